Context: an optimization exercise on an open-source flow, tuned for small area and a short achievable clock period. The choices shown serve that exercise and are no tape-out recipe.
At most, simulation tests tie the RTL to the original design; equivalence was not proved.
The runs stand in the order in which they began. Some may have run side by side, so a run need not build on the results above it, and the first need not be the original design.
Some runs may be left out. An edit can pass the tests and still lose a function that they never use.
No functional check of the RTL was part of runs 2, 3, 9, 11, 12 and 15. The clock port is modelled as an ideal driver; clocking choices that lean on that would not hold on a real chip.

==> flow/design.v <==
`timescale 1ns / 1ps
module rhsl_div #(
  parameter int QW = 13,
  parameter int DW = 12
) (
  input  logic               clk,
  input  logic [DW+QW-1:0]   dividend,
  input  logic [DW-1:0]      divisor,
  output logic [QW-1:0]      quotient
);
  logic [DW-1:0] rem_q [QW];
  logic [QW-1:0] low_q [QW];
  logic [QW-1:0] quo_q [QW];
  logic [DW-1:0] dv_q  [QW];
  for (genvar i = 0; i < QW; i++) begin : g_stage
    logic [DW-1:0] rem_in;
    logic [QW-1:0] low_in;
    logic [QW-1:0] quo_in;
    logic [DW-1:0] dv_in;
    logic [DW+1:0] diff;
    logic          borrow;
    if (i == 0) begin : g_first
      assign rem_in = dividend[DW+QW-1:QW];
      assign low_in = dividend[QW-1:0];
      assign quo_in = '0;
      assign dv_in  = divisor;
    end else begin : g_rest
      assign rem_in = rem_q[i-1];
      assign low_in = low_q[i-1];
      assign quo_in = quo_q[i-1];
      assign dv_in  = dv_q[i-1];
    end
    assign diff   = {1'b0, rem_in, low_in[QW-1]} - {2'b00, dv_in};
    assign borrow = diff[DW+1];
    always_ff @(posedge clk) begin
      rem_q[i] <= borrow ? {rem_in[DW-2:0], low_in[QW-1]} : diff[DW-1:0];
      low_q[i] <= {low_in[QW-2:0], 1'b0};
      quo_q[i] <= {quo_in[QW-2:0], ~borrow};
      dv_q[i]  <= dv_in;
    end
  end
  assign quotient = quo_q[QW-1];
endmodule
`timescale 1ns / 1ps
module rgb_to_hsl_converter_core #(
  parameter int HUE_BITS = 12
) (
  input  logic                clk,
  input  logic                rst,
  input  logic                start,
  output logic                busy,
  input  logic [23:0]         pixel,
  output logic                done,
  output logic [HUE_BITS-1:0] hue,
  output logic [7:0]          saturation,
  output logic [7:0]          lightness,
  output logic                achromatic
);
  localparam int CH_W      = 8;
  localparam int SUM_W     = 9;
  localparam int SAT_DIV_W = 9;    
  localparam int HUE_DIV_W = 12;   
  localparam int NUM_W     = 11;   
  localparam logic [1:0] SEC_RED   = 2'd0;
  localparam logic [1:0] SEC_GREEN = 2'd1;
  localparam logic [1:0] SEC_BLUE  = 2'd2;
  localparam int QW = HUE_BITS + 1;
  assign busy = rst;
  logic            s1_valid;
  logic [CH_W-1:0] s1_r, s1_g, s1_b;
  always_ff @(posedge clk) begin
    if (rst) begin
      s1_valid <= 1'b0;
    end else begin
      s1_valid <= start && !busy;
    end
  end
  always_ff @(posedge clk) begin
    s1_r <= pixel[23:16];
    s1_g <= pixel[15:8];
    s1_b <= pixel[7:0];
  end
  logic             s2_valid;
  logic [CH_W-1:0]  s2_r, s2_g, s2_b, s2_delta;
  logic [SUM_W-1:0] s2_sum;
  logic [1:0]       s2_sec;
  logic [CH_W-1:0]  hi, lo;
  logic [1:0]       sec_next;
  always_comb begin
    if (s1_r >= s1_g && s1_r >= s1_b) begin
      sec_next = SEC_RED;
      hi       = s1_r;
    end else if (s1_g >= s1_b) begin
      sec_next = SEC_GREEN;
      hi       = s1_g;
    end else begin
      sec_next = SEC_BLUE;
      hi       = s1_b;
    end
    lo = (s1_r <= s1_g) ? s1_r : s1_g;
    lo = (lo <= s1_b) ? lo : s1_b;
  end
  always_ff @(posedge clk) begin
    if (rst) begin
      s2_valid <= 1'b0;
    end else begin
      s2_valid <= s1_valid;
    end
  end
  always_ff @(posedge clk) begin
    s2_r     <= s1_r;
    s2_g     <= s1_g;
    s2_b     <= s1_b;
    s2_delta <= hi - lo;
    s2_sum   <= {1'b0, hi} + {1'b0, lo};
    s2_sec   <= sec_next;
  end
  logic                  s3_valid;
  logic                  s3_gray;
  logic [7:0]            s3_light;
  logic [SAT_DIV_W+QW-1:0] s3_sat_n;
  logic [SAT_DIV_W-1:0]  s3_sat_d;
  logic [HUE_DIV_W+QW-1:0] s3_hue_n;
  logic [HUE_DIV_W-1:0]  s3_hue_d;
  logic [CH_W-1:0]  den;
  logic [16:0]      sat_num;
  logic [NUM_W-1:0] full;
  logic [11:0]      num12;
  logic [SUM_W:0]   sum_rnd;
  always_comb begin
    den = (s2_sum <= SUM_W'(255)) ? s2_sum[CH_W-1:0] : CH_W'(SUM_W'(510) - s2_sum);
    sat_num = {s2_delta, 9'b0} - {8'b0, s2_delta, 1'b0} + {9'b0, den};
    full    = {1'b0, s2_delta, 2'b00} + {2'b00, s2_delta, 1'b0};
    case (s2_sec)
      SEC_RED: begin
        if (s2_g >= s2_b) begin
          num12 = {4'b0, s2_g} - {4'b0, s2_b};
        end else begin
          num12 = {1'b0, full} + {4'b0, s2_g} - {4'b0, s2_b};
        end
      end
      SEC_GREEN: num12 = {3'b0, s2_delta, 1'b0} + {4'b0, s2_b} - {4'b0, s2_r};
      SEC_BLUE:  num12 = {2'b0, s2_delta, 2'b0} + {4'b0, s2_r} - {4'b0, s2_g};
      default:   num12 = '0;
    endcase
    sum_rnd = {1'b0, s2_sum} + (SUM_W+1)'(1);
  end
  always_ff @(posedge clk) begin
    if (rst) begin
      s3_valid <= 1'b0;
    end else begin
      s3_valid <= s2_valid;
    end
  end
  always_ff @(posedge clk) begin
    s3_gray  <= (s2_delta == '0);
    s3_light <= sum_rnd[8:1];
    s3_sat_n <= {{(SAT_DIV_W+QW-17){1'b0}}, sat_num};
    s3_sat_d <= {den, 1'b0};
    s3_hue_n <= {1'b0, num12[NUM_W-1:0], {QW{1'b0}}} + {{(QW+1){1'b0}}, full};
    s3_hue_d <= {full, 1'b0};
  end
  logic [QW-1:0] hue_q, sat_q;
  rhsl_div #(.QW(QW), .DW(HUE_DIV_W)) u_hue_div (
    .clk      (clk),
    .dividend (s3_hue_n),
    .divisor  (s3_hue_d),
    .quotient (hue_q)
  );
  rhsl_div #(.QW(QW), .DW(SAT_DIV_W)) u_sat_div (
    .clk      (clk),
    .dividend (s3_sat_n),
    .divisor  (s3_sat_d),
    .quotient (sat_q)
  );
  logic       dl_valid [QW];
  logic       dl_gray  [QW];
  logic [7:0] dl_light [QW];
  always_ff @(posedge clk) begin
    if (rst) begin
      for (int i = 0; i < QW; i++) begin
        dl_valid[i] <= 1'b0;
      end
    end else begin
      dl_valid[0] <= s3_valid;
      for (int i = 1; i < QW; i++) begin
        dl_valid[i] <= dl_valid[i-1];
      end
    end
  end
  always_ff @(posedge clk) begin
    dl_gray[0]  <= s3_gray;
    dl_light[0] <= s3_light;
    for (int i = 1; i < QW; i++) begin
      dl_gray[i]  <= dl_gray[i-1];
      dl_light[i] <= dl_light[i-1];
    end
  end
  always_ff @(posedge clk) begin
    if (rst) begin
      done <= 1'b0;
    end else begin
      done <= dl_valid[QW-1];
    end
  end
  always_ff @(posedge clk) begin
    hue        <= dl_gray[QW-1] ? '0 : hue_q[HUE_BITS-1:0];
    saturation <= dl_gray[QW-1] ? '0 : sat_q[7:0];
    lightness  <= dl_light[QW-1];
    achromatic <= dl_gray[QW-1];
  end
endmodule
==> flow/run.sh <==
#!/bin/bash
# synth_recipe.tcl (not shown) runs the flow's synth.tcl, then flattens the netlist and writes it again
# the make line also repeats each setting of config.mk as NAME=value (left out here)
make -C /OpenROAD-flow-scripts/flow DESIGN_CONFIG=/design/flow/config.mk WORK_HOME=/design/flow/orfs CLKGATE_MAP_FILE= SYNTH_SCRIPT=/design/flow/synth_recipe.tcl finish
==> flow/config.mk <==
export PLATFORM = sky130hd
export DESIGN_NAME = rgb_to_hsl_converter_core
export DESIGN_NICKNAME = rgb_to_hsl_converter_core
export VERILOG_FILES = /design/flow/design.v
export SDC_FILE = /design/flow/constraint.sdc
export NUM_CORES = 4
export LEC_CHECK = 0
export CAP_MARGIN = 20
export CORE_MARGIN = 2
export CORE_UTILIZATION = 40
export SLEW_MARGIN = 20
==> flow/constraint.sdc <==
create_clock -name core_clock -period 5.2 [get_ports {clk}]
set_input_delay 1.0400 -clock core_clock [delete_from_list [all_inputs] [get_ports {clk}]]
set_output_delay 1.0400 -clock core_clock [all_outputs]
set_load 0.01 [all_outputs]
==> results of run 1 <==
## layout make-up
class / count / share of cell area
tap: 1144 / 0.0356
timing repair buffer: 72 / 0.0172
antenna: 1 / 0.0000623
sequential: 895 / 0.446
clock buffer: 111 / 0.0616
inverter: 395 / 0.0369
multi-input combinational: 1821 / 0.381
clock inverter: 58 / 0.0215
## cell families after synthesis
kind of cell,count (synthesis)
AOI/OAI and AO/OA,473
DFF,895
buffers and inverters,405
other,1
adders and majority gates,392
muxes,233
and+or+nand+nor,540
xor gates and xnor gates,181
## cells in the mapped netlist, types with 5 or more instances
master      n
o21bai_1   11
mux2_2    158
o21ai_2    11
a21boi_0   23
nand2_1    51
inv_1     394
xor2_1     70
and2_1      5
ha_1      341
o21ai_0   127
clkbuf_1    5
a211oi_1   39
a21boi_2    9
nor2b_1   120
nand4_1     7
fa_1       51
mux2i_1    69
o21ai_1    10
or2_2       5
xnor2_1   110
nor3_1     56
or3_1      17
a31oi_1    14
o21a_1     42
a21oi_1    81
a21o_1     66
nor2_1    212
nor4_1      9
dfxtp_1   895
nand3_1    12
mux2_4      6
nand2b_1   36
o221ai_1    5
## timing repair
action	4_1_cts	5_1_grt
gates resized for setup	2	25
setup buffers	0	6
hold buffers	0	0
setup endpoints to repair	2	6
pin swaps	0	10
## registers in the layout (all words and copies together), names as in the netlist, 13 cells and up
name,count
dl_gray,13
dl_light,104
dl_valid,13
s3_sat_n,16
u_hue_div.dv_q,45
u_hue_div.low_q,53
u_hue_div.quo_q,78
u_hue_div.rem_q,138
u_sat_div.dv_q,85
u_sat_div.low_q,70
u_sat_div.quo_q,36
u_sat_div.rem_q,108
## layout by cell type, fill, tap and decap left out, types with 42 or more instances in the layout
cell,instances
dfxtp_1,894
inv_1,393
ha_1,338
nor2_1,212
mux2_2,155
o21ai_0,125
nor2b_1,119
xnor2_1,110
clkbuf_16,93
a21oi_1,73
xor2_1,70
mux2i_1,68
a21o_1,66
clkdlybuf4s50_1,57
nor3_1,56
nand2_1,51
fa_1,50
o21a_1,42
## metal layers
layer	wire, um	up-vias
li1	-	10705
met1	23100	9173
met2	28000	224
met3	1790	141
met4	2340	0
met5	0	-
## through the flow
stage / hold WS (ns) / cell area (um^2) / cells / worst slack [ns]
6_report: 0.293 / 40200 / 4497 / 0.278
5_1_grt: 0.305 / 40200 / 4496 / -0.0147
4_1_cts: 0.287 / 40000 / 4490 / -0.00307
3_5_place_dp: 0.312 / 36700 / 4321 / -0.0340
3_3_place_gp: 0.310 / 36700 / 4321 / 0.0333
2_1_floorplan: 0.310 / 34700 / 3121 / 0.0305
## path summary, 6_finish.rpt
check,startpoint,endpoint,depth (start not counted)
worst max-delay path,s1_g[1]$_DFF_P_,s2_sum[8]$_DFF_P_,26
worst min-delay path,u_hue_div.quo_q[8][3]$_DFF_P_,u_hue_div.quo_q[9][4]$_DFF_P_,0
worst max register to register,s1_g[1]$_DFF_P_,s2_sum[8]$_DFF_P_,26
worst min register to register,u_hue_div.quo_q[8][3]$_DFF_P_,u_hue_div.quo_q[9][4]$_DFF_P_,0
==> metrics.csv, run 1 <==
stage,metric,value,unit
drt,post-DR vias/cell,4.50,
global_route,largest net degree at the start of global routing,22,
place,dpl hpwl,41900,um
logic_synthesis,Async SR Flop Fraction,0,
timing,min cycle time layout,4.92,ns
critical_path,kind of start point of the critical path,register,
layout,area grow syn2layout,15.9,%
global_route,grt total ovfl,0,
critical_path,Worst Path Buf+Inv,2,
logic_synthesis,largest family of logic cells by synthesized area,adder cells,
critical_path,CP peak stage delay,0.36,ns
clock_tree,H-tree depth,3,
global_route,gr busiest metal,met2,
drt,Iter 0 DRT Violations,556,
timing,Setup TNS,0,ns
layout,multi-input logic area,15300,um^2
floorplanning,Chip Height,298,um
layout,FF/Latch Area,17900,um^2
clock_tree,Skew-Pair Late Insertion Delay,0.67,ns
place,Port Buf Inserts,57,
logic_synthesis,mux contribution to synthesized area,0.0738,
clock_tree,TritonCTS clock tree,done,
logic_synthesis,Post-synth EDFFs,0,
timing,clock skew,0.0364,ns
floorplanning,core area,85500,um^2
logic_synthesis,yosys warns,14,
floorplanning,chip width,298,um
global_route,All-Layer GR Usage,0.127,
logic_synthesis,ys flop type,dfxtp_1,
global_route,antenna violations before repair,0,
critical_path,cell repeated most along the worst path,o21a_1,
global_route,GR Util met1,0.136,
flow_run,Max-cap violations,0,
logic_synthesis,flop and latch count out of synthesis,895,
logic_synthesis,Synth top area share,0.517,
logic_synthesis,leading area contributor after synthesis,dfxtp_1,
place,GPL Wtd Cong,0.839,
logic_synthesis,simple-gate portion of the synthesized area,0.0773,
floorplanning,die area,89100,um^2
drt,Residual DRC,0,
floorplanning,Ports,58,
logic_synthesis,sequential fraction of the synthesis area,0.517,
logic_synthesis,Mapped Cells,3120,
layout,# nets final,3697,
drt,average wire per standard cell,12.3,um
drt,first-pass detailed-route iteration total,4,
floorplanning,Cell Rows,107,
critical_path,CP required,5.78,ns
timing,Final Cycle Share,0.947,
critical_path,Setup crit end kind,register,
timing,Final Setup Violations,0,
logic_synthesis,syn_area_per_cell,11.1,um^2
drt,via count,20243,
min_path,Hold Path Class,reg2reg,
clock_tree,total clock sinks,895,
drt,Routed WL,55300,um
timing,Slew Limit Headroom,0.356,
logic_synthesis,adder-cell share of the synthesized area,0.152,
timing,Least-Margin Pin Slew,0.965,ns
logic_synthesis,largest cells by area after synthesis,"dfxtp_1 (52%), ha_1 (12%), mux2_2 (5.1%)",
global_route,GR Util met3,0.0251,
layout,share of cells above drive strength 1,0.117,
layout,Filler Cells Inserted,7816,
floorplanning,Initial Utilization,0.405,
drt,Routed Antenna Nets,0,
critical_path,Worst path slowest cell,fa_2,
global_route,vias in the first global route,20662,
critical_path,"delay-heaviest family, CP",compound AO/OA/AOI/OAI gates,
critical_path,Worst Path Arrival,5.50,ns
clock_tree,Clock transition at path regs,0.06,ns
timing,Final Max Slew Viols,0,
layout,final core occ,0.470,
critical_path,CP max FO,3,
global_route,met2 usage in global routing,0.238,
global_route,global-route wire length before repair,94300,um
run_status,status,"complete, no violations",
clock_tree,clk buf depth,3,
logic_synthesis,complex-gate fraction of the synthesized area,0.0894,
clock_tree,clk root buf,clkbuf_16,
timing,Final Hold Viols,0,
timing,FMAX,203,MHz
logic_synthesis,Netlist cell types,67,
logic_synthesis,post-synth design cell area,34700,um^2
logic_synthesis,xor/xnor share of the synthesized area,0.0461,
critical_path,worst setup path category,reg2reg,
clock_tree,CTS Buf Count,93,
critical_path,R2R Setup Slk,0.28,ns
Power of run 1 is left out: the tool's default activity adds up to more than one toggle a clock period on the data nets, which glitch-free logic cannot reach.
==> inputs of run 2 (changes only) <==
==> flow/design.v (replaced) <==
`timescale 1ns / 1ps
`timescale 1ns / 1ps
module rgb_to_hsl_converter_core #(
  parameter int HUE_BITS = 12
) (
  input  logic                clk,
  input  logic                rst,
  input  logic                start,
  output logic                busy,
  input  logic [23:0]         pixel,
  output logic                done,
  output logic [HUE_BITS-1:0] hue,
  output logic [7:0]          saturation,
  output logic [7:0]          lightness,
  output logic                achromatic
);
  assign busy = rst;
  logic       valid_in;
  logic [7:0] r_in, g_in, b_in;
  always_ff @(posedge clk) begin
    if (rst) valid_in <= 1'b0;
    else     valid_in <= start;
  end
  always_ff @(posedge clk) begin
    r_in <= pixel[23:16];
    g_in <= pixel[15:8];
    b_in <= pixel[7:0];
  end
  logic f1_rg, f1_rb, f1_gb;
  logic [2:0] f1_hs, f1_ls, f1_ps, f1_qs;
  logic [1:0] f1_off;
  assign f1_rg = r_in >= g_in;
  assign f1_rb = r_in >= b_in;
  assign f1_gb = g_in >= b_in;
  assign f1_hs[0] = f1_rg & f1_rb;
  assign f1_hs[1] = ~f1_hs[0] & f1_gb;
  assign f1_hs[2] = ~f1_hs[0] & ~f1_gb;
  assign f1_ls[2] = f1_rb & f1_gb;
  assign f1_ls[1] = ~f1_ls[2] & f1_rg;
  assign f1_ls[0] = ~f1_ls[2] & ~f1_rg;
  assign f1_ps = {f1_hs[1], f1_hs[0], f1_hs[2]};
  assign f1_qs = {f1_hs[0], f1_hs[2], f1_hs[1]};
  assign f1_off = f1_hs[0] ? (f1_gb ? 2'd0 : 2'd3) : (f1_hs[1] ? 2'd1 : 2'd2);
  logic [7:0] r_c0;
  logic [7:0] g_c0;
  logic [7:0] b_c0;
  logic [2:0] hs_c0;
  logic [2:0] ls_c0;
  logic [2:0] ps_c0;
  logic [2:0] qs_c0;
  logic [1:0] off_c0;
  logic valid_c0;
  always_ff @(posedge clk) begin
    if (rst) valid_c0 <= 1'b0;
    else     valid_c0 <= valid_in;
  end
  always_ff @(posedge clk) begin
    r_c0 <= r_in;
    g_c0 <= g_in;
    b_c0 <= b_in;
    hs_c0 <= f1_hs;
    ls_c0 <= f1_ls;
    ps_c0 <= f1_ps;
    qs_c0 <= f1_qs;
    off_c0 <= f1_off;
  end
  logic [7:0] f2_hi, f2_lo, f2_d, f2_p, f2_q;
  logic [8:0] f2_sum, f2_x;
  assign f2_hi  = ({8{hs_c0[0]}} & r_c0) | ({8{hs_c0[1]}} & g_c0) | ({8{hs_c0[2]}} & b_c0);
  assign f2_lo  = ({8{ls_c0[0]}} & r_c0) | ({8{ls_c0[1]}} & g_c0) | ({8{ls_c0[2]}} & b_c0);
  assign f2_p   = ({8{ps_c0[0]}} & r_c0) | ({8{ps_c0[1]}} & g_c0) | ({8{ps_c0[2]}} & b_c0);
  assign f2_q   = ({8{qs_c0[0]}} & r_c0) | ({8{qs_c0[1]}} & g_c0) | ({8{qs_c0[2]}} & b_c0);
  assign f2_d   = f2_hi - f2_lo;
  assign f2_sum = {1'b0, f2_hi} + {1'b0, f2_lo};
  assign f2_x   = {1'b0, f2_p} - {1'b0, f2_q};
  logic [1:0] off_c1;
  logic [7:0] d_c1;
  logic [8:0] sum_c1;
  logic [8:0] x_c1;
  logic valid_c1;
  always_ff @(posedge clk) begin
    if (rst) valid_c1 <= 1'b0;
    else     valid_c1 <= valid_c0;
  end
  always_ff @(posedge clk) begin
    off_c1 <= off_c0;
    d_c1 <= f2_d;
    sum_c1 <= f2_sum;
    x_c1 <= f2_x;
  end
  logic [9:0]  f3_v;
  logic [10:0] f3_num;
  logic [7:0]  f3_den, f3_light;
  assign f3_v     = {2'b0, d_c1} + {1'b0, d_c1, 1'b0};    
  logic [10:0] f3_a, f3_b, f3_c, f3_cs, f3_cc;
  assign f3_a  = off_c1[0] ? {2'b0, d_c1, 1'b0} : 11'd0;
  assign f3_b  = off_c1[1] ? {1'b0, d_c1, 2'b0} : 11'd0;
  assign f3_c  = {{2{x_c1[8]}}, x_c1};
  assign f3_cs = f3_a ^ f3_b ^ f3_c;
  assign f3_cc = {(f3_a[9:0] & f3_b[9:0]) | (f3_a[9:0] & f3_c[9:0]) | (f3_b[9:0] & f3_c[9:0]), 1'b0};
  assign f3_num = f3_cs + f3_cc;
  assign f3_den   = sum_c1[8] ? 8'(9'd510 - sum_c1) : sum_c1[7:0];
  assign f3_light = 8'(({1'b0, sum_c1} + 10'd1) >> 1);
  logic [7:0] d_c2;
  logic [9:0] v_c2;
  logic [9:0] hr_c2;
  logic hb_c2;
  logic [7:0] den_c2;
  logic [7:0] light_c2;
  logic valid_c2;
  always_ff @(posedge clk) begin
    if (rst) valid_c2 <= 1'b0;
    else     valid_c2 <= valid_c1;
  end
  always_ff @(posedge clk) begin
    d_c2 <= d_c1;
    v_c2 <= f3_v;
    hr_c2 <= f3_num[10:1];
    hb_c2 <= f3_num[0];
    den_c2 <= f3_den;
    light_c2 <= f3_light;
  end
  logic [8:0] sp_slb;
  logic [7:0] sp_dm1;
  assign sp_slb = {2'b0, den_c2[7:1]} - {1'b0, d_c2};
  assign sp_dm1 = d_c2 - 8'd1;
  logic [10:0] h0_t;
  logic [11:0] h0_df;
  logic [9:0]  h0_r;
  assign h0_t  = {hr_c2, hb_c2};
  assign h0_df = {1'b0, h0_t} - {2'b0, v_c2};
  assign h0_r  = h0_df[11] ? h0_t[9:0] : h0_df[9:0];
  logic [9:0] v_c3;
  logic [9:0] hr_c3;
  logic [7:0] den_c3;
  logic [7:0] light_c3;
  logic [7:0] sr_c3;
  logic [7:0] sl_c3;
  logic hq_c3;
  logic valid_c3;
  always_ff @(posedge clk) begin
    if (rst) valid_c3 <= 1'b0;
    else     valid_c3 <= valid_c2;
  end
  always_ff @(posedge clk) begin
    v_c3 <= v_c2;
    hr_c3 <= h0_r;
    den_c3 <= den_c2;
    light_c3 <= light_c2;
    sr_c3 <= (sp_slb[8] ? sp_dm1 : d_c2);
    sl_c3 <= sp_slb[7:0];
    hq_c3 <= ~h0_df[11];
  end
  logic [8:0] s0_t;
  logic [9:0] s0_df;
  logic [7:0] s0_r;
  assign s0_t  = {sr_c3, sl_c3[7]};
  assign s0_df = {1'b0, s0_t} - {2'b0, den_c3};
  assign s0_r  = s0_df[9] ? s0_t[7:0] : s0_df[7:0];
  logic [10:0] h1_t;
  logic [11:0] h1_df;
  logic [9:0]  h1_r;
  assign h1_t  = {hr_c3, 1'b0};
  assign h1_df = {1'b0, h1_t} - {2'b0, v_c3};
  assign h1_r  = h1_df[11] ? h1_t[9:0] : h1_df[9:0];
  logic [1:0] h1_q;
  assign h1_q = {hq_c3, ~h1_df[11]};
  logic [9:0] v_c4;
  logic [9:0] hr_c4;
  logic [7:0] den_c4;
  logic [7:0] light_c4;
  logic [7:0] sr_c4;
  logic [7:0] sl_c4;
  logic [1:0] hq_c4;
  logic sq_c4;
  logic valid_c4;
  always_ff @(posedge clk) begin
    if (rst) valid_c4 <= 1'b0;
    else     valid_c4 <= valid_c3;
  end
  always_ff @(posedge clk) begin
    v_c4 <= v_c3;
    hr_c4 <= h1_r;
    den_c4 <= den_c3;
    light_c4 <= light_c3;
    sr_c4 <= s0_r;
    sl_c4 <= sl_c3;
    hq_c4 <= h1_q;
    sq_c4 <= ~s0_df[9];
  end
  logic [8:0] s1_t;
  logic [9:0] s1_df;
  logic [7:0] s1_r;
  assign s1_t  = {sr_c4, sl_c4[6]};
  assign s1_df = {1'b0, s1_t} - {2'b0, den_c4};
  assign s1_r  = s1_df[9] ? s1_t[7:0] : s1_df[7:0];
  logic [1:0] s1_q;
  assign s1_q = {sq_c4, ~s1_df[9]};
  logic [10:0] h2_t;
  logic [11:0] h2_df;
  logic [9:0]  h2_r;
  assign h2_t  = {hr_c4, 1'b0};
  assign h2_df = {1'b0, h2_t} - {2'b0, v_c4};
  assign h2_r  = h2_df[11] ? h2_t[9:0] : h2_df[9:0];
  logic [2:0] h2_q;
  assign h2_q = {hq_c4, ~h2_df[11]};
  logic [9:0] v_c5;
  logic [9:0] hr_c5;
  logic [7:0] den_c5;
  logic [7:0] light_c5;
  logic [7:0] sr_c5;
  logic [7:0] sl_c5;
  logic [2:0] hq_c5;
  logic [1:0] sq_c5;
  logic valid_c5;
  always_ff @(posedge clk) begin
    if (rst) valid_c5 <= 1'b0;
    else     valid_c5 <= valid_c4;
  end
  always_ff @(posedge clk) begin
    v_c5 <= v_c4;
    hr_c5 <= h2_r;
    den_c5 <= den_c4;
    light_c5 <= light_c4;
    sr_c5 <= s1_r;
    sl_c5 <= sl_c4;
    hq_c5 <= h2_q;
    sq_c5 <= s1_q;
  end
  logic [8:0] s2_t;
  logic [9:0] s2_df;
  logic [7:0] s2_r;
  assign s2_t  = {sr_c5, sl_c5[5]};
  assign s2_df = {1'b0, s2_t} - {2'b0, den_c5};
  assign s2_r  = s2_df[9] ? s2_t[7:0] : s2_df[7:0];
  logic [2:0] s2_q;
  assign s2_q = {sq_c5, ~s2_df[9]};
  logic [10:0] h3_t;
  logic [11:0] h3_df;
  logic [9:0]  h3_r;
  assign h3_t  = {hr_c5, v_c5[9]};
  assign h3_df = {1'b0, h3_t} - {2'b0, v_c5};
  assign h3_r  = h3_df[11] ? h3_t[9:0] : h3_df[9:0];
  logic [3:0] h3_q;
  assign h3_q = {hq_c5, ~h3_df[11]};
  logic [9:0] v_c6;
  logic [9:0] hr_c6;
  logic [7:0] den_c6;
  logic [7:0] light_c6;
  logic [7:0] sr_c6;
  logic [7:0] sl_c6;
  logic [3:0] hq_c6;
  logic [2:0] sq_c6;
  logic valid_c6;
  always_ff @(posedge clk) begin
    if (rst) valid_c6 <= 1'b0;
    else     valid_c6 <= valid_c5;
  end
  always_ff @(posedge clk) begin
    v_c6 <= v_c5;
    hr_c6 <= h3_r;
    den_c6 <= den_c5;
    light_c6 <= light_c5;
    sr_c6 <= s2_r;
    sl_c6 <= sl_c5;
    hq_c6 <= h3_q;
    sq_c6 <= s2_q;
  end
  logic [8:0] s3_t;
  logic [9:0] s3_df;
  logic [7:0] s3_r;
  assign s3_t  = {sr_c6, sl_c6[4]};
  assign s3_df = {1'b0, s3_t} - {2'b0, den_c6};
  assign s3_r  = s3_df[9] ? s3_t[7:0] : s3_df[7:0];
  logic [3:0] s3_q;
  assign s3_q = {sq_c6, ~s3_df[9]};
  logic [10:0] h4_t;
  logic [11:0] h4_df;
  logic [9:0]  h4_r;
  assign h4_t  = {hr_c6, v_c6[8]};
  assign h4_df = {1'b0, h4_t} - {2'b0, v_c6};
  assign h4_r  = h4_df[11] ? h4_t[9:0] : h4_df[9:0];
  logic [4:0] h4_q;
  assign h4_q = {hq_c6, ~h4_df[11]};
  logic [9:0] v_c7;
  logic [9:0] hr_c7;
  logic [7:0] den_c7;
  logic [7:0] light_c7;
  logic [7:0] sr_c7;
  logic [7:0] sl_c7;
  logic [4:0] hq_c7;
  logic [3:0] sq_c7;
  logic valid_c7;
  always_ff @(posedge clk) begin
    if (rst) valid_c7 <= 1'b0;
    else     valid_c7 <= valid_c6;
  end
  always_ff @(posedge clk) begin
    v_c7 <= v_c6;
    hr_c7 <= h4_r;
    den_c7 <= den_c6;
    light_c7 <= light_c6;
    sr_c7 <= s3_r;
    sl_c7 <= sl_c6;
    hq_c7 <= h4_q;
    sq_c7 <= s3_q;
  end
  logic [8:0] s4_t;
  logic [9:0] s4_df;
  logic [7:0] s4_r;
  assign s4_t  = {sr_c7, sl_c7[3]};
  assign s4_df = {1'b0, s4_t} - {2'b0, den_c7};
  assign s4_r  = s4_df[9] ? s4_t[7:0] : s4_df[7:0];
  logic [4:0] s4_q;
  assign s4_q = {sq_c7, ~s4_df[9]};
  logic [10:0] h5_t;
  logic [11:0] h5_df;
  logic [9:0]  h5_r;
  assign h5_t  = {hr_c7, v_c7[7]};
  assign h5_df = {1'b0, h5_t} - {2'b0, v_c7};
  assign h5_r  = h5_df[11] ? h5_t[9:0] : h5_df[9:0];
  logic [5:0] h5_q;
  assign h5_q = {hq_c7, ~h5_df[11]};
  logic [9:0] v_c8;
  logic [9:0] hr_c8;
  logic [7:0] den_c8;
  logic [7:0] light_c8;
  logic [7:0] sr_c8;
  logic [7:0] sl_c8;
  logic [5:0] hq_c8;
  logic [4:0] sq_c8;
  logic valid_c8;
  always_ff @(posedge clk) begin
    if (rst) valid_c8 <= 1'b0;
    else     valid_c8 <= valid_c7;
  end
  always_ff @(posedge clk) begin
    v_c8 <= v_c7;
    hr_c8 <= h5_r;
    den_c8 <= den_c7;
    light_c8 <= light_c7;
    sr_c8 <= s4_r;
    sl_c8 <= sl_c7;
    hq_c8 <= h5_q;
    sq_c8 <= s4_q;
  end
  logic [8:0] s5_t;
  logic [9:0] s5_df;
  logic [7:0] s5_r;
  assign s5_t  = {sr_c8, sl_c8[2]};
  assign s5_df = {1'b0, s5_t} - {2'b0, den_c8};
  assign s5_r  = s5_df[9] ? s5_t[7:0] : s5_df[7:0];
  logic [5:0] s5_q;
  assign s5_q = {sq_c8, ~s5_df[9]};
  logic [10:0] h6_t;
  logic [11:0] h6_df;
  logic [9:0]  h6_r;
  assign h6_t  = {hr_c8, v_c8[6]};
  assign h6_df = {1'b0, h6_t} - {2'b0, v_c8};
  assign h6_r  = h6_df[11] ? h6_t[9:0] : h6_df[9:0];
  logic [6:0] h6_q;
  assign h6_q = {hq_c8, ~h6_df[11]};
  logic [9:0] v_c9;
  logic [9:0] hr_c9;
  logic [7:0] den_c9;
  logic [7:0] light_c9;
  logic [7:0] sr_c9;
  logic [7:0] sl_c9;
  logic [6:0] hq_c9;
  logic [5:0] sq_c9;
  logic valid_c9;
  always_ff @(posedge clk) begin
    if (rst) valid_c9 <= 1'b0;
    else     valid_c9 <= valid_c8;
  end
  always_ff @(posedge clk) begin
    v_c9 <= v_c8;
    hr_c9 <= h6_r;
    den_c9 <= den_c8;
    light_c9 <= light_c8;
    sr_c9 <= s5_r;
    sl_c9 <= sl_c8;
    hq_c9 <= h6_q;
    sq_c9 <= s5_q;
  end
  logic [8:0] s6_t;
  logic [9:0] s6_df;
  logic [7:0] s6_r;
  assign s6_t  = {sr_c9, sl_c9[1]};
  assign s6_df = {1'b0, s6_t} - {2'b0, den_c9};
  assign s6_r  = s6_df[9] ? s6_t[7:0] : s6_df[7:0];
  logic [6:0] s6_q;
  assign s6_q = {sq_c9, ~s6_df[9]};
  logic [10:0] h7_t;
  logic [11:0] h7_df;
  logic [9:0]  h7_r;
  assign h7_t  = {hr_c9, v_c9[5]};
  assign h7_df = {1'b0, h7_t} - {2'b0, v_c9};
  assign h7_r  = h7_df[11] ? h7_t[9:0] : h7_df[9:0];
  logic [7:0] h7_q;
  assign h7_q = {hq_c9, ~h7_df[11]};
  logic [9:0] v_c10;
  logic [9:0] hr_c10;
  logic [7:0] den_c10;
  logic [7:0] light_c10;
  logic [7:0] sr_c10;
  logic [7:0] sl_c10;
  logic [7:0] hq_c10;
  logic [6:0] sq_c10;
  logic valid_c10;
  always_ff @(posedge clk) begin
    if (rst) valid_c10 <= 1'b0;
    else     valid_c10 <= valid_c9;
  end
  always_ff @(posedge clk) begin
    v_c10 <= v_c9;
    hr_c10 <= h7_r;
    den_c10 <= den_c9;
    light_c10 <= light_c9;
    sr_c10 <= s6_r;
    sl_c10 <= sl_c9;
    hq_c10 <= h7_q;
    sq_c10 <= s6_q;
  end
  logic [8:0] s7_t;
  logic [9:0] s7_df;
  logic [7:0] s7_r;
  assign s7_t  = {sr_c10, sl_c10[0]};
  assign s7_df = {1'b0, s7_t} - {2'b0, den_c10};
  assign s7_r  = s7_df[9] ? s7_t[7:0] : s7_df[7:0];
  logic [7:0] s7_q;
  assign s7_q = {sq_c10, ~s7_df[9]};
  logic [10:0] h8_t;
  logic [11:0] h8_df;
  logic [9:0]  h8_r;
  assign h8_t  = {hr_c10, v_c10[4]};
  assign h8_df = {1'b0, h8_t} - {2'b0, v_c10};
  assign h8_r  = h8_df[11] ? h8_t[9:0] : h8_df[9:0];
  logic [8:0] h8_q;
  assign h8_q = {hq_c10, ~h8_df[11]};
  logic [9:0] v_c11;
  logic [9:0] hr_c11;
  logic [7:0] light_c11;
  logic [8:0] hq_c11;
  logic [7:0] sq_c11;
  logic valid_c11;
  always_ff @(posedge clk) begin
    if (rst) valid_c11 <= 1'b0;
    else     valid_c11 <= valid_c10;
  end
  always_ff @(posedge clk) begin
    v_c11 <= v_c10;
    hr_c11 <= h8_r;
    light_c11 <= light_c10;
    hq_c11 <= h8_q;
    sq_c11 <= s7_q;
  end
  logic [10:0] h9_t;
  logic [11:0] h9_df;
  logic [9:0]  h9_r;
  assign h9_t  = {hr_c11, v_c11[3]};
  assign h9_df = {1'b0, h9_t} - {2'b0, v_c11};
  assign h9_r  = h9_df[11] ? h9_t[9:0] : h9_df[9:0];
  logic [9:0] h9_q;
  assign h9_q = {hq_c11, ~h9_df[11]};
  logic [9:0] v_c12;
  logic [9:0] hr_c12;
  logic [7:0] light_c12;
  logic [9:0] hq_c12;
  logic [7:0] sq_c12;
  logic valid_c12;
  always_ff @(posedge clk) begin
    if (rst) valid_c12 <= 1'b0;
    else     valid_c12 <= valid_c11;
  end
  always_ff @(posedge clk) begin
    v_c12 <= v_c11;
    hr_c12 <= h9_r;
    light_c12 <= light_c11;
    hq_c12 <= h9_q;
    sq_c12 <= sq_c11;
  end
  logic [10:0] h10_t;
  logic [11:0] h10_df;
  logic [9:0]  h10_r;
  assign h10_t  = {hr_c12, v_c12[2]};
  assign h10_df = {1'b0, h10_t} - {2'b0, v_c12};
  assign h10_r  = h10_df[11] ? h10_t[9:0] : h10_df[9:0];
  logic [10:0] h10_q;
  assign h10_q = {hq_c12, ~h10_df[11]};
  logic [9:0] v_c13;
  logic [9:0] hr_c13;
  logic [7:0] light_c13;
  logic [10:0] hq_c13;
  logic [7:0] sq_c13;
  logic valid_c13;
  always_ff @(posedge clk) begin
    if (rst) valid_c13 <= 1'b0;
    else     valid_c13 <= valid_c12;
  end
  always_ff @(posedge clk) begin
    v_c13 <= v_c12;
    hr_c13 <= h10_r;
    light_c13 <= light_c12;
    hq_c13 <= h10_q;
    sq_c13 <= sq_c12;
  end
  logic [10:0] h11_t;
  logic [11:0] h11_df;
  logic [9:0]  h11_r;
  assign h11_t  = {hr_c13, v_c13[1]};
  assign h11_df = {1'b0, h11_t} - {2'b0, v_c13};
  assign h11_r  = h11_df[11] ? h11_t[9:0] : h11_df[9:0];
  logic [11:0] h11_q;
  assign h11_q = {hq_c13, ~h11_df[11]};
  logic h11_gray;
  assign h11_gray = (v_c13 == 10'd0);
  always_ff @(posedge clk) begin
    if (rst) done <= 1'b0;
    else     done <= valid_c13;
  end
  always_ff @(posedge clk) begin
    hue        <= h11_gray ? 12'd0 : h11_q;
    saturation <= h11_gray ? 8'd0 : sq_c13;
    lightness  <= light_c13;
    achromatic <= h11_gray;
  end
endmodule
--- a/flow/config.mk
+++ b/flow/config.mk
@@ -8,4 +8,5 @@
 export CAP_MARGIN = 20
 export CORE_MARGIN = 2
 export CORE_UTILIZATION = 40
+export SETUP_SLACK_MARGIN = 2.6
 export SLEW_MARGIN = 20
==> metrics.csv, run 2 <==
stage,metric,value,unit,change
logic_synthesis,simple-gate portion of the synthesized area,0.0915,,was 0.0773
place,dpl hpwl,35900,um,was 41900 um
layout,Filler Cells Inserted,6403,,was 7816
layout,# nets final,3033,,was 3697
logic_synthesis,complex-gate fraction of the synthesized area,0.127,,was 0.0894
critical_path,CP required,5.74,ns,was 5.78 ns
logic_synthesis,mux contribution to synthesized area,0.0193,,was 0.0738
floorplanning,Cell Rows,97,,was 107
timing,Final Max Slew Viols,0,,unchanged
logic_synthesis,Netlist cell types,58,,was 67
logic_synthesis,Post-synth EDFFs,0,,unchanged
layout,max FFs per register,12,,was 138
drt,Iter 0 DRT Violations,988,,was 556
drt,via count,17749,,was 20243
critical_path,worst setup path category,reg2reg,,unchanged
floorplanning,die area,72700,um^2,was 89100 um^2
drt,Routed Antenna Nets,0,,unchanged
drt,average wire per standard cell,12.9,um,was 12.3 um
timing,Least-Margin Pin Slew,0.995,ns,was 0.965 ns
layout,top flop regs,"hue (12), hq_c13 (11)",,"was u_hue_div.rem_q (138), u_sat_div.rem_q (108), dl_light (104)"
clock_tree,CTS Buf Count,76,,was 93
logic_synthesis,adder-cell share of the synthesized area,0.136,,was 0.152
clock_tree,clk buf depth,3,,unchanged
logic_synthesis,Mapped Cells,2603,,was 3120
critical_path,CP max FO,8,,was 3
clock_tree,post-cts hold buffer count,0,,unchanged
critical_path,worst setup path end,hr_c2[9]$_DFF_P_,,was s2_sum[8]$_DFF_P_
drt,post-DR vias/cell,4.78,,was 4.50
critical_path,CP startpoint,off_c1[0]$_DFF_P_,,was s1_g[1]$_DFF_P_
global_route,largest net degree at the start of global routing,25,,was 22
layout,"commonest cells after routing, fill and taps aside","dfxtp_1 (745), inv_1 (311), ha_1 (255), o21ai_0 (164), nand2_1 (119)",,"was dfxtp_1 (894), inv_1 (393), ha_1 (338), nor2_1 (212), mux2_2 (155)"
logic_synthesis,xor/xnor share of the synthesized area,0.0441,,was 0.0461
place,GPL Wtd Cong,0.847,,was 0.839
critical_path,Setup crit end kind,register,,unchanged
logic_synthesis,"count leader, synth",dfxtp_1,,unchanged
timing,Slew Limit Headroom,0.337,,was 0.356
critical_path,kind of start point of the critical path,register,,unchanged
critical_path,CP peak stage delay,0.45,ns,was 0.36 ns
place,Port Buf Inserts,57,,unchanged
layout,area grow syn2layout,16.0,%,was 15.9%
global_route,global-route wire length before repair,81800,um,was 94300 um
clock_tree,total clock sinks,753,,was 895
drt,Residual DRC,0,,unchanged
logic_synthesis,Async SR Flop Fraction,0,,unchanged
clock_tree,H-tree depth,3,,unchanged
critical_path,Worst path slowest cell,fa_1,,was fa_2
global_route,antenna violations before repair,0,,unchanged
critical_path,worst r2r dst,hr_c2[9]$_DFF_P_,,was s2_sum[8]$_DFF_P_
clock_tree,Clock transition at path regs,0.06,ns,about the same
critical_path,R2R Setup Slk,2.51,ns,was 0.28 ns
clock_tree,Skew-Pair Late Insertion Delay,0.62,ns,was 0.67 ns
logic_synthesis,"top cells by count, synth","dfxtp_1 (753), inv_1 (311), ha_1 (258), o21ai_0 (168), nand2_1 (119)",,"was dfxtp_1 (895), inv_1 (394), ha_1 (341), nor2_1 (212), mux2_2 (158)"
min_path,HP Start,sq_c12[1]$_DFF_P_,,was u_hue_div.quo_q[8][3]$_DFF_P_
layout,Biggest register,hue,,was u_hue_div.rem_q
floorplanning,Ports,58,,unchanged
logic_synthesis,largest cells by area after synthesis,"dfxtp_1 (53%), ha_1 (11%), inv_1 (4.1%)",,"was dfxtp_1 (52%), ha_1 (12%), mux2_2 (5.1%)"
timing,RSZ-0062 raised after global routing,yes,,
global_route,All-Layer GR Usage,0.131,,was 0.127
floorplanning,core area,69900,um^2,was 85500 um^2
logic_synthesis,ys flop type,dfxtp_1,,unchanged
min_path,Hold Path Class,reg2reg,,unchanged
critical_path,Register-to-Register Path Depth,10,,was 26
run_status,status,"complete, no violations",,unchanged
floorplanning,Initial Utilization,0.404,,was 0.405
drt,Routed WL,48100,um,was 55300 um
floorplanning,Chip Height,270,um,was 298 um
critical_path,worst reg2reg path startpoint,off_c1[0]$_DFF_P_,,was s1_g[1]$_DFF_P_
timing,Final Hold Viols,0,,unchanged
global_route,grt total ovfl,0,,unchanged
logic_synthesis,syn_area_per_cell,10.8,um^2,was 11.1 um^2
logic_synthesis,post-synth design cell area,28200,um^2,was 34700 um^2
timing,min cycle time layout,2.69,ns,was 4.92 ns
drt,first-pass detailed-route iteration total,11,,was 4
clock_tree,clk root buf,clkbuf_16,,unchanged
floorplanning,chip width,270,um,was 298 um
layout,share of cells above drive strength 1,0.0861,,was 0.117
critical_path,cell repeated most along the worst path,o21ai_2,,was o21a_1
global_route,vias in the first global route,17966,,was 20662
timing,Final Cycle Share,0.517,,was 0.947
layout,ANT cells,0,,was 1
logic_synthesis,leading area contributor after synthesis,dfxtp_1,,unchanged
layout,"commonest non-fill, non-tap cell in the layout",dfxtp_1,,unchanged
critical_path,worst-path cell chain,and2_1 > fa_1 > ha_2 > fa_2 > a21o_1 > a21oi_2 > o21ai_2 > or4_4 > o21ai_2 > xnor2_1,,
logic_synthesis,sequential fraction of the synthesis area,0.534,,was 0.517
logic_synthesis,largest family of logic cells by synthesized area,adder cells,,unchanged
logic_synthesis,flop and latch count out of synthesis,753,,was 895
flow_run,Max-cap violations,0,,unchanged
logic_synthesis,Synth top area share,0.534,,was 0.517
timing,Setup TNS,0,ns,unchanged
timing,FMAX,372,MHz,was 203 MHz
logic_synthesis,yosys warns,1,,was 14
critical_path,Worst Path Arrival,3.22,ns,was 5.50 ns
timing,Final Setup Violations,0,,unchanged
timing,clock skew,0.0245,ns,was 0.0364 ns
clock_tree,TritonCTS clock tree,done,,unchanged
==> run 2: changes by cell type after synthesis, sizes merged, moves of 55 or more <==
cell   delta
nand3    +56
ha       -83
mux2i    -55
inv      -83
nor2b    -56
dfxtp   -142
mux2    -128
nand2    +72
nor2    -102
==> run 2: kinds of logic after synthesis <==
| logic type | Yosys count |
|---|---|
| adder cells (fa/ha/maj) | 289 |
| XOR/XNOR | 142 |
| AND/OR/NAND/NOR | 518 |
| buffers and inverters | 343 |
| AO/OA/AOI/OAI | 508 |
| multiplexers | 50 |
| flip-flops | 753 |
==> run 2: cell type report <==
cell class / instances / area (um^2) / area share
sequential: 753 / 15100 / 0.461
timing repair buffer: 68 / 649 / 0.0199
clock inverter: 40 / 607 / 0.0186
clock buffer: 98 / 2130 / 0.0650
multi-input combinational: 1507 / 11900 / 0.364
tap: 940 / 1180 / 0.0360
inverter: 311 / 1170 / 0.0357
==> run 2: what timing repair did <==
action	CTS	global route
pin swaps	3	8
setup buffers	5	6
endpoints found under the setup margin	12	26
gates resized for setup	19	24
==> run 2: metrics by stage <==
step	instances	hold WS, ns	utilization	area, um^2	setup slack [ns]
after global routing	3717	0.324	0.468	32700	2.36
after floorplan	2603	0.310	-	28200	2.61
after global placement	3568	0.310	0.426	29800	1.70
final	3717	0.309	0.468	32700	2.51
after detailed placement	3568	0.312	0.426	29800	1.67
after CTS	3711	0.311	0.466	32600	2.54
==> run 2: layer usage <==
layer / track usage / vias up / part of all wire
li1: - / 9093 / -
met2: 0.240 / 310 / 0.51
met5: 0 / - / 0
met3: 0.0280 / 105 / 0.037
met1: 0.149 / 8241 / 0.43
met4: 0.0497 / 0 / 0.028
==> run 2: worst min path at each step <==
stage                           end  slack, ns  depth (start not counted)
2_1_floorplan         hb_c2$_DFF_P_       0.31                          0
3_3_place_gp   light_c12[6]$_DFF_P_       0.31                          0
3_5_place_dp      hq_c11[3]$_DFF_P_       0.31                          0
4_1_cts           sq_c13[1]$_DFF_P_       0.31                          0
5_1_grt           sq_c10[2]$_DFF_P_       0.32                          0
6_report          sq_c13[1]$_DFF_P_       0.31                          0
==> run 2: worst max-delay path: cells and delay by family, from the launching register on <==
kind | cells | cell delay, ns
AOI/OAI and AO/OA | 4 | 0.52
xor gates and xnor gates | 1 | 0.12
and+or+nand+nor | 2 | 0.60
DFF | 1 | 0.36
adders and majority gates | 3 | 0.99
Power of run 2 is left out for the same reason.
==> inputs of run 3 (changes only) <==
--- a/flow/config.mk
+++ b/flow/config.mk
@@ -8,5 +8,4 @@
 export CAP_MARGIN = 20
 export CORE_MARGIN = 2
 export CORE_UTILIZATION = 40
-export SETUP_SLACK_MARGIN = 2.6
 export SLEW_MARGIN = 20
==> metrics.csv, run 3 <==
stage,metric,value,unit,change
timing,FMAX,284,MHz,was 372 MHz
logic_synthesis,Synth top area share,0.534,,unchanged
critical_path,Worst Path Arrival,2.48,ns,was 3.22 ns
logic_synthesis,leading area contributor after synthesis,dfxtp_1,,unchanged
critical_path,CP required,4.16,ns,was 5.74 ns
min_path,Hold Path Class,reg2reg,,unchanged
timing,Slew Limit Headroom,0.338,,was 0.337
layout,multi-input logic area,11800,um^2,was 11900 um^2
critical_path,Worst path slowest cell,clkdlybuf4s50_1,,was fa_1
layout,FF/Latch Area,15100,um^2,about the same
global_route,vias in the first global route,17835,,was 17966
global_route,antenna violations before repair,0,,unchanged
logic_synthesis,yosys warns,1,,unchanged
clock_tree,clk buf depth,3,,unchanged
layout,Biggest register,hue,,unchanged
place,Port Buf Inserts,57,,unchanged
floorplanning,die area,72700,um^2,unchanged
clock_tree,total clock sinks,753,,unchanged
critical_path,Worst Path Buf+Inv,2,,was 0
global_route,All-Layer GR Usage,0.131,,about the same
layout,# nets final,3023,,was 3033
timing,Final Max Slew Viols,0,,unchanged
drt,via count,17669,,was 17749
layout,"commonest non-fill, non-tap cell in the layout",dfxtp_1,,unchanged
critical_path,worst-path cell chain,clkdlybuf4s50_1 > clkdlybuf4s50_1,,was and2_1 > fa_1 > ha_2 > fa_2 > a21o_1 > a21oi_2 > o21ai_2 > or4_4 > o21ai_2 > xnor2_1
logic_synthesis,Netlist cell types,58,,unchanged
logic_synthesis,syn_area_per_cell,10.8,um^2,unchanged
global_route,largest net degree at the start of global routing,25,,unchanged
drt,first-pass detailed-route iteration total,9,,was 11
clock_tree,Skew-Pair Late Insertion Delay,0.61,ns,was 0.62 ns
drt,post-DR vias/cell,4.77,,was 4.78
drt,Routed Antenna Nets,0,,unchanged
clock_tree,clk root buf,clkbuf_16,,unchanged
critical_path,worst setup path category,in2out,,was reg2reg
place,GPL Wtd Cong,0.852,,was 0.847
global_route,global-route wire length before repair,81300,um,was 81800 um
floorplanning,Ports,58,,unchanged
floorplanning,Initial Utilization,0.404,,unchanged
floorplanning,Cell Rows,97,,unchanged
critical_path,cell repeated most along the worst path,clkdlybuf4s50_1,,was o21ai_2
logic_synthesis,Mapped Cells,2603,,unchanged
clock_tree,number of gates resized after cts,0,,was 19
drt,Residual DRC,0,,unchanged
timing,Setup TNS,0,ns,unchanged
logic_synthesis,"top cells by count, synth","dfxtp_1 (753), inv_1 (311), ha_1 (258), o21ai_0 (168), nand2_1 (119)",,unchanged
logic_synthesis,ys flop type,dfxtp_1,,unchanged
critical_path,kind of start point of the critical path,input pin,,was register
timing,Least-Margin Pin Slew,0.992,ns,was 0.995 ns
layout,ANT cells,0,,unchanged
timing,Final Cycle Share,0.676,,was 0.517
critical_path,"delay-heaviest family, CP",buffers and inverters,,was adder cells
layout,area grow syn2layout,15.1,%,was 16.0%
layout,final cell count without fillers,3708,,was 3717
layout,max FFs per register,12,,unchanged
timing,Final Hold Viols,0,,unchanged
logic_synthesis,sequential fraction of the synthesis area,0.534,,unchanged
critical_path,CP max FO,17,,was 8
layout,share of cells above drive strength 1,0.0726,,was 0.0861
layout,"commonest cells after routing, fill and taps aside","dfxtp_1 (753), inv_1 (311), ha_1 (258), o21ai_0 (168), nand2_1 (119)",,"was dfxtp_1 (745), inv_1 (311), ha_1 (255), o21ai_0 (164), nand2_1 (119)"
global_route,grt total ovfl,0,,unchanged
critical_path,CP peak stage delay,0.80,ns,was 0.45 ns
clock_tree,postcts setup bufs,0,,was 5
logic_synthesis,Post-synth EDFFs,0,,unchanged
logic_synthesis,"count leader, synth",dfxtp_1,,unchanged
logic_synthesis,post-synth design cell area,28200,um^2,unchanged
clock_tree,TritonCTS clock tree,done,,unchanged
timing,clock skew,0.0156,ns,was 0.0245 ns
critical_path,Setup crit end kind,output pin,,was register
drt,Routed WL,47600,um,was 48100 um
logic_synthesis,flop and latch count out of synthesis,753,,unchanged
timing,RSZ-0062 raised after global routing,no,,was yes
drt,average wire per standard cell,12.8,um,was 12.9 um
run_status,status,"complete, no violations",,unchanged
place,Placed Cells,3568,,unchanged
flow_run,Max-cap violations,0,,unchanged
clock_tree,CTS Buf Count,77,,was 76
layout,Filler Cells Inserted,6432,,was 6403
logic_synthesis,Async SR Flop Fraction,0,,unchanged
timing,min cycle time layout,3.52,ns,was 2.69 ns
drt,Iter 0 DRT Violations,969,,was 988
logic_synthesis,largest cells by area after synthesis,"dfxtp_1 (53%), ha_1 (11%), inv_1 (4.1%)",,unchanged
clock_tree,post-cts hold buffer count,0,,unchanged
clock_tree,Clock transition at path regs,0.06,ns,about the same
floorplanning,chip width,270,um,unchanged
floorplanning,core area,69900,um^2,unchanged
timing,Final Setup Violations,0,,unchanged
floorplanning,Chip Height,270,um,unchanged
place,dpl hpwl,35900,um,about the same
layout,top flop regs,"hue (12), hq_c13 (11)",,unchanged
clock_tree,H-tree depth,3,,unchanged
-- run 3: cell counts after synthesis --
No cell type changed its count.
-- run 3: layer usage --
| metal | GRT usage | part of all wire | wire length (um) |
|---|---|---|---|
| met1 | 0.149 | 0.43 | 20500 |
| met4 | 0.0512 | 0.030 | 1430 |
| met5 | 0 | 0 | 0 |
| met2 | 0.237 | 0.50 | 24000 |
| met3 | 0.0280 | 0.036 | 1730 |
-- run 3: logic make-up (layout without fill, tap and decap cells) --
logic type                 Yosys count  count (layout)  share of synthesized area
AOI/OAI and AO/OA                  508             508                      0.127
xor gates and xnor gates           142             142                     0.0441
adders and majority gates          289             289                      0.136
buffers and inverters              343             508                     0.0476
DFF                                753             753                      0.534
muxes                               50              50                     0.0193
and+or+nand+nor                    518             518                     0.0915
-- run 3: final timing paths --
path	to	depth (start not counted)	start	slack [ns]
hold reg to reg	sq_c11[7]$_DFF_P_	0	sq_c10[6]$_DFF_P_	0.32
setup reg to reg	d_c1[7]$_DFF_P_	9	ps_c0[1]$_DFF_P_	2.12
setup / recovery	busy	2	rst	1.68
hold / removal	sq_c11[7]$_DFF_P_	0	sq_c10[6]$_DFF_P_	0.32
-- run 3: stage by stage --
stage | hold WS [ns] | worst slack (ns) | instance area (um^2) | util
6_report | 0.320 | 1.68 | 32500 | 0.465
2_1_floorplan | 0.310 | 2.52 | 28200 | -
5_1_grt | 0.322 | 1.57 | 32500 | 0.465
4_1_cts | 0.323 | 1.66 | 32500 | 0.464
3_3_place_gp | 0.310 | 1.70 | 29800 | 0.426
3_5_place_dp | 0.312 | 1.65 | 29800 | 0.426
-- run 3: area by class of cell --
class,count,area share
Clock buffer,96,0.0656
Clock inverter,44,0.0173
Multi-Input combinational cell,1507,0.363
Tap cell,940,0.0362
Sequential cell,753,0.464
Timing Repair Buffer,57,0.0176
Inverter,311,0.0359
Power of run 3 is left out for the same reason.
==> inputs of run 4 (changes only) <==
==> flow/design.v (replaced) <==
`timescale 1ns / 1ps
`timescale 1ns / 1ps
module rgb_to_hsl_converter_core #(
  parameter int HUE_BITS = 12
) (
  input  logic                clk,
  input  logic                rst,
  input  logic                start,
  output logic                busy,
  input  logic [23:0]         pixel,
  output logic                done,
  output logic [HUE_BITS-1:0] hue,
  output logic [7:0]          saturation,
  output logic [7:0]          lightness,
  output logic                achromatic
);
  assign busy = rst;
  logic rst_q;
  always_ff @(posedge clk) rst_q <= rst;
  logic       valid_in;
  logic [7:0] r_in, g_in, b_in;
  always_ff @(posedge clk) begin
    if (rst) valid_in <= 1'b0;
    else     valid_in <= start;
  end
  always_ff @(posedge clk) begin
    r_in <= pixel[23:16];
    g_in <= pixel[15:8];
    b_in <= pixel[7:0];
  end
  logic f1_rg, f1_rb, f1_gb, f1_bg, f1_red, f1_blu, f1_grn;
  logic [5:0] f1_x;
  logic [2:0] f1_hs, f1_ls, f1_ps, f1_qs;
  logic [1:0] f1_j;
  assign f1_rg = r_in >= g_in;
  assign f1_rb = r_in >= b_in;
  assign f1_gb = g_in >= b_in;
  assign f1_bg = b_in >= g_in;
  assign f1_red = f1_rg & f1_rb;
  assign f1_blu = ~f1_red & f1_bg;
  assign f1_grn = ~f1_red & ~f1_bg;
  assign f1_x[0] = f1_red & f1_gb;
  assign f1_x[5] = f1_red & ~f1_gb;
  assign f1_x[1] = f1_grn & f1_rb;
  assign f1_x[2] = f1_grn & ~f1_rb;
  assign f1_x[3] = f1_blu & ~f1_rg;
  assign f1_x[4] = f1_blu & f1_rg;
  assign f1_hs = {f1_blu, f1_grn, f1_red};
  assign f1_ls = {f1_x[0] | f1_x[1], f1_x[4] | f1_x[5], f1_x[2] | f1_x[3]};
  assign f1_ps = {f1_x[2] | f1_x[3], f1_x[0] | f1_x[1], f1_x[4] | f1_x[5]};
  assign f1_qs = {f1_x[0] | f1_x[5], f1_x[3] | f1_x[4], f1_x[1] | f1_x[2]};
  assign f1_j  = {f1_x[2] | f1_x[5], f1_x[1] | f1_x[4]};
  logic [7:0] f1_hi, f1_lo, f1_p, f1_q;
  assign f1_hi = ({8{f1_hs[0]}} & r_in) | ({8{f1_hs[1]}} & g_in) | ({8{f1_hs[2]}} & b_in);
  assign f1_lo = ({8{f1_ls[0]}} & r_in) | ({8{f1_ls[1]}} & g_in) | ({8{f1_ls[2]}} & b_in);
  assign f1_p  = ({8{f1_ps[0]}} & r_in) | ({8{f1_ps[1]}} & g_in) | ({8{f1_ps[2]}} & b_in);
  assign f1_q  = ({8{f1_qs[0]}} & r_in) | ({8{f1_qs[1]}} & g_in) | ({8{f1_qs[2]}} & b_in);
  logic [7:0] hi_c0;
  logic [7:0] lo_c0;
  logic [7:0] p_c0;
  logic [7:0] q_c0;
  logic [1:0] j_c0;
  logic hq_c0;
  logic valid_c0;
  always_ff @(posedge clk) begin
    valid_c0 <= valid_in & ~rst_q;
  end
  always_ff @(posedge clk) begin
    hi_c0 <= f1_hi;
    lo_c0 <= f1_lo;
    p_c0 <= f1_p;
    q_c0 <= f1_q;
    j_c0 <= f1_j;
    hq_c0 <= f1_x[3] | f1_x[4] | f1_x[5];
  end
  logic [7:0] f2_hi, f2_lo, f2_p, f2_q, f2_d, f2_y;
  logic [8:0] f2_sum;
  assign f2_hi = hi_c0;
  assign f2_lo = lo_c0;
  assign f2_p = p_c0;
  assign f2_q = q_c0;
  assign f2_d   = f2_hi - f2_lo;
  assign f2_sum = {1'b0, f2_hi} + {1'b0, f2_lo};
  assign f2_y   = f2_p - f2_q;
  logic [1:0] j_c1;
  logic hq_c1;
  logic [7:0] d_c1;
  logic [8:0] sum_c1;
  logic [7:0] y_c1;
  logic valid_c1;
  always_ff @(posedge clk) begin
    valid_c1 <= valid_c0 & ~rst_q;
  end
  always_ff @(posedge clk) begin
    j_c1 <= j_c0;
    hq_c1 <= hq_c0;
    d_c1 <= f2_d;
    sum_c1 <= f2_sum;
    y_c1 <= f2_y;
  end
  logic [9:0] f3_v, f3_jd, f3_r1;
  logic [7:0] f3_den;
  assign f3_v   = {2'b0, d_c1} + {1'b0, d_c1, 1'b0};
  assign f3_jd  = j_c1[0] ? {2'b0, d_c1} : (j_c1[1] ? {1'b0, d_c1, 1'b0} : 10'd0);
  assign f3_r1  = {2'b0, y_c1} + f3_jd;
  assign f3_den = sum_c1[8] ? 8'(9'd510 - sum_c1) : sum_c1[7:0];
  logic hq_c2;
  logic [7:0] d_c2;
  logic [9:0] v_c2;
  logic [9:0] hr_c2;
  logic [7:0] den_c2;
  logic s8_c2;
  logic valid_c2;
  always_ff @(posedge clk) begin
    valid_c2 <= valid_c1 & ~rst_q;
  end
  always_ff @(posedge clk) begin
    hq_c2 <= hq_c1;
    d_c2 <= d_c1;
    v_c2 <= f3_v;
    hr_c2 <= f3_r1;
    den_c2 <= f3_den;
    s8_c2 <= sum_c1[8];
  end
  logic [8:0] sp_slb;
  logic [7:0] sp_dm1;
  assign sp_slb = {2'b0, den_c2[7:1]} - {1'b0, d_c2};
  assign sp_dm1 = d_c2 - 8'd1;
  logic [10:0] h1_t;
  logic [11:0] h1_df;
  logic [9:0]  h1_r;
  logic [1:0]  h1_q;
  assign h1_t  = {hr_c2, 1'b0};
  assign h1_df = {1'b0, h1_t} - {2'b0, v_c2};
  assign h1_r  = h1_df[11] ? h1_t[9:0] : h1_df[9:0];
  assign h1_q  = {hq_c2, ~h1_df[11]};
  logic [1:0] hq_c3;
  logic [9:0] v_c3;
  logic [9:0] hr_c3;
  logic [7:0] den_c3;
  logic s8_c3;
  logic [7:0] sr_c3;
  logic [7:0] sl_c3;
  logic valid_c3;
  always_ff @(posedge clk) begin
    valid_c3 <= valid_c2 & ~rst_q;
  end
  always_ff @(posedge clk) begin
    hq_c3 <= h1_q;
    v_c3 <= v_c2;
    hr_c3 <= h1_r;
    den_c3 <= den_c2;
    s8_c3 <= s8_c2;
    sr_c3 <= (sp_slb[8] ? sp_dm1 : d_c2);
    sl_c3 <= sp_slb[7:0];
  end
  logic [8:0] s0_t;
  logic [9:0] s0_df;
  logic [7:0] s0_r;
  assign s0_t  = {sr_c3, sl_c3[7]};
  assign s0_df = {1'b0, s0_t} - {2'b0, den_c3};
  assign s0_r  = s0_df[9] ? s0_t[7:0] : s0_df[7:0];
  logic [10:0] h2_t;
  logic [11:0] h2_df;
  logic [9:0]  h2_r;
  logic [2:0]  h2_q;
  assign h2_t  = {hr_c3, 1'b0};
  assign h2_df = {1'b0, h2_t} - {2'b0, v_c3};
  assign h2_r  = h2_df[11] ? h2_t[9:0] : h2_df[9:0];
  assign h2_q  = {hq_c3, ~h2_df[11]};
  logic [2:0] hq_c4;
  logic [9:0] v_c4;
  logic [9:0] hr_c4;
  logic [7:0] den_c4;
  logic s8_c4;
  logic [7:0] sr_c4;
  logic [7:0] sl_c4;
  logic sq_c4;
  logic valid_c4;
  always_ff @(posedge clk) begin
    valid_c4 <= valid_c3 & ~rst_q;
  end
  always_ff @(posedge clk) begin
    hq_c4 <= h2_q;
    v_c4 <= v_c3;
    hr_c4 <= h2_r;
    den_c4 <= den_c3;
    s8_c4 <= s8_c3;
    sr_c4 <= s0_r;
    sl_c4 <= sl_c3;
    sq_c4 <= ~s0_df[9];
  end
  logic [8:0] s1_t;
  logic [9:0] s1_df;
  logic [7:0] s1_r;
  assign s1_t  = {sr_c4, sl_c4[6]};
  assign s1_df = {1'b0, s1_t} - {2'b0, den_c4};
  assign s1_r  = s1_df[9] ? s1_t[7:0] : s1_df[7:0];
  logic [1:0] s1_q;
  assign s1_q  = {sq_c4, ~s1_df[9]};
  logic [10:0] h3_t;
  logic [11:0] h3_df;
  logic [9:0]  h3_r;
  logic [3:0]  h3_q;
  assign h3_t  = {hr_c4, v_c4[9]};
  assign h3_df = {1'b0, h3_t} - {2'b0, v_c4};
  assign h3_r  = h3_df[11] ? h3_t[9:0] : h3_df[9:0];
  assign h3_q  = {hq_c4, ~h3_df[11]};
  logic [3:0] hq_c5;
  logic [9:0] v_c5;
  logic [9:0] hr_c5;
  logic [7:0] den_c5;
  logic s8_c5;
  logic [7:0] sr_c5;
  logic [7:0] sl_c5;
  logic [1:0] sq_c5;
  logic valid_c5;
  always_ff @(posedge clk) begin
    valid_c5 <= valid_c4 & ~rst_q;
  end
  always_ff @(posedge clk) begin
    hq_c5 <= h3_q;
    v_c5 <= v_c4;
    hr_c5 <= h3_r;
    den_c5 <= den_c4;
    s8_c5 <= s8_c4;
    sr_c5 <= s1_r;
    sl_c5 <= sl_c4;
    sq_c5 <= s1_q;
  end
  logic [8:0] s2_t;
  logic [9:0] s2_df;
  logic [7:0] s2_r;
  assign s2_t  = {sr_c5, sl_c5[5]};
  assign s2_df = {1'b0, s2_t} - {2'b0, den_c5};
  assign s2_r  = s2_df[9] ? s2_t[7:0] : s2_df[7:0];
  logic [2:0] s2_q;
  assign s2_q  = {sq_c5, ~s2_df[9]};
  logic [10:0] h4_t;
  logic [11:0] h4_df;
  logic [9:0]  h4_r;
  logic [4:0]  h4_q;
  assign h4_t  = {hr_c5, v_c5[8]};
  assign h4_df = {1'b0, h4_t} - {2'b0, v_c5};
  assign h4_r  = h4_df[11] ? h4_t[9:0] : h4_df[9:0];
  assign h4_q  = {hq_c5, ~h4_df[11]};
  logic [4:0] hq_c6;
  logic [9:0] v_c6;
  logic [9:0] hr_c6;
  logic [7:0] den_c6;
  logic s8_c6;
  logic [7:0] sr_c6;
  logic [7:0] sl_c6;
  logic [2:0] sq_c6;
  logic valid_c6;
  always_ff @(posedge clk) begin
    valid_c6 <= valid_c5 & ~rst_q;
  end
  always_ff @(posedge clk) begin
    hq_c6 <= h4_q;
    v_c6 <= v_c5;
    hr_c6 <= h4_r;
    den_c6 <= den_c5;
    s8_c6 <= s8_c5;
    sr_c6 <= s2_r;
    sl_c6 <= sl_c5;
    sq_c6 <= s2_q;
  end
  logic [8:0] s3_t;
  logic [9:0] s3_df;
  logic [7:0] s3_r;
  assign s3_t  = {sr_c6, sl_c6[4]};
  assign s3_df = {1'b0, s3_t} - {2'b0, den_c6};
  assign s3_r  = s3_df[9] ? s3_t[7:0] : s3_df[7:0];
  logic [3:0] s3_q;
  assign s3_q  = {sq_c6, ~s3_df[9]};
  logic [10:0] h5_t;
  logic [11:0] h5_df;
  logic [9:0]  h5_r;
  logic [5:0]  h5_q;
  assign h5_t  = {hr_c6, v_c6[7]};
  assign h5_df = {1'b0, h5_t} - {2'b0, v_c6};
  assign h5_r  = h5_df[11] ? h5_t[9:0] : h5_df[9:0];
  assign h5_q  = {hq_c6, ~h5_df[11]};
  logic [5:0] hq_c7;
  logic [9:0] v_c7;
  logic [9:0] hr_c7;
  logic [7:0] den_c7;
  logic s8_c7;
  logic [7:0] sr_c7;
  logic [7:0] sl_c7;
  logic [3:0] sq_c7;
  logic valid_c7;
  always_ff @(posedge clk) begin
    valid_c7 <= valid_c6 & ~rst_q;
  end
  always_ff @(posedge clk) begin
    hq_c7 <= h5_q;
    v_c7 <= v_c6;
    hr_c7 <= h5_r;
    den_c7 <= den_c6;
    s8_c7 <= s8_c6;
    sr_c7 <= s3_r;
    sl_c7 <= sl_c6;
    sq_c7 <= s3_q;
  end
  logic [8:0] s4_t;
  logic [9:0] s4_df;
  logic [7:0] s4_r;
  assign s4_t  = {sr_c7, sl_c7[3]};
  assign s4_df = {1'b0, s4_t} - {2'b0, den_c7};
  assign s4_r  = s4_df[9] ? s4_t[7:0] : s4_df[7:0];
  logic [4:0] s4_q;
  assign s4_q  = {sq_c7, ~s4_df[9]};
  logic [10:0] h6_t;
  logic [11:0] h6_df;
  logic [9:0]  h6_r;
  logic [6:0]  h6_q;
  assign h6_t  = {hr_c7, v_c7[6]};
  assign h6_df = {1'b0, h6_t} - {2'b0, v_c7};
  assign h6_r  = h6_df[11] ? h6_t[9:0] : h6_df[9:0];
  assign h6_q  = {hq_c7, ~h6_df[11]};
  logic [6:0] hq_c8;
  logic [9:0] v_c8;
  logic [9:0] hr_c8;
  logic [7:0] den_c8;
  logic s8_c8;
  logic [7:0] sr_c8;
  logic [7:0] sl_c8;
  logic [4:0] sq_c8;
  logic valid_c8;
  always_ff @(posedge clk) begin
    valid_c8 <= valid_c7 & ~rst_q;
  end
  always_ff @(posedge clk) begin
    hq_c8 <= h6_q;
    v_c8 <= v_c7;
    hr_c8 <= h6_r;
    den_c8 <= den_c7;
    s8_c8 <= s8_c7;
    sr_c8 <= s4_r;
    sl_c8 <= sl_c7;
    sq_c8 <= s4_q;
  end
  logic [8:0] s5_t;
  logic [9:0] s5_df;
  logic [7:0] s5_r;
  assign s5_t  = {sr_c8, sl_c8[2]};
  assign s5_df = {1'b0, s5_t} - {2'b0, den_c8};
  assign s5_r  = s5_df[9] ? s5_t[7:0] : s5_df[7:0];
  logic [5:0] s5_q;
  assign s5_q  = {sq_c8, ~s5_df[9]};
  logic [10:0] h7_t;
  logic [11:0] h7_df;
  logic [9:0]  h7_r;
  logic [7:0]  h7_q;
  assign h7_t  = {hr_c8, v_c8[5]};
  assign h7_df = {1'b0, h7_t} - {2'b0, v_c8};
  assign h7_r  = h7_df[11] ? h7_t[9:0] : h7_df[9:0];
  assign h7_q  = {hq_c8, ~h7_df[11]};
  logic [7:0] hq_c9;
  logic [9:0] v_c9;
  logic [9:0] hr_c9;
  logic [7:0] den_c9;
  logic s8_c9;
  logic [7:0] sr_c9;
  logic [7:0] sl_c9;
  logic [5:0] sq_c9;
  logic valid_c9;
  always_ff @(posedge clk) begin
    valid_c9 <= valid_c8 & ~rst_q;
  end
  always_ff @(posedge clk) begin
    hq_c9 <= h7_q;
    v_c9 <= v_c8;
    hr_c9 <= h7_r;
    den_c9 <= den_c8;
    s8_c9 <= s8_c8;
    sr_c9 <= s5_r;
    sl_c9 <= sl_c8;
    sq_c9 <= s5_q;
  end
  logic [8:0] s6_t;
  logic [9:0] s6_df;
  logic [7:0] s6_r;
  assign s6_t  = {sr_c9, sl_c9[1]};
  assign s6_df = {1'b0, s6_t} - {2'b0, den_c9};
  assign s6_r  = s6_df[9] ? s6_t[7:0] : s6_df[7:0];
  logic [6:0] s6_q;
  assign s6_q  = {sq_c9, ~s6_df[9]};
  logic [10:0] h8_t;
  logic [11:0] h8_df;
  logic [9:0]  h8_r;
  logic [8:0]  h8_q;
  assign h8_t  = {hr_c9, v_c9[4]};
  assign h8_df = {1'b0, h8_t} - {2'b0, v_c9};
  assign h8_r  = h8_df[11] ? h8_t[9:0] : h8_df[9:0];
  assign h8_q  = {hq_c9, ~h8_df[11]};
  logic [8:0] hq_c10;
  logic [9:0] v_c10;
  logic [9:0] hr_c10;
  logic [7:0] den_c10;
  logic s8_c10;
  logic [7:0] sr_c10;
  logic [7:0] sl_c10;
  logic [6:0] sq_c10;
  logic valid_c10;
  always_ff @(posedge clk) begin
    valid_c10 <= valid_c9 & ~rst_q;
  end
  always_ff @(posedge clk) begin
    hq_c10 <= h8_q;
    v_c10 <= v_c9;
    hr_c10 <= h8_r;
    den_c10 <= den_c9;
    s8_c10 <= s8_c9;
    sr_c10 <= s6_r;
    sl_c10 <= sl_c9;
    sq_c10 <= s6_q;
  end
  logic [8:0] s7_t;
  logic [9:0] s7_df;
  logic [7:0] s7_r;
  assign s7_t  = {sr_c10, sl_c10[0]};
  assign s7_df = {1'b0, s7_t} - {2'b0, den_c10};
  assign s7_r  = s7_df[9] ? s7_t[7:0] : s7_df[7:0];
  logic [7:0] s7_q;
  assign s7_q  = {sq_c10, ~s7_df[9]};
  logic [10:0] h9_t;
  logic [11:0] h9_df;
  logic [9:0]  h9_r;
  logic [9:0]  h9_q;
  assign h9_t  = {hr_c10, v_c10[3]};
  assign h9_df = {1'b0, h9_t} - {2'b0, v_c10};
  assign h9_r  = h9_df[11] ? h9_t[9:0] : h9_df[9:0];
  assign h9_q  = {hq_c10, ~h9_df[11]};
  logic [9:0] hq_c11;
  logic [9:0] v_c11;
  logic [9:0] hr_c11;
  logic [7:0] den_c11;
  logic s8_c11;
  logic [7:0] sq_c11;
  logic valid_c11;
  always_ff @(posedge clk) begin
    valid_c11 <= valid_c10 & ~rst_q;
  end
  always_ff @(posedge clk) begin
    hq_c11 <= h9_q;
    v_c11 <= v_c10;
    hr_c11 <= h9_r;
    den_c11 <= den_c10;
    s8_c11 <= s8_c10;
    sq_c11 <= s7_q;
  end
  logic [10:0] h10_t;
  logic [11:0] h10_df;
  logic [9:0]  h10_r;
  logic [10:0]  h10_q;
  assign h10_t  = {hr_c11, v_c11[2]};
  assign h10_df = {1'b0, h10_t} - {2'b0, v_c11};
  assign h10_r  = h10_df[11] ? h10_t[9:0] : h10_df[9:0];
  assign h10_q  = {hq_c11, ~h10_df[11]};
  logic [10:0] hq_c12;
  logic [9:0] v_c12;
  logic [9:0] hr_c12;
  logic [7:0] den_c12;
  logic s8_c12;
  logic [7:0] sq_c12;
  logic valid_c12;
  always_ff @(posedge clk) begin
    valid_c12 <= valid_c11 & ~rst_q;
  end
  always_ff @(posedge clk) begin
    hq_c12 <= h10_q;
    v_c12 <= v_c11;
    hr_c12 <= h10_r;
    den_c12 <= den_c11;
    s8_c12 <= s8_c11;
    sq_c12 <= sq_c11;
  end
  logic [10:0] h11_t;
  logic [11:0] h11_df;
  logic [9:0]  h11_r;
  logic [11:0]  h11_q;
  assign h11_t  = {hr_c12, v_c12[1]};
  assign h11_df = {1'b0, h11_t} - {2'b0, v_c12};
  assign h11_r  = h11_df[11] ? h11_t[9:0] : h11_df[9:0];
  assign h11_q  = {hq_c12, ~h11_df[11]};
  logic h11_gray;
  assign h11_gray = (v_c12 == 10'd0);
  logic [8:0] o_sum;
  assign o_sum = s8_c12 ? 9'(9'd510 - {1'b0, den_c12}) : {1'b0, den_c12};
  always_ff @(posedge clk) begin
    if (rst) done <= 1'b0;
    else     done <= valid_c12 & ~rst_q;
  end
  always_ff @(posedge clk) begin
    hue        <= h11_gray ? 12'd0 : h11_q;
    saturation <= h11_gray ? 8'd0 : sq_c12;
    lightness  <= 8'(({1'b0, o_sum} + 10'd1) >> 1);
    achromatic <= h11_gray;
  end
endmodule
--- a/flow/config.mk
+++ b/flow/config.mk
@@ -8,4 +8,5 @@
 export CAP_MARGIN = 20
 export CORE_MARGIN = 2
 export CORE_UTILIZATION = 40
+export SETUP_SLACK_MARGIN = 2.7
 export SLEW_MARGIN = 20
==> metrics.csv, run 4 <==
stage,metric,value,unit,change
run_status,status,"complete, no violations",,unchanged
floorplanning,die area,67100,um^2,was 72700 um^2
logic_synthesis,Async SR Flop Fraction,0,,unchanged
clock_tree,post-cts hold buffer count,0,,unchanged
global_route,global-route wire length before repair,78800,um,was 81300 um
critical_path,CP max FO,7,,was 17
layout,Biggest register,hue,,unchanged
drt,Residual DRC,0,,unchanged
logic_synthesis,syn_area_per_cell,10.6,um^2,was 10.8 um^2
critical_path,Worst Path Buf+Inv,1,,was 2
logic_synthesis,Netlist cell types,69,,was 58
layout,"commonest non-fill, non-tap cell in the layout",dfxtp_1,,unchanged
global_route,grt total ovfl,0,,unchanged
logic_synthesis,Post-synth EDFFs,0,,unchanged
logic_synthesis,leading area contributor after synthesis,dfxtp_1,,unchanged
floorplanning,chip width,259,um,was 270 um
timing,clock skew,0.0138,ns,was 0.0156 ns
timing,min cycle time layout,2.46,ns,was 3.52 ns
clock_tree,total clock sinks,656,,was 753
clock_tree,Skew-Pair Late Insertion Delay,0.60,ns,was 0.61 ns
drt,Iter 0 DRT Violations,683,,was 969
logic_synthesis,sequential fraction of the synthesis area,0.505,,was 0.534
logic_synthesis,Synth top area share,0.505,,was 0.534
timing,Setup TNS,0,ns,unchanged
clock_tree,H-tree depth,3,,unchanged
critical_path,worst-path cell chain,inv_1 > ha_1 > and3_1 > o21a_2 > o31a_1 > nor4_4 > or2_4 > a221o_1,,was clkdlybuf4s50_1 > clkdlybuf4s50_1
clock_tree,clk buf depth,3,,unchanged
timing,Final Max Slew Viols,0,,unchanged
logic_synthesis,yosys warns,1,,unchanged
critical_path,CP required,5.67,ns,was 4.16 ns
logic_synthesis,largest cells by area after synthesis,"dfxtp_1 (51%), ha_1 (12%), xnor2_1 (3.9%)",,"was dfxtp_1 (53%), ha_1 (11%), inv_1 (4.1%)"
global_route,All-Layer GR Usage,0.141,,was 0.131
layout,ANT cells,0,,unchanged
place,Port Buf Inserts,57,,unchanged
critical_path,Worst Path Arrival,2.92,ns,was 2.48 ns
layout,area grow syn2layout,17.4,%,was 15.1%
timing,Least-Margin Pin Slew,0.880,ns,was 0.992 ns
drt,post-DR vias/cell,4.81,,was 4.77
floorplanning,core area,64300,um^2,was 69900 um^2
min_path,Hold Path Class,reg2reg,,unchanged
place,dpl hpwl,34300,um,was 35900 um
critical_path,Setup crit end kind,register,,was output pin
floorplanning,Chip Height,259,um,was 270 um
drt,Routed WL,47000,um,was 47600 um
logic_synthesis,flop and latch count out of synthesis,656,,was 753
layout,max FFs per register,12,,unchanged
floorplanning,Cell Rows,93,,was 97
logic_synthesis,ys flop type,dfxtp_1,,unchanged
logic_synthesis,"count leader, synth",dfxtp_1,,unchanged
timing,Final Cycle Share,0.472,,was 0.676
critical_path,worst setup path category,reg2reg,,was in2out
layout,Filler Cells Inserted,5793,,was 6432
critical_path,Worst path slowest cell,dfxtp_1,,was clkdlybuf4s50_1
floorplanning,Ports,58,,unchanged
layout,"commonest cells after routing, fill and taps aside","dfxtp_1 (651), inv_1 (268), ha_1 (241), nor2_1 (130), xnor2_1 (116)",,"was dfxtp_1 (753), inv_1 (311), ha_1 (258), o21ai_0 (168), nand2_1 (119)"
floorplanning,Initial Utilization,0.404,,about the same
timing,Slew Limit Headroom,0.407,,was 0.338
timing,RSZ-0062 raised after global routing,yes,,was no
timing,Final Hold Viols,0,,unchanged
logic_synthesis,Mapped Cells,2446,,was 2603
critical_path,R2R Setup Slk,2.74,ns,was 2.12 ns
layout,share of cells above drive strength 1,0.120,,was 0.0726
clock_tree,Clock transition at path regs,0.06,ns,about the same
layout,top flop regs,"hue (12), hq_c12 (11)",,"was hue (12), hq_c13 (11)"
critical_path,kind of start point of the critical path,register,,was input pin
drt,average wire per standard cell,13.4,um,was 12.8 um
clock_tree,TritonCTS clock tree,done,,unchanged
flow_run,Max-cap violations,0,,unchanged
global_route,antenna violations before repair,0,,unchanged
drt,via count,16822,,was 17669
timing,Final Setup Violations,0,,unchanged
logic_synthesis,"top cells by count, synth","dfxtp_1 (656), inv_1 (270), ha_1 (243), nor2_1 (131), o21ai_0 (117)",,"was dfxtp_1 (753), inv_1 (311), ha_1 (258), o21ai_0 (168), nand2_1 (119)"
drt,first-pass detailed-route iteration total,7,,was 9
global_route,vias in the first global route,17599,,was 17835
place,GPL Wtd Cong,0.831,,was 0.852
layout,# nets final,2883,,was 3023
clock_tree,clk root buf,clkbuf_16,,unchanged
timing,FMAX,407,MHz,was 284 MHz
critical_path,CP peak stage delay,0.39,ns,was 0.80 ns
critical_path,"delay-heaviest family, CP",compound AO/OA/AOI/OAI gates,,was buffers and inverters
global_route,largest net degree at the start of global routing,36,,was 25
clock_tree,CTS Buf Count,71,,was 77
drt,Routed Antenna Nets,0,,unchanged
logic_synthesis,post-synth design cell area,26000,um^2,was 28200 um^2
## run 4: cell types whose count changed in the layout (fill, tap and decap cells not counted), moves of 30 or more
cell / previous run / this run
dfxtp_1: 753 / 651
o21ai_0: 168 / 110
mux2_2: 28 / 77
inv_1: 311 / 268
nor3_1: 21 / 62
xor2_1: 52 / 13
buf_4: 0 / 38
nand2_1: 119 / 83
a222oi_1: 32 / 0
clkdlybuf4s50_1: 57 / 25
mux2i_1: 14 / 44
nand3_1: 69 / 39
o31ai_1: 33 / 3
## run 4: metrics by stage
stage          instance area [um^2]  setup WS (ns)  std cells  hold slack, ns  utilization
2_1_floorplan                 26000           2.95       2446           0.310            -
6_report                      30500           2.74       3496           0.312        0.474
3_5_place_dp                  27600           2.05       3336           0.312        0.428
5_1_grt                       30500           2.67       3496           0.316        0.474
4_1_cts                       30100           2.62       3471           0.306        0.468
3_3_place_gp                  27600           2.06       3336           0.310        0.428
## run 4: final cells by class
type,instances,area (um^2),share of cell area
Clock inverter,24,273,0.00894
Clock buffer,100,2120,0.0694
Inverter,270,1010,0.0332
Multi-Input combinational cell,1493,12000,0.395
Sequential cell,656,13100,0.431
Tap cell,855,1070,0.0351
Timing Repair Buffer,98,862,0.0282
## run 4: repair_timing
| action | in CTS | in global routing |
|---|---|---|
| pin swaps | 7 | 16 |
| endpoints found under the setup margin | 97 | 126 |
| resized for setup | 57 | 52 |
| gates cloned | 0 | 3 |
| setup buffers | 11 | 22 |
## run 4: worst register-to-register path: stages (launching register included)
cell     delay (ns)
dfxtp_1        0.39
inv_1          0.12
ha_1           0.31
and3_1         0.19
o21a_2         0.22
o31a_1         0.35
nor4_4         0.08
or2_4          0.30
a221o_1        0.37
## run 4: layer usage
| metal | wire (um) | vias to the layer above | GRT usage |
|---|---|---|---|
| met5 | 0 | - | 0 |
| met4 | 1890 | 0 | 0.0654 |
| met2 | 25100 | 252 | 0.276 |
| met3 | 1680 | 115 | 0.0304 |
| met1 | 18300 | 7779 | 0.139 |
| li1 | - | 8676 | - |
## run 4: final timing paths
path / cells past startpoint / endpoint / from
min: 0 / sq_c9[4]$_DFF_P_ / sq_c8[3]$_DFF_P_
min reg2reg: 0 / sq_c9[4]$_DFF_P_ / sq_c8[3]$_DFF_P_
max: 8 / lo_c0[2]$_DFF_P_ / g_in[4]$_DFF_P_
max reg2reg: 8 / lo_c0[2]$_DFF_P_ / g_in[4]$_DFF_P_
## run 4: logic make-up (layout without fill, tap and decap cells)
| logic type | after synthesis | after routing | share of synthesized area |
|---|---|---|---|
| AO/OA/AOI/OAI | 460 | 461 | 0.118 |
| flip-flops | 656 | 656 | 0.505 |
| XOR/XNOR | 129 | 129 | 0.0434 |
| buffers and inverters | 299 | 492 | 0.0444 |
| AND/OR/NAND/NOR | 497 | 498 | 0.0955 |
| multiplexers | 139 | 139 | 0.0589 |
| adder cells (fa/ha/maj) | 266 | 266 | 0.135 |
Power of run 4 is not shown: the default activity estimate is doubtful for this run.
==> inputs of run 5 (changes only) <==
--- a/flow/config.mk
+++ b/flow/config.mk
@@ -8,5 +8,5 @@
 export CAP_MARGIN = 20
 export CORE_MARGIN = 2
 export CORE_UTILIZATION = 40
-export SETUP_SLACK_MARGIN = 2.7
+export SETUP_SLACK_MARGIN = 2.9
 export SLEW_MARGIN = 20
==> metrics.csv, run 5 <==
stage,metric,value,unit,change
run_status,status,"complete, no violations",,unchanged
timing,Final Setup Violations,0,,unchanged
floorplanning,chip width,259,um,unchanged
drt,Routed Antenna Nets,0,,unchanged
critical_path,Worst path slowest cell,buf_2,,was dfxtp_1
logic_synthesis,Mapped Cells,2446,,unchanged
layout,Biggest register,hue,,unchanged
logic_synthesis,ys flop type,dfxtp_1,,unchanged
layout,share of cells above drive strength 1,0.184,,was 0.120
critical_path,CP peak stage delay,0.14,ns,was 0.39 ns
logic_synthesis,yosys warns,1,,unchanged
floorplanning,Initial Utilization,0.404,,unchanged
layout,"commonest non-fill, non-tap cell in the layout",dfxtp_1,,unchanged
logic_synthesis,Post-synth EDFFs,0,,unchanged
logic_synthesis,post-synth design cell area,26000,um^2,unchanged
timing,Least-Margin Pin Slew,0.975,ns,was 0.880 ns
logic_synthesis,leading area contributor after synthesis,dfxtp_1,,unchanged
global_route,antenna violations before repair,0,,unchanged
drt,first-pass detailed-route iteration total,5,,was 7
global_route,grt total ovfl,0,,unchanged
clock_tree,Clock transition at path regs,0.06,ns,about the same
global_route,All-Layer GR Usage,0.146,,was 0.141
logic_synthesis,Synth top area share,0.505,,unchanged
clock_tree,total clock sinks,656,,unchanged
drt,via count,17180,,was 16822
layout,ANT cells,0,,unchanged
logic_synthesis,"count leader, synth",dfxtp_1,,unchanged
floorplanning,Ports,58,,unchanged
logic_synthesis,"top cells by count, synth","dfxtp_1 (656), inv_1 (270), ha_1 (243), nor2_1 (131), o21ai_0 (117)",,unchanged
timing,Final Hold Viols,0,,unchanged
critical_path,Setup crit end kind,output pin,,was register
clock_tree,H-tree depth,3,,unchanged
critical_path,kind of start point of the critical path,input pin,,was register
critical_path,"delay-heaviest family, CP",buffers and inverters,,was compound AO/OA/AOI/OAI gates
clock_tree,clk root buf,clkbuf_16,,unchanged
timing,FMAX,431,MHz,was 407 MHz
critical_path,CP max FO,4,,was 7
logic_synthesis,sequential fraction of the synthesis area,0.505,,unchanged
critical_path,CP required,4.16,ns,was 5.67 ns
drt,post-DR vias/cell,4.84,,was 4.81
floorplanning,Chip Height,259,um,unchanged
logic_synthesis,Async SR Flop Fraction,0,,unchanged
clock_tree,TritonCTS clock tree,done,,unchanged
timing,min cycle time layout,2.32,ns,was 2.46 ns
timing,Final Max Slew Viols,0,,unchanged
floorplanning,Cell Rows,93,,unchanged
clock_tree,post-cts hold buffer count,0,,unchanged
clock_tree,clk buf depth,3,,unchanged
drt,Residual DRC,0,,unchanged
timing,RSZ-0062 raised after global routing,yes,,unchanged
clock_tree,CTS Buf Count,71,,unchanged
drt,average wire per standard cell,13.8,um,was 13.4 um
layout,"commonest cells after routing, fill and taps aside","dfxtp_1 (609), inv_1 (255), ha_1 (216), nor2_1 (130), xnor2_1 (116)",,"was dfxtp_1 (651), inv_1 (268), ha_1 (241), nor2_1 (130), xnor2_1 (116)"
logic_synthesis,flop and latch count out of synthesis,656,,unchanged
timing,Final Cycle Share,0.447,,was 0.472
global_route,largest net degree at the start of global routing,36,,unchanged
layout,max FFs per register,12,,unchanged
drt,Routed WL,48800,um,was 47000 um
layout,# nets final,2933,,was 2883
timing,clock skew,0.0148,ns,was 0.0138 ns
layout,top flop regs,"hue (12), hq_c12 (11)",,unchanged
critical_path,Worst Path Buf+Inv,2,,was 1
place,dpl hpwl,34300,um,unchanged
drt,Iter 0 DRT Violations,635,,was 683
critical_path,worst setup path category,in2out,,was reg2reg
layout,area grow syn2layout,22.0,%,was 17.4%
global_route,global-route wire length before repair,81600,um,was 78800 um
min_path,Hold Path Class,reg2reg,,unchanged
place,Port Buf Inserts,57,,unchanged
timing,Slew Limit Headroom,0.343,,was 0.407
place,GPL Wtd Cong,0.831,,unchanged
logic_synthesis,Netlist cell types,69,,unchanged
floorplanning,die area,67100,um^2,unchanged
critical_path,worst-path cell chain,clkbuf_2 > buf_2,,was inv_1 > ha_1 > and3_1 > o21a_2 > o31a_1 > nor4_4 > or2_4 > a221o_1
logic_synthesis,largest cells by area after synthesis,"dfxtp_1 (51%), ha_1 (12%), xnor2_1 (3.9%)",,unchanged
clock_tree,Skew-Pair Late Insertion Delay,0.60,ns,about the same
timing,Setup TNS,0,ns,unchanged
critical_path,Worst Path Arrival,1.28,ns,was 2.92 ns
global_route,vias in the first global route,17908,,was 17599
flow_run,Max-cap violations,0,,unchanged
logic_synthesis,syn_area_per_cell,10.6,um^2,unchanged
floorplanning,core area,64300,um^2,unchanged
==> run 5: repair_timing <==
action                                  4_1_cts  5_1_grt
setup buffers                                51       29
pin swaps                                    46       75
gates cloned                                  6        0
endpoints found under the setup margin      202      158
gates resized for setup                     191      122
==> run 5: cell type report <==
cell class / count / area (um^2)
clock buffers: 100 / 2120
clock inverters: 24 / 273
fillers: 5648 / 32600
inverters: 270 / 1020
multi-input cells: 1495 / 12800
flip-flops and latches: 656 / 13200
well taps: 855 / 1070
repair buffers: 146 / 1280
==> run 5: stage by stage <==
stage / setup WS (ns) / instance area, um^2 / util / std cells / hold WS (ns)
after floorplan: 2.95 / 26000 / - / 2446 / 0.310
final: 2.88 / 31700 / 0.493 / 3546 / 0.312
after global placement: 2.06 / 27600 / 0.428 / 3336 / 0.310
after global routing: 2.83 / 31700 / 0.493 / 3546 / 0.316
after detailed placement: 2.05 / 27600 / 0.428 / 3336 / 0.312
after CTS: 2.71 / 31000 / 0.482 / 3517 / 0.306
==> run 5: path summary, 6_finish.rpt <==
| path | slack, ns | start | end | cells past startpoint |
|---|---|---|---|---|
| min reg2reg | 0.31 | sq_c8[3]$_DFF_P_ | sq_c9[4]$_DFF_P_ | 0 |
| max | 2.88 | rst | busy | 2 |
| max reg2reg | 2.91 | v_c3[1]$_DFF_P_ | hr_c4[8]$_DFF_P_ | 8 |
| min | 0.31 | sq_c8[3]$_DFF_P_ | sq_c9[4]$_DFF_P_ | 0 |
==> run 5: logic make-up after synthesis <==
family                   synth area share
AO/OA/AOI/OAI                       0.118
XOR/XNOR                           0.0434
buffers and inverters              0.0444
AND/OR/NAND/NOR                    0.0955
multiplexers                       0.0589
flip-flops                          0.505
adder cells (fa/ha/maj)             0.135
==> run 5: metal layers <==
metal / track usage / part of all wire / vias to the layer above / routed length (um)
li1: - / - / 8785 / -
met1: 0.143 / 0.39 / 8010 / 18900
met2: 0.290 / 0.54 / 268 / 26400
met5: 0 / 0 / - / 0
met4: 0.0663 / 0.038 / 0 / 1870
met3: 0.0307 / 0.035 / 117 / 1720
Power of run 5 is not shown: the default activity estimate is doubtful for this run.
==> inputs of run 6 (changes only) <==
--- a/flow/config.mk
+++ b/flow/config.mk
@@ -8,5 +8,5 @@
 export CAP_MARGIN = 20
 export CORE_MARGIN = 2
 export CORE_UTILIZATION = 40
-export SETUP_SLACK_MARGIN = 2.9
+export SETUP_SLACK_MARGIN = 3.1
 export SLEW_MARGIN = 20
==> metrics.csv, run 6 <==
stage,metric,value,unit,change
run_status,status,"complete, no violations",,unchanged
place,Placed Cells,3332,,was 3336
place,dpl hpwl,33200,um,was 34300 um
critical_path,worst r2r dst,hr_c5[8]$_DFF_P_,,was hr_c4[8]$_DFF_P_
critical_path,Worst path slowest cell,o41a_1,,was buf_2
layout,final core occ,0.525,,was 0.493
logic_synthesis,sequential fraction of the synthesis area,0.505,,unchanged
timing,Final Hold Viols,0,,unchanged
logic_synthesis,Post-synth EDFFs,0,,unchanged
logic_synthesis,largest family of logic cells by synthesized area,adder cells,,unchanged
critical_path,CP required,5.69,ns,was 4.16 ns
drt,via count,17683,,was 17180
critical_path,Worst Path Arrival,2.84,ns,was 1.28 ns
clock_tree,clk buf depth,3,,unchanged
logic_synthesis,Mapped Cells,2446,,unchanged
clock_tree,Skew-Pair Late Insertion Delay,0.61,ns,was 0.60 ns
logic_synthesis,largest cells by area after synthesis,"dfxtp_1 (51%), ha_1 (12%), xnor2_1 (3.9%)",,unchanged
logic_synthesis,adder-cell share of the synthesized area,0.135,,unchanged
logic_synthesis,leading area contributor after synthesis,dfxtp_1,,unchanged
floorplanning,chip width,259,um,unchanged
drt,post-DR vias/cell,4.88,,was 4.84
timing,Final Setup Violations,0,,unchanged
layout,final cell count without fillers,3622,,was 3546
timing,min cycle time layout,2.35,ns,was 2.32 ns
clock_tree,TritonCTS clock tree,done,,unchanged
place,GPL Wtd Cong,0.849,,was 0.831
floorplanning,die area,67100,um^2,unchanged
logic_synthesis,mux contribution to synthesized area,0.0589,,unchanged
logic_synthesis,simple-gate portion of the synthesized area,0.0955,,unchanged
clock_tree,total clock sinks,656,,unchanged
critical_path,R2R Setup Slk,2.85,ns,was 2.91 ns
layout,# nets final,3007,,was 2933
critical_path,kind of start point of the critical path,register,,was input pin
clock_tree,CTS Buf Count,70,,was 71
logic_synthesis,yosys warns,1,,unchanged
timing,Final Max Slew Viols,0,,unchanged
clock_tree,Clock transition at path regs,0.06,ns,about the same
logic_synthesis,"count leader, synth",dfxtp_1,,unchanged
drt,Routed WL,50900,um,was 48800 um
drt,first-pass detailed-route iteration total,5,,unchanged
logic_synthesis,Netlist cell types,69,,unchanged
critical_path,worst reg2reg path startpoint,v_c4[1]$_DFF_P_,,was v_c3[1]$_DFF_P_
global_route,GR Util met3,0.0287,,was 0.0307
logic_synthesis,post-synth design cell area,26000,um^2,unchanged
drt,average wire per standard cell,14.1,um,was 13.8 um
layout,ANT cells,0,,unchanged
logic_synthesis,"top cells by count, synth","dfxtp_1 (656), inv_1 (270), ha_1 (243), nor2_1 (131), o21ai_0 (117)",,unchanged
global_route,GR Util met1,0.147,,was 0.143
critical_path,"delay-heaviest family, CP",compound AO/OA/AOI/OAI gates,,was buffers and inverters
critical_path,worst setup path category,reg2reg,,was in2out
timing,Slew Limit Headroom,0.439,,was 0.343
logic_synthesis,complex-gate fraction of the synthesized area,0.118,,unchanged
place,Port Buf Inserts,57,,unchanged
layout,Filler Cells Inserted,5343,,was 5648
floorplanning,Cell Rows,93,,unchanged
layout,max FFs per register,12,,unchanged
logic_synthesis,syn_area_per_cell,10.6,um^2,unchanged
global_route,met2 usage in global routing,0.292,,was 0.290
critical_path,cell repeated most along the worst path,buf_6,,
clock_tree,H-tree depth,3,,unchanged
global_route,global-route wire length before repair,82900,um,was 81600 um
global_route,grt total ovfl,0,,unchanged
layout,Biggest register,hue,,unchanged
timing,Least-Margin Pin Slew,0.833,ns,was 0.975 ns
timing,Final Cycle Share,0.452,,was 0.447
logic_synthesis,xor/xnor share of the synthesized area,0.0434,,unchanged
layout,top flop regs,"hue (12), hq_c12 (11)",,unchanged
logic_synthesis,Synth top area share,0.505,,unchanged
drt,Iter 0 DRT Violations,712,,was 635
critical_path,Setup crit end kind,register,,was output pin
timing,RSZ-0062 raised after global routing,yes,,unchanged
floorplanning,Initial Utilization,0.404,,unchanged
layout,share of cells above drive strength 1,0.287,,was 0.184
global_route,antenna violations before repair,0,,unchanged
timing,clock skew,0.0193,ns,was 0.0148 ns
layout,"commonest non-fill, non-tap cell in the layout",dfxtp_1,,unchanged
layout,area grow syn2layout,29.9,%,was 22.0%
global_route,largest net degree at the start of global routing,20,,was 36
floorplanning,Ports,58,,unchanged
critical_path,CP max FO,6,,was 4
critical_path,Register-to-Register Path Depth,10,,was 8
global_route,vias in the first global route,18321,,was 17908
critical_path,Critical Path Stages,10,,was 2
timing,Setup TNS,0,ns,unchanged
critical_path,CP startpoint,v_c4[1]$_DFF_P_,,was rst
floorplanning,Chip Height,259,um,unchanged
drt,Residual DRC,0,,unchanged
drt,Routed Antenna Nets,0,,unchanged
logic_synthesis,flop and latch count out of synthesis,656,,unchanged
global_route,All-Layer GR Usage,0.148,,was 0.146
critical_path,worst-path cell chain,inv_2 > ha_4 > nor2b_4 > o31a_1 > o41a_1 > o21ai_2 > o211ai_1 > buf_6 > buf_6 > mux2_4,,was clkbuf_2 > buf_2
logic_synthesis,ys flop type,dfxtp_1,,unchanged
critical_path,Worst Path Buf+Inv,3,,was 2
layout,"commonest cells after routing, fill and taps aside","dfxtp_1 (576), inv_1 (239), ha_1 (168), nor2_1 (128), xnor2_1 (112)",,"was dfxtp_1 (609), inv_1 (255), ha_1 (216), nor2_1 (130), xnor2_1 (116)"
critical_path,worst setup path end,hr_c5[8]$_DFF_P_,,was busy
timing,FMAX,426,MHz,was 431 MHz
clock_tree,clk root buf,clkbuf_16,,unchanged
min_path,Hold Crit Depth,0,,unchanged
logic_synthesis,Async SR Flop Fraction,0,,unchanged
floorplanning,core area,64300,um^2,unchanged
min_path,Hold Path Class,reg2reg,,unchanged
critical_path,CP peak stage delay,0.38,ns,was 0.14 ns
global_route,gr busiest metal,met2,,unchanged
flow_run,Max-cap violations,0,,unchanged
run 6: cell counts after synthesis:
Identical to the previous run, type by type.
run 6: layout make-up:
class                   count  area, um^2  area share
multi-input cells        1497       14000       0.414
flip-flops and latches    656       13300       0.393
clock buffers             100        2030      0.0600
repair buffers            219        2010      0.0595
well taps                 855        1070      0.0317
inverters                 270        1040      0.0307
clock inverters            25         377      0.0112
run 6: cell families after synthesis:
group,after synthesis
adder cells (fa/ha/maj),266
AND/OR/NAND/NOR,497
flip-flops,656
AO/OA/AOI/OAI,460
buffers and inverters,299
XOR/XNOR,129
multiplexers,139
run 6: worst min-delay path by stage:
stage / slack, ns / start / endpoint
global route: 0.31 / hq_c5[1]$_DFF_P_ / hq_c6[2]$_DFF_P_
CTS: 0.31 / hq_c5[1]$_DFF_P_ / hq_c6[2]$_DFF_P_
floorplan: 0.31 / den_c11[1]$_DFF_P_ / den_c12[1]$_DFF_P_
finish: 0.31 / sl_c4[3]$_DFF_P_ / sl_c5[3]$_DFF_P_
global placement: 0.31 / den_c11[5]$_DFF_P_ / den_c12[5]$_DFF_P_
detailed placement: 0.31 / hq_c9[6]$_DFF_P_ / hq_c10[7]$_DFF_P_
run 6: metal layers:
metal	wire length, um	vias to the layer above	share of wire
met5	0	-	0
met4	2130	0	0.042
met3	1850	153	0.036
met2	27700	316	0.54
met1	19200	8268	0.38
li1	-	8946	-
run 6: stage by stage:
| step | cell area, um^2 | worst slack (ns) | hold slack [ns] |
|---|---|---|---|
| after global placement | 27700 | 2.05 | 0.310 |
| after CTS | 32500 | 2.80 | 0.309 |
| after floorplan | 26200 | 2.99 | 0.310 |
| after detailed placement | 27700 | 2.05 | 0.312 |
| final | 33800 | 2.85 | 0.306 |
| after global routing | 33800 | 2.78 | 0.314 |
run 6: what timing repair did:
action,CTS,global route
cloned,9,2
endpoints found under the setup margin,252,230
gates resized for setup,483,216
pin swaps,112,110
hold buffers,0,0
setup buffers,122,32
Power of run 6 is not shown: the default activity estimate is doubtful for this run.
==> inputs of run 7 (changes only) <==
--- a/flow/config.mk
+++ b/flow/config.mk
@@ -8,5 +8,7 @@
 export CAP_MARGIN = 20
 export CORE_MARGIN = 2
 export CORE_UTILIZATION = 40
-export SETUP_SLACK_MARGIN = 3.1
+export CTS_BUF_LIST = sky130_fd_sc_hd__clkbuf_8
+export CTS_CLUSTER_SIZE = 20
+export SETUP_SLACK_MARGIN = 2.9
 export SLEW_MARGIN = 20
==> metrics.csv, run 7 <==
stage,metric,value,unit,change
critical_path,Setup crit end kind,output pin,,was register
logic_synthesis,yosys warns,1,,unchanged
clock_tree,CTS Buf Count,108,,was 70
timing,FMAX,431,MHz,was 426 MHz
timing,RSZ-0062 raised after global routing,yes,,unchanged
global_route,antenna violations before repair,1,,was 0
layout,# nets final,2969,,was 3007
global_route,grt total ovfl,0,,unchanged
layout,"commonest non-fill, non-tap cell in the layout",dfxtp_1,,unchanged
floorplanning,core area,64300,um^2,unchanged
logic_synthesis,post-synth design cell area,26000,um^2,unchanged
logic_synthesis,leading area contributor after synthesis,dfxtp_1,,unchanged
critical_path,Register-to-Register Path Depth,9,,was 10
place,GPL Wtd Cong,0.831,,was 0.849
floorplanning,Chip Height,259,um,unchanged
logic_synthesis,Async SR Flop Fraction,0,,unchanged
timing,Least-Margin Pin Slew,0.920,ns,was 0.833 ns
layout,area grow syn2layout,21.8,%,was 29.9%
critical_path,Worst path slowest cell,buf_2,,was o41a_1
logic_synthesis,syn_area_per_cell,10.6,um^2,unchanged
timing,Final Hold Viols,0,,unchanged
logic_synthesis,flop and latch count out of synthesis,656,,unchanged
min_path,HP Start,s8_c5$_DFF_P_,,was sl_c4[3]$_DFF_P_
clock_tree,H-tree depth,3,,unchanged
drt,first-pass detailed-route iteration total,5,,unchanged
drt,Iter 0 DRT Violations,673,,was 712
min_path,Hold Crit Depth,0,,unchanged
critical_path,worst-path cell chain,clkbuf_2 > buf_2,,was inv_2 > ha_4 > nor2b_4 > o31a_1 > o41a_1 > o21ai_2 > o211ai_1 > buf_6 > buf_6 > mux2_4
layout,final cell count without fillers,3618,,was 3622
place,pre-CTS setup slack,2.05,ns,about the same
critical_path,CP max FO,4,,was 6
logic_synthesis,largest cells by area after synthesis,"dfxtp_1 (51%), ha_1 (12%), xnor2_1 (3.9%)",,unchanged
logic_synthesis,"top cells by count, synth","dfxtp_1 (656), inv_1 (270), ha_1 (243), nor2_1 (131), o21ai_0 (117)",,unchanged
timing,clock skew,0.0320,ns,was 0.0193 ns
timing,slack of the critical path,2.88,ns,was 2.85 ns
layout,"commonest cells after routing, fill and taps aside","dfxtp_1 (608), inv_1 (280), ha_1 (214), clkbuf_8 (141), nor2_1 (130)",,"was dfxtp_1 (576), inv_1 (239), ha_1 (168), nor2_1 (128), xnor2_1 (112)"
layout,max FFs per register,12,,unchanged
drt,via count,17395,,was 17683
critical_path,Worst Path Buf+Inv,2,,was 3
layout,Filler Cells Inserted,5718,,was 5343
floorplanning,chip width,259,um,unchanged
logic_synthesis,ys flop type,dfxtp_1,,unchanged
flow_run,Max-cap violations,0,,unchanged
logic_synthesis,sequential fraction of the synthesis area,0.505,,unchanged
layout,top flop regs,"hue (12), hq_c12 (11)",,unchanged
floorplanning,die area,67100,um^2,unchanged
critical_path,CP required,4.16,ns,was 5.69 ns
floorplanning,Cell Rows,93,,unchanged
global_route,vias in the first global route,18107,,was 18321
logic_synthesis,Mapped Cells,2446,,unchanged
critical_path,CP peak stage delay,0.14,ns,was 0.38 ns
logic_synthesis,Netlist cell types,69,,unchanged
global_route,All-Layer GR Usage,0.146,,was 0.148
timing,worst hold slack,0.306,ns,about the same
timing,Setup TNS,0,ns,unchanged
logic_synthesis,"count leader, synth",dfxtp_1,,unchanged
min_path,Hold Path Class,reg2reg,,unchanged
drt,post-DR vias/cell,4.81,,was 4.88
timing,Final Setup Violations,0,,unchanged
global_route,largest net degree at the start of global routing,36,,was 20
critical_path,"delay-heaviest family, CP",buffers and inverters,,was compound AO/OA/AOI/OAI gates
critical_path,worst r2r dst,p_c0[4]$_DFF_P_,,was hr_c5[8]$_DFF_P_
timing,Slew Limit Headroom,0.380,,was 0.439
place,dpl hpwl,34300,um,was 33200 um
critical_path,worst setup path category,in2out,,was reg2reg
logic_synthesis,Synth top area share,0.505,,unchanged
clock_tree,clk root buf,clkbuf_8,,was clkbuf_16
drt,Routed Antenna Nets,0,,unchanged
clock_tree,Clock transition at path regs,0.06,ns,about the same
layout,Biggest register,hue,,unchanged
clock_tree,clk buf depth,3,,unchanged
place,Placed Cells,3336,,was 3332
layout,share of cells above drive strength 1,0.213,,was 0.287
critical_path,Worst Path Arrival,1.28,ns,was 2.84 ns
timing,Final Cycle Share,0.447,,was 0.452
critical_path,CP startpoint,rst,,was v_c4[1]$_DFF_P_
clock_tree,Skew-Pair Late Insertion Delay,0.72,ns,was 0.61 ns
clock_tree,TritonCTS clock tree,done,,unchanged
critical_path,R2R Setup Slk,2.92,ns,was 2.85 ns
drt,average wire per standard cell,13.6,um,was 14.1 um
critical_path,kind of start point of the critical path,input pin,,was register
min_path,hold path endpoint,s8_c6$_DFF_P_,,was sl_c5[3]$_DFF_P_
critical_path,worst reg2reg path startpoint,r_in[3]$_DFF_P_,,was v_c4[1]$_DFF_P_
run_status,status,"complete, no violations",,unchanged
floorplanning,Ports,58,,unchanged
timing,min cycle time layout,2.32,ns,was 2.35 ns
global_route,global-route wire length before repair,81800,um,was 82900 um
place,Port Buf Inserts,57,,unchanged
logic_synthesis,Post-synth EDFFs,0,,unchanged
floorplanning,Initial Utilization,0.404,,unchanged
timing,Final Max Slew Viols,0,,unchanged
drt,Residual DRC,0,,unchanged
clock_tree,total clock sinks,656,,unchanged
drt,Routed WL,49400,um,was 50900 um
run 7: cell count changes in the layout (fill, tap and decap cells not counted), moves of 16 or more:
| cell | previous run | this run |
|---|---|---|
| dfxtp_2 | 66 | 43 |
| clkbuf_16 | 75 | 2 |
| inv_1 | 239 | 280 |
| dfxtp_1 | 576 | 608 |
| mux2_2 | 28 | 68 |
| buf_4 | 111 | 81 |
| ha_1 | 168 | 214 |
| nor2b_1 | 37 | 54 |
| buf_6 | 43 | 3 |
| clkbuf_8 | 12 | 141 |
| mux2_4 | 66 | 27 |
| ha_4 | 62 | 24 |
| o21ai_0 | 80 | 105 |
| clkbuf_1 | 16 | 0 |
run 7: cell families (layout without fill, tap and decap cells):
family                     after synthesis  in the layout  synth area share
other                                    0              1                 0
adders and majority gates              266            266             0.135
xor gates and xnor gates               129            129            0.0434
AOI/OAI and AO/OA                      460            462             0.118
buffers and inverters                  299            612            0.0444
DFF                                    656            656             0.505
muxes                                  139            139            0.0589
and+or+nand+nor                        497            498            0.0955
run 7: what timing repair did:
item,CTS,global route
setup buffers,49,31
gates resized for setup,271,121
endpoints found under the setup margin,199,159
gates cloned,4,1
pin swaps,41,69
hold buffers,0,0
run 7: layout make-up:
| type | count | area (um^2) | share of cell area |
|---|---|---|---|
| flip-flops and latches | 656 | 13200 | 0.417 |
| clock inverters | 55 | 559 | 0.0177 |
| multi-input cells | 1494 | 12700 | 0.401 |
| well taps | 855 | 1070 | 0.0338 |
| inverters | 270 | 1020 | 0.0322 |
| clock buffers | 141 | 1940 | 0.0613 |
| repair buffers | 146 | 1160 | 0.0367 |
| diodes | 1 | 2.50 | 0.0000790 |
run 7: worst max path at each step:
stage	cells past startpoint	slack, ns	end
2_1_floorplan	9	2.95	lo_c0[2]$_DFF_P_
3_3_place_gp	2	2.06	busy
3_5_place_dp	2	2.05	busy
4_1_cts	2	2.71	busy
5_1_grt	8	2.84	sr_c9[6]$_DFF_P_
6_report	2	2.88	busy
run 7: layer usage:
layer	part of all wire	vias up	GRT usage
li1	-	8875	-
met1	0.39	8088	0.144
met2	0.53	292	0.286
met3	0.037	140	0.0333
met4	0.044	0	0.0702
met5	0	-	0
run 7: metrics by stage:
| stage | area (um^2) | utilization |
|---|---|---|
| floorplan | 26000 | - |
| global placement | 27600 | 0.428 |
| detailed placement | 27600 | 0.428 |
| CTS | 31000 | 0.481 |
| global route | 31700 | 0.492 |
| finish | 31700 | 0.492 |
Power of run 7 is not shown: the default activity estimate is doubtful for this run.
==> inputs of run 8 (changes only) <==
--- a/flow/config.mk
+++ b/flow/config.mk
@@ -8,7 +8,7 @@
 export CAP_MARGIN = 20
 export CORE_MARGIN = 2
 export CORE_UTILIZATION = 40
-export CTS_BUF_LIST = sky130_fd_sc_hd__clkbuf_8
-export CTS_CLUSTER_SIZE = 20
+export CTS_CLUSTER_DIAMETER = 150
+export CTS_CLUSTER_SIZE = 30
 export SETUP_SLACK_MARGIN = 2.9
 export SLEW_MARGIN = 20
==> metrics.csv, run 8 <==
stage,metric,value,unit,change
run_status,status,"complete, no violations",,unchanged
floorplanning,die area,67100,um^2,unchanged
global_route,global-route wire length before repair,78700,um,was 81800 um
layout,top flop regs,"hue (12), hq_c12 (11)",,unchanged
floorplanning,Ports,58,,unchanged
layout,ANT cells,0,,was 1
layout,multi-input logic area,12800,um^2,was 12700 um^2
min_path,HP Start,hq_c4[0]$_DFF_P_,,was s8_c5$_DFF_P_
floorplanning,Chip Height,259,um,unchanged
timing,Final Setup Violations,0,,unchanged
clock_tree,post-cts hold buffer count,0,,unchanged
timing,Least-Margin Pin Slew,0.940,ns,was 0.920 ns
logic_synthesis,Mapped Cells,2446,,unchanged
clock_tree,Skew-Pair Late Insertion Delay,0.60,ns,was 0.72 ns
timing,clock skew,0.0167,ns,was 0.0320 ns
logic_synthesis,sequential fraction of the synthesis area,0.505,,unchanged
layout,Filler Cells Inserted,5824,,was 5718
global_route,gr busiest metal,met2,,unchanged
logic_synthesis,Async SR Flop Fraction,0,,unchanged
drt,via count,16755,,was 17395
clock_tree,CTS Buf Count,25,,was 108
logic_synthesis,ys flop type,dfxtp_1,,unchanged
drt,first-pass detailed-route iteration total,5,,unchanged
global_route,All-Layer GR Usage,0.139,,was 0.146
clock_tree,clk buf depth,3,,unchanged
place,GPL Wtd Cong,0.831,,unchanged
logic_synthesis,Netlist cell types,69,,unchanged
floorplanning,Cell Rows,93,,unchanged
timing,worst hold slack,0.332,ns,was 0.306 ns
clock_tree,total clock sinks,656,,unchanged
critical_path,Worst Path Buf+Inv,2,,unchanged
drt,post-DR vias/cell,4.85,,was 4.81
layout,Biggest register,hue,,unchanged
critical_path,R2R Setup Slk,2.91,ns,was 2.92 ns
clock_tree,clk root buf,clkbuf_16,,was clkbuf_8
drt,Routed WL,47400,um,was 49400 um
critical_path,Worst path slowest cell,o41a_1,,was buf_2
drt,Iter 0 DRT Violations,645,,was 673
drt,Residual DRC,0,,unchanged
logic_synthesis,syn_area_per_cell,10.6,um^2,unchanged
drt,average wire per standard cell,13.7,um,was 13.6 um
global_route,GR Util met3,0.0151,,was 0.0333
place,dpl hpwl,34300,um,unchanged
critical_path,CP peak stage delay,0.37,ns,was 0.14 ns
critical_path,worst reg2reg path startpoint,v_c9[1]$_DFF_P_,,was r_in[3]$_DFF_P_
critical_path,Register-to-Register Path Depth,9,,unchanged
critical_path,"delay-heaviest family, CP",compound AO/OA/AOI/OAI gates,,was buffers and inverters
layout,"commonest cells after routing, fill and taps aside","dfxtp_1 (609), inv_1 (253), ha_1 (216), nor2_1 (130), xnor2_1 (116)",,"was dfxtp_1 (608), inv_1 (280), ha_1 (214), clkbuf_8 (141), nor2_1 (130)"
layout,area grow syn2layout,15.7,%,was 21.8%
layout,# nets final,2891,,was 2969
critical_path,CP max FO,5,,was 4
place,Port Buf Inserts,57,,unchanged
global_route,largest net degree at the start of global routing,36,,unchanged
layout,max FFs per register,12,,unchanged
clock_tree,Clock transition at path regs,0.11,ns,was 0.06 ns
layout,final core occ,0.468,,was 0.492
drt,Routed Antenna Nets,0,,unchanged
timing,FMAX,436,MHz,was 431 MHz
logic_synthesis,Post-synth EDFFs,0,,unchanged
global_route,antenna violations before repair,0,,was 1
logic_synthesis,Synth top area share,0.505,,unchanged
timing,min cycle time layout,2.29,ns,was 2.32 ns
layout,share of cells above drive strength 1,0.162,,was 0.213
layout,FF/Latch Area,13200,um^2,about the same
logic_synthesis,"top cells by count, synth","dfxtp_1 (656), inv_1 (270), ha_1 (243), nor2_1 (131), o21ai_0 (117)",,unchanged
timing,Final Max Slew Viols,0,,unchanged
timing,RSZ-0062 raised after global routing,yes,,unchanged
timing,Slew Limit Headroom,0.367,,was 0.380
critical_path,worst r2r dst,hr_c10[2]$_DFF_P_,,was p_c0[4]$_DFF_P_
logic_synthesis,"count leader, synth",dfxtp_1,,unchanged
flow_run,Max-cap violations,0,,unchanged
critical_path,Worst Path Arrival,2.77,ns,was 1.28 ns
min_path,Hold Crit Depth,0,,unchanged
critical_path,Setup crit end kind,register,,was output pin
layout,"commonest non-fill, non-tap cell in the layout",dfxtp_1,,unchanged
timing,Setup TNS,0,ns,unchanged
floorplanning,chip width,259,um,unchanged
global_route,GR Util met1,0.140,,was 0.144
global_route,met2 usage in global routing,0.284,,was 0.286
floorplanning,core area,64300,um^2,unchanged
global_route,grt total ovfl,0,,unchanged
critical_path,CP required,5.68,ns,was 4.16 ns
timing,Final Hold Viols,0,,unchanged
clock_tree,H-tree depth,1,,was 3
global_route,vias in the first global route,17348,,was 18107
clock_tree,TritonCTS clock tree,done,,unchanged
critical_path,worst setup path category,reg2reg,,was in2out
logic_synthesis,flop and latch count out of synthesis,656,,unchanged
logic_synthesis,yosys warns,1,,unchanged
timing,Final Cycle Share,0.441,,was 0.447
critical_path,worst-path cell chain,inv_2 > ha_4 > nor2b_4 > o31a_1 > o41a_1 > o21ai_2 > o211ai_1 > buf_4 > mux2_1,,was clkbuf_2 > buf_2
critical_path,kind of start point of the critical path,register,,was input pin
logic_synthesis,post-synth design cell area,26000,um^2,unchanged
logic_synthesis,largest cells by area after synthesis,"dfxtp_1 (51%), ha_1 (12%), xnor2_1 (3.9%)",,unchanged
min_path,Hold Path Class,reg2reg,,unchanged
logic_synthesis,leading area contributor after synthesis,dfxtp_1,,unchanged
min_path,hold path endpoint,hq_c5[1]$_DFF_P_,,was s8_c6$_DFF_P_
floorplanning,Initial Utilization,0.404,,unchanged
-- run 8: cell counts after synthesis --
Identical to the previous run, type by type.
-- run 8: worst register-to-register path, cell delays in order, from the launching register on --
cell and delay (ns):
dfxtp_2 0.35, inv_2 0.04, ha_4 0.22, nor2b_4 0.12
o31a_1 0.25, o41a_1 0.37, o21ai_2 0.16, o211ai_1 0.14
buf_4 0.21, mux2_1 0.32
-- run 8: final cells by class --
class,instances,area share
clock inverters,2,0.00129
repair buffers,150,0.0431
inverters,270,0.0340
well taps,855,0.0356
clock buffers,25,0.0208
multi-input cells,1495,0.426
flip-flops and latches,656,0.439
-- run 8: worst max path at each step --
stage | slack, ns | end | startpoint | cells after the start
2_1_floorplan | 2.95 | lo_c0[2]$_DFF_P_ | g_in[7]$_DFF_P_ | 9
3_3_place_gp | 2.06 | busy | rst | 2
3_5_place_dp | 2.05 | busy | rst | 2
4_1_cts | 2.71 | busy | rst | 2
5_1_grt | 2.84 | sr_c9[6]$_DFF_P_ | den_c8[0]$_DFF_P_ | 8
6_report | 2.91 | hr_c10[2]$_DFF_P_ | v_c9[1]$_DFF_P_ | 9
-- run 8: stage by stage --
step	setup slack, ns	area, um^2	cells
5_1_grt	2.84	30100	3453
2_1_floorplan	2.95	26000	2446
3_5_place_dp	2.05	27600	3336
4_1_cts	2.71	29200	3414
3_3_place_gp	2.06	27600	3336
6_report	2.91	30100	3453
-- run 8: repair_timing --
| item | in CTS | in global routing |
|---|---|---|
| pin swaps | 35 | 66 |
| resized for setup | 178 | 153 |
| gates cloned | 4 | 2 |
| setup buffers | 47 | 37 |
| endpoints found under the setup margin | 200 | 156 |
-- run 8: kinds of logic after synthesis --
kind of cell | synth area share
buf+inv | 0.0444
xor+xnor | 0.0434
compound gates | 0.118
simple gates | 0.0955
fa+ha+maj | 0.135
flops | 0.505
mux | 0.0589
-- run 8: layer usage --
layer / up-vias / part of all wire
met2: 195 / 0.55
met1: 7831 / 0.39
met4: 0 / 0.036
met3: 87 / 0.026
li1: 8642 / -
met5: - / 0
Power of run 8 is not shown: the default activity estimate is doubtful for this run.
## Run 9: large edit since run 8, in outline
flow/design.v: 503 -> 1974 lines; modules unchanged: 0
  rgb_to_hsl_converter_core: edited, 501 -> 1972 lines, shown in part
==> module rgb_to_hsl_converter_core, changes in run 9, first 45 of 1641 lines <==
@@ -129,7 +129,92 @@
   logic [9:0]  h1_r;
   logic [1:0]  h1_q;
   assign h1_t  = {hr_c2, 1'b0};
-  assign h1_df = {1'b0, h1_t} - {2'b0, v_c2};
+  logic [10:0] h1s_g, h1s_p;
+  assign h1s_g[0] = ~h1_t[0] & v_c2[0];
+  assign h1s_p[0] = ~(h1_t[0] ^ v_c2[0]);
+  assign h1s_g[1] = ~h1_t[1] & v_c2[1];
+  assign h1s_p[1] = ~(h1_t[1] ^ v_c2[1]);
+  assign h1s_g[2] = ~h1_t[2] & v_c2[2];
+  assign h1s_p[2] = ~(h1_t[2] ^ v_c2[2]);
+  assign h1s_g[3] = ~h1_t[3] & v_c2[3];
+  assign h1s_p[3] = ~(h1_t[3] ^ v_c2[3]);
+  assign h1s_g[4] = ~h1_t[4] & v_c2[4];
+  assign h1s_p[4] = ~(h1_t[4] ^ v_c2[4]);
+  assign h1s_g[5] = ~h1_t[5] & v_c2[5];
+  assign h1s_p[5] = ~(h1_t[5] ^ v_c2[5]);
+  assign h1s_g[6] = ~h1_t[6] & v_c2[6];
+  assign h1s_p[6] = ~(h1_t[6] ^ v_c2[6]);
+  assign h1s_g[7] = ~h1_t[7] & v_c2[7];
+  assign h1s_p[7] = ~(h1_t[7] ^ v_c2[7]);
+  assign h1s_g[8] = ~h1_t[8] & v_c2[8];
+  assign h1s_p[8] = ~(h1_t[8] ^ v_c2[8]);
+  assign h1s_g[9] = ~h1_t[9] & v_c2[9];
+  assign h1s_p[9] = ~(h1_t[9] ^ v_c2[9]);
+  assign h1s_g[10] = ~h1_t[10] & 1'b0;
+  assign h1s_p[10] = ~(h1_t[10] ^ 1'b0);
+  logic h1s_G1, h1s_P1;
+  assign h1s_G1 = h1s_g[1] | (h1s_p[1] & h1s_g[0]);
+  assign h1s_P1 = h1s_p[1] & h1s_p[0];
+  logic h1s_G2, h1s_P2;
+  assign h1s_G2 = h1s_g[3] | (h1s_p[3] & h1s_g[2]);
+  assign h1s_P2 = h1s_p[3] & h1s_p[2];
+  logic h1s_G3, h1s_P3;
+  assign h1s_G3 = h1s_g[5] | (h1s_p[5] & h1s_g[4]);
+  assign h1s_P3 = h1s_p[5] & h1s_p[4];
+  logic h1s_G4, h1s_P4;
+  assign h1s_G4 = h1s_g[7] | (h1s_p[7] & h1s_g[6]);
+  assign h1s_P4 = h1s_p[7] & h1s_p[6];
+  logic h1s_G5, h1s_P5;
+  assign h1s_G5 = h1s_g[9] | (h1s_p[9] & h1s_g[8]);
+  assign h1s_P5 = h1s_p[9] & h1s_p[8];
+  logic h1s_G6, h1s_P6;
+  assign h1s_G6 = h1s_g[2] | (h1s_p[2] & h1s_G1);
--- a/flow/config.mk
+++ b/flow/config.mk
@@ -8,7 +8,5 @@
 export CAP_MARGIN = 20
 export CORE_MARGIN = 2
 export CORE_UTILIZATION = 40
-export CTS_CLUSTER_DIAMETER = 150
-export CTS_CLUSTER_SIZE = 30
 export SETUP_SLACK_MARGIN = 2.9
 export SLEW_MARGIN = 20
==> metrics.csv, run 9 <==
stage,metric,value,unit,change
run_status,status,"complete, no violations",,unchanged
layout,fin area,32100,um^2,was 30100 um^2
logic_synthesis,largest cells by area after synthesis,"dfxtp_1 (52%), ha_1 (11%), fa_1 (5.3%)",,"was dfxtp_1 (51%), ha_1 (12%), xnor2_1 (3.9%)"
clock_tree,CTS Buf Count,69,,was 25
drt,average wire per standard cell,13.7,um,about the same
drt,via count,16318,,was 16755
drt,first-pass detailed-route iteration total,5,,unchanged
global_route,global-route wire length before repair,78100,um,was 78700 um
drt,Routed WL,47800,um,was 47400 um
critical_path,Worst Path Arrival,2.96,ns,was 2.77 ns
timing,Final Cycle Share,0.471,,was 0.441
logic_synthesis,"top cells by count, synth","dfxtp_1 (656), inv_1 (301), ha_1 (226), nor2_1 (158), a21oi_1 (131)",,"was dfxtp_1 (656), inv_1 (270), ha_1 (243), nor2_1 (131), o21ai_0 (117)"
timing,RSZ-0062 raised after global routing,yes,,unchanged
critical_path,CP max FO,2,,was 5
floorplanning,Cell Rows,92,,was 93
place,Placed Cells,3179,,was 3336
timing,Setup TNS,0,ns,unchanged
global_route,All-Layer GR Usage,0.143,,was 0.139
place,dpl hpwl,29600,um,was 34300 um
logic_synthesis,Synth top area share,0.516,,was 0.505
timing,Slew Limit Headroom,0.451,,was 0.367
place,"Cell Area, Placed",26800,um^2,was 27600 um^2
drt,Residual DRC,0,,unchanged
clock_tree,TritonCTS clock tree,done,,unchanged
layout,final cell count without fillers,3480,,was 3453
critical_path,CP required,5.71,ns,was 5.68 ns
critical_path,worst setup path category,reg2reg,,unchanged
logic_synthesis,mux contribution to synthesized area,0.0260,,was 0.0589
drt,Iter 0 DRT Violations,534,,was 645
logic_synthesis,leading area contributor after synthesis,dfxtp_1,,unchanged
layout,# nets final,2902,,was 2891
logic_synthesis,simple-gate portion of the synthesized area,0.0802,,was 0.0955
layout,ANT cells,0,,unchanged
timing,Final Setup Violations,0,,unchanged
clock_tree,post-cts hold buffer count,0,,unchanged
global_route,antenna violations before repair,0,,unchanged
logic_synthesis,"count leader, synth",dfxtp_1,,unchanged
layout,"commonest non-fill, non-tap cell in the layout",dfxtp_1,,unchanged
critical_path,Setup crit end kind,register,,unchanged
logic_synthesis,xor/xnor share of the synthesized area,0.0441,,was 0.0434
logic_synthesis,adder-cell share of the synthesized area,0.164,,was 0.135
floorplanning,Chip Height,256,um,was 259 um
clock_tree,clk buf depth,3,,unchanged
clock_tree,H-tree depth,3,,was 1
floorplanning,chip width,256,um,was 259 um
floorplanning,die area,65600,um^2,was 67100 um^2
place,Port Buf Inserts,57,,unchanged
layout,top flop regs,"hue (12), hq_c12 (11)",,unchanged
timing,Final Max Slew Viols,0,,unchanged
logic_synthesis,largest family of logic cells by synthesized area,adder cells,,unchanged
logic_synthesis,syn_area_per_cell,11.0,um^2,was 10.6 um^2
place,GPL Wtd Cong,0.812,,was 0.831
floorplanning,Initial Utilization,0.404,,about the same
critical_path,kind of start point of the critical path,register,,unchanged
logic_synthesis,Mapped Cells,2312,,was 2446
logic_synthesis,post-synth design cell area,25400,um^2,was 26000 um^2
global_route,vias in the first global route,16794,,was 17348
floorplanning,Ports,58,,unchanged
layout,share of cells above drive strength 1,0.218,,was 0.162
logic_synthesis,Netlist cell types,78,,was 69
layout,Biggest register,hue,,unchanged
clock_tree,Skew-Pair Late Insertion Delay,0.60,ns,about the same
floorplanning,core area,63000,um^2,was 64300 um^2
timing,min cycle time layout,2.45,ns,was 2.29 ns
drt,Routed Antenna Nets,0,,unchanged
logic_synthesis,yosys warns,1,,unchanged
layout,max FFs per register,12,,unchanged
logic_synthesis,Post-synth EDFFs,0,,unchanged
clock_tree,total clock sinks,656,,unchanged
global_route,grt total ovfl,0,,unchanged
logic_synthesis,Async SR Flop Fraction,0,,unchanged
logic_synthesis,sequential fraction of the synthesis area,0.516,,was 0.505
clock_tree,clk root buf,clkbuf_16,,unchanged
layout,area grow syn2layout,26.2,%,was 15.7%
flow_run,Max-cap violations,0,,unchanged
logic_synthesis,complex-gate fraction of the synthesized area,0.115,,was 0.118
timing,FMAX,409,MHz,was 436 MHz
drt,post-DR vias/cell,4.69,,was 4.85
clock_tree,Clock transition at path regs,0.06,ns,was 0.11 ns
logic_synthesis,ys flop type,dfxtp_1,,unchanged
timing,Least-Margin Pin Slew,0.821,ns,was 0.940 ns
global_route,largest net degree at the start of global routing,36,,unchanged
layout,"commonest cells after routing, fill and taps aside","dfxtp_1 (624), inv_1 (274), ha_1 (209), nor2_1 (138), a21oi_1 (114)",,"was dfxtp_1 (609), inv_1 (253), ha_1 (216), nor2_1 (130), xnor2_1 (116)"
timing,clock skew,0.0242,ns,was 0.0167 ns
logic_synthesis,flop and latch count out of synthesis,656,,unchanged
min_path,Hold Path Class,reg2reg,,unchanged
timing,Final Hold Viols,0,,unchanged
==> run 9: cell count changes after synthesis, sizes merged, moves of 26 or more <==
cell | previous run | this run
mux2 | 95 | 11
nor2 | 133 | 159
nor2b | 64 | 36
fa | 23 | 67
xor2 | 13 | 40
a211oi | 30 | 3
xnor2 | 116 | 88
nor3 | 65 | 9
o21ai | 123 | 67
inv | 270 | 301
a21oi | 95 | 158
==> run 9: cells by family after synthesis <==
kind of cell,Yosys count
adders and majority gates,293
muxes,64
AOI/OAI and AO/OA,404
DFF,656
and+or+nand+nor,425
xor gates and xnor gates,128
buffers and inverters,342
==> run 9: worst max-delay path, cell delays in order (launching register included) <==
cell	delay (ns)
dfxtp_2	0.32
inv_2	0.05
buf_4	0.12
buf_6	0.10
buf_6	0.10
buf_6	0.11
buf_4	0.13
buf_4	0.12
buf_4	0.12
buf_4	0.12
buf_4	0.12
buf_4	0.12
buf_4	0.12
buf_4	0.12
buf_4	0.12
buf_4	0.12
buf_4	0.12
buf_4	0.12
mux2i_1	0.13
==> run 9: repair_timing <==
action                                 CTS  global route
pin swaps                               90            98
gates cloned                            13             3
setup buffers                          122            40
setup endpoints to repair              211           185
endpoints found under the hold margin    0             0
resized for setup                      230           181
==> run 9: per-layer routing <==
layer | track usage | vias up | wire, um
li1 | - | 8260 | -
met3 | 0.0280 | 110 | 1620
met1 | 0.141 | 7666 | 17900
met4 | 0.0596 | 0 | 1650
met2 | 0.285 | 282 | 26700
met5 | 0 | - | 0
==> run 9: area by class of cell <==
type	count	area, um^2
multi-input combinational	1327	12100
clock buffer	98	1990
inverter	301	1140
sequential	656	13200
timing repair buffer	227	2240
clock inverter	25	309
fill	5477	30900
tap	846	1060
==> run 9: per-stage QoR <==
| step | utilization | setup slack [ns] | hold slack (ns) |
|---|---|---|---|
| after floorplan | - | 2.86 | 0.310 |
| after global placement | 0.426 | 2.03 | 0.310 |
| after detailed placement | 0.426 | 2.01 | 0.312 |
| after CTS | 0.494 | 2.67 | 0.302 |
| after global routing | 0.510 | 2.69 | 0.315 |
| final | 0.510 | 2.75 | 0.311 |
==> run 9: worst paths after layout <==
check                   startpoint               end  slack [ns]  cells past startpoint
setup / recovery  sl_c7[3]$_DFF_P_  sr_c8[0]$_DFF_P_        2.75                     18
hold / removal    sl_c4[0]$_DFF_P_  sl_c5[0]$_DFF_P_        0.31                      0
setup reg to reg  sl_c7[3]$_DFF_P_  sr_c8[0]$_DFF_P_        2.75                     18
hold reg to reg   sl_c4[0]$_DFF_P_  sl_c5[0]$_DFF_P_        0.31                      0
Power of run 9 is not shown: the default activity estimate is doubtful for this run.
==> inputs of run 10 (changes only) <==
==> flow/design.v: back to that of run 4 <==
--- a/flow/config.mk
+++ b/flow/config.mk
@@ -7,6 +7,8 @@
 export LEC_CHECK = 0
 export CAP_MARGIN = 20
 export CORE_MARGIN = 2
-export CORE_UTILIZATION = 40
+export CORE_UTILIZATION = 60
+export CTS_CLUSTER_DIAMETER = 150
+export CTS_CLUSTER_SIZE = 30
 export SETUP_SLACK_MARGIN = 2.9
 export SLEW_MARGIN = 20
==> metrics.csv, run 10 <==
stage,metric,value,unit,change
run_status,status,"complete, no violations",,unchanged
global_route,largest net degree at the start of global routing,36,,unchanged
critical_path,Setup crit end kind,register,,unchanged
clock_tree,Clock transition at path regs,0.10,ns,was 0.06 ns
floorplanning,chip width,212,um,was 256 um
drt,Routed Antenna Nets,0,,unchanged
critical_path,worst-path cell chain,inv_2 > ha_4 > nor2b_4 > o31a_1 > o41a_1 > o21ai_4 > o211ai_4 > mux2_4,,was inv_2 > buf_4 > buf_6 > buf_6 > buf_6 > buf_4 > buf_4 > buf_4 > buf_4 > buf_4 > buf_4 > buf_4 > buf_4 > buf_4 > buf_4 > buf_4 > buf_4 > mux2i_1
floorplanning,Ports,58,,unchanged
timing,Final Setup Violations,0,,unchanged
timing,FMAX,434,MHz,was 409 MHz
logic_synthesis,Async SR Flop Fraction,0,,unchanged
logic_synthesis,leading area contributor after synthesis,dfxtp_1,,unchanged
drt,Routed WL,47500,um,was 47800 um
drt,post-DR vias/cell,5.31,,was 4.69
min_path,Hold Path Class,reg2reg,,unchanged
timing,Final Cycle Share,0.443,,was 0.471
drt,first-pass detailed-route iteration total,5,,unchanged
clock_tree,clk buf depth,3,,unchanged
critical_path,CP max FO,5,,was 2
timing,Setup TNS,0,ns,unchanged
clock_tree,Skew-Pair Late Insertion Delay,0.59,ns,was 0.60 ns
drt,Iter 0 DRT Violations,597,,was 534
clock_tree,post-cts hold buffer count,0,,unchanged
global_route,met2 usage in global routing,0.404,,was 0.285
critical_path,Worst Path Buf+Inv,1,,was 17
critical_path,CP peak stage delay,0.38,ns,was 0.32 ns
logic_synthesis,Synth top area share,0.505,,was 0.516
critical_path,CP required,5.68,ns,was 5.71 ns
global_route,global-route wire length before repair,75700,um,was 78100 um
logic_synthesis,Post-synth EDFFs,0,,unchanged
clock_tree,clk root buf,clkbuf_16,,unchanged
critical_path,kind of start point of the critical path,register,,unchanged
logic_synthesis,ys flop type,dfxtp_1,,unchanged
layout,max FFs per register,12,,unchanged
layout,area grow syn2layout,13.8,%,was 26.2%
logic_synthesis,Netlist cell types,69,,was 78
layout,"commonest cells after routing, fill and taps aside","dfxtp_1 (613), inv_1 (258), ha_1 (222), nor2_1 (130), xnor2_1 (115)",,"was dfxtp_1 (624), inv_1 (274), ha_1 (209), nor2_1 (138), a21oi_1 (114)"
drt,average wire per standard cell,14.9,um,was 13.7 um
timing,Slew Limit Headroom,0.411,,was 0.451
timing,clock skew,0.0229,ns,was 0.0242 ns
layout,Biggest register,hue,,unchanged
place,Port Buf Inserts,57,,unchanged
logic_synthesis,yosys warns,1,,unchanged
global_route,antenna violations before repair,0,,unchanged
floorplanning,die area,45000,um^2,was 65600 um^2
floorplanning,core area,42900,um^2,was 63000 um^2
timing,Final Max Slew Viols,0,,unchanged
logic_synthesis,Mapped Cells,2446,,was 2312
logic_synthesis,largest cells by area after synthesis,"dfxtp_1 (51%), ha_1 (12%), xnor2_1 (3.9%)",,"was dfxtp_1 (52%), ha_1 (11%), fa_1 (5.3%)"
timing,Least-Margin Pin Slew,0.875,ns,was 0.821 ns
logic_synthesis,flop and latch count out of synthesis,656,,unchanged
timing,Final Hold Viols,0,,unchanged
logic_synthesis,"top cells by count, synth","dfxtp_1 (656), inv_1 (270), ha_1 (243), nor2_1 (131), o21ai_0 (117)",,"was dfxtp_1 (656), inv_1 (301), ha_1 (226), nor2_1 (158), a21oi_1 (131)"
critical_path,"delay-heaviest family, CP",compound AO/OA/AOI/OAI gates,,was buffers and inverters
layout,# nets final,2899,,was 2902
global_route,gr busiest metal,met2,,unchanged
floorplanning,Chip Height,212,um,was 256 um
floorplanning,Initial Utilization,0.606,,was 0.404
critical_path,Worst path slowest cell,o41a_1,,was dfxtp_2
logic_synthesis,sequential fraction of the synthesis area,0.505,,was 0.516
global_route,grt total ovfl,0,,unchanged
timing,RSZ-0062 raised after global routing,yes,,unchanged
global_route,GR Util met3,0.0223,,was 0.0280
place,dpl hpwl,34100,um,was 29600 um
drt,Residual DRC,0,,unchanged
global_route,vias in the first global route,16716,,was 16794
flow_run,Max-cap violations,0,,unchanged
global_route,GR Util met1,0.222,,was 0.141
layout,"commonest non-fill, non-tap cell in the layout",dfxtp_1,,unchanged
place,GPL Wtd Cong,0.855,,was 0.812
timing,min cycle time layout,2.30,ns,was 2.45 ns
floorplanning,Cell Rows,76,,was 92
global_route,All-Layer GR Usage,0.205,,was 0.143
clock_tree,TritonCTS clock tree,done,,unchanged
drt,via count,16945,,was 16318
logic_synthesis,syn_area_per_cell,10.6,um^2,was 11.0 um^2
clock_tree,CTS Buf Count,25,,was 69
logic_synthesis,post-synth design cell area,26000,um^2,was 25400 um^2
logic_synthesis,"count leader, synth",dfxtp_1,,unchanged
critical_path,Worst Path Arrival,2.79,ns,was 2.96 ns
critical_path,worst setup path category,reg2reg,,unchanged
clock_tree,total clock sinks,656,,unchanged
clock_tree,H-tree depth,1,,was 3
layout,share of cells above drive strength 1,0.159,,was 0.218
layout,top flop regs,"hue (12), hq_c12 (11)",,unchanged
==> run 10: cell types whose count changed after synthesis, moves of 31 or more <==
| cell | previous run | this run |
|---|---|---|
| fa_1 | 67 | 23 |
| o21ai_0 | 59 | 117 |
| inv_1 | 301 | 270 |
| a21oi_1 | 131 | 94 |
| mux2_2 | 8 | 77 |
| nor3_1 | 9 | 65 |
==> run 10: final timing paths <==
kind | startpoint | end | slack, ns | cells past startpoint
setup reg to reg | v_c2[1]$_DFF_P_ | hr_c3[4]$_DFF_P_ | 2.90 | 8
setup / recovery | v_c2[1]$_DFF_P_ | hr_c3[4]$_DFF_P_ | 2.90 | 8
hold reg to reg | sl_c7[2]$_DFF_P_ | sl_c8[2]$_DFF_P_ | 0.32 | 0
hold / removal | sl_c7[2]$_DFF_P_ | sl_c8[2]$_DFF_P_ | 0.32 | 0
==> run 10: final cells by class <==
type,count,area (um^2)
clock inverter,1,30.0
clock buffer,25,626
fill,3223,13300
timing repair buffer,157,1330
tap,585,732
sequential,656,13200
inverter,270,1020
antenna,1,2.50
multi-input combinational,1496,12600
==> run 10: kinds of logic after synthesis <==
group                      count (synthesis)  synth area share
and+or+nand+nor                          497            0.0955
buffers and inverters                    299            0.0444
adders and majority gates                266             0.135
xor gates and xnor gates                 129            0.0434
AOI/OAI and AO/OA                        460             0.118
DFF                                      656             0.505
muxes                                    139            0.0589
==> run 10: timing repair <==
item | 4_1_cts | 5_1_grt
resized for setup | 147 | 144
cloned | 5 | 3
pin swaps | 31 | 70
setup buffers | 43 | 47
endpoints found under the setup margin | 203 | 176
==> run 10: stage by stage <==
stage	hold slack, ns	instance area, um^2	utilization	setup slack (ns)	std cells
3_3_place_gp	0.310	27200	0.635	2.06	3066
2_1_floorplan	0.310	26000	-	2.95	2446
4_1_cts	0.323	28600	0.668	2.68	3140
5_1_grt	0.334	29600	0.690	2.83	3190
6_report	0.322	29600	0.690	2.90	3191
3_5_place_dp	0.312	27200	0.635	2.03	3066
==> run 10: per-layer routing <==
layer  up-vias  part of all wire
met2       214              0.53
met5         -                 0
li1       8678                 -
met1      7954              0.41
met4         0             0.032
met3        99             0.025
Power of run 10 is not shown: the default activity estimate is doubtful for this run.
==> inputs of run 11 (changes only) <==
--- a/flow/design.v
+++ b/flow/design.v
@@ -107,8 +107,8 @@
   logic hq_c2;
   logic [7:0] d_c2;
   logic [9:0] v_c2;
-  logic [9:0] hr_c2;
   logic [7:0] den_c2;
+  logic [9:0] hr_c2;
   logic s8_c2;
   logic valid_c2;
   always_ff @(posedge clk) begin
@@ -117,27 +117,27 @@
   always_ff @(posedge clk) begin
     hq_c2 <= hq_c1;
     d_c2 <= d_c1;
-    v_c2 <= f3_v;
+    v_c2 <= ~f3_v;
+    den_c2 <= ~f3_den;
     hr_c2 <= f3_r1;
-    den_c2 <= f3_den;
     s8_c2 <= sum_c1[8];
   end
   logic [8:0] sp_slb;
   logic [7:0] sp_dm1;
-  assign sp_slb = {2'b0, den_c2[7:1]} - {1'b0, d_c2};
+  assign sp_slb = {2'b0, ~den_c2[7:1]} - {1'b0, d_c2};
   assign sp_dm1 = d_c2 - 8'd1;
   logic [10:0] h1_t;
   logic [11:0] h1_df;
   logic [9:0]  h1_r;
   logic [1:0]  h1_q;
   assign h1_t  = {hr_c2, 1'b0};
-  assign h1_df = {1'b0, h1_t} - {2'b0, v_c2};
+  assign h1_df = {1'b0, h1_t} + {2'b11, v_c2} + 12'd1;
   assign h1_r  = h1_df[11] ? h1_t[9:0] : h1_df[9:0];
   assign h1_q  = {hq_c2, ~h1_df[11]};
   logic [1:0] hq_c3;
   logic [9:0] v_c3;
-  logic [9:0] hr_c3;
   logic [7:0] den_c3;
+  logic [9:0] hr_c3;
   logic s8_c3;
   logic [7:0] sr_c3;
   logic [7:0] sl_c3;
@@ -148,8 +148,8 @@
   always_ff @(posedge clk) begin
     hq_c3 <= h1_q;
     v_c3 <= v_c2;
-    hr_c3 <= h1_r;
     den_c3 <= den_c2;
+    hr_c3 <= h1_r;
     s8_c3 <= s8_c2;
     sr_c3 <= (sp_slb[8] ? sp_dm1 : d_c2);
     sl_c3 <= sp_slb[7:0];
@@ -158,20 +158,20 @@
   logic [9:0] s0_df;
   logic [7:0] s0_r;
   assign s0_t  = {sr_c3, sl_c3[7]};
-  assign s0_df = {1'b0, s0_t} - {2'b0, den_c3};
+  assign s0_df = {1'b0, s0_t} + {2'b11, den_c3} + 10'd1;
   assign s0_r  = s0_df[9] ? s0_t[7:0] : s0_df[7:0];
   logic [10:0] h2_t;
   logic [11:0] h2_df;
   logic [9:0]  h2_r;
   logic [2:0]  h2_q;
   assign h2_t  = {hr_c3, 1'b0};
-  assign h2_df = {1'b0, h2_t} - {2'b0, v_c3};
+  assign h2_df = {1'b0, h2_t} + {2'b11, v_c3} + 12'd1;
   assign h2_r  = h2_df[11] ? h2_t[9:0] : h2_df[9:0];
   assign h2_q  = {hq_c3, ~h2_df[11]};
   logic [2:0] hq_c4;
   logic [9:0] v_c4;
-  logic [9:0] hr_c4;
   logic [7:0] den_c4;
+  logic [9:0] hr_c4;
   logic s8_c4;
   logic [7:0] sr_c4;
   logic [7:0] sl_c4;
@@ -183,8 +183,8 @@
   always_ff @(posedge clk) begin
     hq_c4 <= h2_q;
     v_c4 <= v_c3;
-    hr_c4 <= h2_r;
     den_c4 <= den_c3;
+    hr_c4 <= h2_r;
     s8_c4 <= s8_c3;
     sr_c4 <= s0_r;
     sl_c4 <= sl_c3;
@@ -194,7 +194,7 @@
   logic [9:0] s1_df;
   logic [7:0] s1_r;
   assign s1_t  = {sr_c4, sl_c4[6]};
-  assign s1_df = {1'b0, s1_t} - {2'b0, den_c4};
+  assign s1_df = {1'b0, s1_t} + {2'b11, den_c4} + 10'd1;
   assign s1_r  = s1_df[9] ? s1_t[7:0] : s1_df[7:0];
   logic [1:0] s1_q;
   assign s1_q  = {sq_c4, ~s1_df[9]};
@@ -202,14 +202,14 @@
   logic [11:0] h3_df;
   logic [9:0]  h3_r;
   logic [3:0]  h3_q;
-  assign h3_t  = {hr_c4, v_c4[9]};
-  assign h3_df = {1'b0, h3_t} - {2'b0, v_c4};
+  assign h3_t  = {hr_c4, ~v_c4[9]};
+  assign h3_df = {1'b0, h3_t} + {2'b11, v_c4} + 12'd1;
   assign h3_r  = h3_df[11] ? h3_t[9:0] : h3_df[9:0];
   assign h3_q  = {hq_c4, ~h3_df[11]};
   logic [3:0] hq_c5;
   logic [9:0] v_c5;
-  logic [9:0] hr_c5;
   logic [7:0] den_c5;
+  logic [9:0] hr_c5;
   logic s8_c5;
   logic [7:0] sr_c5;
   logic [7:0] sl_c5;
@@ -221,8 +221,8 @@
   always_ff @(posedge clk) begin
     hq_c5 <= h3_q;
     v_c5 <= v_c4;
-    hr_c5 <= h3_r;
     den_c5 <= den_c4;
+    hr_c5 <= h3_r;
     s8_c5 <= s8_c4;
     sr_c5 <= s1_r;
     sl_c5 <= sl_c4;
@@ -232,7 +232,7 @@
   logic [9:0] s2_df;
   logic [7:0] s2_r;
   assign s2_t  = {sr_c5, sl_c5[5]};
-  assign s2_df = {1'b0, s2_t} - {2'b0, den_c5};
+  assign s2_df = {1'b0, s2_t} + {2'b11, den_c5} + 10'd1;
   assign s2_r  = s2_df[9] ? s2_t[7:0] : s2_df[7:0];
   logic [2:0] s2_q;
   assign s2_q  = {sq_c5, ~s2_df[9]};
@@ -240,14 +240,14 @@
   logic [11:0] h4_df;
   logic [9:0]  h4_r;
   logic [4:0]  h4_q;
-  assign h4_t  = {hr_c5, v_c5[8]};
-  assign h4_df = {1'b0, h4_t} - {2'b0, v_c5};
+  assign h4_t  = {hr_c5, ~v_c5[8]};
+  assign h4_df = {1'b0, h4_t} + {2'b11, v_c5} + 12'd1;
   assign h4_r  = h4_df[11] ? h4_t[9:0] : h4_df[9:0];
   assign h4_q  = {hq_c5, ~h4_df[11]};
   logic [4:0] hq_c6;
   logic [9:0] v_c6;
-  logic [9:0] hr_c6;
   logic [7:0] den_c6;
+  logic [9:0] hr_c6;
   logic s8_c6;
   logic [7:0] sr_c6;
   logic [7:0] sl_c6;
@@ -259,8 +259,8 @@
   always_ff @(posedge clk) begin
     hq_c6 <= h4_q;
     v_c6 <= v_c5;
-    hr_c6 <= h4_r;
     den_c6 <= den_c5;
+    hr_c6 <= h4_r;
     s8_c6 <= s8_c5;
     sr_c6 <= s2_r;
     sl_c6 <= sl_c5;
@@ -270,7 +270,7 @@
   logic [9:0] s3_df;
   logic [7:0] s3_r;
   assign s3_t  = {sr_c6, sl_c6[4]};
-  assign s3_df = {1'b0, s3_t} - {2'b0, den_c6};
+  assign s3_df = {1'b0, s3_t} + {2'b11, den_c6} + 10'd1;
   assign s3_r  = s3_df[9] ? s3_t[7:0] : s3_df[7:0];
   logic [3:0] s3_q;
   assign s3_q  = {sq_c6, ~s3_df[9]};
@@ -278,14 +278,14 @@
   logic [11:0] h5_df;
   logic [9:0]  h5_r;
   logic [5:0]  h5_q;
-  assign h5_t  = {hr_c6, v_c6[7]};
-  assign h5_df = {1'b0, h5_t} - {2'b0, v_c6};
+  assign h5_t  = {hr_c6, ~v_c6[7]};
+  assign h5_df = {1'b0, h5_t} + {2'b11, v_c6} + 12'd1;
   assign h5_r  = h5_df[11] ? h5_t[9:0] : h5_df[9:0];
   assign h5_q  = {hq_c6, ~h5_df[11]};
   logic [5:0] hq_c7;
   logic [9:0] v_c7;
-  logic [9:0] hr_c7;
   logic [7:0] den_c7;
+  logic [9:0] hr_c7;
   logic s8_c7;
   logic [7:0] sr_c7;
   logic [7:0] sl_c7;
@@ -297,8 +297,8 @@
   always_ff @(posedge clk) begin
     hq_c7 <= h5_q;
     v_c7 <= v_c6;
-    hr_c7 <= h5_r;
     den_c7 <= den_c6;
+    hr_c7 <= h5_r;
     s8_c7 <= s8_c6;
     sr_c7 <= s3_r;
     sl_c7 <= sl_c6;
@@ -308,7 +308,7 @@
   logic [9:0] s4_df;
   logic [7:0] s4_r;
   assign s4_t  = {sr_c7, sl_c7[3]};
-  assign s4_df = {1'b0, s4_t} - {2'b0, den_c7};
+  assign s4_df = {1'b0, s4_t} + {2'b11, den_c7} + 10'd1;
   assign s4_r  = s4_df[9] ? s4_t[7:0] : s4_df[7:0];
   logic [4:0] s4_q;
   assign s4_q  = {sq_c7, ~s4_df[9]};
@@ -316,14 +316,14 @@
   logic [11:0] h6_df;
   logic [9:0]  h6_r;
   logic [6:0]  h6_q;
-  assign h6_t  = {hr_c7, v_c7[6]};
-  assign h6_df = {1'b0, h6_t} - {2'b0, v_c7};
+  assign h6_t  = {hr_c7, ~v_c7[6]};
+  assign h6_df = {1'b0, h6_t} + {2'b11, v_c7} + 12'd1;
   assign h6_r  = h6_df[11] ? h6_t[9:0] : h6_df[9:0];
   assign h6_q  = {hq_c7, ~h6_df[11]};
   logic [6:0] hq_c8;
   logic [9:0] v_c8;
-  logic [9:0] hr_c8;
   logic [7:0] den_c8;
+  logic [9:0] hr_c8;
   logic s8_c8;
   logic [7:0] sr_c8;
   logic [7:0] sl_c8;
@@ -335,8 +335,8 @@
   always_ff @(posedge clk) begin
     hq_c8 <= h6_q;
     v_c8 <= v_c7;
-    hr_c8 <= h6_r;
     den_c8 <= den_c7;
+    hr_c8 <= h6_r;
     s8_c8 <= s8_c7;
     sr_c8 <= s4_r;
     sl_c8 <= sl_c7;
@@ -346,7 +346,7 @@
   logic [9:0] s5_df;
   logic [7:0] s5_r;
   assign s5_t  = {sr_c8, sl_c8[2]};
-  assign s5_df = {1'b0, s5_t} - {2'b0, den_c8};
+  assign s5_df = {1'b0, s5_t} + {2'b11, den_c8} + 10'd1;
   assign s5_r  = s5_df[9] ? s5_t[7:0] : s5_df[7:0];
   logic [5:0] s5_q;
   assign s5_q  = {sq_c8, ~s5_df[9]};
@@ -354,14 +354,14 @@
   logic [11:0] h7_df;
   logic [9:0]  h7_r;
   logic [7:0]  h7_q;
-  assign h7_t  = {hr_c8, v_c8[5]};
-  assign h7_df = {1'b0, h7_t} - {2'b0, v_c8};
+  assign h7_t  = {hr_c8, ~v_c8[5]};
+  assign h7_df = {1'b0, h7_t} + {2'b11, v_c8} + 12'd1;
   assign h7_r  = h7_df[11] ? h7_t[9:0] : h7_df[9:0];
   assign h7_q  = {hq_c8, ~h7_df[11]};
   logic [7:0] hq_c9;
   logic [9:0] v_c9;
-  logic [9:0] hr_c9;
   logic [7:0] den_c9;
+  logic [9:0] hr_c9;
   logic s8_c9;
   logic [7:0] sr_c9;
   logic [7:0] sl_c9;
@@ -373,8 +373,8 @@
   always_ff @(posedge clk) begin
     hq_c9 <= h7_q;
     v_c9 <= v_c8;
-    hr_c9 <= h7_r;
     den_c9 <= den_c8;
+    hr_c9 <= h7_r;
     s8_c9 <= s8_c8;
     sr_c9 <= s5_r;
     sl_c9 <= sl_c8;
@@ -384,7 +384,7 @@
   logic [9:0] s6_df;
   logic [7:0] s6_r;
   assign s6_t  = {sr_c9, sl_c9[1]};
-  assign s6_df = {1'b0, s6_t} - {2'b0, den_c9};
+  assign s6_df = {1'b0, s6_t} + {2'b11, den_c9} + 10'd1;
   assign s6_r  = s6_df[9] ? s6_t[7:0] : s6_df[7:0];
   logic [6:0] s6_q;
   assign s6_q  = {sq_c9, ~s6_df[9]};
@@ -392,14 +392,14 @@
   logic [11:0] h8_df;
   logic [9:0]  h8_r;
   logic [8:0]  h8_q;
-  assign h8_t  = {hr_c9, v_c9[4]};
-  assign h8_df = {1'b0, h8_t} - {2'b0, v_c9};
+  assign h8_t  = {hr_c9, ~v_c9[4]};
+  assign h8_df = {1'b0, h8_t} + {2'b11, v_c9} + 12'd1;
   assign h8_r  = h8_df[11] ? h8_t[9:0] : h8_df[9:0];
   assign h8_q  = {hq_c9, ~h8_df[11]};
   logic [8:0] hq_c10;
   logic [9:0] v_c10;
-  logic [9:0] hr_c10;
   logic [7:0] den_c10;
+  logic [9:0] hr_c10;
   logic s8_c10;
   logic [7:0] sr_c10;
   logic [7:0] sl_c10;
@@ -411,8 +411,8 @@
   always_ff @(posedge clk) begin
     hq_c10 <= h8_q;
     v_c10 <= v_c9;
-    hr_c10 <= h8_r;
     den_c10 <= den_c9;
+    hr_c10 <= h8_r;
     s8_c10 <= s8_c9;
     sr_c10 <= s6_r;
     sl_c10 <= sl_c9;
@@ -422,7 +422,7 @@
   logic [9:0] s7_df;
   logic [7:0] s7_r;
   assign s7_t  = {sr_c10, sl_c10[0]};
-  assign s7_df = {1'b0, s7_t} - {2'b0, den_c10};
+  assign s7_df = {1'b0, s7_t} + {2'b11, den_c10} + 10'd1;
   assign s7_r  = s7_df[9] ? s7_t[7:0] : s7_df[7:0];
   logic [7:0] s7_q;
   assign s7_q  = {sq_c10, ~s7_df[9]};
@@ -430,14 +430,14 @@
   logic [11:0] h9_df;
   logic [9:0]  h9_r;
   logic [9:0]  h9_q;
-  assign h9_t  = {hr_c10, v_c10[3]};
-  assign h9_df = {1'b0, h9_t} - {2'b0, v_c10};
+  assign h9_t  = {hr_c10, ~v_c10[3]};
+  assign h9_df = {1'b0, h9_t} + {2'b11, v_c10} + 12'd1;
   assign h9_r  = h9_df[11] ? h9_t[9:0] : h9_df[9:0];
   assign h9_q  = {hq_c10, ~h9_df[11]};
   logic [9:0] hq_c11;
   logic [9:0] v_c11;
-  logic [9:0] hr_c11;
   logic [7:0] den_c11;
+  logic [9:0] hr_c11;
   logic s8_c11;
   logic [7:0] sq_c11;
   logic valid_c11;
@@ -447,8 +447,8 @@
   always_ff @(posedge clk) begin
     hq_c11 <= h9_q;
     v_c11 <= v_c10;
-    hr_c11 <= h9_r;
     den_c11 <= den_c10;
+    hr_c11 <= h9_r;
     s8_c11 <= s8_c10;
     sq_c11 <= s7_q;
   end
@@ -456,14 +456,14 @@
   logic [11:0] h10_df;
   logic [9:0]  h10_r;
   logic [10:0]  h10_q;
-  assign h10_t  = {hr_c11, v_c11[2]};
-  assign h10_df = {1'b0, h10_t} - {2'b0, v_c11};
+  assign h10_t  = {hr_c11, ~v_c11[2]};
+  assign h10_df = {1'b0, h10_t} + {2'b11, v_c11} + 12'd1;
   assign h10_r  = h10_df[11] ? h10_t[9:0] : h10_df[9:0];
   assign h10_q  = {hq_c11, ~h10_df[11]};
   logic [10:0] hq_c12;
   logic [9:0] v_c12;
-  logic [9:0] hr_c12;
   logic [7:0] den_c12;
+  logic [9:0] hr_c12;
   logic s8_c12;
   logic [7:0] sq_c12;
   logic valid_c12;
@@ -473,8 +473,8 @@
   always_ff @(posedge clk) begin
     hq_c12 <= h10_q;
     v_c12 <= v_c11;
-    hr_c12 <= h10_r;
     den_c12 <= den_c11;
+    hr_c12 <= h10_r;
     s8_c12 <= s8_c11;
     sq_c12 <= sq_c11;
   end
@@ -482,14 +482,14 @@
   logic [11:0] h11_df;
   logic [9:0]  h11_r;
   logic [11:0]  h11_q;
-  assign h11_t  = {hr_c12, v_c12[1]};
-  assign h11_df = {1'b0, h11_t} - {2'b0, v_c12};
+  assign h11_t  = {hr_c12, ~v_c12[1]};
+  assign h11_df = {1'b0, h11_t} + {2'b11, v_c12} + 12'd1;
   assign h11_r  = h11_df[11] ? h11_t[9:0] : h11_df[9:0];
   assign h11_q  = {hq_c12, ~h11_df[11]};
   logic h11_gray;
-  assign h11_gray = (v_c12 == 10'd0);
+  assign h11_gray = (v_c12 == 10'h3ff);
   logic [8:0] o_sum;
-  assign o_sum = s8_c12 ? 9'(9'd510 - {1'b0, den_c12}) : {1'b0, den_c12};
+  assign o_sum = s8_c12 ? 9'(9'd510 - {1'b0, (~den_c12)}) : {1'b0, (~den_c12)};
   always_ff @(posedge clk) begin
     if (rst) done <= 1'b0;
     else     done <= valid_c12 & ~rst_q;
--- a/flow/config.mk
+++ b/flow/config.mk
@@ -7,8 +7,8 @@
 export LEC_CHECK = 0
 export CAP_MARGIN = 20
 export CORE_MARGIN = 2
-export CORE_UTILIZATION = 60
+export CORE_UTILIZATION = 40
 export CTS_CLUSTER_DIAMETER = 150
 export CTS_CLUSTER_SIZE = 30
-export SETUP_SLACK_MARGIN = 2.9
+export SETUP_SLACK_MARGIN = 2.85
 export SLEW_MARGIN = 20
==> metrics.csv, run 11 <==
stage,metric,value,unit,change
run_status,status,"complete, no violations",,unchanged
flow_run,Max-cap violations,0,,unchanged
layout,area grow syn2layout,14.6,%,was 13.8%
layout,ANT cells,0,,was 1
layout,"commonest non-fill, non-tap cell in the layout",dfxtp_1,,unchanged
drt,average wire per standard cell,14.3,um,was 14.9 um
floorplanning,chip width,255,um,was 212 um
timing,Final Max Slew Viols,0,,unchanged
clock_tree,CTS Buf Count,25,,unchanged
logic_synthesis,post-synth design cell area,25300,um^2,was 26000 um^2
critical_path,Setup crit end kind,register,,unchanged
logic_synthesis,Netlist cell types,64,,was 69
clock_tree,clk root buf,clkbuf_16,,unchanged
drt,Routed WL,46100,um,was 47500 um
floorplanning,die area,65200,um^2,was 45000 um^2
critical_path,Worst Path Arrival,2.93,ns,was 2.79 ns
drt,Routed Antenna Nets,0,,unchanged
critical_path,CP max FO,5,,unchanged
drt,Residual DRC,0,,unchanged
floorplanning,Initial Utilization,0.403,,was 0.606
timing,Slew Limit Headroom,0.440,,was 0.411
timing,Final Hold Viols,0,,unchanged
clock_tree,clk buf depth,3,,unchanged
global_route,antenna violations before repair,0,,unchanged
critical_path,CP required,5.70,ns,was 5.68 ns
global_route,vias in the first global route,16403,,was 16716
clock_tree,Clock transition at path regs,0.11,ns,was 0.10 ns
logic_synthesis,largest cells by area after synthesis,"dfxtp_1 (52%), ha_1 (12%), mux2_2 (4.8%)",,"was dfxtp_1 (51%), ha_1 (12%), xnor2_1 (3.9%)"
layout,"commonest cells after routing, fill and taps aside","dfxtp_1 (616), ha_1 (219), inv_1 (129), a21oi_1 (114), nor2_1 (109)",,"was dfxtp_1 (613), inv_1 (258), ha_1 (222), nor2_1 (130), xnor2_1 (115)"
logic_synthesis,yosys warns,1,,unchanged
layout,Filler Cells Inserted,5737,,was 3223
critical_path,worst setup path category,reg2reg,,unchanged
layout,# nets final,2675,,was 2899
floorplanning,Cell Rows,92,,was 76
timing,RSZ-0062 raised after global routing,yes,,unchanged
logic_synthesis,flop and latch count out of synthesis,657,,was 656
global_route,largest net degree at the start of global routing,31,,was 36
clock_tree,TritonCTS clock tree,done,,unchanged
floorplanning,core area,62700,um^2,was 42900 um^2
global_route,grt total ovfl,0,,unchanged
critical_path,kind of start point of the critical path,register,,unchanged
clock_tree,total clock sinks,657,,was 656
layout,top flop regs,"hue (12), hq_c12 (11)",,unchanged
place,GPL Wtd Cong,0.801,,was 0.855
drt,post-DR vias/cell,4.94,,was 5.31
layout,share of cells above drive strength 1,0.163,,was 0.159
drt,Iter 0 DRT Violations,489,,was 597
logic_synthesis,Synth top area share,0.521,,was 0.505
logic_synthesis,Async SR Flop Fraction,0,,unchanged
clock_tree,Skew-Pair Late Insertion Delay,0.59,ns,about the same
logic_synthesis,Mapped Cells,2251,,was 2446
logic_synthesis,"count leader, synth",dfxtp_1,,unchanged
layout,Biggest register,hue,,unchanged
place,dpl hpwl,32200,um,was 34100 um
logic_synthesis,ys flop type,dfxtp_1,,unchanged
logic_synthesis,sequential fraction of the synthesis area,0.521,,was 0.505
global_route,global-route wire length before repair,73800,um,was 75700 um
floorplanning,Chip Height,255,um,was 212 um
timing,clock skew,0.0241,ns,was 0.0229 ns
global_route,All-Layer GR Usage,0.132,,was 0.205
place,Port Buf Inserts,57,,unchanged
logic_synthesis,leading area contributor after synthesis,dfxtp_1,,unchanged
timing,Least-Margin Pin Slew,0.831,ns,was 0.875 ns
logic_synthesis,Post-synth EDFFs,0,,unchanged
drt,first-pass detailed-route iteration total,5,,unchanged
timing,FMAX,411,MHz,was 434 MHz
logic_synthesis,"top cells by count, synth","dfxtp_1 (657), ha_1 (243), inv_1 (138), a21oi_1 (135), nor2_1 (110)",,"was dfxtp_1 (656), inv_1 (270), ha_1 (243), nor2_1 (131), o21ai_0 (117)"
floorplanning,Ports,58,,unchanged
timing,min cycle time layout,2.43,ns,was 2.30 ns
timing,Final Setup Violations,0,,unchanged
drt,via count,15945,,was 16945
clock_tree,H-tree depth,1,,unchanged
timing,Setup TNS,0,ns,unchanged
min_path,Hold Path Class,reg2reg,,unchanged
layout,max FFs per register,12,,unchanged
logic_synthesis,syn_area_per_cell,11.2,um^2,was 10.6 um^2
timing,Final Cycle Share,0.468,,was 0.443
==> run 11: routing by layer <==
| layer | track usage | up-vias | wire, um |
|---|---|---|---|
| li1 | - | 8128 | - |
| met1 | 0.133 | 7521 | 17400 |
| met2 | 0.277 | 208 | 26100 |
| met3 | 0.0157 | 88 | 1280 |
| met4 | 0.0382 | 0 | 1410 |
| met5 | 0 | - | 0 |
==> run 11: repair_timing <==
item                       4_1_cts  5_1_grt
hold buffers                     0        0
hold endpoints to repair         0        0
gates cloned                     3        7
pin swaps                       27       37
setup buffers                   35       24
gates resized for setup        114      128
setup endpoints to repair      185      151
==> run 11: stage by stage <==
| stage | area (um^2) | hold WS (ns) | instances | util | setup slack [ns] |
|---|---|---|---|---|---|
| floorplan | 25400 | 0.310 | 2251 | - | 2.85 |
| global placement | 26900 | 0.310 | 3132 | 0.429 | 1.69 |
| detailed placement | 26900 | 0.312 | 3132 | 0.429 | 1.74 |
| CTS | 28100 | 0.329 | 3197 | 0.448 | 2.78 |
| global route | 28900 | 0.339 | 3228 | 0.461 | 2.71 |
| finish | 28900 | 0.329 | 3228 | 0.461 | 2.77 |
==> run 11: cells by family (layout without fill, tap and decap cells) <==
group / count (synthesis) / count (layout) / share of synthesized area
adders and majority gates: 266 / 266 / 0.139
xor gates and xnor gates: 147 / 147 / 0.0510
muxes: 137 / 138 / 0.0612
AOI/OAI and AO/OA: 458 / 465 / 0.120
and+or+nand+nor: 421 / 421 / 0.0830
buffers and inverters: 165 / 288 / 0.0260
DFF: 657 / 657 / 0.521
==> run 11: path summary, 6_finish.rpt <==
check	cells after the start	start	end	slack, ns
setup / recovery	8	hr_c5[0]$_DFF_P_	hr_c6[0]$_DFF_P_	2.77
hold / removal	0	hq_c10[1]$_DFF_P_	hq_c11[2]$_DFF_P_	0.33
setup reg to reg	8	hr_c5[0]$_DFF_P_	hr_c6[0]$_DFF_P_	2.77
hold reg to reg	0	hq_c10[1]$_DFF_P_	hq_c11[2]$_DFF_P_	0.33
==> run 11: final cells by class <==
class / count / area [um^2] / area share
clock buffers: 25 / 626 / 0.0216
flip-flops and latches: 657 / 13200 / 0.457
clock inverters: 2 / 13.8 / 0.000475
well taps: 846 / 1060 / 0.0366
inverters: 138 / 518 / 0.0179
multi-input cells: 1437 / 12400 / 0.430
repair buffers: 123 / 1060 / 0.0367
==> run 11: critical path, cell delays in order, from the launching register on <==
cell      delay (ns)
dfxtp_2         0.35
ha_4            0.23
nor2b_4         0.12
o31a_1          0.32
o41a_1          0.48
o21ai_4         0.27
o221ai_4        0.21
buf_6           0.20
mux2i_2         0.18
Power of run 11 is left out: the tool's default activity adds up to more than one toggle a clock period on the data nets, which glitch-free logic cannot reach.
==> inputs of run 12 (changes only) <==
--- a/flow/design.v
+++ b/flow/design.v
@@ -1,4 +1,26 @@
 `timescale 1ns / 1ps
+module rhsl_hrow (
+  input  logic [10:0] t,
+  input  logic [9:0]  v,
+  output logic [9:0]  r,
+  output logic        q
+);
+  logic [11:0] df;
+  assign df = {1'b0, t} + {2'b11, v} + 12'd1;
+  assign q  = ~df[11];
+  assign r  = df[11] ? t[9:0] : df[9:0];
+endmodule
+module rhsl_srow (
+  input  logic [8:0] t,
+  input  logic [7:0] d,
+  output logic [7:0] r,
+  output logic       q
+);
+  logic [9:0] df;
+  assign df = {1'b0, t} + {2'b11, d} + 10'd1;
+  assign q  = ~df[9];
+  assign r  = df[9] ? t[7:0] : df[7:0];
+endmodule
 `timescale 1ns / 1ps
 module rgb_to_hsl_converter_core #(
   parameter int HUE_BITS = 12
@@ -131,8 +153,9 @@
   logic [9:0]  h1_r;
   logic [1:0]  h1_q;
   assign h1_t  = {hr_c2, 1'b0};
-  assign h1_df = {1'b0, h1_t} + {2'b11, v_c2} + 12'd1;
-  assign h1_r  = h1_df[11] ? h1_t[9:0] : h1_df[9:0];
+  logic h1_qb;
+  rhsl_hrow u_h1 (.t(h1_t), .v(v_c2), .r(h1_r), .q(h1_qb));
+  assign h1_df = {~h1_qb, 11'd0};
   assign h1_q  = {hq_c2, ~h1_df[11]};
   logic [1:0] hq_c3;
   logic [9:0] v_c3;
@@ -158,15 +181,17 @@
   logic [9:0] s0_df;
   logic [7:0] s0_r;
   assign s0_t  = {sr_c3, sl_c3[7]};
-  assign s0_df = {1'b0, s0_t} + {2'b11, den_c3} + 10'd1;
-  assign s0_r  = s0_df[9] ? s0_t[7:0] : s0_df[7:0];
+  logic s0_qb;
+  rhsl_srow u_s0 (.t(s0_t), .d(den_c3), .r(s0_r), .q(s0_qb));
+  assign s0_df = {~s0_qb, 9'd0};
   logic [10:0] h2_t;
   logic [11:0] h2_df;
   logic [9:0]  h2_r;
   logic [2:0]  h2_q;
   assign h2_t  = {hr_c3, 1'b0};
-  assign h2_df = {1'b0, h2_t} + {2'b11, v_c3} + 12'd1;
-  assign h2_r  = h2_df[11] ? h2_t[9:0] : h2_df[9:0];
+  logic h2_qb;
+  rhsl_hrow u_h2 (.t(h2_t), .v(v_c3), .r(h2_r), .q(h2_qb));
+  assign h2_df = {~h2_qb, 11'd0};
   assign h2_q  = {hq_c3, ~h2_df[11]};
   logic [2:0] hq_c4;
   logic [9:0] v_c4;
@@ -194,8 +219,9 @@
   logic [9:0] s1_df;
   logic [7:0] s1_r;
   assign s1_t  = {sr_c4, sl_c4[6]};
-  assign s1_df = {1'b0, s1_t} + {2'b11, den_c4} + 10'd1;
-  assign s1_r  = s1_df[9] ? s1_t[7:0] : s1_df[7:0];
+  logic s1_qb;
+  rhsl_srow u_s1 (.t(s1_t), .d(den_c4), .r(s1_r), .q(s1_qb));
+  assign s1_df = {~s1_qb, 9'd0};
   logic [1:0] s1_q;
   assign s1_q  = {sq_c4, ~s1_df[9]};
   logic [10:0] h3_t;
@@ -203,8 +229,9 @@
   logic [9:0]  h3_r;
   logic [3:0]  h3_q;
   assign h3_t  = {hr_c4, ~v_c4[9]};
-  assign h3_df = {1'b0, h3_t} + {2'b11, v_c4} + 12'd1;
-  assign h3_r  = h3_df[11] ? h3_t[9:0] : h3_df[9:0];
+  logic h3_qb;
+  rhsl_hrow u_h3 (.t(h3_t), .v(v_c4), .r(h3_r), .q(h3_qb));
+  assign h3_df = {~h3_qb, 11'd0};
   assign h3_q  = {hq_c4, ~h3_df[11]};
   logic [3:0] hq_c5;
   logic [9:0] v_c5;
@@ -232,8 +259,9 @@
   logic [9:0] s2_df;
   logic [7:0] s2_r;
   assign s2_t  = {sr_c5, sl_c5[5]};
-  assign s2_df = {1'b0, s2_t} + {2'b11, den_c5} + 10'd1;
-  assign s2_r  = s2_df[9] ? s2_t[7:0] : s2_df[7:0];
+  logic s2_qb;
+  rhsl_srow u_s2 (.t(s2_t), .d(den_c5), .r(s2_r), .q(s2_qb));
+  assign s2_df = {~s2_qb, 9'd0};
   logic [2:0] s2_q;
   assign s2_q  = {sq_c5, ~s2_df[9]};
   logic [10:0] h4_t;
@@ -241,8 +269,9 @@
   logic [9:0]  h4_r;
   logic [4:0]  h4_q;
   assign h4_t  = {hr_c5, ~v_c5[8]};
-  assign h4_df = {1'b0, h4_t} + {2'b11, v_c5} + 12'd1;
-  assign h4_r  = h4_df[11] ? h4_t[9:0] : h4_df[9:0];
+  logic h4_qb;
+  rhsl_hrow u_h4 (.t(h4_t), .v(v_c5), .r(h4_r), .q(h4_qb));
+  assign h4_df = {~h4_qb, 11'd0};
   assign h4_q  = {hq_c5, ~h4_df[11]};
   logic [4:0] hq_c6;
   logic [9:0] v_c6;
@@ -270,8 +299,9 @@
   logic [9:0] s3_df;
   logic [7:0] s3_r;
   assign s3_t  = {sr_c6, sl_c6[4]};
-  assign s3_df = {1'b0, s3_t} + {2'b11, den_c6} + 10'd1;
-  assign s3_r  = s3_df[9] ? s3_t[7:0] : s3_df[7:0];
+  logic s3_qb;
+  rhsl_srow u_s3 (.t(s3_t), .d(den_c6), .r(s3_r), .q(s3_qb));
+  assign s3_df = {~s3_qb, 9'd0};
   logic [3:0] s3_q;
   assign s3_q  = {sq_c6, ~s3_df[9]};
   logic [10:0] h5_t;
@@ -279,8 +309,9 @@
   logic [9:0]  h5_r;
   logic [5:0]  h5_q;
   assign h5_t  = {hr_c6, ~v_c6[7]};
-  assign h5_df = {1'b0, h5_t} + {2'b11, v_c6} + 12'd1;
-  assign h5_r  = h5_df[11] ? h5_t[9:0] : h5_df[9:0];
+  logic h5_qb;
+  rhsl_hrow u_h5 (.t(h5_t), .v(v_c6), .r(h5_r), .q(h5_qb));
+  assign h5_df = {~h5_qb, 11'd0};
   assign h5_q  = {hq_c6, ~h5_df[11]};
   logic [5:0] hq_c7;
   logic [9:0] v_c7;
@@ -308,8 +339,9 @@
   logic [9:0] s4_df;
   logic [7:0] s4_r;
   assign s4_t  = {sr_c7, sl_c7[3]};
-  assign s4_df = {1'b0, s4_t} + {2'b11, den_c7} + 10'd1;
-  assign s4_r  = s4_df[9] ? s4_t[7:0] : s4_df[7:0];
+  logic s4_qb;
+  rhsl_srow u_s4 (.t(s4_t), .d(den_c7), .r(s4_r), .q(s4_qb));
+  assign s4_df = {~s4_qb, 9'd0};
   logic [4:0] s4_q;
   assign s4_q  = {sq_c7, ~s4_df[9]};
   logic [10:0] h6_t;
@@ -317,8 +349,9 @@
   logic [9:0]  h6_r;
   logic [6:0]  h6_q;
   assign h6_t  = {hr_c7, ~v_c7[6]};
-  assign h6_df = {1'b0, h6_t} + {2'b11, v_c7} + 12'd1;
-  assign h6_r  = h6_df[11] ? h6_t[9:0] : h6_df[9:0];
+  logic h6_qb;
+  rhsl_hrow u_h6 (.t(h6_t), .v(v_c7), .r(h6_r), .q(h6_qb));
+  assign h6_df = {~h6_qb, 11'd0};
   assign h6_q  = {hq_c7, ~h6_df[11]};
   logic [6:0] hq_c8;
   logic [9:0] v_c8;
@@ -346,8 +379,9 @@
   logic [9:0] s5_df;
   logic [7:0] s5_r;
   assign s5_t  = {sr_c8, sl_c8[2]};
-  assign s5_df = {1'b0, s5_t} + {2'b11, den_c8} + 10'd1;
-  assign s5_r  = s5_df[9] ? s5_t[7:0] : s5_df[7:0];
+  logic s5_qb;
+  rhsl_srow u_s5 (.t(s5_t), .d(den_c8), .r(s5_r), .q(s5_qb));
+  assign s5_df = {~s5_qb, 9'd0};
   logic [5:0] s5_q;
   assign s5_q  = {sq_c8, ~s5_df[9]};
   logic [10:0] h7_t;
@@ -355,8 +389,9 @@
   logic [9:0]  h7_r;
   logic [7:0]  h7_q;
   assign h7_t  = {hr_c8, ~v_c8[5]};
-  assign h7_df = {1'b0, h7_t} + {2'b11, v_c8} + 12'd1;
-  assign h7_r  = h7_df[11] ? h7_t[9:0] : h7_df[9:0];
+  logic h7_qb;
+  rhsl_hrow u_h7 (.t(h7_t), .v(v_c8), .r(h7_r), .q(h7_qb));
+  assign h7_df = {~h7_qb, 11'd0};
   assign h7_q  = {hq_c8, ~h7_df[11]};
   logic [7:0] hq_c9;
   logic [9:0] v_c9;
@@ -384,8 +419,9 @@
   logic [9:0] s6_df;
   logic [7:0] s6_r;
   assign s6_t  = {sr_c9, sl_c9[1]};
-  assign s6_df = {1'b0, s6_t} + {2'b11, den_c9} + 10'd1;
-  assign s6_r  = s6_df[9] ? s6_t[7:0] : s6_df[7:0];
+  logic s6_qb;
+  rhsl_srow u_s6 (.t(s6_t), .d(den_c9), .r(s6_r), .q(s6_qb));
+  assign s6_df = {~s6_qb, 9'd0};
   logic [6:0] s6_q;
   assign s6_q  = {sq_c9, ~s6_df[9]};
   logic [10:0] h8_t;
@@ -393,8 +429,9 @@
   logic [9:0]  h8_r;
   logic [8:0]  h8_q;
   assign h8_t  = {hr_c9, ~v_c9[4]};
-  assign h8_df = {1'b0, h8_t} + {2'b11, v_c9} + 12'd1;
-  assign h8_r  = h8_df[11] ? h8_t[9:0] : h8_df[9:0];
+  logic h8_qb;
+  rhsl_hrow u_h8 (.t(h8_t), .v(v_c9), .r(h8_r), .q(h8_qb));
+  assign h8_df = {~h8_qb, 11'd0};
   assign h8_q  = {hq_c9, ~h8_df[11]};
   logic [8:0] hq_c10;
   logic [9:0] v_c10;
@@ -422,8 +459,9 @@
   logic [9:0] s7_df;
   logic [7:0] s7_r;
   assign s7_t  = {sr_c10, sl_c10[0]};
-  assign s7_df = {1'b0, s7_t} + {2'b11, den_c10} + 10'd1;
-  assign s7_r  = s7_df[9] ? s7_t[7:0] : s7_df[7:0];
+  logic s7_qb;
+  rhsl_srow u_s7 (.t(s7_t), .d(den_c10), .r(s7_r), .q(s7_qb));
+  assign s7_df = {~s7_qb, 9'd0};
   logic [7:0] s7_q;
   assign s7_q  = {sq_c10, ~s7_df[9]};
   logic [10:0] h9_t;
@@ -431,8 +469,9 @@
   logic [9:0]  h9_r;
   logic [9:0]  h9_q;
   assign h9_t  = {hr_c10, ~v_c10[3]};
-  assign h9_df = {1'b0, h9_t} + {2'b11, v_c10} + 12'd1;
-  assign h9_r  = h9_df[11] ? h9_t[9:0] : h9_df[9:0];
+  logic h9_qb;
+  rhsl_hrow u_h9 (.t(h9_t), .v(v_c10), .r(h9_r), .q(h9_qb));
+  assign h9_df = {~h9_qb, 11'd0};
   assign h9_q  = {hq_c10, ~h9_df[11]};
   logic [9:0] hq_c11;
   logic [9:0] v_c11;
@@ -457,8 +496,9 @@
   logic [9:0]  h10_r;
   logic [10:0]  h10_q;
   assign h10_t  = {hr_c11, ~v_c11[2]};
-  assign h10_df = {1'b0, h10_t} + {2'b11, v_c11} + 12'd1;
-  assign h10_r  = h10_df[11] ? h10_t[9:0] : h10_df[9:0];
+  logic h10_qb;
+  rhsl_hrow u_h10 (.t(h10_t), .v(v_c11), .r(h10_r), .q(h10_qb));
+  assign h10_df = {~h10_qb, 11'd0};
   assign h10_q  = {hq_c11, ~h10_df[11]};
   logic [10:0] hq_c12;
   logic [9:0] v_c12;
@@ -483,8 +523,9 @@
   logic [9:0]  h11_r;
   logic [11:0]  h11_q;
   assign h11_t  = {hr_c12, ~v_c12[1]};
-  assign h11_df = {1'b0, h11_t} + {2'b11, v_c12} + 12'd1;
-  assign h11_r  = h11_df[11] ? h11_t[9:0] : h11_df[9:0];
+  logic h11_qb;
+  rhsl_hrow u_h11 (.t(h11_t), .v(v_c12), .r(h11_r), .q(h11_qb));
+  assign h11_df = {~h11_qb, 11'd0};
   assign h11_q  = {hq_c12, ~h11_df[11]};
   logic h11_gray;
   assign h11_gray = (v_c12 == 10'h3ff);
--- a/flow/config.mk
+++ b/flow/config.mk
@@ -12,3 +12,4 @@
 export CTS_CLUSTER_SIZE = 30
 export SETUP_SLACK_MARGIN = 2.85
 export SLEW_MARGIN = 20
+export SYNTH_HIERARCHICAL = 1
==> metrics.csv, run 12 <==
stage,metric,value,unit,change
global_route,global-route wire length before repair,77800,um,was 73800 um
global_route,largest net degree at the start of global routing,36,,was 31
floorplanning,Initial Utilization,0.406,,was 0.403
timing,Setup TNS,0,ns,unchanged
timing,Final Setup Violations,0,,unchanged
drt,first-pass detailed-route iteration total,5,,unchanged
floorplanning,core area,66100,um^2,was 62700 um^2
layout,ANT cells,0,,unchanged
place,Port Buf Inserts,57,,unchanged
clock_tree,Clock transition at path regs,0.12,ns,was 0.11 ns
critical_path,Worst path slowest cell,buf_2,,was o41a_1
timing,Least-Margin Pin Slew,0.775,ns,was 0.831 ns
drt,Iter 0 DRT Violations,492,,was 489
critical_path,Register-to-Register Path Depth,9,,was 8
clock_tree,post-cts hold buffer count,0,,unchanged
logic_synthesis,Mapped Cells,2372,,was 2251
clock_tree,Skew-Pair Late Insertion Delay,0.59,ns,about the same
min_path,Hold Path Class,reg2reg,,unchanged
critical_path,Worst Path Arrival,1.29,ns,was 2.93 ns
critical_path,"delay-heaviest family, CP",buffers and inverters,,was compound AO/OA/AOI/OAI gates
clock_tree,CTS Buf Count,25,,unchanged
critical_path,Worst Path Buf+Inv,2,,was 1
floorplanning,Chip Height,263,um,was 255 um
logic_synthesis,syn_area_per_cell,11.3,um^2,was 11.2 um^2
layout,area grow syn2layout,10.9,%,was 14.6%
layout,final core occ,0.450,,was 0.461
timing,Slew Limit Headroom,0.480,,was 0.440
place,GPL Wtd Cong,0.854,,was 0.801
critical_path,worst r2r dst,hr_c10[8]$_DFF_P_,,was hr_c6[0]$_DFF_P_
clock_tree,clk root buf,clkbuf_16,,unchanged
global_route,All-Layer GR Usage,0.130,,was 0.132
drt,Routed WL,45700,um,was 46100 um
drt,average wire per standard cell,13.6,um,was 14.3 um
timing,Final Hold Viols,0,,unchanged
drt,post-DR vias/cell,4.91,,was 4.94
floorplanning,Ports,58,,unchanged
critical_path,Setup crit end kind,output pin,,was register
layout,max FFs per register,12,,unchanged
timing,Final Cycle Share,0.447,,was 0.468
timing,clock skew,0.0184,ns,was 0.0241 ns
place,dpl hpwl,34900,um,was 32200 um
critical_path,CP peak stage delay,0.14,ns,was 0.48 ns
critical_path,Critical Path Stages,2,,was 8
layout,# nets final,2787,,was 2675
flow_run,Max-cap violations,0,,unchanged
layout,"commonest cells after routing, fill and taps aside","dfxtp_1 (649), ha_1 (246), inv_1 (191), mux2_2 (113), nand2_1 (96)",,"was dfxtp_1 (616), ha_1 (219), inv_1 (129), a21oi_1 (114), nor2_1 (109)"
timing,FMAX,430,MHz,was 411 MHz
clock_tree,H-tree depth,1,,unchanged
critical_path,worst setup path category,in2out,,was reg2reg
global_route,grt total ovfl,0,,unchanged
clock_tree,TritonCTS clock tree,done,,unchanged
drt,Residual DRC,0,,unchanged
timing,RSZ-0062 raised after global routing,yes,,unchanged
layout,Biggest register,hue,,unchanged
drt,via count,16480,,was 15945
layout,share of cells above drive strength 1,0.145,,was 0.163
floorplanning,Cell Rows,94,,was 92
logic_synthesis,post-synth design cell area,26800,um^2,was 25300 um^2
clock_tree,total clock sinks,657,,unchanged
layout,top flop regs,"hue (12), hq_c12 (11)",,unchanged
logic_synthesis,yosys warns,7,,was 1
floorplanning,die area,69200,um^2,was 65200 um^2
run_status,status,"complete, no violations",,unchanged
clock_tree,clk buf depth,3,,unchanged
timing,min cycle time layout,2.33,ns,was 2.43 ns
critical_path,R2R Setup Slk,2.88,ns,was 2.77 ns
global_route,vias in the first global route,17189,,was 16403
critical_path,worst setup path end,busy,,was hr_c6[0]$_DFF_P_
layout,"commonest non-fill, non-tap cell in the layout",dfxtp_1,,unchanged
drt,Routed Antenna Nets,0,,unchanged
critical_path,CP required,4.16,ns,was 5.70 ns
critical_path,kind of start point of the critical path,input pin,,was register
global_route,antenna violations before repair,0,,unchanged
floorplanning,chip width,263,um,was 255 um
critical_path,CP startpoint,rst,,was hr_c5[0]$_DFF_P_
critical_path,CP max FO,4,,was 5
critical_path,worst reg2reg path startpoint,v_c9[4]$_DFF_P_,,was hr_c5[0]$_DFF_P_
timing,Final Max Slew Viols,0,,unchanged
critical_path,worst-path cell chain,clkbuf_2 > buf_2,,was ha_4 > nor2b_4 > o31a_1 > o41a_1 > o21ai_4 > o221ai_4 > buf_6 > mux2i_2
-- run 12: through the flow --
| step | cells | cell area [um^2] | hold WS (ns) | setup slack, ns |
|---|---|---|---|---|
| after floorplan | 2373 | 26800 | 0.310 | 2.91 |
| after global placement | 3278 | 28400 | 0.311 | 2.04 |
| after detailed placement | 3278 | 28400 | 0.312 | 2.04 |
| after CTS | 3335 | 29400 | 0.330 | 2.71 |
| after global routing | 3355 | 29700 | 0.333 | 2.84 |
| final | 3355 | 29700 | 0.325 | 2.87 |
-- run 12: how the worst min path moves through the flow --
stage / startpoint / endpoint / slack [ns] / cells past startpoint
global placement: den_c11[4]$_DFF_P_ / den_c12[4]$_DFF_P_ / 0.31 / 0
CTS: sl_c5[4]$_DFF_P_ / sl_c6[4]$_DFF_P_ / 0.33 / 0
detailed placement: den_c11[5]$_DFF_P_ / den_c12[5]$_DFF_P_ / 0.31 / 0
global route: sl_c4[0]$_DFF_P_ / sl_c5[0]$_DFF_P_ / 0.33 / 0
finish: hq_c11[1]$_DFF_P_ / hq_c12[2]$_DFF_P_ / 0.33 / 0
floorplan: den_c11[1]$_DFF_P_ / den_c12[1]$_DFF_P_ / 0.31 / 0
-- run 12: final cells by class --
class / instances / area, um^2
clock buffer: 25 / 626
clock inverter: 2 / 13.8
fill: 6073 / 36400
inverter: 192 / 721
multi-input combinational: 1508 / 13100
sequential: 657 / 13200
tap: 864 / 1080
timing repair buffer: 107 / 1020
-- run 12: routing by layer --
metal,vias to the layer above,GRT usage,wire length [um]
met5,-,0,0
met4,0,0.0409,1140
met3,72,0.0139,1010
met2,166,0.265,25000
li1,8500,-,-
met1,7742,0.137,18500
-- run 12: repair_timing --
action	CTS	global route
hold endpoints to repair	0	0
pin swaps	16	22
gates cloned	1	1
setup endpoints to repair	150	112
setup buffers	29	19
gates resized for setup	54	39
Power of run 12 is left out for the same reason.
==> inputs of run 13 (changes only) <==
==> flow/design.v: back to that of run 4 <==
--- a/flow/config.mk
+++ b/flow/config.mk
@@ -12,4 +12,3 @@
 export CTS_CLUSTER_SIZE = 30
 export SETUP_SLACK_MARGIN = 2.85
 export SLEW_MARGIN = 20
-export SYNTH_HIERARCHICAL = 1
==> metrics.csv, run 13 <==
stage,metric,value,unit,change
run_status,status,"complete, no violations",,unchanged
logic_synthesis,syn_area_per_cell,10.6,um^2,was 11.3 um^2
floorplanning,chip width,259,um,was 263 um
critical_path,CP max FO,6,,was 4
timing,RSZ-0062 raised after global routing,yes,,unchanged
timing,Slew Limit Headroom,0.367,,was 0.480
layout,"commonest non-fill, non-tap cell in the layout",dfxtp_1,,unchanged
critical_path,Worst Path Buf+Inv,2,,unchanged
logic_synthesis,Post-synth EDFFs,0,,
global_route,All-Layer GR Usage,0.138,,was 0.130
timing,Final Max Slew Viols,0,,unchanged
clock_tree,H-tree depth,1,,unchanged
layout,"commonest cells after routing, fill and taps aside","dfxtp_1 (616), inv_1 (257), ha_1 (222), nor2_1 (130), xnor2_1 (116)",,"was dfxtp_1 (649), ha_1 (246), inv_1 (191), mux2_2 (113), nand2_1 (96)"
min_path,HP Start,sq_c10[2]$_DFF_P_,,was hq_c11[1]$_DFF_P_
logic_synthesis,adder-cell share of the synthesized area,0.135,,
clock_tree,CTS Buf Count,25,,unchanged
global_route,grt total ovfl,0,,unchanged
critical_path,worst r2r dst,p_c0[4]$_DFF_P_,,was hr_c10[8]$_DFF_P_
timing,Setup TNS,0,ns,unchanged
clock_tree,post-cts hold buffer count,0,,unchanged
logic_synthesis,largest cells by area after synthesis,"dfxtp_1 (51%), ha_1 (12%), xnor2_1 (3.9%)",,
logic_synthesis,Synth top area share,0.505,,
layout,area grow syn2layout,13.8,%,was 10.9%
critical_path,Worst path slowest cell,dfxtp_2,,was buf_2
timing,clock skew,0.0183,ns,was 0.0184 ns
layout,# nets final,2874,,was 2787
logic_synthesis,post-synth design cell area,26000,um^2,was 26800 um^2
floorplanning,Ports,58,,unchanged
logic_synthesis,yosys warns,1,,was 7
timing,FMAX,427,MHz,was 430 MHz
critical_path,R2R Setup Slk,2.86,ns,was 2.88 ns
logic_synthesis,ys flop type,dfxtp_1,,
floorplanning,Chip Height,259,um,was 263 um
layout,share of cells above drive strength 1,0.138,,was 0.145
layout,Filler Cells Inserted,5869,,was 6073
logic_synthesis,xor/xnor share of the synthesized area,0.0434,,
logic_synthesis,Async SR Flop Fraction,0,,
place,GPL Wtd Cong,0.831,,was 0.854
critical_path,kind of start point of the critical path,register,,was input pin
drt,Routed WL,46900,um,was 45700 um
logic_synthesis,flop and latch count out of synthesis,656,,
timing,Final Cycle Share,0.450,,was 0.447
drt,first-pass detailed-route iteration total,5,,unchanged
floorplanning,core area,64300,um^2,was 66100 um^2
place,Port Buf Inserts,57,,unchanged
logic_synthesis,"top cells by count, synth","dfxtp_1 (656), inv_1 (270), ha_1 (243), nor2_1 (131), o21ai_0 (117)",,
timing,min cycle time layout,2.34,ns,was 2.33 ns
clock_tree,TritonCTS clock tree,done,,unchanged
clock_tree,clk root buf,clkbuf_16,,unchanged
floorplanning,die area,67100,um^2,was 69200 um^2
logic_synthesis,leading area contributor after synthesis,dfxtp_1,,
drt,Iter 0 DRT Violations,629,,was 492
min_path,hold path endpoint,sq_c11[3]$_DFF_P_,,was hq_c12[2]$_DFF_P_
place,dpl hpwl,34300,um,was 34900 um
critical_path,"delay-heaviest family, CP",compound AO/OA/AOI/OAI gates,,was buffers and inverters
logic_synthesis,largest family of logic cells by synthesized area,adder cells,,
layout,Biggest register,hue,,unchanged
clock_tree,Skew-Pair Late Insertion Delay,0.60,ns,was 0.59 ns
timing,Final Setup Violations,0,,unchanged
min_path,Hold Path Class,reg2reg,,unchanged
drt,average wire per standard cell,13.6,um,about the same
logic_synthesis,"count leader, synth",dfxtp_1,,
drt,Routed Antenna Nets,0,,unchanged
timing,Least-Margin Pin Slew,0.939,ns,was 0.775 ns
global_route,vias in the first global route,17337,,was 17189
logic_synthesis,simple-gate portion of the synthesized area,0.0955,,
critical_path,worst setup path category,reg2reg,,was in2out
flow_run,Max-cap violations,0,,unchanged
critical_path,worst reg2reg path startpoint,r_in[2]$_DFF_P_,,was v_c9[4]$_DFF_P_
logic_synthesis,Netlist cell types,69,,
critical_path,Worst Path Arrival,2.83,ns,was 1.29 ns
critical_path,CP peak stage delay,0.42,ns,was 0.14 ns
logic_synthesis,sequential fraction of the synthesis area,0.505,,
timing,Final Hold Viols,0,,unchanged
floorplanning,Cell Rows,93,,was 94
critical_path,CP required,5.69,ns,was 4.16 ns
clock_tree,Clock transition at path regs,0.11,ns,was 0.12 ns
global_route,largest net degree at the start of global routing,36,,unchanged
drt,via count,16668,,was 16480
floorplanning,Initial Utilization,0.404,,was 0.406
layout,top flop regs,"hue (12), hq_c12 (11)",,unchanged
layout,ANT cells,0,,unchanged
clock_tree,total clock sinks,656,,was 657
clock_tree,clk buf depth,3,,unchanged
drt,Residual DRC,0,,unchanged
drt,post-DR vias/cell,4.85,,was 4.91
logic_synthesis,Mapped Cells,2446,,was 2372
global_route,global-route wire length before repair,78600,um,was 77800 um
logic_synthesis,mux contribution to synthesized area,0.0589,,
global_route,antenna violations before repair,0,,unchanged
logic_synthesis,complex-gate fraction of the synthesized area,0.118,,
layout,max FFs per register,12,,unchanged
min_path,Hold Crit Depth,0,,unchanged
critical_path,Register-to-Register Path Depth,9,,unchanged
critical_path,Setup crit end kind,register,,was output pin
critical_path,worst-path cell chain,ha_4 > a211o_1 > a31oi_4 > o21ai_4 > buf_4 > o22ai_4 > clkbuf_16 > nor3_1 > a221o_1,,was clkbuf_2 > buf_2
[run 13: layout make-up]
class / count / area, um^2 / area share
Sequential cell: 656 / 13200 / 0.446
Timing Repair Buffer: 134 / 1170 / 0.0395
Clock buffer: 25 / 626 / 0.0211
Inverter: 270 / 1020 / 0.0344
Tap cell: 855 / 1070 / 0.0361
Multi-Input combinational cell: 1494 / 12500 / 0.422
Clock inverter: 2 / 38.8 / 0.00131
[run 13: stage by stage]
stage | hold WS, ns | util | worst slack (ns) | std cells | instance area (um^2)
5_1_grt | 0.330 | 0.460 | 2.77 | 3436 | 29600
3_5_place_dp | 0.312 | 0.428 | 2.05 | 3336 | 27600
4_1_cts | 0.327 | 0.450 | 2.71 | 3409 | 29000
6_report | 0.329 | 0.460 | 2.86 | 3436 | 29600
3_3_place_gp | 0.310 | 0.428 | 2.06 | 3336 | 27600
2_1_floorplan | 0.310 | - | 2.95 | 2446 | 26000
[run 13: kinds of logic (layout without fill, tap and decap cells)]
kind of cell / Yosys count / after routing
AOI/OAI and AO/OA: 460 / 462
buffers and inverters: 299 / 431
DFF: 656 / 656
muxes: 139 / 139
and+or+nand+nor: 497 / 498
adders and majority gates: 266 / 266
xor gates and xnor gates: 129 / 129
[run 13: worst max path at each step]
stage                       endpoint  slack [ns]             from  cells past startpoint
finish               p_c0[4]$_DFF_P_        2.86  r_in[2]$_DFF_P_                      9
floorplan           lo_c0[2]$_DFF_P_        2.95  g_in[7]$_DFF_P_                      9
CTS                             busy        2.71              rst                      2
global route        hr_c5[4]$_DFF_P_        2.77  v_c4[1]$_DFF_P_                      9
global placement                busy        2.06              rst                      2
detailed placement              busy        2.05              rst                      2
[run 13: metal layers]
metal | GRT usage | share of wire
met3 | 0.0151 | 0.027
met5 | 0 | 0
met4 | 0.0567 | 0.038
met2 | 0.282 | 0.54
met1 | 0.141 | 0.39
[run 13: repair_timing]
item | 4_1_cts | 5_1_grt
pin swaps | 24 | 39
cloned | 3 | 2
setup buffers | 43 | 25
setup endpoints to repair | 186 | 148
endpoints found under the hold margin | 0 | 0
resized for setup | 135 | 101
Power of run 13 is not shown: the default activity estimate is doubtful for this run.
==> inputs of run 14 (changes only) <==
--- a/flow/config.mk
+++ b/flow/config.mk
@@ -7,8 +7,9 @@
 export LEC_CHECK = 0
 export CAP_MARGIN = 20
 export CORE_MARGIN = 2
-export CORE_UTILIZATION = 40
+export CORE_UTILIZATION = 60
 export CTS_CLUSTER_DIAMETER = 150
 export CTS_CLUSTER_SIZE = 30
+export PLACE_DENSITY = 0.8
 export SETUP_SLACK_MARGIN = 2.85
 export SLEW_MARGIN = 20
==> metrics.csv, run 14 <==
stage,metric,value,unit,change
logic_synthesis,post-synth design cell area,26000,um^2,unchanged
layout,Biggest register,hue,,unchanged
drt,Residual DRC,0,,unchanged
layout,final cell count without fillers,3173,,was 3436
drt,via count,17091,,was 16668
critical_path,CP max FO,8,,was 6
timing,Final Cycle Share,0.457,,was 0.450
logic_synthesis,"top cells by count, synth","dfxtp_1 (656), inv_1 (270), ha_1 (243), nor2_1 (131), o21ai_0 (117)",,unchanged
clock_tree,Skew-Pair Late Insertion Delay,0.59,ns,was 0.60 ns
logic_synthesis,mux contribution to synthesized area,0.0589,,unchanged
global_route,antenna violations before repair,0,,unchanged
logic_synthesis,ys flop type,dfxtp_1,,unchanged
logic_synthesis,syn_area_per_cell,10.6,um^2,unchanged
global_route,All-Layer GR Usage,0.205,,was 0.138
global_route,largest net degree at the start of global routing,36,,unchanged
drt,average wire per standard cell,15.2,um,was 13.6 um
floorplanning,Chip Height,212,um,was 259 um
timing,min cycle time layout,2.38,ns,was 2.34 ns
logic_synthesis,simple-gate portion of the synthesized area,0.0955,,unchanged
logic_synthesis,Netlist cell types,69,,unchanged
logic_synthesis,Post-synth EDFFs,0,,unchanged
drt,Routed Antenna Nets,0,,unchanged
clock_tree,post-cts hold buffer count,0,,unchanged
layout,ANT cells,0,,unchanged
floorplanning,Cell Rows,76,,was 93
timing,slack of the critical path,2.82,ns,was 2.86 ns
logic_synthesis,yosys warns,1,,unchanged
critical_path,CP required,5.68,ns,was 5.69 ns
layout,Filler Cells Inserted,3101,,was 5869
timing,Slew Limit Headroom,0.404,,was 0.367
global_route,gr busiest metal,met2,,unchanged
layout,"commonest cells after routing, fill and taps aside","dfxtp_1 (619), inv_1 (261), ha_1 (226), nor2_1 (130), xnor2_1 (116)",,"was dfxtp_1 (616), inv_1 (257), ha_1 (222), nor2_1 (130), xnor2_1 (116)"
clock_tree,clk root buf,clkbuf_16,,unchanged
clock_tree,CTS Buf Count,25,,unchanged
drt,Routed WL,48100,um,was 46900 um
global_route,GR Util met1,0.199,,was 0.141
layout,"commonest non-fill, non-tap cell in the layout",dfxtp_1,,unchanged
flow_run,Max-cap violations,0,,unchanged
logic_synthesis,largest family of logic cells by synthesized area,adder cells,,unchanged
critical_path,CP peak stage delay,0.43,ns,was 0.42 ns
clock_tree,total clock sinks,656,,unchanged
timing,FMAX,421,MHz,was 427 MHz
floorplanning,Ports,58,,unchanged
global_route,global-route wire length before repair,76900,um,was 78600 um
global_route,met2 usage in global routing,0.428,,was 0.282
logic_synthesis,flop and latch count out of synthesis,656,,unchanged
logic_synthesis,adder-cell share of the synthesized area,0.135,,unchanged
drt,Iter 0 DRT Violations,717,,was 629
place,GPL Wtd Cong,0.839,,was 0.831
timing,Setup TNS,0,ns,unchanged
floorplanning,chip width,212,um,was 259 um
logic_synthesis,Async SR Flop Fraction,0,,unchanged
timing,Final Setup Violations,0,,unchanged
layout,# nets final,2881,,was 2874
floorplanning,core area,42900,um^2,was 64300 um^2
global_route,grt total ovfl,0,,unchanged
layout,area grow syn2layout,12.6,%,was 13.8%
clock_tree,clk buf depth,3,,unchanged
critical_path,Setup crit end kind,register,,unchanged
place,pre-CTS setup slack,2.04,ns,was 2.05 ns
logic_synthesis,Mapped Cells,2446,,unchanged
critical_path,worst setup path category,reg2reg,,unchanged
critical_path,Worst Path Arrival,2.85,ns,was 2.83 ns
timing,clock skew,0.0161,ns,was 0.0183 ns
floorplanning,Initial Utilization,0.606,,was 0.404
logic_synthesis,complex-gate fraction of the synthesized area,0.118,,unchanged
min_path,Hold Path Class,reg2reg,,unchanged
layout,top flop regs,"hue (12), hq_c12 (11)",,unchanged
critical_path,Worst path slowest cell,o41a_1,,was dfxtp_2
place,Port Buf Inserts,57,,unchanged
clock_tree,H-tree depth,1,,unchanged
clock_tree,Clock transition at path regs,0.11,ns,about the same
clock_tree,TritonCTS clock tree,done,,unchanged
logic_synthesis,sequential fraction of the synthesis area,0.505,,unchanged
critical_path,worst-path cell chain,inv_2 > ha_4 > nor2b_4 > o31a_1 > o41a_1 > o21ai_2 > o211ai_1 > buf_4 > mux2_1,,was ha_4 > a211o_1 > a31oi_4 > o21ai_4 > buf_4 > o22ai_4 > clkbuf_16 > nor3_1 > a221o_1
timing,RSZ-0062 raised after global routing,yes,,unchanged
floorplanning,die area,45000,um^2,was 67100 um^2
logic_synthesis,xor/xnor share of the synthesized area,0.0434,,unchanged
global_route,GR Util met3,0.0210,,was 0.0151
logic_synthesis,leading area contributor after synthesis,dfxtp_1,,unchanged
logic_synthesis,largest cells by area after synthesis,"dfxtp_1 (51%), ha_1 (12%), xnor2_1 (3.9%)",,unchanged
timing,Final Hold Viols,0,,unchanged
timing,Least-Margin Pin Slew,0.885,ns,was 0.939 ns
layout,final core occ,0.683,,was 0.460
critical_path,kind of start point of the critical path,register,,unchanged
layout,max FFs per register,12,,unchanged
run_status,status,"complete, no violations",,unchanged
drt,post-DR vias/cell,5.39,,was 4.85
logic_synthesis,"count leader, synth",dfxtp_1,,unchanged
place,dpl hpwl,33800,um,was 34300 um
global_route,vias in the first global route,17344,,was 17337
logic_synthesis,Synth top area share,0.505,,unchanged
timing,Final Max Slew Viols,0,,unchanged
layout,share of cells above drive strength 1,0.141,,was 0.138
place,Placed Cells,3065,,was 3336
drt,first-pass detailed-route iteration total,6,,was 5
## run 14: per-stage QoR
stage / area, um^2 / hold slack (ns)
after floorplan: 26000 / 0.310
after global placement: 27200 / 0.310
after detailed placement: 27200 / 0.312
after CTS: 28700 / 0.332
after global routing: 29300 / 0.339
final: 29300 / 0.330
## run 14: layer usage
layer  vias up  routed length [um]
met5         -                   0
met4         0                1960
met3       114                1300
met2       290               26600
met1      8049               18200
li1       8638                   -
## run 14: timing repair
action | CTS | global route
setup buffers | 43 | 29
pin swaps | 37 | 52
gates cloned | 8 | 1
gates resized for setup | 149 | 102
endpoints found under the setup margin | 185 | 187
## run 14: worst paths after layout
kind / start / cells past startpoint / to / slack [ns]
worst min register to register: sl_c7[2]$_DFF_P_ / 0 / sl_c8[2]$_DFF_P_ / 0.33
worst max-delay path: v_c4[1]$_DFF_P_ / 9 / hr_c5[3]$_DFF_P_ / 2.82
worst max register to register: v_c4[1]$_DFF_P_ / 9 / hr_c5[3]$_DFF_P_ / 2.82
worst min-delay path: sl_c7[2]$_DFF_P_ / 0 / sl_c8[2]$_DFF_P_ / 0.33
## run 14: kinds of logic after synthesis
kind of cell,Yosys count
simple gates,497
flops,656
buf+inv,299
mux,139
compound gates,460
xor+xnor,129
fa+ha+maj,266
## run 14: worst max-delay path, delay by kind of cell (launching register included)
family | cells | cell delay [ns]
AOI/OAI and AO/OA | 4 | 1.04
DFF | 1 | 0.35
and+or+nand+nor | 1 | 0.12
muxes | 1 | 0.31
buffers and inverters | 2 | 0.24
adders and majority gates | 1 | 0.21
## run 14: area by class of cell
class / count / area, um^2 / area share
clock buffer: 25 / 626 / 0.0214
clock inverter: 2 / 38.8 / 0.00133
inverter: 270 / 1010 / 0.0346
multi-input combinational: 1496 / 12500 / 0.427
sequential: 656 / 13200 / 0.450
tap: 585 / 732 / 0.0250
timing repair buffer: 139 / 1190 / 0.0408
Power of run 14 is not shown: the default activity estimate is doubtful for this run.
==> inputs of run 15 (changes only) <==
--- a/flow/design.v
+++ b/flow/design.v
@@ -1,4 +1,26 @@
 `timescale 1ns / 1ps
+module rhsl_hrow (
+  input  logic [10:0] t,
+  input  logic [9:0] v,
+  output logic [9:0] r,
+  output logic        q
+);
+  logic [11:0] df;
+  assign df = {1'b0, t} + {2'b11, v} + 12'd1;
+  assign q  = ~df[11];
+  assign r  = df[11] ? t[9:0] : df[9:0];
+endmodule
+module rhsl_srow (
+  input  logic [8:0] t,
+  input  logic [7:0] d,
+  output logic [7:0] r,
+  output logic        q
+);
+  logic [9:0] df;
+  assign df = {1'b0, t} + {2'b11, d} + 10'd1;
+  assign q  = ~df[9];
+  assign r  = df[9] ? t[7:0] : df[7:0];
+endmodule
 `timescale 1ns / 1ps
 module rgb_to_hsl_converter_core #(
   parameter int HUE_BITS = 12
@@ -103,12 +125,14 @@
   assign f3_v   = {2'b0, d_c1} + {1'b0, d_c1, 1'b0};
   assign f3_jd  = j_c1[0] ? {2'b0, d_c1} : (j_c1[1] ? {1'b0, d_c1, 1'b0} : 10'd0);
   assign f3_r1  = {2'b0, y_c1} + f3_jd;
-  assign f3_den = sum_c1[8] ? 8'(9'd510 - sum_c1) : sum_c1[7:0];
+  logic [7:0] f3_dx;
+  assign f3_dx  = (sum_c1[7:0] ^ {8{sum_c1[8]}}) - {7'd0, sum_c1[8]};
+  assign f3_den = {f3_dx[7:1], sum_c1[0]};    
   logic hq_c2;
   logic [7:0] d_c2;
   logic [9:0] v_c2;
-  logic [9:0] hr_c2;
   logic [7:0] den_c2;
+  logic [9:0] hr_c2;
   logic s8_c2;
   logic valid_c2;
   always_ff @(posedge clk) begin
@@ -117,27 +141,28 @@
   always_ff @(posedge clk) begin
     hq_c2 <= hq_c1;
     d_c2 <= d_c1;
-    v_c2 <= f3_v;
+    v_c2 <= ~f3_v;
+    den_c2 <= ~f3_den;
     hr_c2 <= f3_r1;
-    den_c2 <= f3_den;
     s8_c2 <= sum_c1[8];
   end
   logic [8:0] sp_slb;
   logic [7:0] sp_dm1;
-  assign sp_slb = {2'b0, den_c2[7:1]} - {1'b0, d_c2};
+  assign sp_slb = {2'b0, ~den_c2[7:1]} - {1'b0, d_c2};
   assign sp_dm1 = d_c2 - 8'd1;
   logic [10:0] h1_t;
   logic [11:0] h1_df;
   logic [9:0]  h1_r;
   logic [1:0]  h1_q;
   assign h1_t  = {hr_c2, 1'b0};
-  assign h1_df = {1'b0, h1_t} - {2'b0, v_c2};
-  assign h1_r  = h1_df[11] ? h1_t[9:0] : h1_df[9:0];
+  logic h1_qb;
+  rhsl_hrow u_h1 (.t(h1_t), .v(v_c2), .r(h1_r), .q(h1_qb));
+  assign h1_df = {~h1_qb, 11'd0};
   assign h1_q  = {hq_c2, ~h1_df[11]};
   logic [1:0] hq_c3;
   logic [9:0] v_c3;
-  logic [9:0] hr_c3;
   logic [7:0] den_c3;
+  logic [9:0] hr_c3;
   logic s8_c3;
   logic [7:0] sr_c3;
   logic [7:0] sl_c3;
@@ -148,8 +173,8 @@
   always_ff @(posedge clk) begin
     hq_c3 <= h1_q;
     v_c3 <= v_c2;
-    hr_c3 <= h1_r;
     den_c3 <= den_c2;
+    hr_c3 <= h1_r;
     s8_c3 <= s8_c2;
     sr_c3 <= (sp_slb[8] ? sp_dm1 : d_c2);
     sl_c3 <= sp_slb[7:0];
@@ -158,20 +183,22 @@
   logic [9:0] s0_df;
   logic [7:0] s0_r;
   assign s0_t  = {sr_c3, sl_c3[7]};
-  assign s0_df = {1'b0, s0_t} - {2'b0, den_c3};
-  assign s0_r  = s0_df[9] ? s0_t[7:0] : s0_df[7:0];
+  logic s0_qb;
+  rhsl_srow u_s0 (.t(s0_t), .d(den_c3), .r(s0_r), .q(s0_qb));
+  assign s0_df = {~s0_qb, 9'd0};
   logic [10:0] h2_t;
   logic [11:0] h2_df;
   logic [9:0]  h2_r;
   logic [2:0]  h2_q;
   assign h2_t  = {hr_c3, 1'b0};
-  assign h2_df = {1'b0, h2_t} - {2'b0, v_c3};
-  assign h2_r  = h2_df[11] ? h2_t[9:0] : h2_df[9:0];
+  logic h2_qb;
+  rhsl_hrow u_h2 (.t(h2_t), .v(v_c3), .r(h2_r), .q(h2_qb));
+  assign h2_df = {~h2_qb, 11'd0};
   assign h2_q  = {hq_c3, ~h2_df[11]};
   logic [2:0] hq_c4;
   logic [9:0] v_c4;
-  logic [9:0] hr_c4;
   logic [7:0] den_c4;
+  logic [9:0] hr_c4;
   logic s8_c4;
   logic [7:0] sr_c4;
   logic [7:0] sl_c4;
@@ -183,8 +210,8 @@
   always_ff @(posedge clk) begin
     hq_c4 <= h2_q;
     v_c4 <= v_c3;
-    hr_c4 <= h2_r;
     den_c4 <= den_c3;
+    hr_c4 <= h2_r;
     s8_c4 <= s8_c3;
     sr_c4 <= s0_r;
     sl_c4 <= sl_c3;
@@ -194,22 +221,24 @@
   logic [9:0] s1_df;
   logic [7:0] s1_r;
   assign s1_t  = {sr_c4, sl_c4[6]};
-  assign s1_df = {1'b0, s1_t} - {2'b0, den_c4};
-  assign s1_r  = s1_df[9] ? s1_t[7:0] : s1_df[7:0];
+  logic s1_qb;
+  rhsl_srow u_s1 (.t(s1_t), .d(den_c4), .r(s1_r), .q(s1_qb));
+  assign s1_df = {~s1_qb, 9'd0};
   logic [1:0] s1_q;
   assign s1_q  = {sq_c4, ~s1_df[9]};
   logic [10:0] h3_t;
   logic [11:0] h3_df;
   logic [9:0]  h3_r;
   logic [3:0]  h3_q;
-  assign h3_t  = {hr_c4, v_c4[9]};
-  assign h3_df = {1'b0, h3_t} - {2'b0, v_c4};
-  assign h3_r  = h3_df[11] ? h3_t[9:0] : h3_df[9:0];
+  assign h3_t  = {hr_c4, ~v_c4[9]};
+  logic h3_qb;
+  rhsl_hrow u_h3 (.t(h3_t), .v(v_c4), .r(h3_r), .q(h3_qb));
+  assign h3_df = {~h3_qb, 11'd0};
   assign h3_q  = {hq_c4, ~h3_df[11]};
   logic [3:0] hq_c5;
   logic [9:0] v_c5;
-  logic [9:0] hr_c5;
   logic [7:0] den_c5;
+  logic [9:0] hr_c5;
   logic s8_c5;
   logic [7:0] sr_c5;
   logic [7:0] sl_c5;
@@ -221,8 +250,8 @@
   always_ff @(posedge clk) begin
     hq_c5 <= h3_q;
     v_c5 <= v_c4;
-    hr_c5 <= h3_r;
     den_c5 <= den_c4;
+    hr_c5 <= h3_r;
     s8_c5 <= s8_c4;
     sr_c5 <= s1_r;
     sl_c5 <= sl_c4;
@@ -232,22 +261,24 @@
   logic [9:0] s2_df;
   logic [7:0] s2_r;
   assign s2_t  = {sr_c5, sl_c5[5]};
-  assign s2_df = {1'b0, s2_t} - {2'b0, den_c5};
-  assign s2_r  = s2_df[9] ? s2_t[7:0] : s2_df[7:0];
+  logic s2_qb;
+  rhsl_srow u_s2 (.t(s2_t), .d(den_c5), .r(s2_r), .q(s2_qb));
+  assign s2_df = {~s2_qb, 9'd0};
   logic [2:0] s2_q;
   assign s2_q  = {sq_c5, ~s2_df[9]};
   logic [10:0] h4_t;
   logic [11:0] h4_df;
   logic [9:0]  h4_r;
   logic [4:0]  h4_q;
-  assign h4_t  = {hr_c5, v_c5[8]};
-  assign h4_df = {1'b0, h4_t} - {2'b0, v_c5};
-  assign h4_r  = h4_df[11] ? h4_t[9:0] : h4_df[9:0];
+  assign h4_t  = {hr_c5, ~v_c5[8]};
+  logic h4_qb;
+  rhsl_hrow u_h4 (.t(h4_t), .v(v_c5), .r(h4_r), .q(h4_qb));
+  assign h4_df = {~h4_qb, 11'd0};
   assign h4_q  = {hq_c5, ~h4_df[11]};
   logic [4:0] hq_c6;
   logic [9:0] v_c6;
-  logic [9:0] hr_c6;
   logic [7:0] den_c6;
+  logic [9:0] hr_c6;
   logic s8_c6;
   logic [7:0] sr_c6;
   logic [7:0] sl_c6;
@@ -259,8 +290,8 @@
   always_ff @(posedge clk) begin
     hq_c6 <= h4_q;
     v_c6 <= v_c5;
-    hr_c6 <= h4_r;
     den_c6 <= den_c5;
+    hr_c6 <= h4_r;
     s8_c6 <= s8_c5;
     sr_c6 <= s2_r;
     sl_c6 <= sl_c5;
@@ -270,22 +301,24 @@
   logic [9:0] s3_df;
   logic [7:0] s3_r;
   assign s3_t  = {sr_c6, sl_c6[4]};
-  assign s3_df = {1'b0, s3_t} - {2'b0, den_c6};
-  assign s3_r  = s3_df[9] ? s3_t[7:0] : s3_df[7:0];
+  logic s3_qb;
+  rhsl_srow u_s3 (.t(s3_t), .d(den_c6), .r(s3_r), .q(s3_qb));
+  assign s3_df = {~s3_qb, 9'd0};
   logic [3:0] s3_q;
   assign s3_q  = {sq_c6, ~s3_df[9]};
   logic [10:0] h5_t;
   logic [11:0] h5_df;
   logic [9:0]  h5_r;
   logic [5:0]  h5_q;
-  assign h5_t  = {hr_c6, v_c6[7]};
-  assign h5_df = {1'b0, h5_t} - {2'b0, v_c6};
-  assign h5_r  = h5_df[11] ? h5_t[9:0] : h5_df[9:0];
+  assign h5_t  = {hr_c6, ~v_c6[7]};
+  logic h5_qb;
+  rhsl_hrow u_h5 (.t(h5_t), .v(v_c6), .r(h5_r), .q(h5_qb));
+  assign h5_df = {~h5_qb, 11'd0};
   assign h5_q  = {hq_c6, ~h5_df[11]};
   logic [5:0] hq_c7;
   logic [9:0] v_c7;
-  logic [9:0] hr_c7;
   logic [7:0] den_c7;
+  logic [9:0] hr_c7;
   logic s8_c7;
   logic [7:0] sr_c7;
   logic [7:0] sl_c7;
@@ -297,8 +330,8 @@
   always_ff @(posedge clk) begin
     hq_c7 <= h5_q;
     v_c7 <= v_c6;
-    hr_c7 <= h5_r;
     den_c7 <= den_c6;
+    hr_c7 <= h5_r;
     s8_c7 <= s8_c6;
     sr_c7 <= s3_r;
     sl_c7 <= sl_c6;
@@ -308,22 +341,24 @@
   logic [9:0] s4_df;
   logic [7:0] s4_r;
   assign s4_t  = {sr_c7, sl_c7[3]};
-  assign s4_df = {1'b0, s4_t} - {2'b0, den_c7};
-  assign s4_r  = s4_df[9] ? s4_t[7:0] : s4_df[7:0];
+  logic s4_qb;
+  rhsl_srow u_s4 (.t(s4_t), .d(den_c7), .r(s4_r), .q(s4_qb));
+  assign s4_df = {~s4_qb, 9'd0};
   logic [4:0] s4_q;
   assign s4_q  = {sq_c7, ~s4_df[9]};
   logic [10:0] h6_t;
   logic [11:0] h6_df;
   logic [9:0]  h6_r;
   logic [6:0]  h6_q;
-  assign h6_t  = {hr_c7, v_c7[6]};
-  assign h6_df = {1'b0, h6_t} - {2'b0, v_c7};
-  assign h6_r  = h6_df[11] ? h6_t[9:0] : h6_df[9:0];
+  assign h6_t  = {hr_c7, ~v_c7[6]};
+  logic h6_qb;
+  rhsl_hrow u_h6 (.t(h6_t), .v(v_c7), .r(h6_r), .q(h6_qb));
+  assign h6_df = {~h6_qb, 11'd0};
   assign h6_q  = {hq_c7, ~h6_df[11]};
   logic [6:0] hq_c8;
   logic [9:0] v_c8;
-  logic [9:0] hr_c8;
   logic [7:0] den_c8;
+  logic [9:0] hr_c8;
   logic s8_c8;
   logic [7:0] sr_c8;
   logic [7:0] sl_c8;
@@ -335,8 +370,8 @@
   always_ff @(posedge clk) begin
     hq_c8 <= h6_q;
     v_c8 <= v_c7;
-    hr_c8 <= h6_r;
     den_c8 <= den_c7;
+    hr_c8 <= h6_r;
     s8_c8 <= s8_c7;
     sr_c8 <= s4_r;
     sl_c8 <= sl_c7;
@@ -346,22 +381,24 @@
   logic [9:0] s5_df;
   logic [7:0] s5_r;
   assign s5_t  = {sr_c8, sl_c8[2]};
-  assign s5_df = {1'b0, s5_t} - {2'b0, den_c8};
-  assign s5_r  = s5_df[9] ? s5_t[7:0] : s5_df[7:0];
+  logic s5_qb;
+  rhsl_srow u_s5 (.t(s5_t), .d(den_c8), .r(s5_r), .q(s5_qb));
+  assign s5_df = {~s5_qb, 9'd0};
   logic [5:0] s5_q;
   assign s5_q  = {sq_c8, ~s5_df[9]};
   logic [10:0] h7_t;
   logic [11:0] h7_df;
   logic [9:0]  h7_r;
   logic [7:0]  h7_q;
-  assign h7_t  = {hr_c8, v_c8[5]};
-  assign h7_df = {1'b0, h7_t} - {2'b0, v_c8};
-  assign h7_r  = h7_df[11] ? h7_t[9:0] : h7_df[9:0];
+  assign h7_t  = {hr_c8, ~v_c8[5]};
+  logic h7_qb;
+  rhsl_hrow u_h7 (.t(h7_t), .v(v_c8), .r(h7_r), .q(h7_qb));
+  assign h7_df = {~h7_qb, 11'd0};
   assign h7_q  = {hq_c8, ~h7_df[11]};
   logic [7:0] hq_c9;
   logic [9:0] v_c9;
-  logic [9:0] hr_c9;
   logic [7:0] den_c9;
+  logic [9:0] hr_c9;
   logic s8_c9;
   logic [7:0] sr_c9;
   logic [7:0] sl_c9;
@@ -373,8 +410,8 @@
   always_ff @(posedge clk) begin
     hq_c9 <= h7_q;
     v_c9 <= v_c8;
-    hr_c9 <= h7_r;
     den_c9 <= den_c8;
+    hr_c9 <= h7_r;
     s8_c9 <= s8_c8;
     sr_c9 <= s5_r;
     sl_c9 <= sl_c8;
@@ -384,22 +421,24 @@
   logic [9:0] s6_df;
   logic [7:0] s6_r;
   assign s6_t  = {sr_c9, sl_c9[1]};
-  assign s6_df = {1'b0, s6_t} - {2'b0, den_c9};
-  assign s6_r  = s6_df[9] ? s6_t[7:0] : s6_df[7:0];
+  logic s6_qb;
+  rhsl_srow u_s6 (.t(s6_t), .d(den_c9), .r(s6_r), .q(s6_qb));
+  assign s6_df = {~s6_qb, 9'd0};
   logic [6:0] s6_q;
   assign s6_q  = {sq_c9, ~s6_df[9]};
   logic [10:0] h8_t;
   logic [11:0] h8_df;
   logic [9:0]  h8_r;
   logic [8:0]  h8_q;
-  assign h8_t  = {hr_c9, v_c9[4]};
-  assign h8_df = {1'b0, h8_t} - {2'b0, v_c9};
-  assign h8_r  = h8_df[11] ? h8_t[9:0] : h8_df[9:0];
+  assign h8_t  = {hr_c9, ~v_c9[4]};
+  logic h8_qb;
+  rhsl_hrow u_h8 (.t(h8_t), .v(v_c9), .r(h8_r), .q(h8_qb));
+  assign h8_df = {~h8_qb, 11'd0};
   assign h8_q  = {hq_c9, ~h8_df[11]};
   logic [8:0] hq_c10;
   logic [9:0] v_c10;
-  logic [9:0] hr_c10;
   logic [7:0] den_c10;
+  logic [9:0] hr_c10;
   logic s8_c10;
   logic [7:0] sr_c10;
   logic [7:0] sl_c10;
@@ -411,8 +450,8 @@
   always_ff @(posedge clk) begin
     hq_c10 <= h8_q;
     v_c10 <= v_c9;
-    hr_c10 <= h8_r;
     den_c10 <= den_c9;
+    hr_c10 <= h8_r;
     s8_c10 <= s8_c9;
     sr_c10 <= s6_r;
     sl_c10 <= sl_c9;
@@ -422,22 +461,24 @@
   logic [9:0] s7_df;
   logic [7:0] s7_r;
   assign s7_t  = {sr_c10, sl_c10[0]};
-  assign s7_df = {1'b0, s7_t} - {2'b0, den_c10};
-  assign s7_r  = s7_df[9] ? s7_t[7:0] : s7_df[7:0];
+  logic s7_qb;
+  rhsl_srow u_s7 (.t(s7_t), .d(den_c10), .r(s7_r), .q(s7_qb));
+  assign s7_df = {~s7_qb, 9'd0};
   logic [7:0] s7_q;
   assign s7_q  = {sq_c10, ~s7_df[9]};
   logic [10:0] h9_t;
   logic [11:0] h9_df;
   logic [9:0]  h9_r;
   logic [9:0]  h9_q;
-  assign h9_t  = {hr_c10, v_c10[3]};
-  assign h9_df = {1'b0, h9_t} - {2'b0, v_c10};
-  assign h9_r  = h9_df[11] ? h9_t[9:0] : h9_df[9:0];
+  assign h9_t  = {hr_c10, ~v_c10[3]};
+  logic h9_qb;
+  rhsl_hrow u_h9 (.t(h9_t), .v(v_c10), .r(h9_r), .q(h9_qb));
+  assign h9_df = {~h9_qb, 11'd0};
   assign h9_q  = {hq_c10, ~h9_df[11]};
   logic [9:0] hq_c11;
   logic [9:0] v_c11;
-  logic [9:0] hr_c11;
   logic [7:0] den_c11;
+  logic [9:0] hr_c11;
   logic s8_c11;
   logic [7:0] sq_c11;
   logic valid_c11;
@@ -447,8 +488,8 @@
   always_ff @(posedge clk) begin
     hq_c11 <= h9_q;
     v_c11 <= v_c10;
-    hr_c11 <= h9_r;
     den_c11 <= den_c10;
+    hr_c11 <= h9_r;
     s8_c11 <= s8_c10;
     sq_c11 <= s7_q;
   end
@@ -456,14 +497,15 @@
   logic [11:0] h10_df;
   logic [9:0]  h10_r;
   logic [10:0]  h10_q;
-  assign h10_t  = {hr_c11, v_c11[2]};
-  assign h10_df = {1'b0, h10_t} - {2'b0, v_c11};
-  assign h10_r  = h10_df[11] ? h10_t[9:0] : h10_df[9:0];
+  assign h10_t  = {hr_c11, ~v_c11[2]};
+  logic h10_qb;
+  rhsl_hrow u_h10 (.t(h10_t), .v(v_c11), .r(h10_r), .q(h10_qb));
+  assign h10_df = {~h10_qb, 11'd0};
   assign h10_q  = {hq_c11, ~h10_df[11]};
   logic [10:0] hq_c12;
   logic [9:0] v_c12;
-  logic [9:0] hr_c12;
   logic [7:0] den_c12;
+  logic [9:0] hr_c12;
   logic s8_c12;
   logic [7:0] sq_c12;
   logic valid_c12;
@@ -473,8 +515,8 @@
   always_ff @(posedge clk) begin
     hq_c12 <= h10_q;
     v_c12 <= v_c11;
-    hr_c12 <= h10_r;
     den_c12 <= den_c11;
+    hr_c12 <= h10_r;
     s8_c12 <= s8_c11;
     sq_c12 <= sq_c11;
   end
@@ -482,14 +524,17 @@
   logic [11:0] h11_df;
   logic [9:0]  h11_r;
   logic [11:0]  h11_q;
-  assign h11_t  = {hr_c12, v_c12[1]};
-  assign h11_df = {1'b0, h11_t} - {2'b0, v_c12};
-  assign h11_r  = h11_df[11] ? h11_t[9:0] : h11_df[9:0];
+  assign h11_t  = {hr_c12, ~v_c12[1]};
+  logic h11_qb;
+  rhsl_hrow u_h11 (.t(h11_t), .v(v_c12), .r(h11_r), .q(h11_qb));
+  assign h11_df = {~h11_qb, 11'd0};
   assign h11_q  = {hq_c12, ~h11_df[11]};
   logic h11_gray;
-  assign h11_gray = (v_c12 == 10'd0);
-  logic [8:0] o_sum;
-  assign o_sum = s8_c12 ? 9'(9'd510 - {1'b0, den_c12}) : {1'b0, den_c12};
+  assign h11_gray = (v_c12 == 10'h3ff);
+  logic [7:0] o_den;
+  logic [7:0] o_light;
+  assign o_den = ~den_c12;
+  assign o_light = ({1'b0, o_den[7:1]} + {7'd0, o_den[0] & ~s8_c12}) ^ {8{s8_c12}};
   always_ff @(posedge clk) begin
     if (rst) done <= 1'b0;
     else     done <= valid_c12 & ~rst_q;
@@ -497,7 +542,7 @@
   always_ff @(posedge clk) begin
     hue        <= h11_gray ? 12'd0 : h11_q;
     saturation <= h11_gray ? 8'd0 : sq_c12;
-    lightness  <= 8'(({1'b0, o_sum} + 10'd1) >> 1);
+    lightness  <= o_light;
     achromatic <= h11_gray;
   end
 endmodule
--- a/flow/config.mk
+++ b/flow/config.mk
@@ -7,9 +7,9 @@
 export LEC_CHECK = 0
 export CAP_MARGIN = 20
 export CORE_MARGIN = 2
-export CORE_UTILIZATION = 60
+export CORE_UTILIZATION = 40
 export CTS_CLUSTER_DIAMETER = 150
 export CTS_CLUSTER_SIZE = 30
-export PLACE_DENSITY = 0.8
 export SETUP_SLACK_MARGIN = 2.85
 export SLEW_MARGIN = 20
+export SYNTH_HIERARCHICAL = 1
==> metrics.csv, run 15 <==
stage,metric,value,unit,change
run_status,status,"complete, no violations",,unchanged
timing,Slew Limit Headroom,0.475,,was 0.404
place,Port Buf Inserts,57,,unchanged
floorplanning,Initial Utilization,0.403,,was 0.606
timing,Final Max Slew Viols,0,,unchanged
floorplanning,Ports,58,,unchanged
layout,area grow syn2layout,12.1,%,was 12.6%
timing,Least-Margin Pin Slew,0.783,ns,was 0.885 ns
floorplanning,Chip Height,262,um,was 212 um
global_route,antenna violations before repair,1,,was 0
clock_tree,H-tree depth,1,,unchanged
global_route,vias in the first global route,17204,,was 17344
drt,Routed WL,47100,um,was 48100 um
place,"Cell Area, Placed",28100,um^2,was 27200 um^2
drt,average wire per standard cell,14.0,um,was 15.2 um
logic_synthesis,yosys warns,7,,was 1
logic_synthesis,Mapped Cells,2366,,was 2446
clock_tree,clk root buf,clkbuf_16,,unchanged
drt,post-DR vias/cell,4.94,,was 5.39
min_path,Hold Path Class,reg2reg,,unchanged
clock_tree,clk buf depth,3,,unchanged
clock_tree,CTS Buf Count,26,,was 25
floorplanning,chip width,262,um,was 212 um
critical_path,kind of start point of the critical path,input pin,,was register
floorplanning,core area,65700,um^2,was 42900 um^2
critical_path,Worst path slowest cell,buf_2,,was o41a_1
timing,Final Cycle Share,0.446,,was 0.457
timing,Final Setup Violations,0,,unchanged
critical_path,Worst Path Arrival,1.28,ns,was 2.85 ns
layout,fin area,29700,um^2,was 29300 um^2
drt,via count,16573,,was 17091
place,GPL Wtd Cong,0.840,,was 0.839
logic_synthesis,syn_area_per_cell,11.2,um^2,was 10.6 um^2
critical_path,CP required,4.16,ns,was 5.68 ns
layout,"commonest non-fill, non-tap cell in the layout",dfxtp_1,,unchanged
global_route,global-route wire length before repair,79200,um,was 76900 um
layout,max FFs per register,12,,unchanged
timing,clock skew,0.0266,ns,was 0.0161 ns
layout,top flop regs,"hue (12), hq_c12 (11)",,unchanged
timing,Setup TNS,0,ns,unchanged
timing,Final Hold Viols,0,,unchanged
critical_path,worst setup path category,in2out,,was reg2reg
place,dpl hpwl,35600,um,was 33800 um
logic_synthesis,post-synth design cell area,26500,um^2,was 26000 um^2
critical_path,CP peak stage delay,0.12,ns,was 0.43 ns
timing,FMAX,431,MHz,was 421 MHz
global_route,grt total ovfl,0,,unchanged
global_route,All-Layer GR Usage,0.137,,was 0.205
drt,Residual DRC,0,,unchanged
drt,Iter 0 DRT Violations,505,,was 717
critical_path,Setup crit end kind,output pin,,was register
timing,RSZ-0062 raised after global routing,yes,,unchanged
floorplanning,die area,68400,um^2,was 45000 um^2
layout,# nets final,2788,,was 2881
critical_path,"delay-heaviest family, CP",buffers and inverters,,was compound AO/OA/AOI/OAI gates
layout,"commonest cells after routing, fill and taps aside","dfxtp_1 (643), ha_1 (246), inv_1 (183), nor2_1 (116), a21oi_1 (116)",,"was dfxtp_1 (619), inv_1 (261), ha_1 (226), nor2_1 (130), xnor2_1 (116)"
flow_run,Max-cap violations,0,,unchanged
clock_tree,Skew-Pair Late Insertion Delay,0.61,ns,was 0.59 ns
critical_path,Worst Path Buf+Inv,2,,unchanged
clock_tree,Clock transition at path regs,0.10,ns,was 0.11 ns
layout,share of cells above drive strength 1,0.146,,was 0.141
global_route,largest net degree at the start of global routing,34,,was 36
layout,Biggest register,hue,,unchanged
layout,Filler Cells Inserted,6031,,was 3101
critical_path,CP max FO,4,,was 8
drt,first-pass detailed-route iteration total,5,,was 6
layout,ANT cells,0,,unchanged
drt,Routed Antenna Nets,0,,unchanged
floorplanning,Cell Rows,94,,was 76
timing,min cycle time layout,2.32,ns,was 2.38 ns
clock_tree,post-cts hold buffer count,0,,unchanged
clock_tree,TritonCTS clock tree,done,,unchanged
clock_tree,total clock sinks,657,,was 656
critical_path,worst-path cell chain,buf_2 > buf_6,,was inv_2 > ha_4 > nor2b_4 > o31a_1 > o41a_1 > o21ai_2 > o211ai_1 > buf_4 > mux2_1
## run 15: timing repair
item                                    in CTS  in global routing
resized for setup                           76                 49
gates cloned                                 0                  1
endpoints found under the setup margin     151                118
pin swaps                                   21                 30
setup buffers                               35                 23
## run 15: final cells by class
type,count,area (um^2),area share
timing repair buffer,116,1120,0.0377
clock inverter,3,52.6,0.00177
sequential,657,13200,0.443
multi-input combinational,1507,13000,0.436
inverter,183,687,0.0231
clock buffer,26,651,0.0219
tap,864,1080,0.0364
## run 15: metal layers
| metal | up-vias | share of wire | GRT usage |
|---|---|---|---|
| li1 | 8470 | - | - |
| met1 | 7861 | 0.40 | 0.144 |
| met2 | 166 | 0.55 | 0.278 |
| met3 | 76 | 0.022 | 0.0163 |
| met4 | 0 | 0.028 | 0.0423 |
| met5 | - | 0 | 0 |
## run 15: stage by stage
step	hold WS [ns]	utilization	setup WS [ns]	instances
after global placement	0.310	0.427	1.39	3268
after global routing	0.332	0.452	2.75	3356
after floorplan	0.310	-	2.85	2367
final	0.324	0.452	2.88	3356
after detailed placement	0.312	0.427	1.46	3268
after CTS	0.323	0.447	2.85	3332
## run 15: worst paths after layout
| path | start | to | slack (ns) | depth (start not counted) |
|---|---|---|---|---|
| setup / recovery | rst | busy | 2.88 | 2 |
| hold / removal | hq_c9[6]$_DFF_P_ | hq_c10[7]$_DFF_P_ | 0.32 | 0 |
| setup reg to reg | r_in[0]$_DFF_P_ | lo_c0[5]$_DFF_P_ | 2.90 | 9 |
| hold reg to reg | hq_c9[6]$_DFF_P_ | hq_c10[7]$_DFF_P_ | 0.32 | 0 |
Power of run 15 is left out: the tool's default activity adds up to more than one toggle a clock period on the data nets, which glitch-free logic cannot reach.
==> inputs of run 16 (changes only) <==
--- a/flow/design.v
+++ b/flow/design.v
@@ -1,26 +1,4 @@
 `timescale 1ns / 1ps
-module rhsl_hrow (
-  input  logic [10:0] t,
-  input  logic [9:0] v,
-  output logic [9:0] r,
-  output logic        q
-);
-  logic [11:0] df;
-  assign df = {1'b0, t} + {2'b11, v} + 12'd1;
-  assign q  = ~df[11];
-  assign r  = df[11] ? t[9:0] : df[9:0];
-endmodule
-module rhsl_srow (
-  input  logic [8:0] t,
-  input  logic [7:0] d,
-  output logic [7:0] r,
-  output logic        q
-);
-  logic [9:0] df;
-  assign df = {1'b0, t} + {2'b11, d} + 10'd1;
-  assign q  = ~df[9];
-  assign r  = df[9] ? t[7:0] : df[7:0];
-endmodule
 `timescale 1ns / 1ps
 module rgb_to_hsl_converter_core #(
   parameter int HUE_BITS = 12
@@ -155,9 +133,8 @@
   logic [9:0]  h1_r;
   logic [1:0]  h1_q;
   assign h1_t  = {hr_c2, 1'b0};
-  logic h1_qb;
-  rhsl_hrow u_h1 (.t(h1_t), .v(v_c2), .r(h1_r), .q(h1_qb));
-  assign h1_df = {~h1_qb, 11'd0};
+  assign h1_df = {1'b0, h1_t} + {2'b11, v_c2} + 12'd1;
+  assign h1_r  = h1_df[11] ? h1_t[9:0] : h1_df[9:0];
   assign h1_q  = {hq_c2, ~h1_df[11]};
   logic [1:0] hq_c3;
   logic [9:0] v_c3;
@@ -183,17 +160,15 @@
   logic [9:0] s0_df;
   logic [7:0] s0_r;
   assign s0_t  = {sr_c3, sl_c3[7]};
-  logic s0_qb;
-  rhsl_srow u_s0 (.t(s0_t), .d(den_c3), .r(s0_r), .q(s0_qb));
-  assign s0_df = {~s0_qb, 9'd0};
+  assign s0_df = {1'b0, s0_t} + {2'b11, den_c3} + 10'd1;
+  assign s0_r  = s0_df[9] ? s0_t[7:0] : s0_df[7:0];
   logic [10:0] h2_t;
   logic [11:0] h2_df;
   logic [9:0]  h2_r;
   logic [2:0]  h2_q;
   assign h2_t  = {hr_c3, 1'b0};
-  logic h2_qb;
-  rhsl_hrow u_h2 (.t(h2_t), .v(v_c3), .r(h2_r), .q(h2_qb));
-  assign h2_df = {~h2_qb, 11'd0};
+  assign h2_df = {1'b0, h2_t} + {2'b11, v_c3} + 12'd1;
+  assign h2_r  = h2_df[11] ? h2_t[9:0] : h2_df[9:0];
   assign h2_q  = {hq_c3, ~h2_df[11]};
   logic [2:0] hq_c4;
   logic [9:0] v_c4;
@@ -221,9 +196,8 @@
   logic [9:0] s1_df;
   logic [7:0] s1_r;
   assign s1_t  = {sr_c4, sl_c4[6]};
-  logic s1_qb;
-  rhsl_srow u_s1 (.t(s1_t), .d(den_c4), .r(s1_r), .q(s1_qb));
-  assign s1_df = {~s1_qb, 9'd0};
+  assign s1_df = {1'b0, s1_t} + {2'b11, den_c4} + 10'd1;
+  assign s1_r  = s1_df[9] ? s1_t[7:0] : s1_df[7:0];
   logic [1:0] s1_q;
   assign s1_q  = {sq_c4, ~s1_df[9]};
   logic [10:0] h3_t;
@@ -231,9 +205,8 @@
   logic [9:0]  h3_r;
   logic [3:0]  h3_q;
   assign h3_t  = {hr_c4, ~v_c4[9]};
-  logic h3_qb;
-  rhsl_hrow u_h3 (.t(h3_t), .v(v_c4), .r(h3_r), .q(h3_qb));
-  assign h3_df = {~h3_qb, 11'd0};
+  assign h3_df = {1'b0, h3_t} + {2'b11, v_c4} + 12'd1;
+  assign h3_r  = h3_df[11] ? h3_t[9:0] : h3_df[9:0];
   assign h3_q  = {hq_c4, ~h3_df[11]};
   logic [3:0] hq_c5;
   logic [9:0] v_c5;
@@ -261,9 +234,8 @@
   logic [9:0] s2_df;
   logic [7:0] s2_r;
   assign s2_t  = {sr_c5, sl_c5[5]};
-  logic s2_qb;
-  rhsl_srow u_s2 (.t(s2_t), .d(den_c5), .r(s2_r), .q(s2_qb));
-  assign s2_df = {~s2_qb, 9'd0};
+  assign s2_df = {1'b0, s2_t} + {2'b11, den_c5} + 10'd1;
+  assign s2_r  = s2_df[9] ? s2_t[7:0] : s2_df[7:0];
   logic [2:0] s2_q;
   assign s2_q  = {sq_c5, ~s2_df[9]};
   logic [10:0] h4_t;
@@ -271,9 +243,8 @@
   logic [9:0]  h4_r;
   logic [4:0]  h4_q;
   assign h4_t  = {hr_c5, ~v_c5[8]};
-  logic h4_qb;
-  rhsl_hrow u_h4 (.t(h4_t), .v(v_c5), .r(h4_r), .q(h4_qb));
-  assign h4_df = {~h4_qb, 11'd0};
+  assign h4_df = {1'b0, h4_t} + {2'b11, v_c5} + 12'd1;
+  assign h4_r  = h4_df[11] ? h4_t[9:0] : h4_df[9:0];
   assign h4_q  = {hq_c5, ~h4_df[11]};
   logic [4:0] hq_c6;
   logic [9:0] v_c6;
@@ -301,9 +272,8 @@
   logic [9:0] s3_df;
   logic [7:0] s3_r;
   assign s3_t  = {sr_c6, sl_c6[4]};
-  logic s3_qb;
-  rhsl_srow u_s3 (.t(s3_t), .d(den_c6), .r(s3_r), .q(s3_qb));
-  assign s3_df = {~s3_qb, 9'd0};
+  assign s3_df = {1'b0, s3_t} + {2'b11, den_c6} + 10'd1;
+  assign s3_r  = s3_df[9] ? s3_t[7:0] : s3_df[7:0];
   logic [3:0] s3_q;
   assign s3_q  = {sq_c6, ~s3_df[9]};
   logic [10:0] h5_t;
@@ -311,9 +281,8 @@
   logic [9:0]  h5_r;
   logic [5:0]  h5_q;
   assign h5_t  = {hr_c6, ~v_c6[7]};
-  logic h5_qb;
-  rhsl_hrow u_h5 (.t(h5_t), .v(v_c6), .r(h5_r), .q(h5_qb));
-  assign h5_df = {~h5_qb, 11'd0};
+  assign h5_df = {1'b0, h5_t} + {2'b11, v_c6} + 12'd1;
+  assign h5_r  = h5_df[11] ? h5_t[9:0] : h5_df[9:0];
   assign h5_q  = {hq_c6, ~h5_df[11]};
   logic [5:0] hq_c7;
   logic [9:0] v_c7;
@@ -341,9 +310,8 @@
   logic [9:0] s4_df;
   logic [7:0] s4_r;
   assign s4_t  = {sr_c7, sl_c7[3]};
-  logic s4_qb;
-  rhsl_srow u_s4 (.t(s4_t), .d(den_c7), .r(s4_r), .q(s4_qb));
-  assign s4_df = {~s4_qb, 9'd0};
+  assign s4_df = {1'b0, s4_t} + {2'b11, den_c7} + 10'd1;
+  assign s4_r  = s4_df[9] ? s4_t[7:0] : s4_df[7:0];
   logic [4:0] s4_q;
   assign s4_q  = {sq_c7, ~s4_df[9]};
   logic [10:0] h6_t;
@@ -351,9 +319,8 @@
   logic [9:0]  h6_r;
   logic [6:0]  h6_q;
   assign h6_t  = {hr_c7, ~v_c7[6]};
-  logic h6_qb;
-  rhsl_hrow u_h6 (.t(h6_t), .v(v_c7), .r(h6_r), .q(h6_qb));
-  assign h6_df = {~h6_qb, 11'd0};
+  assign h6_df = {1'b0, h6_t} + {2'b11, v_c7} + 12'd1;
+  assign h6_r  = h6_df[11] ? h6_t[9:0] : h6_df[9:0];
   assign h6_q  = {hq_c7, ~h6_df[11]};
   logic [6:0] hq_c8;
   logic [9:0] v_c8;
@@ -381,9 +348,8 @@
   logic [9:0] s5_df;
   logic [7:0] s5_r;
   assign s5_t  = {sr_c8, sl_c8[2]};
-  logic s5_qb;
-  rhsl_srow u_s5 (.t(s5_t), .d(den_c8), .r(s5_r), .q(s5_qb));
-  assign s5_df = {~s5_qb, 9'd0};
+  assign s5_df = {1'b0, s5_t} + {2'b11, den_c8} + 10'd1;
+  assign s5_r  = s5_df[9] ? s5_t[7:0] : s5_df[7:0];
   logic [5:0] s5_q;
   assign s5_q  = {sq_c8, ~s5_df[9]};
   logic [10:0] h7_t;
@@ -391,9 +357,8 @@
   logic [9:0]  h7_r;
   logic [7:0]  h7_q;
   assign h7_t  = {hr_c8, ~v_c8[5]};
-  logic h7_qb;
-  rhsl_hrow u_h7 (.t(h7_t), .v(v_c8), .r(h7_r), .q(h7_qb));
-  assign h7_df = {~h7_qb, 11'd0};
+  assign h7_df = {1'b0, h7_t} + {2'b11, v_c8} + 12'd1;
+  assign h7_r  = h7_df[11] ? h7_t[9:0] : h7_df[9:0];
   assign h7_q  = {hq_c8, ~h7_df[11]};
   logic [7:0] hq_c9;
   logic [9:0] v_c9;
@@ -421,9 +386,8 @@
   logic [9:0] s6_df;
   logic [7:0] s6_r;
   assign s6_t  = {sr_c9, sl_c9[1]};
-  logic s6_qb;
-  rhsl_srow u_s6 (.t(s6_t), .d(den_c9), .r(s6_r), .q(s6_qb));
-  assign s6_df = {~s6_qb, 9'd0};
+  assign s6_df = {1'b0, s6_t} + {2'b11, den_c9} + 10'd1;
+  assign s6_r  = s6_df[9] ? s6_t[7:0] : s6_df[7:0];
   logic [6:0] s6_q;
   assign s6_q  = {sq_c9, ~s6_df[9]};
   logic [10:0] h8_t;
@@ -431,9 +395,8 @@
   logic [9:0]  h8_r;
   logic [8:0]  h8_q;
   assign h8_t  = {hr_c9, ~v_c9[4]};
-  logic h8_qb;
-  rhsl_hrow u_h8 (.t(h8_t), .v(v_c9), .r(h8_r), .q(h8_qb));
-  assign h8_df = {~h8_qb, 11'd0};
+  assign h8_df = {1'b0, h8_t} + {2'b11, v_c9} + 12'd1;
+  assign h8_r  = h8_df[11] ? h8_t[9:0] : h8_df[9:0];
   assign h8_q  = {hq_c9, ~h8_df[11]};
   logic [8:0] hq_c10;
   logic [9:0] v_c10;
@@ -461,9 +424,8 @@
   logic [9:0] s7_df;
   logic [7:0] s7_r;
   assign s7_t  = {sr_c10, sl_c10[0]};
-  logic s7_qb;
-  rhsl_srow u_s7 (.t(s7_t), .d(den_c10), .r(s7_r), .q(s7_qb));
-  assign s7_df = {~s7_qb, 9'd0};
+  assign s7_df = {1'b0, s7_t} + {2'b11, den_c10} + 10'd1;
+  assign s7_r  = s7_df[9] ? s7_t[7:0] : s7_df[7:0];
   logic [7:0] s7_q;
   assign s7_q  = {sq_c10, ~s7_df[9]};
   logic [10:0] h9_t;
@@ -471,9 +433,8 @@
   logic [9:0]  h9_r;
   logic [9:0]  h9_q;
   assign h9_t  = {hr_c10, ~v_c10[3]};
-  logic h9_qb;
-  rhsl_hrow u_h9 (.t(h9_t), .v(v_c10), .r(h9_r), .q(h9_qb));
-  assign h9_df = {~h9_qb, 11'd0};
+  assign h9_df = {1'b0, h9_t} + {2'b11, v_c10} + 12'd1;
+  assign h9_r  = h9_df[11] ? h9_t[9:0] : h9_df[9:0];
   assign h9_q  = {hq_c10, ~h9_df[11]};
   logic [9:0] hq_c11;
   logic [9:0] v_c11;
@@ -498,9 +459,8 @@
   logic [9:0]  h10_r;
   logic [10:0]  h10_q;
   assign h10_t  = {hr_c11, ~v_c11[2]};
-  logic h10_qb;
-  rhsl_hrow u_h10 (.t(h10_t), .v(v_c11), .r(h10_r), .q(h10_qb));
-  assign h10_df = {~h10_qb, 11'd0};
+  assign h10_df = {1'b0, h10_t} + {2'b11, v_c11} + 12'd1;
+  assign h10_r  = h10_df[11] ? h10_t[9:0] : h10_df[9:0];
   assign h10_q  = {hq_c11, ~h10_df[11]};
   logic [10:0] hq_c12;
   logic [9:0] v_c12;
@@ -525,9 +485,8 @@
   logic [9:0]  h11_r;
   logic [11:0]  h11_q;
   assign h11_t  = {hr_c12, ~v_c12[1]};
-  logic h11_qb;
-  rhsl_hrow u_h11 (.t(h11_t), .v(v_c12), .r(h11_r), .q(h11_qb));
-  assign h11_df = {~h11_qb, 11'd0};
+  assign h11_df = {1'b0, h11_t} + {2'b11, v_c12} + 12'd1;
+  assign h11_r  = h11_df[11] ? h11_t[9:0] : h11_df[9:0];
   assign h11_q  = {hq_c12, ~h11_df[11]};
   logic h11_gray;
   assign h11_gray = (v_c12 == 10'h3ff);
--- a/flow/config.mk
+++ b/flow/config.mk
@@ -12,4 +12,3 @@
 export CTS_CLUSTER_SIZE = 30
 export SETUP_SLACK_MARGIN = 2.85
 export SLEW_MARGIN = 20
-export SYNTH_HIERARCHICAL = 1
==> metrics.csv, run 16 <==
stage,metric,value,unit,change
logic_synthesis,ys flop type,dfxtp_1,,
layout,share of cells above drive strength 1,0.107,,was 0.146
critical_path,worst setup path category,in2out,,unchanged
clock_tree,Clock transition at path regs,0.10,ns,about the same
floorplanning,Chip Height,254,um,was 262 um
drt,first-pass detailed-route iteration total,4,,was 5
logic_synthesis,leading area contributor after synthesis,dfxtp_1,,
clock_tree,clk root buf,clkbuf_16,,unchanged
place,dpl hpwl,30800,um,was 35600 um
layout,"commonest cells after routing, fill and taps aside","dfxtp_1 (640), ha_1 (237), nor2_1 (127), inv_1 (124), xnor2_1 (103)",,"was dfxtp_1 (643), ha_1 (246), inv_1 (183), nor2_1 (116), a21oi_1 (116)"
critical_path,Worst Path Arrival,1.29,ns,was 1.28 ns
floorplanning,Ports,58,,unchanged
global_route,grt total ovfl,0,,unchanged
layout,final cell count without fillers,3145,,was 3356
clock_tree,clk buf depth,3,,unchanged
drt,via count,15171,,was 16573
logic_synthesis,flop and latch count out of synthesis,657,,
timing,Setup TNS,0,ns,unchanged
timing,Least-Margin Pin Slew,0.513,ns,was 0.783 ns
drt,post-DR vias/cell,4.82,,was 4.94
critical_path,CP max FO,4,,unchanged
timing,FMAX,430,MHz,was 431 MHz
critical_path,Setup crit end kind,output pin,,unchanged
layout,ANT cells,0,,unchanged
layout,area grow syn2layout,12.6,%,was 12.1%
clock_tree,total clock sinks,657,,unchanged
global_route,All-Layer GR Usage,0.128,,was 0.137
timing,min cycle time layout,2.33,ns,was 2.32 ns
place,Port Buf Inserts,57,,unchanged
floorplanning,Cell Rows,91,,was 94
timing,Final Cycle Share,0.448,,was 0.446
floorplanning,Initial Utilization,0.405,,was 0.403
min_path,Hold Path Class,reg2reg,,unchanged
timing,RSZ-0062 raised after global routing,yes,,unchanged
place,GPL Wtd Cong,0.834,,was 0.840
logic_synthesis,syn_area_per_cell,11.3,um^2,was 11.2 um^2
drt,Routed WL,41600,um,was 47100 um
global_route,largest net degree at the start of global routing,31,,was 34
floorplanning,chip width,254,um,was 262 um
critical_path,CP peak stage delay,0.14,ns,was 0.12 ns
global_route,vias in the first global route,15504,,was 17204
place,Placed Cells,3078,,was 3268
floorplanning,core area,61800,um^2,was 65700 um^2
logic_synthesis,Post-synth EDFFs,0,,
drt,Iter 0 DRT Violations,585,,was 505
place,"Cell Area, Placed",26600,um^2,was 28100 um^2
critical_path,Worst path slowest cell,buf_2,,unchanged
critical_path,"delay-heaviest family, CP",buffers and inverters,,unchanged
logic_synthesis,sequential fraction of the synthesis area,0.526,,
drt,Routed Antenna Nets,0,,unchanged
logic_synthesis,"count leader, synth",dfxtp_1,,
logic_synthesis,post-synth design cell area,25000,um^2,was 26500 um^2
layout,max FFs per register,12,,unchanged
timing,clock skew,0.0168,ns,was 0.0266 ns
logic_synthesis,yosys warns,1,,was 7
layout,# nets final,2601,,was 2788
critical_path,worst-path cell chain,clkbuf_2 > buf_2,,was buf_2 > buf_6
timing,Slew Limit Headroom,0.657,,was 0.475
flow_run,Max-cap violations,0,,unchanged
layout,"commonest non-fill, non-tap cell in the layout",dfxtp_1,,unchanged
clock_tree,CTS Buf Count,25,,was 26
floorplanning,die area,64600,um^2,was 68400 um^2
logic_synthesis,Netlist cell types,66,,
logic_synthesis,Async SR Flop Fraction,0,,
clock_tree,Skew-Pair Late Insertion Delay,0.59,ns,was 0.61 ns
timing,Final Max Slew Viols,0,,unchanged
timing,Final Hold Viols,0,,unchanged
global_route,global-route wire length before repair,69700,um,was 79200 um
critical_path,Worst Path Buf+Inv,2,,unchanged
critical_path,CP required,4.16,ns,about the same
run_status,status,"complete, no violations",,unchanged
critical_path,kind of start point of the critical path,input pin,,unchanged
layout,top flop regs,"hue (12), hq_c12 (11)",,unchanged
logic_synthesis,largest cells by area after synthesis,"dfxtp_1 (53%), ha_1 (12%), xnor2_1 (3.6%)",,
layout,fin area,28200,um^2,was 29700 um^2
drt,Residual DRC,0,,unchanged
layout,Biggest register,hue,,unchanged
clock_tree,H-tree depth,1,,unchanged
drt,average wire per standard cell,13.2,um,was 14.0 um
logic_synthesis,Synth top area share,0.526,,
timing,Final Setup Violations,0,,unchanged
logic_synthesis,"top cells by count, synth","dfxtp_1 (657), ha_1 (243), nor2_1 (129), inv_1 (128), xnor2_1 (103)",,
global_route,antenna violations before repair,0,,was 1
logic_synthesis,Mapped Cells,2208,,was 2366
clock_tree,TritonCTS clock tree,done,,unchanged
## run 16: logic make-up after synthesis
family | Yosys count | synth area share
compound gates | 387 | 0.102
xor+xnor | 153 | 0.0535
simple gates | 440 | 0.0873
mux | 150 | 0.0670
buf+inv | 155 | 0.0244
flops | 657 | 0.526
fa+ha+maj | 266 | 0.140
## run 16: path summary, 6_finish.rpt
path / from / endpoint / slack [ns] / depth (start not counted)
worst min register to register: sq_c7[0]$_DFF_P_ / sq_c8[1]$_DFF_P_ / 0.32 / 0
worst max-delay path: rst / busy / 2.87 / 2
worst max register to register: r_in[0]$_DFF_P_ / p_c0[6]$_DFF_P_ / 2.88 / 9
worst min-delay path: sq_c7[0]$_DFF_P_ / sq_c8[1]$_DFF_P_ / 0.32 / 0
## run 16: metal layers
| metal | wire [um] | vias to the layer above | GRT usage |
|---|---|---|---|
| met2 | 22400 | 179 | 0.256 |
| met1 | 17100 | 7055 | 0.138 |
| met3 | 954 | 68 | 0.0149 |
| li1 | - | 7869 | - |
| met5 | 0 | - | 0 |
| met4 | 1090 | 0 | 0.0382 |
## run 16: final cells by class
type | count | area, um^2
timing repair buffer | 95 | 950
sequential | 657 | 13200
clock inverter | 2 | 13.8
inverter | 128 | 480
multi-input combinational | 1401 | 11900
clock buffer | 25 | 626
fill | 5677 | 33600
tap | 837 | 1050
## run 16: metrics by stage
step	hold slack, ns	worst slack (ns)	util
finish	0.325	2.87	0.456
global route	0.337	2.75	0.456
CTS	0.332	2.71	0.448
detailed placement	0.312	2.04	0.429
global placement	0.311	2.04	0.429
floorplan	0.310	2.86	-
## run 16: repair_timing
item	CTS	global route
gates cloned	3	3
setup buffers	21	13
pin swaps	16	23
resized for setup	92	82
hold buffers	0	0
endpoints found under the setup margin	177	162
Power of run 16 is not shown: the default activity estimate is doubtful for this run.
==> inputs of run 17 (changes only) <==
--- a/flow/config.mk
+++ b/flow/config.mk
@@ -5,10 +5,10 @@
 export SDC_FILE = /design/flow/constraint.sdc
 export NUM_CORES = 4
 export LEC_CHECK = 0
+export ABC_AREA = 1
 export CAP_MARGIN = 20
 export CORE_MARGIN = 2
 export CORE_UTILIZATION = 40
 export CTS_CLUSTER_DIAMETER = 150
 export CTS_CLUSTER_SIZE = 30
-export SETUP_SLACK_MARGIN = 2.85
 export SLEW_MARGIN = 20
==> metrics.csv, run 17 <==
stage,metric,value,unit,change
layout,FF/Latch Area,13200,um^2,about the same
layout,Biggest register,hue,,unchanged
logic_synthesis,yosys warns,1,,unchanged
place,Placed Cells,3580,,was 3078
floorplanning,Cell Rows,92,,was 91
logic_synthesis,Synth top area share,0.515,,was 0.526
drt,via count,17162,,was 15171
logic_synthesis,post-synth design cell area,25500,um^2,was 25000 um^2
critical_path,Setup crit end kind,output pin,,unchanged
logic_synthesis,"top cells by count, synth","dfxtp_1 (657), nand2_1 (473), inv_1 (298), ha_1 (243), a21oi_1 (219)",,"was dfxtp_1 (657), ha_1 (243), nor2_1 (129), inv_1 (128), xnor2_1 (103)"
global_route,antenna violations before repair,0,,unchanged
min_path,Hold Crit Depth,0,,unchanged
timing,RSZ-0062 raised after global routing,no,,was yes
logic_synthesis,Netlist cell types,47,,was 66
logic_synthesis,syn_area_per_cell,9.42,um^2,was 11.3 um^2
critical_path,worst reg2reg path startpoint,b_in[1]$_DFF_P_,,was r_in[0]$_DFF_P_
layout,final cell count without fillers,3608,,was 3145
logic_synthesis,ys flop type,dfxtp_1,,unchanged
clock_tree,TritonCTS clock tree,done,,unchanged
critical_path,cell repeated most along the worst path,clkdlybuf4s50_1,,
critical_path,Register-to-Register Path Depth,13,,was 9
clock_tree,post-cts hold buffer count,0,,unchanged
drt,average wire per standard cell,12.0,um,was 13.2 um
critical_path,Worst Path Buf+Inv,2,,unchanged
drt,Iter 0 DRT Violations,699,,was 585
critical_path,worst-path cell chain,clkdlybuf4s50_1 > clkdlybuf4s50_1,,was clkbuf_2 > buf_2
layout,"commonest non-fill, non-tap cell in the layout",dfxtp_1,,unchanged
logic_synthesis,leading area contributor after synthesis,dfxtp_1,,unchanged
min_path,HP Start,sq_c10[3]$_DFF_P_,,was sq_c7[0]$_DFF_P_
min_path,Hold Path Class,reg2reg,,unchanged
clock_tree,clk buf depth,3,,unchanged
global_route,vias in the first global route,17359,,was 15504
layout,Filler Cells Inserted,6101,,was 5677
clock_tree,total clock sinks,657,,unchanged
drt,post-DR vias/cell,4.76,,was 4.82
timing,FMAX,317,MHz,was 430 MHz
logic_synthesis,Mapped Cells,2710,,was 2208
floorplanning,Initial Utilization,0.405,,about the same
floorplanning,die area,65900,um^2,was 64600 um^2
timing,Slew Limit Headroom,0.432,,was 0.657
clock_tree,H-tree depth,1,,unchanged
global_route,largest net degree at the start of global routing,31,,unchanged
layout,max FFs per register,12,,unchanged
clock_tree,CTS Buf Count,25,,unchanged
logic_synthesis,Async SR Flop Fraction,0,,unchanged
layout,multi-input logic area,11000,um^2,was 11900 um^2
clock_tree,clk root buf,clkbuf_16,,unchanged
logic_synthesis,"count leader, synth",dfxtp_1,,unchanged
timing,Final Setup Violations,0,,unchanged
logic_synthesis,sequential fraction of the synthesis area,0.515,,was 0.526
timing,Setup TNS,0,ns,unchanged
timing,clock skew,0.0125,ns,was 0.0168 ns
critical_path,CP max FO,4,,unchanged
place,Port Buf Inserts,57,,unchanged
critical_path,worst setup path category,in2out,,unchanged
drt,Routed WL,43200,um,was 41600 um
timing,Least-Margin Pin Slew,0.851,ns,was 0.513 ns
floorplanning,Chip Height,257,um,was 254 um
critical_path,Worst path slowest cell,clkdlybuf4s50_1,,was buf_2
critical_path,R2R Setup Slk,2.71,ns,was 2.88 ns
critical_path,"delay-heaviest family, CP",buffers and inverters,,unchanged
floorplanning,Ports,58,,unchanged
floorplanning,core area,63100,um^2,was 61800 um^2
layout,top flop regs,"hue (12), hq_c12 (11)",,unchanged
timing,Final Cycle Share,0.607,,was 0.448
drt,Residual DRC,0,,unchanged
place,GPL Wtd Cong,0.897,,was 0.834
logic_synthesis,flop and latch count out of synthesis,657,,unchanged
timing,min cycle time layout,3.16,ns,was 2.33 ns
layout,area grow syn2layout,8.10,%,was 12.6%
min_path,hold path endpoint,sq_c11[4]$_DFF_P_,,was sq_c8[1]$_DFF_P_
timing,Final Max Slew Viols,0,,unchanged
critical_path,CP peak stage delay,0.55,ns,was 0.14 ns
timing,Final Hold Viols,0,,unchanged
clock_tree,number of gates resized after cts,0,,was 92
layout,# nets final,3054,,was 2601
drt,Routed Antenna Nets,0,,unchanged
logic_synthesis,largest cells by area after synthesis,"dfxtp_1 (52%), ha_1 (12%), nand2_1 (7.0%)",,"was dfxtp_1 (53%), ha_1 (12%), xnor2_1 (3.6%)"
global_route,All-Layer GR Usage,0.129,,was 0.128
floorplanning,chip width,257,um,was 254 um
clock_tree,postcts setup bufs,0,,was 21
drt,first-pass detailed-route iteration total,8,,was 4
critical_path,kind of start point of the critical path,input pin,,unchanged
clock_tree,Skew-Pair Late Insertion Delay,0.60,ns,was 0.59 ns
place,dpl hpwl,33600,um,was 30800 um
run_status,status,"complete, no violations",,unchanged
layout,share of cells above drive strength 1,0.0286,,was 0.107
flow_run,Max-cap violations,0,,unchanged
clock_tree,Clock transition at path regs,0.11,ns,was 0.10 ns
critical_path,Worst Path Arrival,2.12,ns,was 1.29 ns
layout,ANT cells,0,,unchanged
logic_synthesis,Post-synth EDFFs,0,,unchanged
global_route,global-route wire length before repair,74200,um,was 69700 um
layout,"commonest cells after routing, fill and taps aside","dfxtp_1 (657), nand2_1 (473), inv_1 (298), ha_1 (243), a21oi_1 (219)",,"was dfxtp_1 (640), ha_1 (237), nor2_1 (127), inv_1 (124), xnor2_1 (103)"
critical_path,CP required,4.16,ns,about the same
critical_path,worst r2r dst,hi_c0[0]$_DFF_P_,,was p_c0[6]$_DFF_P_
global_route,grt total ovfl,0,,unchanged
## run 17: cell count changes after synthesis, sizes merged, moves of 34 or more
cell,before,now
mux2i,34,0
nor2b,54,0
nand2b,37,0
a21oi,98,220
inv,128,300
nand2,70,486
mux2,116,1
nand3,28,199
nor3,70,24
nand4,9,58
## run 17: area by class of cell
class                           instances  share of cell area
Sequential cell                       657               0.477
Multi-Input combinational cell       1720               0.400
Inverter                              300              0.0408
Tap cell                              846              0.0384
Clock buffer                           27              0.0233
Timing Repair Buffer                   57              0.0207
Clock inverter                          1            0.000725
## run 17: kinds of logic after synthesis
logic type               after synthesis  synth area share
AND/OR/NAND/NOR                      932             0.162
flip-flops                           657             0.515
AO/OA/AOI/OAI                        368            0.0795
buffers and inverters                333            0.0529
adder cells (fa/ha/maj)              266             0.137
XOR/XNOR                             153            0.0525
multiplexers                           1          0.000441
## run 17: metrics by stage
stage	hold WS [ns]	utilization	instance area [um^2]	setup slack (ns)
finish	0.327	0.438	27600	2.04
global route	0.331	0.438	27600	2.01
CTS	0.328	0.438	27600	2.04
detailed placement	0.312	0.427	26900	2.05
global placement	0.310	0.427	26900	2.05
floorplan	0.310	-	25500	3.00
## run 17: worst max path at each step
stage                     start   end  cells after the start
after floorplan             rst  busy                      1
after global placement      rst  busy                      2
after detailed placement    rst  busy                      2
after CTS                   rst  busy                      2
after global routing        rst  busy                      2
final                       rst  busy                      2
## run 17: layer usage
metal	vias to the layer above	share of wire	global-route usage
met5	-	0	0
met4	0	0.034	0.0528
met3	103	0.028	0.0172
met2	266	0.54	0.262
met1	7797	0.40	0.130
li1	8996	-	-
Power of run 17 is not shown: default switching activity piles up to over one toggle a cycle in this logic, so the estimate is an artifact.
==> inputs of run 18 (changes only) <==
--- a/flow/config.mk
+++ b/flow/config.mk
@@ -11,4 +11,5 @@
 export CORE_UTILIZATION = 40
 export CTS_CLUSTER_DIAMETER = 150
 export CTS_CLUSTER_SIZE = 30
+export SETUP_SLACK_MARGIN = 2.85
 export SLEW_MARGIN = 20
==> metrics.csv, run 18 <==
stage,metric,value,unit,change
layout,"commonest cells after routing, fill and taps aside","dfxtp_1 (655), nand2_1 (473), inv_1 (298), ha_1 (243), a21oi_1 (218)",,"was dfxtp_1 (657), nand2_1 (473), inv_1 (298), ha_1 (243), a21oi_1 (219)"
layout,# nets final,3056,,was 3054
critical_path,worst setup path end,busy,,unchanged
timing,Slew Limit Headroom,0.432,,about the same
timing,Final Max Slew Viols,0,,unchanged
clock_tree,CTS Buf Count,25,,unchanged
clock_tree,total clock sinks,657,,unchanged
layout,share of cells above drive strength 1,0.0340,,was 0.0286
global_route,All-Layer GR Usage,0.129,,about the same
global_route,grt total ovfl,0,,unchanged
layout,FF/Latch Area,13200,um^2,about the same
clock_tree,H-tree depth,1,,unchanged
global_route,global-route wire length before repair,74400,um,was 74200 um
critical_path,worst setup path category,in2out,,unchanged
drt,Residual DRC,0,,unchanged
critical_path,Worst path slowest cell,buf_2,,was clkdlybuf4s50_1
layout,Filler Cells Inserted,6103,,was 6101
floorplanning,core area,63100,um^2,unchanged
timing,Least-Margin Pin Slew,0.851,ns,about the same
floorplanning,Ports,58,,unchanged
flow_run,Max-cap violations,0,,unchanged
critical_path,CP required,4.16,ns,about the same
critical_path,Setup crit end kind,output pin,,unchanged
clock_tree,Clock transition at path regs,0.11,ns,about the same
global_route,GR Util met1,0.130,,about the same
logic_synthesis,Mapped Cells,2710,,unchanged
drt,Routed Antenna Nets,0,,unchanged
critical_path,Worst Path Buf+Inv,2,,unchanged
logic_synthesis,leading area contributor after synthesis,dfxtp_1,,unchanged
timing,Setup TNS,0,ns,unchanged
timing,Final Cycle Share,0.447,,was 0.607
place,GPL Wtd Cong,0.897,,unchanged
floorplanning,Cell Rows,92,,unchanged
place,Port Buf Inserts,57,,unchanged
logic_synthesis,Async SR Flop Fraction,0,,unchanged
layout,top flop regs,"hue (12), hq_c12 (11)",,unchanged
drt,Routed WL,43300,um,was 43200 um
critical_path,worst r2r dst,hi_c0[0]$_DFF_P_,,unchanged
clock_tree,clk root buf,clkbuf_16,,unchanged
logic_synthesis,Netlist cell types,47,,unchanged
critical_path,"delay-heaviest family, CP",buffers and inverters,,unchanged
logic_synthesis,Post-synth EDFFs,0,,unchanged
drt,via count,17206,,was 17162
logic_synthesis,post-synth design cell area,25500,um^2,unchanged
global_route,met2 usage in global routing,0.263,,was 0.262
place,dpl hpwl,33600,um,unchanged
clock_tree,TritonCTS clock tree,done,,unchanged
timing,clock skew,0.0127,ns,was 0.0125 ns
clock_tree,Skew-Pair Late Insertion Delay,0.60,ns,about the same
global_route,largest net degree at the start of global routing,31,,unchanged
global_route,gr busiest metal,met2,,unchanged
critical_path,worst-path cell chain,clkbuf_2 > buf_2,,was clkdlybuf4s50_1 > clkdlybuf4s50_1
critical_path,R2R Setup Slk,2.97,ns,was 2.71 ns
floorplanning,die area,65900,um^2,unchanged
timing,Final Hold Viols,0,,unchanged
logic_synthesis,yosys warns,1,,unchanged
logic_synthesis,sequential fraction of the synthesis area,0.515,,unchanged
critical_path,CP peak stage delay,0.14,ns,was 0.55 ns
critical_path,Register-to-Register Path Depth,14,,was 13
floorplanning,Chip Height,257,um,unchanged
drt,average wire per standard cell,12.0,um,about the same
floorplanning,Initial Utilization,0.405,,unchanged
timing,RSZ-0062 raised after global routing,no,,unchanged
global_route,antenna violations before repair,0,,unchanged
timing,FMAX,430,MHz,was 317 MHz
layout,Biggest register,hue,,unchanged
critical_path,CP max FO,4,,unchanged
critical_path,worst reg2reg path startpoint,b_in[1]$_DFF_P_,,unchanged
logic_synthesis,ys flop type,dfxtp_1,,unchanged
layout,multi-input logic area,11100,um^2,was 11000 um^2
drt,post-DR vias/cell,4.77,,was 4.76
logic_synthesis,"top cells by count, synth","dfxtp_1 (657), nand2_1 (473), inv_1 (298), ha_1 (243), a21oi_1 (219)",,unchanged
logic_synthesis,Synth top area share,0.515,,unchanged
layout,ANT cells,0,,unchanged
global_route,vias in the first global route,17400,,was 17359
layout,"commonest non-fill, non-tap cell in the layout",dfxtp_1,,unchanged
logic_synthesis,syn_area_per_cell,9.42,um^2,unchanged
min_path,Hold Crit Depth,0,,unchanged
min_path,Hold Path Class,reg2reg,,unchanged
critical_path,Critical Path Stages,2,,unchanged
drt,Iter 0 DRT Violations,623,,was 699
critical_path,CP startpoint,rst,,unchanged
run_status,status,"complete, no violations",,unchanged
timing,Final Setup Violations,0,,unchanged
logic_synthesis,"count leader, synth",dfxtp_1,,unchanged
layout,area grow syn2layout,8.22,%,was 8.10%
drt,first-pass detailed-route iteration total,8,,unchanged
global_route,GR Util met3,0.0172,,unchanged
critical_path,Worst Path Arrival,1.28,ns,was 2.12 ns
logic_synthesis,flop and latch count out of synthesis,657,,unchanged
timing,min cycle time layout,2.32,ns,was 3.16 ns
critical_path,kind of start point of the critical path,input pin,,unchanged
logic_synthesis,largest cells by area after synthesis,"dfxtp_1 (52%), ha_1 (12%), nand2_1 (7.0%)",,unchanged
clock_tree,clk buf depth,3,,unchanged
layout,max FFs per register,12,,unchanged
floorplanning,chip width,257,um,unchanged
==> run 18: cell counts after synthesis <==
Identical to the previous run, type by type.
==> run 18: area by class of cell <==
type	count	share of cell area
Clock buffer	27	0.0233
Inverter	300	0.0409
Sequential cell	657	0.476
Timing Repair Buffer	59	0.0195
Multi-Input combinational cell	1720	0.401
Tap cell	846	0.0383
Clock inverter	1	0.000725
==> run 18: logic make-up after synthesis <==
kind of cell	synth area share
and+or+nand+nor	0.162
DFF	0.515
AOI/OAI and AO/OA	0.0795
buffers and inverters	0.0529
adders and majority gates	0.137
xor gates and xnor gates	0.0525
muxes	0.000441
==> run 18: how the worst min path moves through the flow <==
stage	from	end	slack [ns]
after floorplan	den_c11[1]$_DFF_P_	den_c12[1]$_DFF_P_	0.31
after global routing	sl_c4[1]$_DFF_P_	sl_c5[1]$_DFF_P_	0.33
after detailed placement	den_c11[4]$_DFF_P_	den_c12[4]$_DFF_P_	0.31
final	sl_c7[1]$_DFF_P_	sl_c8[1]$_DFF_P_	0.33
after CTS	hq_c3[0]$_DFF_P_	hq_c4[1]$_DFF_P_	0.33
after global placement	sl_c3[6]$_DFF_P_	sl_c4[6]$_DFF_P_	0.31
==> run 18: stage by stage <==
| step | hold slack [ns] | std cells | utilization | setup slack, ns | area, um^2 |
|---|---|---|---|---|---|
| after global routing | 0.331 | 3610 | 0.438 | 2.85 | 27600 |
| after floorplan | 0.310 | 2710 | - | 3.00 | 25500 |
| final | 0.328 | 3610 | 0.438 | 2.88 | 27600 |
| after global placement | 0.310 | 3580 | 0.427 | 2.05 | 26900 |
| after CTS | 0.328 | 3610 | 0.437 | 2.71 | 27600 |
| after detailed placement | 0.312 | 3580 | 0.427 | 2.05 | 26900 |
==> run 18: routing by layer <==
layer,part of all wire,vias up
met2,0.54,249
met5,0,-
met4,0.034,0
met1,0.40,7846
met3,0.027,111
li1,-,9000
==> run 18: repair_timing <==
item	CTS	global route
gates resized for setup	36	16
setup buffers	2	0
pin swaps	1	0
hold buffers	0	0
setup endpoints to repair	47	101
Power of run 18 is left out for the same reason.
==> inputs of run 19 (changes only) <==
--- a/flow/config.mk
+++ b/flow/config.mk
@@ -9,7 +9,8 @@
 export CAP_MARGIN = 20
 export CORE_MARGIN = 2
 export CORE_UTILIZATION = 40
-export CTS_CLUSTER_DIAMETER = 150
-export CTS_CLUSTER_SIZE = 30
+export CTS_BUF_LIST = sky130_fd_sc_hd__clkbuf_8
+export CTS_CLUSTER_DIAMETER = 100
+export CTS_CLUSTER_SIZE = 20
 export SETUP_SLACK_MARGIN = 2.85
 export SLEW_MARGIN = 20
==> metrics.csv, run 19 <==
stage,metric,value,unit,change
drt,average wire per standard cell,12.1,um,was 12.0 um
drt,Iter 0 DRT Violations,640,,was 623
place,dpl hpwl,33600,um,unchanged
logic_synthesis,Async SR Flop Fraction,0,,unchanged
timing,Final Max Slew Viols,0,,unchanged
global_route,largest net degree at the start of global routing,21,,was 31
clock_tree,CTS Buf Count,39,,was 25
critical_path,R2R Setup Slk,2.94,ns,was 2.97 ns
global_route,vias in the first global route,17533,,was 17400
timing,Least-Margin Pin Slew,0.864,ns,was 0.851 ns
clock_tree,H-tree depth,2,,was 1
layout,top flop regs,"hue (12), hq_c12 (11)",,unchanged
critical_path,CP startpoint,rst,,unchanged
logic_synthesis,syn_area_per_cell,9.42,um^2,unchanged
critical_path,kind of start point of the critical path,input pin,,unchanged
floorplanning,core area,63100,um^2,unchanged
critical_path,Worst Path Arrival,1.38,ns,was 1.28 ns
logic_synthesis,Mapped Cells,2710,,unchanged
critical_path,CP required,4.16,ns,about the same
layout,share of cells above drive strength 1,0.0406,,was 0.0340
clock_tree,clk root buf,clkbuf_8,,was clkbuf_16
floorplanning,die area,65900,um^2,unchanged
min_path,Hold Crit Depth,0,,unchanged
critical_path,"delay-heaviest family, CP",buffers and inverters,,unchanged
timing,min cycle time layout,2.42,ns,was 2.32 ns
timing,clock skew,0.0177,ns,was 0.0127 ns
critical_path,Register-to-Register Path Depth,14,,unchanged
flow_run,Max-cap violations,0,,unchanged
logic_synthesis,"count leader, synth",dfxtp_1,,unchanged
critical_path,worst r2r dst,hi_c0[0]$_DFF_P_,,unchanged
place,Port Buf Inserts,57,,unchanged
logic_synthesis,largest cells by area after synthesis,"dfxtp_1 (52%), ha_1 (12%), nand2_1 (7.0%)",,unchanged
drt,Residual DRC,0,,unchanged
floorplanning,Ports,58,,unchanged
drt,first-pass detailed-route iteration total,4,,was 8
layout,"commonest non-fill, non-tap cell in the layout",dfxtp_1,,unchanged
logic_synthesis,flop and latch count out of synthesis,657,,unchanged
floorplanning,chip width,257,um,unchanged
clock_tree,Skew-Pair Late Insertion Delay,0.65,ns,was 0.60 ns
layout,# nets final,3070,,was 3056
clock_tree,TritonCTS clock tree,done,,unchanged
critical_path,Worst path slowest cell,clkdlybuf4s15_2,,was buf_2
timing,Slew Limit Headroom,0.424,,was 0.432
drt,via count,17311,,was 17206
logic_synthesis,Post-synth EDFFs,0,,unchanged
global_route,All-Layer GR Usage,0.133,,was 0.129
critical_path,Setup crit end kind,output pin,,unchanged
layout,max FFs per register,12,,unchanged
clock_tree,Clock transition at path regs,0.11,ns,about the same
timing,Final Hold Viols,0,,unchanged
logic_synthesis,post-synth design cell area,25500,um^2,unchanged
place,GPL Wtd Cong,0.897,,unchanged
global_route,global-route wire length before repair,75500,um,was 74400 um
critical_path,CP max FO,4,,unchanged
timing,RSZ-0062 raised after global routing,yes,,was no
layout,area grow syn2layout,8.15,%,was 8.22%
clock_tree,total clock sinks,657,,unchanged
logic_synthesis,yosys warns,1,,unchanged
critical_path,Worst Path Buf+Inv,2,,unchanged
logic_synthesis,sequential fraction of the synthesis area,0.515,,unchanged
clock_tree,clk buf depth,3,,unchanged
layout,"commonest cells after routing, fill and taps aside","dfxtp_1 (656), nand2_1 (473), inv_1 (299), ha_1 (243), a21oi_1 (218)",,"was dfxtp_1 (655), nand2_1 (473), inv_1 (298), ha_1 (243), a21oi_1 (218)"
floorplanning,Chip Height,257,um,unchanged
min_path,HP Start,sl_c4[1]$_DFF_P_,,was sl_c7[1]$_DFF_P_
min_path,Hold Path Class,reg2reg,,unchanged
global_route,antenna violations before repair,0,,unchanged
layout,ANT cells,0,,unchanged
global_route,grt total ovfl,0,,unchanged
drt,post-DR vias/cell,4.77,,about the same
drt,Routed Antenna Nets,0,,unchanged
logic_synthesis,Netlist cell types,47,,unchanged
logic_synthesis,Synth top area share,0.515,,unchanged
timing,Setup TNS,0,ns,unchanged
timing,Final Setup Violations,0,,unchanged
min_path,hold path endpoint,sl_c5[1]$_DFF_P_,,was sl_c8[1]$_DFF_P_
floorplanning,Initial Utilization,0.405,,unchanged
logic_synthesis,"top cells by count, synth","dfxtp_1 (657), nand2_1 (473), inv_1 (298), ha_1 (243), a21oi_1 (219)",,unchanged
logic_synthesis,ys flop type,dfxtp_1,,unchanged
logic_synthesis,leading area contributor after synthesis,dfxtp_1,,unchanged
layout,Biggest register,hue,,unchanged
timing,FMAX,414,MHz,was 430 MHz
critical_path,worst-path cell chain,clkbuf_2 > clkdlybuf4s15_2,,was clkbuf_2 > buf_2
critical_path,worst reg2reg path startpoint,b_in[1]$_DFF_P_,,unchanged
drt,Routed WL,43900,um,was 43300 um
timing,Final Cycle Share,0.465,,was 0.447
critical_path,CP peak stage delay,0.22,ns,was 0.14 ns
critical_path,worst setup path category,in2out,,unchanged
floorplanning,Cell Rows,92,,unchanged
run_status,status,"complete, no violations",,unchanged
timing,worst hold slack,0.326,ns,was 0.328 ns
[run 19: final cells by class]
cell class | count | area (um^2)
Fill cell | 6117 | 35500
Sequential cell | 657 | 13200
Multi-Input combinational cell | 1720 | 11100
Inverter | 300 | 1130
Tap cell | 846 | 1060
Timing Repair Buffer | 59 | 574
Clock buffer | 40 | 551
Clock inverter | 6 | 61.3
[run 19: worst max-delay path by stage]
stage,to,cells after the start
finish,busy,2
global route,busy,2
CTS,busy,2
detailed placement,busy,2
global placement,busy,2
floorplan,busy,1
[run 19: through the flow]
stage / area, um^2 / std cells / setup slack [ns] / util
after floorplan: 25500 / 2710 / 3.00 / -
after global placement: 26900 / 3580 / 2.05 / 0.427
after detailed placement: 26900 / 3580 / 2.05 / 0.427
after CTS: 27600 / 3628 / 2.62 / 0.437
after global routing: 27600 / 3628 / 2.77 / 0.438
final: 27600 / 3628 / 2.78 / 0.438
[run 19: per-layer routing]
metal	up-vias	GRT usage	share of wire
met3	127	0.0209	0.032
met2	285	0.264	0.54
met1	7868	0.132	0.39
li1	9031	-	-
met5	-	0	0
met4	0	0.0665	0.038
[run 19: logic make-up (layout without fill, tap and decap cells)]
logic type	after synthesis	after routing	synth area share
mux	1	1	0.000441
fa+ha+maj	266	266	0.137
buf+inv	333	405	0.0529
compound gates	368	368	0.0795
flops	657	657	0.515
simple gates	932	932	0.162
xor+xnor	153	153	0.0525
[run 19: timing repair]
item | 4_1_cts | 5_1_grt
hold buffers | 0 | 0
setup buffers | 2 | 0
endpoints found under the setup margin | 47 | 101
resized for setup | 63 | 15
endpoints found under the hold margin | 0 | 0
pin swaps | 1 | 0
Power of run 19 is left out for the same reason.
==> inputs of run 20 (changes only) <==
--- a/flow/design.v
+++ b/flow/design.v
@@ -101,12 +101,18 @@
   logic [9:0] f3_v, f3_jd, f3_r1;
   logic [7:0] f3_den;
   assign f3_v   = {2'b0, d_c1} + {1'b0, d_c1, 1'b0};
-  assign f3_jd  = j_c1[0] ? {2'b0, d_c1} : (j_c1[1] ? {1'b0, d_c1, 1'b0} : 10'd0);
-  assign f3_r1  = {2'b0, y_c1} + f3_jd;
+  logic [10:0] f3_e1;
+  logic [9:0]  f3_e2, f3_e3;
+  logic        f3_b;
+  assign f3_e1 = {2'b0, y_c1, 1'b0} - {3'b0, d_c1};
+  assign f3_e2 = {1'b0, y_c1, 1'b0} + {1'b0, d_c1, 1'b0};
+  assign f3_e3 = {1'b0, y_c1, 1'b0} + {2'b0, d_c1};
+  assign f3_b  = ~f3_e1[10];
+  assign f3_r1 = j_c1[1] ? f3_e3 : (j_c1[0] ? (f3_b ? f3_e1[9:0] : f3_e2) : {1'b0, y_c1, 1'b0});
   logic [7:0] f3_dx;
   assign f3_dx  = (sum_c1[7:0] ^ {8{sum_c1[8]}}) - {7'd0, sum_c1[8]};
   assign f3_den = {f3_dx[7:1], sum_c1[0]};    
-  logic hq_c2;
+  logic [1:0] hq_c2;
   logic [7:0] d_c2;
   logic [9:0] v_c2;
   logic [7:0] den_c2;
@@ -117,7 +123,7 @@
     valid_c2 <= valid_c1 & ~rst_q;
   end
   always_ff @(posedge clk) begin
-    hq_c2 <= hq_c1;
+    hq_c2 <= {hq_c1, j_c1[1] | (j_c1[0] & f3_b)};
     d_c2 <= d_c1;
     v_c2 <= ~f3_v;
     den_c2 <= ~f3_den;
@@ -128,15 +134,15 @@
   logic [7:0] sp_dm1;
   assign sp_slb = {2'b0, ~den_c2[7:1]} - {1'b0, d_c2};
   assign sp_dm1 = d_c2 - 8'd1;
-  logic [10:0] h1_t;
-  logic [11:0] h1_df;
-  logic [9:0]  h1_r;
-  logic [1:0]  h1_q;
-  assign h1_t  = {hr_c2, 1'b0};
-  assign h1_df = {1'b0, h1_t} + {2'b11, v_c2} + 12'd1;
-  assign h1_r  = h1_df[11] ? h1_t[9:0] : h1_df[9:0];
-  assign h1_q  = {hq_c2, ~h1_df[11]};
-  logic [1:0] hq_c3;
+  logic [10:0] h2_t;
+  logic [11:0] h2_df;
+  logic [9:0]  h2_r;
+  logic [2:0]  h2_q;
+  assign h2_t  = {hr_c2, 1'b0};
+  assign h2_df = {1'b0, h2_t} + {2'b11, v_c2} + 12'd1;
+  assign h2_r  = h2_df[11] ? h2_t[9:0] : h2_df[9:0];
+  assign h2_q  = {hq_c2, ~h2_df[11]};
+  logic [2:0] hq_c3;
   logic [9:0] v_c3;
   logic [7:0] den_c3;
   logic [9:0] hr_c3;
@@ -148,10 +154,10 @@
     valid_c3 <= valid_c2 & ~rst_q;
   end
   always_ff @(posedge clk) begin
-    hq_c3 <= h1_q;
+    hq_c3 <= h2_q;
     v_c3 <= v_c2;
     den_c3 <= den_c2;
-    hr_c3 <= h1_r;
+    hr_c3 <= h2_r;
     s8_c3 <= s8_c2;
     sr_c3 <= (sp_slb[8] ? sp_dm1 : d_c2);
     sl_c3 <= sp_slb[7:0];
@@ -162,15 +168,15 @@
   assign s0_t  = {sr_c3, sl_c3[7]};
   assign s0_df = {1'b0, s0_t} + {2'b11, den_c3} + 10'd1;
   assign s0_r  = s0_df[9] ? s0_t[7:0] : s0_df[7:0];
-  logic [10:0] h2_t;
-  logic [11:0] h2_df;
-  logic [9:0]  h2_r;
-  logic [2:0]  h2_q;
-  assign h2_t  = {hr_c3, 1'b0};
-  assign h2_df = {1'b0, h2_t} + {2'b11, v_c3} + 12'd1;
-  assign h2_r  = h2_df[11] ? h2_t[9:0] : h2_df[9:0];
-  assign h2_q  = {hq_c3, ~h2_df[11]};
-  logic [2:0] hq_c4;
+  logic [10:0] h3_t;
+  logic [11:0] h3_df;
+  logic [9:0]  h3_r;
+  logic [3:0]  h3_q;
+  assign h3_t  = {hr_c3, ~v_c3[9]};
+  assign h3_df = {1'b0, h3_t} + {2'b11, v_c3} + 12'd1;
+  assign h3_r  = h3_df[11] ? h3_t[9:0] : h3_df[9:0];
+  assign h3_q  = {hq_c3, ~h3_df[11]};
+  logic [3:0] hq_c4;
   logic [9:0] v_c4;
   logic [7:0] den_c4;
   logic [9:0] hr_c4;
@@ -183,10 +189,10 @@
     valid_c4 <= valid_c3 & ~rst_q;
   end
   always_ff @(posedge clk) begin
-    hq_c4 <= h2_q;
+    hq_c4 <= h3_q;
     v_c4 <= v_c3;
     den_c4 <= den_c3;
-    hr_c4 <= h2_r;
+    hr_c4 <= h3_r;
     s8_c4 <= s8_c3;
     sr_c4 <= s0_r;
     sl_c4 <= sl_c3;
@@ -200,15 +206,15 @@
   assign s1_r  = s1_df[9] ? s1_t[7:0] : s1_df[7:0];
   logic [1:0] s1_q;
   assign s1_q  = {sq_c4, ~s1_df[9]};
-  logic [10:0] h3_t;
-  logic [11:0] h3_df;
-  logic [9:0]  h3_r;
-  logic [3:0]  h3_q;
-  assign h3_t  = {hr_c4, ~v_c4[9]};
-  assign h3_df = {1'b0, h3_t} + {2'b11, v_c4} + 12'd1;
-  assign h3_r  = h3_df[11] ? h3_t[9:0] : h3_df[9:0];
-  assign h3_q  = {hq_c4, ~h3_df[11]};
-  logic [3:0] hq_c5;
+  logic [10:0] h4_t;
+  logic [11:0] h4_df;
+  logic [9:0]  h4_r;
+  logic [4:0]  h4_q;
+  assign h4_t  = {hr_c4, ~v_c4[8]};
+  assign h4_df = {1'b0, h4_t} + {2'b11, v_c4} + 12'd1;
+  assign h4_r  = h4_df[11] ? h4_t[9:0] : h4_df[9:0];
+  assign h4_q  = {hq_c4, ~h4_df[11]};
+  logic [4:0] hq_c5;
   logic [9:0] v_c5;
   logic [7:0] den_c5;
   logic [9:0] hr_c5;
@@ -221,10 +227,10 @@
     valid_c5 <= valid_c4 & ~rst_q;
   end
   always_ff @(posedge clk) begin
-    hq_c5 <= h3_q;
+    hq_c5 <= h4_q;
     v_c5 <= v_c4;
     den_c5 <= den_c4;
-    hr_c5 <= h3_r;
+    hr_c5 <= h4_r;
     s8_c5 <= s8_c4;
     sr_c5 <= s1_r;
     sl_c5 <= sl_c4;
@@ -238,15 +244,15 @@
   assign s2_r  = s2_df[9] ? s2_t[7:0] : s2_df[7:0];
   logic [2:0] s2_q;
   assign s2_q  = {sq_c5, ~s2_df[9]};
-  logic [10:0] h4_t;
-  logic [11:0] h4_df;
-  logic [9:0]  h4_r;
-  logic [4:0]  h4_q;
-  assign h4_t  = {hr_c5, ~v_c5[8]};
-  assign h4_df = {1'b0, h4_t} + {2'b11, v_c5} + 12'd1;
-  assign h4_r  = h4_df[11] ? h4_t[9:0] : h4_df[9:0];
-  assign h4_q  = {hq_c5, ~h4_df[11]};
-  logic [4:0] hq_c6;
+  logic [10:0] h5_t;
+  logic [11:0] h5_df;
+  logic [9:0]  h5_r;
+  logic [5:0]  h5_q;
+  assign h5_t  = {hr_c5, ~v_c5[7]};
+  assign h5_df = {1'b0, h5_t} + {2'b11, v_c5} + 12'd1;
+  assign h5_r  = h5_df[11] ? h5_t[9:0] : h5_df[9:0];
+  assign h5_q  = {hq_c5, ~h5_df[11]};
+  logic [5:0] hq_c6;
   logic [9:0] v_c6;
   logic [7:0] den_c6;
   logic [9:0] hr_c6;
@@ -259,10 +265,10 @@
     valid_c6 <= valid_c5 & ~rst_q;
   end
   always_ff @(posedge clk) begin
-    hq_c6 <= h4_q;
+    hq_c6 <= h5_q;
     v_c6 <= v_c5;
     den_c6 <= den_c5;
-    hr_c6 <= h4_r;
+    hr_c6 <= h5_r;
     s8_c6 <= s8_c5;
     sr_c6 <= s2_r;
     sl_c6 <= sl_c5;
@@ -276,15 +282,15 @@
   assign s3_r  = s3_df[9] ? s3_t[7:0] : s3_df[7:0];
   logic [3:0] s3_q;
   assign s3_q  = {sq_c6, ~s3_df[9]};
-  logic [10:0] h5_t;
-  logic [11:0] h5_df;
-  logic [9:0]  h5_r;
-  logic [5:0]  h5_q;
-  assign h5_t  = {hr_c6, ~v_c6[7]};
-  assign h5_df = {1'b0, h5_t} + {2'b11, v_c6} + 12'd1;
-  assign h5_r  = h5_df[11] ? h5_t[9:0] : h5_df[9:0];
-  assign h5_q  = {hq_c6, ~h5_df[11]};
-  logic [5:0] hq_c7;
+  logic [10:0] h6_t;
+  logic [11:0] h6_df;
+  logic [9:0]  h6_r;
+  logic [6:0]  h6_q;
+  assign h6_t  = {hr_c6, ~v_c6[6]};
+  assign h6_df = {1'b0, h6_t} + {2'b11, v_c6} + 12'd1;
+  assign h6_r  = h6_df[11] ? h6_t[9:0] : h6_df[9:0];
+  assign h6_q  = {hq_c6, ~h6_df[11]};
+  logic [6:0] hq_c7;
   logic [9:0] v_c7;
   logic [7:0] den_c7;
   logic [9:0] hr_c7;
@@ -297,10 +303,10 @@
     valid_c7 <= valid_c6 & ~rst_q;
   end
   always_ff @(posedge clk) begin
-    hq_c7 <= h5_q;
+    hq_c7 <= h6_q;
     v_c7 <= v_c6;
     den_c7 <= den_c6;
-    hr_c7 <= h5_r;
+    hr_c7 <= h6_r;
     s8_c7 <= s8_c6;
     sr_c7 <= s3_r;
     sl_c7 <= sl_c6;
@@ -314,15 +320,15 @@
   assign s4_r  = s4_df[9] ? s4_t[7:0] : s4_df[7:0];
   logic [4:0] s4_q;
   assign s4_q  = {sq_c7, ~s4_df[9]};
-  logic [10:0] h6_t;
-  logic [11:0] h6_df;
-  logic [9:0]  h6_r;
-  logic [6:0]  h6_q;
-  assign h6_t  = {hr_c7, ~v_c7[6]};
-  assign h6_df = {1'b0, h6_t} + {2'b11, v_c7} + 12'd1;
-  assign h6_r  = h6_df[11] ? h6_t[9:0] : h6_df[9:0];
-  assign h6_q  = {hq_c7, ~h6_df[11]};
-  logic [6:0] hq_c8;
+  logic [10:0] h7_t;
+  logic [11:0] h7_df;
+  logic [9:0]  h7_r;
+  logic [7:0]  h7_q;
+  assign h7_t  = {hr_c7, ~v_c7[5]};
+  assign h7_df = {1'b0, h7_t} + {2'b11, v_c7} + 12'd1;
+  assign h7_r  = h7_df[11] ? h7_t[9:0] : h7_df[9:0];
+  assign h7_q  = {hq_c7, ~h7_df[11]};
+  logic [7:0] hq_c8;
   logic [9:0] v_c8;
   logic [7:0] den_c8;
   logic [9:0] hr_c8;
@@ -335,10 +341,10 @@
     valid_c8 <= valid_c7 & ~rst_q;
   end
   always_ff @(posedge clk) begin
-    hq_c8 <= h6_q;
+    hq_c8 <= h7_q;
     v_c8 <= v_c7;
     den_c8 <= den_c7;
-    hr_c8 <= h6_r;
+    hr_c8 <= h7_r;
     s8_c8 <= s8_c7;
     sr_c8 <= s4_r;
     sl_c8 <= sl_c7;
@@ -352,15 +358,15 @@
   assign s5_r  = s5_df[9] ? s5_t[7:0] : s5_df[7:0];
   logic [5:0] s5_q;
   assign s5_q  = {sq_c8, ~s5_df[9]};
-  logic [10:0] h7_t;
-  logic [11:0] h7_df;
-  logic [9:0]  h7_r;
-  logic [7:0]  h7_q;
-  assign h7_t  = {hr_c8, ~v_c8[5]};
-  assign h7_df = {1'b0, h7_t} + {2'b11, v_c8} + 12'd1;
-  assign h7_r  = h7_df[11] ? h7_t[9:0] : h7_df[9:0];
-  assign h7_q  = {hq_c8, ~h7_df[11]};
-  logic [7:0] hq_c9;
+  logic [10:0] h8_t;
+  logic [11:0] h8_df;
+  logic [9:0]  h8_r;
+  logic [8:0]  h8_q;
+  assign h8_t  = {hr_c8, ~v_c8[4]};
+  assign h8_df = {1'b0, h8_t} + {2'b11, v_c8} + 12'd1;
+  assign h8_r  = h8_df[11] ? h8_t[9:0] : h8_df[9:0];
+  assign h8_q  = {hq_c8, ~h8_df[11]};
+  logic [8:0] hq_c9;
   logic [9:0] v_c9;
   logic [7:0] den_c9;
   logic [9:0] hr_c9;
@@ -373,10 +379,10 @@
     valid_c9 <= valid_c8 & ~rst_q;
   end
   always_ff @(posedge clk) begin
-    hq_c9 <= h7_q;
+    hq_c9 <= h8_q;
     v_c9 <= v_c8;
     den_c9 <= den_c8;
-    hr_c9 <= h7_r;
+    hr_c9 <= h8_r;
     s8_c9 <= s8_c8;
     sr_c9 <= s5_r;
     sl_c9 <= sl_c8;
@@ -390,15 +396,15 @@
   assign s6_r  = s6_df[9] ? s6_t[7:0] : s6_df[7:0];
   logic [6:0] s6_q;
   assign s6_q  = {sq_c9, ~s6_df[9]};
-  logic [10:0] h8_t;
-  logic [11:0] h8_df;
-  logic [9:0]  h8_r;
-  logic [8:0]  h8_q;
-  assign h8_t  = {hr_c9, ~v_c9[4]};
-  assign h8_df = {1'b0, h8_t} + {2'b11, v_c9} + 12'd1;
-  assign h8_r  = h8_df[11] ? h8_t[9:0] : h8_df[9:0];
-  assign h8_q  = {hq_c9, ~h8_df[11]};
-  logic [8:0] hq_c10;
+  logic [10:0] h9_t;
+  logic [11:0] h9_df;
+  logic [9:0]  h9_r;
+  logic [9:0]  h9_q;
+  assign h9_t  = {hr_c9, ~v_c9[3]};
+  assign h9_df = {1'b0, h9_t} + {2'b11, v_c9} + 12'd1;
+  assign h9_r  = h9_df[11] ? h9_t[9:0] : h9_df[9:0];
+  assign h9_q  = {hq_c9, ~h9_df[11]};
+  logic [9:0] hq_c10;
   logic [9:0] v_c10;
   logic [7:0] den_c10;
   logic [9:0] hr_c10;
@@ -411,10 +417,10 @@
     valid_c10 <= valid_c9 & ~rst_q;
   end
   always_ff @(posedge clk) begin
-    hq_c10 <= h8_q;
+    hq_c10 <= h9_q;
     v_c10 <= v_c9;
     den_c10 <= den_c9;
-    hr_c10 <= h8_r;
+    hr_c10 <= h9_r;
     s8_c10 <= s8_c9;
     sr_c10 <= s6_r;
     sl_c10 <= sl_c9;
@@ -428,15 +434,15 @@
   assign s7_r  = s7_df[9] ? s7_t[7:0] : s7_df[7:0];
   logic [7:0] s7_q;
   assign s7_q  = {sq_c10, ~s7_df[9]};
-  logic [10:0] h9_t;
-  logic [11:0] h9_df;
-  logic [9:0]  h9_r;
-  logic [9:0]  h9_q;
-  assign h9_t  = {hr_c10, ~v_c10[3]};
-  assign h9_df = {1'b0, h9_t} + {2'b11, v_c10} + 12'd1;
-  assign h9_r  = h9_df[11] ? h9_t[9:0] : h9_df[9:0];
-  assign h9_q  = {hq_c10, ~h9_df[11]};
-  logic [9:0] hq_c11;
+  logic [10:0] h10_t;
+  logic [11:0] h10_df;
+  logic [9:0]  h10_r;
+  logic [10:0]  h10_q;
+  assign h10_t  = {hr_c10, ~v_c10[2]};
+  assign h10_df = {1'b0, h10_t} + {2'b11, v_c10} + 12'd1;
+  assign h10_r  = h10_df[11] ? h10_t[9:0] : h10_df[9:0];
+  assign h10_q  = {hq_c10, ~h10_df[11]};
+  logic [10:0] hq_c11;
   logic [9:0] v_c11;
   logic [7:0] den_c11;
   logic [9:0] hr_c11;
@@ -447,60 +453,34 @@
     valid_c11 <= valid_c10 & ~rst_q;
   end
   always_ff @(posedge clk) begin
-    hq_c11 <= h9_q;
+    hq_c11 <= h10_q;
     v_c11 <= v_c10;
     den_c11 <= den_c10;
-    hr_c11 <= h9_r;
+    hr_c11 <= h10_r;
     s8_c11 <= s8_c10;
     sq_c11 <= s7_q;
   end
-  logic [10:0] h10_t;
-  logic [11:0] h10_df;
-  logic [9:0]  h10_r;
-  logic [10:0]  h10_q;
-  assign h10_t  = {hr_c11, ~v_c11[2]};
-  assign h10_df = {1'b0, h10_t} + {2'b11, v_c11} + 12'd1;
-  assign h10_r  = h10_df[11] ? h10_t[9:0] : h10_df[9:0];
-  assign h10_q  = {hq_c11, ~h10_df[11]};
-  logic [10:0] hq_c12;
-  logic [9:0] v_c12;
-  logic [7:0] den_c12;
-  logic [9:0] hr_c12;
-  logic s8_c12;
-  logic [7:0] sq_c12;
-  logic valid_c12;
-  always_ff @(posedge clk) begin
-    valid_c12 <= valid_c11 & ~rst_q;
-  end
-  always_ff @(posedge clk) begin
-    hq_c12 <= h10_q;
-    v_c12 <= v_c11;
-    den_c12 <= den_c11;
-    hr_c12 <= h10_r;
-    s8_c12 <= s8_c11;
-    sq_c12 <= sq_c11;
-  end
   logic [10:0] h11_t;
   logic [11:0] h11_df;
   logic [9:0]  h11_r;
   logic [11:0]  h11_q;
-  assign h11_t  = {hr_c12, ~v_c12[1]};
-  assign h11_df = {1'b0, h11_t} + {2'b11, v_c12} + 12'd1;
+  assign h11_t  = {hr_c11, ~v_c11[1]};
+  assign h11_df = {1'b0, h11_t} + {2'b11, v_c11} + 12'd1;
   assign h11_r  = h11_df[11] ? h11_t[9:0] : h11_df[9:0];
-  assign h11_q  = {hq_c12, ~h11_df[11]};
+  assign h11_q  = {hq_c11, ~h11_df[11]};
   logic h11_gray;
-  assign h11_gray = (v_c12 == 10'h3ff);
+  assign h11_gray = (v_c11 == 10'h3ff);
   logic [7:0] o_den;
   logic [7:0] o_light;
-  assign o_den = ~den_c12;
-  assign o_light = ({1'b0, o_den[7:1]} + {7'd0, o_den[0] & ~s8_c12}) ^ {8{s8_c12}};
+  assign o_den = ~den_c11;
+  assign o_light = ({1'b0, o_den[7:1]} + {7'd0, o_den[0] & ~s8_c11}) ^ {8{s8_c11}};
   always_ff @(posedge clk) begin
     if (rst) done <= 1'b0;
-    else     done <= valid_c12 & ~rst_q;
+    else     done <= valid_c11 & ~rst_q;
   end
   always_ff @(posedge clk) begin
     hue        <= h11_gray ? 12'd0 : h11_q;
-    saturation <= h11_gray ? 8'd0 : sq_c12;
+    saturation <= h11_gray ? 8'd0 : sq_c11;
     lightness  <= o_light;
     achromatic <= h11_gray;
   end
==> flow/config.mk (replaced) <==
export PLATFORM = sky130hd
export DESIGN_NAME = rgb_to_hsl_converter_core
export DESIGN_NICKNAME = rgb_to_hsl_converter_core
export VERILOG_FILES = /design/flow/design.v
export SDC_FILE = /design/flow/constraint.sdc
export NUM_CORES = 4
export LEC_CHECK = 0
export CAP_MARGIN = 20
export CORE_MARGIN = 2
export CORE_UTILIZATION = 40
export CTS_CLUSTER_DIAMETER = 150
export CTS_CLUSTER_SIZE = 30
export SETUP_SLACK_MARGIN = 2.85
export SLEW_MARGIN = 20
==> metrics.csv, run 20 <==
stage,metric,value,unit,change
layout,top flop regs,"hue (12), hq_c11 (11)",,"was hue (12), hq_c12 (11)"
floorplanning,Cell Rows,91,,was 92
logic_synthesis,largest cells by area after synthesis,"dfxtp_1 (50%), ha_1 (12%), mux2_2 (4.8%)",,"was dfxtp_1 (52%), ha_1 (12%), nand2_1 (7.0%)"
global_route,grt total ovfl,0,,unchanged
run_status,status,"complete, no violations",,unchanged
drt,via count,15591,,was 17311
floorplanning,Initial Utilization,0.404,,was 0.405
critical_path,kind of start point of the critical path,register,,was input pin
timing,slack of the critical path,2.82,ns,was 2.78 ns
logic_synthesis,leading area contributor after synthesis,dfxtp_1,,unchanged
drt,average wire per standard cell,13.5,um,was 12.1 um
global_route,largest net degree at the start of global routing,31,,was 21
drt,Routed Antenna Nets,0,,unchanged
logic_synthesis,yosys warns,1,,unchanged
logic_synthesis,Mapped Cells,2243,,was 2710
timing,Final Cycle Share,0.457,,was 0.465
place,"Cell Area, Placed",26400,um^2,was 26900 um^2
timing,RSZ-0062 raised after global routing,yes,,unchanged
min_path,Hold Path Class,reg2reg,,unchanged
place,Placed Cells,3113,,was 3580
timing,clock skew,0.0136,ns,was 0.0177 ns
timing,Final Hold Viols,0,,unchanged
logic_synthesis,complex-gate fraction of the synthesized area,0.117,,was 0.0795
critical_path,Setup crit end kind,register,,was output pin
floorplanning,chip width,253,um,was 257 um
layout,final cell count without fillers,3206,,was 3628
place,pre-CTS setup slack,2.05,ns,about the same
flow_run,Max-cap violations,0,,unchanged
logic_synthesis,Synth top area share,0.498,,was 0.515
layout,# nets final,2668,,was 3070
logic_synthesis,syn_area_per_cell,11.1,um^2,was 9.42 um^2
drt,Routed WL,43400,um,was 43900 um
logic_synthesis,sequential fraction of the synthesis area,0.498,,was 0.515
global_route,All-Layer GR Usage,0.133,,about the same
clock_tree,Skew-Pair Late Insertion Delay,0.58,ns,was 0.65 ns
floorplanning,core area,61600,um^2,was 63100 um^2
critical_path,CP required,5.67,ns,was 4.16 ns
floorplanning,Ports,58,,unchanged
logic_synthesis,"count leader, synth",dfxtp_1,,unchanged
drt,Residual DRC,0,,unchanged
logic_synthesis,simple-gate portion of the synthesized area,0.0969,,was 0.162
logic_synthesis,flop and latch count out of synthesis,619,,was 657
drt,first-pass detailed-route iteration total,5,,was 4
critical_path,Worst Path Arrival,2.85,ns,was 1.38 ns
layout,share of cells above drive strength 1,0.175,,was 0.0406
timing,Setup TNS,0,ns,unchanged
global_route,global-route wire length before repair,72300,um,was 75500 um
layout,max FFs per register,12,,unchanged
clock_tree,CTS Buf Count,24,,was 39
layout,Biggest register,hue,,unchanged
place,dpl hpwl,31800,um,was 33600 um
place,Port Buf Inserts,57,,unchanged
layout,area grow syn2layout,14.5,%,was 8.15%
logic_synthesis,largest family of logic cells by synthesized area,adder cells,,was simple AND/OR/NAND/NOR gates
clock_tree,TritonCTS clock tree,done,,unchanged
clock_tree,H-tree depth,1,,was 2
clock_tree,clk root buf,clkbuf_16,,was clkbuf_8
logic_synthesis,Async SR Flop Fraction,0,,unchanged
floorplanning,Chip Height,253,um,was 257 um
clock_tree,clk buf depth,3,,unchanged
logic_synthesis,adder-cell share of the synthesized area,0.144,,was 0.137
critical_path,worst setup path category,reg2reg,,was in2out
logic_synthesis,Post-synth EDFFs,0,,unchanged
clock_tree,Clock transition at path regs,0.10,ns,was 0.11 ns
logic_synthesis,mux contribution to synthesized area,0.0656,,was 0.000441
drt,Iter 0 DRT Violations,447,,was 640
layout,ANT cells,0,,unchanged
layout,"commonest non-fill, non-tap cell in the layout",dfxtp_1,,unchanged
logic_synthesis,Netlist cell types,72,,was 47
timing,FMAX,421,MHz,was 414 MHz
layout,"commonest cells after routing, fill and taps aside","dfxtp_1 (556), ha_1 (230), inv_1 (140), nor2_1 (139), mux2_2 (98)",,"was dfxtp_1 (656), nand2_1 (473), inv_1 (299), ha_1 (243), a21oi_1 (218)"
logic_synthesis,post-synth design cell area,24900,um^2,was 25500 um^2
critical_path,CP max FO,4,,unchanged
global_route,antenna violations before repair,0,,unchanged
logic_synthesis,ys flop type,dfxtp_1,,unchanged
layout,fin area,28500,um^2,was 27600 um^2
logic_synthesis,"top cells by count, synth","dfxtp_1 (619), ha_1 (248), inv_1 (151), nor2_1 (141), a21oi_1 (113)",,"was dfxtp_1 (657), nand2_1 (473), inv_1 (298), ha_1 (243), a21oi_1 (219)"
clock_tree,total clock sinks,619,,was 657
global_route,vias in the first global route,16128,,was 17533
drt,post-DR vias/cell,4.86,,was 4.77
timing,Final Setup Violations,0,,unchanged
floorplanning,die area,64200,um^2,was 65900 um^2
timing,min cycle time layout,2.38,ns,was 2.42 ns
timing,Final Max Slew Viols,0,,unchanged
logic_synthesis,xor/xnor share of the synthesized area,0.0500,,was 0.0525
timing,Least-Margin Pin Slew,0.699,ns,was 0.864 ns
place,GPL Wtd Cong,0.824,,was 0.897
timing,Slew Limit Headroom,0.529,,was 0.424
run 20: logic make-up (layout without fill, tap and decap cells):
kind of cell	count (synthesis)	after routing
DFF	619	619
and+or+nand+nor	457	457
AOI/OAI and AO/OA	426	427
adders and majority gates	272	272
buffers and inverters	178	301
muxes	149	151
xor gates and xnor gates	142	142
run 20: layout make-up:
type	count	area, um^2
clock buffer	25	626
clock inverter	1	16.3
fill	5648	33100
inverter	151	567
multi-input combinational	1449	12500
sequential	619	12500
tap	837	1050
timing repair buffer	124	1220
run 20: metrics by stage:
stage,hold WS [ns],util
finish,0.331,0.463
floorplan,0.310,-
CTS,0.337,0.449
detailed placement,0.312,0.428
global placement,0.311,0.428
global route,0.335,0.463
run 20: repair_timing:
| item | CTS | global route |
|---|---|---|
| hold buffers | 0 | 0 |
| pin swaps | 26 | 58 |
| cloned | 3 | 4 |
| setup buffers | 33 | 27 |
| setup endpoints to repair | 191 | 153 |
| gates resized for setup | 99 | 172 |
run 20: path summary, 6_finish.rpt:
| kind | from | to | slack [ns] | depth (start not counted) |
|---|---|---|---|---|
| worst min-delay path | sl_c4[1]$_DFF_P_ | sl_c5[1]$_DFF_P_ | 0.33 | 0 |
| worst max register to register | hr_c10[0]$_DFF_P_ | hr_c11[8]$_DFF_P_ | 2.82 | 8 |
| worst max-delay path | hr_c10[0]$_DFF_P_ | hr_c11[8]$_DFF_P_ | 2.82 | 8 |
| worst min register to register | sl_c4[1]$_DFF_P_ | sl_c5[1]$_DFF_P_ | 0.33 | 0 |
run 20: layer usage:
metal,routed length (um),global-route usage,vias up
met2,23700,0.269,175
met4,1400,0.0465,0
li1,-,-,8042
met3,1120,0.0155,75
met5,0,0,-
met1,17200,0.139,7299
run 20: worst max-delay path: stages (launching register included):
cell	delay, ns
dfxtp_4	0.38
ha_4	0.20
nor2b_4	0.12
o31a_1	0.36
o31ai_4	0.29
a21oi_2	0.12
nor3_4	0.28
clkbuf_16	0.22
mux2_4	0.30
Power of run 20 is not shown: the default activity estimate is doubtful for this run.
==> inputs of run 21 (changes only) <==
--- a/flow/config.mk
+++ b/flow/config.mk
@@ -5,6 +5,7 @@
 export SDC_FILE = /design/flow/constraint.sdc
 export NUM_CORES = 4
 export LEC_CHECK = 0
+export ABC_AREA = 1
 export CAP_MARGIN = 20
 export CORE_MARGIN = 2
 export CORE_UTILIZATION = 40
==> metrics.csv, run 21 <==
stage,metric,value,unit,change
floorplanning,core area,61900,um^2,was 61600 um^2
clock_tree,clk buf depth,3,,unchanged
timing,RSZ-0062 raised after global routing,yes,,unchanged
floorplanning,die area,64800,um^2,was 64200 um^2
floorplanning,Initial Utilization,0.405,,was 0.404
global_route,global-route wire length before repair,79000,um,was 72300 um
critical_path,CP max FO,4,,unchanged
logic_synthesis,Post-synth EDFFs,0,,unchanged
logic_synthesis,post-synth design cell area,25100,um^2,was 24900 um^2
run_status,status,"complete, no violations",,unchanged
layout,multi-input logic area,11500,um^2,was 12500 um^2
floorplanning,chip width,255,um,was 253 um
drt,Residual DRC,0,,unchanged
timing,FMAX,430,MHz,was 421 MHz
logic_synthesis,Netlist cell types,46,,was 72
clock_tree,Clock transition at path regs,0.10,ns,about the same
logic_synthesis,sequential fraction of the synthesis area,0.493,,was 0.498
logic_synthesis,yosys warns,1,,unchanged
critical_path,Worst Path Buf+Inv,2,,was 1
clock_tree,H-tree depth,1,,unchanged
logic_synthesis,"count leader, synth",dfxtp_1,,unchanged
floorplanning,Cell Rows,91,,unchanged
place,GPL Wtd Cong,0.868,,was 0.824
clock_tree,CTS Buf Count,24,,unchanged
global_route,largest net degree at the start of global routing,31,,unchanged
layout,Biggest register,hue,,unchanged
drt,Iter 0 DRT Violations,653,,was 447
logic_synthesis,"top cells by count, synth","dfxtp_1 (619), nand2_1 (448), inv_1 (276), ha_1 (248), a21oi_1 (235)",,"was dfxtp_1 (619), ha_1 (248), inv_1 (151), nor2_1 (141), a21oi_1 (113)"
logic_synthesis,flop and latch count out of synthesis,619,,unchanged
timing,min cycle time layout,2.33,ns,was 2.38 ns
timing,Final Max Slew Viols,0,,unchanged
timing,Final Setup Violations,0,,unchanged
floorplanning,Chip Height,255,um,was 253 um
layout,top flop regs,"hue (12), hq_c11 (11)",,unchanged
critical_path,CP required,4.16,ns,was 5.67 ns
place,dpl hpwl,35700,um,was 31800 um
timing,Slew Limit Headroom,0.451,,was 0.529
layout,"commonest non-fill, non-tap cell in the layout",dfxtp_1,,unchanged
drt,via count,17510,,was 15591
layout,"commonest cells after routing, fill and taps aside","dfxtp_1 (603), nand2_1 (445), inv_1 (276), ha_1 (248), a21oi_1 (234)",,"was dfxtp_1 (556), ha_1 (230), inv_1 (140), nor2_1 (139), mux2_2 (98)"
layout,max FFs per register,12,,unchanged
drt,first-pass detailed-route iteration total,6,,was 5
critical_path,Critical Path Stages,2,,was 8
logic_synthesis,syn_area_per_cell,9.28,um^2,was 11.1 um^2
drt,average wire per standard cell,12.9,um,was 13.5 um
global_route,All-Layer GR Usage,0.143,,was 0.133
logic_synthesis,Async SR Flop Fraction,0,,unchanged
layout,# nets final,3062,,was 2668
flow_run,Max-cap violations,0,,unchanged
critical_path,worst setup path category,in2out,,was reg2reg
critical_path,CP peak stage delay,0.14,ns,was 0.38 ns
min_path,Hold Crit Depth,0,,unchanged
place,Port Buf Inserts,57,,unchanged
layout,share of cells above drive strength 1,0.0575,,was 0.175
drt,post-DR vias/cell,4.86,,about the same
timing,Final Cycle Share,0.447,,was 0.457
layout,ANT cells,0,,unchanged
timing,clock skew,0.0280,ns,was 0.0136 ns
logic_synthesis,ys flop type,dfxtp_1,,unchanged
timing,Final Hold Viols,0,,unchanged
critical_path,worst-path cell chain,clkbuf_2 > buf_2,,was ha_4 > nor2b_4 > o31a_1 > o31ai_4 > a21oi_2 > nor3_4 > clkbuf_16 > mux2_4
global_route,vias in the first global route,17700,,was 16128
layout,FF/Latch Area,12400,um^2,was 12500 um^2
clock_tree,TritonCTS clock tree,done,,unchanged
logic_synthesis,Synth top area share,0.493,,was 0.498
drt,Routed WL,46400,um,was 43400 um
floorplanning,Ports,58,,unchanged
clock_tree,clk root buf,clkbuf_16,,unchanged
layout,area grow syn2layout,8.36,%,was 14.5%
clock_tree,Skew-Pair Late Insertion Delay,0.59,ns,was 0.58 ns
critical_path,Worst Path Arrival,1.29,ns,was 2.85 ns
logic_synthesis,largest cells by area after synthesis,"dfxtp_1 (49%), ha_1 (12%), nand2_1 (6.7%)",,"was dfxtp_1 (50%), ha_1 (12%), mux2_2 (4.8%)"
min_path,Hold Path Class,reg2reg,,unchanged
critical_path,"delay-heaviest family, CP",buffers and inverters,,was compound AO/OA/AOI/OAI gates
global_route,antenna violations before repair,0,,unchanged
critical_path,kind of start point of the critical path,input pin,,was register
drt,Routed Antenna Nets,0,,unchanged
timing,Setup TNS,0,ns,unchanged
global_route,grt total ovfl,0,,unchanged
critical_path,Worst path slowest cell,buf_2,,was dfxtp_4
timing,worst hold slack,0.313,ns,was 0.331 ns
critical_path,R2R Setup Slk,2.95,ns,was 2.82 ns
logic_synthesis,leading area contributor after synthesis,dfxtp_1,,unchanged
critical_path,Setup crit end kind,output pin,,was register
clock_tree,total clock sinks,619,,unchanged
critical_path,Register-to-Register Path Depth,11,,was 8
layout,Filler Cells Inserted,6042,,was 5648
logic_synthesis,Mapped Cells,2706,,was 2243
timing,Least-Margin Pin Slew,0.823,ns,was 0.699 ns
==> run 21: cell count changes after synthesis, moves of 37 or more <==
cell and delta:
nand2_1 +374, nand3_1 +180, inv_1 +125, a21oi_1 +122
mux2_2 -97, nor2b_1 -68, nand4_1 +37, o21a_1 -37
==> run 21: timing repair <==
| action | 4_1_cts | 5_1_grt |
|---|---|---|
| setup buffers | 0 | 4 |
| cloned | 0 | 1 |
| pin swaps | 0 | 3 |
| setup endpoints to repair | 69 | 42 |
| hold buffers | 0 | 0 |
| gates resized for setup | 41 | 26 |
==> run 21: logic make-up after synthesis <==
group,count (synthesis),synth area share
and+or+nand+nor,991,0.180
adders and majority gates,272,0.143
DFF,619,0.493
muxes,17,0.00723
xor gates and xnor gates,135,0.0471
buffers and inverters,311,0.0514
AOI/OAI and AO/OA,361,0.0781
==> run 21: worst paths after layout <==
check | end | from
min reg2reg | hq_c8[4]$_DFF_P_ | hq_c7[3]$_DFF_P_
max | busy | rst
min | hq_c8[4]$_DFF_P_ | hq_c7[3]$_DFF_P_
max reg2reg | lo_c0[5]$_DFF_P_ | g_in[7]$_DFF_P_
==> run 21: routing by layer <==
metal	GRT usage	up-vias	wire, um
li1	-	9031	-
met2	0.287	244	25000
met3	0.0161	91	1130
met1	0.154	8144	18900
met5	0	-	0
met4	0.0466	0	1310
==> run 21: metrics by stage <==
stage,std cells,setup WS [ns],util,cell area (um^2)
floorplan,2706,3.00,-,25100
global placement,3569,2.07,0.428,26500
detailed placement,3569,2.03,0.428,26500
CTS,3596,2.70,0.438,27100
global route,3601,2.84,0.439,27200
finish,3601,2.87,0.439,27200
==> run 21: final cells by class <==
class                      count  area share
sequential                   619       0.456
clock buffer                  24      0.0221
inverter                     280      0.0390
multi-input combinational   1776       0.422
timing repair buffer          61      0.0212
tap                          837      0.0385
timing repair inverter         1    0.000184
clock inverter                 3     0.00110
Power of run 21 is not shown: the default activity estimate is doubtful for this run.
==> inputs of run 22 (changes only) <==
--- a/flow/config.mk
+++ b/flow/config.mk
@@ -11,5 +11,5 @@
 export CORE_UTILIZATION = 40
 export CTS_CLUSTER_DIAMETER = 150
 export CTS_CLUSTER_SIZE = 30
-export SETUP_SLACK_MARGIN = 2.85
+export SETUP_SLACK_MARGIN = 2.92
 export SLEW_MARGIN = 20
==> metrics.csv, run 22 <==
stage,metric,value,unit,change
run_status,status,"complete, no violations",,unchanged
drt,Iter 0 DRT Violations,667,,was 653
timing,Setup TNS,0,ns,unchanged
critical_path,worst reg2reg path startpoint,b_in[5]$_DFF_P_,,was g_in[7]$_DFF_P_
floorplanning,Initial Utilization,0.405,,unchanged
critical_path,Worst Path Arrival,1.25,ns,was 1.29 ns
clock_tree,TritonCTS clock tree,done,,unchanged
drt,Routed Antenna Nets,0,,unchanged
logic_synthesis,sequential fraction of the synthesis area,0.493,,unchanged
drt,Met1 Wirelength,18900,um,about the same
logic_synthesis,"count leader, synth",dfxtp_1,,unchanged
layout,max FFs per register,12,,unchanged
logic_synthesis,leading area contributor after synthesis,dfxtp_1,,unchanged
clock_tree,total clock sinks,619,,unchanged
drt,met2 routed WL,25100,um,was 25000 um
critical_path,CP max FO,4,,unchanged
logic_synthesis,Post-synth EDFFs,0,,unchanged
place,GPL Wtd Cong,0.868,,unchanged
critical_path,worst r2r dst,lo_c0[7]$_DFF_P_,,was lo_c0[5]$_DFF_P_
timing,slack of the critical path,2.91,ns,was 2.87 ns
logic_synthesis,yosys warns,1,,unchanged
layout,# nets final,3067,,was 3062
critical_path,Worst Path Buf+Inv,2,,unchanged
critical_path,"delay-heaviest family, CP",buffers and inverters,,unchanged
drt,via count,17535,,was 17510
layout,ANT cells,0,,unchanged
clock_tree,clk buf depth,3,,unchanged
layout,"commonest non-fill, non-tap cell in the layout",dfxtp_1,,unchanged
layout,Biggest register,hue,,unchanged
logic_synthesis,mux contribution to synthesized area,0.00723,,unchanged
timing,Final Max Slew Viols,0,,unchanged
clock_tree,post-cts hold buffer count,0,,unchanged
global_route,antenna violations before repair,0,,unchanged
drt,average wire per standard cell,12.9,um,about the same
logic_synthesis,complex-gate fraction of the synthesized area,0.0781,,unchanged
floorplanning,chip width,255,um,unchanged
critical_path,kind of start point of the critical path,input pin,,unchanged
timing,RSZ-0062 raised after global routing,yes,,unchanged
critical_path,R2R Setup Slk,3.07,ns,was 2.95 ns
global_route,All-Layer GR Usage,0.144,,was 0.143
critical_path,worst-path cell chain,buf_6 > buf_6,,was clkbuf_2 > buf_2
timing,FMAX,437,MHz,was 430 MHz
drt,Routed WL,46500,um,was 46400 um
logic_synthesis,ys flop type,dfxtp_1,,unchanged
logic_synthesis,xor/xnor share of the synthesized area,0.0471,,unchanged
critical_path,cell repeated most along the worst path,buf_6,,
timing,clock skew,0.0279,ns,was 0.0280 ns
clock_tree,CTS Buf Count,24,,unchanged
layout,area grow syn2layout,8.65,%,was 8.36%
drt,DR top layer,met4,,unchanged
layout,top flop regs,"hue (12), hq_c11 (11)",,unchanged
global_route,vias in the first global route,17745,,was 17700
logic_synthesis,simple-gate portion of the synthesized area,0.180,,unchanged
floorplanning,die area,64800,um^2,unchanged
logic_synthesis,Async SR Flop Fraction,0,,unchanged
global_route,largest net degree at the start of global routing,31,,unchanged
floorplanning,Cell Rows,91,,unchanged
layout,"commonest cells after routing, fill and taps aside","dfxtp_1 (600), nand2_1 (444), inv_1 (276), ha_1 (247), a21oi_1 (234)",,"was dfxtp_1 (603), nand2_1 (445), inv_1 (276), ha_1 (248), a21oi_1 (234)"
logic_synthesis,syn_area_per_cell,9.28,um^2,unchanged
timing,Final Cycle Share,0.440,,was 0.447
min_path,Hold Path Class,reg2reg,,unchanged
logic_synthesis,largest family of logic cells by synthesized area,simple AND/OR/NAND/NOR gates,,unchanged
flow_run,Max-cap violations,0,,unchanged
drt,first-pass detailed-route iteration total,6,,unchanged
timing,min cycle time layout,2.29,ns,was 2.33 ns
critical_path,Worst path slowest cell,buf_6,,was buf_2
floorplanning,core area,61900,um^2,unchanged
place,dpl hpwl,35700,um,unchanged
logic_synthesis,adder-cell share of the synthesized area,0.143,,unchanged
timing,Final Setup Violations,0,,unchanged
critical_path,Setup crit end kind,output pin,,unchanged
timing,Final Hold Viols,0,,unchanged
critical_path,worst setup path category,in2out,,unchanged
critical_path,Register-to-Register Path Depth,12,,was 11
timing,Least-Margin Pin Slew,0.835,ns,was 0.823 ns
floorplanning,Chip Height,255,um,unchanged
global_route,global-route wire length before repair,79300,um,was 79000 um
logic_synthesis,Netlist cell types,46,,unchanged
drt,met3 wire len,1090,um,was 1130 um
logic_synthesis,flop and latch count out of synthesis,619,,unchanged
place,Port Buf Inserts,57,,unchanged
critical_path,CP required,4.16,ns,about the same
min_path,HP Start,hq_c7[3]$_DFF_P_,,unchanged
critical_path,CP peak stage delay,0.11,ns,was 0.14 ns
min_path,Hold Crit Depth,0,,unchanged
logic_synthesis,post-synth design cell area,25100,um^2,unchanged
drt,post-DR vias/cell,4.86,,about the same
min_path,hold path endpoint,hq_c8[4]$_DFF_P_,,unchanged
timing,Slew Limit Headroom,0.443,,was 0.451
global_route,grt total ovfl,0,,unchanged
place,pre-CTS setup slack,2.03,ns,unchanged
drt,Residual DRC,0,,unchanged
logic_synthesis,largest cells by area after synthesis,"dfxtp_1 (49%), ha_1 (12%), nand2_1 (6.7%)",,unchanged
clock_tree,clk root buf,clkbuf_16,,unchanged
clock_tree,Clock transition at path regs,0.10,ns,about the same
layout,share of cells above drive strength 1,0.0614,,was 0.0575
logic_synthesis,Synth top area share,0.493,,unchanged
floorplanning,Ports,58,,unchanged
clock_tree,H-tree depth,1,,unchanged
clock_tree,Skew-Pair Late Insertion Delay,0.59,ns,about the same
logic_synthesis,Mapped Cells,2706,,unchanged
logic_synthesis,"top cells by count, synth","dfxtp_1 (619), nand2_1 (448), inv_1 (276), ha_1 (248), a21oi_1 (235)",,unchanged
[run 22: changes by cell type in the layout (fill, tap and decap cells not counted), moves of 2 or more]
cell,before,now
buf_6,0,2
dlygate4sd2_1,30,16
dfxtp_2,16,19
dfxtp_1,603,600
buf_4,2,7
clkdlybuf4s15_1,0,14
nand2_2,25,27
[run 22: layout make-up]
| type | count | area (um^2) |
|---|---|---|
| Clock buffer | 24 | 601 |
| Clock inverter | 3 | 30.0 |
| Fill cell | 6030 | 34700 |
| Inverter | 280 | 1060 |
| Multi-Input combinational cell | 1777 | 11500 |
| Sequential cell | 619 | 12400 |
| Tap cell | 837 | 1050 |
| Timing Repair Buffer | 65 | 626 |
| Timing Repair inverter | 1 | 3.75 |
[run 22: stage by stage]
step / instance area [um^2] / utilization / hold WS (ns) / cells
finish: 27300 / 0.440 / 0.313 / 3606
floorplan: 25100 / - / 0.310 / 2706
detailed placement: 26500 / 0.428 / 0.312 / 3569
global placement: 26500 / 0.428 / 0.311 / 3569
global route: 27300 / 0.440 / 0.313 / 3606
CTS: 27200 / 0.439 / 0.314 / 3602
[run 22: worst max-delay path by stage]
stage	start	end	cells after the start
after floorplan	rst	busy	1
after global placement	rst	busy	2
after detailed placement	rst	busy	2
after CTS	rst	busy	2
after global routing	rst	busy	2
final	rst	busy	2
[run 22: layer usage]
| metal | up-vias | global-route usage |
|---|---|---|
| li1 | 9042 | - |
| met1 | 8132 | 0.155 |
| met2 | 263 | 0.289 |
| met3 | 98 | 0.0155 |
| met4 | 0 | 0.0473 |
| met5 | - | 0 |
[run 22: cell families (layout without fill, tap and decap cells)]
group	after synthesis	in the layout
AND/OR/NAND/NOR	991	992
flip-flops	619	619
AO/OA/AOI/OAI	361	361
buffers and inverters	311	373
adder cells (fa/ha/maj)	272	272
XOR/XNOR	135	135
multiplexers	17	17
[run 22: repair_timing]
item | CTS | global route
setup buffers | 4 | 4
resized for setup | 49 | 42
pin swaps | 3 | 1
setup endpoints to repair | 74 | 54
cloned | 2 | 0
Power of run 22 is not shown: the default activity estimate is doubtful for this run.
==> inputs of run 23 (changes only) <==
--- a/flow/config.mk
+++ b/flow/config.mk
@@ -11,5 +11,5 @@
 export CORE_UTILIZATION = 40
 export CTS_CLUSTER_DIAMETER = 150
 export CTS_CLUSTER_SIZE = 30
-export SETUP_SLACK_MARGIN = 2.92
+export SETUP_SLACK_MARGIN = 3.0
 export SLEW_MARGIN = 20
==> metrics.csv, run 23 <==
stage,metric,value,unit,change
run_status,status,"complete, no violations",,unchanged
clock_tree,total clock sinks,619,,unchanged
critical_path,Worst path slowest cell,buf_6,,unchanged
global_route,largest net degree at the start of global routing,31,,unchanged
timing,Final Max Slew Viols,0,,unchanged
layout,"commonest non-fill, non-tap cell in the layout",dfxtp_1,,unchanged
global_route,All-Layer GR Usage,0.144,,about the same
floorplanning,chip width,255,um,unchanged
layout,ANT cells,0,,unchanged
logic_synthesis,syn_area_per_cell,9.28,um^2,unchanged
critical_path,CP startpoint,rst,,unchanged
layout,max FFs per register,12,,unchanged
critical_path,worst setup path category,in2out,,unchanged
place,GPL Wtd Cong,0.868,,unchanged
critical_path,Setup crit end kind,output pin,,unchanged
timing,RSZ-0062 raised after global routing,yes,,unchanged
drt,first-pass detailed-route iteration total,7,,was 6
critical_path,Worst Path Arrival,1.24,ns,was 1.25 ns
drt,via count,17521,,was 17535
timing,Final Hold Viols,0,,unchanged
clock_tree,Skew-Pair Late Insertion Delay,0.59,ns,about the same
drt,Routed Antenna Nets,0,,unchanged
logic_synthesis,"top cells by count, synth","dfxtp_1 (619), nand2_1 (448), inv_1 (276), ha_1 (248), a21oi_1 (235)",,unchanged
drt,Routed WL,46800,um,was 46500 um
logic_synthesis,ys flop type,dfxtp_1,,unchanged
clock_tree,H-tree depth,1,,unchanged
floorplanning,die area,64800,um^2,unchanged
global_route,vias in the first global route,17763,,was 17745
logic_synthesis,largest cells by area after synthesis,"dfxtp_1 (49%), ha_1 (12%), nand2_1 (6.7%)",,unchanged
critical_path,worst reg2reg path startpoint,g_in[7]$_DFF_P_,,was b_in[5]$_DFF_P_
critical_path,CP required,4.16,ns,about the same
clock_tree,CTS Buf Count,24,,unchanged
floorplanning,core area,61900,um^2,unchanged
timing,FMAX,438,MHz,was 437 MHz
critical_path,"delay-heaviest family, CP",buffers and inverters,,unchanged
timing,Final Setup Violations,0,,unchanged
logic_synthesis,"count leader, synth",dfxtp_1,,unchanged
min_path,HP Start,hq_c7[3]$_DFF_P_,,unchanged
timing,Slew Limit Headroom,0.443,,about the same
timing,min cycle time layout,2.28,ns,was 2.29 ns
timing,Final Cycle Share,0.439,,was 0.440
logic_synthesis,Async SR Flop Fraction,0,,unchanged
critical_path,CP peak stage delay,0.11,ns,about the same
place,dpl hpwl,35700,um,unchanged
clock_tree,Clock transition at path regs,0.10,ns,about the same
global_route,grt total ovfl,0,,unchanged
layout,top flop regs,"hue (12), hq_c11 (11)",,unchanged
critical_path,kind of start point of the critical path,input pin,,unchanged
global_route,antenna violations before repair,0,,unchanged
drt,Residual DRC,0,,unchanged
critical_path,worst-path cell chain,buf_8 > buf_6,,was buf_6 > buf_6
timing,clock skew,0.0272,ns,was 0.0279 ns
floorplanning,Initial Utilization,0.405,,unchanged
logic_synthesis,Post-synth EDFFs,0,,unchanged
logic_synthesis,Mapped Cells,2706,,unchanged
layout,"commonest cells after routing, fill and taps aside","dfxtp_1 (592), nand2_1 (443), inv_1 (276), ha_1 (242), a21oi_1 (233)",,"was dfxtp_1 (600), nand2_1 (444), inv_1 (276), ha_1 (247), a21oi_1 (234)"
floorplanning,Chip Height,255,um,unchanged
layout,area grow syn2layout,8.66,%,was 8.65%
drt,Iter 0 DRT Violations,709,,was 667
layout,Biggest register,hue,,unchanged
layout,share of cells above drive strength 1,0.0807,,was 0.0614
logic_synthesis,leading area contributor after synthesis,dfxtp_1,,unchanged
logic_synthesis,yosys warns,1,,unchanged
floorplanning,Cell Rows,91,,unchanged
logic_synthesis,sequential fraction of the synthesis area,0.493,,unchanged
layout,# nets final,3072,,was 3067
clock_tree,clk root buf,clkbuf_16,,unchanged
flow_run,Max-cap violations,0,,unchanged
logic_synthesis,Synth top area share,0.493,,unchanged
logic_synthesis,post-synth design cell area,25100,um^2,unchanged
drt,average wire per standard cell,13.0,um,was 12.9 um
drt,post-DR vias/cell,4.85,,was 4.86
clock_tree,clk buf depth,3,,unchanged
timing,Setup TNS,0,ns,unchanged
place,Port Buf Inserts,57,,unchanged
critical_path,CP max FO,2,,was 4
global_route,global-route wire length before repair,79400,um,was 79300 um
logic_synthesis,flop and latch count out of synthesis,619,,unchanged
timing,Least-Margin Pin Slew,0.835,ns,about the same
critical_path,Worst Path Buf+Inv,2,,unchanged
clock_tree,TritonCTS clock tree,done,,unchanged
logic_synthesis,Netlist cell types,46,,unchanged
min_path,Hold Path Class,reg2reg,,unchanged
floorplanning,Ports,58,,unchanged
-- run 23: cell counts after synthesis --
Identical to the previous run, type by type.
-- run 23: what timing repair did --
action | 4_1_cts | 5_1_grt
setup buffers | 6 | 6
gates cloned | 2 | 1
pin swaps | 4 | 7
setup endpoints to repair | 76 | 48
resized for setup | 156 | 39
hold buffers | 0 | 0
-- run 23: final timing paths --
path                      end  slack (ns)  depth (start not counted)
min          hq_c8[4]$_DFF_P_        0.31                          0
max                      busy        2.92                          2
max reg2reg   p_c0[1]$_DFF_P_        3.11                         10
min reg2reg  hq_c8[4]$_DFF_P_        0.31                          0
-- run 23: cell families after synthesis --
kind of cell,after synthesis,synth area share
and+or+nand+nor,991,0.180
DFF,619,0.493
AOI/OAI and AO/OA,361,0.0781
buffers and inverters,311,0.0514
adders and majority gates,272,0.143
xor gates and xnor gates,135,0.0471
muxes,17,0.00723
-- run 23: cell type report --
class                      instances  area [um^2]
tap                              837         1050
fill                            6042        34700
timing repair inverter             1         3.75
inverter                         280         1060
clock buffer                      24          601
clock inverter                     3         30.0
multi-input combinational       1778        11600
timing repair buffer              69          542
sequential                       619        12400
-- run 23: through the flow --
step | hold slack [ns] | utilization | std cells | area [um^2] | setup slack, ns
floorplan | 0.310 | - | 2706 | 25100 | 3.00
global placement | 0.311 | 0.428 | 3569 | 26500 | 2.07
finish | 0.314 | 0.441 | 3611 | 27300 | 2.92
detailed placement | 0.312 | 0.428 | 3569 | 26500 | 2.03
global route | 0.313 | 0.441 | 3611 | 27300 | 2.91
CTS | 0.314 | 0.438 | 3604 | 27100 | 2.92
-- run 23: routing by layer --
layer | global-route usage | wire [um] | vias up
met3 | 0.0155 | 1200 | 97
met1 | 0.155 | 18900 | 8091
met5 | 0 | 0 | -
met2 | 0.290 | 25300 | 277
met4 | 0.0470 | 1380 | 0
li1 | - | - | 9056
Power of run 23 is not shown: the default activity estimate is doubtful for this run.
==> inputs of run 24 (changes only) <==
--- a/flow/config.mk
+++ b/flow/config.mk
@@ -11,5 +11,5 @@
 export CORE_UTILIZATION = 40
 export CTS_CLUSTER_DIAMETER = 150
 export CTS_CLUSTER_SIZE = 30
-export SETUP_SLACK_MARGIN = 3.0
+export SETUP_SLACK_MARGIN = 3.15
 export SLEW_MARGIN = 20
==> metrics.csv, run 24 <==
stage,metric,value,unit,change
drt,first-pass detailed-route iteration total,5,,was 7
timing,min cycle time layout,2.28,ns,about the same
logic_synthesis,sequential fraction of the synthesis area,0.493,,unchanged
critical_path,Worst path slowest cell,buf_6,,unchanged
logic_synthesis,"count leader, synth",dfxtp_1,,unchanged
drt,post-DR vias/cell,4.85,,about the same
layout,share of cells above drive strength 1,0.0950,,was 0.0807
clock_tree,total clock sinks,619,,unchanged
floorplanning,Ports,58,,unchanged
timing,Setup TNS,0,ns,unchanged
clock_tree,clk root buf,clkbuf_16,,unchanged
floorplanning,Cell Rows,91,,unchanged
layout,ANT cells,0,,unchanged
run_status,status,"complete, no violations",,unchanged
place,"Cell Area, Placed",26500,um^2,unchanged
flow_run,Max-cap violations,0,,unchanged
critical_path,Worst Path Arrival,1.24,ns,about the same
min_path,Hold Path Class,reg2reg,,unchanged
critical_path,worst-path cell chain,buf_8 > buf_6,,unchanged
logic_synthesis,mux contribution to synthesized area,0.00723,,unchanged
logic_synthesis,Mapped Cells,2706,,unchanged
place,dpl hpwl,35900,um,was 35700 um
layout,max FFs per register,12,,unchanged
clock_tree,clk buf depth,3,,unchanged
drt,average wire per standard cell,13.1,um,was 13.0 um
logic_synthesis,ys flop type,dfxtp_1,,unchanged
critical_path,CP peak stage delay,0.11,ns,about the same
timing,Final Max Slew Viols,0,,unchanged
layout,# nets final,3089,,was 3072
clock_tree,Skew-Pair Late Insertion Delay,0.60,ns,was 0.59 ns
logic_synthesis,adder-cell share of the synthesized area,0.143,,unchanged
drt,Residual DRC,0,,unchanged
logic_synthesis,Post-synth EDFFs,0,,unchanged
logic_synthesis,leading area contributor after synthesis,dfxtp_1,,unchanged
critical_path,Worst Path Buf+Inv,2,,unchanged
global_route,vias in the first global route,17694,,was 17763
logic_synthesis,xor/xnor share of the synthesized area,0.0471,,unchanged
logic_synthesis,Synth top area share,0.493,,unchanged
global_route,antenna violations before repair,0,,unchanged
logic_synthesis,flop and latch count out of synthesis,619,,unchanged
floorplanning,chip width,255,um,unchanged
logic_synthesis,largest family of logic cells by synthesized area,simple AND/OR/NAND/NOR gates,,unchanged
layout,top flop regs,"hue (12), hq_c11 (11)",,unchanged
layout,area grow syn2layout,10.4,%,was 8.66%
timing,Least-Margin Pin Slew,0.842,ns,was 0.835 ns
timing,RSZ-0062 raised after global routing,yes,,unchanged
clock_tree,CTS Buf Count,24,,unchanged
global_route,grt total ovfl,0,,unchanged
layout,"commonest cells after routing, fill and taps aside","dfxtp_1 (583), nand2_1 (437), inv_1 (275), ha_1 (242), a21oi_1 (232)",,"was dfxtp_1 (592), nand2_1 (443), inv_1 (276), ha_1 (242), a21oi_1 (233)"
drt,Routed Antenna Nets,0,,unchanged
logic_synthesis,complex-gate fraction of the synthesized area,0.0781,,unchanged
place,Placed Cells,3569,,unchanged
logic_synthesis,yosys warns,1,,unchanged
global_route,All-Layer GR Usage,0.144,,about the same
timing,clock skew,0.0301,ns,was 0.0272 ns
timing,Final Setup Violations,0,,unchanged
drt,Iter 0 DRT Violations,780,,was 709
floorplanning,core area,61900,um^2,unchanged
place,Port Buf Inserts,57,,unchanged
logic_synthesis,Netlist cell types,46,,unchanged
layout,Biggest register,hue,,unchanged
place,GPL Wtd Cong,0.863,,was 0.868
clock_tree,post-cts hold buffer count,0,,unchanged
floorplanning,Initial Utilization,0.405,,unchanged
logic_synthesis,syn_area_per_cell,9.28,um^2,unchanged
layout,"commonest non-fill, non-tap cell in the layout",dfxtp_1,,unchanged
timing,Final Cycle Share,0.439,,about the same
logic_synthesis,largest cells by area after synthesis,"dfxtp_1 (49%), ha_1 (12%), nand2_1 (6.7%)",,unchanged
timing,Slew Limit Headroom,0.438,,was 0.443
critical_path,kind of start point of the critical path,input pin,,unchanged
logic_synthesis,post-synth design cell area,25100,um^2,unchanged
drt,Routed WL,47400,um,was 46800 um
critical_path,"delay-heaviest family, CP",buffers and inverters,,unchanged
clock_tree,Clock transition at path regs,0.10,ns,about the same
layout,final cell count without fillers,3627,,was 3611
critical_path,CP required,4.16,ns,about the same
global_route,global-route wire length before repair,78500,um,was 79400 um
critical_path,worst setup path category,in2out,,unchanged
global_route,largest net degree at the start of global routing,31,,unchanged
clock_tree,TritonCTS clock tree,done,,unchanged
logic_synthesis,simple-gate portion of the synthesized area,0.180,,unchanged
logic_synthesis,Async SR Flop Fraction,0,,unchanged
logic_synthesis,"top cells by count, synth","dfxtp_1 (619), nand2_1 (448), inv_1 (276), ha_1 (248), a21oi_1 (235)",,unchanged
layout,fin area,27700,um^2,was 27300 um^2
drt,via count,17609,,was 17521
critical_path,Setup crit end kind,output pin,,unchanged
floorplanning,Chip Height,255,um,unchanged
timing,Final Hold Viols,0,,unchanged
floorplanning,die area,64800,um^2,unchanged
critical_path,R2R Setup Slk,3.21,ns,was 3.11 ns
critical_path,CP max FO,2,,unchanged
timing,FMAX,438,MHz,about the same
clock_tree,H-tree depth,1,,unchanged
==> run 24: cell counts after synthesis <==
No cell type changed its count.
==> run 24: logic make-up (layout without fill, tap and decap cells) <==
family / Yosys count / after routing
muxes: 17 / 17
DFF: 619 / 619
buffers and inverters: 311 / 393
AOI/OAI and AO/OA: 361 / 361
adders and majority gates: 272 / 272
and+or+nand+nor: 991 / 993
xor gates and xnor gates: 135 / 135
==> run 24: layout make-up <==
class	instances	area [um^2]
Timing Repair inverter	1	3.75
Inverter	280	1060
Tap cell	837	1050
Clock buffer	24	601
Fill cell	5970	34200
Timing Repair Buffer	86	709
Multi-Input combinational cell	1778	11800
Sequential cell	619	12500
Clock inverter	2	32.5
==> run 24: final timing paths <==
path                                           to  cells past startpoint               from
worst min register to register  hq_c11[8]$_DFF_P_                      0  hq_c10[7]$_DFF_P_
worst max register to register   lo_c0[3]$_DFF_P_                     14    r_in[0]$_DFF_P_
worst max-delay path                         busy                      2                rst
worst min-delay path            hq_c11[8]$_DFF_P_                      0  hq_c10[7]$_DFF_P_
==> run 24: metrics by stage <==
stage	hold WS, ns	setup slack [ns]	util
after floorplan	0.310	3.02	-
after global placement	0.311	2.06	0.428
after detailed placement	0.312	2.05	0.428
after CTS	0.316	2.92	0.440
after global routing	0.317	2.92	0.448
final	0.311	2.92	0.448
==> run 24: timing repair <==
item / 4_1_cts / 5_1_grt
resized for setup: 186 / 83
pin swaps: 8 / 16
cloned: 2 / 1
setup buffers: 12 / 17
endpoints found under the setup margin: 80 / 122
==> run 24: per-layer routing <==
| layer | GRT usage | share of wire |
|---|---|---|
| met1 | 0.151 | 0.40 |
| met2 | 0.293 | 0.55 |
| met3 | 0.0152 | 0.025 |
| met4 | 0.0448 | 0.027 |
| met5 | 0 | 0 |
Power of run 24 is not shown: the default activity estimate is doubtful for this run.

[afterwards: timing with drivers on the ports]
The flow's constraints put no driver on any port. The routed layouts listed below were extracted and timed again, unchanged, in two steps.
Step 1 sets driving cells, clkbuf_16 on the clock port and buf_2 on the other inputs (assumed; they add their load-dependent delay and slew).
Step 2 also shifts input and output timing later by t, the mid clock arrival at the registers, as if the neighbouring blocks saw the same clock.
Slacks: no drivers / after step 1 / after step 2; pairs: no drivers / after step 1.
| run | shift t [ns] | slack for setup (ns) | hold WS [ns] | latest minus earliest clock arrival (ns) | cell pins on the clock port's net |
|---|---|---|---|---|---|
| run 1 | 0.712 | 0.278 / 0.278 / 0.278 | 0.293 / 0.293 / 0.293 | 0.047 / 0.047 | 1 |
| run 2 | 0.667 | 2.512 / 2.512 / 2.512 | 0.309 / 0.309 / 0.309 | 0.025 / 0.025 | 1 |
| run 3 | 0.661 | 1.683 / 1.659 / 1.659 | 0.320 / 0.320 / 0.320 | 0.026 / 0.025 | 1 |
| run 4 | 0.654 | 2.744 / 2.731 / 2.731 | 0.312 / 0.312 / 0.312 | 0.019 / 0.018 | 1 |
| run 5 | 0.653 | 2.877 / 2.853 / 2.853 | 0.312 / 0.312 / 0.312 | 0.019 / 0.018 | 1 |
| run 6 | 0.655 | 2.852 / 2.852 / 2.852 | 0.306 / 0.306 / 0.306 | 0.024 / 0.024 | 1 |
| run 7 | 0.754 | 2.877 / 2.853 / 2.853 | 0.306 / 0.306 / 0.306 | 0.053 / 0.053 | 1 |
| run 8 | 0.650 | 2.907 / 2.880 / 2.880 | 0.332 / 0.332 / 0.332 | 0.023 / 0.022 | 1 |
| run 9 | 0.646 | 2.752 / 2.752 / 2.752 | 0.311 / 0.311 / 0.311 | 0.026 / 0.026 | 1 |
| run 10 | 0.635 | 2.896 / 2.873 / 2.873 | 0.322 / 0.322 / 0.322 | 0.026 / 0.026 | 1 |
| run 11 | 0.636 | 2.768 / 2.768 / 2.768 | 0.329 / 0.329 / 0.329 | 0.030 / 0.030 | 1 |
| run 12 | 0.642 | 2.874 / 2.846 / 2.846 | 0.325 / 0.325 / 0.325 | 0.020 / 0.020 | 1 |
| run 13 | 0.650 | 2.860 / 2.852 / 2.852 | 0.329 / 0.329 / 0.329 | 0.025 / 0.024 | 1 |
| run 14 | 0.633 | 2.824 / 2.824 / 2.824 | 0.330 / 0.330 / 0.330 | 0.022 / 0.023 | 1 |
| run 15 | 0.664 | 2.880 / 2.861 / 2.861 | 0.324 / 0.324 / 0.324 | 0.032 / 0.032 | 1 |
| run 16 | 0.639 | 2.873 / 2.845 / 2.845 | 0.325 / 0.325 / 0.325 | 0.022 / 0.022 | 1 |
| run 17 | 0.655 | 2.043 / 2.019 / 2.019 | 0.327 / 0.327 / 0.327 | 0.017 / 0.017 | 1 |
| run 18 | 0.655 | 2.876 / 2.852 / 2.852 | 0.328 / 0.328 / 0.328 | 0.017 / 0.017 | 1 |
| run 19 | 0.695 | 2.785 / 2.758 / 2.758 | 0.326 / 0.326 / 0.326 | 0.020 / 0.020 | 1 |
| run 20 | 0.629 | 2.823 / 2.823 / 2.823 | 0.331 / 0.331 / 0.331 | 0.016 / 0.016 | 1 |
| run 21 | 0.639 | 2.873 / 2.852 / 2.852 | 0.313 / 0.313 / 0.313 | 0.032 / 0.031 | 1 |
| run 22 | 0.637 | 2.910 / 2.878 / 2.878 | 0.313 / 0.313 / 0.313 | 0.031 / 0.031 | 1 |
| run 23 | 0.637 | 2.917 / 2.875 / 2.875 | 0.314 / 0.314 / 0.314 | 0.031 / 0.031 | 1 |
| run 24 | 0.651 | 2.919 / 2.882 / 2.882 | 0.311 / 0.311 / 0.311 | 0.038 / 0.038 | 1 |
After both steps every run listed still meets setup and hold. For run 23, which loses most, drivers alone change the setup slack by -0.042 ns; drivers and shift together by -0.042 ns.
